This is an optimization exercise on Yosys and OpenROAD, whose aim is small area, a short achievable clock period and few clock cycles per item, not a production implementation.
At most, simulation tests tie the RTL to the original design; equivalence was not proved.
Runs are listed by start time; runs that overlapped did not see each other's results, and the first one shown may already differ from the original design.
Some runs may be left out. An edit can pass the tests and still lose a function that they never use.
Only the layout flow was run in runs 3, 7 and 9; the RTL was not checked for function there.
Power and IR drop assume default switching activity.

===== flow/run.sh =====
#!/bin/bash
# synth_recipe.tcl (not shown) runs the flow's synth.tcl, then flattens the netlist and writes it again
# the make line also repeats each setting of config.mk as NAME=value (left out here)
make -C /OpenROAD-flow-scripts/flow DESIGN_CONFIG=/design/flow/config.mk WORK_HOME=/design/flow/orfs CLKGATE_MAP_FILE= SYNTH_SCRIPT=/design/flow/synth_recipe.tcl finish

===== flow/config.mk =====
export PLATFORM = sky130hd
export DESIGN_NAME = expr_eval_top
export DESIGN_NICKNAME = expr_eval_top
export VERILOG_FILES = /design/flow/design.v
export SDC_FILE = /design/flow/constraint.sdc
export NUM_CORES = 4
export LEC_CHECK = 0
export CAP_MARGIN = 20
export CORE_MARGIN = 2
export CORE_UTILIZATION = 40
export SLEW_MARGIN = 20

===== flow/constraint.sdc =====
create_clock -name core_clock -period 10.0 [get_ports {clk_2}]
set_input_delay 2.0000 -clock core_clock [delete_from_list [all_inputs] [get_ports {clk_2}]]
set_output_delay 2.0000 -clock core_clock [all_outputs]
set_load 0.01 [all_outputs]

===== flow/design.v =====
package expr_token_pkg;
	typedef logic [2:0] tok_val_t;
	typedef enum logic [2:0] {
		OP_ADD = 3'd0,
		OP_SUB = 3'd1,
		OP_MUL = 3'd2,
		OP_ABS = 3'd3,
		OP_TWO = 3'd4
	} opcode_e;
	typedef logic signed [31:0] result_t;
endpackage
package expr_ctrl_pkg;
	typedef enum logic {
		PREFIX  = 1'b0,
		POSTFIX = 1'b1
	} notation_e;
	typedef enum logic [4:0] {
		IDLE      = 5'b00001,
		READ      = 5'b00010,
		SCAN      = 5'b00100,
		CALC      = 5'b01000,
		WRITEBACK = 5'b10000
	} eval_state_e;
endpackage
`timescale 1ns/10ps
module expr_alu (
	input  expr_token_pkg::opcode_e op,
	input  expr_token_pkg::result_t a,
	input  expr_token_pkg::result_t b,
	output expr_token_pkg::result_t y
);
	expr_token_pkg::result_t sum;
	expr_token_pkg::result_t diff;
	assign sum  = a + b;
	assign diff = a - b;
	always_comb begin
		case (op)
			expr_token_pkg::OP_ADD: y = sum;
			expr_token_pkg::OP_SUB: y = diff;
			expr_token_pkg::OP_MUL: y = a * b;
			expr_token_pkg::OP_ABS: y = (sum < 0) ? -sum : sum;
			expr_token_pkg::OP_TWO: y = diff <<< 1;
			default:                y = '0;
		endcase
	end
endmodule
`timescale 1ns/10ps
module token_capture #(
	parameter int MAX_TOKENS = 19
) (
	input  logic                       clk_2,
	input  logic                       rst_n,
	input  logic                       in_valid,
	input  expr_token_pkg::tok_val_t   tok_in,
	input  logic                       op_flag,
	input  logic                       mode,
	output logic                       tok_we,
	output expr_token_pkg::tok_val_t   tok_value,
	output logic                       tok_is_op,
	output expr_ctrl_pkg::notation_e   frame_mode,
	output logic                       frame_end
);
	localparam int CNT_W = $clog2(MAX_TOKENS + 1);
	logic             in_valid_r;
	logic [CNT_W-1:0] tok_cnt;
	logic             accept;
	assign accept = in_valid && (tok_cnt < CNT_W'(MAX_TOKENS));
	always_ff @(posedge clk_2 or negedge rst_n) begin
		if (!rst_n) begin
			in_valid_r <= 1'b0;
			tok_cnt    <= '0;
		end else begin
			in_valid_r <= in_valid;
			if (!in_valid) begin
				tok_cnt <= '0;
			end else if (accept) begin
				tok_cnt <= tok_cnt + CNT_W'(1);
			end
		end
	end
	always_ff @(posedge clk_2 or negedge rst_n) begin
		if (!rst_n) begin
			tok_we    <= 1'b0;
			tok_value <= '0;
			tok_is_op <= 1'b0;
		end else begin
			tok_we <= accept;
			if (accept) begin
				tok_value <= tok_in;
				tok_is_op <= op_flag;
			end else begin
				tok_value <= '0;
				tok_is_op <= 1'b0;
			end
		end
	end
	always_ff @(posedge clk_2 or negedge rst_n) begin
		if (!rst_n) begin
			frame_mode <= expr_ctrl_pkg::PREFIX;
		end else if (in_valid && !in_valid_r) begin
			frame_mode <= expr_ctrl_pkg::notation_e'(mode);
		end
	end
	always_ff @(posedge clk_2 or negedge rst_n) begin
		if (!rst_n) begin
			frame_end <= 1'b0;
		end else begin
			frame_end <= !in_valid && in_valid_r;
		end
	end
endmodule
`timescale 1ns/10ps
module stack_evaluator #(
	parameter int MAX_TOKENS = 19
) (
	input  logic                       clk_2,
	input  logic                       rst_n,
	input  logic                       tok_we,
	input  expr_token_pkg::tok_val_t   tok_value,
	input  logic                       tok_is_op,
	input  expr_ctrl_pkg::notation_e   frame_mode,
	input  logic                       frame_end,
	output logic                       out_valid,
	output expr_token_pkg::result_t    result
);
	localparam int IDX_W = $clog2(MAX_TOKENS);
	expr_ctrl_pkg::eval_state_e state, state_nxt;
	expr_token_pkg::result_t buf_q [0:MAX_TOKENS-1];
	logic [MAX_TOKENS-1:0]   op_map;
	logic [IDX_W-1:0]        ptr;
	logic [IDX_W-1:0]        op_cnt;
	logic [IDX_W-1:0]        idx_a;
	logic [IDX_W-1:0]        idx_b;
	logic [IDX_W-1:0]        dst;
	logic [IDX_W-1:0]        ptr_restart;
	logic                    op_found;
	logic                    last_op;
	expr_token_pkg::opcode_e op_q;
	expr_token_pkg::result_t a_q;
	expr_token_pkg::result_t b_q;
	expr_token_pkg::result_t alu_y;
	expr_token_pkg::result_t calc_q;
	assign op_found = (state == expr_ctrl_pkg::SCAN) && op_map[ptr];
	assign last_op  = (op_cnt == IDX_W'(1));
	always_comb begin
		if (frame_mode == expr_ctrl_pkg::POSTFIX) begin
			idx_a       = ptr - IDX_W'(2);
			idx_b       = ptr - IDX_W'(1);
			dst         = ptr - IDX_W'(2);
			ptr_restart = (ptr == IDX_W'(2)) ? IDX_W'(2) : ptr - IDX_W'(1);
		end else begin
			idx_a       = ptr + IDX_W'(1);
			idx_b       = ptr + IDX_W'(2);
			dst         = ptr;
			ptr_restart = ptr - IDX_W'(1);
		end
	end
	always_ff @(posedge clk_2 or negedge rst_n) begin
		if (!rst_n) begin
			state <= expr_ctrl_pkg::IDLE;
		end else begin
			state <= state_nxt;
		end
	end
	always_comb begin
		case (state)
			expr_ctrl_pkg::IDLE: state_nxt = expr_ctrl_pkg::READ;
			expr_ctrl_pkg::READ: begin
				state_nxt = expr_ctrl_pkg::READ;
				if (frame_end) begin
					state_nxt = (op_cnt == '0) ? expr_ctrl_pkg::IDLE : expr_ctrl_pkg::SCAN;
				end
			end
			expr_ctrl_pkg::SCAN:
				state_nxt = op_found ? expr_ctrl_pkg::CALC : expr_ctrl_pkg::SCAN;
			expr_ctrl_pkg::CALC: state_nxt = expr_ctrl_pkg::WRITEBACK;
			expr_ctrl_pkg::WRITEBACK:
				state_nxt = last_op ? expr_ctrl_pkg::IDLE : expr_ctrl_pkg::SCAN;
			default: state_nxt = expr_ctrl_pkg::IDLE;
		endcase
	end
	always_ff @(posedge clk_2 or negedge rst_n) begin
		if (!rst_n) begin
			ptr    <= '0;
			op_cnt <= '0;
		end else if (tok_we) begin
			ptr <= ptr + IDX_W'(1);
			if (tok_is_op) begin
				op_cnt <= op_cnt + IDX_W'(1);
			end
		end else if (frame_end) begin
			ptr <= (frame_mode == expr_ctrl_pkg::POSTFIX) ? IDX_W'(2) : ptr - IDX_W'(1);
		end else if (state == expr_ctrl_pkg::SCAN && !op_found) begin
			ptr <= (frame_mode == expr_ctrl_pkg::POSTFIX) ? ptr + IDX_W'(1) : ptr - IDX_W'(1);
		end else if (state == expr_ctrl_pkg::WRITEBACK) begin
			ptr    <= ptr_restart;
			op_cnt <= op_cnt - IDX_W'(1);
		end else if (state == expr_ctrl_pkg::IDLE) begin
			ptr <= '0;
		end
	end
	always_ff @(posedge clk_2 or negedge rst_n) begin
		if (!rst_n) begin
			op_map <= '0;
		end else if (tok_we) begin
			op_map[ptr] <= tok_is_op;
		end else if (state == expr_ctrl_pkg::WRITEBACK) begin
			op_map[MAX_TOKENS-1] <= 1'b0;
			op_map[MAX_TOKENS-2] <= 1'b0;
			for (int i = 0; i < MAX_TOKENS - 2; i++) begin
				if (IDX_W'(i) > dst) begin
					op_map[i] <= op_map[i+2];
				end
			end
			op_map[dst] <= 1'b0;
		end else if (state == expr_ctrl_pkg::IDLE) begin
			op_map <= '0;
		end
	end
	always_ff @(posedge clk_2) begin
		if (tok_we) begin
			buf_q[ptr] <= expr_token_pkg::result_t'(tok_value);
		end else if (state == expr_ctrl_pkg::WRITEBACK) begin
			buf_q[MAX_TOKENS-1] <= '0;
			buf_q[MAX_TOKENS-2] <= '0;
			for (int i = 0; i < MAX_TOKENS - 2; i++) begin
				if (IDX_W'(i) > dst) begin
					buf_q[i] <= buf_q[i+2];
				end
			end
			buf_q[dst] <= calc_q;
		end else if (state == expr_ctrl_pkg::IDLE) begin
			for (int i = 0; i < MAX_TOKENS; i++) begin
				buf_q[i] <= '0;
			end
		end
	end
	always_ff @(posedge clk_2) begin
		if (op_found) begin
			op_q <= expr_token_pkg::opcode_e'(buf_q[ptr][2:0]);
			a_q  <= buf_q[idx_a];
			b_q  <= buf_q[idx_b];
		end
		if (state == expr_ctrl_pkg::CALC) begin
			calc_q <= alu_y;
		end
	end
	expr_alu u_alu (
		.op (op_q),
		.a  (a_q),
		.b  (b_q),
		.y  (alu_y)
	);
	always_ff @(posedge clk_2 or negedge rst_n) begin
		if (!rst_n) begin
			out_valid <= 1'b0;
			result    <= '0;
		end else if (state == expr_ctrl_pkg::WRITEBACK && last_op) begin
			out_valid <= 1'b1;
			result    <= calc_q;
		end else begin
			out_valid <= 1'b0;
			result    <= '0;
		end
	end
endmodule
`timescale 1ns/10ps
module expr_eval_top #(
	parameter int MAX_TOKENS = 19
) (
	input  logic                     clk_2,
	input  logic                     rst_n,
	input  logic                     in_valid,
	input  expr_token_pkg::tok_val_t tok_in,
	input  logic                     op_flag,
	input  logic                     mode,
	output logic                     out_valid,
	output expr_token_pkg::result_t  result
);
	logic                     tok_we;
	expr_token_pkg::tok_val_t tok_value;
	logic                     tok_is_op;
	expr_ctrl_pkg::notation_e frame_mode;
	logic                     frame_end;
	token_capture #(
		.MAX_TOKENS (MAX_TOKENS)
	) u_capture (
		.clk_2      (clk_2),
		.rst_n      (rst_n),
		.in_valid   (in_valid),
		.tok_in     (tok_in),
		.op_flag    (op_flag),
		.mode       (mode),
		.tok_we     (tok_we),
		.tok_value  (tok_value),
		.tok_is_op  (tok_is_op),
		.frame_mode (frame_mode),
		.frame_end  (frame_end)
	);
	stack_evaluator #(
		.MAX_TOKENS (MAX_TOKENS)
	) u_eval (
		.clk_2      (clk_2),
		.rst_n      (rst_n),
		.tok_we     (tok_we),
		.tok_value  (tok_value),
		.tok_is_op  (tok_is_op),
		.frame_mode (frame_mode),
		.frame_end  (frame_end),
		.out_valid  (out_valid),
		.result     (result)
	);
endmodule

==> results of run 1 <==
## cells in the final DEF (no fill, tap or decap), drive strengths merged, types with 79 or more instances in the layout
cell type and instances:
a21oi 276, and2 361, buf 149, clkbuf 193, dfrtp 79, edfxtp 1059, fa 410, ha 232
inv 556, mux2 131, mux2i 145, mux4 546, nand2 553, nand3 457, nor2 409, o211ai 81
o21ai 719, xnor2 162
## registers in the layout, indices dropped and copies added (netlist names)
name	cells
u_capture.frame_end	1
u_capture.frame_mode	1
u_capture.in_valid_r	1
u_capture.tok_cnt	5
u_capture.tok_is_op	1
u_capture.tok_value	3
u_capture.tok_we	1
u_eval.a_q	32
u_eval.b_q	32
u_eval.buf_q	1024
u_eval.calc_q	32
u_eval.op_cnt	5
u_eval.op_map	19
u_eval.op_q	3
u_eval.out_valid	1
u_eval.ptr	5
u_eval.result	32
u_eval.state	5
## through the flow
step | setup slack [ns] | total power (uW)
4_1_cts | 1.76 | 27200
6_report | 1.64 | 27600
2_1_floorplan | 2.79 | 16300
3_5_place_dp | 1.78 | 22000
3_3_place_gp | 1.91 | 21800
5_1_grt | 1.26 | 28500
## cell type report
class / count / area share (%)
inverter: 541 / 2.19
clock buffer: 191 / 4.09
multi-input combinational: 4965 / 49.5
timing repair buffer: 190 / 1.86
sequential: 1203 / 37.9
antenna: 12 / 0.0324
clock inverter: 69 / 0.716
tap: 2805 / 3.79
## worst reg2reg max path: cells and delay by family (launching register included)
family	cells	cell delay, ns
simple gates	1	0.08
fa+ha+maj	10	4.27
compound gates	8	2.27
buf+inv	6	0.35
xor+xnor	1	0.16
flops	1	0.94
## kinds of logic (layout without fill, tap and decap cells)
logic type	count (synthesis)	in the layout	share of synthesized area (%)
AOI/OAI and AO/OA	1351	1351	9.31
adders and majority gates	642	642	13.1
muxes	822	822	18.0
buffers and inverters	1144	991	5.10
and+or+nand+nor	1955	1955	11.0
other	0	12	0
xor gates and xnor gates	195	195	2.02
DFF	1203	1203	41.5
## metal layers
layer	routed length, microns	part of all wire [%]	global-route usage [%]
met5	71	0.024	0.111
met4	15200	5.1	12.4
met3	32900	11	6.83
met2	137000	46	42.8
met1	112000	38	35.4
## power breakdown
group	total [uW]	internal, uW	leakage, uW	switching [uW]
Sequential	7020	6520	0.0117	498
Combinational	15500	5600	0.0200	9850
Clock	5120	2890	0.00217	2230
Total	27600	15000	0.0339	12600
## final timing paths
kind | end | slack [ns] | depth (start not counted) | start
worst max-delay path | u_eval.calc_q[30]$_DFFE_PP_ | 1.64 | 26 | u_eval.b_q[6]$_DFFE_PP_
worst min-delay path | u_eval.op_cnt[4]$_DFFE_PN0P_ | 0.48 | 1 | u_eval.op_cnt[4]$_DFFE_PN0P_
worst max register to register | u_eval.calc_q[30]$_DFFE_PP_ | 1.64 | 26 | u_eval.b_q[6]$_DFFE_PP_
worst min register to register | u_eval.op_cnt[4]$_DFFE_PN0P_ | 0.48 | 1 | u_eval.op_cnt[4]$_DFFE_PN0P_
max in group asynchronous | u_eval.ptr[0]$_DFFE_PN0P_ | 8.16 | 1 | rst_n
min in group asynchronous | u_eval.op_map[16]$_DFFE_PN0P_ | 1.25 | 1 | rst_n
==> run_summary.xml, run 1 <==
<?xml version="1.0" encoding="UTF-8"?>
<metrics>
  <group name="logic_synthesis">
    <metric name="synth_commonest_cells" unit="">edfxtp_1, o21ai_0, nand2_1</metric>
    <metric name="ys_seq_elements" unit="">1203</metric>
    <metric name="largest_area_contributor_in_the_netlist" unit="">edfxtp_1</metric>
    <metric name="synth.cell_area" unit="sq mm">0.0846</metric>
    <metric name="yosys.cell_types.count" unit="">98</metric>
    <metric name="largest_cells_by_area_after_synthesis" unit="">edfxtp_1, mux4_2, fa_1</metric>
    <metric name="postSynth.asyncResetShare" unit="%">6.65</metric>
    <metric name="yosys.cell_count.top_type" unit="">edfxtp_1</metric>
    <metric name="yosysTopAreaCellShare" unit="%">37.6</metric>
    <metric name="syn_inst" unit="">7312</metric>
    <metric name="yosysSeqAreaShare" unit="%">41.5</metric>
    <metric name="syn-mean-instance-area" unit="sq um">11.6</metric>
    <metric name="number_of_enable_flip_flop_cells_after_synthesis" unit="">1059</metric>
    <metric name="yosysWarnings" unit="">3</metric>
    <metric name="postSynth.topFlopCell" unit="">edfxtp_1</metric>
    <metric name="syn_nets" unit="">7962</metric>
  </group>
  <group name="power_and_ir_drop">
    <metric name="cellPowerDensity" unit="mW/mm^2">298</metric>
    <metric name="vdd.ir_drop.worst" unit="V">0.000356</metric>
    <metric name="cellLeakagePower" unit="uW">0.0339</metric>
  </group>
  <group name="worst_setup_path">
    <metric name="start_kind" unit="">flip-flop</metric>
    <metric name="crit_family" unit="">adder cells</metric>
    <metric name="timing.critical_path.fanout_max" unit="">26</metric>
    <metric name="cp_data_arrival_time" unit="ns">8.88</metric>
    <metric name="critical_path_max_stage_delay" unit="ns">0.94</metric>
    <metric name="critPathKind" unit="">flip-flop to flip-flop</metric>
    <metric name="critical_path_buf_inv_count" unit="">6</metric>
    <metric name="worst-endpoint-required" unit="ns">10.52</metric>
    <metric name="worst_path_max_delay_cell" unit="">edfxtp_1</metric>
    <metric name="setup.worst_path.end_class" unit="">flip-flop</metric>
  </group>
  <group name="timing">
    <metric name="worstMarginPinSlew" unit="ns">1.30</metric>
    <metric name="worst_slew_margin_rel" unit="%">12.3</metric>
    <metric name="unrepaired_setup_endpoints_after_global_routing" unit="">no</metric>
    <metric name="final.period_utilization" unit="%">83.6</metric>
    <metric name="finalSetupViolations" unit="">0</metric>
    <metric name="finalHoldViolCount" unit="">0</metric>
    <metric name="post_route_skew" unit="ns">0.0399</metric>
    <metric name="drv_slew" unit="">0</metric>
    <metric name="timing.final.crit_period" unit="ns">8.36</metric>
    <metric name="finalSetupTns" unit="ns">0</metric>
    <metric name="clock.fmax" unit="GHz">0.120</metric>
    <metric name="worst_hold_slack" unit="ns">0.484</metric>
  </group>
  <group name="status">
    <metric name="run_status" unit="">timing/DRC/antenna clean</metric>
  </group>
  <group name="finish">
    <metric name="drive_above_1_share" unit="%">15.9</metric>
    <metric name="regArea" unit="sq mm">0.0351</metric>
    <metric name="area_of_the_multi_input_gates" unit="sq mm">0.0458</metric>
    <metric name="n_fill_cell" unit="">19200</metric>
    <metric name="layout-area-overhead-vs-synth" unit="%">9.51</metric>
    <metric name="final_cells" unit="">9976</metric>
    <metric name="finalNetCount" unit="">7691</metric>
    <metric name="final_core_util" unit="%">44.1</metric>
    <metric name="final_cell_area" unit="sq mm">0.0927</metric>
  </group>
  <group name="cts">
    <metric name="tritoncts" unit="">done</metric>
    <metric name="cts_buffer_depth" unit="">3</metric>
    <metric name="post_cts.resized_instances" unit="">0</metric>
    <metric name="clkSlewWorstSetupHoldPaths" unit="ns">0.07</metric>
    <metric name="clk_root_buffer_cell" unit="">clkbuf_16</metric>
    <metric name="cts-htree-levels" unit="">4</metric>
    <metric name="cts_hold_buf" unit="">0</metric>
    <metric name="postCtsSetupRepairBufs" unit="">0</metric>
    <metric name="clock_latency" unit="ns">0.81</metric>
    <metric name="cts.sink_count" unit="">1203</metric>
    <metric name="cts-buffers-inserted" unit="">140</metric>
  </group>
  <group name="floorplanning">
    <metric name="core" unit="sq mm">0.210</metric>
    <metric name="die_area" unit="sq mm">0.215</metric>
    <metric name="ioPinCount" unit="">41</metric>
    <metric name="floorplan.rows" unit="">168</metric>
    <metric name="die_y" unit="microns">464</metric>
    <metric name="start_util" unit="%">40.3</metric>
    <metric name="chipWidth" unit="microns">464</metric>
  </group>
  <group name="detailed_routing">
    <metric name="remaining_drc_errors" unit="">0</metric>
    <metric name="detail-route-antenna-nets" unit="">0</metric>
    <metric name="drt_wl_total" unit="microns">298000</metric>
    <metric name="via_per_inst" unit="">6.30</metric>
    <metric name="vias" unit="">62800</metric>
    <metric name="wl_per_cell" unit="microns">29.8</metric>
    <metric name="drt-initial-drc-count" unit="">8327</metric>
    <metric name="drt_pass1_iterations" unit="">6</metric>
  </group>
  <group name="placement">
    <metric name="globalplace.congestion" unit="">0.920</metric>
    <metric name="placed_cell_area" unit="sq mm">0.0881</metric>
    <metric name="portBuffers" unit="">40</metric>
    <metric name="numPlacedInstances" unit="">9701</metric>
    <metric name="detailed_place_hpwl" unit="microns">187000</metric>
  </group>
  <group name="global_routing">
    <metric name="number_of_global_route_vias_before_repair" unit="">61100</metric>
    <metric name="grt-ovfl-total" unit="">0</metric>
    <metric name="grt_util_all_layers" unit="%">27.2</metric>
    <metric name="grt_start_max_net_pins" unit="">183</metric>
    <metric name="global_route_wire_length_before_repair" unit="microns">430000</metric>
    <metric name="grt_antenna_before_repair" unit="">13</metric>
  </group>
  <group name="worst_hold_path">
    <metric name="hp-class" unit="">flip-flop to flip-flop</metric>
  </group>
  <group name="run">
    <metric name="max-cap-violations" unit="">0</metric>
  </group>
</metrics>
Testbench counts, summed over its fixed seeds: cycles 52,196, frames 1,600.
==> inputs of run 2 (changes only) <==
==> flow/design.v (replaced) <==
package expr_token_pkg;
	typedef logic [2:0] tok_val_t;
	typedef enum logic [2:0] {
		OP_ADD = 3'd0,
		OP_SUB = 3'd1,
		OP_MUL = 3'd2,
		OP_ABS = 3'd3,
		OP_TWO = 3'd4
	} opcode_e;
	typedef logic signed [31:0] result_t;
endpackage
package expr_ctrl_pkg;
	typedef enum logic {
		PREFIX  = 1'b0,
		POSTFIX = 1'b1
	} notation_e;
endpackage
`timescale 1ns/10ps
module expr_alu (
	input  logic [2:0]               op,
	input  expr_token_pkg::result_t  a,
	input  expr_token_pkg::result_t  b,
	input  expr_token_pkg::result_t  mcand,
	input  logic [3:0]               dig,
	input  expr_token_pkg::result_t  acc,
	output expr_token_pkg::result_t  y,
	output expr_token_pkg::result_t  y_mul
);
	expr_token_pkg::result_t sum;
	expr_token_pkg::result_t nsum;
	expr_token_pkg::result_t diff;
	expr_token_pkg::result_t r0, r1, r2, r3;
	assign sum  = a + b;
	assign nsum = ~a + ~b + 32'd2;
	assign diff = a - b;
	assign r0 = dig[0] ? mcand : '0;
	assign r1 = dig[1] ? (mcand << 1) : '0;
	assign r2 = dig[2] ? (mcand << 2) : '0;
	assign r3 = dig[3] ? ~(mcand << 3) : '0;
	assign y_mul = acc + r0 + r1 + r2 + r3 + {31'd0, dig[3]};
	always_comb begin
		case (op)
			3'd0:    y = sum;
			3'd1:    y = diff;
			3'd2:    y = y_mul;
			3'd3:    y = sum[31] ? nsum : sum;
			3'd4:    y = {diff[30:0], 1'b0};
			default: y = '0;
		endcase
	end
endmodule
`timescale 1ns/10ps
module expr_eval_top (
	input  logic                     clk_2,
	input  logic                     rst_n,
	input  logic                     in_valid,
	input  expr_token_pkg::tok_val_t tok_in,
	input  logic                     op_flag,
	input  logic                     mode,
	output logic                     out_valid,
	output expr_token_pkg::result_t  result
);
	localparam int NT = 19;  
	localparam int NS = 9;   
	localparam int NC = 4;   
	localparam int NO = 9;   
	typedef expr_token_pkg::result_t word_t;
	logic       fr;      
	logic       en;      
	logic       pmode;   
	logic [4:0] wp;      
	logic [4:0] rp;      
	logic [3:0] tbuf [0:NT-1];
	logic [3:0] c0, c1;
	logic [4:0] rem;
	logic       c0v, c1v;
	logic       tok_new;
	logic       ended;
	logic [3:0] pins;
	assign rem     = wp - rp;
	assign c0v     = (rem != 5'd0);
	assign c1v     = (rem > 5'd1);
	assign tok_new = in_valid & ~en;
	assign ended   = en | (fr & ~in_valid);
	assign pins    = {op_flag, tok_in};
	word_t         x;           
	logic          xv;          
	word_t         cs [0:NC-1];
	logic [2:0]    ls [0:NS-1];
	logic [NS-1:0] ts;          
	logic [NO-1:0] ov;          
	logic [NO-1:0] oh;          
	logic [2:0]    oop [0:NO-1];
	logic          drn;         
	logic          busy;        
	word_t         acc;
	word_t s0;
	assign s0 = ts[0] ? cs[0] : {29'd0, ls[0]};
	logic       alu_go;     
	logic       cfg_sx;     
	logic [2:0] aop;
	logic [1:0] ncons;      
	logic       push_x;
	logic       ld_c0, ld_c1;
	logic       o_push, o_push_has, o_set_has;
	always_comb begin
		alu_go     = 1'b0;
		cfg_sx     = 1'b0;
		aop        = c0[2:0];
		ncons      = 2'd0;
		push_x     = 1'b0;
		ld_c0      = 1'b0;
		ld_c1      = 1'b0;
		o_push     = 1'b0;
		o_push_has = 1'b0;
		o_set_has  = 1'b0;
		if (pmode) begin
			if (c0v && c0[3]) begin
				alu_go = 1'b1;
				cfg_sx = 1'b1;
				aop    = c0[2:0];
				ncons  = 2'd1;
			end else if (c0v && c1v && c1[3]) begin
				alu_go = 1'b1;
				aop    = c1[2:0];
				ncons  = 2'd2;
			end else if (c0v) begin
				push_x = 1'b1;
				ld_c0  = 1'b1;
				ncons  = 2'd1;
			end
		end else begin
			if (drn) begin
				alu_go = 1'b1;
				cfg_sx = 1'b1;
				aop    = oop[0];
			end else if (c0v && c0[3] && c1v && !c1[3]) begin
				o_push     = 1'b1;
				o_push_has = 1'b1;
				push_x     = 1'b1;
				ld_c1      = 1'b1;
				ncons      = 2'd2;
			end else if (c0v && c0[3]) begin
				o_push = 1'b1;
				ncons  = 2'd1;
			end else if (c0v && !(ov[0] && oh[0])) begin
				push_x    = 1'b1;
				ld_c0     = 1'b1;
				o_set_has = 1'b1;
				ncons     = 2'd1;
			end else if (c0v) begin
				alu_go = 1'b1;
				aop    = oop[0];
				ncons  = 2'd1;
			end
		end
	end
	word_t a, b, y, y_mul;
	word_t mcand, mplier, acc_in;
	logic  fit_a, fit_b, swap, mfinal, mul_iter, fin;
	logic [3:0] dig;
	assign a = cfg_sx ? s0 : x;
	assign b = cfg_sx ? x : {29'd0, c0[2:0]};
	logic cs0_fit, x_fit;
	assign cs0_fit = (cs[0][31:3] == 29'd0) || (cs[0][31:3] == {29{1'b1}});
	assign x_fit   = (x[31:3] == 29'd0) || (x[31:3] == {29{1'b1}});
	assign fit_a  = !ts[0] || cs0_fit;
	assign fit_b  = x_fit;
	assign swap   = cfg_sx && !busy && !fit_b && fit_a;
	assign mcand  = swap ? b : a;
	assign mplier = swap ? a : b;
	assign mfinal = !cfg_sx || fit_b || (!busy && fit_a);
	assign dig    = mfinal ? mplier[3:0] : {1'b0, mplier[2:0]};
	assign acc_in = busy ? acc : '0;
	expr_alu u_alu (
		.op    (aop),
		.a     (a),
		.b     (b),
		.mcand (mcand),
		.dig   (dig),
		.acc   (acc_in),
		.y     (y),
		.y_mul (y_mul)
	);
	assign mul_iter = alu_go && (aop == 3'd2) && !mfinal;
	assign fin      = alu_go && !mul_iter;
	logic last_op;
	assign last_op = pmode || !ov[1];
	logic comp, idle_fin, clr;
	assign comp     = fin && ended && (rem == {3'd0, ncons}) && last_op;
	assign idle_fin = ended && !c0v && !busy && !drn;
	assign clr      = comp || idle_fin;
	logic [1:0] n;
	assign n = (alu_go && !fin) ? 2'd0 : ncons;
	always_ff @(posedge clk_2 or negedge rst_n) begin
		if (!rst_n) begin
			fr        <= 1'b0;
			en        <= 1'b0;
			wp        <= '0;
			rp        <= '0;
			xv        <= 1'b0;
			ov        <= '0;
			drn       <= 1'b0;
			busy      <= 1'b0;
			out_valid <= 1'b0;
			result    <= '0;
		end else begin
			out_valid <= comp;
			result    <= comp ? y : '0;
			if (clr) begin
				fr   <= 1'b0;
				en   <= 1'b0;
				wp   <= '0;
				rp   <= '0;
				xv   <= 1'b0;
				ov   <= '0;
				drn  <= 1'b0;
				busy <= 1'b0;
			end else begin
				if (tok_new) begin
					fr <= 1'b1;
					wp <= wp + 5'd1;
				end
				if (fr && !in_valid) en <= 1'b1;
				rp   <= rp + {3'd0, n};
				busy <= mul_iter;
				if (fin || push_x) xv <= 1'b1;
				if (fin && !pmode) drn <= ov[1] && oh[1];
				if (o_push) begin
					ov <= {ov[NO-2:0], 1'b1};
				end else if (fin && !pmode) begin
					ov <= {1'b0, ov[NO-1:1]};
				end
			end
		end
	end
	always_ff @(posedge clk_2) begin
		if (in_valid && !fr) pmode <= mode;
		if (tok_new && wp < 5'(NT)) tbuf[wp] <= pins;
	end
	logic [4:0] rp2, rp3;
	logic [3:0] b2, b3;
	assign rp2 = rp + 5'd2;
	assign rp3 = rp + 5'd3;
	assign b2  = (rp2 < 5'(NT)) ? tbuf[rp2] : 4'd0;
	assign b3  = (rp3 < 5'(NT)) ? tbuf[rp3] : 4'd0;
	always_ff @(posedge clk_2) begin
		case (n)
			2'd0: begin
				c0 <= c0v ? c0 : pins;
				c1 <= c1v ? c1 : pins;
			end
			2'd1: begin
				c0 <= c1v ? c1 : pins;
				c1 <= (rem > 5'd2) ? b2 : pins;
			end
			default: begin
				c0 <= (rem > 5'd2) ? b2 : pins;
				c1 <= (rem > 5'd3) ? b3 : pins;
			end
		endcase
	end
	logic do_push, do_pop, x_small;
	assign do_push = push_x && xv;
	assign do_pop  = fin && cfg_sx;
	assign x_small = (x[31:3] == 29'd0);
	always_ff @(posedge clk_2) begin
		if (fin) begin
			x <= y;
		end else if (mul_iter) begin
			x <= x >>> 3;
		end else if (ld_c0) begin
			x <= {29'd0, c0[2:0]};
		end else if (ld_c1) begin
			x <= {29'd0, c1[2:0]};
		end
		acc <= y_mul;
		if (do_push) begin
			ts <= {ts[NS-2:0], !x_small};
			if (x_small) begin
				ls[0] <= x[2:0];
				for (int i = 1; i < NS; i++) ls[i] <= ls[i-1];
			end else begin
				cs[0] <= x;
				for (int i = 1; i < NC; i++) cs[i] <= cs[i-1];
			end
		end else if (do_pop) begin
			ts <= {1'b0, ts[NS-1:1]};
			if (ts[0]) begin
				for (int i = 0; i < NC - 1; i++) cs[i] <= cs[i+1];
			end else begin
				for (int i = 0; i < NS - 1; i++) ls[i] <= ls[i+1];
			end
		end else if (mul_iter) begin
			cs[0] <= cs[0] << 3;
		end
		if (o_push) begin
			oop[0] <= c0[2:0];
			oh[0]  <= o_push_has;
			for (int i = 1; i < NO; i++) begin
				oop[i] <= oop[i-1];
				oh[i]  <= oh[i-1];
			end
		end else if (fin && !pmode) begin
			for (int i = 0; i < NO - 1; i++) begin
				oop[i] <= oop[i+1];
				oh[i]  <= oh[i+1];
			end
			oh[0] <= 1'b1;
		end else if (o_set_has) begin
			oh[0] <= 1'b1;
		end
	end
endmodule
==> run 2 against run 1 <==
Net effect: design area is 65% lower; global-route usage shrank 3.9 points; fmax fell by 4.2%; highest routed layer is now met4.
==> run_summary.xml, run 2 <==
<?xml version="1.0" encoding="UTF-8"?>
<metrics>
  <group name="status">
    <metric name="run_status" unit="">timing/DRC/antenna clean</metric>
  </group>
  <group name="worst_hold_path">
    <metric name="hp-class" unit="">flip-flop to flip-flop</metric>
  </group>
  <group name="global_routing">
    <metric name="grt_start_max_net_pins" unit="">104</metric>
    <metric name="grt_util_all_layers" unit="%">23.3</metric>
    <metric name="grt-ovfl-total" unit="">0</metric>
    <metric name="grt_antenna_before_repair" unit="">1</metric>
    <metric name="global_route_wire_length_before_repair" unit="microns">135000</metric>
    <metric name="number_of_global_route_vias_before_repair" unit="">22500</metric>
  </group>
  <group name="timing">
    <metric name="drv_slew" unit="">0</metric>
    <metric name="final.period_utilization" unit="%">87.3</metric>
    <metric name="clock.fmax" unit="GHz">0.115</metric>
    <metric name="finalSetupTns" unit="ns">0</metric>
    <metric name="post_route_skew" unit="ns">0.0374</metric>
    <metric name="final_critical_path_setup_slack" unit="ns">1.27</metric>
    <metric name="worst_slew_margin_rel" unit="%">28.2</metric>
    <metric name="finalHoldViolCount" unit="">0</metric>
    <metric name="unrepaired_setup_endpoints_after_global_routing" unit="">no</metric>
    <metric name="finalSetupViolations" unit="">0</metric>
    <metric name="timing.final.crit_period" unit="ns">8.73</metric>
    <metric name="worstMarginPinSlew" unit="ns">1.08</metric>
  </group>
  <group name="logic_synthesis">
    <metric name="syn_nets" unit="">3329</metric>
    <metric name="postSynth.asyncResetShare" unit="%">14.0</metric>
    <metric name="yosysWarnings" unit="">5</metric>
    <metric name="synth_mux_area_share" unit="%">6.13</metric>
    <metric name="largest_area_contributor_in_the_netlist" unit="">edfxtp_1</metric>
    <metric name="syn_inst" unit="">3057</metric>
    <metric name="synth-xor-area-share" unit="%">3.98</metric>
    <metric name="number_of_enable_flip_flop_cells_after_synthesis" unit="">313</metric>
    <metric name="syn-mean-instance-area" unit="sq um">9.57</metric>
    <metric name="yosys.cell_types.count" unit="">87</metric>
    <metric name="largest_cells_by_area_after_synthesis" unit="">edfxtp_1, ha_1, nand2_1</metric>
    <metric name="yosys.cell_count.top_type" unit="">nand2_1</metric>
    <metric name="synth_adder_area_share" unit="%">13.8</metric>
    <metric name="ys_seq_elements" unit="">406</metric>
    <metric name="synthSimpleGateAreaFrac" unit="%">16.7</metric>
    <metric name="fraction_of_the_mapped_netlist_area_in_compound_gates" unit="%">14.8</metric>
    <metric name="synth_comb_area_leader" unit="">simple AND/OR/NAND/NOR gates</metric>
    <metric name="yosysTopAreaCellShare" unit="%">32.1</metric>
    <metric name="synth.cell_area" unit="sq mm">0.0293</metric>
    <metric name="yosysSeqAreaShare" unit="%">39.5</metric>
    <metric name="synth_commonest_cells" unit="">nand2_1, edfxtp_1, nor2_1</metric>
    <metric name="postSynth.topFlopCell" unit="">edfxtp_1</metric>
  </group>
  <group name="worst_setup_path">
    <metric name="critical_path.reg2reg.startpoint" unit="">wp[0]$_DFFE_PN0P_</metric>
    <metric name="setup.worst_path.end_class" unit="">flip-flop</metric>
    <metric name="critical_path_max_stage_delay" unit="ns">0.57</metric>
    <metric name="worst-endpoint-required" unit="ns">10.36</metric>
    <metric name="critPathKind" unit="">flip-flop to flip-flop</metric>
    <metric name="timing.critical_path.fanout_max" unit="">60</metric>
    <metric name="critical-path-top-cell-by-count" unit="">fa_1</metric>
    <metric name="timing.critical_path.from" unit="">wp[0]$_DFFE_PN0P_</metric>
    <metric name="timing.critical_path.to" unit="">x[30]$_DFFE_PP_</metric>
    <metric name="ff_to_ff_path_depth" unit="">31</metric>
    <metric name="start_kind" unit="">flip-flop</metric>
    <metric name="worst_path_max_delay_cell" unit="">mux2i_1</metric>
    <metric name="crit-reg2reg-capture" unit="">x[30]$_DFFE_PP_</metric>
    <metric name="regToRegSetupSlack" unit="ns">1.27</metric>
    <metric name="cp_data_arrival_time" unit="ns">9.09</metric>
  </group>
  <group name="floorplanning">
    <metric name="ioPinCount" unit="">41</metric>
    <metric name="die_area" unit="sq mm">0.0753</metric>
    <metric name="start_util" unit="%">40.2</metric>
    <metric name="core" unit="sq mm">0.0727</metric>
    <metric name="die_y" unit="microns">274</metric>
    <metric name="chipWidth" unit="microns">274</metric>
    <metric name="floorplan.rows" unit="">99</metric>
  </group>
  <group name="finish">
    <metric name="mostFrequentLayoutCell" unit="">nand2_1</metric>
    <metric name="drive_above_1_share" unit="%">7.77</metric>
    <metric name="antenna-diode-count" unit="">0</metric>
    <metric name="finalNetCount" unit="">3310</metric>
    <metric name="layout_top_registers" unit="">cs x128, tbuf x76</metric>
    <metric name="max_flop_register" unit="">cs</metric>
    <metric name="final_core_util" unit="%">44.4</metric>
    <metric name="layout-area-overhead-vs-synth" unit="%">10.3</metric>
    <metric name="max_ffs_per_register" unit="">128</metric>
    <metric name="most-common-layout-cells" unit="">nand2_1, edfxtp_1, nor2_1</metric>
  </group>
  <group name="cts">
    <metric name="clk_root_buffer_cell" unit="">clkbuf_16</metric>
    <metric name="cts-htree-levels" unit="">2</metric>
    <metric name="clock_latency" unit="ns">0.62</metric>
    <metric name="cts_hold_buf" unit="">0</metric>
    <metric name="cts-buffers-inserted" unit="">46</metric>
    <metric name="cts.sink_count" unit="">406</metric>
    <metric name="postCtsSetupRepairBufs" unit="">0</metric>
    <metric name="tritoncts" unit="">done</metric>
    <metric name="cts_buffer_depth" unit="">3</metric>
    <metric name="post_cts.resized_instances" unit="">0</metric>
    <metric name="clkSlewWorstSetupHoldPaths" unit="ns">0.06</metric>
  </group>
  <group name="detailed_routing">
    <metric name="drt_wl_total" unit="microns">88600</metric>
    <metric name="wl_per_cell" unit="microns">22.0</metric>
    <metric name="drt_pass1_iterations" unit="">5</metric>
    <metric name="drt-initial-drc-count" unit="">2276</metric>
    <metric name="detail-route-antenna-nets" unit="">0</metric>
    <metric name="via_per_inst" unit="">5.72</metric>
    <metric name="remaining_drc_errors" unit="">0</metric>
    <metric name="vias" unit="">23100</metric>
  </group>
  <group name="placement">
    <metric name="portBuffers" unit="">40</metric>
    <metric name="detailed_place_hpwl" unit="microns">65400</metric>
    <metric name="dpl_worst_slack" unit="ns">1.43</metric>
    <metric name="globalplace.congestion" unit="">0.981</metric>
  </group>
  <group name="run">
    <metric name="max-cap-violations" unit="">0</metric>
  </group>
</metrics>
## run 2: cell count changes in the layout (fill, tap and decap cells not counted), sizes merged, moves of 140 or more
cell,change
o21ai,-612
fa,-313
nor2,-161
and2,-305
mux4,-506
clkbuf,-140
inv,-311
edfxtp,-746
nand3,-431
## run 2: per-stage QoR
stage / cell area (sq um) / cells / hold WS [ns]
4_1_cts: 32300 / 4034 / 0.447
2_1_floorplan: 29300 / 3057 / 0.422
5_1_grt: 32300 / 4034 / 0.454
3_5_place_dp: 30600 / 3949 / 0.432
3_3_place_gp: 30600 / 3948 / 0.429
6_report: 32300 / 4034 / 0.447
## run 2: cell families (layout without fill, tap and decap cells)
family / count (synthesis) / in the layout
AO/OA/AOI/OAI: 641 / 641
AND/OR/NAND/NOR: 1100 / 1100
flip-flops: 406 / 406
multiplexers: 124 / 124
adder cells (fa/ha/maj): 264 / 264
buffers and inverters: 390 / 408
XOR/XNOR: 132 / 132
## run 2: worst min path at each step
stage                                    from                  end  slack (ns)  cells past startpoint
after floorplan               oh[7]$_DFFE_PP_      oh[8]$_DFFE_PP_        0.42                      0
after global placement    oop[7][1]$_DFFE_PP_  oop[8][1]$_DFFE_PP_        0.43                      0
after detailed placement  cs[2][27]$_DFFE_PP_  cs[3][27]$_DFFE_PP_        0.43                      0
after CTS                 cs[2][27]$_DFFE_PP_  cs[3][27]$_DFFE_PP_        0.45                      0
after global routing      cs[2][27]$_DFFE_PP_  cs[3][27]$_DFFE_PP_        0.45                      0
final                     cs[2][10]$_DFFE_PP_  cs[3][10]$_DFFE_PP_        0.45                      0
## run 2: worst max-delay path: cells and delay by family (launching register included)
family | cells | cell delay (ns)
compound gates | 11 | 3.01
xor+xnor | 2 | 0.34
fa+ha+maj | 7 | 2.52
buf+inv | 5 | 0.84
flops | 1 | 0.42
mux | 2 | 0.79
simple gates | 4 | 0.55
## run 2: area by class of cell
type,instances,area [sq um]
fillers,6998,40400
multi-input cells,2261,16300
well taps,959,1200
clock inverters,32,402
repair buffers,80,692
inverters,243,912
clock buffers,53,1230
flip-flops and latches,406,11500
## run 2: per-layer routing
| metal | up-vias | wire length, microns | global-route usage [%] |
|---|---|---|---|
| met5 | - | 0 | 0 |
| met4 | 0 | 4830 | 11.7 |
| met3 | 242 | 5810 | 3.65 |
| met2 | 871 | 40400 | 37.3 |
| met1 | 11200 | 37500 | 30.7 |
| li1 | 10800 | - | - |
Testbench counts for the RTL of run 2, summed over its fixed seeds: cycles 20,789, frames 1,600.
Power of run 2 is left out: the tool's default activity adds up to more than one toggle a clock period on the data nets, which glitch-free logic cannot reach.
==> inputs of run 3 (changes only) <==
==> flow/design.v (replaced) <==
package expr_token_pkg;
	typedef logic [2:0] tok_val_t;
	typedef enum logic [2:0] {
		OP_ADD = 3'd0,
		OP_SUB = 3'd1,
		OP_MUL = 3'd2,
		OP_ABS = 3'd3,
		OP_TWO = 3'd4
	} opcode_e;
	typedef logic signed [31:0] result_t;
endpackage
package expr_ctrl_pkg;
	typedef enum logic {
		PREFIX  = 1'b0,
		POSTFIX = 1'b1
	} notation_e;
endpackage
`timescale 1ns/10ps
module expr_alu (
	input  logic [2:0]               op,
	input  logic                     sub,    
	input  expr_token_pkg::result_t  a,
	input  expr_token_pkg::result_t  b,
	input  expr_token_pkg::result_t  mcand,
	input  logic [3:0]               dig,
	input  expr_token_pkg::result_t  acc,
	output expr_token_pkg::result_t  y,
	output expr_token_pkg::result_t  y_mul
);
	typedef expr_token_pkg::result_t word_t;
	word_t t;       
	word_t u;       
	assign t = a + (b ^ {32{sub}}) + {31'd0, sub};
	assign u = (a ~^ b) + ((a | b) << 1);
	logic  one0, two0, neg0, one1, two1, neg1;
	word_t r0, r1, r1n;
	assign one0 = dig[0];
	assign two0 = dig[1] & ~dig[0];
	assign neg0 = dig[1];
	assign one1 = dig[2] ^ dig[1];
	assign two1 = (dig[3] & ~dig[2] & ~dig[1]) | (~dig[3] & dig[2] & dig[1]);
	assign neg1 = dig[3];
	assign r0  = (one0 ? mcand : two0 ? (mcand << 1) : '0) ^ {32{neg0}};
	assign r1  = ((one1 ? mcand : two1 ? (mcand << 1) : '0) ^ {32{neg1}}) << 2;
	assign r1n = {r1[31:2], neg1, neg0};
	word_t cs_s, cs_c;
	logic [32:0] cpa;
	assign cs_s  = acc ^ r0 ^ r1n;
	assign cs_c  = (acc & r0) | (acc & r1n) | (r0 & r1n);
	assign cpa   = {cs_s, 1'b1} + {cs_c[30:0], neg1, neg1};
	assign y_mul = cpa[32:1];
	always_comb begin
		case (op)
			3'd0:    y = t;
			3'd1:    y = t;
			3'd2:    y = y_mul;
			3'd3:    y = t[31] ? ~u : t;
			3'd4:    y = {t[30:0], 1'b0};
			default: y = '0;
		endcase
	end
endmodule
`timescale 1ns/10ps
module stack_evaluator (
	input  logic       pmode,      
	input  logic       drn,        
	input  logic       c0v,
	input  logic [3:0] c0,         
	input  logic       c1v,
	input  logic [3:0] c1,
	input  logic       ov0,        
	input  logic       oh0,        
	input  logic [2:0] oop0,
	output logic       alu_go,
	output logic       cfg_sx,     
	output logic [2:0] aop,
	output logic [1:0] ncons,
	output logic       push_x,
	output logic       ld_c0,
	output logic       ld_c1,
	output logic       o_push,
	output logic       o_push_has,
	output logic       o_set_has
);
	always_comb begin
		alu_go     = 1'b0;
		cfg_sx     = 1'b0;
		aop        = c0[2:0];
		ncons      = 2'd0;
		push_x     = 1'b0;
		ld_c0      = 1'b0;
		ld_c1      = 1'b0;
		o_push     = 1'b0;
		o_push_has = 1'b0;
		o_set_has  = 1'b0;
		if (pmode) begin
			if (c0v && c0[3]) begin
				alu_go = 1'b1;
				cfg_sx = 1'b1;
				aop    = c0[2:0];
				ncons  = 2'd1;
			end else if (c0v && c1v && c1[3]) begin
				alu_go = 1'b1;
				aop    = c1[2:0];
				ncons  = 2'd2;
			end else if (c0v) begin
				push_x = 1'b1;
				ld_c0  = 1'b1;
				ncons  = 2'd1;
			end
		end else begin
			if (drn) begin
				alu_go = 1'b1;
				cfg_sx = 1'b1;
				aop    = oop0;
			end else if (c0v && c0[3] && c1v && !c1[3]) begin
				o_push     = 1'b1;
				o_push_has = 1'b1;
				push_x     = 1'b1;
				ld_c1      = 1'b1;
				ncons      = 2'd2;
			end else if (c0v && c0[3]) begin
				o_push = 1'b1;
				ncons  = 2'd1;
			end else if (c0v && !(ov0 && oh0)) begin
				push_x    = 1'b1;
				ld_c0     = 1'b1;
				o_set_has = 1'b1;
				ncons     = 2'd1;
			end else if (c0v) begin
				alu_go = 1'b1;
				aop    = oop0;
				ncons  = 2'd1;
			end
		end
	end
endmodule
`timescale 1ns/10ps
module expr_eval_top (
	input  logic                     clk_2,
	input  logic                     rst_n,
	input  logic                     in_valid,
	input  expr_token_pkg::tok_val_t tok_in,
	input  logic                     op_flag,
	input  logic                     mode,
	output logic                     out_valid,
	output expr_token_pkg::result_t  result
);
	localparam int NT = 19;  
	localparam int NS = 9;   
	localparam int NC = 4;   
	localparam int NO = 9;   
	typedef expr_token_pkg::result_t word_t;
	logic       fr;          
	logic       en;          
	logic       pmode;       
	logic [4:0] wp;          
	logic [4:0] rp;          
	logic [4:0] rem;         
	logic       c0v, c1v, c2v, c3v;   
	logic [3:0] tbuf [0:NT-1];
	logic [3:0] c0, c1;      
	word_t         x;        
	logic          xv;       
	logic          xl;       
	logic          xf;       
	word_t         cs [0:NC-1];
	logic [2:0]    ls [0:NS-1];
	logic [NS-1:0] ts;       
	logic [NO-1:0] ov;       
	logic [NO-1:0] oh;       
	logic [2:0]    oop [0:NO-1];
	logic          drn;      
	logic          busy;     
	word_t         acc;
	logic       cfg_r;       
	logic [2:0] aop_r;
	logic       sub_r;
	logic       mcs_r;       
	logic [1:0] dsel_r;      
	logic       tok_new, ended;
	logic [3:0] pins;
	assign tok_new = in_valid & ~en;
	assign ended   = en | (fr & ~in_valid);
	assign pins    = {op_flag, tok_in};
	word_t s0;
	assign s0 = ts[0] ? cs[0] : {29'd0, ls[0]};
	logic       alu_go, cfg_sx, push_x, ld_c0, ld_c1;
	logic       o_push, o_push_has, o_set_has;
	logic [2:0] aop;
	logic [1:0] ncons;
	stack_evaluator u_dec (
		.pmode      (pmode),
		.drn        (drn),
		.c0v        (c0v),
		.c0         (c0),
		.c1v        (c1v),
		.c1         (c1),
		.ov0        (ov[0]),
		.oh0        (oh[0]),
		.oop0       (oop[0]),
		.alu_go     (alu_go),
		.cfg_sx     (cfg_sx),
		.aop        (aop),
		.ncons      (ncons),
		.push_x     (push_x),
		.ld_c0      (ld_c0),
		.ld_c1      (ld_c1),
		.o_push     (o_push),
		.o_push_has (o_push_has),
		.o_set_has  (o_set_has)
	);
	word_t a, b, y, y_mul, mcand, acc_in;
	logic  is_mul, mul_slow, mul_setup, mul_iter, fin;
	logic  cs0_fit, x_fit, xs_fit;
	logic [3:0] dig;
	assign a = cfg_r ? s0 : x;
	assign b = cfg_r ? x : {29'd0, c0[2:0]};
	assign cs0_fit = (cs[0][31:3] == 29'd0) || (cs[0][31:3] == {29{1'b1}});
	assign x_fit   = (x[31:3] == 29'd0) || (x[31:3] == {29{1'b1}});
	assign xs_fit  = (x[31:6] == 26'd0) || (x[31:6] == {26{1'b1}});
	assign is_mul    = alu_go && (aop == 3'd2);
	assign mul_slow  = cfg_sx && ts[0] && !xl;
	assign mul_setup = is_mul && mul_slow && !busy;
	assign mul_iter  = is_mul && mul_slow && busy && !xf;
	assign fin       = alu_go && !mul_setup && !mul_iter;
	assign mcand = mcs_r ? cs[0] : x;
	always_comb begin
		case (dsel_r)
			2'd0:    dig = {1'b0, c0[2:0]};
			2'd1:    dig = {1'b0, ls[0]};
			2'd2:    dig = x[3:0];
			default: dig = {1'b0, x[2:0]};
		endcase
	end
	assign acc_in = busy ? acc : '0;
	expr_alu u_alu (
		.op    (aop_r),
		.sub   (sub_r),
		.a     (a),
		.b     (b),
		.mcand (mcand),
		.dig   (dig),
		.acc   (acc_in),
		.y     (y),
		.y_mul (y_mul)
	);
	logic last_op, drained, comp, idle_fin, clr;
	assign last_op  = pmode || !ov[1];
	assign drained  = (ncons == 2'd2) ? !c2v : (ncons == 2'd1) ? !c1v : !c0v;
	assign comp     = fin && ended && drained && last_op;
	assign idle_fin = ended && !c0v && !busy && !drn;
	assign clr      = comp || idle_fin;
	logic [1:0] n;
	logic [4:0] rem_n;
	logic       do_push, do_pop, x_small, o_pop;
	assign n       = fin ? ncons : (alu_go ? 2'd0 : ncons);
	assign rem_n   = rem - {3'd0, n} + {4'd0, tok_new};
	assign do_push = push_x && xv;
	assign do_pop  = fin && cfg_sx;
	assign x_small = (x[31:3] == 29'd0);
	assign o_pop   = fin && !pmode;
	logic       pmode_d, drn_d, c0v_d, c1v_d, ov0_d, oh0_d, ts0_d, xl_d, xf_d;
	logic [3:0] c0_d, c1_d;
	logic [2:0] oop0_d;
	logic [3:0] b2, b3;
	logic [4:0] rp2, rp3;
	assign rp2 = rp + 5'd2;
	assign rp3 = rp + 5'd3;
	assign b2  = (rp2 < 5'(NT)) ? tbuf[rp2] : 4'd0;
	assign b3  = (rp3 < 5'(NT)) ? tbuf[rp3] : 4'd0;
	assign pmode_d = (in_valid && !fr) ? mode : pmode;
	assign c0v_d   = !clr && (rem_n > 5'd0);
	assign c1v_d   = !clr && (rem_n > 5'd1);
	assign drn_d   = !clr && (o_pop ? (ov[1] && oh[1]) : drn);
	assign ov0_d   = !clr && (o_push ? 1'b1 : o_pop ? ov[1] : ov[0]);
	assign oh0_d   = o_push ? o_push_has : (o_pop || o_set_has) ? 1'b1 : oh[0];
	assign oop0_d  = o_push ? c0[2:0] : o_pop ? oop[1] : oop[0];
	assign ts0_d   = do_push ? !x_small : do_pop ? ts[1] : ts[0];
	always_comb begin
		case (n)
			2'd0: begin
				c0_d = c0v ? c0 : pins;
				c1_d = c1v ? c1 : pins;
			end
			2'd1: begin
				c0_d = c1v ? c1 : pins;
				c1_d = c2v ? b2 : pins;
			end
			default: begin
				c0_d = c2v ? b2 : pins;
				c1_d = c3v ? b3 : pins;
			end
		endcase
	end
	always_comb begin
		xl_d = xl;
		xf_d = xf;
		if (fin) begin
			xl_d = 1'b0;
		end else if (mul_setup) begin
			xl_d = 1'b0;
			xf_d = x_fit || cs0_fit;
		end else if (mul_iter) begin
			xf_d = xs_fit;
		end else if (ld_c0 || ld_c1) begin
			xl_d = 1'b1;
		end
	end
	logic       nx_cfg_sx;
	logic [2:0] nx_aop;
	stack_evaluator u_dec_next (
		.pmode      (pmode_d),
		.drn        (drn_d),
		.c0v        (c0v_d),
		.c0         (c0_d),
		.c1v        (c1v_d),
		.c1         (c1_d),
		.ov0        (ov0_d),
		.oh0        (oh0_d),
		.oop0       (oop0_d),
		.alu_go     (),
		.cfg_sx     (nx_cfg_sx),
		.aop        (nx_aop),
		.ncons      (),
		.push_x     (),
		.ld_c0      (),
		.ld_c1      (),
		.o_push     (),
		.o_push_has (),
		.o_set_has  ()
	);
	always_ff @(posedge clk_2) begin
		cfg_r  <= nx_cfg_sx;
		aop_r  <= nx_aop;
		sub_r  <= (nx_aop == 3'd1) || (nx_aop == 3'd4);
		mcs_r  <= nx_cfg_sx && ts0_d;
		if (!nx_cfg_sx)          dsel_r <= 2'd0;
		else if (!ts0_d)         dsel_r <= 2'd1;
		else if (xl_d || xf_d)   dsel_r <= 2'd2;
		else                     dsel_r <= 2'd3;
	end
	always_ff @(posedge clk_2 or negedge rst_n) begin
		if (!rst_n) begin
			fr        <= 1'b0;
			en        <= 1'b0;
			wp        <= '0;
			rp        <= '0;
			rem       <= '0;
			c0v       <= 1'b0;
			c1v       <= 1'b0;
			c2v       <= 1'b0;
			c3v       <= 1'b0;
			xv        <= 1'b0;
			ov        <= '0;
			drn       <= 1'b0;
			busy      <= 1'b0;
			out_valid <= 1'b0;
			result    <= '0;
		end else begin
			out_valid <= comp;
			result    <= comp ? y : '0;
			c0v       <= c0v_d;
			c1v       <= c1v_d;
			c2v       <= !clr && (rem_n > 5'd2);
			c3v       <= !clr && (rem_n > 5'd3);
			drn       <= drn_d;
			if (clr) begin
				fr   <= 1'b0;
				en   <= 1'b0;
				wp   <= '0;
				rp   <= '0;
				rem  <= '0;
				xv   <= 1'b0;
				ov   <= '0;
				busy <= 1'b0;
			end else begin
				if (tok_new) begin
					fr <= 1'b1;
					wp <= wp + 5'd1;
				end
				if (fr && !in_valid) en <= 1'b1;
				rp   <= rp + {3'd0, n};
				rem  <= rem_n;
				busy <= mul_setup || mul_iter;
				if (fin || push_x) xv <= 1'b1;
				if (o_push) begin
					ov <= {ov[NO-2:0], 1'b1};
				end else if (o_pop) begin
					ov <= {1'b0, ov[NO-1:1]};
				end
			end
		end
	end
	always_ff @(posedge clk_2) begin
		pmode <= pmode_d;
		c0    <= c0_d;
		c1    <= c1_d;
		xl    <= xl_d;
		xf    <= xf_d;
		if (tok_new && wp < 5'(NT)) tbuf[wp] <= pins;
	end
	always_ff @(posedge clk_2) begin
		if (fin) begin
			x <= y;
		end else if (mul_setup) begin
			if (!x_fit && cs0_fit) x <= cs[0];
		end else if (mul_iter) begin
			x <= x >>> 3;
		end else if (ld_c0) begin
			x <= {29'd0, c0[2:0]};
		end else if (ld_c1) begin
			x <= {29'd0, c1[2:0]};
		end
		acc <= mul_setup ? '0 : y_mul;
		if (do_push) begin
			ts <= {ts[NS-2:0], !x_small};
			if (x_small) begin
				ls[0] <= x[2:0];
				for (int i = 1; i < NS; i++) ls[i] <= ls[i-1];
			end else begin
				cs[0] <= x;
				for (int i = 1; i < NC; i++) cs[i] <= cs[i-1];
			end
		end else if (do_pop) begin
			ts <= {1'b0, ts[NS-1:1]};
			if (ts[0]) begin
				for (int i = 0; i < NC - 1; i++) cs[i] <= cs[i+1];
			end else begin
				for (int i = 0; i < NS - 1; i++) ls[i] <= ls[i+1];
			end
		end else if (mul_iter) begin
			cs[0] <= cs[0] << 3;
		end else if (mul_setup) begin
			if (!x_fit && cs0_fit) cs[0] <= x;
		end
		if (o_push) begin
			oop[0] <= c0[2:0];
			oh[0]  <= o_push_has;
			for (int i = 1; i < NO; i++) begin
				oop[i] <= oop[i-1];
				oh[i]  <= oh[i-1];
			end
		end else if (o_pop) begin
			for (int i = 0; i < NO - 1; i++) begin
				oop[i] <= oop[i+1];
				oh[i]  <= oh[i+1];
			end
			oh[0] <= 1'b1;
		end else if (o_set_has) begin
			oh[0] <= 1'b1;
		end
	end
endmodule
--- a/flow/config.mk
+++ b/flow/config.mk
@@ -8,4 +8,5 @@
 export CAP_MARGIN = 20
 export CORE_MARGIN = 2
 export CORE_UTILIZATION = 40
+export SETUP_SLACK_MARGIN = 5
 export SLEW_MARGIN = 20
==> run 3 against run 2 <==
Net effect: via count increased by 6.2%; die area decreased by 1.6%; register-to-register slack improved by 3.7 ns; worst hold slack got worse by 0.0055 ns; critical path depth decreased by 12; sequential cell count increased by 19; core utilization increased by 2.7 points; first-iteration DRC count increased by 32%; setup slack improved by 3.7 ns.
==> run_summary.xml, run 3 <==
<?xml version="1.0" encoding="UTF-8"?>
<metrics>
  <group name="status">
    <metric name="run_status" unit="">timing/DRC/antenna clean</metric>
  </group>
  <group name="logic_synthesis">
    <metric name="synth.cell_area" unit="sq mm">0.0288</metric>
    <metric name="syn-mean-instance-area" unit="sq um">9.84</metric>
    <metric name="number_of_enable_flip_flop_cells_after_synthesis" unit="">305</metric>
    <metric name="yosysWarnings" unit="">9</metric>
    <metric name="largest_cells_by_area_after_synthesis" unit="">edfxtp_1, ha_1, dfrtp_1</metric>
    <metric name="postSynth.topFlopCell" unit="">edfxtp_1</metric>
    <metric name="yosysSeqAreaShare" unit="%">41.3</metric>
    <metric name="postSynth.asyncResetShare" unit="%">15.5</metric>
    <metric name="syn_nets" unit="">3106</metric>
    <metric name="yosysTopAreaCellShare" unit="%">31.8</metric>
    <metric name="largest_area_contributor_in_the_netlist" unit="">edfxtp_1</metric>
    <metric name="syn_inst" unit="">2925</metric>
    <metric name="synth_commonest_cells" unit="">nand2_1, edfxtp_1, nor2_1</metric>
    <metric name="yosys.cell_types.count" unit="">89</metric>
    <metric name="yosys.cell_count.top_type" unit="">nand2_1</metric>
    <metric name="ys_seq_elements" unit="">425</metric>
  </group>
  <group name="finish">
    <metric name="drive_above_1_share" unit="%">17.4</metric>
    <metric name="most-common-layout-cells" unit="">nand2_1, edfxtp_1, nor2_1</metric>
    <metric name="n_fill_cell" unit="">6601</metric>
    <metric name="finalNetCount" unit="">3161</metric>
    <metric name="max_flop_register" unit="">cs</metric>
    <metric name="max_ffs_per_register" unit="">128</metric>
    <metric name="layout_top_registers" unit="">cs x128, tbuf x76</metric>
    <metric name="area_of_the_multi_input_gates" unit="sq mm">0.0167</metric>
    <metric name="mostFrequentLayoutCell" unit="">nand2_1</metric>
    <metric name="regArea" unit="sq mm">0.0119</metric>
    <metric name="layout-area-overhead-vs-synth" unit="%">16.8</metric>
  </group>
  <group name="timing">
    <metric name="drv_slew" unit="">0</metric>
    <metric name="finalHoldViolCount" unit="">0</metric>
    <metric name="finalSetupViolations" unit="">0</metric>
    <metric name="unrepaired_setup_endpoints_after_global_routing" unit="">yes</metric>
    <metric name="post_route_skew" unit="ns">0.0524</metric>
    <metric name="timing.final.crit_period" unit="ns">5.04</metric>
    <metric name="worstMarginPinSlew" unit="ns">1.05</metric>
    <metric name="finalSetupTns" unit="ns">0</metric>
    <metric name="worst_slew_margin_rel" unit="%">29.7</metric>
    <metric name="clock.fmax" unit="GHz">0.198</metric>
    <metric name="final.period_utilization" unit="%">50.4</metric>
  </group>
  <group name="floorplanning">
    <metric name="start_util" unit="%">40.3</metric>
    <metric name="die_y" unit="microns">272</metric>
    <metric name="core" unit="sq mm">0.0714</metric>
    <metric name="die_area" unit="sq mm">0.0741</metric>
    <metric name="chipWidth" unit="microns">272</metric>
    <metric name="ioPinCount" unit="">41</metric>
    <metric name="floorplan.rows" unit="">98</metric>
  </group>
  <group name="detailed_routing">
    <metric name="remaining_drc_errors" unit="">0</metric>
    <metric name="wl_per_cell" unit="microns">25.2</metric>
    <metric name="via_per_inst" unit="">6.17</metric>
    <metric name="detail-route-antenna-nets" unit="">0</metric>
    <metric name="drt_wl_total" unit="microns">100000</metric>
    <metric name="drt_pass1_iterations" unit="">6</metric>
    <metric name="vias" unit="">24500</metric>
    <metric name="drt-initial-drc-count" unit="">3011</metric>
  </group>
  <group name="worst_setup_path">
    <metric name="timing.critical_path.from" unit="">dsel_r[0]$_SDFF_PN0_</metric>
    <metric name="setup.worst_path.end_class" unit="">flip-flop</metric>
    <metric name="start_kind" unit="">flip-flop</metric>
    <metric name="critical_path.reg2reg.startpoint" unit="">dsel_r[0]$_SDFF_PN0_</metric>
    <metric name="critPathKind" unit="">flip-flop to flip-flop</metric>
    <metric name="worst-endpoint-required" unit="ns">10.38</metric>
    <metric name="cp_data_arrival_time" unit="ns">5.42</metric>
    <metric name="timing.critical_path.fanout_max" unit="">5</metric>
  </group>
  <group name="worst_hold_path">
    <metric name="hold_path.startpoint" unit="">oop[7][2]$_DFFE_PP_</metric>
    <metric name="hp-class" unit="">flip-flop to flip-flop</metric>
  </group>
  <group name="placement">
    <metric name="globalplace.congestion" unit="">0.998</metric>
    <metric name="portBuffers" unit="">40</metric>
    <metric name="detailed_place_hpwl" unit="microns">69700</metric>
  </group>
  <group name="cts">
    <metric name="clkSlewWorstSetupHoldPaths" unit="ns">0.08</metric>
    <metric name="cts-htree-levels" unit="">2</metric>
    <metric name="cts_buffer_depth" unit="">3</metric>
    <metric name="tritoncts" unit="">done</metric>
    <metric name="cts-buffers-inserted" unit="">49</metric>
    <metric name="cts_hold_buf" unit="">0</metric>
    <metric name="clk_root_buffer_cell" unit="">clkbuf_16</metric>
    <metric name="cts.sink_count" unit="">425</metric>
    <metric name="clock_latency" unit="ns">0.65</metric>
  </group>
  <group name="global_routing">
    <metric name="grt_start_max_net_pins" unit="">97</metric>
    <metric name="global_route_wire_length_before_repair" unit="microns">148000</metric>
    <metric name="number_of_global_route_vias_before_repair" unit="">23300</metric>
    <metric name="grt_util_all_layers" unit="%">26.2</metric>
    <metric name="grt_antenna_before_repair" unit="">3</metric>
    <metric name="grt-ovfl-total" unit="">0</metric>
  </group>
  <group name="run">
    <metric name="max-cap-violations" unit="">0</metric>
  </group>
</metrics>
run 3: area by class of cell:
| class | instances | area share [%] |
|---|---|---|
| inverter | 186 | 2.11 |
| multi-input combinational | 2158 | 49.6 |
| antenna | 1 | 0.00745 |
| clock buffer | 57 | 3.80 |
| sequential | 425 | 35.5 |
| clock inverter | 34 | 1.23 |
| tap | 950 | 3.54 |
| timing repair buffer | 160 | 4.27 |
run 3: worst max-delay path, stage by stage (launching register included):
cell      delay [ns]
dfxtp_4         0.38
mux2_4          0.34
mux2_8          0.36
buf_12          0.14
a22oi_1         0.16
nand2_1         0.07
nand2_1         0.08
o221ai_2        0.12
fa_1            0.55
ha_4            0.30
and4_4          0.23
nand3_2         0.10
or3_1           0.32
a2111o_1        0.48
a21oi_2         0.25
a21oi_2         0.11
xnor2_2         0.21
a221o_1         0.36
a31oi_2         0.17
o21ai_1         0.07
run 3: logic make-up (layout without fill, tap and decap cells):
| group | count (synthesis) | count (layout) | share of synthesized area, % |
|---|---|---|---|
| flops | 425 | 425 | 41.3 |
| simple gates | 819 | 820 | 12.9 |
| other cells | 0 | 1 | 0 |
| xor+xnor | 139 | 139 | 4.26 |
| buf+inv | 349 | 437 | 4.66 |
| fa+ha+maj | 173 | 173 | 8.41 |
| compound gates | 790 | 790 | 18.3 |
| mux | 230 | 236 | 10.2 |
run 3: layer usage:
| layer | track usage [%] | up-vias | share of wire [%] |
|---|---|---|---|
| met1 | 36.6 | 12000 | 42 |
| li1 | - | 10900 | - |
| met3 | 4.79 | 221 | 9.8 |
| met4 | 12.1 | 0 | 5.3 |
| met5 | 0 | - | 0 |
| met2 | 39.5 | 1289 | 43 |
run 3: stage by stage:
| step | setup slack, ns | util, % | hold WS [ns] | cell area [sq um] | std cells |
|---|---|---|---|---|---|
| floorplan | 4.89 | - | 0.420 | 28900 | 2925 |
| global placement | 3.77 | 42.2 | 0.426 | 30100 | 3784 |
| detailed placement | 3.56 | 42.2 | 0.429 | 30100 | 3784 |
| CTS | 4.95 | 45.9 | 0.451 | 32800 | 3936 |
| global route | 4.80 | 47.1 | 0.453 | 33600 | 3970 |
| finish | 4.96 | 47.1 | 0.441 | 33600 | 3971 |
run 3: path summary, 6_finish.rpt:
check	to	slack, ns	depth (start not counted)
max in group asynchronous	rp[0]$_DFF_PN0_	8.03	1
worst max-delay path	x[18]$_DFFE_PP_	4.96	19
worst min register to register	oop[8][2]$_DFFE_PP_	0.44	0
worst max register to register	x[18]$_DFFE_PP_	4.96	19
min in group asynchronous	result[30]$_DFF_PN0_	1.43	1
worst min-delay path	oop[8][2]$_DFFE_PP_	0.44	0
run 3: timing repair:
| action | CTS | global route |
|---|---|---|
| setup buffers | 54 | 31 |
| setup endpoints to repair | 86 | 56 |
| endpoints found under the hold margin | 0 | 0 |
| gates resized for setup | 102 | 112 |
| cloned | 7 | 2 |
| pin swaps | 33 | 51 |
Power of run 3 is left out for the same reason.
==> inputs of run 4 (changes only) <==
--- a/flow/design.v
+++ b/flow/design.v
@@ -22,7 +22,7 @@
 	input  expr_token_pkg::result_t  a,
 	input  expr_token_pkg::result_t  b,
 	input  expr_token_pkg::result_t  mcand,
-	input  logic [3:0]               dig,
+	input  logic [5:0]               bsel,   
 	input  expr_token_pkg::result_t  acc,
 	output expr_token_pkg::result_t  y,
 	output expr_token_pkg::result_t  y_mul
@@ -32,22 +32,13 @@
 	word_t u;       
 	assign t = a + (b ^ {32{sub}}) + {31'd0, sub};
 	assign u = (a ~^ b) + ((a | b) << 1);
-	logic  one0, two0, neg0, one1, two1, neg1;
-	word_t r0, r1, r1n;
-	assign one0 = dig[0];
-	assign two0 = dig[1] & ~dig[0];
-	assign neg0 = dig[1];
-	assign one1 = dig[2] ^ dig[1];
-	assign two1 = (dig[3] & ~dig[2] & ~dig[1]) | (~dig[3] & dig[2] & dig[1]);
-	assign neg1 = dig[3];
-	assign r0  = (one0 ? mcand : two0 ? (mcand << 1) : '0) ^ {32{neg0}};
-	assign r1  = ((one1 ? mcand : two1 ? (mcand << 1) : '0) ^ {32{neg1}}) << 2;
-	assign r1n = {r1[31:2], neg1, neg0};
-	word_t cs_s, cs_c;
+	logic  one0, two0, neg0, one1, two1, use_acc;
+	word_t r0, r1;
 	logic [32:0] cpa;
-	assign cs_s  = acc ^ r0 ^ r1n;
-	assign cs_c  = (acc & r0) | (acc & r1n) | (r0 & r1n);
-	assign cpa   = {cs_s, 1'b1} + {cs_c[30:0], neg1, neg1};
+	assign {one0, two0, neg0, one1, two1, use_acc} = bsel;
+	assign r0 = ({32{one0}} & mcand | {32{two0}} & (mcand << 1)) ^ {32{neg0}};
+	assign r1 = {32{one1}} & (mcand << 2) | {32{two1}} & (mcand << 3) | {32{use_acc}} & acc;
+	assign cpa   = {r0, 1'b1} + {r1, neg0};
 	assign y_mul = cpa[32:1];
 	always_comb begin
 		case (op)
@@ -163,7 +154,7 @@
 	word_t         x;        
 	logic          xv;       
 	logic          xl;       
-	logic          xf;       
+	logic          pb;       
 	word_t         cs [0:NC-1];
 	logic [2:0]    ls [0:NS-1];
 	logic [NS-1:0] ts;       
@@ -177,7 +168,7 @@
 	logic [2:0] aop_r;
 	logic       sub_r;
 	logic       mcs_r;       
-	logic [1:0] dsel_r;      
+	logic [5:0] bsel_r;      
 	logic       tok_new, ended;
 	logic [3:0] pins;
 	assign tok_new = in_valid & ~en;
@@ -210,38 +201,28 @@
 		.o_push_has (o_push_has),
 		.o_set_has  (o_set_has)
 	);
-	word_t a, b, y, y_mul, mcand, acc_in;
+	word_t a, b, y, y_mul, mcand;
 	logic  is_mul, mul_slow, mul_setup, mul_iter, fin;
-	logic  cs0_fit, x_fit, xs_fit;
-	logic [3:0] dig;
+	logic  cs0_fit, x_fit, x_last;
 	assign a = cfg_r ? s0 : x;
 	assign b = cfg_r ? x : {29'd0, c0[2:0]};
 	assign cs0_fit = (cs[0][31:3] == 29'd0) || (cs[0][31:3] == {29{1'b1}});
 	assign x_fit   = (x[31:3] == 29'd0) || (x[31:3] == {29{1'b1}});
-	assign xs_fit  = (x[31:6] == 26'd0) || (x[31:6] == {26{1'b1}});
+	assign x_last  = (x[31:1] == 31'd0) || (x[31:1] == {31{1'b1}});
 	assign is_mul    = alu_go && (aop == 3'd2);
 	assign mul_slow  = cfg_sx && ts[0] && !xl;
 	assign mul_setup = is_mul && mul_slow && !busy;
-	assign mul_iter  = is_mul && mul_slow && busy && !xf;
+	assign mul_iter  = is_mul && mul_slow && busy && !x_last;
 	assign fin       = alu_go && !mul_setup && !mul_iter;
 	assign mcand = mcs_r ? cs[0] : x;
-	always_comb begin
-		case (dsel_r)
-			2'd0:    dig = {1'b0, c0[2:0]};
-			2'd1:    dig = {1'b0, ls[0]};
-			2'd2:    dig = x[3:0];
-			default: dig = {1'b0, x[2:0]};
-		endcase
-	end
-	assign acc_in = busy ? acc : '0;
 	expr_alu u_alu (
 		.op    (aop_r),
 		.sub   (sub_r),
 		.a     (a),
 		.b     (b),
 		.mcand (mcand),
-		.dig   (dig),
-		.acc   (acc_in),
+		.bsel  (bsel_r),
+		.acc   (acc),
 		.y     (y),
 		.y_mul (y_mul)
 	);
@@ -260,7 +241,9 @@
 	assign do_pop  = fin && cfg_sx;
 	assign x_small = (x[31:3] == 29'd0);
 	assign o_pop   = fin && !pmode;
-	logic       pmode_d, drn_d, c0v_d, c1v_d, ov0_d, oh0_d, ts0_d, xl_d, xf_d;
+	logic       pmode_d, drn_d, c0v_d, c1v_d, ov0_d, oh0_d, ts0_d, xl_d, pb_d, busy_d;
+	logic [2:0] ls0_d;
+	word_t      xn_d;    
 	logic [3:0] c0_d, c1_d;
 	logic [2:0] oop0_d;
 	logic [3:0] b2, b3;
@@ -277,6 +260,8 @@
 	assign oh0_d   = o_push ? o_push_has : (o_pop || o_set_has) ? 1'b1 : oh[0];
 	assign oop0_d  = o_push ? c0[2:0] : o_pop ? oop[1] : oop[0];
 	assign ts0_d   = do_push ? !x_small : do_pop ? ts[1] : ts[0];
+	assign ls0_d   = (do_push && x_small) ? x[2:0] : (do_pop && !ts[0]) ? ls[1] : ls[0];
+	assign busy_d  = !clr && (mul_setup || mul_iter);
 	always_comb begin
 		case (n)
 			2'd0: begin
@@ -293,18 +278,27 @@
 			end
 		endcase
 	end
+	logic swap;
+	assign swap = !x_fit && cs0_fit;
 	always_comb begin
 		xl_d = xl;
-		xf_d = xf;
+		pb_d = pb;
+		xn_d = x;
 		if (fin) begin
 			xl_d = 1'b0;
 		end else if (mul_setup) begin
 			xl_d = 1'b0;
-			xf_d = x_fit || cs0_fit;
+			pb_d = 1'b0;
+			if (swap) xn_d = cs[0];
 		end else if (mul_iter) begin
-			xf_d = xs_fit;
-		end else if (ld_c0 || ld_c1) begin
+			pb_d = x[1];
+			xn_d = x >>> 2;
+		end else if (ld_c0) begin
 			xl_d = 1'b1;
+			xn_d = {29'd0, c0[2:0]};
+		end else if (ld_c1) begin
+			xl_d = 1'b1;
+			xn_d = {29'd0, c1[2:0]};
 		end
 	end
 	logic       nx_cfg_sx;
@@ -330,15 +324,26 @@
 		.o_push_has (),
 		.o_set_has  ()
 	);
+	logic [2:0] nd;
+	logic [5:0] nx_bsel;
+	always_comb begin
+		if (!nx_cfg_sx)   nd = c0_d[2:0];
+		else if (!ts0_d)  nd = ls0_d;
+		else              nd = xn_d[2:0];
+		if (busy_d) begin
+			nx_bsel = {xn_d[0] ^ pb_d,
+			           (xn_d[1] & ~xn_d[0] & ~pb_d) | (~xn_d[1] & xn_d[0] & pb_d),
+			           xn_d[1], 1'b0, 1'b0, 1'b1};
+		end else begin
+			nx_bsel = {nd[0], nd[1] & ~nd[0], nd[1], nd[2] ^ nd[1], nd[2] & nd[1], 1'b0};
+		end
+	end
 	always_ff @(posedge clk_2) begin
 		cfg_r  <= nx_cfg_sx;
 		aop_r  <= nx_aop;
 		sub_r  <= (nx_aop == 3'd1) || (nx_aop == 3'd4);
 		mcs_r  <= nx_cfg_sx && ts0_d;
-		if (!nx_cfg_sx)          dsel_r <= 2'd0;
-		else if (!ts0_d)         dsel_r <= 2'd1;
-		else if (xl_d || xf_d)   dsel_r <= 2'd2;
-		else                     dsel_r <= 2'd3;
+		bsel_r <= nx_bsel;
 	end
 	always_ff @(posedge clk_2 or negedge rst_n) begin
 		if (!rst_n) begin
@@ -382,7 +387,7 @@
 				if (fr && !in_valid) en <= 1'b1;
 				rp   <= rp + {3'd0, n};
 				rem  <= rem_n;
-				busy <= mul_setup || mul_iter;
+				busy <= busy_d;
 				if (fin || push_x) xv <= 1'b1;
 				if (o_push) begin
 					ov <= {ov[NO-2:0], 1'b1};
@@ -397,21 +402,11 @@
 		c0    <= c0_d;
 		c1    <= c1_d;
 		xl    <= xl_d;
-		xf    <= xf_d;
+		pb    <= pb_d;
 		if (tok_new && wp < 5'(NT)) tbuf[wp] <= pins;
 	end
 	always_ff @(posedge clk_2) begin
-		if (fin) begin
-			x <= y;
-		end else if (mul_setup) begin
-			if (!x_fit && cs0_fit) x <= cs[0];
-		end else if (mul_iter) begin
-			x <= x >>> 3;
-		end else if (ld_c0) begin
-			x <= {29'd0, c0[2:0]};
-		end else if (ld_c1) begin
-			x <= {29'd0, c1[2:0]};
-		end
+		x   <= fin ? y : xn_d;
 		acc <= mul_setup ? '0 : y_mul;
 		if (do_push) begin
 			ts <= {ts[NS-2:0], !x_small};
@@ -430,9 +425,9 @@
 				for (int i = 0; i < NS - 1; i++) ls[i] <= ls[i+1];
 			end
 		end else if (mul_iter) begin
-			cs[0] <= cs[0] << 3;
+			cs[0] <= cs[0] << 2;
 		end else if (mul_setup) begin
-			if (!x_fit && cs0_fit) cs[0] <= x;
+			if (swap) cs[0] <= x;
 		end
 		if (o_push) begin
 			oop[0] <= c0[2:0];
==> run 4 against run 3 <==
Net effect: worst hold slack better by 0.0039 ns; clock skew is 0.026 ns lower; sequential share of layout area is 2.8 points higher; synthesized cell count is 3.4% higher; core utilization is 2.3 points lower; register-to-register slack worse by 0.07 ns; via count is 3.1% lower; clock-buffer cell count is 17 higher; design area is 7.1% lower; synthesized area is 2.6% lower.
==> run_summary.xml, run 4 <==
<?xml version="1.0" encoding="UTF-8"?>
<metrics>
  <group name="status">
    <metric name="run_status" unit="">timing/DRC/antenna clean</metric>
  </group>
  <group name="logic_synthesis">
    <metric name="syn-mean-instance-area" unit="sq um">9.27</metric>
    <metric name="yosysTopAreaCellShare" unit="%">32.4</metric>
    <metric name="synth.cell_area" unit="sq mm">0.0280</metric>
    <metric name="synth_commonest_cells" unit="">nand2_1, edfxtp_1, inv_1</metric>
    <metric name="postSynth.topFlopCell" unit="">edfxtp_1</metric>
    <metric name="largest_area_contributor_in_the_netlist" unit="">edfxtp_1</metric>
    <metric name="yosys.cell_count.top_type" unit="">nand2_1</metric>
    <metric name="postSynth.asyncResetShare" unit="%">15.4</metric>
    <metric name="yosys.cell_types.count" unit="">91</metric>
    <metric name="yosysSeqAreaShare" unit="%">42.6</metric>
    <metric name="largest_cells_by_area_after_synthesis" unit="">edfxtp_1, nand2_1, ha_1</metric>
    <metric name="syn_inst" unit="">3025</metric>
    <metric name="number_of_enable_flip_flop_cells_after_synthesis" unit="">302</metric>
    <metric name="yosysWarnings" unit="">9</metric>
    <metric name="syn_nets" unit="">3176</metric>
    <metric name="ys_seq_elements" unit="">429</metric>
  </group>
  <group name="finish">
    <metric name="area_of_the_multi_input_gates" unit="sq mm">0.0149</metric>
    <metric name="most-common-layout-cells" unit="">nand2_1, edfxtp_1, inv_1</metric>
    <metric name="drive_above_1_share" unit="%">7.94</metric>
    <metric name="max_ffs_per_register" unit="">128</metric>
    <metric name="final_cells" unit="">3974</metric>
    <metric name="mostFrequentLayoutCell" unit="">nand2_1</metric>
    <metric name="antenna-diode-count" unit="">0</metric>
    <metric name="max_flop_register" unit="">cs</metric>
    <metric name="layout_top_registers" unit="">cs x128, tbuf x76</metric>
    <metric name="layout-area-overhead-vs-synth" unit="%">11.3</metric>
    <metric name="regArea" unit="sq mm">0.0120</metric>
    <metric name="finalNetCount" unit="">3145</metric>
    <metric name="n_fill_cell" unit="">6793</metric>
  </group>
  <group name="timing">
    <metric name="finalHoldViolCount" unit="">0</metric>
    <metric name="final_critical_path_setup_slack" unit="ns">4.89</metric>
    <metric name="drv_slew" unit="">0</metric>
    <metric name="unrepaired_setup_endpoints_after_global_routing" unit="">yes</metric>
    <metric name="finalSetupViolations" unit="">0</metric>
    <metric name="clock.fmax" unit="GHz">0.196</metric>
    <metric name="worstMarginPinSlew" unit="ns">1.20</metric>
    <metric name="worst_slew_margin_rel" unit="%">19.8</metric>
    <metric name="post_route_skew" unit="ns">0.0261</metric>
    <metric name="timing.final.crit_period" unit="ns">5.11</metric>
    <metric name="final.period_utilization" unit="%">51.1</metric>
    <metric name="finalSetupTns" unit="ns">0</metric>
  </group>
  <group name="floorplanning">
    <metric name="core" unit="sq mm">0.0697</metric>
    <metric name="floorplan.rows" unit="">97</metric>
    <metric name="chipWidth" unit="microns">269</metric>
    <metric name="ioPinCount" unit="">41</metric>
    <metric name="start_util" unit="%">40.2</metric>
    <metric name="die_area" unit="sq mm">0.0722</metric>
    <metric name="die_y" unit="microns">269</metric>
  </group>
  <group name="placement">
    <metric name="detailed_place_hpwl" unit="microns">63200</metric>
    <metric name="portBuffers" unit="">40</metric>
    <metric name="dpl_worst_slack" unit="ns">4.00</metric>
    <metric name="globalplace.congestion" unit="">0.941</metric>
    <metric name="numPlacedInstances" unit="">3872</metric>
  </group>
  <group name="global_routing">
    <metric name="grt.busiest_layer" unit="">met2</metric>
    <metric name="grt_util_met3" unit="%">2.97</metric>
    <metric name="grt_antenna_before_repair" unit="">2</metric>
    <metric name="global_route_wire_length_before_repair" unit="microns">133000</metric>
    <metric name="grt_util_all_layers" unit="%">23.7</metric>
    <metric name="number_of_global_route_vias_before_repair" unit="">22700</metric>
    <metric name="grtUsageMet2" unit="%">39.2</metric>
    <metric name="grt-ovfl-total" unit="">0</metric>
    <metric name="grt_met1_usage" unit="%">31.1</metric>
    <metric name="grt_start_max_net_pins" unit="">99</metric>
  </group>
  <group name="worst_setup_path">
    <metric name="timing.critical_path.to" unit="">sub_r$_DFF_P_</metric>
    <metric name="critical_path.reg2reg.startpoint" unit="">x[8]$_DFFE_PP_</metric>
    <metric name="cp_data_arrival_time" unit="ns">5.63</metric>
    <metric name="critical_path_max_stage_delay" unit="ns">0.70</metric>
    <metric name="worst_path_max_delay_cell" unit="">or4_1</metric>
    <metric name="crit-reg2reg-capture" unit="">sub_r$_DFF_P_</metric>
    <metric name="setup.worst_path.end_class" unit="">flip-flop</metric>
    <metric name="critPathKind" unit="">flip-flop to flip-flop</metric>
    <metric name="ff_to_ff_path_depth" unit="">19</metric>
    <metric name="critical_path_buf_inv_count" unit="">2</metric>
    <metric name="worst-endpoint-required" unit="ns">10.52</metric>
    <metric name="timing.critical_path.from" unit="">x[8]$_DFFE_PP_</metric>
    <metric name="timing.critical_path.fanout_max" unit="">5</metric>
    <metric name="crit_family" unit="">simple AND/OR/NAND/NOR gates</metric>
    <metric name="regToRegSetupSlack" unit="ns">4.89</metric>
    <metric name="start_kind" unit="">flip-flop</metric>
    <metric name="critical_path_depth" unit="">19</metric>
    <metric name="worstPathCellList" unit="">nand4_1, or4_1, o2111ai_4, o211ai_1, inv_1, ha_4, inv_2, ha_4, fa_2, a21o_1, a21oi_2, xnor2_2, nor4_4, a221o_1, o31a_1, or4_1, o311a_4, and3_4, nor3_2</metric>
  </group>
  <group name="detailed_routing">
    <metric name="vias" unit="">23700</metric>
    <metric name="drt-initial-drc-count" unit="">2418</metric>
    <metric name="detail-route-antenna-nets" unit="">0</metric>
    <metric name="remaining_drc_errors" unit="">0</metric>
    <metric name="drt_pass1_iterations" unit="">9</metric>
    <metric name="drt_wl_total" unit="microns">87100</metric>
    <metric name="via_per_inst" unit="">5.97</metric>
    <metric name="wl_per_cell" unit="microns">21.9</metric>
  </group>
  <group name="cts">
    <metric name="cts-htree-levels" unit="">2</metric>
    <metric name="tritoncts" unit="">done</metric>
    <metric name="cts_buffer_depth" unit="">3</metric>
    <metric name="clk_root_buffer_cell" unit="">clkbuf_16</metric>
    <metric name="cts.sink_count" unit="">429</metric>
    <metric name="cts-buffers-inserted" unit="">48</metric>
    <metric name="clkSlewWorstSetupHoldPaths" unit="ns">0.08</metric>
    <metric name="clock_latency" unit="ns">0.61</metric>
    <metric name="cts_hold_buf" unit="">0</metric>
  </group>
  <group name="run">
    <metric name="max-cap-violations" unit="">0</metric>
  </group>
  <group name="worst_hold_path">
    <metric name="hp-class" unit="">flip-flop to flip-flop</metric>
  </group>
</metrics>
-- run 4: changes by cell type in the layout (fill, tap and decap cells not counted), sizes merged, moves of 18 or more --
cell and change:
a21oi -24, fa -30, inv +18, a222oi +34, nor3 +29, o22ai -35, nand2 +217, buf -71
nor2 -22, mux2 -89, and2 -20, o221ai -35
-- run 4: area by class of cell --
cell class              instances  share of cell area, %
flip-flops and latches        429                   38.3
repair buffers                 87                   2.63
clock inverters                16                  0.549
multi-input cells            2219                   47.7
clock buffers                  74                   4.43
well taps                     940                   3.77
inverters                     209                   2.57
-- run 4: layer usage --
layer | up-vias | share of wire (%)
met2 | 905 | 47
met4 | 2 | 4.7
met3 | 201 | 6.2
met1 | 11700 | 42
li1 | 11000 | -
met5 | - | 0.015
-- run 4: cells by family (layout without fill, tap and decap cells) --
kind of cell	count (synthesis)	after routing	share of synthesized area (%)
buffers and inverters	377	386	5.15
adders and majority gates	143	143	6.49
AOI/OAI and AO/OA	719	719	17.5
xor gates and xnor gates	145	145	4.53
and+or+nand+nor	1084	1084	17.5
muxes	128	128	6.28
DFF	429	429	42.6
-- run 4: through the flow --
step	cell area (sq um)	util, %	hold WS (ns)
5_1_grt	31200	44.8	0.449
2_1_floorplan	28100	-	0.426
3_5_place_dp	29300	42.1	0.435
6_report	31200	44.8	0.445
3_3_place_gp	29300	42.1	0.432
4_1_cts	31000	44.5	0.448
-- run 4: what timing repair did --
item,CTS,global route
pin swaps,2,4
endpoints found under the setup margin,74,57
setup buffers,1,10
gates cloned,0,1
resized for setup,22,21
-- run 4: worst min-delay path by stage --
| stage | slack (ns) | end | from | depth (start not counted) |
|---|---|---|---|---|
| CTS | 0.45 | cs[3][13]$_DFFE_PP_ | cs[2][13]$_DFFE_PP_ | 0 |
| finish | 0.45 | cs[3][13]$_DFFE_PP_ | cs[2][13]$_DFFE_PP_ | 0 |
| global placement | 0.43 | ls[8][1]$_DFFE_PP_ | ls[7][1]$_DFFE_PP_ | 0 |
| global route | 0.45 | cs[3][13]$_DFFE_PP_ | cs[2][13]$_DFFE_PP_ | 0 |
| detailed placement | 0.44 | cs[3][13]$_DFFE_PP_ | cs[2][13]$_DFFE_PP_ | 0 |
| floorplan | 0.43 | cs[3][0]$_DFFE_PP_ | cs[2][0]$_DFFE_PP_ | 0 |
-- run 4: worst register-to-register path: cells and delay by family (launching register included) --
kind,cells,cell delay [ns]
adders and majority gates,3,0.65
and+or+nand+nor,6,1.70
DFF,1,0.54
xor gates and xnor gates,1,0.17
AOI/OAI and AO/OA,7,1.70
buffers and inverters,2,0.25
Testbench counts for the RTL of run 4, summed over its fixed seeds: cycles 21,040, frames 1,600.
Power of run 4 is left out for the same reason.
==> inputs of run 5 (changes only) <==
--- a/flow/design.v
+++ b/flow/design.v
@@ -17,20 +17,20 @@
 endpackage
 `timescale 1ns/10ps
 module expr_alu (
-	input  logic [2:0]               op,
 	input  logic                     sub,    
 	input  expr_token_pkg::result_t  a,
 	input  expr_token_pkg::result_t  b,
 	input  expr_token_pkg::result_t  mcand,
 	input  logic [5:0]               bsel,   
 	input  expr_token_pkg::result_t  acc,
-	output expr_token_pkg::result_t  y,
+	output expr_token_pkg::result_t  t,      
+	output expr_token_pkg::result_t  u,      
 	output expr_token_pkg::result_t  y_mul
 );
 	typedef expr_token_pkg::result_t word_t;
-	word_t t;       
-	word_t u;       
-	assign t = a + (b ^ {32{sub}}) + {31'd0, sub};
+	logic [32:0] tc;
+	assign tc = {a, 1'b1} + {b ^ {32{sub}}, sub};
+	assign t  = tc[32:1];
 	assign u = (a ~^ b) + ((a | b) << 1);
 	logic  one0, two0, neg0, one1, two1, use_acc;
 	word_t r0, r1;
@@ -40,16 +40,6 @@
 	assign r1 = {32{one1}} & (mcand << 2) | {32{two1}} & (mcand << 3) | {32{use_acc}} & acc;
 	assign cpa   = {r0, 1'b1} + {r1, neg0};
 	assign y_mul = cpa[32:1];
-	always_comb begin
-		case (op)
-			3'd0:    y = t;
-			3'd1:    y = t;
-			3'd2:    y = y_mul;
-			3'd3:    y = t[31] ? ~u : t;
-			3'd4:    y = {t[30:0], 1'b0};
-			default: y = '0;
-		endcase
-	end
 endmodule
 `timescale 1ns/10ps
 module stack_evaluator (
@@ -165,8 +155,8 @@
 	logic          busy;     
 	word_t         acc;
 	logic       cfg_r;       
-	logic [2:0] aop_r;
-	logic       sub_r;
+	logic       sub_r;       
+	logic [4:0] opk_r;       
 	logic       mcs_r;       
 	logic [5:0] bsel_r;      
 	logic       tok_new, ended;
@@ -201,7 +191,7 @@
 		.o_push_has (o_push_has),
 		.o_set_has  (o_set_has)
 	);
-	word_t a, b, y, y_mul, mcand;
+	word_t a, b, y, t, u, y_mul, mcand;
 	logic  is_mul, mul_slow, mul_setup, mul_iter, fin;
 	logic  cs0_fit, x_fit, x_last;
 	assign a = cfg_r ? s0 : x;
@@ -216,16 +206,24 @@
 	assign fin       = alu_go && !mul_setup && !mul_iter;
 	assign mcand = mcs_r ? cs[0] : x;
 	expr_alu u_alu (
-		.op    (aop_r),
 		.sub   (sub_r),
 		.a     (a),
 		.b     (b),
 		.mcand (mcand),
 		.bsel  (bsel_r),
 		.acc   (acc),
-		.y     (y),
+		.t     (t),
+		.u     (u),
 		.y_mul (y_mul)
 	);
+	logic sel_t, sel_u, sel_m, sel_2;
+	assign sel_t = opk_r[0] || (opk_r[1] && !t[31]);
+	assign sel_u = opk_r[1] && t[31];
+	assign sel_m = opk_r[2];
+	assign sel_2 = opk_r[3];
+	assign y = {32{sel_t}} & t | {32{sel_u}} & ~u | {32{sel_m}} & y_mul
+	         | {32{sel_2}} & {t[30:0], 1'b0};
+	assign result = out_valid ? x : '0;
 	logic last_op, drained, comp, idle_fin, clr;
 	assign last_op  = pmode || !ov[1];
 	assign drained  = (ncons == 2'd2) ? !c2v : (ncons == 2'd1) ? !c1v : !c0v;
@@ -253,8 +251,25 @@
 	assign b2  = (rp2 < 5'(NT)) ? tbuf[rp2] : 4'd0;
 	assign b3  = (rp3 < 5'(NT)) ? tbuf[rp3] : 4'd0;
 	assign pmode_d = (in_valid && !fr) ? mode : pmode;
-	assign c0v_d   = !clr && (rem_n > 5'd0);
-	assign c1v_d   = !clr && (rem_n > 5'd1);
+	logic c4v, c5v, c2v_d, c3v_d;
+	logic [5:0] vth;
+	assign c4v = (rem > 5'd4);
+	assign c5v = (rem > 5'd5);
+	assign vth = {c5v, c4v, c3v, c2v, c1v, c0v};
+	always_comb begin
+		c0v_d = 1'b0;
+		c1v_d = 1'b0;
+		c2v_d = 1'b0;
+		c3v_d = 1'b0;
+		if (!clr) begin
+			case ({n, tok_new})
+				3'b001: {c3v_d, c2v_d, c1v_d, c0v_d} = {vth[2:0], 1'b1};
+				3'b000, 3'b011: {c3v_d, c2v_d, c1v_d, c0v_d} = vth[3:0];
+				3'b010, 3'b101: {c3v_d, c2v_d, c1v_d, c0v_d} = vth[4:1];
+				default: {c3v_d, c2v_d, c1v_d, c0v_d} = vth[5:2];
+			endcase
+		end
+	end
 	assign drn_d   = !clr && (o_pop ? (ov[1] && oh[1]) : drn);
 	assign ov0_d   = !clr && (o_push ? 1'b1 : o_pop ? ov[1] : ov[0]);
 	assign oh0_d   = o_push ? o_push_has : (o_pop || o_set_has) ? 1'b1 : oh[0];
@@ -340,8 +355,9 @@
 	end
 	always_ff @(posedge clk_2) begin
 		cfg_r  <= nx_cfg_sx;
-		aop_r  <= nx_aop;
 		sub_r  <= (nx_aop == 3'd1) || (nx_aop == 3'd4);
+		opk_r  <= {nx_aop > 3'd4, nx_aop == 3'd4, nx_aop == 3'd2, nx_aop == 3'd3,
+		           nx_aop == 3'd0 || nx_aop == 3'd1};
 		mcs_r  <= nx_cfg_sx && ts0_d;
 		bsel_r <= nx_bsel;
 	end
@@ -361,14 +377,12 @@
 			drn       <= 1'b0;
 			busy      <= 1'b0;
 			out_valid <= 1'b0;
-			result    <= '0;
 		end else begin
 			out_valid <= comp;
-			result    <= comp ? y : '0;
 			c0v       <= c0v_d;
 			c1v       <= c1v_d;
-			c2v       <= !clr && (rem_n > 5'd2);
-			c3v       <= !clr && (rem_n > 5'd3);
+			c2v       <= c2v_d;
+			c3v       <= c3v_d;
 			drn       <= drn_d;
 			if (clr) begin
 				fr   <= 1'b0;
@@ -406,7 +420,9 @@
 		if (tok_new && wp < 5'(NT)) tbuf[wp] <= pins;
 	end
 	always_ff @(posedge clk_2) begin
-		x   <= fin ? y : xn_d;
+		x   <= {32{fin && sel_t}} & t | {32{fin && sel_u}} & ~u
+		     | {32{fin && sel_m}} & y_mul | {32{fin && sel_2}} & {t[30:0], 1'b0}
+		     | {32{!fin}} & xn_d;
 		acc <= mul_setup ? '0 : y_mul;
 		if (do_push) begin
 			ts <= {ts[NS-2:0], !x_small};
==> run 5 against run 4 <==
Net effect: global-route usage fell by 1.2 points; clock skew rose by 0.020 ns; final cell count fell by 5.1%; still clean; first-iteration DRC count fell by 8.6%; clock-buffer cell count fell by 17; via count fell by 5.1%; highest routed layer is now met4; sequential share of layout area fell by 1.8 points; setup slack improved by 0.24 ns; sequential cell count fell by 31; largest cell class unchanged; synthesized cell count fell by 4.1%.
==> run_summary.xml, run 5 <==
<?xml version="1.0" encoding="UTF-8"?>
<metrics>
  <group name="global_routing">
    <metric name="global_route_wire_length_before_repair" unit="microns">125000</metric>
    <metric name="number_of_global_route_vias_before_repair" unit="">21300</metric>
    <metric name="grt_util_all_layers" unit="%">22.5</metric>
    <metric name="grt-ovfl-total" unit="">0</metric>
    <metric name="grt_antenna_before_repair" unit="">0</metric>
    <metric name="grt_start_max_net_pins" unit="">71</metric>
  </group>
  <group name="floorplanning">
    <metric name="ioPinCount" unit="">41</metric>
    <metric name="start_util" unit="%">40.3</metric>
    <metric name="chipWidth" unit="microns">264</metric>
    <metric name="floorplan.rows" unit="">95</metric>
    <metric name="core" unit="sq mm">0.0669</metric>
    <metric name="die_area" unit="sq mm">0.0694</metric>
    <metric name="die_y" unit="microns">264</metric>
  </group>
  <group name="placement">
    <metric name="globalplace.congestion" unit="">0.968</metric>
    <metric name="detailed_place_hpwl" unit="microns">57800</metric>
    <metric name="portBuffers" unit="">40</metric>
  </group>
  <group name="timing">
    <metric name="finalSetupViolations" unit="">0</metric>
    <metric name="finalHoldViolCount" unit="">0</metric>
    <metric name="finalSetupTns" unit="ns">0</metric>
    <metric name="clock.fmax" unit="GHz">0.205</metric>
    <metric name="post_route_skew" unit="ns">0.0462</metric>
    <metric name="drv_slew" unit="">0</metric>
    <metric name="worstMarginPinSlew" unit="ns">1.16</metric>
    <metric name="worst_hold_slack" unit="ns">0.453</metric>
    <metric name="timing.final.crit_period" unit="ns">4.87</metric>
    <metric name="worst_slew_margin_rel" unit="%">22.6</metric>
    <metric name="unrepaired_setup_endpoints_after_global_routing" unit="">yes</metric>
    <metric name="final.period_utilization" unit="%">48.7</metric>
  </group>
  <group name="detailed_routing">
    <metric name="wl_per_cell" unit="microns">21.2</metric>
    <metric name="via_per_inst" unit="">5.98</metric>
    <metric name="drt-initial-drc-count" unit="">2211</metric>
    <metric name="vias" unit="">22500</metric>
    <metric name="drt_wl_total" unit="microns">79900</metric>
    <metric name="drt_pass1_iterations" unit="">10</metric>
    <metric name="detail-route-antenna-nets" unit="">0</metric>
    <metric name="remaining_drc_errors" unit="">0</metric>
  </group>
  <group name="worst_setup_path">
    <metric name="worst_path_max_delay_cell" unit="">nor4_2</metric>
    <metric name="critical_path.reg2reg.startpoint" unit="">cfg_r$_DFF_P_</metric>
    <metric name="crit-reg2reg-capture" unit="">x[2]$_DFF_P_</metric>
    <metric name="cp_data_arrival_time" unit="ns">5.33</metric>
    <metric name="timing.critical_path.fanout_max" unit="">49</metric>
    <metric name="critPathKind" unit="">flip-flop to flip-flop</metric>
    <metric name="start_kind" unit="">flip-flop</metric>
    <metric name="critical_path_max_stage_delay" unit="ns">0.74</metric>
    <metric name="regToRegSetupSlack" unit="ns">5.13</metric>
    <metric name="worstPathCellList" unit="">mux2i_1, xnor2_1, ha_1, o21ai_0, a32oi_2, a221oi_2, nor3_2, nor3_1, a31o_2, nor3_1, nor4_2, nor2_1, buf_4, a221o_1</metric>
    <metric name="setup.worst_path.end_class" unit="">flip-flop</metric>
    <metric name="ff_to_ff_path_depth" unit="">14</metric>
    <metric name="worst-endpoint-required" unit="ns">10.46</metric>
    <metric name="critical-path-top-cell-by-count" unit="">nor3_1</metric>
  </group>
  <group name="logic_synthesis">
    <metric name="syn_nets" unit="">3056</metric>
    <metric name="postSynth.asyncResetShare" unit="%">8.54</metric>
    <metric name="largest_cells_by_area_after_synthesis" unit="">edfxtp_1, dfxtp_1, ha_1</metric>
    <metric name="yosys.cell_count.top_type" unit="">nand2_1</metric>
    <metric name="yosysTopAreaCellShare" unit="%">30.4</metric>
    <metric name="number_of_enable_flip_flop_cells_after_synthesis" unit="">273</metric>
    <metric name="postSynth.topFlopCell" unit="">edfxtp_1</metric>
    <metric name="syn_inst" unit="">2900</metric>
    <metric name="yosys.cell_types.count" unit="">93</metric>
    <metric name="synth_commonest_cells" unit="">nand2_1, edfxtp_1, inv_1</metric>
    <metric name="yosysSeqAreaShare" unit="%">40.3</metric>
    <metric name="synth.cell_area" unit="sq mm">0.0269</metric>
    <metric name="largest_area_contributor_in_the_netlist" unit="">edfxtp_1</metric>
    <metric name="syn-mean-instance-area" unit="sq um">9.29</metric>
    <metric name="ys_seq_elements" unit="">398</metric>
    <metric name="yosysWarnings" unit="">8</metric>
  </group>
  <group name="finish">
    <metric name="regArea" unit="sq mm">0.0109</metric>
    <metric name="n_fill_cell" unit="">6350</metric>
    <metric name="layout-area-overhead-vs-synth" unit="%">10.6</metric>
    <metric name="antenna-diode-count" unit="">0</metric>
    <metric name="finalNetCount" unit="">3015</metric>
    <metric name="max_flop_register" unit="">cs</metric>
    <metric name="most-common-layout-cells" unit="">nand2_1, edfxtp_1, inv_1</metric>
    <metric name="max_ffs_per_register" unit="">128</metric>
    <metric name="layout_top_registers" unit="">cs x128, tbuf x76</metric>
    <metric name="mostFrequentLayoutCell" unit="">nand2_1</metric>
    <metric name="area_of_the_multi_input_gates" unit="sq mm">0.0147</metric>
    <metric name="drive_above_1_share" unit="%">8.94</metric>
  </group>
  <group name="cts">
    <metric name="cts-buffers-inserted" unit="">48</metric>
    <metric name="clk_root_buffer_cell" unit="">clkbuf_16</metric>
    <metric name="tritoncts" unit="">done</metric>
    <metric name="cts.sink_count" unit="">398</metric>
    <metric name="clkSlewWorstSetupHoldPaths" unit="ns">0.06</metric>
    <metric name="cts_hold_buf" unit="">0</metric>
    <metric name="clock_latency" unit="ns">0.61</metric>
    <metric name="cts-htree-levels" unit="">2</metric>
    <metric name="cts_buffer_depth" unit="">3</metric>
  </group>
  <group name="run">
    <metric name="max-cap-violations" unit="">0</metric>
  </group>
  <group name="worst_hold_path">
    <metric name="hp-class" unit="">flip-flop to flip-flop</metric>
    <metric name="hold_path.startpoint" unit="">cs[2][6]$_DFFE_PP_</metric>
    <metric name="whs_path_depth" unit="">0</metric>
    <metric name="destination_of_the_worst_hold_path" unit="">cs[3][6]$_DFFE_PP_</metric>
  </group>
  <group name="status">
    <metric name="run_status" unit="">timing/DRC/antenna clean</metric>
  </group>
</metrics>
-- run 5: changes by cell type in the layout (fill, tap and decap cells not counted), sizes merged, moves of 20 or more --
cell / before / now
dfrtp: 66 / 34
nand2: 546 / 436
a21o: 45 / 72
and2: 31 / 72
a221oi: 8 / 29
mux2: 16 / 42
edfxtp: 302 / 273
mux2i: 76 / 44
dfxtp: 61 / 91
nor3: 47 / 27
-- run 5: worst max-delay path by stage --
stage / startpoint / to / cells past startpoint
finish: cfg_r$_DFF_P_ / x[2]$_DFF_P_ / 14
global route: pmode$_DFF_P_ / bsel_r[2]$_SDFF_PP0_ / 15
CTS: x[14]$_DFF_P_ / sub_r$_DFF_P_ / 17
detailed placement: in_valid / sub_r$_DFF_P_ / 14
global placement: in_valid / sub_r$_DFF_P_ / 14
floorplan: in_valid / sub_r$_DFF_P_ / 15
-- run 5: cells by family (layout without fill, tap and decap cells) --
group	after synthesis	count (layout)	share of synthesized area (%)
multiplexers	126	126	6.78
buffers and inverters	379	376	5.36
AND/OR/NAND/NOR	947	947	16.2
AO/OA/AOI/OAI	736	736	19.0
flip-flops	398	398	40.3
adder cells (fa/ha/maj)	148	148	6.96
XOR/XNOR	166	166	5.40
-- run 5: layout make-up --
type	instances	share of cell area, %
multi-input combinational	2123	49.5
sequential	398	36.6
clock buffer	57	4.21
tap	873	3.67
inverter	206	2.61
timing repair buffer	82	2.45
clock inverter	31	1.02
-- run 5: metal layers --
layer / vias to the layer above / track usage [%] / part of all wire, %
li1: 10500 / - / -
met1: 10900 / 33.8 / 46
met2: 1000 / 32.9 / 42
met3: 130 / 3.81 / 9.4
met4: 0 / 6.36 / 2.8
met5: - / 0 / 0
-- run 5: timing repair --
action | CTS | global route
setup buffers | 1 | 12
pin swaps | 0 | 3
setup endpoints to repair | 39 | 34
gates resized for setup | 9 | 13
-- run 5: through the flow --
step           std cells  utilization [%]  setup slack [ns]  instance area [sq um]
2_1_floorplan       2900                -              5.09                  26900
3_3_place_gp        3669             41.9              4.08                  28000
3_5_place_dp        3669             41.9              4.08                  28000
4_1_cts             3758             44.3              4.90                  29600
5_1_grt             3770             44.5              4.95                  29800
6_report            3770             44.5              5.13                  29800
-- run 5: worst max-delay path, delay by kind of cell, from the launching register on --
| family | cells | cell delay, ns |
|---|---|---|
| DFF | 1 | 0.73 |
| and+or+nand+nor | 5 | 1.28 |
| AOI/OAI and AO/OA | 5 | 1.61 |
| buffers and inverters | 1 | 0.26 |
| xor gates and xnor gates | 1 | 0.12 |
| adders and majority gates | 1 | 0.36 |
| muxes | 1 | 0.34 |
Testbench counts for the RTL of run 5, summed over its fixed seeds: cycles 21,040, frames 1,600.
Power of run 5 is left out for the same reason.
==> inputs of run 6 (changes only) <==
--- a/flow/design.v
+++ b/flow/design.v
@@ -145,6 +145,7 @@
 	logic          xv;       
 	logic          xl;       
 	logic          pb;       
+	logic          xlast;    
 	word_t         cs [0:NC-1];
 	logic [2:0]    ls [0:NS-1];
 	logic [NS-1:0] ts;       
@@ -198,7 +199,7 @@
 	assign b = cfg_r ? x : {29'd0, c0[2:0]};
 	assign cs0_fit = (cs[0][31:3] == 29'd0) || (cs[0][31:3] == {29{1'b1}});
 	assign x_fit   = (x[31:3] == 29'd0) || (x[31:3] == {29{1'b1}});
-	assign x_last  = (x[31:1] == 31'd0) || (x[31:1] == {31{1'b1}});
+	assign x_last  = xlast;
 	assign is_mul    = alu_go && (aop == 3'd2);
 	assign mul_slow  = cfg_sx && ts[0] && !xl;
 	assign mul_setup = is_mul && mul_slow && !busy;
@@ -233,7 +234,7 @@
 	logic [1:0] n;
 	logic [4:0] rem_n;
 	logic       do_push, do_pop, x_small, o_pop;
-	assign n       = fin ? ncons : (alu_go ? 2'd0 : ncons);
+	assign n       = (mul_setup || mul_iter) ? 2'd0 : ncons;
 	assign rem_n   = rem - {3'd0, n} + {4'd0, tok_new};
 	assign do_push = push_x && xv;
 	assign do_pop  = fin && cfg_sx;
@@ -417,6 +418,7 @@
 		c1    <= c1_d;
 		xl    <= xl_d;
 		pb    <= pb_d;
+		xlast <= (xn_d[31:1] == 31'd0) || (xn_d[31:1] == {31{1'b1}});
 		if (tok_new && wp < 5'(NT)) tbuf[wp] <= pins;
 	end
 	always_ff @(posedge clk_2) begin
--- a/flow/config.mk
+++ b/flow/config.mk
@@ -7,6 +7,7 @@
 export LEC_CHECK = 0
 export CAP_MARGIN = 20
 export CORE_MARGIN = 2
-export CORE_UTILIZATION = 40
+export CORE_UTILIZATION = 55
+export PLACE_DENSITY = 0.75
 export SETUP_SLACK_MARGIN = 5
 export SLEW_MARGIN = 20
==> run 6 against run 5 <==
Net effect: core utilization is 16 points higher; non-clock buffer count is 14 lower; final cell count is 9.9% lower.
==> run_summary.xml, run 6 <==
<?xml version="1.0" encoding="UTF-8"?>
<metrics>
  <group name="global_routing">
    <metric name="number_of_global_route_vias_before_repair" unit="">21100</metric>
    <metric name="grt_util_all_layers" unit="%">30.2</metric>
    <metric name="global_route_wire_length_before_repair" unit="microns">121000</metric>
    <metric name="grt-ovfl-total" unit="">0</metric>
    <metric name="grt_antenna_before_repair" unit="">2</metric>
    <metric name="grt_start_max_net_pins" unit="">74</metric>
  </group>
  <group name="worst_setup_path">
    <metric name="timing.critical_path.fanout_max" unit="">9</metric>
    <metric name="start_kind" unit="">flip-flop</metric>
    <metric name="worst-endpoint-required" unit="ns">10.46</metric>
    <metric name="cp_data_arrival_time" unit="ns">5.24</metric>
    <metric name="critPathKind" unit="">flip-flop to flip-flop</metric>
    <metric name="setup.worst_path.end_class" unit="">flip-flop</metric>
  </group>
  <group name="timing">
    <metric name="finalSetupTns" unit="ns">0</metric>
    <metric name="final_critical_path_setup_slack" unit="ns">5.22</metric>
    <metric name="unrepaired_setup_endpoints_after_global_routing" unit="">yes</metric>
    <metric name="final.period_utilization" unit="%">47.8</metric>
    <metric name="finalSetupViolations" unit="">0</metric>
    <metric name="drv_slew" unit="">0</metric>
    <metric name="post_route_skew" unit="ns">0.0397</metric>
    <metric name="worst_slew_margin_rel" unit="%">19.9</metric>
    <metric name="clock.fmax" unit="GHz">0.209</metric>
    <metric name="worstMarginPinSlew" unit="ns">1.20</metric>
    <metric name="timing.final.crit_period" unit="ns">4.78</metric>
    <metric name="finalHoldViolCount" unit="">0</metric>
  </group>
  <group name="floorplanning">
    <metric name="start_util" unit="%">55.6</metric>
    <metric name="die_area" unit="sq mm">0.0512</metric>
    <metric name="ioPinCount" unit="">41</metric>
    <metric name="die_y" unit="microns">226</metric>
    <metric name="chipWidth" unit="microns">226</metric>
    <metric name="floorplan.rows" unit="">81</metric>
    <metric name="core" unit="sq mm">0.0488</metric>
  </group>
  <group name="logic_synthesis">
    <metric name="syn_nets" unit="">2931</metric>
    <metric name="yosys.cell_count.top_type" unit="">edfxtp_1</metric>
    <metric name="ys_seq_elements" unit="">399</metric>
    <metric name="postSynth.topFlopCell" unit="">edfxtp_1</metric>
    <metric name="yosysTopAreaCellShare" unit="%">30.2</metric>
    <metric name="yosysSeqAreaShare" unit="%">40.1</metric>
    <metric name="number_of_enable_flip_flop_cells_after_synthesis" unit="">273</metric>
    <metric name="yosysWarnings" unit="">8</metric>
    <metric name="yosys.cell_types.count" unit="">84</metric>
    <metric name="syn-mean-instance-area" unit="sq um">9.79</metric>
    <metric name="synth_commonest_cells" unit="">edfxtp_1, inv_1, nand2_1</metric>
    <metric name="synth.cell_area" unit="sq mm">0.0272</metric>
    <metric name="postSynth.asyncResetShare" unit="%">8.52</metric>
    <metric name="syn_inst" unit="">2775</metric>
    <metric name="largest_cells_by_area_after_synthesis" unit="">edfxtp_1, dfxtp_1, ha_1</metric>
    <metric name="largest_area_contributor_in_the_netlist" unit="">edfxtp_1</metric>
  </group>
  <group name="finish">
    <metric name="layout_top_registers" unit="">cs x128, tbuf x76</metric>
    <metric name="drive_above_1_share" unit="%">11.6</metric>
    <metric name="finalNetCount" unit="">2854</metric>
    <metric name="max_ffs_per_register" unit="">128</metric>
    <metric name="most-common-layout-cells" unit="">edfxtp_1, inv_1, nand2_1</metric>
    <metric name="max_flop_register" unit="">cs</metric>
    <metric name="layout-area-overhead-vs-synth" unit="%">8.56</metric>
    <metric name="final_cells" unit="">3398</metric>
    <metric name="mostFrequentLayoutCell" unit="">edfxtp_1</metric>
    <metric name="antenna-diode-count" unit="">0</metric>
  </group>
  <group name="detailed_routing">
    <metric name="drt_wl_total" unit="microns">77600</metric>
    <metric name="wl_per_cell" unit="microns">22.8</metric>
    <metric name="drt-initial-drc-count" unit="">3142</metric>
    <metric name="detail-route-antenna-nets" unit="">0</metric>
    <metric name="remaining_drc_errors" unit="">0</metric>
    <metric name="vias" unit="">22400</metric>
    <metric name="via_per_inst" unit="">6.60</metric>
    <metric name="drt_pass1_iterations" unit="">7</metric>
  </group>
  <group name="cts">
    <metric name="cts-buffers-inserted" unit="">44</metric>
    <metric name="cts.sink_count" unit="">399</metric>
    <metric name="cts_hold_buf" unit="">0</metric>
    <metric name="cts_buffer_depth" unit="">3</metric>
    <metric name="tritoncts" unit="">done</metric>
    <metric name="clk_root_buffer_cell" unit="">clkbuf_16</metric>
    <metric name="clock_latency" unit="ns">0.60</metric>
    <metric name="cts-htree-levels" unit="">2</metric>
    <metric name="clkSlewWorstSetupHoldPaths" unit="ns">0.07</metric>
  </group>
  <group name="worst_hold_path">
    <metric name="hp-class" unit="">flip-flop to flip-flop</metric>
  </group>
  <group name="placement">
    <metric name="portBuffers" unit="">40</metric>
    <metric name="globalplace.congestion" unit="">0.988</metric>
    <metric name="detailed_place_hpwl" unit="microns">55900</metric>
    <metric name="dpl_worst_slack" unit="ns">4.22</metric>
    <metric name="numPlacedInstances" unit="">3315</metric>
  </group>
  <group name="status">
    <metric name="run_status" unit="">timing/DRC/antenna clean</metric>
  </group>
  <group name="run">
    <metric name="max-cap-violations" unit="">0</metric>
  </group>
</metrics>
## run 6: layout make-up
cell class	count	area, sq um
clock buffer	57	1170
tap	664	831
sequential	399	10900
timing repair buffer	68	629
fill	4045	19400
clock inverter	25	314
inverter	212	796
multi-input combinational	1973	14800
## run 6: path summary, 6_finish.rpt
check | start | end | slack (ns) | cells after the start
setup / recovery | x[6]$_DFF_P_ | x[25]$_DFF_P_ | 5.22 | 15
hold / removal | cs[2][11]$_DFFE_PP_ | cs[3][11]$_DFFE_PP_ | 0.43 | 0
setup reg to reg | x[6]$_DFF_P_ | x[25]$_DFF_P_ | 5.22 | 15
hold reg to reg | cs[2][11]$_DFFE_PP_ | cs[3][11]$_DFFE_PP_ | 0.43 | 0
max in group asynchronous | rst_n | out_valid$_DFF_PN0_ | 7.92 | 1
min in group asynchronous | rst_n | ov[6]$_DFFE_PN0P_ | 1.50 | 1
## run 6: layer usage
| layer | track usage (%) | wire length (microns) | vias to the layer above |
|---|---|---|---|
| met5 | 0 | 7 | - |
| met4 | 8.98 | 2290 | 2 |
| met3 | 6.39 | 8720 | 150 |
| met2 | 44.4 | 33300 | 1263 |
| met1 | 44.5 | 33400 | 10900 |
| li1 | - | - | 10200 |
## run 6: cell families (layout without fill, tap and decap cells)
kind of cell	after synthesis	after routing	synth area share, %
AND/OR/NAND/NOR	707	707	12.8
adder cells (fa/ha/maj)	148	148	6.90
flip-flops	399	399	40.1
XOR/XNOR	164	164	5.29
multiplexers	234	234	10.9
buffers and inverters	403	362	5.71
AO/OA/AOI/OAI	720	720	18.3
## run 6: what timing repair did
action,CTS,global route
pin swaps,0,0
endpoints found under the setup margin,7,27
gates cloned,0,0
setup buffers,0,0
gates resized for setup,4,7
## run 6: stage by stage
stage	instance area [sq um]	hold slack, ns	utilization (%)
global placement	27900	0.431	57.1
detailed placement	27900	0.431	57.1
floorplan	27200	0.420	-
CTS	29400	0.440	60.2
finish	29500	0.433	60.4
global route	29500	0.455	60.4
## run 6: worst max-delay path, cell delays in order (launching register included)
cell	delay, ns
dfxtp_1	0.68
inv_1	0.24
o21ai_0	0.45
a22oi_1	0.17
xnor2_1	0.17
ha_1	0.40
o21a_1	0.15
o2111ai_1	0.19
a21oi_1	0.09
o21ai_0	0.39
a21oi_1	0.19
or3b_2	0.58
a41o_1	0.27
xor2_1	0.16
a222oi_1	0.38
nand3_1	0.16
Testbench counts for the RTL of run 6, summed over its fixed seeds: cycles 21,040, frames 1,600.
Power of run 6 is not shown: the default activity estimate is doubtful for this run.
==> inputs of run 7 (changes only) <==
--- a/flow/design.v
+++ b/flow/design.v
@@ -17,9 +17,11 @@
 endpackage
 `timescale 1ns/10ps
 module expr_alu (
-	input  logic                     sub,    
-	input  expr_token_pkg::result_t  a,
-	input  expr_token_pkg::result_t  b,
+	input  logic                     ninv,   
+	input  logic                     qinv,   
+	input  logic                     cin,
+	input  expr_token_pkg::result_t  p,
+	input  expr_token_pkg::result_t  q,
 	input  expr_token_pkg::result_t  mcand,
 	input  logic [5:0]               bsel,   
 	input  expr_token_pkg::result_t  acc,
@@ -29,9 +31,9 @@
 );
 	typedef expr_token_pkg::result_t word_t;
 	logic [32:0] tc;
-	assign tc = {a, 1'b1} + {b ^ {32{sub}}, sub};
+	assign tc = {p ^ {32{ninv}}, 1'b1} + {q ^ {32{qinv}}, cin};
 	assign t  = tc[32:1];
-	assign u = (a ~^ b) + ((a | b) << 1);
+	assign u  = (p ~^ q) + ((p | q) << 1);
 	logic  one0, two0, neg0, one1, two1, use_acc;
 	word_t r0, r1;
 	logic [32:0] cpa;
@@ -157,6 +159,8 @@
 	word_t         acc;
 	logic       cfg_r;       
 	logic       sub_r;       
+	logic       pinv_r;      
+	logic       qinv_r;      
 	logic [4:0] opk_r;       
 	logic       mcs_r;       
 	logic [5:0] bsel_r;      
@@ -192,11 +196,12 @@
 		.o_push_has (o_push_has),
 		.o_set_has  (o_set_has)
 	);
-	word_t a, b, y, t, u, y_mul, mcand;
+	word_t p, q, y, t, u, y_mul, mcand;
 	logic  is_mul, mul_slow, mul_setup, mul_iter, fin;
 	logic  cs0_fit, x_fit, x_last;
-	assign a = cfg_r ? s0 : x;
-	assign b = cfg_r ? x : {29'd0, c0[2:0]};
+	assign p = x;
+	assign q = {{29{mcs_r}} & cs[0][31:3],
+	            cfg_r ? (ts[0] ? cs[0][2:0] : ls[0]) : c0[2:0]};
 	assign cs0_fit = (cs[0][31:3] == 29'd0) || (cs[0][31:3] == {29{1'b1}});
 	assign x_fit   = (x[31:3] == 29'd0) || (x[31:3] == {29{1'b1}});
 	assign x_last  = xlast;
@@ -207,9 +212,11 @@
 	assign fin       = alu_go && !mul_setup && !mul_iter;
 	assign mcand = mcs_r ? cs[0] : x;
 	expr_alu u_alu (
-		.sub   (sub_r),
-		.a     (a),
-		.b     (b),
+		.ninv  (pinv_r),
+		.qinv  (qinv_r),
+		.cin   (sub_r),
+		.p     (p),
+		.q     (q),
 		.mcand (mcand),
 		.bsel  (bsel_r),
 		.acc   (acc),
@@ -357,6 +364,8 @@
 	always_ff @(posedge clk_2) begin
 		cfg_r  <= nx_cfg_sx;
 		sub_r  <= (nx_aop == 3'd1) || (nx_aop == 3'd4);
+		pinv_r <= ((nx_aop == 3'd1) || (nx_aop == 3'd4)) && nx_cfg_sx;
+		qinv_r <= ((nx_aop == 3'd1) || (nx_aop == 3'd4)) && !nx_cfg_sx;
 		opk_r  <= {nx_aop > 3'd4, nx_aop == 3'd4, nx_aop == 3'd2, nx_aop == 3'd3,
 		           nx_aop == 3'd0 || nx_aop == 3'd1};
 		mcs_r  <= nx_cfg_sx && ts0_d;
==> flow/flow/run.sh (new file) <==
#!/bin/bash
# Standard layout, with timing repair aiming for more setup slack.
set -euo pipefail
bash standard.sh SETUP_SLACK_MARGIN=7 finish > standard_flow.log 2>&1
==> flow/standard.sh (new file) <==
#!/bin/bash
# synth_recipe.tcl (not shown) runs the flow's synth.tcl, then flattens the netlist and writes it again
# the make line also repeats each setting of config.mk as NAME=value (left out here)
make -C /OpenROAD-flow-scripts/flow DESIGN_CONFIG=/design/flow/config.mk WORK_HOME=/design/flow/orfs CLKGATE_MAP_FILE= SYNTH_SCRIPT=/design/flow/synth_recipe.tcl "${@:-finish}"
--- a/flow/config.mk
+++ b/flow/config.mk
@@ -7,7 +7,5 @@
 export LEC_CHECK = 0
 export CAP_MARGIN = 20
 export CORE_MARGIN = 2
-export CORE_UTILIZATION = 55
-export PLACE_DENSITY = 0.75
-export SETUP_SLACK_MARGIN = 5
+export CORE_UTILIZATION = 40
 export SLEW_MARGIN = 20
removed: flow/run.sh
==> run 7 against run 6 <==
Net effect: clock skew is 0.016 ns lower; clock-buffer cell count up 5; routed wire length increased by 19%; setup slack better by 0.71 ns; die area rose by 35%; worst hold slack gained 0.019 ns; design area up 15%; final cell count up 16%; synthesized area is 1.7% lower; critical endpoint is now x[31]$_DFF_P_; largest cell class unchanged; highest routed layer is now met4.
==> run_summary.xml, run 7 <==
<?xml version="1.0" encoding="UTF-8"?>
<metrics>
  <group name="worst_hold_path">
    <metric name="destination_of_the_worst_hold_path" unit="">cs[3][7]$_DFFE_PP_</metric>
    <metric name="hp-class" unit="">flip-flop to flip-flop</metric>
    <metric name="whs_path_depth" unit="">0</metric>
    <metric name="hold_path.startpoint" unit="">cs[2][7]$_DFFE_PP_</metric>
  </group>
  <group name="detailed_routing">
    <metric name="remaining_drc_errors" unit="">0</metric>
    <metric name="wl_per_cell" unit="microns">23.5</metric>
    <metric name="vias" unit="">24000</metric>
    <metric name="detail-route-antenna-nets" unit="">0</metric>
    <metric name="drt_pass1_iterations" unit="">9</metric>
    <metric name="drt-initial-drc-count" unit="">2553</metric>
    <metric name="drt_wl_total" unit="microns">92600</metric>
    <metric name="via_per_inst" unit="">6.10</metric>
  </group>
  <group name="logic_synthesis">
    <metric name="synth.cell_area" unit="sq mm">0.0267</metric>
    <metric name="syn_inst" unit="">2886</metric>
    <metric name="ys_seq_elements" unit="">401</metric>
    <metric name="postSynth.asyncResetShare" unit="%">8.48</metric>
    <metric name="syn_nets" unit="">3043</metric>
    <metric name="synth_commonest_cells" unit="">nand2_1, edfxtp_1, a21oi_1</metric>
    <metric name="yosys.cell_count.top_type" unit="">nand2_1</metric>
    <metric name="postSynth.topFlopCell" unit="">edfxtp_1</metric>
    <metric name="syn-mean-instance-area" unit="sq um">9.26</metric>
    <metric name="largest_cells_by_area_after_synthesis" unit="">edfxtp_1, nand2_1, dfxtp_1</metric>
    <metric name="yosysTopAreaCellShare" unit="%">30.7</metric>
    <metric name="yosysWarnings" unit="">8</metric>
    <metric name="yosysSeqAreaShare" unit="%">40.9</metric>
    <metric name="number_of_enable_flip_flop_cells_after_synthesis" unit="">273</metric>
    <metric name="largest_area_contributor_in_the_netlist" unit="">edfxtp_1</metric>
    <metric name="yosys.cell_types.count" unit="">100</metric>
  </group>
  <group name="floorplanning">
    <metric name="chipWidth" unit="microns">262</metric>
    <metric name="die_area" unit="sq mm">0.0689</metric>
    <metric name="floorplan.rows" unit="">94</metric>
    <metric name="ioPinCount" unit="">41</metric>
    <metric name="start_util" unit="%">40.5</metric>
    <metric name="core" unit="sq mm">0.0660</metric>
    <metric name="die_y" unit="microns">262</metric>
  </group>
  <group name="cts">
    <metric name="cts_hold_buf" unit="">0</metric>
    <metric name="clkSlewWorstSetupHoldPaths" unit="ns">0.06</metric>
    <metric name="clock_latency" unit="ns">0.62</metric>
    <metric name="cts-buffers-inserted" unit="">45</metric>
    <metric name="cts_buffer_depth" unit="">3</metric>
    <metric name="cts-htree-levels" unit="">2</metric>
    <metric name="tritoncts" unit="">done</metric>
    <metric name="cts.sink_count" unit="">401</metric>
    <metric name="clk_root_buffer_cell" unit="">clkbuf_16</metric>
  </group>
  <group name="finish">
    <metric name="max_flop_register" unit="">cs</metric>
    <metric name="regArea" unit="sq mm">0.0110</metric>
    <metric name="most-common-layout-cells" unit="">nand2_1, edfxtp_1, a21oi_1</metric>
    <metric name="layout_top_registers" unit="">cs x128, tbuf x76</metric>
    <metric name="antenna-diode-count" unit="">0</metric>
    <metric name="finalNetCount" unit="">3199</metric>
    <metric name="mostFrequentLayoutCell" unit="">nand2_1</metric>
    <metric name="area_of_the_multi_input_gates" unit="sq mm">0.0168</metric>
    <metric name="drive_above_1_share" unit="%">24.6</metric>
    <metric name="layout-area-overhead-vs-synth" unit="%">26.9</metric>
    <metric name="n_fill_cell" unit="">5878</metric>
    <metric name="max_ffs_per_register" unit="">128</metric>
  </group>
  <group name="timing">
    <metric name="unrepaired_setup_endpoints_after_global_routing" unit="">yes</metric>
    <metric name="drv_slew" unit="">0</metric>
    <metric name="worst_slew_margin_rel" unit="%">16.1</metric>
    <metric name="finalHoldViolCount" unit="">0</metric>
    <metric name="worstMarginPinSlew" unit="ns">1.26</metric>
    <metric name="finalSetupViolations" unit="">0</metric>
    <metric name="clock.fmax" unit="GHz">0.246</metric>
    <metric name="finalSetupTns" unit="ns">0</metric>
    <metric name="timing.final.crit_period" unit="ns">4.07</metric>
    <metric name="post_route_skew" unit="ns">0.0240</metric>
    <metric name="final.period_utilization" unit="%">40.7</metric>
  </group>
  <group name="placement">
    <metric name="globalplace.congestion" unit="">0.941</metric>
    <metric name="portBuffers" unit="">40</metric>
    <metric name="detailed_place_hpwl" unit="microns">58800</metric>
  </group>
  <group name="run">
    <metric name="max-cap-violations" unit="">0</metric>
  </group>
  <group name="global_routing">
    <metric name="global_route_wire_length_before_repair" unit="microns">141000</metric>
    <metric name="grt-ovfl-total" unit="">0</metric>
    <metric name="grt_util_all_layers" unit="%">26.0</metric>
    <metric name="grt_start_max_net_pins" unit="">101</metric>
    <metric name="grt_antenna_before_repair" unit="">1</metric>
    <metric name="number_of_global_route_vias_before_repair" unit="">23800</metric>
  </group>
  <group name="worst_setup_path">
    <metric name="critical_path.reg2reg.startpoint" unit="">ts[0]$_DFFE_PP_</metric>
    <metric name="worst_path_max_delay_cell" unit="">edfxtp_1</metric>
    <metric name="worstPathCellList" unit="">buf_6, mux2i_1, nand2_1, o21ai_2, ha_1, inv_1, ha_2, inv_2, fa_2, nor2b_1, o31a_1, o21a_2, o311ai_4, buf_4, a21oi_2, o31ai_4, xnor2_1, a21oi_1, o2bb2ai_1, or3b_1</metric>
    <metric name="critPathKind" unit="">flip-flop to flip-flop</metric>
    <metric name="start_kind" unit="">flip-flop</metric>
    <metric name="worst-endpoint-required" unit="ns">10.47</metric>
    <metric name="regToRegSetupSlack" unit="ns">5.93</metric>
    <metric name="ff_to_ff_path_depth" unit="">20</metric>
    <metric name="timing.critical_path.fanout_max" unit="">5</metric>
    <metric name="critical_path_max_stage_delay" unit="ns">0.50</metric>
    <metric name="cp_data_arrival_time" unit="ns">4.54</metric>
    <metric name="setup.worst_path.end_class" unit="">flip-flop</metric>
    <metric name="crit-reg2reg-capture" unit="">x[31]$_DFF_P_</metric>
  </group>
  <group name="status">
    <metric name="run_status" unit="">timing/DRC/antenna clean</metric>
  </group>
</metrics>
==> run 7: changes by cell type in the layout (fill, tap and decap cells not counted), moves of 36 or more <==
cell and change:
mux2_2 -128, inv_1 -55, clkdlybuf4s50_1 -36, buf_4 +107
nand2_1 +312, and2_4 +38, buf_6 +73, o21ai_0 -55
==> run 7: area by class of cell <==
type / instances / area share (%)
clock buffer: 62 / 3.75
clock inverter: 16 / 0.605
inverter: 169 / 1.95
multi-input combinational: 2167 / 49.6
sequential: 401 / 32.4
tap: 864 / 3.19
timing repair buffer: 258 / 8.49
==> run 7: worst max-delay path, delay by kind of cell, from the launching register on <==
family	cells	cell delay, ns
fa+ha+maj	3	0.67
compound gates	8	1.53
buf+inv	4	0.47
simple gates	3	0.53
flops	1	0.50
xor+xnor	1	0.13
mux	1	0.11
==> run 7: cells by family (layout without fill, tap and decap cells) <==
kind of cell / after synthesis / count (layout) / synth area share [%]
muxes: 82 / 82 / 4.76
AOI/OAI and AO/OA: 722 / 725 / 18.4
buffers and inverters: 327 / 505 / 4.81
and+or+nand+nor: 1006 / 1012 / 17.4
xor gates and xnor gates: 199 / 199 / 6.62
DFF: 401 / 401 / 40.9
adders and majority gates: 149 / 149 / 7.09
==> run 7: metal layers <==
layer  vias to the layer above  global-route usage, %  routed length [microns]
li1                      10900                      -                        -
met1                     11800                   33.3                    37100
met2                      1128                   43.0                    43800
met3                       255                   3.52                     6630
met4                         0                   13.6                     5010
met5                         -                      0                        0
==> run 7: worst max-delay path by stage <==
stage / from / end / slack (ns)
finish: ts[0]$_DFFE_PP_ / x[31]$_DFF_P_ / 5.93
global route: mcs_r$_DFF_P_ / x[31]$_DFF_P_ / 5.82
CTS: out_valid$_DFF_PN0_ / result[11] / 5.96
detailed placement: pmode$_DFF_P_ / qinv_r$_DFF_P_ / 4.66
global placement: pmode$_DFF_P_ / qinv_r$_DFF_P_ / 4.82
floorplan: in_valid / pinv_r$_DFF_P_ / 5.65
==> run 7: metrics by stage <==
step | setup slack, ns | util [%] | cell area [sq um] | instances | hold slack, ns
2_1_floorplan | 5.65 | - | 27400 | 2886 | 0.426
4_1_cts | 5.96 | 49.7 | 32800 | 3891 | 0.451
3_5_place_dp | 4.66 | 42.8 | 28200 | 3659 | 0.436
5_1_grt | 5.82 | 51.4 | 33900 | 3937 | 0.460
6_report | 5.93 | 51.4 | 33900 | 3937 | 0.452
3_3_place_gp | 4.82 | 42.8 | 28200 | 3659 | 0.431
==> run 7: timing repair <==
action | CTS | global route
pin swaps | 99 | 81
endpoints found under the setup margin | 517 | 227
cloned | 22 | 2
setup buffers | 132 | 44
resized for setup | 459 | 188
Power of run 7 is not shown: the default activity estimate is doubtful for this run.
==> inputs of run 8 (changes only) <==
--- a/flow/design.v
+++ b/flow/design.v
@@ -231,7 +231,6 @@
 	assign sel_2 = opk_r[3];
 	assign y = {32{sel_t}} & t | {32{sel_u}} & ~u | {32{sel_m}} & y_mul
 	         | {32{sel_2}} & {t[30:0], 1'b0};
-	assign result = out_valid ? x : '0;
 	logic last_op, drained, comp, idle_fin, clr;
 	assign last_op  = pmode || !ov[1];
 	assign drained  = (ncons == 2'd2) ? !c2v : (ncons == 2'd1) ? !c1v : !c0v;
@@ -387,8 +386,10 @@
 			drn       <= 1'b0;
 			busy      <= 1'b0;
 			out_valid <= 1'b0;
+			result    <= '0;
 		end else begin
 			out_valid <= comp;
+			result    <= comp ? y : '0;
 			c0v       <= c0v_d;
 			c1v       <= c1v_d;
 			c2v       <= c2v_d;
==> run 8 against run 7 <==
Net effect: still clean on timing, DRC and antenna; clock-buffer cell count grew 9; fmax fell by 3.5%; final cell count increased by 0.61%; largest cell class unchanged; highest routed layer unchanged.
==> run_summary.xml, run 8 <==
<?xml version="1.0" encoding="UTF-8"?>
<metrics>
  <group name="finish">
    <metric name="layout-area-overhead-vs-synth" unit="%">29.8</metric>
    <metric name="layout_top_registers" unit="">cs x128, tbuf x76</metric>
    <metric name="finalNetCount" unit="">3146</metric>
    <metric name="final_cells" unit="">3961</metric>
    <metric name="antenna-diode-count" unit="">0</metric>
    <metric name="most-common-layout-cells" unit="">edfxtp_1, nand2_1, buf_4</metric>
    <metric name="drive_above_1_share" unit="%">32.2</metric>
    <metric name="n_fill_cell" unit="">6056</metric>
    <metric name="mostFrequentLayoutCell" unit="">edfxtp_1</metric>
    <metric name="max_ffs_per_register" unit="">128</metric>
    <metric name="max_flop_register" unit="">cs</metric>
    <metric name="final_core_util" unit="%">52.5</metric>
  </group>
  <group name="cts">
    <metric name="clock_latency" unit="ns">0.62</metric>
    <metric name="clkSlewWorstSetupHoldPaths" unit="ns">0.06</metric>
    <metric name="cts-buffers-inserted" unit="">50</metric>
    <metric name="cts_hold_buf" unit="">0</metric>
    <metric name="cts_buffer_depth" unit="">3</metric>
    <metric name="tritoncts" unit="">done</metric>
    <metric name="clk_root_buffer_cell" unit="">clkbuf_16</metric>
    <metric name="cts-htree-levels" unit="">2</metric>
    <metric name="cts.sink_count" unit="">433</metric>
  </group>
  <group name="detailed_routing">
    <metric name="remaining_drc_errors" unit="">0</metric>
    <metric name="vias" unit="">23700</metric>
    <metric name="drt_pass1_iterations" unit="">7</metric>
    <metric name="wl_per_cell" unit="microns">23.8</metric>
    <metric name="drt-initial-drc-count" unit="">2183</metric>
    <metric name="drt_wl_total" unit="microns">94200</metric>
    <metric name="via_per_inst" unit="">5.99</metric>
    <metric name="detail-route-antenna-nets" unit="">0</metric>
  </group>
  <group name="global_routing">
    <metric name="grtUsageMet2" unit="%">41.1</metric>
    <metric name="grt_util_all_layers" unit="%">24.8</metric>
    <metric name="global_route_wire_length_before_repair" unit="microns">137000</metric>
    <metric name="grt_start_max_net_pins" unit="">67</metric>
    <metric name="grt_met1_usage" unit="%">32.1</metric>
    <metric name="grt.busiest_layer" unit="">met2</metric>
    <metric name="grt-ovfl-total" unit="">0</metric>
    <metric name="grt_antenna_before_repair" unit="">0</metric>
    <metric name="number_of_global_route_vias_before_repair" unit="">22800</metric>
    <metric name="grt_util_met3" unit="%">3.97</metric>
  </group>
  <group name="logic_synthesis">
    <metric name="yosysWarnings" unit="">8</metric>
    <metric name="ys_seq_elements" unit="">433</metric>
    <metric name="yosysSeqAreaShare" unit="%">42.2</metric>
    <metric name="yosysTopAreaCellShare" unit="%">29.5</metric>
    <metric name="largest_cells_by_area_after_synthesis" unit="">edfxtp_1, dfxtp_1, ha_1</metric>
    <metric name="synth.cell_area" unit="sq mm">0.0278</metric>
    <metric name="syn_nets" unit="">2923</metric>
    <metric name="postSynth.topFlopCell" unit="">edfxtp_1</metric>
    <metric name="largest_area_contributor_in_the_netlist" unit="">edfxtp_1</metric>
    <metric name="yosys.cell_types.count" unit="">97</metric>
    <metric name="syn-mean-instance-area" unit="sq um">10.0</metric>
    <metric name="yosys.cell_count.top_type" unit="">nand2_1</metric>
    <metric name="number_of_enable_flip_flop_cells_after_synthesis" unit="">273</metric>
    <metric name="syn_inst" unit="">2766</metric>
    <metric name="synth_commonest_cells" unit="">nand2_1, edfxtp_1, inv_1</metric>
    <metric name="postSynth.asyncResetShare" unit="%">15.2</metric>
  </group>
  <group name="status">
    <metric name="run_status" unit="">timing/DRC/antenna clean</metric>
  </group>
  <group name="worst_setup_path">
    <metric name="critical_path_max_stage_delay" unit="ns">0.45</metric>
    <metric name="critPathKind" unit="">flip-flop to flip-flop</metric>
    <metric name="critical_path_depth" unit="">23</metric>
    <metric name="worst-endpoint-required" unit="ns">10.50</metric>
    <metric name="setup.worst_path.end_class" unit="">flip-flop</metric>
    <metric name="timing.critical_path.fanout_max" unit="">7</metric>
    <metric name="worstPathCellList" unit="">buf_6, buf_6, mux2i_4, nand2_1, o21ai_2, buf_4, xnor2_4, fa_2, a211oi_4, o21ai_2, nand4_1, buf_6, nand2_2, a21oi_4, buf_6, nand2b_4, mux2i_4, buf_12, buf_6, buf_4, a221oi_2, buf_4, o21ai_1</metric>
    <metric name="regToRegSetupSlack" unit="ns">5.78</metric>
    <metric name="cp_data_arrival_time" unit="ns">4.71</metric>
    <metric name="critical_path_buf_inv_count" unit="">9</metric>
    <metric name="start_kind" unit="">flip-flop</metric>
    <metric name="crit_family" unit="">buffers and inverters</metric>
    <metric name="critical-path-top-cell-by-count" unit="">buf_6</metric>
    <metric name="timing.critical_path.from" unit="">ts[0]$_DFFE_PP_</metric>
    <metric name="ff_to_ff_path_depth" unit="">23</metric>
    <metric name="worst_path_max_delay_cell" unit="">fa_2</metric>
    <metric name="critical_path.reg2reg.startpoint" unit="">ts[0]$_DFFE_PP_</metric>
    <metric name="crit-reg2reg-capture" unit="">x[30]$_DFF_P_</metric>
    <metric name="timing.critical_path.to" unit="">x[30]$_DFF_P_</metric>
  </group>
  <group name="floorplanning">
    <metric name="ioPinCount" unit="">41</metric>
    <metric name="start_util" unit="%">40.4</metric>
    <metric name="core" unit="sq mm">0.0687</metric>
    <metric name="die_area" unit="sq mm">0.0716</metric>
    <metric name="chipWidth" unit="microns">268</metric>
    <metric name="floorplan.rows" unit="">96</metric>
    <metric name="die_y" unit="microns">268</metric>
  </group>
  <group name="timing">
    <metric name="final.period_utilization" unit="%">42.2</metric>
    <metric name="finalHoldViolCount" unit="">0</metric>
    <metric name="worst_slew_margin_rel" unit="%">31.5</metric>
    <metric name="clock.fmax" unit="GHz">0.237</metric>
    <metric name="finalSetupTns" unit="ns">0</metric>
    <metric name="unrepaired_setup_endpoints_after_global_routing" unit="">yes</metric>
    <metric name="post_route_skew" unit="ns">0.0392</metric>
    <metric name="finalSetupViolations" unit="">0</metric>
    <metric name="drv_slew" unit="">0</metric>
    <metric name="timing.final.crit_period" unit="ns">4.22</metric>
    <metric name="worstMarginPinSlew" unit="ns">1.03</metric>
  </group>
  <group name="placement">
    <metric name="detailed_place_hpwl" unit="microns">61200</metric>
    <metric name="portBuffers" unit="">40</metric>
    <metric name="numPlacedInstances" unit="">3604</metric>
    <metric name="globalplace.congestion" unit="">0.923</metric>
  </group>
  <group name="worst_hold_path">
    <metric name="whs_path_depth" unit="">0</metric>
    <metric name="hp-class" unit="">flip-flop to flip-flop</metric>
  </group>
  <group name="run">
    <metric name="max-cap-violations" unit="">0</metric>
  </group>
</metrics>
run 8: routing by layer:
layer  part of all wire (%)  vias to the layer above  routed length (microns)
met5                      0                        -                        0
met4                    5.2                        0                     4920
met3                    7.0                      249                     6600
met2                     47                      989                    44000
met1                     41                    11800                    38700
li1                       -                    10700                        -
run 8: kinds of logic after synthesis:
group	count (synthesis)	synth area share [%]
AOI/OAI and AO/OA	702	17.3
xor gates and xnor gates	200	6.37
adders and majority gates	149	6.82
buffers and inverters	348	5.07
DFF	433	42.2
muxes	206	9.54
and+or+nand+nor	728	12.7
run 8: worst min path at each step:
| stage | from | slack, ns | endpoint |
|---|---|---|---|
| after global routing | ls[7][2]$_DFFE_PP_ | 0.45 | ls[8][2]$_DFFE_PP_ |
| final | ls[7][2]$_DFFE_PP_ | 0.44 | ls[8][2]$_DFFE_PP_ |
| after detailed placement | ls[7][2]$_DFFE_PP_ | 0.43 | ls[8][2]$_DFFE_PP_ |
| after floorplan | cs[2][0]$_DFFE_PP_ | 0.42 | cs[3][0]$_DFFE_PP_ |
| after global placement | cs[2][10]$_DFFE_PP_ | 0.43 | cs[3][10]$_DFFE_PP_ |
| after CTS | ls[7][2]$_DFFE_PP_ | 0.44 | ls[8][2]$_DFFE_PP_ |
run 8: repair_timing:
item,CTS,global route
gates cloned,15,12
pin swaps,95,151
endpoints found under the setup margin,500,289
setup buffers,136,101
resized for setup,425,223
run 8: final cells by class:
type / count / area, sq um / share of cell area, %
sequential: 433 / 11800 / 32.6
inverter: 183 / 716 / 1.98
clock inverter: 22 / 189 / 0.524
clock buffer: 71 / 1390 / 3.85
timing repair buffer: 327 / 3260 / 9.03
multi-input combinational: 1994 / 17600 / 48.7
tap: 931 / 1160 / 3.23
run 8: through the flow:
stage	cell area (sq um)	hold WS, ns	setup WS (ns)
finish	36100	0.443	5.78
global route	36100	0.449	5.67
CTS	34000	0.442	5.76
detailed placement	29800	0.428	4.66
global placement	29800	0.429	4.74
floorplan	29000	0.420	5.67
Testbench counts for the RTL of run 8, summed over its fixed seeds: cycles 21,040, frames 1,600.
Power of run 8 is not shown: the default activity estimate is doubtful for this run.
==> inputs of run 9 (changes only) <==
--- a/flow/design.v
+++ b/flow/design.v
@@ -31,7 +31,7 @@
 );
 	typedef expr_token_pkg::result_t word_t;
 	logic [32:0] tc;
-	assign tc = {p ^ {32{ninv}}, 1'b1} + {q ^ {32{qinv}}, cin};
+	assign tc = {p ^ {32{ninv}}, 1'b1} + {q, cin};
 	assign t  = tc[32:1];
 	assign u  = (p ~^ q) + ((p | q) << 1);
 	logic  one0, two0, neg0, one1, two1, use_acc;
@@ -200,8 +200,8 @@
 	logic  is_mul, mul_slow, mul_setup, mul_iter, fin;
 	logic  cs0_fit, x_fit, x_last;
 	assign p = x;
-	assign q = {{29{mcs_r}} & cs[0][31:3],
-	            cfg_r ? (ts[0] ? cs[0][2:0] : ls[0]) : c0[2:0]};
+	assign q = {{29{mcs_r}} & cs[0][31:3] | {29{qinv_r}},
+	            mcs_r ? cs[0][2:0] : cfg_r ? ls[0] : (c0[2:0] ^ {3{qinv_r}})};
 	assign cs0_fit = (cs[0][31:3] == 29'd0) || (cs[0][31:3] == {29{1'b1}});
 	assign x_fit   = (x[31:3] == 29'd0) || (x[31:3] == {29{1'b1}});
 	assign x_last  = xlast;
==> flow/flow/run.sh (replaced) <==
#!/bin/bash
# Standard layout, with timing repair aiming for more setup slack.
set -euo pipefail
bash standard.sh SETUP_SLACK_MARGIN=6 finish > standard_flow.log 2>&1
--- a/flow/config.mk
+++ b/flow/config.mk
@@ -7,5 +7,6 @@
 export LEC_CHECK = 0
 export CAP_MARGIN = 20
 export CORE_MARGIN = 2
-export CORE_UTILIZATION = 40
+export CORE_UTILIZATION = 55
+export PLACE_DENSITY = 0.75
 export SLEW_MARGIN = 20
==> run 9 against run 8 <==
Net effect: still clean; routed wire length down 5.1%; register-to-register slack gained 0.15 ns; via count up 3.6%; critical path type unchanged; largest cell class unchanged.
==> run_summary.xml, run 9 <==
<?xml version="1.0" encoding="UTF-8"?>
<metrics>
  <group name="logic_synthesis">
    <metric name="syn_inst" unit="">3034</metric>
    <metric name="syn_nets" unit="">3191</metric>
    <metric name="postSynth.topFlopCell" unit="">edfxtp_1</metric>
    <metric name="synth_commonest_cells" unit="">nand2_1, edfxtp_1, inv_1</metric>
    <metric name="largest_area_contributor_in_the_netlist" unit="">edfxtp_1</metric>
    <metric name="yosys.cell_types.count" unit="">92</metric>
    <metric name="yosysWarnings" unit="">8</metric>
    <metric name="postSynth.asyncResetShare" unit="%">15.2</metric>
    <metric name="yosysTopAreaCellShare" unit="%">29.4</metric>
    <metric name="yosys.cell_count.top_type" unit="">nand2_1</metric>
    <metric name="number_of_enable_flip_flop_cells_after_synthesis" unit="">273</metric>
    <metric name="synth.cell_area" unit="sq mm">0.0279</metric>
    <metric name="largest_cells_by_area_after_synthesis" unit="">edfxtp_1, nand2_1, dfxtp_1</metric>
    <metric name="syn-mean-instance-area" unit="sq um">9.18</metric>
    <metric name="ys_seq_elements" unit="">433</metric>
    <metric name="yosysSeqAreaShare" unit="%">42.1</metric>
  </group>
  <group name="timing">
    <metric name="finalSetupViolations" unit="">0</metric>
    <metric name="post_route_skew" unit="ns">0.0218</metric>
    <metric name="clock.fmax" unit="GHz">0.246</metric>
    <metric name="timing.final.crit_period" unit="ns">4.06</metric>
    <metric name="unrepaired_setup_endpoints_after_global_routing" unit="">yes</metric>
    <metric name="finalSetupTns" unit="ns">0</metric>
    <metric name="finalHoldViolCount" unit="">0</metric>
    <metric name="drv_slew" unit="">0</metric>
    <metric name="worst_slew_margin_rel" unit="%">21.9</metric>
    <metric name="worstMarginPinSlew" unit="ns">1.17</metric>
    <metric name="final.period_utilization" unit="%">40.6</metric>
  </group>
  <group name="floorplanning">
    <metric name="ioPinCount" unit="">41</metric>
    <metric name="core" unit="sq mm">0.0501</metric>
    <metric name="die_y" unit="microns">229</metric>
    <metric name="die_area" unit="sq mm">0.0525</metric>
    <metric name="chipWidth" unit="microns">229</metric>
    <metric name="start_util" unit="%">55.6</metric>
    <metric name="floorplan.rows" unit="">82</metric>
  </group>
  <group name="detailed_routing">
    <metric name="wl_per_cell" unit="microns">23.6</metric>
    <metric name="detail-route-antenna-nets" unit="">0</metric>
    <metric name="via_per_inst" unit="">6.49</metric>
    <metric name="remaining_drc_errors" unit="">0</metric>
    <metric name="drt_wl_total" unit="microns">89400</metric>
    <metric name="drt_pass1_iterations" unit="">11</metric>
    <metric name="vias" unit="">24600</metric>
    <metric name="drt-initial-drc-count" unit="">3120</metric>
  </group>
  <group name="run">
    <metric name="max-cap-violations" unit="">0</metric>
  </group>
  <group name="global_routing">
    <metric name="global_route_wire_length_before_repair" unit="microns">132000</metric>
    <metric name="grt_util_all_layers" unit="%">32.1</metric>
    <metric name="grt-ovfl-total" unit="">0</metric>
    <metric name="grt_antenna_before_repair" unit="">0</metric>
    <metric name="number_of_global_route_vias_before_repair" unit="">22600</metric>
    <metric name="grt_start_max_net_pins" unit="">104</metric>
  </group>
  <group name="worst_setup_path">
    <metric name="critical_path_buf_inv_count" unit="">5</metric>
    <metric name="worst_path_max_delay_cell" unit="">dfxtp_4</metric>
    <metric name="cp_data_arrival_time" unit="ns">4.55</metric>
    <metric name="setup.worst_path.end_class" unit="">flip-flop</metric>
    <metric name="crit_family" unit="">compound AO/OA/AOI/OAI gates</metric>
    <metric name="critPathKind" unit="">flip-flop to flip-flop</metric>
    <metric name="worst-endpoint-required" unit="ns">10.49</metric>
    <metric name="critical_path_max_stage_delay" unit="ns">0.36</metric>
    <metric name="worstPathCellList" unit="">buf_12, xor2_1, nor2_1, o31ai_4, inv_1, ha_4, inv_1, ha_1, a21oi_2, o211ai_1, buf_4, a31oi_4, o211ai_1, buf_4, a31oi_4, o21ai_1, xnor2_1, a222oi_1, o21ai_1, o21a_1</metric>
    <metric name="timing.critical_path.fanout_max" unit="">5</metric>
    <metric name="start_kind" unit="">flip-flop</metric>
  </group>
  <group name="cts">
    <metric name="clock_latency" unit="ns">0.60</metric>
    <metric name="cts.sink_count" unit="">433</metric>
    <metric name="tritoncts" unit="">done</metric>
    <metric name="cts_buffer_depth" unit="">3</metric>
    <metric name="cts-buffers-inserted" unit="">48</metric>
    <metric name="cts-htree-levels" unit="">2</metric>
    <metric name="cts_hold_buf" unit="">0</metric>
    <metric name="clk_root_buffer_cell" unit="">clkbuf_16</metric>
    <metric name="clkSlewWorstSetupHoldPaths" unit="ns">0.06</metric>
  </group>
  <group name="finish">
    <metric name="drive_above_1_share" unit="%">15.5</metric>
    <metric name="max_flop_register" unit="">cs</metric>
    <metric name="antenna-diode-count" unit="">0</metric>
    <metric name="mostFrequentLayoutCell" unit="">nand2_1</metric>
    <metric name="layout_top_registers" unit="">cs x128, tbuf x76</metric>
    <metric name="n_fill_cell" unit="">4124</metric>
    <metric name="most-common-layout-cells" unit="">nand2_1, edfxtp_1, inv_1</metric>
    <metric name="area_of_the_multi_input_gates" unit="sq mm">0.0159</metric>
    <metric name="max_ffs_per_register" unit="">128</metric>
    <metric name="regArea" unit="sq mm">0.0118</metric>
    <metric name="final_core_util" unit="%">64.9</metric>
    <metric name="finalNetCount" unit="">3242</metric>
    <metric name="layout-area-overhead-vs-synth" unit="%">16.6</metric>
  </group>
  <group name="placement">
    <metric name="portBuffers" unit="">40</metric>
    <metric name="detailed_place_hpwl" unit="microns">59800</metric>
    <metric name="globalplace.congestion" unit="">1.07</metric>
  </group>
  <group name="status">
    <metric name="run_status" unit="">timing/DRC/antenna clean</metric>
  </group>
  <group name="worst_hold_path">
    <metric name="hp-class" unit="">flip-flop to flip-flop</metric>
  </group>
</metrics>
[run 9: cell count changes in the layout (fill, tap and decap cells not counted), sizes merged, moves of 30 or more]
cell,before,now
nor2,154,187
nand2,278,538
mux2,101,6
a21oi,155,185
clkdlybuf4s50,3,35
buf,310,125
[run 9: kinds of logic after synthesis]
family / after synthesis / synth area share, %
AND/OR/NAND/NOR: 1065 / 17.4
AO/OA/AOI/OAI: 730 / 17.5
flip-flops: 433 / 42.1
buffers and inverters: 380 / 5.33
XOR/XNOR: 171 / 5.38
adder cells (fa/ha/maj): 149 / 6.80
multiplexers: 106 / 5.47
[run 9: final timing paths]
kind,start,end,slack (ns),cells after the start
max,qinv_r$_DFF_P_,x[26]$_DFF_P_,5.94,20
min,cs[2][14]$_DFFE_PP_,cs[3][14]$_DFFE_PP_,0.45,0
max reg2reg,qinv_r$_DFF_P_,x[26]$_DFF_P_,5.94,20
min reg2reg,cs[2][14]$_DFFE_PP_,cs[3][14]$_DFFE_PP_,0.45,0
max in group asynchronous,rst_n,c0v$_DFF_PN0_,7.54,2
min in group asynchronous,rst_n,result[11]$_DFF_PN0_,1.30,1
[run 9: timing repair]
| action | in CTS | in global routing |
|---|---|---|
| setup buffers | 23 | 66 |
| endpoints found under the setup margin | 134 | 113 |
| cloned | 3 | 8 |
| hold endpoints to repair | 0 | 0 |
| pin swaps | 32 | 93 |
| gates resized for setup | 157 | 186 |
[run 9: metal layers]
layer  global-route usage (%)  up-vias  wire [microns]
met1                     41.9    11800           34500
met3                     4.84      313            7990
li1                         -    11100               -
met2                     51.1     1422           41100
met5                        0        -               0
met4                     18.4        0            5780
[run 9: through the flow]
step | cell area, sq um | worst slack, ns | instances | hold slack, ns
6_report | 32500 | 5.94 | 3793 | 0.450
5_1_grt | 32500 | 5.78 | 3793 | 0.454
4_1_cts | 31100 | 5.88 | 3719 | 0.450
3_5_place_dp | 28800 | 4.76 | 3607 | 0.433
3_3_place_gp | 28800 | 4.84 | 3607 | 0.433
2_1_floorplan | 27900 | 5.64 | 3034 | 0.426
[run 9: layout make-up]
class | count | share of cell area (%)
tap | 672 | 2.59
clock buffer | 63 | 4.20
multi-input combinational | 2224 | 48.9
timing repair buffer | 169 | 5.05
inverter | 209 | 2.45
sequential | 433 | 36.2
clock inverter | 23 | 0.620
Power of run 9 is not shown: the default activity estimate is doubtful for this run.
==> inputs of run 10 (changes only) <==
--- a/flow/design.v
+++ b/flow/design.v
@@ -231,6 +231,7 @@
 	assign sel_2 = opk_r[3];
 	assign y = {32{sel_t}} & t | {32{sel_u}} & ~u | {32{sel_m}} & y_mul
 	         | {32{sel_2}} & {t[30:0], 1'b0};
+	assign result = out_valid ? x : '0;
 	logic last_op, drained, comp, idle_fin, clr;
 	assign last_op  = pmode || !ov[1];
 	assign drained  = (ncons == 2'd2) ? !c2v : (ncons == 2'd1) ? !c1v : !c0v;
@@ -386,10 +387,8 @@
 			drn       <= 1'b0;
 			busy      <= 1'b0;
 			out_valid <= 1'b0;
-			result    <= '0;
 		end else begin
 			out_valid <= comp;
-			result    <= comp ? y : '0;
 			c0v       <= c0v_d;
 			c1v       <= c1v_d;
 			c2v       <= c2v_d;
==> flow/flow/run.sh (replaced) <==
#!/bin/bash
# Standard layout, with timing repair aiming for more setup slack.
set -euo pipefail
bash standard.sh SETUP_SLACK_MARGIN=7 finish > standard_flow.log 2>&1
--- a/flow/config.mk
+++ b/flow/config.mk
@@ -7,6 +7,5 @@
 export LEC_CHECK = 0
 export CAP_MARGIN = 20
 export CORE_MARGIN = 2
-export CORE_UTILIZATION = 55
-export PLACE_DENSITY = 0.75
+export CORE_UTILIZATION = 40
 export SLEW_MARGIN = 20
==> run 10 against run 9 <==
Net effect: final cell count rose by 3.8%; first-iteration DRC count fell by 13%; still clean; sequential cell count fell by 32; fmax fell by 6.5%.
==> run_summary.xml, run 10 <==
<?xml version="1.0" encoding="UTF-8"?>
<metrics>
  <group name="worst_setup_path">
    <metric name="worst-endpoint-required" unit="ns">10.49</metric>
    <metric name="start_kind" unit="">flip-flop</metric>
    <metric name="regToRegSetupSlack" unit="ns">5.65</metric>
    <metric name="setup.worst_path.end_class" unit="">flip-flop</metric>
    <metric name="ff_to_ff_path_depth" unit="">19</metric>
    <metric name="cp_data_arrival_time" unit="ns">4.84</metric>
    <metric name="crit-reg2reg-capture" unit="">pinv_r$_DFF_P_</metric>
    <metric name="timing.critical_path.fanout_max" unit="">10</metric>
    <metric name="timing.critical_path.from" unit="">ts[0]$_DFFE_PP_</metric>
    <metric name="critical_path.reg2reg.startpoint" unit="">ts[0]$_DFFE_PP_</metric>
    <metric name="critPathKind" unit="">flip-flop to flip-flop</metric>
  </group>
  <group name="cts">
    <metric name="cts-htree-levels" unit="">2</metric>
    <metric name="cts_buffer_depth" unit="">3</metric>
    <metric name="cts.sink_count" unit="">401</metric>
    <metric name="clk_root_buffer_cell" unit="">clkbuf_16</metric>
    <metric name="clkSlewWorstSetupHoldPaths" unit="ns">0.06</metric>
    <metric name="tritoncts" unit="">done</metric>
    <metric name="cts-buffers-inserted" unit="">47</metric>
    <metric name="clock_latency" unit="ns">0.61</metric>
    <metric name="cts_hold_buf" unit="">0</metric>
  </group>
  <group name="placement">
    <metric name="detailed_place_hpwl" unit="microns">57700</metric>
    <metric name="globalplace.congestion" unit="">0.958</metric>
    <metric name="numPlacedInstances" unit="">3614</metric>
    <metric name="dpl_worst_slack" unit="ns">4.34</metric>
    <metric name="portBuffers" unit="">40</metric>
  </group>
  <group name="floorplanning">
    <metric name="die_y" unit="microns">260</metric>
    <metric name="ioPinCount" unit="">41</metric>
    <metric name="die_area" unit="sq mm">0.0677</metric>
    <metric name="floorplan.rows" unit="">93</metric>
    <metric name="chipWidth" unit="microns">260</metric>
    <metric name="core" unit="sq mm">0.0647</metric>
    <metric name="start_util" unit="%">40.6</metric>
  </group>
  <group name="timing">
    <metric name="worst_slew_margin_rel" unit="%">39.0</metric>
    <metric name="finalHoldViolCount" unit="">0</metric>
    <metric name="final_critical_path_setup_slack" unit="ns">5.65</metric>
    <metric name="drv_slew" unit="">0</metric>
    <metric name="unrepaired_setup_endpoints_after_global_routing" unit="">yes</metric>
    <metric name="post_route_skew" unit="ns">0.0375</metric>
    <metric name="worstMarginPinSlew" unit="ns">0.901</metric>
    <metric name="timing.final.crit_period" unit="ns">4.35</metric>
    <metric name="finalSetupTns" unit="ns">0</metric>
    <metric name="finalSetupViolations" unit="">0</metric>
    <metric name="final.period_utilization" unit="%">43.5</metric>
    <metric name="clock.fmax" unit="GHz">0.230</metric>
  </group>
  <group name="logic_synthesis">
    <metric name="postSynth.asyncResetShare" unit="%">8.48</metric>
    <metric name="syn_nets" unit="">3011</metric>
    <metric name="number_of_enable_flip_flop_cells_after_synthesis" unit="">273</metric>
    <metric name="largest_cells_by_area_after_synthesis" unit="">edfxtp_1, nand2_1, dfxtp_1</metric>
    <metric name="yosysWarnings" unit="">8</metric>
    <metric name="yosysTopAreaCellShare" unit="%">31.2</metric>
    <metric name="synth_commonest_cells" unit="">nand2_1, edfxtp_1, inv_1</metric>
    <metric name="postSynth.topFlopCell" unit="">edfxtp_1</metric>
    <metric name="syn-mean-instance-area" unit="sq um">9.20</metric>
    <metric name="synth.cell_area" unit="sq mm">0.0263</metric>
    <metric name="ys_seq_elements" unit="">401</metric>
    <metric name="yosysSeqAreaShare" unit="%">41.6</metric>
    <metric name="largest_area_contributor_in_the_netlist" unit="">edfxtp_1</metric>
    <metric name="yosys.cell_count.top_type" unit="">nand2_1</metric>
    <metric name="yosys.cell_types.count" unit="">86</metric>
    <metric name="syn_inst" unit="">2854</metric>
  </group>
  <group name="finish">
    <metric name="antenna-diode-count" unit="">0</metric>
    <metric name="max_flop_register" unit="">cs</metric>
    <metric name="area_of_the_multi_input_gates" unit="sq mm">0.0166</metric>
    <metric name="layout-area-overhead-vs-synth" unit="%">30.7</metric>
    <metric name="n_fill_cell" unit="">5792</metric>
    <metric name="most-common-layout-cells" unit="">nand2_1, edfxtp_1, inv_1</metric>
    <metric name="layout_top_registers" unit="">cs x128, tbuf x76</metric>
    <metric name="final_cells" unit="">3937</metric>
    <metric name="max_ffs_per_register" unit="">128</metric>
    <metric name="finalNetCount" unit="">3201</metric>
    <metric name="drive_above_1_share" unit="%">27.0</metric>
    <metric name="final_core_util" unit="%">53.1</metric>
    <metric name="mostFrequentLayoutCell" unit="">nand2_1</metric>
    <metric name="regArea" unit="sq mm">0.0110</metric>
  </group>
  <group name="global_routing">
    <metric name="number_of_global_route_vias_before_repair" unit="">23000</metric>
    <metric name="grt_util_met3" unit="%">4.24</metric>
    <metric name="grt_util_all_layers" unit="%">27.0</metric>
    <metric name="grt_met1_usage" unit="%">36.3</metric>
    <metric name="grt_antenna_before_repair" unit="">0</metric>
    <metric name="grt_start_max_net_pins" unit="">100</metric>
    <metric name="grt-ovfl-total" unit="">0</metric>
    <metric name="grtUsageMet2" unit="%">42.8</metric>
    <metric name="grt.busiest_layer" unit="">met2</metric>
    <metric name="global_route_wire_length_before_repair" unit="microns">141000</metric>
  </group>
  <group name="detailed_routing">
    <metric name="remaining_drc_errors" unit="">0</metric>
    <metric name="drt-initial-drc-count" unit="">2727</metric>
    <metric name="via_per_inst" unit="">6.05</metric>
    <metric name="drt_pass1_iterations" unit="">9</metric>
    <metric name="drt_wl_total" unit="microns">93900</metric>
    <metric name="detail-route-antenna-nets" unit="">0</metric>
    <metric name="wl_per_cell" unit="microns">23.8</metric>
    <metric name="vias" unit="">23800</metric>
  </group>
  <group name="worst_hold_path">
    <metric name="whs_path_depth" unit="">0</metric>
    <metric name="hp-class" unit="">flip-flop to flip-flop</metric>
    <metric name="hold_path.startpoint" unit="">cs[2][27]$_DFFE_PP_</metric>
    <metric name="destination_of_the_worst_hold_path" unit="">cs[3][27]$_DFFE_PP_</metric>
  </group>
  <group name="run">
    <metric name="max-cap-violations" unit="">0</metric>
  </group>
  <group name="status">
    <metric name="run_status" unit="">timing/DRC/antenna clean</metric>
  </group>
</metrics>
==> run 10: cell type report <==
class / count / area share [%]
multi-input combinational: 2097 / 48.4
sequential: 401 / 31.9
timing repair buffer: 293 / 9.61
clock buffer: 61 / 3.76
tap: 855 / 3.12
inverter: 204 / 2.41
clock inverter: 26 / 0.762
==> run 10: kinds of logic (layout without fill, tap and decap cells) <==
group | Yosys count | count (layout) | share of synthesized area, %
compound gates | 685 | 693 | 17.8
xor+xnor | 171 | 171 | 5.70
fa+ha+maj | 149 | 149 | 7.21
buf+inv | 370 | 584 | 5.34
flops | 401 | 401 | 41.6
mux | 82 | 82 | 5.04
simple gates | 996 | 1002 | 17.3
==> run 10: how the worst max path moves through the flow <==
| stage | endpoint | slack [ns] | cells past startpoint |
|---|---|---|---|
| 2_1_floorplan | qinv_r$_DFF_P_ | 5.30 | 14 |
| 3_3_place_gp | pinv_r$_DFF_P_ | 4.42 | 12 |
| 3_5_place_dp | pinv_r$_DFF_P_ | 4.34 | 12 |
| 4_1_cts | pinv_r$_DFF_P_ | 5.64 | 17 |
| 5_1_grt | pinv_r$_DFF_P_ | 5.52 | 20 |
| 6_report | pinv_r$_DFF_P_ | 5.65 | 19 |
==> run 10: through the flow <==
| step | cell area [sq um] | hold slack (ns) |
|---|---|---|
| after floorplan | 27300 | 0.426 |
| final | 34300 | 0.451 |
| after detailed placement | 28000 | 0.436 |
| after CTS | 32900 | 0.451 |
| after global placement | 28000 | 0.428 |
| after global routing | 34300 | 0.461 |
==> run 10: layer usage <==
layer | wire [microns] | vias to the layer above
met2 | 43200 | 1129
met5 | 0 | -
met4 | 4520 | 0
met3 | 7030 | 205
li1 | - | 10800
met1 | 39200 | 11700
==> run 10: worst max-delay path, stage by stage, from the launching register on <==
cell	delay [ns]
edfxtp_1	0.74
nand2b_2	0.22
a221o_1	0.36
buf_12	0.15
clkinv_8	0.04
nor2_4	0.03
buf_6	0.15
buf_12	0.13
clkinv_8	0.04
ha_4	0.12
or3_4	0.13
buf_6	0.09
a21o_1	0.12
nor2_1	0.04
a311o_1	0.38
or4_4	0.57
mux2_4	0.30
a211oi_4	0.29
xor2_2	0.23
nor2_1	0.08
==> run 10: what timing repair did <==
item | CTS | global route
pin swaps | 97 | 92
gates cloned | 29 | 3
endpoints found under the hold margin | 0 | 0
endpoints found under the setup margin | 549 | 251
resized for setup | 529 | 194
setup buffers | 150 | 54
Testbench counts for the RTL of run 10, summed over its fixed seeds: cycles 21,040, frames 1,600.
Power of run 10 is not shown: the default activity estimate is doubtful for this run.
==> inputs of run 11 (changes only) <==
--- a/flow/config.mk
+++ b/flow/config.mk
@@ -7,5 +7,7 @@
 export LEC_CHECK = 0
 export CAP_MARGIN = 20
 export CORE_MARGIN = 2
-export CORE_UTILIZATION = 40
+export CORE_UTILIZATION = 55
+export PLACE_DENSITY = 0.75
 export SLEW_MARGIN = 20
+export TNS_END_PERCENT = 5
==> run 11 against run 10 <==
Net effect: fmax rose by 2.5%; non-clock buffer count fell by 112; final cell count fell by 9.3%; critical path type unchanged.
==> run_summary.xml, run 11 <==
<?xml version="1.0" encoding="UTF-8"?>
<metrics>
  <group name="status">
    <metric name="run_status" unit="">timing/DRC/antenna clean</metric>
  </group>
  <group name="detailed_routing">
    <metric name="drt-initial-drc-count" unit="">3542</metric>
    <metric name="remaining_drc_errors" unit="">0</metric>
    <metric name="drt_pass1_iterations" unit="">9</metric>
    <metric name="wl_per_cell" unit="microns">23.9</metric>
    <metric name="via_per_inst" unit="">6.63</metric>
    <metric name="detail-route-antenna-nets" unit="">0</metric>
    <metric name="drt_wl_total" unit="microns">85300</metric>
    <metric name="vias" unit="">23700</metric>
  </group>
  <group name="worst_setup_path">
    <metric name="regToRegSetupSlack" unit="ns">5.76</metric>
    <metric name="cp_data_arrival_time" unit="ns">4.74</metric>
    <metric name="critical_path_buf_inv_count" unit="">3</metric>
    <metric name="setup.worst_path.end_class" unit="">flip-flop</metric>
    <metric name="worst_path_max_delay_cell" unit="">or4b_4</metric>
    <metric name="worst-endpoint-required" unit="ns">10.50</metric>
    <metric name="crit-reg2reg-capture" unit="">bsel_r[2]$_SDFF_PP0_</metric>
    <metric name="crit_family" unit="">compound AO/OA/AOI/OAI gates</metric>
    <metric name="timing.critical_path.fanout_max" unit="">45</metric>
    <metric name="critical_path.reg2reg.startpoint" unit="">c0v$_DFF_PN0_</metric>
    <metric name="critical_path_max_stage_delay" unit="ns">0.56</metric>
    <metric name="start_kind" unit="">flip-flop</metric>
    <metric name="critPathKind" unit="">flip-flop to flip-flop</metric>
    <metric name="worstPathCellList" unit="">nand3_2, or4b_4, a221o_1, buf_4, buf_4, o21ai_4, buf_4, o221ai_1, o21ai_0, nand2_1, o21ai_0, o211ai_1, o21ai_0, ha_1, and2_1</metric>
    <metric name="ff_to_ff_path_depth" unit="">15</metric>
  </group>
  <group name="floorplanning">
    <metric name="core" unit="sq mm">0.0474</metric>
    <metric name="die_area" unit="sq mm">0.0495</metric>
    <metric name="ioPinCount" unit="">41</metric>
    <metric name="floorplan.rows" unit="">80</metric>
    <metric name="chipWidth" unit="microns">223</metric>
    <metric name="die_y" unit="microns">223</metric>
    <metric name="start_util" unit="%">55.4</metric>
  </group>
  <group name="logic_synthesis">
    <metric name="synth.cell_area" unit="sq mm">0.0263</metric>
    <metric name="postSynth.asyncResetShare" unit="%">8.48</metric>
    <metric name="largest_cells_by_area_after_synthesis" unit="">edfxtp_1, nand2_1, dfxtp_1</metric>
    <metric name="yosys.cell_types.count" unit="">86</metric>
    <metric name="yosysWarnings" unit="">8</metric>
    <metric name="syn_nets" unit="">3011</metric>
    <metric name="yosys.cell_count.top_type" unit="">nand2_1</metric>
    <metric name="postSynth.topFlopCell" unit="">edfxtp_1</metric>
    <metric name="yosysSeqAreaShare" unit="%">41.6</metric>
    <metric name="yosysTopAreaCellShare" unit="%">31.2</metric>
    <metric name="syn_inst" unit="">2854</metric>
    <metric name="synth_commonest_cells" unit="">nand2_1, edfxtp_1, inv_1</metric>
    <metric name="largest_area_contributor_in_the_netlist" unit="">edfxtp_1</metric>
    <metric name="ys_seq_elements" unit="">401</metric>
    <metric name="number_of_enable_flip_flop_cells_after_synthesis" unit="">273</metric>
    <metric name="syn-mean-instance-area" unit="sq um">9.20</metric>
  </group>
  <group name="timing">
    <metric name="worst_slew_margin_rel" unit="%">9.69</metric>
    <metric name="clock.fmax" unit="GHz">0.236</metric>
    <metric name="finalSetupViolations" unit="">0</metric>
    <metric name="worstMarginPinSlew" unit="ns">1.35</metric>
    <metric name="finalHoldViolCount" unit="">0</metric>
    <metric name="finalSetupTns" unit="ns">0</metric>
    <metric name="final.period_utilization" unit="%">42.4</metric>
    <metric name="post_route_skew" unit="ns">0.0364</metric>
    <metric name="drv_slew" unit="">0</metric>
    <metric name="timing.final.crit_period" unit="ns">4.24</metric>
    <metric name="unrepaired_setup_endpoints_after_global_routing" unit="">yes</metric>
  </group>
  <group name="finish">
    <metric name="drive_above_1_share" unit="%">17.4</metric>
    <metric name="finalNetCount" unit="">3081</metric>
    <metric name="layout_top_registers" unit="">cs x128, tbuf x76</metric>
    <metric name="layout-area-overhead-vs-synth" unit="%">18.8</metric>
    <metric name="most-common-layout-cells" unit="">nand2_1, edfxtp_1, inv_1</metric>
    <metric name="max_ffs_per_register" unit="">128</metric>
    <metric name="max_flop_register" unit="">cs</metric>
    <metric name="antenna-diode-count" unit="">0</metric>
    <metric name="mostFrequentLayoutCell" unit="">nand2_1</metric>
  </group>
  <group name="run">
    <metric name="max-cap-violations" unit="">0</metric>
  </group>
  <group name="global_routing">
    <metric name="grt_start_max_net_pins" unit="">96</metric>
    <metric name="grt-ovfl-total" unit="">0</metric>
    <metric name="global_route_wire_length_before_repair" unit="microns">125000</metric>
    <metric name="grt_util_all_layers" unit="%">32.0</metric>
    <metric name="number_of_global_route_vias_before_repair" unit="">22500</metric>
    <metric name="grt_antenna_before_repair" unit="">1</metric>
  </group>
  <group name="cts">
    <metric name="cts-htree-levels" unit="">2</metric>
    <metric name="clk_root_buffer_cell" unit="">clkbuf_16</metric>
    <metric name="clkSlewWorstSetupHoldPaths" unit="ns">0.07</metric>
    <metric name="cts.sink_count" unit="">401</metric>
    <metric name="cts-buffers-inserted" unit="">44</metric>
    <metric name="clock_latency" unit="ns">0.63</metric>
    <metric name="cts_buffer_depth" unit="">3</metric>
    <metric name="cts_hold_buf" unit="">0</metric>
    <metric name="tritoncts" unit="">done</metric>
  </group>
  <group name="placement">
    <metric name="detailed_place_hpwl" unit="microns">52800</metric>
    <metric name="portBuffers" unit="">40</metric>
    <metric name="globalplace.congestion" unit="">0.965</metric>
  </group>
  <group name="worst_hold_path">
    <metric name="hp-class" unit="">flip-flop to flip-flop</metric>
    <metric name="whs_path_depth" unit="">0</metric>
    <metric name="destination_of_the_worst_hold_path" unit="">cs[3][1]$_DFFE_PP_</metric>
    <metric name="hold_path.startpoint" unit="">cs[2][1]$_DFFE_PP_</metric>
  </group>
</metrics>
-- run 11: changes by cell type in the layout (fill, tap and decap cells not counted), moves of 13 or more --
cell             change
buf_12              -13
buf_4               -39
a21oi_1             +15
clkdlybuf4s50_1     +34
o21ai_0             +16
and2_1              +44
ha_1                +17
xnor2_2             -13
and2_4              -46
buf_6               -79
xnor2_1             +19
a21oi_2             -15
-- run 11: kinds of logic (layout without fill, tap and decap cells) --
logic type | after synthesis | in the layout | synth area share (%)
AOI/OAI and AO/OA | 685 | 689 | 17.8
xor gates and xnor gates | 171 | 171 | 5.70
muxes | 82 | 82 | 5.04
adders and majority gates | 149 | 149 | 7.21
DFF | 401 | 401 | 41.6
and+or+nand+nor | 996 | 1001 | 17.3
buffers and inverters | 370 | 464 | 5.34
-- run 11: stage by stage --
stage / hold WS, ns / utilization (%) / instances / worst slack (ns) / area (sq um)
floorplan: 0.426 / - / 2854 / 5.22 / 26400
global placement: 0.429 / 57.2 / 3371 / 4.36 / 27100
detailed placement: 0.436 / 57.3 / 3372 / 4.21 / 27200
CTS: 0.451 / 61.7 / 3494 / 5.70 / 29300
global route: 0.465 / 65.8 / 3572 / 5.66 / 31200
finish: 0.454 / 65.8 / 3572 / 5.76 / 31200
-- run 11: worst max path at each step --
| stage | endpoint | depth (start not counted) | slack [ns] | start |
|---|---|---|---|---|
| after global routing | bsel_r[2]$_SDFF_PP0_ | 15 | 5.66 | c0v$_DFF_PN0_ |
| after floorplan | qinv_r$_DFF_P_ | 14 | 5.22 | in_valid |
| after CTS | qinv_r$_DFF_P_ | 13 | 5.70 | in_valid |
| after detailed placement | qinv_r$_DFF_P_ | 13 | 4.21 | in_valid |
| final | bsel_r[2]$_SDFF_PP0_ | 15 | 5.76 | c0v$_DFF_PN0_ |
| after global placement | qinv_r$_DFF_P_ | 13 | 4.36 | in_valid |
-- run 11: worst reg2reg max path, cell delays in order, from the launching register on --
cell	delay, ns
dfrtp_2	0.39
nand3_2	0.08
or4b_4	0.56
a221o_1	0.36
buf_4	0.15
buf_4	0.24
o21ai_4	0.09
buf_4	0.49
o221ai_1	0.41
o21ai_0	0.29
nand2_1	0.09
o21ai_0	0.29
o211ai_1	0.18
o21ai_0	0.13
ha_1	0.26
and2_1	0.13
-- run 11: what timing repair did --
item | CTS | global route
endpoints found under the setup margin | 548 | 390
gates resized for setup | 79 | 291
cloned | 11 | 9
setup buffers | 32 | 68
pin swaps | 20 | 97
-- run 11: metal layers --
metal  track usage [%]  routed length, microns  vias to the layer above
li1                  -                       -                    10500
met1              41.9                   32100                    11400
met2              50.8                   38900                     1469
met3              4.69                    8540                      345
met4              18.7                    5650                        0
met5                 0                       0                        -
-- run 11: final cells by class --
cell class	count	area [sq um]
Clock buffer	58	1150
Clock inverter	21	228
Fill cell	3752	16200
Inverter	204	796
Multi-Input combinational cell	2092	15500
Sequential cell	401	11000
Tap cell	615	769
Timing Repair Buffer	181	1830
Power of run 11 is not shown: the default activity estimate is doubtful for this run.
==> inputs of run 12 (changes only) <==
--- a/flow/design.v
+++ b/flow/design.v
@@ -26,14 +26,12 @@
 	input  logic [5:0]               bsel,   
 	input  expr_token_pkg::result_t  acc,
 	output expr_token_pkg::result_t  t,      
-	output expr_token_pkg::result_t  u,      
 	output expr_token_pkg::result_t  y_mul
 );
 	typedef expr_token_pkg::result_t word_t;
 	logic [32:0] tc;
 	assign tc = {p ^ {32{ninv}}, 1'b1} + {q, cin};
 	assign t  = tc[32:1];
-	assign u  = (p ~^ q) + ((p | q) << 1);
 	logic  one0, two0, neg0, one1, two1, use_acc;
 	word_t r0, r1;
 	logic [32:0] cpa;
@@ -156,8 +154,10 @@
 	logic [2:0]    oop [0:NO-1];
 	logic          drn;      
 	logic          busy;     
+	logic          absb;     
 	word_t         acc;
-	logic       cfg_r;       
+	logic       qls_r;       
+	logic       qtk_r;       
 	logic       sub_r;       
 	logic       pinv_r;      
 	logic       qinv_r;      
@@ -196,12 +196,12 @@
 		.o_push_has (o_push_has),
 		.o_set_has  (o_set_has)
 	);
-	word_t p, q, y, t, u, y_mul, mcand;
-	logic  is_mul, mul_slow, mul_setup, mul_iter, fin;
+	word_t p, q, y, t, y_mul, mcand;
+	logic  is_mul, mul_slow, mul_setup, mul_iter, abs_setup, fin;
 	logic  cs0_fit, x_fit, x_last;
 	assign p = x;
 	assign q = {{29{mcs_r}} & cs[0][31:3] | {29{qinv_r}},
-	            mcs_r ? cs[0][2:0] : cfg_r ? ls[0] : (c0[2:0] ^ {3{qinv_r}})};
+	            {3{mcs_r}} & cs[0][2:0] | {3{qls_r}} & ls[0] | {3{qtk_r}} & (c0[2:0] ^ {3{qinv_r}})};
 	assign cs0_fit = (cs[0][31:3] == 29'd0) || (cs[0][31:3] == {29{1'b1}});
 	assign x_fit   = (x[31:3] == 29'd0) || (x[31:3] == {29{1'b1}});
 	assign x_last  = xlast;
@@ -209,7 +209,8 @@
 	assign mul_slow  = cfg_sx && ts[0] && !xl;
 	assign mul_setup = is_mul && mul_slow && !busy;
 	assign mul_iter  = is_mul && mul_slow && busy && !x_last;
-	assign fin       = alu_go && !mul_setup && !mul_iter;
+	assign abs_setup = alu_go && (aop == 3'd3) && !absb;
+	assign fin       = alu_go && !mul_setup && !mul_iter && !abs_setup;
 	assign mcand = mcs_r ? cs[0] : x;
 	expr_alu u_alu (
 		.ninv  (pinv_r),
@@ -221,16 +222,14 @@
 		.bsel  (bsel_r),
 		.acc   (acc),
 		.t     (t),
-		.u     (u),
 		.y_mul (y_mul)
 	);
-	logic sel_t, sel_u, sel_m, sel_2;
-	assign sel_t = opk_r[0] || (opk_r[1] && !t[31]);
-	assign sel_u = opk_r[1] && t[31];
+	logic sel_t, sel_m, sel_2, x_t;
+	assign sel_t = opk_r[0] || opk_r[1];
 	assign sel_m = opk_r[2];
 	assign sel_2 = opk_r[3];
-	assign y = {32{sel_t}} & t | {32{sel_u}} & ~u | {32{sel_m}} & y_mul
-	         | {32{sel_2}} & {t[30:0], 1'b0};
+	assign y = {32{sel_t}} & t | {32{sel_m}} & y_mul | {32{sel_2}} & {t[30:0], 1'b0};
+	assign x_t = (fin || abs_setup) && sel_t;
 	assign result = out_valid ? x : '0;
 	logic last_op, drained, comp, idle_fin, clr;
 	assign last_op  = pmode || !ov[1];
@@ -241,7 +240,7 @@
 	logic [1:0] n;
 	logic [4:0] rem_n;
 	logic       do_push, do_pop, x_small, o_pop;
-	assign n       = (mul_setup || mul_iter) ? 2'd0 : ncons;
+	assign n       = (mul_setup || mul_iter || abs_setup) ? 2'd0 : ncons;
 	assign rem_n   = rem - {3'd0, n} + {4'd0, tok_new};
 	assign do_push = push_x && xv;
 	assign do_pop  = fin && cfg_sx;
@@ -307,7 +306,7 @@
 		xl_d = xl;
 		pb_d = pb;
 		xn_d = x;
-		if (fin) begin
+		if (fin || abs_setup) begin
 			xl_d = 1'b0;
 		end else if (mul_setup) begin
 			xl_d = 1'b0;
@@ -362,13 +361,22 @@
 		end
 	end
 	always_ff @(posedge clk_2) begin
-		cfg_r  <= nx_cfg_sx;
-		sub_r  <= (nx_aop == 3'd1) || (nx_aop == 3'd4);
-		pinv_r <= ((nx_aop == 3'd1) || (nx_aop == 3'd4)) && nx_cfg_sx;
-		qinv_r <= ((nx_aop == 3'd1) || (nx_aop == 3'd4)) && !nx_cfg_sx;
+		if (abs_setup) begin
+			qls_r  <= 1'b0;
+			qtk_r  <= 1'b0;
+			sub_r  <= t[31];
+			pinv_r <= t[31];
+			qinv_r <= 1'b0;
+		end else begin
+			qls_r  <= nx_cfg_sx && !ts0_d;
+			qtk_r  <= !nx_cfg_sx;
+			sub_r  <= (nx_aop == 3'd1) || (nx_aop == 3'd4);
+			pinv_r <= ((nx_aop == 3'd1) || (nx_aop == 3'd4)) && nx_cfg_sx;
+			qinv_r <= ((nx_aop == 3'd1) || (nx_aop == 3'd4)) && !nx_cfg_sx;
+		end
 		opk_r  <= {nx_aop > 3'd4, nx_aop == 3'd4, nx_aop == 3'd2, nx_aop == 3'd3,
 		           nx_aop == 3'd0 || nx_aop == 3'd1};
-		mcs_r  <= nx_cfg_sx && ts0_d;
+		mcs_r  <= nx_cfg_sx && ts0_d && !abs_setup;
 		bsel_r <= nx_bsel;
 	end
 	always_ff @(posedge clk_2 or negedge rst_n) begin
@@ -386,6 +394,7 @@
 			ov        <= '0;
 			drn       <= 1'b0;
 			busy      <= 1'b0;
+			absb      <= 1'b0;
 			out_valid <= 1'b0;
 		end else begin
 			out_valid <= comp;
@@ -403,6 +412,7 @@
 				xv   <= 1'b0;
 				ov   <= '0;
 				busy <= 1'b0;
+				absb <= 1'b0;
 			end else begin
 				if (tok_new) begin
 					fr <= 1'b1;
@@ -412,6 +422,7 @@
 				rp   <= rp + {3'd0, n};
 				rem  <= rem_n;
 				busy <= busy_d;
+				absb <= abs_setup;
 				if (fin || push_x) xv <= 1'b1;
 				if (o_push) begin
 					ov <= {ov[NO-2:0], 1'b1};
@@ -431,9 +442,9 @@
 		if (tok_new && wp < 5'(NT)) tbuf[wp] <= pins;
 	end
 	always_ff @(posedge clk_2) begin
-		x   <= {32{fin && sel_t}} & t | {32{fin && sel_u}} & ~u
+		x   <= {32{x_t}} & t
 		     | {32{fin && sel_m}} & y_mul | {32{fin && sel_2}} & {t[30:0], 1'b0}
-		     | {32{!fin}} & xn_d;
+		     | {32{!fin && !abs_setup}} & xn_d;
 		acc <= mul_setup ? '0 : y_mul;
 		if (do_push) begin
 			ts <= {ts[NS-2:0], !x_small};
==> flow/flow/run.sh (replaced) <==
#!/bin/bash
# Standard layout, with timing repair aiming for more setup slack.
set -euo pipefail
bash standard.sh SETUP_SLACK_MARGIN=6 finish > standard_flow.log 2>&1
--- a/flow/config.mk
+++ b/flow/config.mk
@@ -10,4 +10,3 @@
 export CORE_UTILIZATION = 55
 export PLACE_DENSITY = 0.75
 export SLEW_MARGIN = 20
-export TNS_END_PERCENT = 5
==> run 12 against run 11 <==
Net effect: still clean; register-to-register slack lost 0.20 ns; setup slack lost 0.20 ns; core utilization shrank 0.31 points; non-clock buffer count shrank 14; fmax shrank 4.5%; design area shrank 7.2%; sequential cell count grew 2; synthesized cell count shrank 16%; via count shrank 14%; sequential share of layout area grew 2.9 points; largest cell class unchanged; highest routed layer unchanged.
==> run_summary.xml, run 12 <==
<?xml version="1.0" encoding="UTF-8"?>
<metrics>
  <group name="timing">
    <metric name="finalSetupTns" unit="ns">0</metric>
    <metric name="worst_slew_margin_rel" unit="%">17.8</metric>
    <metric name="final.period_utilization" unit="%">44.4</metric>
    <metric name="finalHoldViolCount" unit="">0</metric>
    <metric name="post_route_skew" unit="ns">0.0354</metric>
    <metric name="unrepaired_setup_endpoints_after_global_routing" unit="">yes</metric>
    <metric name="finalSetupViolations" unit="">0</metric>
    <metric name="clock.fmax" unit="GHz">0.225</metric>
    <metric name="worstMarginPinSlew" unit="ns">1.23</metric>
    <metric name="worst_hold_slack" unit="ns">0.449</metric>
    <metric name="drv_slew" unit="">0</metric>
    <metric name="timing.final.crit_period" unit="ns">4.44</metric>
  </group>
  <group name="finish">
    <metric name="final_cells" unit="">3056</metric>
    <metric name="mostFrequentLayoutCell" unit="">edfxtp_1</metric>
    <metric name="finalNetCount" unit="">2526</metric>
    <metric name="layout-area-overhead-vs-synth" unit="%">17.3</metric>
    <metric name="most-common-layout-cells" unit="">edfxtp_1, nor2_1, nand2_1</metric>
    <metric name="max_ffs_per_register" unit="">128</metric>
    <metric name="antenna-diode-count" unit="">0</metric>
    <metric name="layout_top_registers" unit="">cs x128, tbuf x76</metric>
    <metric name="max_flop_register" unit="">cs</metric>
    <metric name="drive_above_1_share" unit="%">23.2</metric>
  </group>
  <group name="worst_setup_path">
    <metric name="ff_to_ff_path_depth" unit="">22</metric>
    <metric name="critical_path.reg2reg.startpoint" unit="">c0[3]$_DFF_P_</metric>
    <metric name="critPathKind" unit="">flip-flop to flip-flop</metric>
    <metric name="critical-path-top-cell-by-count" unit="">buf_4</metric>
    <metric name="crit-reg2reg-capture" unit="">sub_r$_DFF_P_</metric>
    <metric name="start_kind" unit="">flip-flop</metric>
    <metric name="timing.critical_path.fanout_max" unit="">12</metric>
    <metric name="critical_path_max_stage_delay" unit="ns">0.42</metric>
    <metric name="timing.critical_path.from" unit="">c0[3]$_DFF_P_</metric>
    <metric name="regToRegSetupSlack" unit="ns">5.56</metric>
    <metric name="cp_data_arrival_time" unit="ns">4.96</metric>
    <metric name="worst-endpoint-required" unit="ns">10.52</metric>
    <metric name="worstPathCellList" unit="">and4b_4, buf_6, mux2_4, a221o_2, nor2_4, nor2_4, ha_4, or2_4, nor2_4, buf_4, buf_4, buf_4, buf_4, nand2_1, o22a_1, o211ai_1, o2111a_2, mux2_4, mux2i_4, xor2_1, nand2b_1, mux2i_1</metric>
    <metric name="setup.worst_path.end_class" unit="">flip-flop</metric>
    <metric name="worst_path_max_delay_cell" unit="">a221o_2</metric>
  </group>
  <group name="cts">
    <metric name="cts_hold_buf" unit="">0</metric>
    <metric name="cts-htree-levels" unit="">2</metric>
    <metric name="clock_latency" unit="ns">0.60</metric>
    <metric name="cts-buffers-inserted" unit="">43</metric>
    <metric name="cts_buffer_depth" unit="">3</metric>
    <metric name="clk_root_buffer_cell" unit="">clkbuf_16</metric>
    <metric name="tritoncts" unit="">done</metric>
    <metric name="cts.sink_count" unit="">403</metric>
    <metric name="clkSlewWorstSetupHoldPaths" unit="ns">0.06</metric>
  </group>
  <group name="detailed_routing">
    <metric name="drt-initial-drc-count" unit="">2728</metric>
    <metric name="via_per_inst" unit="">6.71</metric>
    <metric name="remaining_drc_errors" unit="">0</metric>
    <metric name="wl_per_cell" unit="microns">24.1</metric>
    <metric name="drt_pass1_iterations" unit="">12</metric>
    <metric name="drt_wl_total" unit="microns">73700</metric>
    <metric name="vias" unit="">20500</metric>
    <metric name="detail-route-antenna-nets" unit="">0</metric>
  </group>
  <group name="floorplanning">
    <metric name="chipWidth" unit="microns">216</metric>
    <metric name="die_area" unit="sq mm">0.0466</metric>
    <metric name="core" unit="sq mm">0.0442</metric>
    <metric name="start_util" unit="%">55.8</metric>
    <metric name="ioPinCount" unit="">41</metric>
    <metric name="floorplan.rows" unit="">77</metric>
    <metric name="die_y" unit="microns">216</metric>
  </group>
  <group name="worst_hold_path">
    <metric name="destination_of_the_worst_hold_path" unit="">ls[8][1]$_DFFE_PP_</metric>
    <metric name="hold_path.startpoint" unit="">ls[7][1]$_DFFE_PP_</metric>
    <metric name="hp-class" unit="">flip-flop to flip-flop</metric>
    <metric name="whs_path_depth" unit="">0</metric>
  </group>
  <group name="logic_synthesis">
    <metric name="syn-mean-instance-area" unit="sq um">10.3</metric>
    <metric name="synth_commonest_cells" unit="">edfxtp_1, nor2_1, nand2_1</metric>
    <metric name="yosysSeqAreaShare" unit="%">44.5</metric>
    <metric name="postSynth.asyncResetShare" unit="%">8.68</metric>
    <metric name="synth.cell_area" unit="sq mm">0.0247</metric>
    <metric name="yosysWarnings" unit="">8</metric>
    <metric name="yosys.cell_count.top_type" unit="">edfxtp_1</metric>
    <metric name="largest_cells_by_area_after_synthesis" unit="">edfxtp_1, dfxtp_1, mux2_2</metric>
    <metric name="syn_nets" unit="">2481</metric>
    <metric name="yosysTopAreaCellShare" unit="%">33.2</metric>
    <metric name="yosys.cell_types.count" unit="">101</metric>
    <metric name="number_of_enable_flip_flop_cells_after_synthesis" unit="">273</metric>
    <metric name="syn_inst" unit="">2386</metric>
    <metric name="largest_area_contributor_in_the_netlist" unit="">edfxtp_1</metric>
    <metric name="ys_seq_elements" unit="">403</metric>
    <metric name="postSynth.topFlopCell" unit="">edfxtp_1</metric>
  </group>
  <group name="global_routing">
    <metric name="global_route_wire_length_before_repair" unit="microns">112000</metric>
    <metric name="grt-ovfl-total" unit="">0</metric>
    <metric name="grt_start_max_net_pins" unit="">67</metric>
    <metric name="number_of_global_route_vias_before_repair" unit="">19500</metric>
    <metric name="grt_antenna_before_repair" unit="">0</metric>
    <metric name="grt_util_all_layers" unit="%">30.7</metric>
  </group>
  <group name="placement">
    <metric name="globalplace.congestion" unit="">0.925</metric>
    <metric name="portBuffers" unit="">40</metric>
    <metric name="numPlacedInstances" unit="">2871</metric>
    <metric name="detailed_place_hpwl" unit="microns">46100</metric>
  </group>
  <group name="status">
    <metric name="run_status" unit="">timing/DRC/antenna clean</metric>
  </group>
  <group name="run">
    <metric name="max-cap-violations" unit="">0</metric>
  </group>
</metrics>
[run 12: cell types whose count changed in the layout (fill, tap and decap cells not counted), moves of 13 or more]
cell / change
a21o_1: +35
a21oi_1: -27
a31oi_1: -36
and2_1: -19
ha_1: -51
inv_1: -102
inv_2: -13
mux2_2: +116
nand2_1: -302
nand2b_1: -21
nor2_1: +68
o21ai_0: -16
o21ai_1: -13
xnor2_1: -18
[run 12: timing repair]
action	CTS	global route
pin swaps	57	60
hold endpoints to repair	0	0
setup buffers	65	34
setup endpoints to repair	283	84
resized for setup	145	110
cloned	8	0
[run 12: worst max path at each step]
stage	end	depth (start not counted)
after floorplan	sub_r$_DFF_P_	17
after global placement	bsel_r[2]$_SDFF_PP0_	13
after detailed placement	sub_r$_DFF_P_	13
after CTS	sub_r$_DFF_P_	19
after global routing	sub_r$_DFF_P_	21
final	sub_r$_DFF_P_	22
[run 12: worst max-delay path, delay by kind of cell (launching register included)]
family / cells / cell delay (ns)
adder cells (fa/ha/maj): 1 / 0.21
multiplexers: 4 / 0.94
buffers and inverters: 5 / 0.49
AND/OR/NAND/NOR: 7 / 1.13
flip-flops: 1 / 0.39
XOR/XNOR: 1 / 0.17
AO/OA/AOI/OAI: 4 / 1.03
[run 12: layout make-up]
class / count / area [sq um]
clock buffer: 61 / 1250
multi-input combinational: 1727 / 13800
sequential: 403 / 11000
tap: 592 / 741
inverter: 88 / 347
timing repair buffer: 167 / 1610
clock inverter: 17 / 199
fill: 3304 / 15300
timing repair inverter: 1 / 5.00
[run 12: routing by layer]
layer  track usage [%]  up-vias  share of wire (%)
met5                 0        -                  0
li1                  -     9057                  -
met2              48.2     1190                 46
met1              41.2     9998                 40
met3              6.69      246                 10
met4              13.2        0                4.4
[run 12: per-stage QoR]
stage	utilization [%]	worst slack, ns	instance area, sq um
finish	65.5	5.56	29000
global route	65.5	5.41	29000
CTS	63.7	5.52	28200
detailed placement	57.7	4.32	25500
global placement	57.6	4.40	25500
floorplan	-	5.27	24900
[run 12: cells by family (layout without fill, tap and decap cells)]
family	Yosys count	count (layout)	share of synthesized area, %
adder cells (fa/ha/maj)	87	87	4.50
buffers and inverters	260	334	4.25
flip-flops	403	403	44.5
AO/OA/AOI/OAI	592	594	17.2
multiplexers	210	210	11.1
XOR/XNOR	145	145	5.18
AND/OR/NAND/NOR	689	691	13.4
Testbench counts for the RTL of run 12, summed over its fixed seeds: cycles 22,062, frames 1,600.
Power of run 12 is not shown: the default activity estimate is doubtful for this run.
==> inputs of run 13 (changes only) <==
==> flow/flow/run.sh (replaced) <==
#!/bin/bash
# Standard layout, with timing repair aiming for more setup slack.
set -euo pipefail
bash standard.sh SETUP_SLACK_MARGIN=7 finish > standard_flow.log 2>&1
--- a/flow/config.mk
+++ b/flow/config.mk
@@ -10,3 +10,4 @@
 export CORE_UTILIZATION = 55
 export PLACE_DENSITY = 0.75
 export SLEW_MARGIN = 20
+export TNS_END_PERCENT = 5
==> run 13 against run 12 <==
Net effect: critical path depth is 3 lower; design area rose by 0.16%; register-to-register slack improved by 0.06 ns; sequential share of layout area is 0.16 points lower; setup slack better by 0.057 ns; worst hold slack lost 0.0094 ns.
==> run_summary.xml, run 13 <==
<?xml version="1.0" encoding="UTF-8"?>
<metrics>
  <group name="timing">
    <metric name="finalSetupTns" unit="ns">0</metric>
    <metric name="finalHoldViolCount" unit="">0</metric>
    <metric name="timing.final.crit_period" unit="ns">4.38</metric>
    <metric name="unrepaired_setup_endpoints_after_global_routing" unit="">yes</metric>
    <metric name="finalSetupViolations" unit="">0</metric>
    <metric name="worst_slew_margin_rel" unit="%">24.6</metric>
    <metric name="drv_slew" unit="">0</metric>
    <metric name="clock.fmax" unit="GHz">0.228</metric>
    <metric name="worstMarginPinSlew" unit="ns">1.13</metric>
    <metric name="final.period_utilization" unit="%">43.8</metric>
    <metric name="post_route_skew" unit="ns">0.0334</metric>
  </group>
  <group name="status">
    <metric name="run_status" unit="">timing/DRC/antenna clean</metric>
  </group>
  <group name="worst_setup_path">
    <metric name="worst_path_max_delay_cell" unit="">a221o_2</metric>
    <metric name="start_kind" unit="">flip-flop</metric>
    <metric name="timing.critical_path.fanout_max" unit="">4</metric>
    <metric name="regToRegSetupSlack" unit="ns">5.62</metric>
    <metric name="critical_path_max_stage_delay" unit="ns">0.46</metric>
    <metric name="critPathKind" unit="">flip-flop to flip-flop</metric>
    <metric name="critical_path.reg2reg.startpoint" unit="">c0v$_DFF_PN0_</metric>
    <metric name="cp_data_arrival_time" unit="ns">4.91</metric>
    <metric name="crit-reg2reg-capture" unit="">sub_r$_DFF_P_</metric>
    <metric name="worst-endpoint-required" unit="ns">10.52</metric>
    <metric name="ff_to_ff_path_depth" unit="">19</metric>
    <metric name="setup.worst_path.end_class" unit="">flip-flop</metric>
    <metric name="critical-path-top-cell-by-count" unit="">nor2_4</metric>
    <metric name="timing.critical_path.from" unit="">c0v$_DFF_PN0_</metric>
    <metric name="worstPathCellList" unit="">buf_6, and4b_4, mux2_4, a221o_2, nor2_4, nor2_4, ha_4, or2_4, nor2_4, nand2_1, a22o_1, a21o_1, or2_4, o41ai_4, mux2_4, mux2i_4, xor2_1, nand2b_1, mux2i_1</metric>
  </group>
  <group name="logic_synthesis">
    <metric name="number_of_enable_flip_flop_cells_after_synthesis" unit="">273</metric>
    <metric name="yosysTopAreaCellShare" unit="%">33.2</metric>
    <metric name="syn_inst" unit="">2386</metric>
    <metric name="postSynth.topFlopCell" unit="">edfxtp_1</metric>
    <metric name="yosys.cell_types.count" unit="">101</metric>
    <metric name="synth_commonest_cells" unit="">edfxtp_1, nor2_1, nand2_1</metric>
    <metric name="ys_seq_elements" unit="">403</metric>
    <metric name="syn_nets" unit="">2481</metric>
    <metric name="largest_cells_by_area_after_synthesis" unit="">edfxtp_1, dfxtp_1, mux2_2</metric>
    <metric name="largest_area_contributor_in_the_netlist" unit="">edfxtp_1</metric>
    <metric name="yosys.cell_count.top_type" unit="">edfxtp_1</metric>
    <metric name="postSynth.asyncResetShare" unit="%">8.68</metric>
    <metric name="yosysSeqAreaShare" unit="%">44.5</metric>
    <metric name="yosysWarnings" unit="">8</metric>
    <metric name="synth.cell_area" unit="sq mm">0.0247</metric>
    <metric name="syn-mean-instance-area" unit="sq um">10.3</metric>
  </group>
  <group name="cts">
    <metric name="cts_hold_buf" unit="">0</metric>
    <metric name="clock_latency" unit="ns">0.60</metric>
    <metric name="cts.sink_count" unit="">403</metric>
    <metric name="clkSlewWorstSetupHoldPaths" unit="ns">0.07</metric>
    <metric name="tritoncts" unit="">done</metric>
    <metric name="cts-buffers-inserted" unit="">46</metric>
    <metric name="clk_root_buffer_cell" unit="">clkbuf_16</metric>
    <metric name="cts-htree-levels" unit="">2</metric>
    <metric name="cts_buffer_depth" unit="">3</metric>
  </group>
  <group name="floorplanning">
    <metric name="start_util" unit="%">55.8</metric>
    <metric name="core" unit="sq mm">0.0442</metric>
    <metric name="floorplan.rows" unit="">77</metric>
    <metric name="die_area" unit="sq mm">0.0466</metric>
    <metric name="die_y" unit="microns">216</metric>
    <metric name="chipWidth" unit="microns">216</metric>
    <metric name="ioPinCount" unit="">41</metric>
  </group>
  <group name="finish">
    <metric name="most-common-layout-cells" unit="">edfxtp_1, nor2_1, nand2_1</metric>
    <metric name="finalNetCount" unit="">2550</metric>
    <metric name="max_ffs_per_register" unit="">128</metric>
    <metric name="drive_above_1_share" unit="%">22.6</metric>
    <metric name="layout_top_registers" unit="">cs x128, tbuf x76</metric>
    <metric name="final_cell_area" unit="sq mm">0.0290</metric>
    <metric name="max_flop_register" unit="">cs</metric>
    <metric name="layout-area-overhead-vs-synth" unit="%">17.5</metric>
    <metric name="mostFrequentLayoutCell" unit="">edfxtp_1</metric>
    <metric name="regArea" unit="sq mm">0.0110</metric>
    <metric name="n_fill_cell" unit="">3315</metric>
    <metric name="area_of_the_multi_input_gates" unit="sq mm">0.0136</metric>
  </group>
  <group name="detailed_routing">
    <metric name="remaining_drc_errors" unit="">0</metric>
    <metric name="wl_per_cell" unit="microns">24.1</metric>
    <metric name="via_per_inst" unit="">6.70</metric>
    <metric name="drt_pass1_iterations" unit="">9</metric>
    <metric name="drt_wl_total" unit="microns">74500</metric>
    <metric name="detail-route-antenna-nets" unit="">0</metric>
    <metric name="vias" unit="">20700</metric>
    <metric name="drt-initial-drc-count" unit="">2838</metric>
  </group>
  <group name="placement">
    <metric name="detailed_place_hpwl" unit="microns">45200</metric>
    <metric name="globalplace.congestion" unit="">0.964</metric>
    <metric name="portBuffers" unit="">40</metric>
    <metric name="placed_cell_area" unit="sq mm">0.0255</metric>
  </group>
  <group name="worst_hold_path">
    <metric name="hp-class" unit="">flip-flop to flip-flop</metric>
    <metric name="whs_path_depth" unit="">0</metric>
    <metric name="hold_path.startpoint" unit="">cs[2][0]$_DFFE_PP_</metric>
    <metric name="destination_of_the_worst_hold_path" unit="">cs[3][0]$_DFFE_PP_</metric>
  </group>
  <group name="global_routing">
    <metric name="grt_antenna_before_repair" unit="">1</metric>
    <metric name="grt_util_all_layers" unit="%">29.9</metric>
    <metric name="grt-ovfl-total" unit="">0</metric>
    <metric name="grt_start_max_net_pins" unit="">65</metric>
    <metric name="global_route_wire_length_before_repair" unit="microns">110000</metric>
    <metric name="number_of_global_route_vias_before_repair" unit="">19500</metric>
  </group>
  <group name="run">
    <metric name="max-cap-violations" unit="">0</metric>
  </group>
</metrics>
run 13: worst max path at each step:
stage	end	slack (ns)	cells after the start
5_1_grt	pinv_r$_DFF_P_	5.36	20
4_1_cts	xlast$_DFF_P_	5.59	13
2_1_floorplan	sub_r$_DFF_P_	5.27	17
3_3_place_gp	bsel_r[2]$_SDFF_PP0_	4.41	13
6_report	sub_r$_DFF_P_	5.62	19
3_5_place_dp	bsel_r[2]$_SDFF_PP0_	4.34	13
run 13: kinds of logic after synthesis:
| logic type | share of synthesized area, % |
|---|---|
| AO/OA/AOI/OAI | 17.2 |
| adder cells (fa/ha/maj) | 4.50 |
| multiplexers | 11.1 |
| AND/OR/NAND/NOR | 13.4 |
| buffers and inverters | 4.25 |
| flip-flops | 44.5 |
| XOR/XNOR | 5.18 |
run 13: worst max-delay path: cells and delay by family, from the launching register on:
kind | cells | cell delay (ns)
simple gates | 8 | 1.27
compound gates | 4 | 1.19
mux | 4 | 0.96
flops | 1 | 0.41
fa+ha+maj | 1 | 0.20
xor+xnor | 1 | 0.16
buf+inv | 1 | 0.11
run 13: final cells by class:
| type | instances | share of cell area, % |
|---|---|---|
| multi-input combinational | 1730 | 47.0 |
| sequential | 403 | 38.0 |
| antenna | 3 | 0.0259 |
| clock buffer | 53 | 4.13 |
| clock inverter | 33 | 1.02 |
| tap | 592 | 2.55 |
| timing repair buffer | 186 | 6.19 |
| inverter | 88 | 1.17 |
run 13: stage by stage:
stage | cells | worst slack (ns) | utilization [%] | hold slack [ns]
detailed placement | 2874 | 4.34 | 57.6 | 0.429
CTS | 3037 | 5.59 | 63.8 | 0.440
finish | 3088 | 5.62 | 65.6 | 0.440
floorplan | 2386 | 5.27 | - | 0.415
global placement | 2874 | 4.41 | 57.6 | 0.426
global route | 3085 | 5.36 | 65.6 | 0.455
run 13: repair_timing:
| item | 4_1_cts | 5_1_grt |
|---|---|---|
| pin swaps | 76 | 46 |
| setup buffers | 71 | 37 |
| cloned | 6 | 10 |
| gates resized for setup | 151 | 75 |
| endpoints found under the setup margin | 532 | 527 |
run 13: layer usage:
metal	vias up	track usage (%)	share of wire, %
li1	9117	-	-
met4	0	12.4	5.0
met3	306	5.17	10
met5	-	0	0
met2	1246	47.4	45
met1	10000	40.8	40
Power of run 13 is not shown: the default activity estimate is doubtful for this run.
==> inputs of run 14 (changes only) <==
--- a/flow/design.v
+++ b/flow/design.v
@@ -127,7 +127,7 @@
 	output logic                     out_valid,
 	output expr_token_pkg::result_t  result
 );
-	localparam int NT = 19;  
+	localparam int NT = 16;
 	localparam int NS = 9;   
 	localparam int NC = 4;   
 	localparam int NO = 9;   
@@ -135,8 +135,8 @@
 	logic       fr;          
 	logic       en;          
 	logic       pmode;       
-	logic [4:0] wp;          
-	logic [4:0] rp;          
+	logic [3:0] wp;          
+	logic [3:0] rp;          
 	logic [4:0] rem;         
 	logic       c0v, c1v, c2v, c3v;   
 	logic [3:0] tbuf [0:NT-1];
@@ -175,27 +175,6 @@
 	logic       o_push, o_push_has, o_set_has;
 	logic [2:0] aop;
 	logic [1:0] ncons;
-	stack_evaluator u_dec (
-		.pmode      (pmode),
-		.drn        (drn),
-		.c0v        (c0v),
-		.c0         (c0),
-		.c1v        (c1v),
-		.c1         (c1),
-		.ov0        (ov[0]),
-		.oh0        (oh[0]),
-		.oop0       (oop[0]),
-		.alu_go     (alu_go),
-		.cfg_sx     (cfg_sx),
-		.aop        (aop),
-		.ncons      (ncons),
-		.push_x     (push_x),
-		.ld_c0      (ld_c0),
-		.ld_c1      (ld_c1),
-		.o_push     (o_push),
-		.o_push_has (o_push_has),
-		.o_set_has  (o_set_has)
-	);
 	word_t p, q, y, t, y_mul, mcand;
 	logic  is_mul, mul_slow, mul_setup, mul_iter, abs_setup, fin;
 	logic  cs0_fit, x_fit, x_last;
@@ -252,11 +231,11 @@
 	logic [3:0] c0_d, c1_d;
 	logic [2:0] oop0_d;
 	logic [3:0] b2, b3;
-	logic [4:0] rp2, rp3;
-	assign rp2 = rp + 5'd2;
-	assign rp3 = rp + 5'd3;
-	assign b2  = (rp2 < 5'(NT)) ? tbuf[rp2] : 4'd0;
-	assign b3  = (rp3 < 5'(NT)) ? tbuf[rp3] : 4'd0;
+	logic [3:0] rp2, rp3;
+	assign rp2 = rp + 4'd2;
+	assign rp3 = rp + 4'd3;
+	assign b2  = tbuf[rp2];
+	assign b3  = tbuf[rp3];
 	assign pmode_d = (in_valid && !fr) ? mode : pmode;
 	logic c4v, c5v, c2v_d, c3v_d;
 	logic [5:0] vth;
@@ -323,8 +302,10 @@
 			xn_d = {29'd0, c1[2:0]};
 		end
 	end
-	logic       nx_cfg_sx;
+	logic       nx_alu_go, nx_cfg_sx, nx_push_x, nx_ld_c0, nx_ld_c1;
+	logic       nx_o_push, nx_o_push_has, nx_o_set_has;
 	logic [2:0] nx_aop;
+	logic [1:0] nx_ncons;
 	stack_evaluator u_dec_next (
 		.pmode      (pmode_d),
 		.drn        (drn_d),
@@ -335,17 +316,42 @@
 		.ov0        (ov0_d),
 		.oh0        (oh0_d),
 		.oop0       (oop0_d),
-		.alu_go     (),
+		.alu_go     (nx_alu_go),
 		.cfg_sx     (nx_cfg_sx),
 		.aop        (nx_aop),
-		.ncons      (),
-		.push_x     (),
-		.ld_c0      (),
-		.ld_c1      (),
-		.o_push     (),
-		.o_push_has (),
-		.o_set_has  ()
+		.ncons      (nx_ncons),
+		.push_x     (nx_push_x),
+		.ld_c0      (nx_ld_c0),
+		.ld_c1      (nx_ld_c1),
+		.o_push     (nx_o_push),
+		.o_push_has (nx_o_push_has),
+		.o_set_has  (nx_o_set_has)
 	);
+	always_ff @(posedge clk_2 or negedge rst_n) begin
+		if (!rst_n) begin
+			alu_go     <= 1'b0;
+			cfg_sx     <= 1'b0;
+			aop        <= 3'd0;
+			ncons      <= 2'd0;
+			push_x     <= 1'b0;
+			ld_c0      <= 1'b0;
+			ld_c1      <= 1'b0;
+			o_push     <= 1'b0;
+			o_push_has <= 1'b0;
+			o_set_has  <= 1'b0;
+		end else begin
+			alu_go     <= nx_alu_go;
+			cfg_sx     <= nx_cfg_sx;
+			aop        <= nx_aop;
+			ncons      <= nx_ncons;
+			push_x     <= nx_push_x;
+			ld_c0      <= nx_ld_c0;
+			ld_c1      <= nx_ld_c1;
+			o_push     <= nx_o_push;
+			o_push_has <= nx_o_push_has;
+			o_set_has  <= nx_o_set_has;
+		end
+	end
 	logic [2:0] nd;
 	logic [5:0] nx_bsel;
 	always_comb begin
@@ -416,10 +422,10 @@
 			end else begin
 				if (tok_new) begin
 					fr <= 1'b1;
-					wp <= wp + 5'd1;
+					wp <= wp + 4'd1;
 				end
 				if (fr && !in_valid) en <= 1'b1;
-				rp   <= rp + {3'd0, n};
+				rp   <= rp + {2'd0, n};
 				rem  <= rem_n;
 				busy <= busy_d;
 				absb <= abs_setup;
@@ -439,7 +445,7 @@
 		xl    <= xl_d;
 		pb    <= pb_d;
 		xlast <= (xn_d[31:1] == 31'd0) || (xn_d[31:1] == {31{1'b1}});
-		if (tok_new && wp < 5'(NT)) tbuf[wp] <= pins;
+		if (tok_new) tbuf[wp] <= pins;
 	end
 	always_ff @(posedge clk_2) begin
 		x   <= {32{x_t}} & t
==> flow/flow/run.sh (replaced) <==
#!/bin/bash
# Standard layout, with timing repair aiming for more setup slack.
set -euo pipefail
bash standard.sh SETUP_SLACK_MARGIN=6 finish > standard_flow.log 2>&1
--- a/flow/config.mk
+++ b/flow/config.mk
@@ -10,4 +10,3 @@
 export CORE_UTILIZATION = 55
 export PLACE_DENSITY = 0.75
 export SLEW_MARGIN = 20
-export TNS_END_PERCENT = 5
==> run 14 against run 13 <==
Net effect: core utilization down 0.78 points; fmax grew 5.7%; synthesized area is 2.3% lower; non-clock buffer count is 34 lower; routed wire length is 5.5% lower; global-route usage up 0.57 points; critical path type unchanged; clock-buffer cell count increased by 1; register-to-register slack improved by 0.24 ns; die area fell by 2.2%.
==> run_summary.xml, run 14 <==
<?xml version="1.0" encoding="UTF-8"?>
<metrics>
  <group name="logic_synthesis">
    <metric name="syn_nets" unit="">2366</metric>
    <metric name="yosysSeqAreaShare" unit="%">45.0</metric>
    <metric name="largest_area_contributor_in_the_netlist" unit="">edfxtp_1</metric>
    <metric name="synth.cell_area" unit="sq mm">0.0241</metric>
    <metric name="yosysWarnings" unit="">5</metric>
    <metric name="largest_cells_by_area_after_synthesis" unit="">edfxtp_1, dfxtp_1, mux2_2</metric>
    <metric name="ys_seq_elements" unit="">401</metric>
    <metric name="postSynth.asyncResetShare" unit="%">11.2</metric>
    <metric name="number_of_enable_flip_flop_cells_after_synthesis" unit="">261</metric>
    <metric name="syn_inst" unit="">2272</metric>
    <metric name="yosys.cell_types.count" unit="">93</metric>
    <metric name="synth_commonest_cells" unit="">edfxtp_1, nor2_1, mux2_2</metric>
    <metric name="postSynth.topFlopCell" unit="">edfxtp_1</metric>
    <metric name="yosysTopAreaCellShare" unit="%">32.5</metric>
    <metric name="yosys.cell_count.top_type" unit="">edfxtp_1</metric>
    <metric name="syn-mean-instance-area" unit="sq um">10.6</metric>
  </group>
  <group name="finish">
    <metric name="most-common-layout-cells" unit="">edfxtp_1, nor2_1, a21oi_1</metric>
    <metric name="layout_top_registers" unit="">cs x128, tbuf x64</metric>
    <metric name="antenna-diode-count" unit="">0</metric>
    <metric name="max_flop_register" unit="">cs</metric>
    <metric name="drive_above_1_share" unit="%">23.4</metric>
    <metric name="max_ffs_per_register" unit="">128</metric>
    <metric name="n_fill_cell" unit="">3311</metric>
    <metric name="layout-area-overhead-vs-synth" unit="%">16.0</metric>
    <metric name="finalNetCount" unit="">2401</metric>
    <metric name="mostFrequentLayoutCell" unit="">edfxtp_1</metric>
  </group>
  <group name="floorplanning">
    <metric name="floorplan.rows" unit="">76</metric>
    <metric name="start_util" unit="%">55.9</metric>
    <metric name="core" unit="sq mm">0.0432</metric>
    <metric name="ioPinCount" unit="">41</metric>
    <metric name="die_area" unit="sq mm">0.0456</metric>
    <metric name="die_y" unit="microns">213</metric>
    <metric name="chipWidth" unit="microns">213</metric>
  </group>
  <group name="worst_setup_path">
    <metric name="critical_path_buf_inv_count" unit="">3</metric>
    <metric name="critPathKind" unit="">flip-flop to flip-flop</metric>
    <metric name="worst-endpoint-required" unit="ns">10.45</metric>
    <metric name="setup.worst_path.end_class" unit="">flip-flop</metric>
    <metric name="timing.critical_path.fanout_max" unit="">5</metric>
    <metric name="worstPathCellList" unit="">buf_12, mux2_4, a222oi_1, inv_1, ha_4, a211oi_2, a21boi_2, o22ai_1, or3_4, a221o_1, a31o_2, o41ai_4, buf_4, o221ai_2, xnor2_2, o211ai_1</metric>
    <metric name="crit_family" unit="">compound AO/OA/AOI/OAI gates</metric>
    <metric name="critical_path_max_stage_delay" unit="ns">0.40</metric>
    <metric name="worst_path_max_delay_cell" unit="">or3_4</metric>
    <metric name="cp_data_arrival_time" unit="ns">4.60</metric>
    <metric name="start_kind" unit="">flip-flop</metric>
  </group>
  <group name="detailed_routing">
    <metric name="drt_wl_total" unit="microns">70400</metric>
    <metric name="remaining_drc_errors" unit="">0</metric>
    <metric name="vias" unit="">19400</metric>
    <metric name="drt-initial-drc-count" unit="">2264</metric>
    <metric name="detail-route-antenna-nets" unit="">0</metric>
    <metric name="via_per_inst" unit="">6.64</metric>
    <metric name="wl_per_cell" unit="microns">24.1</metric>
    <metric name="drt_pass1_iterations" unit="">6</metric>
  </group>
  <group name="timing">
    <metric name="post_route_skew" unit="ns">0.0131</metric>
    <metric name="finalSetupTns" unit="ns">0</metric>
    <metric name="clock.fmax" unit="GHz">0.241</metric>
    <metric name="finalHoldViolCount" unit="">0</metric>
    <metric name="finalSetupViolations" unit="">0</metric>
    <metric name="worstMarginPinSlew" unit="ns">1.20</metric>
    <metric name="timing.final.crit_period" unit="ns">4.15</metric>
    <metric name="unrepaired_setup_endpoints_after_global_routing" unit="">yes</metric>
    <metric name="final.period_utilization" unit="%">41.5</metric>
    <metric name="worst_slew_margin_rel" unit="%">19.8</metric>
    <metric name="drv_slew" unit="">0</metric>
  </group>
  <group name="cts">
    <metric name="cts-htree-levels" unit="">2</metric>
    <metric name="clock_latency" unit="ns">0.58</metric>
    <metric name="cts_buffer_depth" unit="">3</metric>
    <metric name="cts.sink_count" unit="">401</metric>
    <metric name="clkSlewWorstSetupHoldPaths" unit="ns">0.06</metric>
    <metric name="cts_hold_buf" unit="">0</metric>
    <metric name="clk_root_buffer_cell" unit="">clkbuf_16</metric>
    <metric name="tritoncts" unit="">done</metric>
    <metric name="cts-buffers-inserted" unit="">41</metric>
  </group>
  <group name="placement">
    <metric name="detailed_place_hpwl" unit="microns">45400</metric>
    <metric name="portBuffers" unit="">40</metric>
    <metric name="globalplace.congestion" unit="">0.961</metric>
  </group>
  <group name="global_routing">
    <metric name="grt_antenna_before_repair" unit="">0</metric>
    <metric name="grt_start_max_net_pins" unit="">70</metric>
    <metric name="grt_util_all_layers" unit="%">30.5</metric>
    <metric name="number_of_global_route_vias_before_repair" unit="">19100</metric>
    <metric name="grt-ovfl-total" unit="">0</metric>
    <metric name="global_route_wire_length_before_repair" unit="microns">108000</metric>
  </group>
  <group name="run">
    <metric name="max-cap-violations" unit="">0</metric>
  </group>
  <group name="worst_hold_path">
    <metric name="hp-class" unit="">flip-flop to flip-flop</metric>
  </group>
  <group name="status">
    <metric name="run_status" unit="">timing/DRC/antenna clean</metric>
  </group>
</metrics>
==> run 14: cell count changes after synthesis, moves of 16 or more <==
cell	before	now
a21oi_1	103	163
nand2_1	194	139
nor2_1	220	184
mux2_2	134	166
o21ai_0	87	61
inv_1	88	66
and2_1	52	71
buf_2	23	7
==> run 14: final timing paths <==
path	start	cells after the start	slack, ns	end
setup reg to reg	mcs_r$_DFF_P_	16	5.85	x[31]$_DFF_P_
max in group asynchronous	rst_n	1	8.13	out_valid$_DFF_PN0_
hold reg to reg	cs[2][26]$_DFFE_PP_	0	0.44	cs[3][26]$_DFFE_PP_
hold / removal	cs[2][26]$_DFFE_PP_	0	0.44	cs[3][26]$_DFFE_PP_
min in group asynchronous	rst_n	1	1.42	rem[4]$_DFF_PN0_
setup / recovery	mcs_r$_DFF_P_	16	5.85	x[31]$_DFF_P_
==> run 14: cell type report <==
cell class                 instances  area, sq um  share of cell area (%)
multi-input combinational       1643        13300                    47.7
sequential                       401        10900                    39.0
timing repair buffer             152         1430                    5.10
clock buffer                      54         1140                    4.07
tap                              585          732                    2.62
inverter                          68          268                   0.957
clock inverter                    18          170                   0.608
==> run 14: repair_timing <==
item | in CTS | in global routing
hold endpoints to repair | 0 | 0
pin swaps | 48 | 46
setup endpoints to repair | 129 | 77
gates cloned | 4 | 0
gates resized for setup | 114 | 96
setup buffers | 41 | 38
==> run 14: per-layer routing <==
metal  part of all wire [%]  vias to the layer above  GRT usage [%]
met1                     39                     9534           38.2
li1                       -                     8666              -
met4                    5.7                        0           16.4
met5                      0                        -              0
met3                    7.5                      246           3.93
met2                     48                      947           51.5
==> run 14: logic make-up after synthesis <==
family,Yosys count,synth area share [%]
AOI/OAI and AO/OA,588,16.8
adders and majority gates,86,4.55
xor gates and xnor gates,142,5.19
muxes,248,13.0
buffers and inverters,229,3.65
DFF,401,45.0
and+or+nand+nor,578,11.8
==> run 14: per-stage QoR <==
| stage | hold slack [ns] | area [sq um] | cells | setup WS (ns) | util, % |
|---|---|---|---|---|---|
| floorplan | 0.420 | 24300 | 2272 | 5.71 | - |
| global placement | 0.425 | 25000 | 2765 | 4.76 | 57.9 |
| detailed placement | 0.431 | 25000 | 2765 | 4.63 | 57.9 |
| CTS | 0.444 | 27200 | 2882 | 5.97 | 63.0 |
| global route | 0.459 | 28000 | 2921 | 5.71 | 64.8 |
| finish | 0.445 | 28000 | 2921 | 5.85 | 64.8 |
Testbench counts for the RTL of run 14, summed over its fixed seeds: cycles 22,062, frames 1,600.
Power of run 14 is not shown: the default activity estimate is doubtful for this run.
==> inputs of run 15 (changes only) <==
==> flow/flow/run.sh (replaced) <==
#!/bin/bash
# Standard layout, with timing repair aiming for more setup slack.
set -euo pipefail
bash standard.sh SETUP_SLACK_MARGIN=7 finish > standard_flow.log 2>&1
--- a/flow/config.mk
+++ b/flow/config.mk
@@ -10,3 +10,4 @@
 export CORE_UTILIZATION = 55
 export PLACE_DENSITY = 0.75
 export SLEW_MARGIN = 20
+export TNS_END_PERCENT = 5
==> run 15 against run 14 <==
Net effect: synthesized area unchanged; non-clock buffer count grew 35; routed wire length is 1.2% higher; global-route usage grew 0.061 points; fmax decreased by 0.53%; sequential cell count did not move; setup slack lost 0.022 ns; sequential share of layout area decreased by 0.95 points; register-to-register slack better by 0.04 ns; largest cell class unchanged.
==> run_summary.xml, run 15 <==
<?xml version="1.0" encoding="UTF-8"?>
<metrics>
  <group name="status">
    <metric name="run_status" unit="">timing/DRC/antenna clean</metric>
  </group>
  <group name="global_routing">
    <metric name="grt-ovfl-total" unit="">0</metric>
    <metric name="grt_start_max_net_pins" unit="">78</metric>
    <metric name="number_of_global_route_vias_before_repair" unit="">18900</metric>
    <metric name="global_route_wire_length_before_repair" unit="microns">108000</metric>
    <metric name="grt_antenna_before_repair" unit="">0</metric>
    <metric name="grt_util_all_layers" unit="%">30.5</metric>
  </group>
  <group name="timing">
    <metric name="worstMarginPinSlew" unit="ns">1.14</metric>
    <metric name="finalHoldViolCount" unit="">0</metric>
    <metric name="finalSetupTns" unit="ns">0</metric>
    <metric name="unrepaired_setup_endpoints_after_global_routing" unit="">yes</metric>
    <metric name="clock.fmax" unit="GHz">0.240</metric>
    <metric name="timing.final.crit_period" unit="ns">4.17</metric>
    <metric name="post_route_skew" unit="ns">0.0311</metric>
    <metric name="finalSetupViolations" unit="">0</metric>
    <metric name="final.period_utilization" unit="%">41.7</metric>
    <metric name="worst_slew_margin_rel" unit="%">24.3</metric>
    <metric name="drv_slew" unit="">0</metric>
  </group>
  <group name="logic_synthesis">
    <metric name="postSynth.asyncResetShare" unit="%">11.2</metric>
    <metric name="yosysWarnings" unit="">5</metric>
    <metric name="ys_seq_elements" unit="">401</metric>
    <metric name="syn_nets" unit="">2366</metric>
    <metric name="largest_area_contributor_in_the_netlist" unit="">edfxtp_1</metric>
    <metric name="number_of_enable_flip_flop_cells_after_synthesis" unit="">261</metric>
    <metric name="postSynth.topFlopCell" unit="">edfxtp_1</metric>
    <metric name="yosys.cell_count.top_type" unit="">edfxtp_1</metric>
    <metric name="syn-mean-instance-area" unit="sq um">10.6</metric>
    <metric name="yosysSeqAreaShare" unit="%">45.0</metric>
    <metric name="yosys.cell_types.count" unit="">93</metric>
    <metric name="synth_commonest_cells" unit="">edfxtp_1, nor2_1, mux2_2</metric>
    <metric name="yosysTopAreaCellShare" unit="%">32.5</metric>
    <metric name="largest_cells_by_area_after_synthesis" unit="">edfxtp_1, dfxtp_1, mux2_2</metric>
    <metric name="syn_inst" unit="">2272</metric>
    <metric name="synth.cell_area" unit="sq mm">0.0241</metric>
  </group>
  <group name="floorplanning">
    <metric name="ioPinCount" unit="">41</metric>
    <metric name="die_y" unit="microns">213</metric>
    <metric name="floorplan.rows" unit="">76</metric>
    <metric name="chipWidth" unit="microns">213</metric>
    <metric name="die_area" unit="sq mm">0.0456</metric>
    <metric name="core" unit="sq mm">0.0432</metric>
    <metric name="start_util" unit="%">55.9</metric>
  </group>
  <group name="detailed_routing">
    <metric name="detail-route-antenna-nets" unit="">0</metric>
    <metric name="wl_per_cell" unit="microns">24.0</metric>
    <metric name="remaining_drc_errors" unit="">0</metric>
    <metric name="drt_pass1_iterations" unit="">9</metric>
    <metric name="drt-initial-drc-count" unit="">2755</metric>
    <metric name="via_per_inst" unit="">6.69</metric>
    <metric name="drt_wl_total" unit="microns">71200</metric>
    <metric name="vias" unit="">19800</metric>
  </group>
  <group name="worst_setup_path">
    <metric name="worst-endpoint-required" unit="ns">8.00</metric>
    <metric name="crit_family" unit="">flip-flops</metric>
    <metric name="timing.critical_path.fanout_max" unit="">10</metric>
    <metric name="worstPathCellList" unit="">and2_1, clkdlybuf4s50_1</metric>
    <metric name="critical_path_max_stage_delay" unit="ns">0.81</metric>
    <metric name="start_kind" unit="">flip-flop</metric>
    <metric name="timing.critical_path.from" unit="">x[25]$_DFF_P_</metric>
    <metric name="critical_path_buf_inv_count" unit="">1</metric>
    <metric name="cp_data_arrival_time" unit="ns">2.17</metric>
    <metric name="critPathKind" unit="">flip-flop to output port</metric>
    <metric name="critical_path.reg2reg.startpoint" unit="">mcs_r$_DFF_P_</metric>
    <metric name="worst_path_max_delay_cell" unit="">dfxtp_1</metric>
    <metric name="setup.worst_path.end_class" unit="">output port</metric>
  </group>
  <group name="worst_hold_path">
    <metric name="hold_path.startpoint" unit="">cs[2][23]$_DFFE_PP_</metric>
    <metric name="hp-class" unit="">flip-flop to flip-flop</metric>
  </group>
  <group name="placement">
    <metric name="portBuffers" unit="">40</metric>
    <metric name="globalplace.congestion" unit="">0.969</metric>
    <metric name="detailed_place_hpwl" unit="microns">44300</metric>
  </group>
  <group name="finish">
    <metric name="max_flop_register" unit="">cs</metric>
    <metric name="drive_above_1_share" unit="%">26.0</metric>
    <metric name="layout_top_registers" unit="">cs x128, tbuf x64</metric>
    <metric name="most-common-layout-cells" unit="">edfxtp_1, nor2_1, a21oi_1</metric>
    <metric name="finalNetCount" unit="">2441</metric>
    <metric name="layout-area-overhead-vs-synth" unit="%">18.8</metric>
    <metric name="max_ffs_per_register" unit="">128</metric>
    <metric name="n_fill_cell" unit="">3195</metric>
    <metric name="mostFrequentLayoutCell" unit="">edfxtp_1</metric>
  </group>
  <group name="cts">
    <metric name="cts.sink_count" unit="">401</metric>
    <metric name="clk_root_buffer_cell" unit="">clkbuf_16</metric>
    <metric name="clkSlewWorstSetupHoldPaths" unit="ns">0.06</metric>
    <metric name="tritoncts" unit="">done</metric>
    <metric name="cts_buffer_depth" unit="">3</metric>
    <metric name="cts-htree-levels" unit="">2</metric>
    <metric name="clock_latency" unit="ns">0.59</metric>
    <metric name="cts-buffers-inserted" unit="">43</metric>
  </group>
  <group name="run">
    <metric name="max-cap-violations" unit="">0</metric>
  </group>
</metrics>
==> run 15: cell counts after synthesis <==
No cell type changed its count.
==> run 15: cell families after synthesis <==
kind of cell,after synthesis,synth area share [%]
AO/OA/AOI/OAI,588,16.8
XOR/XNOR,142,5.19
adder cells (fa/ha/maj),86,4.55
buffers and inverters,229,3.65
flip-flops,401,45.0
multiplexers,248,13.0
AND/OR/NAND/NOR,578,11.8
==> run 15: final cells by class <==
type,instances,area [sq um],share of cell area [%]
multi-input combinational,1646,13600,47.4
sequential,401,10900,38.0
timing repair buffer,187,1780,6.19
clock buffer,46,1090,3.79
tap,585,732,2.55
clock inverter,31,310,1.08
inverter,68,268,0.934
antenna,1,2.50,0.00873
==> run 15: repair_timing <==
item / CTS / global route
pin swaps: 62 / 50
setup buffers: 52 / 59
hold buffers: 0 / 0
gates cloned: 4 / 6
gates resized for setup: 155 / 116
endpoints found under the setup margin: 373 / 317
==> run 15: worst paths after layout <==
check | end | slack (ns) | depth (start not counted)
setup reg to reg | pinv_r$_DFF_P_ | 5.89 | 18
hold / removal | cs[3][23]$_DFFE_PP_ | 0.43 | 0
setup / recovery | result[25] | 5.83 | 2
max in group asynchronous | out_valid$_DFF_PN0_ | 8.02 | 2
min in group asynchronous | rem[4]$_DFF_PN0_ | 1.51 | 2
hold reg to reg | cs[3][23]$_DFFE_PP_ | 0.43 | 0
==> run 15: routing by layer <==
metal | share of wire (%) | vias to the layer above | global-route usage (%)
met5 | 0 | - | 0
met3 | 8.4 | 318 | 5.23
met1 | 38 | 9573 | 38.0
met2 | 47 | 1158 | 50.3
met4 | 6.6 | 0 | 17.8
li1 | - | 8784 | -
==> run 15: through the flow <==
step	hold WS [ns]	cells	util, %	setup slack [ns]	instance area, sq um
after floorplan	0.420	2272	-	5.71	24200
after global placement	0.423	2765	57.9	4.76	25000
after detailed placement	0.431	2765	57.9	4.52	25000
after CTS	0.431	2898	63.9	5.91	27600
after global routing	0.443	2964	66.4	5.65	28700
final	0.431	2965	66.4	5.83	28700
Power of run 15 is not shown: the default activity estimate is doubtful for this run.
==> inputs of run 16 (changes only) <==
--- a/flow/design.v
+++ b/flow/design.v
@@ -22,8 +22,9 @@
 	input  logic                     cin,
 	input  expr_token_pkg::result_t  p,
 	input  expr_token_pkg::result_t  q,
-	input  expr_token_pkg::result_t  mcand,
-	input  logic [5:0]               bsel,   
+	input  expr_token_pkg::result_t  mx,     
+	input  expr_token_pkg::result_t  mc,     
+	input  logic [9:0]               bsel,
 	input  expr_token_pkg::result_t  acc,
 	output expr_token_pkg::result_t  t,      
 	output expr_token_pkg::result_t  y_mul
@@ -32,12 +33,14 @@
 	logic [32:0] tc;
 	assign tc = {p ^ {32{ninv}}, 1'b1} + {q, cin};
 	assign t  = tc[32:1];
-	logic  one0, two0, neg0, one1, two1, use_acc;
+	logic  o0x, o0c, t0x, t0c, neg0, o1x, o1c, t1x, t1c, use_acc;
 	word_t r0, r1;
 	logic [32:0] cpa;
-	assign {one0, two0, neg0, one1, two1, use_acc} = bsel;
-	assign r0 = ({32{one0}} & mcand | {32{two0}} & (mcand << 1)) ^ {32{neg0}};
-	assign r1 = {32{one1}} & (mcand << 2) | {32{two1}} & (mcand << 3) | {32{use_acc}} & acc;
+	assign {o0x, o0c, t0x, t0c, neg0, o1x, o1c, t1x, t1c, use_acc} = bsel;
+	assign r0 = ({32{o0x}} & mx | {32{o0c}} & mc | {32{t0x}} & (mx << 1) | {32{t0c}} & (mc << 1))
+	          ^ {32{neg0}};
+	assign r1 = {32{o1x}} & (mx << 2) | {32{o1c}} & (mc << 2) | {32{t1x}} & (mx << 3)
+	          | {32{t1c}} & (mc << 3) | {32{use_acc}} & acc;
 	assign cpa   = {r0, 1'b1} + {r1, neg0};
 	assign y_mul = cpa[32:1];
 endmodule
@@ -163,7 +166,7 @@
 	logic       qinv_r;      
 	logic [4:0] opk_r;       
 	logic       mcs_r;       
-	logic [5:0] bsel_r;      
+	logic [9:0] bsel_r;      
 	logic       tok_new, ended;
 	logic [3:0] pins;
 	assign tok_new = in_valid & ~en;
@@ -175,7 +178,7 @@
 	logic       o_push, o_push_has, o_set_has;
 	logic [2:0] aop;
 	logic [1:0] ncons;
-	word_t p, q, y, t, y_mul, mcand;
+	word_t p, q, y, t, y_mul;
 	logic  is_mul, mul_slow, mul_setup, mul_iter, abs_setup, fin;
 	logic  cs0_fit, x_fit, x_last;
 	assign p = x;
@@ -190,14 +193,14 @@
 	assign mul_iter  = is_mul && mul_slow && busy && !x_last;
 	assign abs_setup = alu_go && (aop == 3'd3) && !absb;
 	assign fin       = alu_go && !mul_setup && !mul_iter && !abs_setup;
-	assign mcand = mcs_r ? cs[0] : x;
 	expr_alu u_alu (
 		.ninv  (pinv_r),
 		.qinv  (qinv_r),
 		.cin   (sub_r),
 		.p     (p),
 		.q     (q),
-		.mcand (mcand),
+		.mx    (x),
+		.mc    (cs[0]),
 		.bsel  (bsel_r),
 		.acc   (acc),
 		.t     (t),
@@ -354,6 +357,8 @@
 	end
 	logic [2:0] nd;
 	logic [5:0] nx_bsel;
+	logic       nx_mcs;
+	assign nx_mcs = nx_cfg_sx && ts0_d && !abs_setup;
 	always_comb begin
 		if (!nx_cfg_sx)   nd = c0_d[2:0];
 		else if (!ts0_d)  nd = ls0_d;
@@ -382,8 +387,11 @@
 		end
 		opk_r  <= {nx_aop > 3'd4, nx_aop == 3'd4, nx_aop == 3'd2, nx_aop == 3'd3,
 		           nx_aop == 3'd0 || nx_aop == 3'd1};
-		mcs_r  <= nx_cfg_sx && ts0_d && !abs_setup;
-		bsel_r <= nx_bsel;
+		mcs_r  <= nx_mcs;
+		bsel_r <= {nx_bsel[5] & !nx_mcs, nx_bsel[5] & nx_mcs,
+		           nx_bsel[4] & !nx_mcs, nx_bsel[4] & nx_mcs, nx_bsel[3],
+		           nx_bsel[2] & !nx_mcs, nx_bsel[2] & nx_mcs,
+		           nx_bsel[1] & !nx_mcs, nx_bsel[1] & nx_mcs, nx_bsel[0]};
 	end
 	always_ff @(posedge clk_2 or negedge rst_n) begin
 		if (!rst_n) begin
==> flow/flow/run.sh (replaced) <==
#!/bin/bash
# Standard layout, with timing repair aiming for more setup slack.
set -euo pipefail
bash standard.sh SETUP_SLACK_MARGIN=6 finish > standard_flow.log 2>&1
--- a/flow/config.mk
+++ b/flow/config.mk
@@ -10,4 +10,3 @@
 export CORE_UTILIZATION = 55
 export PLACE_DENSITY = 0.75
 export SLEW_MARGIN = 20
-export TNS_END_PERCENT = 5
==> run 16 against run 15 <==
Net effect: sequential cell count is 4 higher; largest cell class unchanged; setup slack worse by 0.13 ns; synthesized cell count up 5.3%; routed wire length is 6.9% higher; highest routed layer unchanged; fmax fell by 2.9%; core utilization fell by 2.7 points; via count grew 3.7%.
==> run_summary.xml, run 16 <==
<?xml version="1.0" encoding="UTF-8"?>
<metrics>
  <group name="floorplanning">
    <metric name="ioPinCount" unit="">41</metric>
    <metric name="core" unit="sq mm">0.0443</metric>
    <metric name="floorplan.rows" unit="">77</metric>
    <metric name="die_area" unit="sq mm">0.0468</metric>
    <metric name="die_y" unit="microns">216</metric>
    <metric name="start_util" unit="%">55.9</metric>
    <metric name="chipWidth" unit="microns">216</metric>
  </group>
  <group name="timing">
    <metric name="drv_slew" unit="">0</metric>
    <metric name="timing.final.crit_period" unit="ns">4.29</metric>
    <metric name="unrepaired_setup_endpoints_after_global_routing" unit="">yes</metric>
    <metric name="worstMarginPinSlew" unit="ns">1.07</metric>
    <metric name="clock.fmax" unit="GHz">0.233</metric>
    <metric name="final.period_utilization" unit="%">42.9</metric>
    <metric name="post_route_skew" unit="ns">0.0268</metric>
    <metric name="finalSetupViolations" unit="">0</metric>
    <metric name="finalSetupTns" unit="ns">0</metric>
    <metric name="finalHoldViolCount" unit="">0</metric>
    <metric name="worst_slew_margin_rel" unit="%">28.4</metric>
  </group>
  <group name="logic_synthesis">
    <metric name="ys_seq_elements" unit="">405</metric>
    <metric name="synth.cell_area" unit="sq mm">0.0248</metric>
    <metric name="synth_mux_area_share" unit="%">11.6</metric>
    <metric name="yosys.cell_types.count" unit="">85</metric>
    <metric name="largest_area_contributor_in_the_netlist" unit="">edfxtp_1</metric>
    <metric name="yosys.cell_count.top_type" unit="">edfxtp_1</metric>
    <metric name="yosysTopAreaCellShare" unit="%">31.6</metric>
    <metric name="largest_cells_by_area_after_synthesis" unit="">edfxtp_1, dfxtp_1, mux2_2</metric>
    <metric name="syn-mean-instance-area" unit="sq um">10.4</metric>
    <metric name="number_of_enable_flip_flop_cells_after_synthesis" unit="">261</metric>
    <metric name="fraction_of_the_mapped_netlist_area_in_compound_gates" unit="%">19.0</metric>
    <metric name="synthSimpleGateAreaFrac" unit="%">11.8</metric>
    <metric name="synth_adder_area_share" unit="%">4.43</metric>
    <metric name="yosysWarnings" unit="">8</metric>
    <metric name="synth-xor-area-share" unit="%">4.88</metric>
    <metric name="yosysSeqAreaShare" unit="%">44.2</metric>
    <metric name="syn_nets" unit="">2487</metric>
    <metric name="postSynth.asyncResetShare" unit="%">11.1</metric>
    <metric name="postSynth.topFlopCell" unit="">edfxtp_1</metric>
    <metric name="synth_commonest_cells" unit="">edfxtp_1, nor2_1, clkbuf_1</metric>
    <metric name="synth_comb_area_leader" unit="">compound AO/OA/AOI/OAI gates</metric>
    <metric name="syn_inst" unit="">2393</metric>
  </group>
  <group name="cts">
    <metric name="cts.sink_count" unit="">405</metric>
    <metric name="tritoncts" unit="">done</metric>
    <metric name="clk_root_buffer_cell" unit="">clkbuf_16</metric>
    <metric name="cts-buffers-inserted" unit="">44</metric>
    <metric name="cts-htree-levels" unit="">2</metric>
    <metric name="clock_latency" unit="ns">0.59</metric>
    <metric name="clkSlewWorstSetupHoldPaths" unit="ns">0.07</metric>
    <metric name="cts_buffer_depth" unit="">3</metric>
    <metric name="cts_hold_buf" unit="">0</metric>
  </group>
  <group name="detailed_routing">
    <metric name="via_per_inst" unit="">6.82</metric>
    <metric name="remaining_drc_errors" unit="">0</metric>
    <metric name="drt-initial-drc-count" unit="">2819</metric>
    <metric name="wl_per_cell" unit="microns">25.2</metric>
    <metric name="drt_wl_total" unit="microns">76200</metric>
    <metric name="drt_pass1_iterations" unit="">8</metric>
    <metric name="detail-route-antenna-nets" unit="">0</metric>
    <metric name="vias" unit="">20600</metric>
  </group>
  <group name="finish">
    <metric name="finalNetCount" unit="">2483</metric>
    <metric name="drive_above_1_share" unit="%">21.4</metric>
    <metric name="mostFrequentLayoutCell" unit="">edfxtp_1</metric>
    <metric name="layout-area-overhead-vs-synth" unit="%">14.0</metric>
    <metric name="most-common-layout-cells" unit="">edfxtp_1, nor2_1, a21oi_1</metric>
    <metric name="layout_top_registers" unit="">cs x128, tbuf x64</metric>
    <metric name="antenna-diode-count" unit="">0</metric>
    <metric name="max_ffs_per_register" unit="">128</metric>
    <metric name="max_flop_register" unit="">cs</metric>
    <metric name="n_fill_cell" unit="">3505</metric>
    <metric name="final_cell_area" unit="sq mm">0.0283</metric>
    <metric name="final_cells" unit="">3016</metric>
  </group>
  <group name="global_routing">
    <metric name="grt_util_all_layers" unit="%">32.0</metric>
    <metric name="grt_antenna_before_repair" unit="">0</metric>
    <metric name="global_route_wire_length_before_repair" unit="microns">117000</metric>
    <metric name="number_of_global_route_vias_before_repair" unit="">20300</metric>
    <metric name="grt_start_max_net_pins" unit="">65</metric>
    <metric name="grt-ovfl-total" unit="">0</metric>
  </group>
  <group name="status">
    <metric name="run_status" unit="">timing/DRC/antenna clean</metric>
  </group>
  <group name="placement">
    <metric name="numPlacedInstances" unit="">2860</metric>
    <metric name="placed_cell_area" unit="sq mm">0.0256</metric>
    <metric name="globalplace.congestion" unit="">1.03</metric>
    <metric name="portBuffers" unit="">40</metric>
    <metric name="detailed_place_hpwl" unit="microns">49200</metric>
  </group>
  <group name="worst_setup_path">
    <metric name="cp_data_arrival_time" unit="ns">4.82</metric>
    <metric name="setup.worst_path.end_class" unit="">flip-flop</metric>
    <metric name="critPathKind" unit="">flip-flop to flip-flop</metric>
    <metric name="worst-endpoint-required" unit="ns">10.53</metric>
    <metric name="timing.critical_path.fanout_max" unit="">24</metric>
    <metric name="start_kind" unit="">flip-flop</metric>
  </group>
  <group name="run">
    <metric name="max-cap-violations" unit="">0</metric>
  </group>
  <group name="worst_hold_path">
    <metric name="hp-class" unit="">flip-flop to flip-flop</metric>
  </group>
</metrics>
==> run 16: worst paths after layout <==
check | end | from | cells past startpoint | slack (ns)
max | xlast$_DFF_P_ | cs[0][7]$_DFFE_PP_ | 12 | 5.71
min | cs[3][25]$_DFFE_PP_ | cs[2][25]$_DFFE_PP_ | 0 | 0.45
max reg2reg | xlast$_DFF_P_ | cs[0][7]$_DFFE_PP_ | 12 | 5.71
min reg2reg | cs[3][25]$_DFFE_PP_ | cs[2][25]$_DFFE_PP_ | 0 | 0.45
max in group asynchronous | out_valid$_DFF_PN0_ | rst_n | 2 | 8.02
min in group asynchronous | wp[1]$_DFFE_PN0P_ | rst_n | 2 | 1.50
==> run 16: area by class of cell <==
| class | instances | area, sq um | share of cell area [%] |
|---|---|---|---|
| multi-input combinational | 1717 | 13400 | 47.5 |
| sequential | 405 | 11000 | 39.0 |
| timing repair buffer | 159 | 1390 | 4.93 |
| clock buffer | 62 | 1250 | 4.44 |
| tap | 592 | 741 | 2.62 |
| inverter | 62 | 253 | 0.895 |
| clock inverter | 19 | 173 | 0.611 |
==> run 16: logic make-up after synthesis <==
logic type / after synthesis
DFF: 405
muxes: 225
AOI/OAI and AO/OA: 665
xor gates and xnor gates: 138
buffers and inverters: 272
adders and majority gates: 86
and+or+nand+nor: 602
==> run 16: metrics by stage <==
| step | utilization, % | hold WS (ns) | setup WS [ns] |
|---|---|---|---|
| after detailed placement | 57.8 | 0.428 | 4.61 |
| after floorplan | - | 0.420 | 5.49 |
| after global placement | 57.8 | 0.424 | 4.69 |
| after global routing | 63.8 | 0.454 | 5.69 |
| after CTS | 62.5 | 0.444 | 5.93 |
| final | 63.8 | 0.445 | 5.71 |
==> run 16: repair_timing <==
action,4_1_cts,5_1_grt
gates cloned,2,0
resized for setup,107,74
setup buffers,40,33
pin swaps,37,37
endpoints found under the setup margin,113,66
==> run 16: routing by layer <==
layer / global-route usage [%] / share of wire, %
met5: 0 / 0
met4: 18.2 / 6.0
met3: 6.62 / 9.8
met2: 49.1 / 44
met1: 42.2 / 40
==> run 16: worst max-delay path, cell delays in order (launching register included) <==
cell	delay (ns)
edfxtp_1	0.48
buf_4	0.20
nor4_2	0.45
nand4_1	0.14
o2bb2a_1	0.33
a211o_2	0.56
nor3_2	0.21
buf_4	0.33
a311oi_1	0.18
nor4_1	0.51
nand4b_1	0.23
o32ai_1	0.35
a41o_1	0.26
Testbench counts for the RTL of run 16, summed over its fixed seeds: cycles 22,062, frames 1,600.
Power of run 16 is not shown: the default activity estimate is doubtful for this run.
==> inputs of run 17 (changes only) <==
--- a/flow/design.v
+++ b/flow/design.v
@@ -212,7 +212,6 @@
 	assign sel_2 = opk_r[3];
 	assign y = {32{sel_t}} & t | {32{sel_m}} & y_mul | {32{sel_2}} & {t[30:0], 1'b0};
 	assign x_t = (fin || abs_setup) && sel_t;
-	assign result = out_valid ? x : '0;
 	logic last_op, drained, comp, idle_fin, clr;
 	assign last_op  = pmode || !ov[1];
 	assign drained  = (ncons == 2'd2) ? !c2v : (ncons == 2'd1) ? !c1v : !c0v;
@@ -410,8 +409,10 @@
 			busy      <= 1'b0;
 			absb      <= 1'b0;
 			out_valid <= 1'b0;
+			result    <= '0;
 		end else begin
 			out_valid <= comp;
+			result    <= comp ? y : '0;
 			c0v       <= c0v_d;
 			c1v       <= c1v_d;
 			c2v       <= c2v_d;
==> run 17 against run 16 <==
Net effect: critical endpoint is now pinv_r$_DFF_P_; clock-buffer cell count grew 4; final cell count grew 11%; non-clock buffer count grew 11; global-route usage grew 0.92 points; first-iteration DRC count grew 23%; setup slack gained 0.23 ns; clock skew shrank 0.00088 ns; sequential cell count grew 32; design area grew 6.6%; synthesized cell count grew 13%; core utilization grew 0.93 points.
==> run_summary.xml, run 17 <==
<?xml version="1.0" encoding="UTF-8"?>
<metrics>
  <group name="status">
    <metric name="run_status" unit="">timing/DRC/antenna clean</metric>
  </group>
  <group name="timing">
    <metric name="final.period_utilization" unit="%">40.6</metric>
    <metric name="worst_slew_margin_rel" unit="%">27.9</metric>
    <metric name="post_route_skew" unit="ns">0.0259</metric>
    <metric name="worstMarginPinSlew" unit="ns">1.08</metric>
    <metric name="timing.final.crit_period" unit="ns">4.06</metric>
    <metric name="worst_hold_slack" unit="ns">0.449</metric>
    <metric name="clock.fmax" unit="GHz">0.246</metric>
    <metric name="finalHoldViolCount" unit="">0</metric>
    <metric name="finalSetupTns" unit="ns">0</metric>
    <metric name="final_critical_path_setup_slack" unit="ns">5.94</metric>
    <metric name="drv_slew" unit="">0</metric>
    <metric name="finalSetupViolations" unit="">0</metric>
    <metric name="unrepaired_setup_endpoints_after_global_routing" unit="">yes</metric>
  </group>
  <group name="run">
    <metric name="max-cap-violations" unit="">0</metric>
  </group>
  <group name="cts">
    <metric name="cts_hold_buf" unit="">0</metric>
    <metric name="cts-htree-levels" unit="">2</metric>
    <metric name="cts_buffer_depth" unit="">3</metric>
    <metric name="cts-buffers-inserted" unit="">49</metric>
    <metric name="clkSlewWorstSetupHoldPaths" unit="ns">0.06</metric>
    <metric name="clock_latency" unit="ns">0.62</metric>
    <metric name="cts.sink_count" unit="">437</metric>
    <metric name="clk_root_buffer_cell" unit="">clkbuf_16</metric>
    <metric name="tritoncts" unit="">done</metric>
  </group>
  <group name="global_routing">
    <metric name="global_route_wire_length_before_repair" unit="microns">127000</metric>
    <metric name="grt_util_all_layers" unit="%">32.9</metric>
    <metric name="number_of_global_route_vias_before_repair" unit="">22000</metric>
    <metric name="grt_antenna_before_repair" unit="">1</metric>
    <metric name="grt-ovfl-total" unit="">0</metric>
    <metric name="grt_start_max_net_pins" unit="">99</metric>
  </group>
  <group name="detailed_routing">
    <metric name="wl_per_cell" unit="microns">25.1</metric>
    <metric name="drt_wl_total" unit="microns">83900</metric>
    <metric name="drt-initial-drc-count" unit="">3473</metric>
    <metric name="vias" unit="">22900</metric>
    <metric name="drt_pass1_iterations" unit="">9</metric>
    <metric name="via_per_inst" unit="">6.85</metric>
    <metric name="remaining_drc_errors" unit="">0</metric>
    <metric name="detail-route-antenna-nets" unit="">0</metric>
  </group>
  <group name="worst_hold_path">
    <metric name="hp-class" unit="">flip-flop to flip-flop</metric>
  </group>
  <group name="logic_synthesis">
    <metric name="synth_commonest_cells" unit="">nand2_1, edfxtp_1, a21oi_1</metric>
    <metric name="synth_mux_area_share" unit="%">6.18</metric>
    <metric name="syn_nets" unit="">2806</metric>
    <metric name="syn_inst" unit="">2712</metric>
    <metric name="yosys.cell_count.top_type" unit="">nand2_1</metric>
    <metric name="yosysTopAreaCellShare" unit="%">30.2</metric>
    <metric name="yosysWarnings" unit="">8</metric>
    <metric name="largest_cells_by_area_after_synthesis" unit="">edfxtp_1, dfxtp_1, dfrtp_1</metric>
    <metric name="ys_seq_elements" unit="">437</metric>
    <metric name="synth.cell_area" unit="sq mm">0.0260</metric>
    <metric name="postSynth.asyncResetShare" unit="%">17.6</metric>
    <metric name="postSynth.topFlopCell" unit="">edfxtp_1</metric>
    <metric name="synth_comb_area_leader" unit="">compound AO/OA/AOI/OAI gates</metric>
    <metric name="number_of_enable_flip_flop_cells_after_synthesis" unit="">261</metric>
    <metric name="syn-mean-instance-area" unit="sq um">9.57</metric>
    <metric name="largest_area_contributor_in_the_netlist" unit="">edfxtp_1</metric>
    <metric name="yosysSeqAreaShare" unit="%">45.2</metric>
    <metric name="synthSimpleGateAreaFrac" unit="%">16.0</metric>
    <metric name="synth-xor-area-share" unit="%">4.65</metric>
    <metric name="synth_adder_area_share" unit="%">4.23</metric>
    <metric name="yosys.cell_types.count" unit="">89</metric>
    <metric name="fraction_of_the_mapped_netlist_area_in_compound_gates" unit="%">19.4</metric>
  </group>
  <group name="placement">
    <metric name="detailed_place_hpwl" unit="microns">53000</metric>
    <metric name="placed_cell_area" unit="sq mm">0.0267</metric>
    <metric name="dpl_worst_slack" unit="ns">4.33</metric>
    <metric name="portBuffers" unit="">40</metric>
    <metric name="globalplace.congestion" unit="">1.01</metric>
  </group>
  <group name="floorplanning">
    <metric name="ioPinCount" unit="">41</metric>
    <metric name="die_y" unit="microns">221</metric>
    <metric name="floorplan.rows" unit="">79</metric>
    <metric name="chipWidth" unit="microns">221</metric>
    <metric name="core" unit="sq mm">0.0466</metric>
    <metric name="start_util" unit="%">55.8</metric>
    <metric name="die_area" unit="sq mm">0.0490</metric>
  </group>
  <group name="finish">
    <metric name="max_flop_register" unit="">cs</metric>
    <metric name="drive_above_1_share" unit="%">17.4</metric>
    <metric name="final_cell_area" unit="sq mm">0.0301</metric>
    <metric name="finalNetCount" unit="">2795</metric>
    <metric name="layout-area-overhead-vs-synth" unit="%">16.0</metric>
    <metric name="n_fill_cell" unit="">3627</metric>
    <metric name="max_ffs_per_register" unit="">128</metric>
    <metric name="layout_top_registers" unit="">cs x128, tbuf x64</metric>
    <metric name="mostFrequentLayoutCell" unit="">nand2_1</metric>
    <metric name="most-common-layout-cells" unit="">nand2_1, edfxtp_1, a21oi_1</metric>
    <metric name="antenna-diode-count" unit="">0</metric>
  </group>
  <group name="worst_setup_path">
    <metric name="critical_path_max_stage_delay" unit="ns">0.40</metric>
    <metric name="setup.worst_path.end_class" unit="">flip-flop</metric>
    <metric name="start_kind" unit="">input pin</metric>
    <metric name="critPathKind" unit="">input pin to flip-flop</metric>
    <metric name="cp_data_arrival_time" unit="ns">4.59</metric>
    <metric name="timing.critical_path.fanout_max" unit="">6</metric>
    <metric name="crit_family" unit="">compound AO/OA/AOI/OAI gates</metric>
    <metric name="worst-endpoint-required" unit="ns">10.52</metric>
    <metric name="critical_path_buf_inv_count" unit="">2</metric>
    <metric name="worst_path_max_delay_cell" unit="">a221o_1</metric>
    <metric name="worstPathCellList" unit="">buf_8, nand2b_4, clkinv_8, ha_4, or2_4, a22o_4, a221oi_4, nor3_4, o2bb2ai_4, and2_4, a221o_1, xor2_2, o31ai_1</metric>
  </group>
</metrics>
## run 17: cell types whose count changed after synthesis, moves of 13 or more
cell,delta
nand2_1,+356
mux2_2,-95
a21oi_1,+48
dfrtp_1,+32
nor2_1,-24
mux2i_1,-23
clkbuf_1,+17
and2_1,-16
a31oi_1,+13
buf_2,+14
## run 17: final cells by class
| cell class | instances | area (sq um) | area share [%] |
|---|---|---|---|
| clock buffer | 66 | 1360 | 4.52 |
| clock inverter | 25 | 304 | 1.01 |
| inverter | 56 | 223 | 0.740 |
| multi-input combinational | 1987 | 14100 | 46.9 |
| sequential | 437 | 11800 | 39.1 |
| tap | 607 | 759 | 2.52 |
| timing repair buffer | 170 | 1550 | 5.14 |
## run 17: worst paths after layout
check	from	endpoint	slack, ns	cells after the start
max reg2reg	rp[0]$_DFF_PN0_	pinv_r$_DFF_P_	6.02	12
max in group asynchronous	rst_n	rp[1]$_DFF_PN0_	7.56	2
min in group asynchronous	rst_n	result[15]$_DFF_PN0_	1.23	1
max	in_valid	pinv_r$_DFF_P_	5.94	13
min	oop[7][1]$_DFFE_PP_	oop[8][1]$_DFFE_PP_	0.45	0
min reg2reg	oop[7][1]$_DFFE_PP_	oop[8][1]$_DFFE_PP_	0.45	0
## run 17: repair_timing
item | 4_1_cts | 5_1_grt
setup buffers | 46 | 41
pin swaps | 16 | 48
cloned | 3 | 1
setup endpoints to repair | 114 | 94
gates resized for setup | 103 | 127
## run 17: kinds of logic (layout without fill, tap and decap cells)
group / Yosys count / after routing
fa+ha+maj: 86 / 86
buf+inv: 289 / 317
compound gates: 722 / 722
xor+xnor: 138 / 138
flops: 437 / 437
mux: 109 / 109
simple gates: 931 / 932
## run 17: metrics by stage
stage | std cells | utilization, %
6_report | 3348 | 64.7
5_1_grt | 3348 | 64.7
4_1_cts | 3306 | 62.7
3_5_place_dp | 3166 | 57.4
3_3_place_gp | 3166 | 57.4
2_1_floorplan | 2712 | -
## run 17: metal layers
metal / vias up / GRT usage [%] / part of all wire, %
met4: 2 / 18.7 / 6.0
met5: - / 0 / 0.017
met1: 11100 / 42.8 / 38
li1: 9997 / - / -
met3: 333 / 6.98 / 10
met2: 1551 / 51.1 / 46
Testbench counts for the RTL of run 17, summed over its fixed seeds: cycles 22,062, frames 1,600.
Power of run 17 is not shown: the default activity estimate is doubtful for this run.
==> inputs of run 18 (changes only) <==
==> flow/design.v: back to that of run 14 <==
--- a/flow/config.mk
+++ b/flow/config.mk
@@ -7,6 +7,6 @@
 export LEC_CHECK = 0
 export CAP_MARGIN = 20
 export CORE_MARGIN = 2
-export CORE_UTILIZATION = 55
-export PLACE_DENSITY = 0.75
+export CORE_UTILIZATION = 60
+export PLACE_DENSITY = 0.85
 export SLEW_MARGIN = 20
==> run 18 against run 17 <==
Net effect: largest cell class unchanged; synthesized cell count decreased by 16%; fmax decreased by 2.3%; via count decreased by 13%; core utilization increased by 5.3 points; still clean; highest routed layer unchanged; critical path depth increased by 3; die area decreased by 15%; sequential cell count decreased by 36; design area decreased by 7.7%; clock-buffer cell count decreased by 13.
==> run_summary.xml, run 18 <==
<?xml version="1.0" encoding="UTF-8"?>
<metrics>
  <group name="status">
    <metric name="run_status" unit="">timing/DRC/antenna clean</metric>
  </group>
  <group name="timing">
    <metric name="finalSetupTns" unit="ns">0</metric>
    <metric name="clock.fmax" unit="GHz">0.241</metric>
    <metric name="finalSetupViolations" unit="">0</metric>
    <metric name="finalHoldViolCount" unit="">0</metric>
    <metric name="worst_slew_margin_rel" unit="%">24.7</metric>
    <metric name="post_route_skew" unit="ns">0.0246</metric>
    <metric name="worstMarginPinSlew" unit="ns">1.13</metric>
    <metric name="final.period_utilization" unit="%">41.5</metric>
    <metric name="unrepaired_setup_endpoints_after_global_routing" unit="">yes</metric>
    <metric name="timing.final.crit_period" unit="ns">4.15</metric>
    <metric name="drv_slew" unit="">0</metric>
  </group>
  <group name="cts">
    <metric name="cts_buffer_depth" unit="">3</metric>
    <metric name="cts.sink_count" unit="">401</metric>
    <metric name="clk_root_buffer_cell" unit="">clkbuf_16</metric>
    <metric name="tritoncts" unit="">done</metric>
    <metric name="clkSlewWorstSetupHoldPaths" unit="ns">0.06</metric>
    <metric name="cts-buffers-inserted" unit="">42</metric>
    <metric name="cts_hold_buf" unit="">0</metric>
    <metric name="clock_latency" unit="ns">0.59</metric>
    <metric name="cts-htree-levels" unit="">2</metric>
  </group>
  <group name="finish">
    <metric name="antenna-diode-count" unit="">0</metric>
    <metric name="max_ffs_per_register" unit="">128</metric>
    <metric name="regArea" unit="sq mm">0.0109</metric>
    <metric name="max_flop_register" unit="">cs</metric>
    <metric name="mostFrequentLayoutCell" unit="">edfxtp_1</metric>
    <metric name="layout-area-overhead-vs-synth" unit="%">15.2</metric>
    <metric name="final_cell_area" unit="sq mm">0.0278</metric>
    <metric name="drive_above_1_share" unit="%">23.2</metric>
    <metric name="finalNetCount" unit="">2400</metric>
    <metric name="n_fill_cell" unit="">2734</metric>
    <metric name="most-common-layout-cells" unit="">edfxtp_1, nor2_1, a21oi_1</metric>
    <metric name="layout_top_registers" unit="">cs x128, tbuf x64</metric>
    <metric name="area_of_the_multi_input_gates" unit="sq mm">0.0133</metric>
  </group>
  <group name="worst_setup_path">
    <metric name="cp_data_arrival_time" unit="ns">4.61</metric>
    <metric name="worst_path_max_delay_cell" unit="">a211o_4</metric>
    <metric name="start_kind" unit="">flip-flop</metric>
    <metric name="critical_path_buf_inv_count" unit="">4</metric>
    <metric name="setup.worst_path.end_class" unit="">flip-flop</metric>
    <metric name="crit_family" unit="">compound AO/OA/AOI/OAI gates</metric>
    <metric name="critPathKind" unit="">flip-flop to flip-flop</metric>
    <metric name="timing.critical_path.fanout_max" unit="">6</metric>
    <metric name="critical_path_max_stage_delay" unit="ns">0.43</metric>
    <metric name="worstPathCellList" unit="">buf_12, buf_16, buf_4, a222oi_1, inv_1, ha_1, a21o_1, a21oi_4, o311ai_4, a221o_1, a211o_4, a2111oi_4, nor2_2, xor2_2, a221oi_2, o21ai_1</metric>
    <metric name="worst-endpoint-required" unit="ns">10.46</metric>
  </group>
  <group name="logic_synthesis">
    <metric name="number_of_enable_flip_flop_cells_after_synthesis" unit="">261</metric>
    <metric name="yosys.cell_count.top_type" unit="">edfxtp_1</metric>
    <metric name="largest_cells_by_area_after_synthesis" unit="">edfxtp_1, dfxtp_1, mux2_2</metric>
    <metric name="syn-mean-instance-area" unit="sq um">10.6</metric>
    <metric name="largest_area_contributor_in_the_netlist" unit="">edfxtp_1</metric>
    <metric name="postSynth.topFlopCell" unit="">edfxtp_1</metric>
    <metric name="yosysTopAreaCellShare" unit="%">32.5</metric>
    <metric name="yosys.cell_types.count" unit="">93</metric>
    <metric name="ys_seq_elements" unit="">401</metric>
    <metric name="synth.cell_area" unit="sq mm">0.0241</metric>
    <metric name="yosysWarnings" unit="">5</metric>
    <metric name="postSynth.asyncResetShare" unit="%">11.2</metric>
    <metric name="yosysSeqAreaShare" unit="%">45.0</metric>
    <metric name="syn_inst" unit="">2272</metric>
    <metric name="syn_nets" unit="">2366</metric>
    <metric name="synth_commonest_cells" unit="">edfxtp_1, nor2_1, mux2_2</metric>
  </group>
  <group name="floorplanning">
    <metric name="floorplan.rows" unit="">73</metric>
    <metric name="die_y" unit="microns">205</metric>
    <metric name="core" unit="sq mm">0.0397</metric>
    <metric name="die_area" unit="sq mm">0.0418</metric>
    <metric name="start_util" unit="%">60.7</metric>
    <metric name="chipWidth" unit="microns">205</metric>
    <metric name="ioPinCount" unit="">41</metric>
  </group>
  <group name="global_routing">
    <metric name="number_of_global_route_vias_before_repair" unit="">19300</metric>
    <metric name="global_route_wire_length_before_repair" unit="microns">110000</metric>
    <metric name="grt_antenna_before_repair" unit="">1</metric>
    <metric name="grt-ovfl-total" unit="">0</metric>
    <metric name="grt_util_all_layers" unit="%">34.0</metric>
    <metric name="grt_start_max_net_pins" unit="">79</metric>
  </group>
  <group name="detailed_routing">
    <metric name="detail-route-antenna-nets" unit="">0</metric>
    <metric name="drt_wl_total" unit="microns">72900</metric>
    <metric name="drt-initial-drc-count" unit="">2633</metric>
    <metric name="drt_pass1_iterations" unit="">10</metric>
    <metric name="remaining_drc_errors" unit="">0</metric>
    <metric name="via_per_inst" unit="">6.97</metric>
    <metric name="vias" unit="">20000</metric>
    <metric name="wl_per_cell" unit="microns">25.4</metric>
  </group>
  <group name="run">
    <metric name="max-cap-violations" unit="">0</metric>
  </group>
  <group name="placement">
    <metric name="detailed_place_hpwl" unit="microns">46000</metric>
    <metric name="placed_cell_area" unit="sq mm">0.0249</metric>
    <metric name="portBuffers" unit="">40</metric>
    <metric name="globalplace.congestion" unit="">0.975</metric>
  </group>
  <group name="worst_hold_path">
    <metric name="hp-class" unit="">flip-flop to flip-flop</metric>
  </group>
</metrics>
run 18: cell count changes in the layout (fill, tap and decap cells not counted), moves of 14 or more:
cell / change
mux2_2: +119
a22oi_1: -19
a21oi_1: -36
a22o_1: -31
buf_4: -15
and2_1: +24
dfrtp_1: -33
a221oi_1: -17
o21ai_0: -14
nand2_1: -349
nor2_1: +19
run 18: layout make-up:
type                            instances  share of cell area (%)
Timing Repair Buffer                  150                    4.94
Clock buffer                           53                    4.01
Clock inverter                         24                   0.671
Tap cell                              525                    2.36
Multi-Input combinational cell       1643                    47.8
Sequential cell                       401                    39.2
Inverter                               68                   0.963
run 18: worst register-to-register path: stages, from the launching register on:
cell and delay (ns):
dfxtp_4 0.36, buf_12 0.13, buf_16 0.13, buf_4 0.14
a222oi_1 0.35, inv_1 0.10, ha_1 0.29, a21o_1 0.22
a21oi_4 0.20, o311ai_4 0.12, a221o_1 0.41, a211o_4 0.43
a2111oi_4 0.38, nor2_2 0.12, xor2_2 0.20, a221oi_2 0.33
o21ai_1 0.12
run 18: worst paths after layout:
kind	start	end	slack (ns)	cells after the start
worst max-delay path	mcs_r$_DFF_P_	x[22]$_DFF_P_	5.85	16
worst min-delay path	cs[2][25]$_DFFE_PP_	cs[3][25]$_DFFE_PP_	0.45	0
worst max register to register	mcs_r$_DFF_P_	x[22]$_DFF_P_	5.85	16
worst min register to register	cs[2][25]$_DFFE_PP_	cs[3][25]$_DFFE_PP_	0.45	0
max in group asynchronous	rst_n	out_valid$_DFF_PN0_	8.13	1
min in group asynchronous	rst_n	rem[3]$_DFF_PN0_	1.42	1
run 18: through the flow:
step                      hold slack [ns]  utilization, %  std cells  setup WS, ns
after floorplan                     0.420               -       2272          5.71
after CTS                           0.448            68.1       2827          5.96
final                               0.448            70.0       2864          5.85
after global placement              0.423            62.7       2705          4.79
after detailed placement            0.432            62.7       2705          4.58
after global routing                0.458            70.0       2864          5.72
run 18: cell families after synthesis:
kind of cell,after synthesis,share of synthesized area [%]
compound gates,588,16.8
simple gates,578,11.8
flops,401,45.0
mux,248,13.0
buf+inv,229,3.65
xor+xnor,142,5.19
fa+ha+maj,86,4.55
run 18: what timing repair did:
| action | 4_1_cts | 5_1_grt |
|---|---|---|
| endpoints found under the setup margin | 97 | 93 |
| gates cloned | 5 | 0 |
| resized for setup | 98 | 106 |
| setup buffers | 40 | 36 |
| pin swaps | 40 | 50 |
run 18: metal layers:
metal / vias to the layer above / part of all wire, % / routed length [microns] / GRT usage (%)
li1: 8678 / - / - / -
met1: 9680 / 36 / 26600 / 41.3
met2: 1276 / 47 / 34500 / 56.2
met3: 331 / 9.0 / 6590 / 6.60
met4: 2 / 7.2 / 5220 / 20.8
met5: - / 0.016 / 12 / 0
Testbench counts for the RTL of run 18, summed over its fixed seeds: cycles 22,062, frames 1,600.
Power of run 18 is not shown: the default activity estimate is doubtful for this run.
==> inputs of run 19 (changes only) <==
--- a/flow/design.v
+++ b/flow/design.v
@@ -327,6 +327,10 @@
 		.o_push_has (nx_o_push_has),
 		.o_set_has  (nx_o_set_has)
 	);
+	logic       fx_cfg;
+	logic [2:0] fx_aop;
+	assign fx_cfg = pmode_d ? c0_d[3] : drn_d;
+	assign fx_aop = !pmode_d ? oop0_d : c0_d[3] ? c0_d[2:0] : c1_d[2:0];
 	always_ff @(posedge clk_2 or negedge rst_n) begin
 		if (!rst_n) begin
 			alu_go     <= 1'b0;
@@ -355,7 +359,7 @@
 	logic [2:0] nd;
 	logic [5:0] nx_bsel;
 	always_comb begin
-		if (!nx_cfg_sx)   nd = c0_d[2:0];
+		if (!fx_cfg)   nd = c0_d[2:0];
 		else if (!ts0_d)  nd = ls0_d;
 		else              nd = xn_d[2:0];
 		if (busy_d) begin
@@ -374,15 +378,15 @@
 			pinv_r <= t[31];
 			qinv_r <= 1'b0;
 		end else begin
-			qls_r  <= nx_cfg_sx && !ts0_d;
-			qtk_r  <= !nx_cfg_sx;
-			sub_r  <= (nx_aop == 3'd1) || (nx_aop == 3'd4);
-			pinv_r <= ((nx_aop == 3'd1) || (nx_aop == 3'd4)) && nx_cfg_sx;
-			qinv_r <= ((nx_aop == 3'd1) || (nx_aop == 3'd4)) && !nx_cfg_sx;
+			qls_r  <= fx_cfg && !ts0_d;
+			qtk_r  <= !fx_cfg;
+			sub_r  <= (fx_aop == 3'd1) || (fx_aop == 3'd4);
+			pinv_r <= ((fx_aop == 3'd1) || (fx_aop == 3'd4)) && fx_cfg;
+			qinv_r <= ((fx_aop == 3'd1) || (fx_aop == 3'd4)) && !fx_cfg;
 		end
-		opk_r  <= {nx_aop > 3'd4, nx_aop == 3'd4, nx_aop == 3'd2, nx_aop == 3'd3,
-		           nx_aop == 3'd0 || nx_aop == 3'd1};
-		mcs_r  <= nx_cfg_sx && ts0_d && !abs_setup;
+		opk_r  <= {fx_aop > 3'd4, fx_aop == 3'd4, fx_aop == 3'd2, fx_aop == 3'd3,
+		           fx_aop == 3'd0 || fx_aop == 3'd1};
+		mcs_r  <= fx_cfg && ts0_d && !abs_setup;
 		bsel_r <= nx_bsel;
 	end
 	always_ff @(posedge clk_2 or negedge rst_n) begin
--- a/flow/config.mk
+++ b/flow/config.mk
@@ -7,6 +7,6 @@
 export LEC_CHECK = 0
 export CAP_MARGIN = 20
 export CORE_MARGIN = 2
-export CORE_UTILIZATION = 60
-export PLACE_DENSITY = 0.85
+export CORE_UTILIZATION = 55
+export PLACE_DENSITY = 0.75
 export SLEW_MARGIN = 20
==> run 19 against run 18 <==
Net effect: clock skew fell by 0.0019 ns; design area fell by 3.3%; sequential share of layout area rose by 1.3 points; fmax rose by 3.3%; first-iteration DRC count fell by 18%; synthesized cell count fell by 2.5%; via count fell by 6.7%; critical path type is now flip-flop to output port; critical endpoint is now result[28].
==> run_summary.xml, run 19 <==
<?xml version="1.0" encoding="UTF-8"?>
<metrics>
  <group name="worst_hold_path">
    <metric name="hold_path.startpoint" unit="">cs[2][9]$_DFFE_PP_</metric>
    <metric name="hp-class" unit="">flip-flop to flip-flop</metric>
  </group>
  <group name="worst_setup_path">
    <metric name="cp_data_arrival_time" unit="ns">2.02</metric>
    <metric name="worst-endpoint-required" unit="ns">8.00</metric>
    <metric name="timing.critical_path.from" unit="">x[28]$_DFF_P_</metric>
    <metric name="critPathKind" unit="">flip-flop to output port</metric>
    <metric name="setup.worst_path.end_class" unit="">output port</metric>
    <metric name="start_kind" unit="">flip-flop</metric>
    <metric name="critical_path.reg2reg.startpoint" unit="">mcs_r$_DFF_P_</metric>
    <metric name="timing.critical_path.fanout_max" unit="">9</metric>
  </group>
  <group name="finish">
    <metric name="area_of_the_multi_input_gates" unit="sq mm">0.0125</metric>
    <metric name="max_flop_register" unit="">cs</metric>
    <metric name="most-common-layout-cells" unit="">edfxtp_1, nor2_1, mux2_2</metric>
    <metric name="layout-area-overhead-vs-synth" unit="%">13.0</metric>
    <metric name="drive_above_1_share" unit="%">18.9</metric>
    <metric name="regArea" unit="sq mm">0.0109</metric>
    <metric name="mostFrequentLayoutCell" unit="">edfxtp_1</metric>
    <metric name="layout_top_registers" unit="">cs x128, tbuf x64</metric>
    <metric name="n_fill_cell" unit="">3452</metric>
    <metric name="finalNetCount" unit="">2310</metric>
    <metric name="antenna-diode-count" unit="">0</metric>
    <metric name="final_cells" unit="">2834</metric>
    <metric name="max_ffs_per_register" unit="">128</metric>
  </group>
  <group name="global_routing">
    <metric name="grt_util_met3" unit="%">4.41</metric>
    <metric name="grt_met1_usage" unit="%">37.5</metric>
    <metric name="grt-ovfl-total" unit="">0</metric>
    <metric name="grt_antenna_before_repair" unit="">0</metric>
    <metric name="global_route_wire_length_before_repair" unit="microns">103000</metric>
    <metric name="grt_start_max_net_pins" unit="">84</metric>
    <metric name="number_of_global_route_vias_before_repair" unit="">18000</metric>
    <metric name="grt.busiest_layer" unit="">met2</metric>
    <metric name="grtUsageMet2" unit="%">47.2</metric>
    <metric name="grt_util_all_layers" unit="%">29.5</metric>
  </group>
  <group name="logic_synthesis">
    <metric name="yosys.cell_types.count" unit="">83</metric>
    <metric name="yosysWarnings" unit="">5</metric>
    <metric name="syn-mean-instance-area" unit="sq um">10.7</metric>
    <metric name="yosys.cell_count.top_type" unit="">edfxtp_1</metric>
    <metric name="postSynth.asyncResetShare" unit="%">11.2</metric>
    <metric name="syn_inst" unit="">2216</metric>
    <metric name="yosysTopAreaCellShare" unit="%">33.0</metric>
    <metric name="largest_cells_by_area_after_synthesis" unit="">edfxtp_1, dfxtp_1, mux2_2</metric>
    <metric name="yosysSeqAreaShare" unit="%">45.7</metric>
    <metric name="postSynth.topFlopCell" unit="">edfxtp_1</metric>
    <metric name="number_of_enable_flip_flop_cells_after_synthesis" unit="">261</metric>
    <metric name="ys_seq_elements" unit="">401</metric>
    <metric name="syn_nets" unit="">2310</metric>
    <metric name="largest_area_contributor_in_the_netlist" unit="">edfxtp_1</metric>
    <metric name="synth_commonest_cells" unit="">edfxtp_1, nor2_1, mux2_2</metric>
    <metric name="synth.cell_area" unit="sq mm">0.0238</metric>
  </group>
  <group name="timing">
    <metric name="finalHoldViolCount" unit="">0</metric>
    <metric name="finalSetupViolations" unit="">0</metric>
    <metric name="worstMarginPinSlew" unit="ns">1.11</metric>
    <metric name="post_route_skew" unit="ns">0.0227</metric>
    <metric name="unrepaired_setup_endpoints_after_global_routing" unit="">yes</metric>
    <metric name="drv_slew" unit="">0</metric>
    <metric name="worst_slew_margin_rel" unit="%">25.4</metric>
    <metric name="timing.final.crit_period" unit="ns">4.02</metric>
    <metric name="clock.fmax" unit="GHz">0.249</metric>
    <metric name="finalSetupTns" unit="ns">0</metric>
    <metric name="final.period_utilization" unit="%">40.2</metric>
  </group>
  <group name="detailed_routing">
    <metric name="drt_pass1_iterations" unit="">8</metric>
    <metric name="drt-initial-drc-count" unit="">2146</metric>
    <metric name="vias" unit="">18600</metric>
    <metric name="via_per_inst" unit="">6.58</metric>
    <metric name="drt_wl_total" unit="microns">67000</metric>
    <metric name="detail-route-antenna-nets" unit="">0</metric>
    <metric name="wl_per_cell" unit="microns">23.6</metric>
    <metric name="remaining_drc_errors" unit="">0</metric>
  </group>
  <group name="floorplanning">
    <metric name="chipWidth" unit="microns">212</metric>
    <metric name="die_y" unit="microns">212</metric>
    <metric name="ioPinCount" unit="">41</metric>
    <metric name="die_area" unit="sq mm">0.0449</metric>
    <metric name="floorplan.rows" unit="">76</metric>
    <metric name="core" unit="sq mm">0.0429</metric>
    <metric name="start_util" unit="%">55.5</metric>
  </group>
  <group name="cts">
    <metric name="clk_root_buffer_cell" unit="">clkbuf_16</metric>
    <metric name="cts-buffers-inserted" unit="">44</metric>
    <metric name="clock_latency" unit="ns">0.59</metric>
    <metric name="tritoncts" unit="">done</metric>
    <metric name="cts.sink_count" unit="">401</metric>
    <metric name="cts-htree-levels" unit="">2</metric>
    <metric name="cts_buffer_depth" unit="">3</metric>
    <metric name="clkSlewWorstSetupHoldPaths" unit="ns">0.06</metric>
  </group>
  <group name="placement">
    <metric name="portBuffers" unit="">40</metric>
    <metric name="globalplace.congestion" unit="">0.966</metric>
    <metric name="detailed_place_hpwl" unit="microns">44700</metric>
    <metric name="numPlacedInstances" unit="">2714</metric>
  </group>
  <group name="status">
    <metric name="run_status" unit="">timing/DRC/antenna clean</metric>
  </group>
  <group name="run">
    <metric name="max-cap-violations" unit="">0</metric>
  </group>
</metrics>
-- run 19: cell count changes in the layout (fill, tap and decap cells not counted), moves of 14 or more --
cell,previous run,this run
a21oi_1,156,119
nor2_1,180,158
dfxtp_2,24,9
dfxtp_1,69,85
a21o_1,68,44
inv_1,65,84
buf_4,97,56
a22oi_1,30,44
-- run 19: what timing repair did --
action,4_1_cts,5_1_grt
pin swaps,13,23
gates resized for setup,67,59
endpoints found under the setup margin,136,93
setup buffers,12,25
gates cloned,2,1
hold buffers,0,0
-- run 19: worst max-delay path, cell delays in order (launching register included) --
cell	delay, ns
dfxtp_1	0.70
and2_1	0.21
clkdlybuf4s50_1	0.53
-- run 19: area by class of cell --
class	count	share of cell area [%]
multi-input cells	1577	46.6
flip-flops and latches	401	40.5
clock buffers	61	4.61
repair buffers	107	3.87
well taps	585	2.72
inverters	85	1.23
clock inverters	18	0.461
-- run 19: per-stage QoR --
stage | setup WS, ns | hold WS [ns] | util (%) | instance area [sq um]
6_report | 5.98 | 0.446 | 62.7 | 26900
5_1_grt | 5.80 | 0.450 | 62.7 | 26900
4_1_cts | 5.95 | 0.445 | 61.5 | 26400
3_5_place_dp | 4.55 | 0.431 | 57.4 | 24600
3_3_place_gp | 4.73 | 0.424 | 57.4 | 24600
2_1_floorplan | 5.86 | 0.420 | - | 23900
-- run 19: worst paths after layout --
check / end / slack [ns] / cells after the start
setup reg to reg: x[29]$_DFF_P_ / 5.98 / 17
setup / recovery: result[28] / 5.98 / 2
hold reg to reg: cs[3][9]$_DFFE_PP_ / 0.45 / 0
max in group asynchronous: out_valid$_DFF_PN0_ / 8.16 / 2
hold / removal: cs[3][9]$_DFFE_PP_ / 0.45 / 0
min in group asynchronous: c0v$_DFF_PN0_ / 1.34 / 1
-- run 19: kinds of logic (layout without fill, tap and decap cells) --
logic type	count (synthesis)	count (layout)	share of synthesized area (%)
AND/OR/NAND/NOR	562	563	11.6
multiplexers	231	231	12.8
AO/OA/AOI/OAI	556	556	16.2
flip-flops	401	401	45.7
XOR/XNOR	141	141	5.19
buffers and inverters	239	271	3.97
adder cells (fa/ha/maj)	86	86	4.62
-- run 19: routing by layer --
| metal | part of all wire [%] | routed length [microns] |
|---|---|---|
| met1 | 40 | 26500 |
| met2 | 46 | 30800 |
| met4 | 7.5 | 5000 |
| met3 | 7.0 | 4720 |
| met5 | 0 | 0 |
Testbench counts for the RTL of run 19, summed over its fixed seeds: cycles 22,062, frames 1,600.
Power of run 19 is not shown: the default activity estimate is doubtful for this run.
==> inputs of run 20 (changes only) <==
--- a/flow/config.mk
+++ b/flow/config.mk
@@ -7,6 +7,6 @@
 export LEC_CHECK = 0
 export CAP_MARGIN = 20
 export CORE_MARGIN = 2
-export CORE_UTILIZATION = 55
-export PLACE_DENSITY = 0.75
+export CORE_UTILIZATION = 60
+export PLACE_DENSITY = 0.85
 export SLEW_MARGIN = 20
==> run 20 against run 19 <==
Net effect: still clean; synthesized cell count did not move; sequential share of layout area is essentially flat; design area about the same; clock skew decreased by 0.0025 ns; clock-buffer cell count increased by 3; via count up 2.3%; core utilization grew 6.4 points; setup slack got worse by 0.035 ns; non-clock buffer count increased by 6; routed wire length grew 4.5%; first-iteration DRC count rose by 1.3%.
==> run_summary.xml, run 20 <==
<?xml version="1.0" encoding="UTF-8"?>
<metrics>
  <group name="worst_setup_path">
    <metric name="regToRegSetupSlack" unit="ns">5.94</metric>
    <metric name="critPathKind" unit="">flip-flop to flip-flop</metric>
    <metric name="critical_path.reg2reg.startpoint" unit="">x[15]$_DFF_P_</metric>
    <metric name="cp_data_arrival_time" unit="ns">4.51</metric>
    <metric name="critical_path_buf_inv_count" unit="">1</metric>
    <metric name="worst_path_max_delay_cell" unit="">dfxtp_1</metric>
    <metric name="start_kind" unit="">flip-flop</metric>
    <metric name="timing.critical_path.fanout_max" unit="">8</metric>
    <metric name="worstPathCellList" unit="">inv_1, o21ai_2, a22oi_1, xnor2_1, ha_1, o21ai_0, nand2b_1, o41ai_1, or3b_2, o211a_1, o31a_1, o21a_2, xor2_2, o22ai_1, a211o_1</metric>
    <metric name="critical_path_max_stage_delay" unit="ns">0.58</metric>
    <metric name="ff_to_ff_path_depth" unit="">15</metric>
    <metric name="crit-reg2reg-capture" unit="">x[28]$_DFF_P_</metric>
    <metric name="crit_family" unit="">compound AO/OA/AOI/OAI gates</metric>
    <metric name="worst-endpoint-required" unit="ns">10.45</metric>
    <metric name="setup.worst_path.end_class" unit="">flip-flop</metric>
  </group>
  <group name="floorplanning">
    <metric name="start_util" unit="%">61.1</metric>
    <metric name="floorplan.rows" unit="">72</metric>
    <metric name="core" unit="sq mm">0.0389</metric>
    <metric name="chipWidth" unit="microns">203</metric>
    <metric name="ioPinCount" unit="">41</metric>
    <metric name="die_y" unit="microns">203</metric>
    <metric name="die_area" unit="sq mm">0.0412</metric>
  </group>
  <group name="global_routing">
    <metric name="grt_start_max_net_pins" unit="">90</metric>
    <metric name="number_of_global_route_vias_before_repair" unit="">18500</metric>
    <metric name="grt_antenna_before_repair" unit="">0</metric>
    <metric name="grt-ovfl-total" unit="">0</metric>
    <metric name="global_route_wire_length_before_repair" unit="microns">106000</metric>
    <metric name="grt_util_all_layers" unit="%">33.0</metric>
  </group>
  <group name="worst_hold_path">
    <metric name="whs_path_depth" unit="">0</metric>
    <metric name="hold_path.startpoint" unit="">cs[2][16]$_DFFE_PP_</metric>
    <metric name="destination_of_the_worst_hold_path" unit="">cs[3][16]$_DFFE_PP_</metric>
    <metric name="hp-class" unit="">flip-flop to flip-flop</metric>
  </group>
  <group name="cts">
    <metric name="clock_latency" unit="ns">0.57</metric>
    <metric name="cts-buffers-inserted" unit="">43</metric>
    <metric name="cts.sink_count" unit="">401</metric>
    <metric name="cts_buffer_depth" unit="">3</metric>
    <metric name="clk_root_buffer_cell" unit="">clkbuf_16</metric>
    <metric name="tritoncts" unit="">done</metric>
    <metric name="cts-htree-levels" unit="">2</metric>
    <metric name="clkSlewWorstSetupHoldPaths" unit="ns">0.06</metric>
  </group>
  <group name="logic_synthesis">
    <metric name="postSynth.asyncResetShare" unit="%">11.2</metric>
    <metric name="yosys.cell_count.top_type" unit="">edfxtp_1</metric>
    <metric name="synth.cell_area" unit="sq mm">0.0238</metric>
    <metric name="postSynth.topFlopCell" unit="">edfxtp_1</metric>
    <metric name="yosysWarnings" unit="">5</metric>
    <metric name="largest_cells_by_area_after_synthesis" unit="">edfxtp_1, dfxtp_1, mux2_2</metric>
    <metric name="largest_area_contributor_in_the_netlist" unit="">edfxtp_1</metric>
    <metric name="yosys.cell_types.count" unit="">83</metric>
    <metric name="yosysTopAreaCellShare" unit="%">33.0</metric>
    <metric name="ys_seq_elements" unit="">401</metric>
    <metric name="syn-mean-instance-area" unit="sq um">10.7</metric>
    <metric name="synth_commonest_cells" unit="">edfxtp_1, nor2_1, mux2_2</metric>
    <metric name="syn_inst" unit="">2216</metric>
    <metric name="syn_nets" unit="">2310</metric>
    <metric name="yosysSeqAreaShare" unit="%">45.7</metric>
    <metric name="number_of_enable_flip_flop_cells_after_synthesis" unit="">261</metric>
  </group>
  <group name="timing">
    <metric name="finalHoldViolCount" unit="">0</metric>
    <metric name="unrepaired_setup_endpoints_after_global_routing" unit="">yes</metric>
    <metric name="finalSetupTns" unit="ns">0</metric>
    <metric name="timing.final.crit_period" unit="ns">4.06</metric>
    <metric name="drv_slew" unit="">0</metric>
    <metric name="clock.fmax" unit="GHz">0.247</metric>
    <metric name="worstMarginPinSlew" unit="ns">1.06</metric>
    <metric name="post_route_skew" unit="ns">0.0201</metric>
    <metric name="finalSetupViolations" unit="">0</metric>
    <metric name="final.period_utilization" unit="%">40.6</metric>
    <metric name="final_critical_path_setup_slack" unit="ns">5.94</metric>
    <metric name="worst_slew_margin_rel" unit="%">29.3</metric>
  </group>
  <group name="status">
    <metric name="run_status" unit="">timing/DRC/antenna clean</metric>
  </group>
  <group name="finish">
    <metric name="mostFrequentLayoutCell" unit="">edfxtp_1</metric>
    <metric name="max_ffs_per_register" unit="">128</metric>
    <metric name="finalNetCount" unit="">2315</metric>
    <metric name="layout_top_registers" unit="">cs x128, tbuf x64</metric>
    <metric name="most-common-layout-cells" unit="">edfxtp_1, nor2_1, mux2_2</metric>
    <metric name="layout-area-overhead-vs-synth" unit="%">13.0</metric>
    <metric name="n_fill_cell" unit="">2780</metric>
    <metric name="drive_above_1_share" unit="%">19.1</metric>
    <metric name="antenna-diode-count" unit="">0</metric>
    <metric name="max_flop_register" unit="">cs</metric>
  </group>
  <group name="detailed_routing">
    <metric name="vias" unit="">19100</metric>
    <metric name="detail-route-antenna-nets" unit="">0</metric>
    <metric name="remaining_drc_errors" unit="">0</metric>
    <metric name="drt_wl_total" unit="microns">70000</metric>
    <metric name="drt_pass1_iterations" unit="">10</metric>
    <metric name="via_per_inst" unit="">6.88</metric>
    <metric name="wl_per_cell" unit="microns">25.3</metric>
    <metric name="drt-initial-drc-count" unit="">2173</metric>
  </group>
  <group name="placement">
    <metric name="globalplace.congestion" unit="">0.997</metric>
    <metric name="portBuffers" unit="">40</metric>
    <metric name="dpl_worst_slack" unit="ns">4.57</metric>
    <metric name="detailed_place_hpwl" unit="microns">45800</metric>
  </group>
  <group name="run">
    <metric name="max-cap-violations" unit="">0</metric>
  </group>
</metrics>
## run 20: final cells by class
class | instances | area, sq um | area share [%]
clock inverter | 15 | 166 | 0.619
tap | 518 | 648 | 2.41
sequential | 401 | 10900 | 40.5
clock buffer | 64 | 1230 | 4.57
multi-input combinational | 1577 | 12600 | 46.7
timing repair buffer | 113 | 1050 | 3.91
inverter | 85 | 332 | 1.23
## run 20: per-stage QoR
step           utilization [%]  cells  hold slack [ns]  cell area, sq um
5_1_grt                   69.1   2773            0.447             26900
3_5_place_dp              63.1   2648            0.433             24500
6_report                  69.1   2773            0.445             26900
2_1_floorplan                -   2216            0.420             23900
3_3_place_gp              63.1   2648            0.425             24500
4_1_cts                   67.6   2746            0.445             26300
## run 20: kinds of logic (layout without fill, tap and decap cells)
kind of cell | after synthesis | in the layout | synth area share (%)
AOI/OAI and AO/OA | 556 | 556 | 16.2
adders and majority gates | 86 | 86 | 4.62
DFF | 401 | 401 | 45.7
and+or+nand+nor | 562 | 563 | 11.6
xor gates and xnor gates | 141 | 141 | 5.19
muxes | 231 | 231 | 12.8
buffers and inverters | 239 | 277 | 3.97
## run 20: what timing repair did
action	in CTS	in global routing
hold buffers	0	0
gates resized for setup	58	70
setup buffers	17	25
pin swaps	15	35
endpoints found under the setup margin	132	79
cloned	2	2
## run 20: layer usage
layer	routed length, microns	part of all wire [%]	vias to the layer above	GRT usage [%]
li1	-	-	8385	-
met1	26200	37	9296	41.5
met2	32700	47	1088	53.4
met3	5500	7.8	298	4.27
met4	5670	8.1	0	22.6
met5	0	0	-	0
## run 20: how the worst max path moves through the flow
stage | start | to | slack, ns | cells past startpoint
final | x[15]$_DFF_P_ | x[28]$_DFF_P_ | 5.94 | 15
after detailed placement | op_flag | bsel_r[2]$_SDFF_PP0_ | 4.57 | 12
after CTS | op_flag | bsel_r[2]$_SDFF_PP0_ | 5.98 | 12
after floorplan | in_valid | aop[1]$_DFF_PN0_ | 5.86 | 11
after global placement | op_flag | bsel_r[2]$_SDFF_PP0_ | 4.69 | 12
after global routing | mcs_r$_DFF_P_ | x[28]$_DFF_P_ | 5.76 | 15
Power of run 20 is not shown: the default activity estimate is doubtful for this run.
==> inputs of run 21 (changes only) <==
==> flow/flow/run.sh (replaced) <==
#!/bin/bash
# Standard layout, with timing repair aiming for more setup slack.
set -euo pipefail
bash standard.sh SETUP_SLACK_MARGIN=7 finish > standard_flow.log 2>&1
--- a/flow/config.mk
+++ b/flow/config.mk
@@ -7,6 +7,7 @@
 export LEC_CHECK = 0
 export CAP_MARGIN = 20
 export CORE_MARGIN = 2
-export CORE_UTILIZATION = 60
-export PLACE_DENSITY = 0.85
+export CORE_UTILIZATION = 55
+export PLACE_DENSITY = 0.75
 export SLEW_MARGIN = 20
+export TNS_END_PERCENT = 5
==> run 21 against run 20 <==
Net effect: non-clock buffer count up 45; die area up 8.9%; first-iteration DRC count up 1.4%; core utilization down 4.4 points; sequential cell count unchanged; final cell count up 4.0%; register-to-register slack worse by 0.06 ns; synthesized cell count unchanged; global-route usage down 1.6 points; setup slack worse by 0.055 ns; synthesized area unchanged; sequential share of layout area down 1.2 points; critical path type unchanged; critical endpoint is now x[31]$_DFF_P_; highest routed layer unchanged.
==> run_summary.xml, run 21 <==
<?xml version="1.0" encoding="UTF-8"?>
<metrics>
  <group name="logic_synthesis">
    <metric name="yosysWarnings" unit="">5</metric>
    <metric name="number_of_enable_flip_flop_cells_after_synthesis" unit="">261</metric>
    <metric name="syn_inst" unit="">2216</metric>
    <metric name="postSynth.topFlopCell" unit="">edfxtp_1</metric>
    <metric name="synth_commonest_cells" unit="">edfxtp_1, nor2_1, mux2_2</metric>
    <metric name="largest_cells_by_area_after_synthesis" unit="">edfxtp_1, dfxtp_1, mux2_2</metric>
    <metric name="syn_nets" unit="">2310</metric>
    <metric name="yosys.cell_types.count" unit="">83</metric>
    <metric name="yosys.cell_count.top_type" unit="">edfxtp_1</metric>
    <metric name="yosysTopAreaCellShare" unit="%">33.0</metric>
    <metric name="synth.cell_area" unit="sq mm">0.0238</metric>
    <metric name="largest_area_contributor_in_the_netlist" unit="">edfxtp_1</metric>
    <metric name="postSynth.asyncResetShare" unit="%">11.2</metric>
    <metric name="ys_seq_elements" unit="">401</metric>
    <metric name="yosysSeqAreaShare" unit="%">45.7</metric>
    <metric name="syn-mean-instance-area" unit="sq um">10.7</metric>
  </group>
  <group name="placement">
    <metric name="portBuffers" unit="">40</metric>
    <metric name="globalplace.congestion" unit="">0.961</metric>
    <metric name="detailed_place_hpwl" unit="microns">45600</metric>
  </group>
  <group name="worst_setup_path">
    <metric name="critical_path_buf_inv_count" unit="">5</metric>
    <metric name="crit_family" unit="">compound AO/OA/AOI/OAI gates</metric>
    <metric name="critPathKind" unit="">flip-flop to flip-flop</metric>
    <metric name="critical_path_max_stage_delay" unit="ns">0.49</metric>
    <metric name="cp_data_arrival_time" unit="ns">4.53</metric>
    <metric name="worst_path_max_delay_cell" unit="">o211ai_1</metric>
    <metric name="critical-path-top-cell-by-count" unit="">o211ai_1</metric>
    <metric name="timing.critical_path.fanout_max" unit="">6</metric>
    <metric name="worst-endpoint-required" unit="ns">10.42</metric>
    <metric name="setup.worst_path.end_class" unit="">flip-flop</metric>
    <metric name="worstPathCellList" unit="">buf_12, buf_16, a222oi_1, inv_1, ha_4, nand2_4, o211ai_1, a211oi_2, or3_1, a211o_1, buf_6, a31oi_4, a221oi_2, xnor2_1, buf_4, nand2_1, o211ai_1</metric>
    <metric name="start_kind" unit="">flip-flop</metric>
  </group>
  <group name="floorplanning">
    <metric name="ioPinCount" unit="">41</metric>
    <metric name="die_y" unit="microns">212</metric>
    <metric name="floorplan.rows" unit="">76</metric>
    <metric name="die_area" unit="sq mm">0.0449</metric>
    <metric name="chipWidth" unit="microns">212</metric>
    <metric name="core" unit="sq mm">0.0429</metric>
    <metric name="start_util" unit="%">55.5</metric>
  </group>
  <group name="timing">
    <metric name="timing.final.crit_period" unit="ns">4.11</metric>
    <metric name="drv_slew" unit="">0</metric>
    <metric name="finalHoldViolCount" unit="">0</metric>
    <metric name="final.period_utilization" unit="%">41.1</metric>
    <metric name="finalSetupTns" unit="ns">0</metric>
    <metric name="post_route_skew" unit="ns">0.0277</metric>
    <metric name="clock.fmax" unit="GHz">0.243</metric>
    <metric name="unrepaired_setup_endpoints_after_global_routing" unit="">yes</metric>
    <metric name="finalSetupViolations" unit="">0</metric>
    <metric name="worst_slew_margin_rel" unit="%">29.4</metric>
    <metric name="worstMarginPinSlew" unit="ns">1.06</metric>
  </group>
  <group name="finish">
    <metric name="drive_above_1_share" unit="%">23.1</metric>
    <metric name="layout_top_registers" unit="">cs x128, tbuf x64</metric>
    <metric name="max_flop_register" unit="">cs</metric>
    <metric name="most-common-layout-cells" unit="">edfxtp_1, nor2_1, mux2_2</metric>
    <metric name="finalNetCount" unit="">2359</metric>
    <metric name="mostFrequentLayoutCell" unit="">edfxtp_1</metric>
    <metric name="antenna-diode-count" unit="">0</metric>
    <metric name="max_ffs_per_register" unit="">128</metric>
    <metric name="layout-area-overhead-vs-synth" unit="%">16.6</metric>
  </group>
  <group name="detailed_routing">
    <metric name="drt_pass1_iterations" unit="">9</metric>
    <metric name="via_per_inst" unit="">6.59</metric>
    <metric name="drt-initial-drc-count" unit="">2203</metric>
    <metric name="wl_per_cell" unit="microns">24.3</metric>
    <metric name="wl_met2" unit="microns">33700</metric>
    <metric name="drt_wl_total" unit="microns">70200</metric>
    <metric name="detail_route.wirelength.met1" unit="microns">26600</metric>
    <metric name="vias" unit="">19000</metric>
    <metric name="met3RoutedLength" unit="microns">5040</metric>
    <metric name="detail-route-antenna-nets" unit="">0</metric>
    <metric name="remaining_drc_errors" unit="">0</metric>
    <metric name="maxUsedRoutingLayer" unit="">met4</metric>
  </group>
  <group name="global_routing">
    <metric name="grt_util_all_layers" unit="%">31.4</metric>
    <metric name="grt_antenna_before_repair" unit="">0</metric>
    <metric name="grt-ovfl-total" unit="">0</metric>
    <metric name="global_route_wire_length_before_repair" unit="microns">109000</metric>
    <metric name="grt_start_max_net_pins" unit="">86</metric>
    <metric name="number_of_global_route_vias_before_repair" unit="">19000</metric>
  </group>
  <group name="status">
    <metric name="run_status" unit="">timing/DRC/antenna clean</metric>
  </group>
  <group name="cts">
    <metric name="clkSlewWorstSetupHoldPaths" unit="ns">0.06</metric>
    <metric name="cts_buffer_depth" unit="">3</metric>
    <metric name="cts-buffers-inserted" unit="">42</metric>
    <metric name="tritoncts" unit="">done</metric>
    <metric name="cts-htree-levels" unit="">2</metric>
    <metric name="clock_latency" unit="ns">0.59</metric>
    <metric name="clk_root_buffer_cell" unit="">clkbuf_16</metric>
    <metric name="cts.sink_count" unit="">401</metric>
  </group>
  <group name="worst_hold_path">
    <metric name="hp-class" unit="">flip-flop to flip-flop</metric>
  </group>
  <group name="run">
    <metric name="max-cap-violations" unit="">0</metric>
  </group>
</metrics>
## run 21: repair_timing
action / 4_1_cts / 5_1_grt
hold buffers: 0 / 0
setup buffers: 68 / 21
pin swaps: 49 / 29
setup endpoints to repair: 383 / 251
gates cloned: 7 / 0
endpoints found under the hold margin: 0 / 0
gates resized for setup: 200 / 29
## run 21: worst paths after layout
path / startpoint / to / slack [ns] / cells after the start
worst max-delay path: mcs_r$_DFF_P_ / x[31]$_DFF_P_ / 5.89 / 17
worst min-delay path: cs[2][24]$_DFFE_PP_ / cs[3][24]$_DFFE_PP_ / 0.44 / 0
worst max register to register: mcs_r$_DFF_P_ / x[31]$_DFF_P_ / 5.89 / 17
worst min register to register: cs[2][24]$_DFFE_PP_ / cs[3][24]$_DFFE_PP_ / 0.44 / 0
max in group asynchronous: rst_n / out_valid$_DFF_PN0_ / 8.12 / 1
min in group asynchronous: rst_n / rem[3]$_DFF_PN0_ / 1.43 / 1
## run 21: per-stage QoR
stage | hold slack, ns | util (%) | instance area (sq um) | setup slack (ns) | instances
2_1_floorplan | 0.420 | - | 24100 | 5.86 | 2216
3_3_place_gp | 0.423 | 57.7 | 24700 | 4.65 | 2710
3_5_place_dp | 0.430 | 57.7 | 24700 | 4.47 | 2710
4_1_cts | 0.446 | 64.0 | 27400 | 6.09 | 2862
5_1_grt | 0.455 | 64.7 | 27700 | 5.82 | 2883
6_report | 0.445 | 64.7 | 27700 | 5.89 | 2883
## run 21: area by class of cell
class | count | area [sq um]
Timing Repair Buffer | 158 | 1590
Fill cell | 3273 | 15200
Inverter | 85 | 332
Sequential cell | 401 | 10900
Tap cell | 585 | 732
Clock inverter | 16 | 124
Clock buffer | 61 | 1190
Multi-Input combinational cell | 1577 | 12900
## run 21: kinds of logic (layout without fill, tap and decap cells)
| family | after synthesis | after routing | synth area share (%) |
|---|---|---|---|
| XOR/XNOR | 141 | 141 | 5.19 |
| adder cells (fa/ha/maj) | 86 | 86 | 4.62 |
| AND/OR/NAND/NOR | 562 | 563 | 11.6 |
| AO/OA/AOI/OAI | 556 | 556 | 16.2 |
| flip-flops | 401 | 401 | 45.7 |
| buffers and inverters | 239 | 320 | 3.97 |
| multiplexers | 231 | 231 | 12.8 |
## run 21: per-layer routing
| layer | global-route usage [%] | vias up |
|---|---|---|
| li1 | - | 8464 |
| met1 | 38.7 | 9295 |
| met2 | 52.1 | 960 |
| met3 | 4.61 | 289 |
| met4 | 19.2 | 0 |
| met5 | 0 | - |
Power of run 21 is not shown: the default activity estimate is doubtful for this run.
==> inputs of run 22 (changes only) <==
==> flow/flow/run.sh (replaced) <==
#!/bin/bash
# Standard layout, with timing repair aiming for more setup slack.
set -euo pipefail
bash standard.sh SETUP_SLACK_MARGIN=6 finish > standard_flow.log 2>&1
==> run 22 against run 21 <==
Net effect: register-to-register slack improved by 0.06 ns; setup slack gained 0.0040 ns; routed wire length decreased by 3.8%; synthesized area is the same; core utilization is 2.4 points lower; non-clock buffer count down 67; worst hold slack better by 0.0014 ns; first-iteration DRC count shrank 9.3%; sequential cell count is the same; synthesized cell count is the same; global-route usage is 1.2 points lower; clock-buffer cell count is 5 lower.
==> run_summary.xml, run 22 <==
<?xml version="1.0" encoding="UTF-8"?>
<metrics>
  <group name="finish">
    <metric name="finalNetCount" unit="">2293</metric>
    <metric name="layout_top_registers" unit="">cs x128, tbuf x64</metric>
    <metric name="max_flop_register" unit="">cs</metric>
    <metric name="max_ffs_per_register" unit="">128</metric>
    <metric name="antenna-diode-count" unit="">0</metric>
    <metric name="mostFrequentLayoutCell" unit="">edfxtp_1</metric>
    <metric name="drive_above_1_share" unit="%">17.7</metric>
    <metric name="area_of_the_multi_input_gates" unit="sq mm">0.0125</metric>
    <metric name="regArea" unit="sq mm">0.0109</metric>
    <metric name="most-common-layout-cells" unit="">edfxtp_1, nor2_1, mux2_2</metric>
    <metric name="layout-area-overhead-vs-synth" unit="%">12.3</metric>
    <metric name="final_cell_area" unit="sq mm">0.0267</metric>
    <metric name="n_fill_cell" unit="">3384</metric>
  </group>
  <group name="cts">
    <metric name="clock_latency" unit="ns">0.58</metric>
    <metric name="cts-htree-levels" unit="">2</metric>
    <metric name="cts_hold_buf" unit="">0</metric>
    <metric name="clk_root_buffer_cell" unit="">clkbuf_16</metric>
    <metric name="clkSlewWorstSetupHoldPaths" unit="ns">0.06</metric>
    <metric name="cts.sink_count" unit="">401</metric>
    <metric name="tritoncts" unit="">done</metric>
    <metric name="cts-buffers-inserted" unit="">43</metric>
    <metric name="cts_buffer_depth" unit="">3</metric>
  </group>
  <group name="worst_hold_path">
    <metric name="hp-class" unit="">flip-flop to flip-flop</metric>
    <metric name="destination_of_the_worst_hold_path" unit="">cs[3][28]$_DFFE_PP_</metric>
    <metric name="whs_path_depth" unit="">0</metric>
    <metric name="hold_path.startpoint" unit="">cs[2][28]$_DFFE_PP_</metric>
  </group>
  <group name="placement">
    <metric name="detailed_place_hpwl" unit="microns">45700</metric>
    <metric name="placed_cell_area" unit="sq mm">0.0246</metric>
    <metric name="globalplace.congestion" unit="">0.966</metric>
    <metric name="portBuffers" unit="">40</metric>
    <metric name="dpl_worst_slack" unit="ns">4.43</metric>
  </group>
  <group name="run">
    <metric name="max-cap-violations" unit="">0</metric>
  </group>
  <group name="floorplanning">
    <metric name="core" unit="sq mm">0.0429</metric>
    <metric name="start_util" unit="%">55.5</metric>
    <metric name="die_area" unit="sq mm">0.0449</metric>
    <metric name="chipWidth" unit="microns">212</metric>
    <metric name="floorplan.rows" unit="">76</metric>
    <metric name="die_y" unit="microns">212</metric>
    <metric name="ioPinCount" unit="">41</metric>
  </group>
  <group name="logic_synthesis">
    <metric name="largest_cells_by_area_after_synthesis" unit="">edfxtp_1, dfxtp_1, mux2_2</metric>
    <metric name="yosysWarnings" unit="">5</metric>
    <metric name="yosys.cell_types.count" unit="">83</metric>
    <metric name="yosysSeqAreaShare" unit="%">45.7</metric>
    <metric name="postSynth.asyncResetShare" unit="%">11.2</metric>
    <metric name="largest_area_contributor_in_the_netlist" unit="">edfxtp_1</metric>
    <metric name="yosys.cell_count.top_type" unit="">edfxtp_1</metric>
    <metric name="syn_nets" unit="">2310</metric>
    <metric name="synth_commonest_cells" unit="">edfxtp_1, nor2_1, mux2_2</metric>
    <metric name="synth.cell_area" unit="sq mm">0.0238</metric>
    <metric name="syn-mean-instance-area" unit="sq um">10.7</metric>
    <metric name="yosysTopAreaCellShare" unit="%">33.0</metric>
    <metric name="syn_inst" unit="">2216</metric>
    <metric name="postSynth.topFlopCell" unit="">edfxtp_1</metric>
    <metric name="number_of_enable_flip_flop_cells_after_synthesis" unit="">261</metric>
    <metric name="ys_seq_elements" unit="">401</metric>
  </group>
  <group name="timing">
    <metric name="timing.final.crit_period" unit="ns">4.11</metric>
    <metric name="final_critical_path_setup_slack" unit="ns">5.89</metric>
    <metric name="finalSetupViolations" unit="">0</metric>
    <metric name="clock.fmax" unit="GHz">0.243</metric>
    <metric name="finalSetupTns" unit="ns">0</metric>
    <metric name="worstMarginPinSlew" unit="ns">1.05</metric>
    <metric name="finalHoldViolCount" unit="">0</metric>
    <metric name="worst_slew_margin_rel" unit="%">30.0</metric>
    <metric name="drv_slew" unit="">0</metric>
    <metric name="final.period_utilization" unit="%">41.1</metric>
    <metric name="unrepaired_setup_endpoints_after_global_routing" unit="">yes</metric>
    <metric name="post_route_skew" unit="ns">0.0224</metric>
  </group>
  <group name="worst_setup_path">
    <metric name="setup.worst_path.end_class" unit="">output port</metric>
    <metric name="critical_path_max_stage_delay" unit="ns">0.79</metric>
    <metric name="crit_family" unit="">flip-flops</metric>
    <metric name="timing.critical_path.fanout_max" unit="">10</metric>
    <metric name="cp_data_arrival_time" unit="ns">2.11</metric>
    <metric name="crit-reg2reg-capture" unit="">x[26]$_DFF_P_</metric>
    <metric name="critical_path_buf_inv_count" unit="">1</metric>
    <metric name="timing.critical_path.from" unit="">x[24]$_DFF_P_</metric>
    <metric name="critical_path.reg2reg.startpoint" unit="">x[20]$_DFF_P_</metric>
    <metric name="ff_to_ff_path_depth" unit="">13</metric>
    <metric name="worstPathCellList" unit="">and2_1, clkdlybuf4s50_1</metric>
    <metric name="start_kind" unit="">flip-flop</metric>
    <metric name="critPathKind" unit="">flip-flop to output port</metric>
    <metric name="worst_path_max_delay_cell" unit="">dfxtp_1</metric>
    <metric name="worst-endpoint-required" unit="ns">8.00</metric>
    <metric name="regToRegSetupSlack" unit="ns">5.95</metric>
  </group>
  <group name="detailed_routing">
    <metric name="drt_pass1_iterations" unit="">9</metric>
    <metric name="remaining_drc_errors" unit="">0</metric>
    <metric name="detail-route-antenna-nets" unit="">0</metric>
    <metric name="via_per_inst" unit="">6.56</metric>
    <metric name="vias" unit="">18500</metric>
    <metric name="drt_wl_total" unit="microns">67500</metric>
    <metric name="drt-initial-drc-count" unit="">1999</metric>
    <metric name="wl_per_cell" unit="microns">24.0</metric>
  </group>
  <group name="global_routing">
    <metric name="grt-ovfl-total" unit="">0</metric>
    <metric name="grt_util_all_layers" unit="%">30.1</metric>
    <metric name="grt_antenna_before_repair" unit="">0</metric>
    <metric name="number_of_global_route_vias_before_repair" unit="">18000</metric>
    <metric name="global_route_wire_length_before_repair" unit="microns">104000</metric>
    <metric name="grt_start_max_net_pins" unit="">65</metric>
  </group>
  <group name="status">
    <metric name="run_status" unit="">timing/DRC/antenna clean</metric>
  </group>
</metrics>
-- run 22: cell counts after synthesis --
No cell type changed its count.
-- run 22: logic make-up (layout without fill, tap and decap cells) --
family	Yosys count	in the layout	share of synthesized area [%]
AND/OR/NAND/NOR	562	563	11.6
AO/OA/AOI/OAI	556	556	16.2
flip-flops	401	401	45.7
buffers and inverters	239	254	3.97
multiplexers	231	231	12.8
XOR/XNOR	141	141	5.19
adder cells (fa/ha/maj)	86	86	4.62
-- run 22: cell type report --
cell class	instances	share of cell area, %
inverter	85	1.24
sequential	401	40.8
multi-input combinational	1577	46.8
clock inverter	22	0.778
timing repair buffer	91	3.22
tap	585	2.74
clock buffer	56	4.45
-- run 22: per-layer routing --
layer / up-vias / GRT usage [%] / share of wire, %
met4: 0 / 18.2 / 6.4
met2: 867 / 50.0 / 48
met5: - / 0 / 0
li1: 8366 / - / -
met3: 221 / 3.62 / 6.6
met1: 9020 / 37.9 / 39
-- run 22: stage by stage --
stage / utilization, % / instances / hold slack [ns]
floorplan: - / 2216 / 0.420
global placement: 57.4 / 2713 / 0.422
detailed placement: 57.4 / 2713 / 0.429
CTS: 61.8 / 2809 / 0.442
global route: 62.3 / 2817 / 0.455
finish: 62.3 / 2817 / 0.446
-- run 22: worst max-delay path by stage --
stage	end	slack (ns)	depth (start not counted)
after floorplan	x[28]$_DFF_P_	5.69	19
after global placement	bsel_r[2]$_SDFF_PP0_	4.64	12
after detailed placement	bsel_r[2]$_SDFF_PP0_	4.43	12
after CTS	bsel_r[2]$_SDFF_PP0_	5.93	10
after global routing	x[12]$_DFF_P_	5.81	15
final	result[24]	5.89	2
-- run 22: worst reg2reg max path: cells and delay by family (launching register included) --
family | cells | cell delay, ns
AND/OR/NAND/NOR | 2 | 0.55
AO/OA/AOI/OAI | 7 | 1.66
adder cells (fa/ha/maj) | 1 | 0.42
buffers and inverters | 1 | 0.30
flip-flops | 1 | 0.67
XOR/XNOR | 2 | 0.34
-- run 22: timing repair --
| action | 4_1_cts | 5_1_grt |
|---|---|---|
| resized for setup | 72 | 37 |
| cloned | 4 | 0 |
| pin swaps | 18 | 13 |
| setup buffers | 14 | 8 |
| endpoints found under the setup margin | 133 | 94 |
Power of run 22 is not shown: the default activity estimate is doubtful for this run.
==> inputs of run 23 (changes only) <==
--- a/flow/design.v
+++ b/flow/design.v
@@ -22,8 +22,9 @@
 	input  logic                     cin,
 	input  expr_token_pkg::result_t  p,
 	input  expr_token_pkg::result_t  q,
-	input  expr_token_pkg::result_t  mcand,
-	input  logic [5:0]               bsel,   
+	input  expr_token_pkg::result_t  mx,     
+	input  expr_token_pkg::result_t  mc,     
+	input  logic [9:0]               bsel,
 	input  expr_token_pkg::result_t  acc,
 	output expr_token_pkg::result_t  t,      
 	output expr_token_pkg::result_t  y_mul
@@ -32,12 +33,14 @@
 	logic [32:0] tc;
 	assign tc = {p ^ {32{ninv}}, 1'b1} + {q, cin};
 	assign t  = tc[32:1];
-	logic  one0, two0, neg0, one1, two1, use_acc;
+	logic  o0x, o0c, t0x, t0c, neg0, o1x, o1c, t1x, t1c, use_acc;
 	word_t r0, r1;
 	logic [32:0] cpa;
-	assign {one0, two0, neg0, one1, two1, use_acc} = bsel;
-	assign r0 = ({32{one0}} & mcand | {32{two0}} & (mcand << 1)) ^ {32{neg0}};
-	assign r1 = {32{one1}} & (mcand << 2) | {32{two1}} & (mcand << 3) | {32{use_acc}} & acc;
+	assign {o0x, o0c, t0x, t0c, neg0, o1x, o1c, t1x, t1c, use_acc} = bsel;
+	assign r0 = ({32{o0x}} & mx | {32{o0c}} & mc | {32{t0x}} & (mx << 1) | {32{t0c}} & (mc << 1))
+	          ^ {32{neg0}};
+	assign r1 = {32{o1x}} & (mx << 2) | {32{o1c}} & (mc << 2) | {32{t1x}} & (mx << 3)
+	          | {32{t1c}} & (mc << 3) | {32{use_acc}} & acc;
 	assign cpa   = {r0, 1'b1} + {r1, neg0};
 	assign y_mul = cpa[32:1];
 endmodule
@@ -163,7 +166,7 @@
 	logic       qinv_r;      
 	logic [4:0] opk_r;       
 	logic       mcs_r;       
-	logic [5:0] bsel_r;      
+	logic [9:0] bsel_r;      
 	logic       tok_new, ended;
 	logic [3:0] pins;
 	assign tok_new = in_valid & ~en;
@@ -175,7 +178,7 @@
 	logic       o_push, o_push_has, o_set_has;
 	logic [2:0] aop;
 	logic [1:0] ncons;
-	word_t p, q, y, t, y_mul, mcand;
+	word_t p, q, y, t, y_mul;
 	logic  is_mul, mul_slow, mul_setup, mul_iter, abs_setup, fin;
 	logic  cs0_fit, x_fit, x_last;
 	assign p = x;
@@ -190,14 +193,14 @@
 	assign mul_iter  = is_mul && mul_slow && busy && !x_last;
 	assign abs_setup = alu_go && (aop == 3'd3) && !absb;
 	assign fin       = alu_go && !mul_setup && !mul_iter && !abs_setup;
-	assign mcand = mcs_r ? cs[0] : x;
 	expr_alu u_alu (
 		.ninv  (pinv_r),
 		.qinv  (qinv_r),
 		.cin   (sub_r),
 		.p     (p),
 		.q     (q),
-		.mcand (mcand),
+		.mx    (x),
+		.mc    (cs[0]),
 		.bsel  (bsel_r),
 		.acc   (acc),
 		.t     (t),
@@ -358,6 +361,8 @@
 	end
 	logic [2:0] nd;
 	logic [5:0] nx_bsel;
+	logic       nx_mcs;
+	assign nx_mcs = fx_cfg && ts0_d && !abs_setup;
 	always_comb begin
 		if (!fx_cfg)   nd = c0_d[2:0];
 		else if (!ts0_d)  nd = ls0_d;
@@ -386,8 +391,11 @@
 		end
 		opk_r  <= {fx_aop > 3'd4, fx_aop == 3'd4, fx_aop == 3'd2, fx_aop == 3'd3,
 		           fx_aop == 3'd0 || fx_aop == 3'd1};
-		mcs_r  <= fx_cfg && ts0_d && !abs_setup;
-		bsel_r <= nx_bsel;
+		mcs_r  <= nx_mcs;
+		bsel_r <= {nx_bsel[5] & !nx_mcs, nx_bsel[5] & nx_mcs,
+		           nx_bsel[4] & !nx_mcs, nx_bsel[4] & nx_mcs, nx_bsel[3],
+		           nx_bsel[2] & !nx_mcs, nx_bsel[2] & nx_mcs,
+		           nx_bsel[1] & !nx_mcs, nx_bsel[1] & nx_mcs, nx_bsel[0]};
 	end
 	always_ff @(posedge clk_2 or negedge rst_n) begin
 		if (!rst_n) begin
--- a/flow/config.mk
+++ b/flow/config.mk
@@ -10,4 +10,3 @@
 export CORE_UTILIZATION = 55
 export PLACE_DENSITY = 0.75
 export SLEW_MARGIN = 20
-export TNS_END_PERCENT = 5
==> run 23 against run 22 <==
Net effect: still clean on timing, DRC and antenna; clock-buffer cell count shrank 1; design area grew 4.5%; synthesized area grew 3.5%; non-clock buffer count grew 46; global-route usage grew 1.0 points; sequential cell count grew 4; clock skew shrank 0.0027 ns; first-iteration DRC count grew 26%; core utilization grew 0.81 points; via count grew 9.9%; setup slack gained 0.13 ns; die area grew 3.4%; critical endpoint is now result[6]; highest routed layer unchanged.
==> run_summary.xml, run 23 <==
<?xml version="1.0" encoding="UTF-8"?>
<metrics>
  <group name="status">
    <metric name="run_status" unit="">timing/DRC/antenna clean</metric>
  </group>
  <group name="floorplanning">
    <metric name="die_area" unit="sq mm">0.0464</metric>
    <metric name="ioPinCount" unit="">41</metric>
    <metric name="core" unit="sq mm">0.0442</metric>
    <metric name="chipWidth" unit="microns">216</metric>
    <metric name="die_y" unit="microns">216</metric>
    <metric name="floorplan.rows" unit="">77</metric>
    <metric name="start_util" unit="%">55.6</metric>
  </group>
  <group name="cts">
    <metric name="clock_latency" unit="ns">0.60</metric>
    <metric name="tritoncts" unit="">done</metric>
    <metric name="clk_root_buffer_cell" unit="">clkbuf_16</metric>
    <metric name="cts.sink_count" unit="">405</metric>
    <metric name="cts-buffers-inserted" unit="">44</metric>
    <metric name="cts_buffer_depth" unit="">3</metric>
    <metric name="cts_hold_buf" unit="">0</metric>
    <metric name="clkSlewWorstSetupHoldPaths" unit="ns">0.06</metric>
    <metric name="cts-htree-levels" unit="">2</metric>
  </group>
  <group name="logic_synthesis">
    <metric name="number_of_enable_flip_flop_cells_after_synthesis" unit="">261</metric>
    <metric name="ys_seq_elements" unit="">405</metric>
    <metric name="syn-mean-instance-area" unit="sq um">10.4</metric>
    <metric name="syn_inst" unit="">2355</metric>
    <metric name="yosysTopAreaCellShare" unit="%">31.9</metric>
    <metric name="yosysWarnings" unit="">8</metric>
    <metric name="syn_nets" unit="">2449</metric>
    <metric name="largest_area_contributor_in_the_netlist" unit="">edfxtp_1</metric>
    <metric name="postSynth.topFlopCell" unit="">edfxtp_1</metric>
    <metric name="synth.cell_area" unit="sq mm">0.0246</metric>
    <metric name="yosysSeqAreaShare" unit="%">44.5</metric>
    <metric name="synth_commonest_cells" unit="">edfxtp_1, nor2_1, nand2_1</metric>
    <metric name="yosys.cell_types.count" unit="">87</metric>
    <metric name="postSynth.asyncResetShare" unit="%">11.1</metric>
    <metric name="yosys.cell_count.top_type" unit="">edfxtp_1</metric>
    <metric name="largest_cells_by_area_after_synthesis" unit="">edfxtp_1, dfxtp_1, mux2_2</metric>
  </group>
  <group name="finish">
    <metric name="most-common-layout-cells" unit="">edfxtp_1, nor2_1, nand2_1</metric>
    <metric name="layout_top_registers" unit="">cs x128, tbuf x64</metric>
    <metric name="mostFrequentLayoutCell" unit="">edfxtp_1</metric>
    <metric name="antenna-diode-count" unit="">0</metric>
    <metric name="area_of_the_multi_input_gates" unit="sq mm">0.0132</metric>
    <metric name="drive_above_1_share" unit="%">19.9</metric>
    <metric name="n_fill_cell" unit="">3453</metric>
    <metric name="regArea" unit="sq mm">0.0110</metric>
    <metric name="max_ffs_per_register" unit="">128</metric>
    <metric name="layout-area-overhead-vs-synth" unit="%">13.3</metric>
    <metric name="final_cell_area" unit="sq mm">0.0279</metric>
    <metric name="max_flop_register" unit="">cs</metric>
    <metric name="finalNetCount" unit="">2435</metric>
  </group>
  <group name="detailed_routing">
    <metric name="via_per_inst" unit="">6.84</metric>
    <metric name="drt_pass1_iterations" unit="">6</metric>
    <metric name="detail-route-antenna-nets" unit="">0</metric>
    <metric name="remaining_drc_errors" unit="">0</metric>
    <metric name="drt-initial-drc-count" unit="">2528</metric>
    <metric name="drt_wl_total" unit="microns">74700</metric>
    <metric name="wl_per_cell" unit="microns">25.2</metric>
    <metric name="vias" unit="">20300</metric>
  </group>
  <group name="timing">
    <metric name="unrepaired_setup_endpoints_after_global_routing" unit="">yes</metric>
    <metric name="finalSetupViolations" unit="">0</metric>
    <metric name="finalSetupTns" unit="ns">0</metric>
    <metric name="final.period_utilization" unit="%">39.8</metric>
    <metric name="worstMarginPinSlew" unit="ns">1.09</metric>
    <metric name="clock.fmax" unit="GHz">0.251</metric>
    <metric name="drv_slew" unit="">0</metric>
    <metric name="worst_slew_margin_rel" unit="%">27.4</metric>
    <metric name="final_critical_path_setup_slack" unit="ns">6.02</metric>
    <metric name="post_route_skew" unit="ns">0.0196</metric>
    <metric name="finalHoldViolCount" unit="">0</metric>
    <metric name="timing.final.crit_period" unit="ns">3.98</metric>
  </group>
  <group name="placement">
    <metric name="placed_cell_area" unit="sq mm">0.0253</metric>
    <metric name="portBuffers" unit="">40</metric>
    <metric name="dpl_worst_slack" unit="ns">4.78</metric>
    <metric name="detailed_place_hpwl" unit="microns">47900</metric>
    <metric name="globalplace.congestion" unit="">0.980</metric>
  </group>
  <group name="worst_setup_path">
    <metric name="start_kind" unit="">flip-flop</metric>
    <metric name="regToRegSetupSlack" unit="ns">6.07</metric>
    <metric name="ff_to_ff_path_depth" unit="">16</metric>
    <metric name="worst-endpoint-required" unit="ns">8.00</metric>
    <metric name="cp_data_arrival_time" unit="ns">1.98</metric>
    <metric name="critPathKind" unit="">flip-flop to output port</metric>
    <metric name="setup.worst_path.end_class" unit="">output port</metric>
    <metric name="timing.critical_path.fanout_max" unit="">13</metric>
  </group>
  <group name="global_routing">
    <metric name="grt_start_max_net_pins" unit="">75</metric>
    <metric name="grt_util_all_layers" unit="%">31.1</metric>
    <metric name="number_of_global_route_vias_before_repair" unit="">20100</metric>
    <metric name="grt_antenna_before_repair" unit="">0</metric>
    <metric name="global_route_wire_length_before_repair" unit="microns">114000</metric>
    <metric name="grt-ovfl-total" unit="">0</metric>
  </group>
  <group name="run">
    <metric name="max-cap-violations" unit="">0</metric>
  </group>
  <group name="worst_hold_path">
    <metric name="whs_path_depth" unit="">0</metric>
    <metric name="hp-class" unit="">flip-flop to flip-flop</metric>
  </group>
</metrics>
## run 23: cell count changes after synthesis, moves of 14 or more
cell      previous run  this run
a21o_1              45        59
a221oi_1            11        39
a22o_1               9        34
buf_2               13        30
clkbuf_1           120       142
inv_1               84        54
mux2_2             154       135
nand2_1            132       153
nand3_1             33        53
nor2_1             164       179
## run 23: final timing paths
path                                            end                start
worst max-delay path                      result[6]  out_valid$_DFF_PN0_
worst min-delay path            cs[3][31]$_DFFE_PP_  cs[2][31]$_DFFE_PP_
worst max register to register   acc[31]$_SDFF_PN0_   cs[0][1]$_DFFE_PP_
worst min register to register  cs[3][31]$_DFFE_PP_  cs[2][31]$_DFFE_PP_
max in group asynchronous       out_valid$_DFF_PN0_                rst_n
min in group asynchronous          rem[3]$_DFF_PN0_                rst_n
## run 23: repair_timing
item / in CTS / in global routing
gates resized for setup: 71 / 74
pin swaps: 13 / 29
setup buffers: 25 / 36
cloned: 0 / 1
endpoints found under the setup margin: 105 / 66
## run 23: layout make-up
class                      instances  share of cell area, %
clock buffer                      55                   4.28
timing repair buffer             137                   4.39
sequential                       405                   39.4
multi-input combinational       1696                   47.4
inverter                          57                  0.834
clock inverter                    27                  0.978
tap                              592                   2.66
## run 23: per-stage QoR
step	hold slack [ns]	utilization (%)	instances
finish	0.443	63.1	2969
floorplan	0.420	-	2355
global placement	0.425	57.3	2825
CTS	0.446	61.6	2932
global route	0.450	63.1	2969
detailed placement	0.430	57.3	2825
## run 23: logic make-up after synthesis
| group | after synthesis | share of synthesized area, % |
|---|---|---|
| xor gates and xnor gates | 140 | 4.98 |
| adders and majority gates | 86 | 4.46 |
| and+or+nand+nor | 633 | 12.5 |
| buffers and inverters | 254 | 4.11 |
| DFF | 405 | 44.5 |
| AOI/OAI and AO/OA | 625 | 18.0 |
| muxes | 212 | 11.4 |
## run 23: routing by layer
| layer | up-vias | wire (microns) | global-route usage (%) |
|---|---|---|---|
| met2 | 1148 | 35000 | 50.7 |
| met3 | 321 | 6460 | 5.26 |
| met1 | 9894 | 28300 | 38.8 |
| met5 | - | 0 | 0 |
| met4 | 0 | 4930 | 19.4 |
| li1 | 8934 | - | - |
## run 23: critical path: stages (launching register included)
cell and delay (ns):
dfrtp_4 0.49, buf_12 0.15, and2_1 0.18, clkdlybuf4s50_1 0.56
Testbench counts for the RTL of run 23, summed over its fixed seeds: cycles 22,062, frames 1,600.
Power of run 23 is not shown: the default activity estimate is doubtful for this run.
==> inputs of run 24 (changes only) <==
--- a/flow/config.mk
+++ b/flow/config.mk
@@ -7,6 +7,6 @@
 export LEC_CHECK = 0
 export CAP_MARGIN = 20
 export CORE_MARGIN = 2
-export CORE_UTILIZATION = 55
-export PLACE_DENSITY = 0.75
+export CORE_UTILIZATION = 60
+export PLACE_DENSITY = 0.85
 export SLEW_MARGIN = 20
==> run 24 against run 23 <==
Net effect: largest cell class unchanged; still clean; setup slack got worse by 0.13 ns; fmax shrank 3.1%; final cell count is 1.8% lower; routed wire length up 4.7%; sequential share of layout area grew 0.25 points; core utilization rose by 5.1 points; critical path type is now flip-flop to flip-flop; synthesized area unchanged; sequential cell count stayed put; clock-buffer cell count decreased by 3.
==> run_summary.xml, run 24 <==
<?xml version="1.0" encoding="UTF-8"?>
<metrics>
  <group name="run">
    <metric name="max-cap-violations" unit="">0</metric>
  </group>
  <group name="logic_synthesis">
    <metric name="yosysWarnings" unit="">8</metric>
    <metric name="syn-mean-instance-area" unit="sq um">10.4</metric>
    <metric name="yosys.cell_count.top_type" unit="">edfxtp_1</metric>
    <metric name="postSynth.topFlopCell" unit="">edfxtp_1</metric>
    <metric name="yosysSeqAreaShare" unit="%">44.5</metric>
    <metric name="yosysTopAreaCellShare" unit="%">31.9</metric>
    <metric name="synth.cell_area" unit="sq mm">0.0246</metric>
    <metric name="ys_seq_elements" unit="">405</metric>
    <metric name="largest_area_contributor_in_the_netlist" unit="">edfxtp_1</metric>
    <metric name="synth_commonest_cells" unit="">edfxtp_1, nor2_1, nand2_1</metric>
    <metric name="syn_inst" unit="">2355</metric>
    <metric name="yosys.cell_types.count" unit="">87</metric>
    <metric name="number_of_enable_flip_flop_cells_after_synthesis" unit="">261</metric>
    <metric name="syn_nets" unit="">2449</metric>
    <metric name="postSynth.asyncResetShare" unit="%">11.1</metric>
    <metric name="largest_cells_by_area_after_synthesis" unit="">edfxtp_1, dfxtp_1, mux2_2</metric>
  </group>
  <group name="finish">
    <metric name="mostFrequentLayoutCell" unit="">edfxtp_1</metric>
    <metric name="max_flop_register" unit="">cs</metric>
    <metric name="finalNetCount" unit="">2444</metric>
    <metric name="layout-area-overhead-vs-synth" unit="%">12.7</metric>
    <metric name="regArea" unit="sq mm">0.0110</metric>
    <metric name="layout_top_registers" unit="">cs x128, tbuf x64</metric>
    <metric name="final_cells" unit="">2917</metric>
    <metric name="n_fill_cell" unit="">2887</metric>
    <metric name="max_ffs_per_register" unit="">128</metric>
    <metric name="final_cell_area" unit="sq mm">0.0277</metric>
    <metric name="most-common-layout-cells" unit="">edfxtp_1, nor2_1, nand2_1</metric>
    <metric name="area_of_the_multi_input_gates" unit="sq mm">0.0132</metric>
    <metric name="drive_above_1_share" unit="%">20.1</metric>
  </group>
  <group name="timing">
    <metric name="post_route_skew" unit="ns">0.0281</metric>
    <metric name="finalHoldViolCount" unit="">0</metric>
    <metric name="finalSetupTns" unit="ns">0</metric>
    <metric name="clock.fmax" unit="GHz">0.243</metric>
    <metric name="drv_slew" unit="">0</metric>
    <metric name="worst_slew_margin_rel" unit="%">28.8</metric>
    <metric name="worstMarginPinSlew" unit="ns">1.05</metric>
    <metric name="finalSetupViolations" unit="">0</metric>
    <metric name="final.period_utilization" unit="%">41.1</metric>
    <metric name="unrepaired_setup_endpoints_after_global_routing" unit="">yes</metric>
    <metric name="final_critical_path_setup_slack" unit="ns">5.89</metric>
    <metric name="timing.final.crit_period" unit="ns">4.11</metric>
  </group>
  <group name="cts">
    <metric name="cts_buffer_depth" unit="">3</metric>
    <metric name="clkSlewWorstSetupHoldPaths" unit="ns">0.06</metric>
    <metric name="cts-buffers-inserted" unit="">43</metric>
    <metric name="tritoncts" unit="">done</metric>
    <metric name="cts-htree-levels" unit="">2</metric>
    <metric name="clock_latency" unit="ns">0.60</metric>
    <metric name="cts.sink_count" unit="">405</metric>
    <metric name="clk_root_buffer_cell" unit="">clkbuf_16</metric>
  </group>
  <group name="global_routing">
    <metric name="grt-ovfl-total" unit="">0</metric>
    <metric name="number_of_global_route_vias_before_repair" unit="">20000</metric>
    <metric name="global_route_wire_length_before_repair" unit="microns">117000</metric>
    <metric name="grt_start_max_net_pins" unit="">84</metric>
    <metric name="grt_antenna_before_repair" unit="">2</metric>
    <metric name="grt_util_all_layers" unit="%">36.3</metric>
  </group>
  <group name="floorplanning">
    <metric name="floorplan.rows" unit="">74</metric>
    <metric name="die_y" unit="microns">207</metric>
    <metric name="die_area" unit="sq mm">0.0426</metric>
    <metric name="ioPinCount" unit="">41</metric>
    <metric name="chipWidth" unit="microns">207</metric>
    <metric name="core" unit="sq mm">0.0406</metric>
    <metric name="start_util" unit="%">60.5</metric>
  </group>
  <group name="worst_setup_path">
    <metric name="critPathKind" unit="">flip-flop to flip-flop</metric>
    <metric name="start_kind" unit="">flip-flop</metric>
    <metric name="worst-endpoint-required" unit="ns">10.52</metric>
    <metric name="setup.worst_path.end_class" unit="">flip-flop</metric>
    <metric name="cp_data_arrival_time" unit="ns">4.63</metric>
    <metric name="timing.critical_path.fanout_max" unit="">11</metric>
  </group>
  <group name="worst_hold_path">
    <metric name="hp-class" unit="">flip-flop to flip-flop</metric>
  </group>
  <group name="detailed_routing">
    <metric name="drt_wl_total" unit="microns">78200</metric>
    <metric name="vias" unit="">20600</metric>
    <metric name="via_per_inst" unit="">7.06</metric>
    <metric name="drt-initial-drc-count" unit="">3093</metric>
    <metric name="drt_pass1_iterations" unit="">9</metric>
    <metric name="wl_per_cell" unit="microns">26.8</metric>
    <metric name="remaining_drc_errors" unit="">0</metric>
    <metric name="detail-route-antenna-nets" unit="">0</metric>
  </group>
  <group name="placement">
    <metric name="dpl_worst_slack" unit="ns">4.71</metric>
    <metric name="detailed_place_hpwl" unit="microns">51500</metric>
    <metric name="globalplace.congestion" unit="">1.04</metric>
    <metric name="portBuffers" unit="">40</metric>
    <metric name="numPlacedInstances" unit="">2764</metric>
    <metric name="placed_cell_area" unit="sq mm">0.0252</metric>
  </group>
  <group name="status">
    <metric name="run_status" unit="">timing/DRC/antenna clean</metric>
  </group>
</metrics>
==> run 24: cell types whose count changed in the layout (fill, tap and decap cells not counted), moves of 3 or more <==
| cell | delta |
|---|---|
| a21oi_4 | -4 |
| buf_6 | -4 |
| buf_4 | +12 |
| o21ai_1 | -3 |
| clkbuf_16 | -3 |
| clkbuf_8 | -3 |
| a21oi_2 | +4 |
| clkinv_1 | -3 |
==> run 24: what timing repair did <==
action,in CTS,in global routing
pin swaps,10,32
gates resized for setup,79,59
hold buffers,0,0
endpoints found under the setup margin,116,76
setup buffers,21,51
gates cloned,1,0
==> run 24: kinds of logic (layout without fill, tap and decap cells) <==
logic type      after synthesis  after routing  synth area share, %
other cells                   0              1                    0
buf+inv                     254            282                 4.11
compound gates              625            625                 18.0
fa+ha+maj                    86             86                 4.46
flops                       405            405                 44.5
simple gates                633            634                 12.5
xor+xnor                    140            140                 4.98
mux                         212            212                 11.4
==> run 24: critical path, stage by stage, from the launching register on <==
cell and delay [ns]:
edfxtp_1 0.79, nand4_1 0.17, or4_1 0.54, o22a_1 0.32, or4_1 0.78, o21ai_1 0.22
a21o_1 0.26, nand4_1 0.13, o22a_1 0.21, nor4_1 0.33, a31o_1 0.27
==> run 24: layout make-up <==
class                   count  area share (%)
inverters                  57           0.826
multi-input cells        1697            47.5
clock inverters            27           0.961
well taps                 532            2.40
clock buffers              52            4.00
diodes                      1         0.00902
repair buffers            146            4.58
flip-flops and latches    405            39.7
==> run 24: metal layers <==
metal  part of all wire, %  wire, microns  track usage (%)  vias to the layer above
met5                     0              0                0                        -
met4                   8.9           6950             28.1                        0
met3                   9.7           7620             6.23                      403
met2                    46          36100             58.5                     1452
met1                    35          27500             43.4                     9777
li1                      -              -                -                     8957
==> run 24: stage by stage <==
stage / hold slack, ns / util [%]
6_report: 0.443 / 68.2
5_1_grt: 0.450 / 68.2
4_1_cts: 0.443 / 66.5
3_5_place_dp: 0.429 / 62.1
3_3_place_gp: 0.425 / 62.1
2_1_floorplan: 0.420 / -
==> run 24: path summary, 6_finish.rpt <==
| kind | from | to | slack (ns) | cells past startpoint |
|---|---|---|---|---|
| worst max-delay path | cs[0][23]$_DFFE_PP_ | xlast$_DFF_P_ | 5.89 | 10 |
| worst min-delay path | ls[7][1]$_DFFE_PP_ | ls[8][1]$_DFFE_PP_ | 0.44 | 0 |
| worst max register to register | cs[0][23]$_DFFE_PP_ | xlast$_DFF_P_ | 5.89 | 10 |
| worst min register to register | ls[7][1]$_DFFE_PP_ | ls[8][1]$_DFFE_PP_ | 0.44 | 0 |
| max in group asynchronous | rst_n | rp[1]$_DFF_PN0_ | 8.16 | 1 |
| min in group asynchronous | rst_n | wp[0]$_DFFE_PN0P_ | 1.41 | 1 |
Power of run 24 is not shown: the default activity estimate is doubtful for this run.

port drivers added, routing unchanged:
The flow's constraints put no driver on any port. The routed layouts listed below were extracted and timed again, unchanged, in two steps. Step 1 (the two cells are an assumption about what drives the block):
set clk [get_ports {clk_2}]
set_driving_cell -lib_cell sky130_fd_sc_hd__clkbuf_16 $clk
set_driving_cell -lib_cell sky130_fd_sc_hd__buf_2 [delete_from_list [all_inputs] $clk]
Step 2, shift: input delay + t, output delay - t, t = (earliest + latest rising clock arrival at the registers) / 2. This alone moves slack from input paths to output paths. a / b / c = ideal / step 1 / step 2; a / b = the first two.
| run | t (ns) | slack for setup (ns) | latest minus earliest clock arrival (ns) |
|---|---|---|---|
| run 1 | 0.873 | 1.636 / 1.636 / 1.636 | 0.041 / 0.041 |
| run 2 | 0.657 | 1.273 / 1.273 / 1.273 | 0.038 / 0.038 |
| run 3 | 0.682 | 4.961 / 4.961 / 4.539 | 0.053 / 0.052 |
| run 4 | 0.664 | 4.887 / 4.887 / 4.273 | 0.026 / 0.026 |
| run 5 | 0.646 | 5.126 / 5.126 / 4.521 | 0.046 / 0.046 |
| run 6 | 0.643 | 5.222 / 5.222 / 4.668 | 0.040 / 0.040 |
| run 7 | 0.667 | 5.931 / 5.931 / 5.342 | 0.025 / 0.025 |
| run 8 | 0.663 | 5.784 / 5.784 / 5.402 | 0.039 / 0.039 |
| run 9 | 0.649 | 5.936 / 5.936 / 5.436 | 0.025 / 0.025 |
| run 10 | 0.653 | 5.653 / 5.653 / 5.048 | 0.037 / 0.037 |
| run 11 | 0.667 | 5.760 / 5.760 / 5.153 | 0.037 / 0.037 |
| run 12 | 0.641 | 5.560 / 5.560 / 4.986 | 0.036 / 0.035 |
| run 13 | 0.646 | 5.617 / 5.617 / 5.028 | 0.034 / 0.034 |
| run 14 | 0.629 | 5.855 / 5.855 / 5.396 | 0.015 / 0.015 |
| run 15 | 0.629 | 5.833 / 5.778 / 5.376 | 0.031 / 0.032 |
| run 16 | 0.643 | 5.706 / 5.706 / 5.179 | 0.027 / 0.027 |
| run 17 | 0.668 | 5.939 / 5.956 / 5.288 | 0.025 / 0.026 |
| run 18 | 0.631 | 5.846 / 5.846 / 5.399 | 0.025 / 0.025 |
| run 19 | 0.631 | 5.979 / 5.927 / 5.511 | 0.024 / 0.023 |
| run 20 | 0.608 | 5.944 / 5.932 / 5.470 | 0.028 / 0.028 |
| run 21 | 0.629 | 5.889 / 5.889 / 5.414 | 0.028 / 0.027 |
| run 22 | 0.625 | 5.893 / 5.839 / 5.342 | 0.023 / 0.023 |
| run 23 | 0.641 | 6.018 / 5.964 / 5.647 | 0.020 / 0.019 |
| run 24 | 0.641 | 5.890 / 5.890 / 5.410 | 0.029 / 0.029 |
After both steps every run listed still meets setup and hold. The setup slack of run 17, which loses most, moves by +0.017 ns with the drivers and by -0.651 ns with both steps.
